Context: an optimization exercise on an open-source flow, tuned for small area and a short achievable clock period. The choices shown serve that exercise and are no tape-out recipe. Where RTL was checked, it was by simulation tests only, not by an equivalence proof against the original. Runs are listed by start time; runs that overlapped did not see each other's results, and the first one shown may already differ from the original design. Not every run is shown, and edits may drop behaviour that the tests do not exercise. No functional check of the RTL was part of runs 5 to 8, 12, 19, 25, 26, 28, 29, 31 and 32. The flow treats the clock pin as an ideal source, which a real chip does not have. Power figures rest on the tool's default switching activity, not on a simulated workload.

## flow/design.v

```verilog
package rvIsaPkg;
    localparam int xlen     = 32;
    localparam int regAddrW = 5;
    localparam logic [6:0] opCompute  = 7'b0110011;
    localparam logic [6:0] opICompute = 7'b0010011;
    localparam logic [6:0] opBranch   = 7'b1100011;
    localparam logic [6:0] opLoad     = 7'b0000011;
    localparam logic [6:0] opStore    = 7'b0100011;
    localparam logic [6:0] opJal      = 7'b1101111;
    localparam logic [6:0] opJalr     = 7'b1100111;
    localparam logic [6:0] opLui      = 7'b0110111;
    localparam logic [6:0] opAuipc    = 7'b0010111;
    localparam logic [6:0] funct7Base = 7'h00;
    localparam logic [6:0] funct7Alt  = 7'h20;  
    localparam logic [2:0] f3AddSub = 3'b000;
    localparam logic [2:0] f3Sll    = 3'b001;
    localparam logic [2:0] f3Slt    = 3'b010;
    localparam logic [2:0] f3Sltu   = 3'b011;
    localparam logic [2:0] f3Xor    = 3'b100;
    localparam logic [2:0] f3SrlSra = 3'b101;
    localparam logic [2:0] f3Or     = 3'b110;
    localparam logic [2:0] f3And    = 3'b111;
    localparam logic [2:0] f3Beq  = 3'b000;
    localparam logic [2:0] f3Bne  = 3'b001;
    localparam logic [2:0] f3Blt  = 3'b100;
    localparam logic [2:0] f3Bge  = 3'b101;
    localparam logic [2:0] f3Bltu = 3'b110;
    localparam logic [2:0] f3Bgeu = 3'b111;
    localparam logic [2:0] f3Byte  = 3'b000;
    localparam logic [2:0] f3Half  = 3'b001;
    localparam logic [2:0] f3Word  = 3'b010;
    localparam logic [2:0] f3ByteU = 3'b100;  
    localparam logic [2:0] f3HalfU = 3'b101;  
    typedef enum logic [2:0] {
        immNone   = 3'b000,
        immI      = 3'b001,
        immS      = 3'b010,
        immB      = 3'b011,
        immU      = 3'b100,
        immJ      = 3'b101,
        immShiftI = 3'b110
    } immKindE;
    typedef enum logic [1:0] {
        sizeByte = 2'b00,
        sizeHalf = 2'b01,
        sizeWord = 2'b10
    } memSizeE;
endpackage
package rvPipePkg;
    typedef enum logic [1:0] {
        wbAlu = 2'b00,
        wbMem = 2'b01,
        wbPc4 = 2'b10,
        wbImm = 2'b11
    } wbSelE;
    typedef struct packed {
        logic [32-1:0]     pc;
        logic [32-1:0]     rs1Data;
        logic [32-1:0]     rs2Data;
        logic [32-1:0]     imm;
        logic [6:0]                    opcode;
        logic [2:0]                    funct3;
        logic [6:0]                    funct7;
        logic [5-1:0] rd;
        logic                          regWrite;
        logic                          aSelPc;   
        logic                          bSelImm;  
        wbSelE                         wbSel;
        logic                          memRead;
        logic                          memWrite;
        logic [1:0]                    memSize;
        logic                          illegal;
    } decodedOpT;
    typedef struct packed {
        logic [32-1:0]     pc;
        logic [32-1:0]     rs1Data;  
        logic [32-1:0]     rs2Data;
        logic [32-1:0]     imm;
        logic [32-1:0]     opA;
        logic [32-1:0]     opB;
        logic [6:0]                    opcode;
        logic [2:0]                    funct3;
        logic [6:0]                    funct7;
        logic [5-1:0] rd;
        logic                          regWrite;
        wbSelE                         wbSel;
        logic                          memRead;
        logic                          memWrite;
        logic [1:0]                    memSize;
        logic                          illegal;
    } operandOpT;
    typedef struct packed {
        logic [5-1:0] rd;
        logic                          regWrite;
        logic [32-1:0]     wbValue;
        logic                          memRead;
        logic                          memWrite;
        logic [32-1:0]     memAddr;
        logic [1:0]                    memSize;
        logic                          branchTaken;
        logic [32-1:0]     nextPc;
        logic                          halt;
    } execResultT;
endpackage
`timescale 1ns/1ps
module rvDecoder (
    input  logic                clk,
    input  logic                rstN,
    input  logic                instValid,
    input  logic [31:0]         instWord,
    input  logic [31:0]         pc,
    input  logic [31:0]         rs1Data,
    input  logic [31:0]         rs2Data,
    output logic                decValid,
    output rvPipePkg::decodedOpT dec
);
    rvPipePkg::decodedOpT decNext;
    rvIsaPkg::immKindE    immKind;
    logic [6:0]           opcode;
    logic [2:0]           funct3;
    logic [6:0]           funct7;
    assign opcode = instWord[6:0];
    assign funct3 = instWord[14:12];
    assign funct7 = instWord[31:25];
    always_comb begin
        decNext          = '0;
        decNext.pc       = pc;
        decNext.rs1Data  = rs1Data;
        decNext.rs2Data  = rs2Data;
        decNext.opcode   = opcode;
        decNext.funct3   = funct3;
        decNext.funct7   = funct7;
        decNext.rd       = instWord[11:7];
        decNext.wbSel    = rvPipePkg::wbAlu;
        decNext.memSize  = rvIsaPkg::sizeByte;
        immKind          = rvIsaPkg::immNone;
        case (opcode)
            rvIsaPkg::opCompute: begin
                decNext.regWrite = 1'b1;
                if (funct7 != rvIsaPkg::funct7Base &&
                    !(funct7 == rvIsaPkg::funct7Alt &&
                      (funct3 == rvIsaPkg::f3AddSub || funct3 == rvIsaPkg::f3SrlSra)))
                    decNext.illegal = 1'b1;  
            end
            rvIsaPkg::opICompute: begin
                decNext.regWrite = 1'b1;
                decNext.bSelImm  = 1'b1;
                if (funct3 == rvIsaPkg::f3Sll || funct3 == rvIsaPkg::f3SrlSra) begin
                    immKind = rvIsaPkg::immShiftI;
                    if (funct7 != rvIsaPkg::funct7Base &&
                        !(funct3 == rvIsaPkg::f3SrlSra && funct7 == rvIsaPkg::funct7Alt))
                        decNext.illegal = 1'b1;
                end else begin
                    immKind = rvIsaPkg::immI;
                end
            end
            rvIsaPkg::opLoad: begin
                immKind          = rvIsaPkg::immI;
                decNext.regWrite = 1'b1;
                decNext.bSelImm  = 1'b1;
                decNext.memRead  = 1'b1;
                decNext.wbSel    = rvPipePkg::wbMem;
                case (funct3)
                    rvIsaPkg::f3Byte, rvIsaPkg::f3ByteU: decNext.memSize = rvIsaPkg::sizeByte;
                    rvIsaPkg::f3Half, rvIsaPkg::f3HalfU: decNext.memSize = rvIsaPkg::sizeHalf;
                    rvIsaPkg::f3Word:                    decNext.memSize = rvIsaPkg::sizeWord;
                    default:                             decNext.illegal = 1'b1;
                endcase
            end
            rvIsaPkg::opStore: begin
                immKind          = rvIsaPkg::immS;
                decNext.bSelImm  = 1'b1;
                decNext.memWrite = 1'b1;
                case (funct3)
                    rvIsaPkg::f3Byte: decNext.memSize = rvIsaPkg::sizeByte;
                    rvIsaPkg::f3Half: decNext.memSize = rvIsaPkg::sizeHalf;
                    rvIsaPkg::f3Word: decNext.memSize = rvIsaPkg::sizeWord;
                    default:          decNext.illegal = 1'b1;
                endcase
            end
            rvIsaPkg::opBranch: begin
                immKind         = rvIsaPkg::immB;
                decNext.aSelPc  = 1'b1;  
                decNext.bSelImm = 1'b1;
                decNext.illegal = (funct3 == 3'b010 || funct3 == 3'b011);
            end
            rvIsaPkg::opJal: begin
                immKind          = rvIsaPkg::immJ;
                decNext.regWrite = 1'b1;
                decNext.aSelPc   = 1'b1;
                decNext.bSelImm  = 1'b1;
                decNext.wbSel    = rvPipePkg::wbPc4;
            end
            rvIsaPkg::opJalr: begin
                immKind          = rvIsaPkg::immI;
                decNext.regWrite = 1'b1;
                decNext.bSelImm  = 1'b1;
                decNext.wbSel    = rvPipePkg::wbPc4;
            end
            rvIsaPkg::opLui: begin
                immKind          = rvIsaPkg::immU;
                decNext.regWrite = 1'b1;
                decNext.wbSel    = rvPipePkg::wbImm;
            end
            rvIsaPkg::opAuipc: begin
                immKind          = rvIsaPkg::immU;
                decNext.regWrite = 1'b1;
                decNext.aSelPc   = 1'b1;
                decNext.bSelImm  = 1'b1;
            end
            default: decNext.illegal = 1'b1;  
        endcase
        case (immKind)
            rvIsaPkg::immI:      decNext.imm = {{20{instWord[31]}}, instWord[31:20]};
            rvIsaPkg::immS:      decNext.imm = {{20{instWord[31]}}, instWord[31:25],
                                                instWord[11:7]};
            rvIsaPkg::immB:      decNext.imm = {{19{instWord[31]}}, instWord[31], instWord[7],
                                                instWord[30:25], instWord[11:8], 1'b0};
            rvIsaPkg::immU:      decNext.imm = {instWord[31:12], 12'b0};
            rvIsaPkg::immJ:      decNext.imm = {{11{instWord[31]}}, instWord[31],
                                                instWord[19:12], instWord[20],
                                                instWord[30:21], 1'b0};
            rvIsaPkg::immShiftI: decNext.imm = {27'b0, instWord[24:20]};  
            default:             decNext.imm = '0;
        endcase
    end
    always_ff @(posedge clk or negedge rstN) begin
        if (!rstN) begin
            decValid <= 1'b0;
            dec      <= '0;
        end else begin
            decValid <= instValid;
            if (instValid)
                dec <= decNext;
        end
    end
endmodule
`timescale 1ns/1ps
module rvOperandStage (
    input  logic                 clk,
    input  logic                 rstN,
    input  logic                 decValid,
    input  rvPipePkg::decodedOpT dec,
    output logic                 opValid,
    output rvPipePkg::operandOpT op
);
    rvPipePkg::operandOpT opNext;
    always_comb begin
        opNext          = '0;
        opNext.pc       = dec.pc;
        opNext.rs1Data  = dec.rs1Data;
        opNext.rs2Data  = dec.rs2Data;
        opNext.imm      = dec.imm;
        opNext.opA      = dec.aSelPc ? dec.pc : dec.rs1Data;
        opNext.opB      = dec.bSelImm ? dec.imm : dec.rs2Data;
        opNext.opcode   = dec.opcode;
        opNext.funct3   = dec.funct3;
        opNext.funct7   = dec.funct7;
        opNext.rd       = dec.rd;
        opNext.regWrite = dec.regWrite;
        opNext.wbSel    = dec.wbSel;
        opNext.memRead  = dec.memRead;
        opNext.memWrite = dec.memWrite;
        opNext.memSize  = dec.memSize;
        opNext.illegal  = dec.illegal;
    end
    always_ff @(posedge clk or negedge rstN) begin
        if (!rstN) begin
            opValid <= 1'b0;
            op      <= '0;
        end else begin
            opValid <= decValid;
            if (decValid)
                op <= opNext;
        end
    end
endmodule
`timescale 1ns/1ps
module rvExecutor (
    input  logic                  clk,
    input  logic                  rstN,
    input  logic                  opValid,
    input  rvPipePkg::operandOpT  op,
    output logic                  resValid,
    output rvPipePkg::execResultT result
);
    rvPipePkg::execResultT resNext;
    logic [31:0] aluSum;
    logic [31:0] aluOut;
    logic [31:0] pcPlus4;
    logic [31:0] target;
    logic [4:0]  shamt;
    logic        isAlu;
    logic        isAlt;
    logic        cond;
    logic        taken;
    logic        sizeHalt;
    logic        pcHalt;
    logic        halt;
    assign aluSum  = op.opA + op.opB;
    assign pcPlus4 = op.pc + 32'd4;
    assign shamt   = op.opB[4:0];
    assign isAlu   = (op.opcode == rvIsaPkg::opCompute) || (op.opcode == rvIsaPkg::opICompute);
    assign isAlt   = (op.funct7 == rvIsaPkg::funct7Alt);
    always_comb begin
        aluOut = aluSum;
        if (isAlu) begin
            case (op.funct3)
                rvIsaPkg::f3AddSub:
                    if (op.opcode == rvIsaPkg::opCompute && isAlt)
                        aluOut = op.opA - op.opB;
                rvIsaPkg::f3Sll:    aluOut = op.opA << shamt;
                rvIsaPkg::f3Slt:    aluOut = {31'b0, $signed(op.opA) < $signed(op.opB)};
                rvIsaPkg::f3Sltu:   aluOut = {31'b0, op.opA < op.opB};
                rvIsaPkg::f3Xor:    aluOut = op.opA ^ op.opB;
                rvIsaPkg::f3SrlSra: aluOut = isAlt ? 32'($signed(op.opA) >>> shamt)
                                                   : op.opA >> shamt;
                rvIsaPkg::f3Or:     aluOut = op.opA | op.opB;
                rvIsaPkg::f3And:    aluOut = op.opA & op.opB;
                default:            aluOut = aluSum;
            endcase
        end
    end
    always_comb begin
        case (op.funct3)
            rvIsaPkg::f3Beq:  cond = (op.rs1Data == op.rs2Data);
            rvIsaPkg::f3Bne:  cond = (op.rs1Data != op.rs2Data);
            rvIsaPkg::f3Blt:  cond = ($signed(op.rs1Data) < $signed(op.rs2Data));
            rvIsaPkg::f3Bge:  cond = ($signed(op.rs1Data) >= $signed(op.rs2Data));
            rvIsaPkg::f3Bltu: cond = (op.rs1Data < op.rs2Data);
            rvIsaPkg::f3Bgeu: cond = (op.rs1Data >= op.rs2Data);
            default:          cond = 1'b0;
        endcase
    end
    assign taken = (op.opcode == rvIsaPkg::opBranch && cond) ||
                   op.opcode == rvIsaPkg::opJal || op.opcode == rvIsaPkg::opJalr;
    assign target = (op.opcode == rvIsaPkg::opJalr) ? {aluSum[31:1], 1'b0} : aluSum;
    assign sizeHalt = (op.memRead || op.memWrite) &&
                      ((op.memSize == rvIsaPkg::sizeHalf && aluOut[0]) ||
                       (op.memSize == rvIsaPkg::sizeWord && aluOut[1:0] != 2'b00));
    assign pcHalt   = taken && (target[1:0] != 2'b00);
    assign halt     = op.illegal || sizeHalt || pcHalt;
    always_comb begin
        resNext             = '0;
        resNext.rd          = op.rd;
        resNext.regWrite    = op.regWrite && !halt;  
        resNext.memRead     = op.memRead;
        resNext.memWrite    = op.memWrite;
        resNext.memAddr     = aluOut;
        resNext.memSize     = op.memSize;
        resNext.branchTaken = taken;
        resNext.nextPc      = taken ? target : pcPlus4;
        resNext.halt        = halt;
        case (op.wbSel)
            rvPipePkg::wbAlu: resNext.wbValue = aluOut;
            rvPipePkg::wbPc4: resNext.wbValue = pcPlus4;   
            rvPipePkg::wbImm: resNext.wbValue = op.imm;
            default:          resNext.wbValue = '0;        
        endcase
    end
    always_ff @(posedge clk or negedge rstN) begin
        if (!rstN) begin
            resValid <= 1'b0;
            result   <= '0;
        end else begin
            resValid <= opValid;
            if (opValid)
                result <= resNext;
        end
    end
endmodule
`timescale 1ns/1ps
module rvExecSlice (
    input  logic                  clk,
    input  logic                  rstN,
    input  logic                  instValid,
    input  logic [31:0]           instWord,
    input  logic [31:0]           pc,
    input  logic [31:0]           rs1Data,
    input  logic [31:0]           rs2Data,
    output logic                  resValid,
    output logic [4:0]            resRd,
    output logic                  resRegWrite,
    output logic [31:0]           resWbValue,
    output logic                  resMemRead,
    output logic                  resMemWrite,
    output logic [31:0]           resMemAddr,
    output logic [1:0]            resMemSize,
    output logic                  resBranchTaken,
    output logic [31:0]           resNextPc,
    output logic                  resHalt
);
    logic                  decValid;
    rvPipePkg::decodedOpT  dec;
    logic                  opValid;
    rvPipePkg::operandOpT  op;
    rvPipePkg::execResultT result;
    rvDecoder u_decoder (
        .clk       (clk),
        .rstN      (rstN),
        .instValid (instValid),
        .instWord  (instWord),
        .pc        (pc),
        .rs1Data   (rs1Data),
        .rs2Data   (rs2Data),
        .decValid  (decValid),
        .dec       (dec)
    );
    rvOperandStage u_operand (
        .clk      (clk),
        .rstN     (rstN),
        .decValid (decValid),
        .dec      (dec),
        .opValid  (opValid),
        .op       (op)
    );
    rvExecutor u_executor (
        .clk      (clk),
        .rstN     (rstN),
        .opValid  (opValid),
        .op       (op),
        .resValid (resValid),
        .result   (result)
    );
    assign resRd          = result.rd;
    assign resRegWrite    = result.regWrite;
    assign resWbValue     = result.wbValue;
    assign resMemRead     = result.memRead;
    assign resMemWrite    = result.memWrite;
    assign resMemAddr     = result.memAddr;
    assign resMemSize     = result.memSize;
    assign resBranchTaken = result.branchTaken;
    assign resNextPc      = result.nextPc;
    assign resHalt        = result.halt;
endmodule
```

## flow/run.sh

```bash
#!/bin/bash
# synth_recipe.tcl (not shown) runs the flow's synth.tcl, then flattens the netlist and writes it again
# the make line also repeats each setting of config.mk as NAME=value (left out here)
make -C /OpenROAD-flow-scripts/flow DESIGN_CONFIG=/design/flow/config.mk WORK_HOME=/design/flow/orfs CLKGATE_MAP_FILE= SYNTH_SCRIPT=/design/flow/synth_recipe.tcl finish
```

## flow/config.mk

```make
export PLATFORM = sky130hd
export DESIGN_NAME = rvExecSlice
export DESIGN_NICKNAME = rvExecSlice
export VERILOG_FILES = /design/flow/design.v
export SDC_FILE = /design/flow/constraint.sdc
export NUM_CORES = 4
export LEC_CHECK = 0
export CAP_MARGIN = 20
export CORE_MARGIN = 2
export CORE_UTILIZATION = 40
export SLEW_MARGIN = 20
```

## flow/constraint.sdc

```tcl
create_clock -name core_clock -period 5.0 [get_ports {clk}]
set_input_delay 1.0000 -clock core_clock [delete_from_list [all_inputs] [get_ports {clk}]]
set_output_delay 1.0000 -clock core_clock [all_outputs]
set_load 0.01 [all_outputs]
```

==> run notes, run 1 <==
- Outcome: no timing/DRC/antenna violations
- Grt total ovfl: 0
- Vias per cell: 6.13
- Final HPWL from detailed placement: 100 mm
- GPL Wtd Cong: 1.09
- CTS tree: built
- Cts-stage hold buffer count: 0
- Synth top area share: 40.4%
- Yosys cell types: 87
- CP arrival: 4.78 ns
- R2r startpoint: u_operand.op[189]
- Worst setup SP type: flop
- Post-Syn Area per Cell: between 9 and 10 µm²
- Final period util: 84.8%
- Period minus WS final: 4.24 ns
- Most used cell along the critical path: o31ai_1
- Slew HR: 18.9%
- Seq/Total Area, Yosys: between 40% and 50%
- Initial antenna violation count: 5
- Num rows: 101
- Placed cell count: 4,312
- Boundary pin count: between 200 and 250
- Pwr per Cell Area: 420 mW/mm²
- Worst min-delay path category: in2async
- Final Instance Count excl. Fillers: 4,407
- Final setup vio count: 0
- Required @ worst endpoint: roughly 5.5 ns
- Design area: 0.0360 mm²
- WL/cell: 29.3 µm
- Ys async rst share: 100%
- Clk sink count: 493
- Worst Setup SP: u_operand.op[189]
- Seq cells post-synth: between 400 and 500
- Worst-Margin Slew: ~1.2 ns
- Initial Utilization: about two fifths
- Drt first-iter violations: around 3,400
- PortBufs: 239
- Commonest non-fill, non-tap cell in the layout: dfrtp_1
- Syn Std Cell Area: 0.0305 mm²
- Most frequent cells in the layout: 483 x dfrtp_1, 359 x nor2_1, 310 x a21oi_1, 281 x mux2_2, 237 x clkdlybuf4s50_1
- Vias in the first global route: 25,800
- Chip width: 280 µm
- Multi-input gate area: 0.0167 mm²
- Tot Pwr: approximately 15,000 µW
- Slowest-stage cell, CP: buf_4
- Number of diodes: 0
- Crit end category: flop
- Final hold vios: 0
- Number of gates resized after cts: 0
- First-pass GRT wire length: 185 mm
- RSZ-0062 raised after global routing: no
- CTS Buf Count: 53
- Clock Tree Root: clkbuf_16
- Max Clk Rate: 0.236 GHz
- Vias post-DR: 27,000
- Syn Nets: 3,460
- Die extent in y: 280 µm
- Cell leakage power: 0.0152 µW
- Most common flop cell mapped by yosys: dfrtp_1
- Critical path, cell by cell: ha_1, nand4_1, nor4_1, o31ai_1, a211oi_1, o31ai_1, o211ai_4, buf_4, mux2i_1, mux2_2
- Fin nets: about 3,700
- CP max FO: 31
- Top post-synthesis cells by area: dfrtp_1 40%, mux2_2 10%, ha_1 5.3%
- Total core area: 0.0758 mm²
- Cells after synthesis: around 3,200
- Peak VDD IR: 0.000286 V
- # H-tree levels: 2
- Layout fillers: 7,213
- Dominant cell type by area after synthesis: dfrtp_1
- # Post-CTS Setup Buffers: 0
- Max-Cap Viols: 0
- Area Overhead vs Synth: 18.0%
- CTS clk-pin slew, worst paths: roughly 0.07 ns
- DIE AREA: 0.0786 mm²
- Final wirelength: 129 mm
- # DRC: 0
- Yosys warns: 3
- Final setup TNS: 0 ns
- EDFF count, synth: 0
- Layout Skew: 0.0541 ns
- First drt pass iteration count: 6
- Crit-path max cell delay: a little over 0.6 ns
- Final Max Tran Viols: 0
- Post-DRT Antenna Nets: 0
- Register area: 0.0124 mm²
- Largest net degree at the start of global routing: 145
- Clock Latency Late Sink: around 0.64 ns
- Critical path class: reg2reg
- Placed inst area: 0.0343 mm²
- Share of layout cells above drive strength 1: around 17%
- Tot GR Track Use: 32.5%
- Maximum buffer depth of the clock tree: 3
-- worst max-delay path: cells and delay by family (launching register included) --
kind	cells	cell delay (ns)
AOI/OAI and AO/OA	4	1.16
adders and majority gates	1	0.38
buffers and inverters	1	0.61
DFF	1	0.38
muxes	2	0.84
and+or+nand+nor	2	0.77
-- per-stage QoR --
step	hold slack, ns	setup WS [ns]	util, %
final	0.317	0.762	47.5
after detailed placement	0.471	0.838	45.2
after global placement	0.462	0.863	45.2
after global routing	0.351	0.632	47.5
after CTS	0.332	0.782	47.5
after floorplan	0.352	1.17	-
-- registers in the layout, indices dropped and copies added (netlist names) --
register             flops
u_operand.op           222
u_decoder.dec          160
u_executor.result      108
u_decoder.decValid       1
u_executor.resValid      1
u_operand.opValid        1
-- power by group --
part | switching, µW | total, µW | internal [µW]
clock | 1690 | 4020 | 2330
combinational | 3540 | 5840 | 2290
sequential | 683 | 5260 | 4580
-- area by class of cell --
class	count	area share, %
clock buffer	75	4.21
timing repair buffer	357	9.32
tap	978	3.39
sequential	493	34.3
multi-input combinational	2321	46.4
clock inverter	20	0.701
inverter	163	1.70
-- routing by layer --
layer / track usage [%] / part of all wire (%) / routed length (µm) / up-vias
met5: 0 / 0.016 / 21 / -
met4: 17.0 / 6.0 / 7800 / 4
met3: 6.32 / 9.4 / 12100 / 299
met2: 47.9 / 43 / 55600 / 1442
met1: 45.1 / 42 / 53700 / 13400
li1: - / - / - / 11900
-- cell families after synthesis --
| logic type | synth area share, % |
|---|---|
| adder cells (fa/ha/maj) | 5.46 |
| AND/OR/NAND/NOR | 11.4 |
| XOR/XNOR | 2.09 |
| AO/OA/AOI/OAI | 16.9 |
| buffers and inverters | 4.94 |
| flip-flops | 40.4 |
| multiplexers | 18.7 |
-- final timing paths --
| kind | endpoint | slack, ns | depth (start not counted) |
|---|---|---|---|
| setup / recovery | u_executor.result[16] | 0.76 | 10 |
| hold / removal | u_executor.result[40] | 0.32 | 1 |
| max in group asynchronous | u_decoder.dec[150] | 3.51 | 2 |
| hold reg to reg | u_executor.result[0] | 0.48 | 1 |
| setup reg to reg | u_executor.result[16] | 0.76 | 10 |
| min in group core_clock | u_executor.result[0] | 0.48 | 1 |
-- cell usage after synthesis (8+ instances only) --
master / count
o221ai_1: 21
mux2_2: 281
inv_1: 157
buf_2: 25
o21a_1: 15
a21oi_1: 311
nand3_1: 47
a211o_1: 10
a22oi_1: 23
nor4_1: 15
nand2_1: 228
nor3_1: 36
o31ai_1: 10
o21ai_1: 30
ha_1: 130
o21bai_1: 10
clkbuf_1: 166
dfrtp_1: 493
nor2_1: 360
and4_1: 8
nor2b_1: 19
o21ai_0: 180
buf_1: 20
mux2i_1: 141
xor2_1: 23
a31oi_1: 26
mux4_2: 46
a221oi_1: 14
o22ai_1: 33
or3_1: 9
nand2b_1: 12
a21o_1: 17
a211oi_1: 35
o211ai_1: 22
and3_1: 10
nand4_1: 23
mux2_1: 10
xnor2_1: 50
==> inputs of run 2 (changes only) <==
==> flow/design.v (replaced) <==
`timescale 1ns/1ps
module rvExecSlice (
    input  logic        clk,
    input  logic        rstN,
    input  logic        instValid,
    input  logic [31:0] instWord,
    input  logic [31:0] pc,
    input  logic [31:0] rs1Data,
    input  logic [31:0] rs2Data,
    output logic        resValid,
    output logic [4:0]  resRd,
    output logic        resRegWrite,
    output logic [31:0] resWbValue,
    output logic        resMemRead,
    output logic        resMemWrite,
    output logic [31:0] resMemAddr,
    output logic [1:0]  resMemSize,
    output logic        resBranchTaken,
    output logic [31:0] resNextPc,
    output logic        resHalt
);
    localparam logic [3:0] cOther = 4'd0, cOp = 4'd1, cOpI = 4'd2, cLoad = 4'd3,
                           cStore = 4'd4, cBr = 4'd5, cJal = 4'd6, cJalr = 4'd7,
                           cLui = 4'd8, cAuipc = 4'd9;
    logic [3:0]  cls0;
    logic [31:0] a0, b0;
    logic        sub0;
    logic [6:0]  opc0;
    logic [2:0]  f30;
    assign opc0 = instWord[6:0];
    assign f30  = instWord[14:12];
    always_comb begin
        case (opc0)
            7'b0110011: cls0 = cOp;
            7'b0010011: cls0 = cOpI;
            7'b0000011: cls0 = cLoad;
            7'b0100011: cls0 = cStore;
            7'b1100011: cls0 = cBr;
            7'b1101111: cls0 = cJal;
            7'b1100111: cls0 = cJalr;
            7'b0110111: cls0 = cLui;
            7'b0010111: cls0 = cAuipc;
            default:    cls0 = cOther;
        endcase
    end
    always_comb begin
        a0 = rs1Data;
        b0 = rs2Data;
        case (cls0)
            cOpI, cLoad, cJalr: b0 = {{20{instWord[31]}}, instWord[31:20]};
            cStore:             b0 = {{20{instWord[31]}}, instWord[31:25], instWord[11:7]};
            cJal: begin
                a0 = {pc[31:2], 2'b00};
                b0 = {{12{instWord[31]}}, instWord[19:12], instWord[20], instWord[30:21], 1'b0};
            end
            cAuipc: begin
                a0 = {pc[31:2], 2'b00};
                b0 = {instWord[31:12], 12'b0};
            end
            default: ;
        endcase
    end
    assign sub0 = (cls0 == cBr) ||
                  ((cls0 == cOp || cls0 == cOpI) && f30[2:1] == 2'b01) ||
                  (cls0 == cOp && f30 == 3'b000 && instWord[31:25] == 7'h20);
    logic        v1;
    logic [31:0] a1, b1;
    logic        sub1;
    logic [3:0]  cls1;
    logic [31:7] iw1;
    logic [31:2] pc1;
    always_ff @(posedge clk or negedge rstN)
        if (!rstN) v1 <= 1'b0;
        else       v1 <= instValid;
    always_ff @(posedge clk) begin
        a1   <= a0;
        b1   <= sub0 ? ~b0 : b0;
        sub1 <= sub0;
        cls1 <= cls0;
        iw1  <= instWord[31:7];
        pc1  <= pc[31:2];
    end
    logic [2:0]  f31;
    logic [6:0]  f71;
    logic        alt1;
    logic [32:0] sum1;
    logic [31:0] x1;
    logic        eq1, lt1, ltu1, cond1;
    logic [31:0] shIn1, shOut1, shRev1;
    logic [4:0]  shamt1;
    logic        fill1;
    logic [31:0] alu1;
    logic        isAlu1;
    assign f31  = iw1[14:12];
    assign f71  = iw1[31:25];
    assign alt1 = (f71 == 7'h20);
    assign sum1 = {1'b0, a1} + {1'b0, b1} + {32'b0, sub1};
    assign x1   = a1 ^ b1;
    assign eq1  = &x1;                                    
    assign ltu1 = ~sum1[32];
    assign lt1  = (a1[31] == b1[31]) ? a1[31] : sum1[31];
    always_comb begin
        case (f31)
            3'b000:  cond1 = eq1;
            3'b001:  cond1 = ~eq1;
            3'b100:  cond1 = lt1;
            3'b101:  cond1 = ~lt1;
            3'b110:  cond1 = ltu1;
            3'b111:  cond1 = ~ltu1;
            default: cond1 = 1'b0;
        endcase
    end
    function automatic logic [31:0] rev32(input logic [31:0] v);
        for (int i = 0; i < 32; i++) rev32[i] = v[31-i];
    endfunction
    assign shamt1 = b1[4:0];
    assign shIn1  = (f31[2] == 1'b0) ? rev32(a1) : a1;
    assign fill1  = f31[2] & alt1 & a1[31];
    assign shOut1 = 32'($signed({fill1, shIn1}) >>> shamt1);
    assign shRev1 = rev32(shOut1);
    assign isAlu1 = (cls1 == cOp) || (cls1 == cOpI);
    always_comb begin
        alu1 = sum1[31:0];
        if (isAlu1) begin
            case (f31)
                3'b001:  alu1 = shRev1;
                3'b010:  alu1 = {31'b0, lt1};
                3'b011:  alu1 = {31'b0, ltu1};
                3'b100:  alu1 = x1;
                3'b101:  alu1 = shOut1;
                3'b110:  alu1 = a1 | b1;
                3'b111:  alu1 = a1 & b1;
                default: alu1 = sum1[31:0];
            endcase
        end
    end
    logic        illegal1, regWr1, taken1;
    logic [1:0]  wbSel1, size1;
    always_comb begin
        illegal1 = 1'b0;
        regWr1   = 1'b1;
        wbSel1   = 2'd0;    
        size1    = 2'd0;
        case (cls1)
            cOp:    illegal1 = (f71 != 7'h00) && !(alt1 && (f31 == 3'b000 || f31 == 3'b101));
            cOpI:   illegal1 = (f31 == 3'b001 || f31 == 3'b101) && (f71 != 7'h00) &&
                               !(f31 == 3'b101 && alt1);
            cLoad: begin
                wbSel1   = 2'd1;
                illegal1 = (f31 == 3'b011 || f31[2:1] == 2'b11);
                size1    = (f31[1:0] == 2'b01) ? 2'd1 : (f31 == 3'b010) ? 2'd2 : 2'd0;
            end
            cStore: begin
                regWr1   = 1'b0;
                illegal1 = (f31[2] || f31[1:0] == 2'b11);
                size1    = (f31 == 3'b001) ? 2'd1 : (f31 == 3'b010) ? 2'd2 : 2'd0;
            end
            cBr: begin
                regWr1   = 1'b0;
                illegal1 = (f31[2:1] == 2'b01);
            end
            cJal, cJalr: wbSel1 = 2'd2;
            cLui:        wbSel1 = 2'd3;
            cAuipc: ;
            default: begin
                regWr1   = 1'b0;
                illegal1 = 1'b1;
            end
        endcase
    end
    assign taken1 = (cls1 == cBr && cond1) || cls1 == cJal || cls1 == cJalr;
    logic        v2;
    logic [31:0] a2;
    logic [31:2] pc2;
    logic [31:12] hi2;
    logic [4:0]  rd2;
    logic        isBr2, isJalr2, taken2, memRd2, memWr2, illegal2, regWr2;
    logic [1:0]  wbSel2, size2;
    always_ff @(posedge clk or negedge rstN)
        if (!rstN) v2 <= 1'b0;
        else       v2 <= v1;
    always_ff @(posedge clk) begin
        a2       <= alu1;
        pc2      <= pc1;
        hi2      <= iw1[31:12];
        rd2      <= iw1[11:7];
        isBr2    <= (cls1 == cBr);
        isJalr2  <= (cls1 == cJalr);
        taken2   <= taken1;
        memRd2   <= (cls1 == cLoad);
        memWr2   <= (cls1 == cStore);
        illegal2 <= illegal1;
        regWr2   <= regWr1;
        wbSel2   <= wbSel1;
        size2    <= size1;
    end
    logic [31:0] immB2, tgtB2, aF2, jt2, pc42, npc2, wb2;
    logic        sizeHalt2, pcHalt2, halt2;
    assign immB2 = {{20{hi2[31]}}, rd2[0], hi2[30:25], rd2[4:1], 1'b0};
    assign tgtB2 = {pc2, 2'b00} + immB2;
    assign pc42  = {pc2 + 30'd1, 2'b00};
    assign aF2   = isBr2 ? tgtB2 : a2;
    assign jt2   = {a2[31:1], a2[0] & ~isJalr2};
    assign npc2  = !taken2 ? pc42 : isBr2 ? tgtB2 : jt2;
    assign sizeHalt2 = (memRd2 || memWr2) &&
                       ((size2 == 2'd1 && a2[0]) || (size2 == 2'd2 && a2[1:0] != 2'b00));
    assign pcHalt2   = taken2 && (isBr2 ? tgtB2[1] : (jt2[1:0] != 2'b00));
    assign halt2     = illegal2 || sizeHalt2 || pcHalt2;
    always_comb begin
        case (wbSel2)
            2'd0:    wb2 = aF2;
            2'd1:    wb2 = 32'b0;
            2'd2:    wb2 = pc42;
            default: wb2 = {hi2, 12'b0};
        endcase
    end
    logic v3;
    always_ff @(posedge clk or negedge rstN)
        if (!rstN) v3 <= 1'b0;
        else       v3 <= v2;
    always_ff @(posedge clk) begin
        resRd          <= rd2;
        resRegWrite    <= regWr2 && !halt2;
        resWbValue     <= wb2;
        resMemRead     <= memRd2;
        resMemWrite    <= memWr2;
        resMemAddr     <= aF2;
        resMemSize     <= size2;
        resBranchTaken <= taken2;
        resNextPc      <= npc2;
        resHalt        <= halt2;
    end
    assign resValid = v3;
endmodule
==> run 2 against run 1 <==
  * Synthesized area decreased by 41%
  * Highest routed layer is now met4
  * Sequential share of layout area is 4.1 points lower
  * Die area down 40%
  * Sequential cell count shrank 160
  * Still clean
  * Critical path type unchanged
  * Clock skew is 0.022 ns lower
  * Sequential power is 39% lower
  * Combinational power down 63%
  * Via count decreased by 40%
  * Count of clock-buffer cells in the layout shrank 29
  * Final cell count down 36%
  * Setup slack improved by 0.47 ns
  * Maximum frequency grew 12%
==> run notes, run 2 <==
- Vias in the first global route: 15,200 (-41%)
- Initial Utilization: 40.7% (+0.39 points)
- Commonest non-fill, non-tap cell in the layout: dfxtp_1
- Yosys warns: 1 (-2)
- Vias post-DR: 16,100 (-40%)
- Worst r2r dst: resNextPc[30]
- Placed cell count: 2,772 (-36%)
- Final setup vio count: 0 (unchanged)
- CTS tree: built
- Final Instance Count excl. Fillers: 2,835 (-36%)
- Period minus WS final: 3.77 ns (-0.466 ns)
- Largest net degree at the start of global routing: 51 (-65%)
- Maximum buffer depth of the clock tree: 3 (unchanged)
- Total core area: 0.0443 mm² (-42%)
- Clock power frac: 33.0% (+6.4 points)
- Chip width: 216 µm (-23%)
- Clock Tree Root: clkbuf_16
- R2R depth: 11 (+1)
- GPL Wtd Cong: 0.960 (-12%)
- Number of diodes: 0 (unchanged)
- WL/cell: 23.2 µm (-21%)
- Final setup TNS: 0 ns (unchanged)
- Worst setup SP type: flop
- Share of layout cells above drive strength 1: 9.67% (-7.1 points)
- R2R setup slack: 1.23 ns (+0.47 ns)
- Syn Std Cell Area: 0.0180 mm² (-41%)
- EDFF count, synth: 0 (unchanged)
- CTS Buf Count: 36 (-32%)
- Cts-stage hold buffer count: 0 (unchanged)
- Syn Nets: 2,251 (-35%)
- RSZ-0062 raised after global routing: no
- CP max FO: 8 (-74%)
- Post-Syn Area per Cell: 8.91 µm² (-6.7%)
- Peak VDD IR: 0.000229 V (-20%)
- Tot Pwr: 8080 µW (-47%)
- Seq/Total Area, Yosys: 37.1% (-3.3 points)
- P_sw: 2500 µW (-58%)
- DIE AREA: 0.0468 mm² (-40%)
- Flop pwr share: 39.9% (+5.1 points)
- Critical path class: reg2reg
- Layout Skew: 0.0320 ns (-0.0220 ns)
- Hold depth: 0
- CTS clk-pin slew, worst paths: 0.06 ns (about the same)
- Worst-Margin Slew: 1.02 ns (-0.177 ns)
- Fin nets: 2,446 (-33%)
- Dominant cell type by area after synthesis: dfxtp_1
- Leading cell type by number of instances after synthesis: dfxtp_1
- Num rows: 77 (-24%)
- Sw frac: 31.0% (-8.1 points)
- Boundary pin count: 240 (unchanged)
- Worst min-delay path category: reg2reg
- Most frequent cells in the layout: 324 x dfxtp_1, 237 x clkdlybuf4s50_1, 180 x a21oi_1, 174 x nor2_1, 140 x nand2_1
- Internal Pwr Total: 5570 µW (-39%)
- Most common flop cell mapped by yosys: dfxtp_1
- # H-tree levels: 2 (unchanged)
- Clock Latency Late Sink: 0.55 ns (-0.09 ns)
- Drt first-iter violations: 1,485 (-56%)
- Post-DRT Antenna Nets: 0 (unchanged)
- Grt total ovfl: 0 (unchanged)
- # Post-CTS Setup Buffers: 0 (unchanged)
- Final wirelength: 65.8 mm (-49%)
- CP arrival: 4.18 ns (-0.60 ns)
- Number of gates resized after cts: 0 (unchanged)
- Required @ worst endpoint: 5.41 ns (-0.13 ns)
- Combinational power share: 27.1% (-12 points)
- R2r startpoint: hi2[31]
- Synth top area share: 36.6% (-3.7 points)
- Seq cells post-synth: 333 (-32%)
- Ys async rst share: 0.901% (-99 points)
- Final Max Tran Viols: 0 (unchanged)
- Yosys cell types: 83 (-4.6%)
- Final HPWL from detailed placement: 51.8 mm (-48%)
- PnR worst setup slack: 1.23 ns (+0.466 ns)
- Cells after synthesis: 2,023 (-37%)
- First drt pass iteration count: 6 (unchanged)
- Crit end category: flop
- Tot GR Track Use: 27.2% (-5.3 points)
- Final hold vios: 0 (unchanged)
- # DRC: 0 (unchanged)
- Vias per cell: 5.69 (-7.2%)
- Cell leakage power: 0.00913 µW (-40%)
- Max Clk Rate: 0.265 GHz (+12%)
- Setup WS pre-CTS: 0.773 ns (-0.0651 ns)
- Hold_sp: iw1[19]
- Layout fillers: 4,220 (-41%)
- Pwr per Cell Area: 364 mW/mm² (-13%)
- Slew HR: 31.5% (+13 points)
- Final period util: 75.4% (-9.3 points)
- First-pass GRT wire length: 96.0 mm (-48%)
- Die extent in y: 216 µm (-23%)
- Area Overhead vs Synth: 22.9%
- Initial antenna violation count: 2 (-3)
- Top post-synthesis cells by area: dfxtp_1 37%, ha_1 6.5%, mux4_2 6.0%
- Clk sink count: 333 (-32%)
- Outcome: no timing/DRC/antenna violations
- Synth cell count leaders: 330 x dfxtp_1, 180 x a21oi_1, 176 x nor2_1
- Worst hold endpoint: hi2[19]
- Max-Cap Viols: 0 (unchanged)
- PortBufs: 237 (-0.84%)
[run 2: power groups by stage]
stage          Clock, µW  Sequential [µW]  Combinational, µW
2_1_floorplan          0             3270               1150
3_3_place_gp           0             3280               2150
3_5_place_dp           0             3280               2160
4_1_cts             2710             3220               2170
5_1_grt             2820             3250               2350
6_report            2660             3220               2190
[run 2: routing by layer]
metal,part of all wire [%],track usage [%],up-vias
met5,0,0,-
met4,3.9,11.3,0
met3,6.4,3.66,104
met2,46,43.7,677
met1,44,36.8,7796
li1,-,-,7556
[run 2: kinds of logic after synthesis]
family / count (synthesis) / synth area share, %
buf+inv: 264 / 5.85
flops: 333 / 37.1
mux: 161 / 12.6
compound gates: 540 / 18.8
xor+xnor: 118 / 5.73
fa+ha+maj: 97 / 6.86
simple gates: 510 / 13.1
[run 2: worst max path at each step]
stage                      startpoint       endpoint
after CTS                     hi2[31]  resNextPc[30]
after detailed placement  instWord[2]         b1[17]
after global routing      instWord[5]         b1[15]
after global placement    instWord[2]         b1[16]
after floorplan                 b1[2]         a2[20]
final                         hi2[31]  resNextPc[30]
[run 2: stage by stage]
| stage | hold slack (ns) | cell area [µm²] | utilization, % |
|---|---|---|---|
| floorplan | 0.310 | 18000 | - |
| global placement | 0.312 | 21000 | 47.3 |
| detailed placement | 0.312 | 21000 | 47.3 |
| CTS | 0.312 | 22200 | 50.0 |
| global route | 0.319 | 22200 | 50.0 |
| finish | 0.310 | 22200 | 50.0 |
[run 2: layout make-up]
class | instances | area (µm²) | area share [%]
multi-input combinational | 1426 | 10300 | 46.5
sequential | 333 | 6690 | 30.2
timing repair buffer | 277 | 2670 | 12.1
clock buffer | 46 | 1010 | 4.55
tap | 592 | 741 | 3.34
inverter | 144 | 541 | 2.44
clock inverter | 17 | 194 | 0.875
[run 2: critical path, cell delays in order (launching register included)]
cell and delay (ns):
dfxtp_1 0.57, ha_1 0.38, a21oi_1 0.47, nand2_1 0.21
a21bo_1 0.23, a21oi_1 0.37, o21ba_1 0.20, or3b_1 0.41
a31o_1 0.27, xor2_1 0.15, mux2i_1 0.24, a21oi_1 0.11
==> inputs of run 3 (changes only) <==
--- a/flow/config.mk
+++ b/flow/config.mk
@@ -8,4 +8,5 @@
 export CAP_MARGIN = 20
 export CORE_MARGIN = 2
 export CORE_UTILIZATION = 40
+export SETUP_SLACK_MARGIN = 2.5
 export SLEW_MARGIN = 20
==> run 3 against run 2 <==
  * Still clean
  * Core utilization is 8.6 points higher
  * Design area increased by 17%
  * Register-to-register slack better by 0.67 ns
  * Maximum frequency is 22% higher
  * Critical path type unchanged
  * Largest cell class unchanged
  * Highest routed layer unchanged
==> run notes, run 3 <==
- Max Clk Rate: 0.323 GHz (+22%)
- Clock Latency Late Sink: 0.55 ns (about the same)
- GPL Wtd Cong: 0.970 (+1.0%)
- Chip width: 216 µm (unchanged)
- First drt pass iteration count: 7 (+1)
- Boundary pin count: 240 (unchanged)
- Flop pwr share: 36.9% (-3.0 points)
- Share of layout cells above drive strength 1: 30.0% (+20 points)
- Final setup vio count: 0 (unchanged)
- Syn Std Cell Area: 0.0180 mm² (unchanged)
- Outcome: no timing/DRC/antenna violations
- Fin nets: 2,599 (+6.3%)
- Worst-Margin Slew: 0.764 ns (-0.260 ns)
- Total core area: 0.0443 mm² (unchanged)
- Clk sink count: 333 (unchanged)
- Slew HR: 48.9% (+17 points)
- P_sw: 2770 µW (+11%)
- Tot GR Track Use: 29.6% (+2.4 points)
- Final Max Tran Viols: 0 (unchanged)
- Most frequent cells in the layout: 281 x dfxtp_1, 228 x clkdlybuf4s50_1, 150 x nor2_1, 130 x inv_1, 128 x buf_4
- Commonest non-fill, non-tap cell in the layout: dfxtp_1
- Layout fillers: 3,869 (-8.3%)
- Vias post-DR: 17,100 (+6.2%)
- Num rows: 77 (unchanged)
- Clock power frac: 30.5% (-2.5 points)
- Clock Tree Root: clkbuf_16
- Worst setup SP type: flop
- Worst min-delay path category: reg2reg
- Pwr per Cell Area: 339 mW/mm² (-7.0%)
- Seq cells post-synth: 333 (unchanged)
- Cells after synthesis: 2,023 (unchanged)
- Seq/Total Area, Yosys: 37.1% (unchanged)
- Post-DRT Antenna Nets: 0 (unchanged)
- First-pass GRT wire length: 105 mm (+9.4%)
- CTS Buf Count: 35 (-2.8%)
- Ys async rst share: 0.901% (unchanged)
- Initial Utilization: 40.7% (unchanged)
- Yosys warns: 1 (unchanged)
- Max-Cap Viols: 0 (unchanged)
- Post-Syn Area per Cell: 8.91 µm² (unchanged)
- Grt total ovfl: 0 (unchanged)
- Vias in the first global route: 16,700 (+9.8%)
- EDFF count, synth: 0 (unchanged)
- Combinational power share: 32.6% (+5.5 points)
- Dominant cell type by area after synthesis: dfxtp_1
- # H-tree levels: 2 (unchanged)
- # DRC: 0 (unchanged)
- Final hold vios: 0 (unchanged)
- Final wirelength: 71.3 mm (+8.4%)
- Synth top area share: 36.6% (unchanged)
- Synth cell count leaders: 330 x dfxtp_1, 180 x a21oi_1, 176 x nor2_1
- Layout Skew: 0.0267 ns (-0.00529 ns)
- Area Overhead vs Synth: 44.0%
- Syn Nets: 2,251 (unchanged)
- Internal Pwr Total: 6020 µW (+8.1%)
- WL/cell: 23.9 µm (+2.9%)
- Final setup TNS: 0 ns (unchanged)
- Final period util: 62.0% (-13 points)
- Required @ worst endpoint: 5.38 ns (-0.03 ns)
- Peak VDD IR: 0.000242 V (+5.5%)
- Most common flop cell mapped by yosys: dfxtp_1
- Critical path class: reg2reg
- Leading cell type by number of instances after synthesis: dfxtp_1
- Cts-stage hold buffer count: 0 (unchanged)
- Drt first-iter violations: 1,682 (+13%)
- CTS clk-pin slew, worst paths: 0.07 ns (about the same)
- Cell leakage power: 0.0105 µW (+15%)
- Largest net degree at the start of global routing: 51 (unchanged)
- PortBufs: 237 (unchanged)
- Die extent in y: 216 µm (unchanged)
- Yosys cell types: 83 (unchanged)
- Top post-synthesis cells by area: dfxtp_1 37%, ha_1 6.5%, mux4_2 6.0%
- Vias per cell: 5.74 (+0.83%)
- Number of diodes: 0 (unchanged)
- RSZ-0062 raised after global routing: yes
- Period minus WS final: 3.10 ns (-0.674 ns)
- Maximum buffer depth of the clock tree: 3 (unchanged)
- Hold Slack: 0.318 ns (+0.00844 ns)
- Sw frac: 31.5% (+0.55 points)
- CP arrival: 3.47 ns (-0.71 ns)
- Initial antenna violation count: 5 (+3)
- CP max FO: 4 (-4)
- Final HPWL from detailed placement: 52.1 mm (+0.51%)
- Crit end category: flop
- CTS tree: built
- DIE AREA: 0.0468 mm² (unchanged)
-- run 3: cell counts after synthesis --
Identical to the previous run, type by type.
-- run 3: through the flow --
stage                     cells  util [%]  instance area, µm²  power (µW)  worst slack (ns)
after floorplan            2023         -               18400        4470              1.95
after global placement     2758      47.7               21100        5460             0.725
after detailed placement   2758      47.7               21100        5460             0.635
after CTS                  2940      56.5               25000        8610              1.99
after global routing       2986      58.6               26000        9150              1.81
final                      2986      58.6               26000        8800              1.90
-- run 3: cell families (layout without fill, tap and decap cells) --
| logic type | after synthesis | count (layout) | synth area share [%] |
|---|---|---|---|
| AOI/OAI and AO/OA | 540 | 540 | 18.8 |
| xor gates and xnor gates | 118 | 118 | 5.73 |
| adders and majority gates | 97 | 97 | 6.86 |
| buffers and inverters | 264 | 634 | 5.85 |
| DFF | 333 | 333 | 37.1 |
| muxes | 161 | 161 | 12.6 |
| and+or+nand+nor | 510 | 511 | 13.1 |
-- run 3: worst paths after layout --
kind	startpoint	to	slack (ns)	depth (start not counted)
min reg2reg	iw1[15]	hi2[15]	0.32	0
max	b1[0]	a2[20]	1.90	15
max reg2reg	b1[0]	a2[20]	1.90	15
max in group asynchronous	rstN	v2	4.23	1
min	iw1[15]	hi2[15]	0.32	0
min in group asynchronous	rstN	v1	0.64	1
-- run 3: area by class of cell --
type	count	area, µm²	area share [%]
Clock inverter	14	219	0.843
Tap cell	592	741	2.85
Clock buffer	46	968	3.73
Inverter	144	563	2.17
Timing Repair Buffer	430	4330	16.7
Multi-Input combinational cell	1427	12300	47.5
Sequential cell	333	6800	26.2
-- run 3: repair_timing --
action                                  CTS  global route
gates resized for setup                 391           128
pin swaps                               134            82
setup buffers                           113            46
gates cloned                              9             0
endpoints found under the setup margin  155           126
-- run 3: layer usage --
layer  global-route usage, %  vias up  routed length, µm
met5                       0        -                  0
met4                    16.1        0               4400
met3                    4.04      224               4370
met2                    47.3      768              32500
met1                    38.7     8266              30000
li1                        -     7876                  -
-- run 3: worst max-delay path, cell delays in order, from the launching register on --
cell	delay, ns
dfxtp_4	0.39
inv_8	0.06
fa_2	0.18
inv_2	0.04
fa_2	0.37
a211oi_2	0.28
o21a_1	0.20
o31ai_2	0.08
buf_4	0.17
a21oi_4	0.14
nor2_2	0.07
o2111ai_2	0.23
a31oi_4	0.13
a221oi_2	0.34
xnor2_1	0.15
a22oi_1	0.10
-- run 3: power groups by stage --
stage,registers (µW),logic (µW),clock network (µW)
floorplan,3270,1200,0
global placement,3300,2160,0
detailed placement,3300,2160,0
CTS,3240,2640,2730
global route,3280,3040,2830
finish,3250,2870,2680
==> inputs of run 4 (changes only) <==
--- a/flow/config.mk
+++ b/flow/config.mk
@@ -8,5 +8,5 @@
 export CAP_MARGIN = 20
 export CORE_MARGIN = 2
 export CORE_UTILIZATION = 40
-export SETUP_SLACK_MARGIN = 2.5
+export SETUP_SLACK_MARGIN = 3.0
 export SLEW_MARGIN = 20
==> run 4 against run 3 <==
  * Sequential cell count unchanged
  * First-iteration DRC count increased by 9.2%
  * Hold slack lost 0.0023 ns
  * Die area unchanged
  * Sequential share of layout area shrank 1.3 points
  * Largest cell class unchanged
  * Combinational power increased by 6%
==> run notes, run 4 <==
- Yosys warns: 1 (unchanged)
- RSZ-0062 raised after global routing: yes
- Final wirelength: 77.5 mm (+8.7%)
- Slew HR: 35.2% (-14 points)
- Clock Latency Late Sink: 0.56 ns (about the same)
- CP arrival: 3.50 ns (+0.03 ns)
- Worst min-delay path category: reg2reg
- Syn Nets: 2,251 (unchanged)
- Final setup vio count: 0 (unchanged)
- EDFF count, synth: 0 (unchanged)
- PnR worst setup slack: 1.90 ns (+0.00304 ns)
- Seq/Total Area, Yosys: 37.1% (unchanged)
- Vias per cell: 5.82 (+1.4%)
- Worst-Margin Slew: 0.968 ns (+0.204 ns)
- Critical path class: reg2reg
- Total core area: 0.0443 mm² (unchanged)
- CTS Buf Count: 36 (+2.9%)
- Setup WS pre-CTS: 0.610 ns (-0.0254 ns)
- Top post-synthesis cells by area: dfxtp_1 37%, ha_1 6.5%, mux4_2 6.0%
- Outcome: no timing/DRC/antenna violations
- Synth top area share: 36.6% (unchanged)
- Period minus WS final: 3.10 ns (-0.00304 ns)
- Dominant cell type by area after synthesis: dfxtp_1
- Ys async rst share: 0.901% (unchanged)
- Pwr per Cell Area: 327 mW/mm² (-3.5%)
- Drt first-iter violations: 1,837 (+9.2%)
- # H-tree levels: 2 (unchanged)
- Seq cells post-synth: 333 (unchanged)
- Worst setup SP type: flop
- Initial antenna violation count: 6 (+1)
- Num rows: 77 (unchanged)
- Boundary pin count: 240 (unchanged)
- Syn Std Cell Area: 0.0180 mm² (unchanged)
- Cell leakage power: 0.0114 µW (+9.2%)
- Most common flop cell mapped by yosys: dfxtp_1
- CTS tree: built
- Synth cell count leaders: 330 x dfxtp_1, 180 x a21oi_1, 176 x nor2_1
- Final Max Tran Viols: 0 (unchanged)
- Grt total ovfl: 0 (unchanged)
- Leading cell type by number of instances after synthesis: dfxtp_1
- Most frequent cells in the layout: 221 x dfxtp_1, 161 x buf_4, 142 x nor2_1, 123 x inv_1
- # DRC: 0 (unchanged)
- Share of layout cells above drive strength 1: 43.0% (+13 points)
- Yosys cell types: 83 (unchanged)
- Post-DRT Antenna Nets: 0 (unchanged)
- CTS clk-pin slew, worst paths: 0.06 ns (about the same)
- Die extent in y: 216 µm (unchanged)
- First-pass GRT wire length: 109 mm (+4.3%)
- Peak VDD IR: 0.000235 V (-2.6%)
- Post-Syn Area per Cell: 8.91 µm² (unchanged)
- Cts-stage hold buffer count: 0 (unchanged)
- Cells after synthesis: 2,023 (unchanged)
- Final period util: 61.9% (about the same)
- DIE AREA: 0.0468 mm² (unchanged)
- CP max FO: 2 (-2)
- Required @ worst endpoint: 5.40 ns (+0.02 ns)
- Final HPWL from detailed placement: 53.3 mm (+2.4%)
- Max-Cap Viols: 0 (unchanged)
- Tot GR Track Use: 31.2% (+1.6 points)
- Vias in the first global route: 17,200 (+2.6%)
- Commonest non-fill, non-tap cell in the layout: dfxtp_1
- Initial Utilization: 40.7% (unchanged)
- Layout Skew: 0.0279 ns (+0.00117 ns)
- WL/cell: 25.3 µm (+6.0%)
- Largest net degree at the start of global routing: 51 (unchanged)
- Clk sink count: 333 (unchanged)
- Max Clk Rate: 0.323 GHz (about the same)
- Chip width: 216 µm (unchanged)
- GPL Wtd Cong: 0.994 (+2.4%)
- Clock Tree Root: clkbuf_16
- Fin nets: 2,669 (+2.7%)
- Final setup TNS: 0 ns (unchanged)
- Area Overhead vs Synth: 53.3%
- Maximum buffer depth of the clock tree: 3 (unchanged)
- Final hold vios: 0 (unchanged)
- Vias post-DR: 17,800 (+4.0%)
- First drt pass iteration count: 8 (+1)
- Crit end category: flop
- PortBufs: 237 (unchanged)
[run 4: layer usage]
layer | global-route usage, % | vias to the layer above | routed length (µm)
met4 | 17.6 | 4 | 5500
met3 | 4.80 | 277 | 5910
met5 | 0 | - | 27
met1 | 39.8 | 8587 | 31000
met2 | 50.6 | 916 | 35100
li1 | - | 8030 | -
[run 4: report_power, final]
| part | switching, µW | internal (µW) | total [µW] |
|---|---|---|---|
| registers | 262 | 3030 | 3290 |
| logic | 1560 | 1490 | 3050 |
| clock network | 1110 | 1590 | 2700 |
| total | 2930 | 6110 | 9040 |
[run 4: final timing paths]
check | start | slack (ns) | to | cells after the start
min | pc1[7] | 0.32 | pc2[7] | 0
max | a1[0] | 1.90 | a2[20] | 16
min reg2reg | pc1[7] | 0.32 | pc2[7] | 0
min in group asynchronous | rstN | 0.62 | v3 | 1
max in group asynchronous | rstN | 4.24 | v1 | 1
max reg2reg | a1[0] | 1.90 | a2[20] | 16
[run 4: logic make-up (layout without fill, tap and decap cells)]
family,count (synthesis),after routing,synth area share (%)
AOI/OAI and AO/OA,540,540,18.8
xor gates and xnor gates,118,118,5.73
adders and majority gates,97,97,6.86
buffers and inverters,264,707,5.85
DFF,333,333,37.1
muxes,161,161,12.6
other,0,2,0
and+or+nand+nor,510,512,13.1
[run 4: layout make-up]
type | instances | area, µm²
Clock buffer | 51 | 1050
Antenna cell | 2 | 5.00
Tap cell | 592 | 741
Timing Repair Buffer | 498 | 5070
Clock inverter | 14 | 168
Fill cell | 3618 | 16700
Sequential cell | 333 | 6890
Multi-Input combinational cell | 1428 | 13100
Inverter | 144 | 584
[run 4: per-stage QoR]
| step | power [µW] | utilization [%] | instances | hold slack (ns) | instance area (µm²) |
|---|---|---|---|---|---|
| after CTS | 8660 | 58.0 | 2987 | 0.311 | 25700 |
| after global routing | 9360 | 62.4 | 3061 | 0.325 | 27600 |
| final | 9040 | 62.4 | 3062 | 0.316 | 27600 |
| after floorplan | 4510 | - | 2023 | 0.309 | 18800 |
| after global placement | 5520 | 48.4 | 2762 | 0.313 | 21400 |
| after detailed placement | 5530 | 48.4 | 2762 | 0.312 | 21400 |
[run 4: worst max-delay path, cell delays in order, from the launching register on]
cell and delay [ns]:
dfxtp_4 0.36, inv_4 0.06, fa_2 0.19, inv_2 0.04, fa_2 0.38, a211oi_2 0.26
o21a_1 0.19, o31ai_2 0.07, buf_4 0.17, a21oi_4 0.13, nor2_2 0.07, o2111ai_2 0.18
a31oi_1 0.10, buf_4 0.17, a221oi_4 0.30, xnor2_1 0.15, a22oi_1 0.09
[run 4: timing repair]
item / CTS / global route
resized for setup: 1010 / 278
endpoints found under the setup margin: 288 / 248
gates cloned: 12 / 6
setup buffers: 148 / 67
pin swaps: 146 / 147
==> inputs of run 5 (changes only) <==
==> flow/design.v (replaced) <==
`timescale 1ns/1ps
module rvExecSlice (
    input  logic        clk,
    input  logic        rstN,
    input  logic        instValid,
    input  logic [31:0] instWord,
    input  logic [31:0] pc,
    input  logic [31:0] rs1Data,
    input  logic [31:0] rs2Data,
    output logic        resValid,
    output logic [4:0]  resRd,
    output logic        resRegWrite,
    output logic [31:0] resWbValue,
    output logic        resMemRead,
    output logic        resMemWrite,
    output logic [31:0] resMemAddr,
    output logic [1:0]  resMemSize,
    output logic        resBranchTaken,
    output logic [31:0] resNextPc,
    output logic        resHalt
);
    function automatic logic [31:0] rev32(input logic [31:0] v);
        for (int i = 0; i < 32; i++) rev32[i] = v[31-i];
    endfunction
    logic [6:0] opc0;
    logic [2:0] f30;
    logic       alt0;
    logic       isOp0, isOpI0, isLoad0, isStore0, isBr0, isJal0, isJalr0, isLui0, isAuipc0;
    logic       isAlu0, sub0, sll0;
    logic [31:0] immI0, immS0, immJ0, immU0, bSel0;
    logic [3:0] cls0;
    assign opc0     = instWord[6:0];
    assign f30      = instWord[14:12];
    assign alt0     = (instWord[31:25] == 7'h20);
    assign isOp0    = (opc0 == 7'b0110011);
    assign isOpI0   = (opc0 == 7'b0010011);
    assign isLoad0  = (opc0 == 7'b0000011);
    assign isStore0 = (opc0 == 7'b0100011);
    assign isBr0    = (opc0 == 7'b1100011);
    assign isJal0   = (opc0 == 7'b1101111);
    assign isJalr0  = (opc0 == 7'b1100111);
    assign isLui0   = (opc0 == 7'b0110111);
    assign isAuipc0 = (opc0 == 7'b0010111);
    assign isAlu0   = isOp0 | isOpI0;
    assign sub0 = isBr0 | (isAlu0 & f30[2:1] == 2'b01) | (isOp0 & f30 == 3'b000 & alt0);
    assign sll0 = isAlu0 & (f30 == 3'b001);
    assign immI0 = {{20{instWord[31]}}, instWord[31:20]};
    assign immS0 = {{20{instWord[31]}}, instWord[31:25], instWord[11:7]};
    assign immJ0 = {{12{instWord[31]}}, instWord[19:12], instWord[20], instWord[30:21], 1'b0};
    assign immU0 = {instWord[31:12], 12'b0};
    assign bSel0 = ({32{isOpI0 | isLoad0 | isJalr0}} & immI0) |
                   ({32{isStore0}} & immS0) |
                   ({32{isJal0}} & immJ0) |
                   ({32{isAuipc0}} & immU0) |
                   ({32{!(isOpI0 | isLoad0 | isJalr0 | isStore0 | isJal0 | isAuipc0)}} & rs2Data);
    always_comb begin
        if      (isOp0)    cls0 = 4'd1;
        else if (isOpI0)   cls0 = 4'd2;
        else if (isLoad0)  cls0 = 4'd3;
        else if (isStore0) cls0 = 4'd4;
        else if (isBr0)    cls0 = 4'd5;
        else if (isJal0)   cls0 = 4'd6;
        else if (isJalr0)  cls0 = 4'd7;
        else if (isLui0)   cls0 = 4'd8;
        else if (isAuipc0) cls0 = 4'd9;
        else               cls0 = 4'd0;
    end
    logic        v1;
    logic [31:0] a1, b1;
    logic        sub1;
    logic [3:0]  cls1;
    logic [31:7] iw1;
    logic [31:2] pc1;
    logic [4:0]  sa1;
    always_ff @(posedge clk or negedge rstN)
        if (!rstN) v1 <= 1'b0;
        else       v1 <= instValid;
    always_ff @(posedge clk) begin
        a1   <= (isJal0 | isAuipc0) ? {pc[31:2], 2'b00} : sll0 ? rev32(rs1Data) : rs1Data;
        b1   <= bSel0 ^ {32{sub0}};
        sub1 <= sub0;
        sa1  <= bSel0[4:0];    
        cls1 <= cls0;
        iw1  <= instWord[31:7];
        pc1  <= pc[31:2];
    end
    logic [2:0]  f31;
    logic        alt1;
    logic        isOp1, isOpI1, isLoad1, isStore1, isBr1, isJal1, isJalr1, isLui1, isAuipc1, isAlu1;
    logic [33:0] sumC1;
    logic [31:0] sum1, x1, sh1, tgt1;
    logic        cout1, eq1, lt1, ltu1, cmp1;
    logic        fill1;
    assign f31      = iw1[14:12];
    assign alt1     = (iw1[31:25] == 7'h20);
    assign isOp1    = (cls1 == 4'd1);
    assign isOpI1   = (cls1 == 4'd2);
    assign isLoad1  = (cls1 == 4'd3);
    assign isStore1 = (cls1 == 4'd4);
    assign isBr1    = (cls1 == 4'd5);
    assign isJal1   = (cls1 == 4'd6);
    assign isJalr1  = (cls1 == 4'd7);
    assign isLui1   = (cls1 == 4'd8);
    assign isAuipc1 = (cls1 == 4'd9);
    assign isAlu1   = isOp1 | isOpI1;
    assign sumC1 = {1'b0, a1, 1'b1} + {1'b0, b1, sub1};  
    assign sum1  = sumC1[32:1];
    assign cout1 = sumC1[33];
    assign x1    = a1 ^ b1;
    assign eq1   = &x1;                                   
    assign ltu1  = ~cout1;
    assign lt1   = (a1[31] == b1[31]) ? a1[31] : sum1[31];
    assign cmp1  = (isBr1 ? f31[1] : f31[0]) ? ltu1 : lt1;
    assign fill1 = f31[2] & alt1 & a1[31];
    assign sh1   = 32'($signed({fill1, a1}) >>> {sa1[4:3], 3'b000});
    assign tgt1  = {pc1, 2'b00} + {{20{iw1[31]}}, iw1[7], iw1[30:25], iw1[11:8], 1'b0};
    logic selSum1, selTgt1, selSh1, selXor1, selOr1, selAnd1, slt1;
    assign selTgt1 = isBr1;
    assign selSum1 = !(isAlu1 | isBr1) | (isAlu1 & f31 == 3'b000);
    assign selSh1  = isAlu1 & (f31[1:0] == 2'b01);
    assign slt1    = isAlu1 & (f31[2:1] == 2'b01);
    assign selXor1 = isAlu1 & (f31 == 3'b100);
    assign selOr1  = isAlu1 & (f31 == 3'b110);
    assign selAnd1 = isAlu1 & (f31 == 3'b111);
    logic [31:0] alu1;
    assign alu1 = ({32{selSum1}} & sum1) |
                  ({32{selTgt1}} & tgt1) |
                  ({32{selSh1}}  & sh1) |
                  ({32{selXor1}} & x1) |
                  ({32{selOr1}}  & (a1 | b1)) |
                  ({32{selAnd1}} & (a1 & b1));
    logic        illegal1, regWr1;
    logic [1:0]  wbSel1, size1;
    always_comb begin
        illegal1 = 1'b0;
        regWr1   = 1'b1;
        wbSel1   = 2'd0;    
        size1    = 2'd0;
        if (isOp1)
            illegal1 = (iw1[31:25] != 7'h00) && !(alt1 && (f31 == 3'b000 || f31 == 3'b101));
        else if (isOpI1)
            illegal1 = (f31 == 3'b001 || f31 == 3'b101) && (iw1[31:25] != 7'h00) &&
                       !(f31 == 3'b101 && alt1);
        else if (isLoad1) begin
            wbSel1   = 2'd1;
            illegal1 = (f31 == 3'b011 || f31[2:1] == 2'b11);
            size1    = (f31[1:0] == 2'b01) ? 2'd1 : (f31 == 3'b010) ? 2'd2 : 2'd0;
        end else if (isStore1) begin
            regWr1   = 1'b0;
            illegal1 = (f31[2] || f31[1:0] == 2'b11);
            size1    = (f31 == 3'b001) ? 2'd1 : (f31 == 3'b010) ? 2'd2 : 2'd0;
        end else if (isBr1) begin
            regWr1   = 1'b0;
            illegal1 = (f31[2:1] == 2'b01);
        end else if (isJal1 | isJalr1)
            wbSel1 = 2'd2;
        else if (isLui1)
            wbSel1 = 2'd3;
        else if (!isAuipc1) begin
            regWr1   = 1'b0;
            illegal1 = 1'b1;
        end
    end
    logic        v2;
    logic [31:0] a2;
    logic [31:2] pc42;
    logic [31:12] hi2;
    logic [4:0]  rd2;
    logic [2:0]  sh2;
    logic        fill2, sll2;
    logic        eq2, cmp2, slt2, isJ2, isJalr2, brEq2, brNe2, brLt2, brGe2;
    logic        memRd2, memWr2, illegal2, regWr2;
    logic [1:0]  wbSel2, size2;
    always_ff @(posedge clk or negedge rstN)
        if (!rstN) v2 <= 1'b0;
        else       v2 <= v1;
    always_ff @(posedge clk) begin
        a2       <= alu1;
        pc42     <= pc1 + 30'd1;
        hi2      <= iw1[31:12];
        rd2      <= iw1[11:7];
        sh2      <= selSh1 ? sa1[2:0] : 3'd0;
        fill2    <= fill1;
        sll2     <= selSh1 & ~f31[2];
        eq2      <= eq1;
        cmp2     <= cmp1;
        slt2     <= slt1;
        isJ2     <= isJal1 | isJalr1;
        isJalr2  <= isJalr1;
        brEq2    <= isBr1 & (f31 == 3'b000);
        brNe2    <= isBr1 & (f31 == 3'b001);
        brLt2    <= isBr1 & f31[2] & ~f31[0];
        brGe2    <= isBr1 & f31[2] & f31[0];
        memRd2   <= isLoad1;
        memWr2   <= isStore1;
        illegal2 <= illegal1;
        regWr2   <= regWr1;
        wbSel2   <= wbSel1;
        size2    <= size1;
    end
    logic [31:0] aS2, aR2, aF2, jt2, pc4F2, npc2, wb2;
    logic        taken2, sizeHalt2, pcHalt2, halt2;
    assign aS2    = 32'($signed({fill2, a2}) >>> sh2);
    assign aR2    = sll2 ? rev32(aS2) : aS2;
    assign aF2    = {aR2[31:1], aR2[0] | (slt2 & cmp2)};
    assign taken2 = isJ2 | (brEq2 & eq2) | (brNe2 & ~eq2) | (brLt2 & cmp2) | (brGe2 & ~cmp2);
    assign jt2    = {a2[31:1], a2[0] & ~isJalr2};      
    assign pc4F2  = {pc42, 2'b00};
    assign npc2   = taken2 ? jt2 : pc4F2;
    assign sizeHalt2 = (memRd2 || memWr2) &&
                       ((size2 == 2'd1 && a2[0]) || (size2 == 2'd2 && a2[1:0] != 2'b00));  
    assign pcHalt2   = taken2 && (jt2[1:0] != 2'b00);
    assign halt2     = illegal2 || sizeHalt2 || pcHalt2;
    always_comb begin
        case (wbSel2)
            2'd0:    wb2 = aF2;
            2'd1:    wb2 = 32'b0;
            2'd2:    wb2 = pc4F2;
            default: wb2 = {hi2, 12'b0};
        endcase
    end
    logic v3;
    always_ff @(posedge clk or negedge rstN)
        if (!rstN) v3 <= 1'b0;
        else       v3 <= v2;
    always_ff @(posedge clk) begin
        resRd          <= rd2;
        resRegWrite    <= regWr2 && !halt2;
        resWbValue     <= wb2;
        resMemRead     <= memRd2;
        resMemWrite    <= memWr2;
        resMemAddr     <= aF2;
        resMemSize     <= size2;
        resBranchTaken <= taken2;
        resNextPc      <= npc2;
        resHalt        <= halt2;
    end
    assign resValid = v3;
endmodule
==> flow/flow/run.sh (new file) <==
#!/bin/bash
# standard layout, but ports buffered with buf_2 instead of the default delay buffer
bash standard.sh BUFFER_PORTS_ARGS="-buffer_cell sky130_fd_sc_hd__buf_2" finish > standard.log 2>&1
==> flow/standard.sh (new file) <==
#!/bin/bash
# synth_recipe.tcl (not shown) runs the flow's synth.tcl, then flattens the netlist and writes it again
# the make line also repeats each setting of config.mk as NAME=value (left out here)
make -C /OpenROAD-flow-scripts/flow DESIGN_CONFIG=/design/flow/config.mk WORK_HOME=/design/flow/orfs CLKGATE_MAP_FILE= SYNTH_SCRIPT=/design/flow/synth_recipe.tcl "${@:-finish}"
--- a/flow/config.mk
+++ b/flow/config.mk
@@ -5,8 +5,9 @@
 export SDC_FILE = /design/flow/constraint.sdc
 export NUM_CORES = 4
 export LEC_CHECK = 0
+export ABC_AREA = 1
 export CAP_MARGIN = 20
 export CORE_MARGIN = 2
 export CORE_UTILIZATION = 40
-export SETUP_SLACK_MARGIN = 3.0
+export SETUP_SLACK_MARGIN = 2.5
 export SLEW_MARGIN = 20
removed: flow/run.sh
==> run 5 against run 4 <==
  * Hold slack worse by 0.098 ns
  * Register-to-register slack improved by 0.67 ns
  * Clock skew down 0.0040 ns
  * Maximum frequency is 28% higher
  * Design area shrank 18%
  * Still clean
  * Sequential power grew 2%
  * Highest routed layer is now met4
  * Global-route usage increased by 0.35 points
  * Non-clock buffer count is 233 lower
  * Via count up 12%
  * Critical path depth is 6 lower
  * Count of clock-buffer cells in the layout is 7 lower
==> run notes, run 5 <==
- Outcome: no timing/DRC/antenna violations
- DIE AREA: 0.0503 mm² (+7.6%)
- Tot GR Track Use: 31.6% (+0.35 points)
- Fin nets: 3,415 (+28%)
- Post-DRT Antenna Nets: 0 (unchanged)
- Synth cell count leaders: 1,022 x nand2_1, 396 x inv_1, 346 x dfxtp_1
- Worst min-delay path category: in2async
- Grt total ovfl: 0 (unchanged)
- Syn Nets: 3,201 (+42%)
- PortBufs: 237 (unchanged)
- Vias post-DR: 19,900 (+12%)
- CTS clk-pin slew, worst paths: 0.06 ns (about the same)
- Yosys warns: 1 (unchanged)
- Worst-Margin Slew: 0.958 ns (-0.0100 ns)
- Chip width: 224 µm (+3.7%)
- Die extent in y: 224 µm (+3.7%)
- Final Max Tran Viols: 0 (unchanged)
- Final wirelength: 80.9 mm (+4.3%)
- Pwr per Cell Area: 355 mW/mm² (+8.5%)
- Peak VDD IR: 0.000269 V (+14%)
- First drt pass iteration count: 6 (-2)
- Most common flop cell mapped by yosys: dfxtp_1
- Yosys cell types: 57 (-31%)
- Boundary pin count: 240 (unchanged)
- Final hold vios: 0 (unchanged)
- Period minus WS final: 2.43 ns (-0.668 ns)
- Design area: 0.0227 mm² (-18%)
- Max Clk Rate: 0.412 GHz (+28%)
- Cells after synthesis: 2,974 (+47%)
- Seq/Total Area, Yosys: 36.1% (-1.0 points)
- CTS Buf Count: 38 (+5.6%)
- # H-tree levels: 2 (unchanged)
- Initial antenna violation count: 2 (-4)
- Dominant cell type by area after synthesis: dfxtp_1
- Share of layout cells above drive strength 1: 13.6% (-29 points)
- Largest net degree at the start of global routing: 64 (+25%)
- Layout Skew: 0.0239 ns (-0.00396 ns)
- Final HPWL from detailed placement: 66.0 mm (+24%)
- Area Overhead vs Synth: 16.7%
- Cell leakage power: 0.0118 µW (+2.9%)
- Final Instance Count excl. Fillers: 3,833 (+25%)
- Setup WS pre-CTS: 1.35 ns (+0.744 ns)
- Post-Syn Area per Cell: 6.53 µm² (-27%)
- Final setup TNS: 0 ns (unchanged)
- GPL Wtd Cong: 1.02 (+2.7%)
- Crit end category: flop
- Max-Cap Viols: 0 (unchanged)
- Final period util: 48.5% (-13 points)
- Num rows: 80 (+3.9%)
- Placed inst area: 0.0210 mm² (-1.9%)
- Register area: 0.00704 mm² (+2.2%)
- EDFF count, synth: 0 (unchanged)
- Maximum buffer depth of the clock tree: 3 (unchanged)
- Commonest non-fill, non-tap cell in the layout: nand2_1
- Layout fillers: 4,970 (+37%)
- Seq cells post-synth: 349 (+4.8%)
- Vias in the first global route: 18,500 (+8.0%)
- Syn Std Cell Area: 0.0194 mm² (+7.7%)
- Initial Utilization: 40.6% (-0.094 points)
- CTS tree: built
- Critical path class: reg2reg
- Leading cell type by number of instances after synthesis: nand2_1
- Most frequent cells in the layout: 1,019 x nand2_1, 391 x inv_1, 327 x dfxtp_1, 265 x nand3_1, 237 x buf_2
- WL/cell: 21.1 µm (-17%)
- Core Util, Final: 47.4% (-15 points)
- Top post-synthesis cells by area: dfxtp_1 36%, nand2_1 20%, inv_1 7.7%
- RSZ-0062 raised after global routing: yes
- CP max FO: 5 (+3)
- Slew HR: 35.5% (+0.23 points)
- Drt first-iter violations: 1,663 (-9.5%)
- CP arrival: 2.78 ns (-0.72 ns)
- Required @ worst endpoint: 5.36 ns (-0.04 ns)
- Clk sink count: 349 (+4.8%)
- Clock Tree Root: clkbuf_16
- Placed cell count: 3,746 (+36%)
- Vias per cell: 5.20 (-11%)
- Worst setup SP type: flop
- Ys async rst share: 0.860% (-0.041 points)
- Clock Latency Late Sink: 0.58 ns (+0.02 ns)
- PnR worst setup slack: 2.57 ns (+0.668 ns)
- Synth top area share: 35.7% (-0.97 points)
- Final setup vio count: 0 (unchanged)
- # DRC: 0 (unchanged)
- Total core area: 0.0478 mm² (+8.0%)
- Multi-input gate area: 0.0105 mm² (-20%)
- First-pass GRT wire length: 117 mm (+6.9%)
-- run 5: changes by cell type after synthesis, sizes merged, moves of 53 or more --
| cell | previous run | this run |
|---|---|---|
| mux2 | 53 | 0 |
| xnor2 | 81 | 8 |
| nand3 | 46 | 274 |
| nand2 | 140 | 1028 |
| inv | 141 | 408 |
| mux2i | 60 | 1 |
-- run 5: critical path, stage by stage (launching register included) --
cell	delay (ns)
dfxtp_1	0.55
inv_1	0.11
fa_1	0.45
inv_1	0.09
nand3_1	0.06
nand3_1	0.16
nand2_1	0.10
nand2_1	0.12
a21oi_1	0.07
o21ai_1	0.19
nand4_1	0.30
-- run 5: layout make-up --
class | count | share of cell area, %
Multi-Input combinational cell | 2120 | 46.4
Clock buffer | 44 | 4.39
Sequential cell | 349 | 31.1
Timing Repair inverter | 5 | 0.155
Tap cell | 615 | 3.40
Timing Repair Buffer | 265 | 6.40
Antenna cell | 1 | 0.0110
Clock inverter | 25 | 1.21
Inverter | 409 | 6.94
-- run 5: path summary, 6_finish.rpt --
| check | startpoint | end | slack (ns) | cells past startpoint |
|---|---|---|---|---|
| max | pc1[3] | a2[8] | 2.57 | 10 |
| min | rstN | v3 | 0.22 | 1 |
| max reg2reg | pc1[3] | a2[8] | 2.57 | 10 |
| min reg2reg | iw1[23] | hi2[23] | 0.32 | 0 |
| max in group asynchronous | rstN | v2 | 4.68 | 1 |
| min in group core_clock | iw1[23] | hi2[23] | 0.32 | 0 |
-- run 5: report_power, final --
| part | internal (µW) | switching, µW |
|---|---|---|
| Combinational | 610 | 1240 |
| Sequential | 3110 | 256 |
| Clock | 1610 | 1210 |
| Total | 5330 | 2710 |
-- run 5: cells by family after synthesis --
logic type / after synthesis / synth area share [%]
buf+inv: 505 / 10.3
simple gates: 1610 / 34.9
fa+ha+maj: 96 / 6.26
xor+xnor: 32 / 1.44
compound gates: 381 / 11.0
mux: 1 / 0.0516
flops: 349 / 36.1
-- run 5: timing repair --
item	4_1_cts	5_1_grt
setup buffers	7	5
resized for setup	32	43
setup endpoints to repair	137	115
cloned	3	2
endpoints found under the hold margin	0	0
pin swaps	4	4
hold buffers	0	0
-- run 5: metal layers --
metal | wire length (µm) | GRT usage (%) | up-vias
li1 | - | - | 9848
met1 | 33300 | 39.5 | 9019
met2 | 36500 | 52.0 | 893
met3 | 5940 | 4.66 | 186
met4 | 5160 | 18.4 | 0
met5 | 0 | 0 | -
-- run 5: per-stage QoR --
| step | total power, µW | hold slack (ns) |
|---|---|---|
| CTS | 8040 | 0.196 |
| global route | 8390 | 0.201 |
| floorplan | 4380 | 0.310 |
| global placement | 5210 | 0.310 |
| detailed placement | 5220 | 0.312 |
| finish | 8040 | 0.218 |
==> inputs of run 6 (changes only) <==
--- a/flow/config.mk
+++ b/flow/config.mk
@@ -5,7 +5,6 @@
 export SDC_FILE = /design/flow/constraint.sdc
 export NUM_CORES = 4
 export LEC_CHECK = 0
-export ABC_AREA = 1
 export CAP_MARGIN = 20
 export CORE_MARGIN = 2
 export CORE_UTILIZATION = 40
==> run 6 against run 5 <==
  * Still clean on timing, DRC and antenna
  * Sequential share of layout area up 0.32 points
  * Sequential cell count did not move
  * Synthesized area down 9.1%
  * Sequential power is 2% higher
  * Critical endpoint is now a2[28]
  * Highest routed layer unchanged
==> run notes, run 6 <==
- Die extent in y: 214 µm (-4.6%)
- Final HPWL from detailed placement: 50.3 mm (-24%)
- Met1 usage: 38.3% (-1.2 points)
- Final Max Tran Viols: 0 (unchanged)
- Tot GR Track Use: 28.0% (-3.6 points)
- Initial Utilization: 40.8% (+0.21 points)
- RSZ-0062 raised after global routing: yes
- Most common flop cell mapped by yosys: dfxtp_1
- Commonest non-fill, non-tap cell in the layout: dfxtp_1
- PortBufs: 237 (unchanged)
- Number of diodes: 0 (-1)
- Crit-path max cell delay: 0.46 ns (-0.09 ns)
- Final period util: 55.0% (+6.4 points)
- Initial antenna violation count: 3 (+1)
- Vias per cell: 5.65 (+8.6%)
- First drt pass iteration count: 5 (-1)
- DIE AREA: 0.0458 mm² (-8.9%)
- Clk sink count: 349 (unchanged)
- PnR worst setup slack: 2.25 ns (-0.322 ns)
- Critical path, cell by cell: ha_1, and3_4, o211a_1, o31ai_4, nand3_2, a21o_4, a31oi_4, o31a_1, o2111a_1, a211o_1
- Fin nets: 2,445 (-28%)
- CTS tree: built
- Worst setup SP type: flop
- Total core area: 0.0433 mm² (-9.6%)
- Vias post-DR: 16,000 (-20%)
- Ys async rst share: 0.860% (unchanged)
- Vias in the first global route: 15,300 (-17%)
- Pwr per Cell Area: 369 mW/mm² (+3.9%)
- Final wirelength: 66.4 mm (-18%)
- EDFF count, synth: 0 (unchanged)
- Most frequent cells in the layout: 275 x dfxtp_1, 237 x buf_2, 203 x nand2_1, 144 x nor2_1, 100 x a21oi_1
- Dominant cell type by area after synthesis: dfxtp_1
- Crit end category: flop
- CTS Buf Count: 37 (-2.6%)
- Peak VDD IR: 0.000218 V (-19%)
- Maximum buffer depth of the clock tree: 3 (unchanged)
- Final setup vio count: 0 (unchanged)
- Final setup TNS: 0 ns (unchanged)
- Yosys warns: 1 (unchanged)
- Setup WS pre-CTS: 1.58 ns (+0.223 ns)
- First-pass GRT wire length: 97.6 mm (-17%)
- Outcome: no timing/DRC/antenna violations
- Max-Cap Viols: 0 (unchanged)
- Cell leakage power: 0.00944 µW (-20%)
- Syn Std Cell Area: 0.0176 mm² (-9.1%)
- Grt total ovfl: 0 (unchanged)
- Cells after synthesis: 1,948 (-34%)
- Syn Nets: 2,175 (-32%)
- # H-tree levels: 2 (unchanged)
- Post-Syn Area per Cell: 9.06 µm² (+39%)
- M2 GR Usage: 43.9% (-8.1 points)
- Slowest-stage cell, CP: ha_1
- Yosys cell types: 95 (+67%)
- Critical path class: reg2reg
- Post-DRT Antenna Nets: 0 (unchanged)
- CTS clk-pin slew, worst paths: 0.06 ns (about the same)
- Clock Tree Root: clkbuf_16
- Share of layout cells above drive strength 1: 35.2% (+22 points)
- Top post-synthesis cells by area: dfxtp_1 39%, ha_1 6.7%, nand2_1 4.4%
- Placed inst area: 0.0193 mm² (-8.4%)
- Layout Skew: 0.0200 ns (-0.00394 ns)
- Largest net degree at the start of global routing: 45 (-30%)
- Max Clk Rate: 0.364 GHz (-12%)
- CP max FO: 6 (+1)
- WL/cell: 23.5 µm (+11%)
- Synth cell count leaders: 346 x dfxtp_1, 209 x nand2_1, 153 x nor2_1
- Area Overhead vs Synth: 29.0%
- Gr busiest metal: met2
- CP arrival: 3.21 ns (+0.43 ns)
- GPL Wtd Cong: 0.927 (-9.2%)
- Drt first-iter violations: 1,338 (-20%)
- Design area: 0.0228 mm² (+0.46%)
- Worst-Margin Slew: 0.803 ns (-0.155 ns)
- Leading cell type by number of instances after synthesis: dfxtp_1
- Met3 usage: 3.57% (-1.1 points)
- Boundary pin count: 240 (unchanged)
- Num rows: 76 (-5.0%)
- Final hold vios: 0 (unchanged)
- Period minus WS final: 2.75 ns (+0.322 ns)
- Required @ worst endpoint: 5.46 ns (+0.10 ns)
- Seq cells post-synth: 349 (unchanged)
- Worst min-delay path category: in2async
- Slew HR: 45.8% (+10 points)
- Synth top area share: 39.2% (+3.6 points)
- Seq/Total Area, Yosys: 39.7% (+3.6 points)
- Clock Latency Late Sink: 0.58 ns (about the same)
- Chip width: 214 µm (-4.6%)
- # DRC: 0 (unchanged)
- Cts-stage hold buffer count: 0 (unchanged)
run 6: path summary, 6_finish.rpt:
| path | startpoint | endpoint | slack (ns) | cells after the start |
|---|---|---|---|---|
| min in group core_clock | iw1[19] | hi2[19] | 0.33 | 0 |
| max in group asynchronous | rstN | v2 | 4.69 | 1 |
| max reg2reg | pc1[11] | a2[28] | 2.25 | 10 |
| max | pc1[11] | a2[28] | 2.25 | 10 |
| min | rstN | v1 | 0.20 | 1 |
| min reg2reg | iw1[19] | hi2[19] | 0.33 | 0 |
run 6: power breakdown:
group | internal, µW | switching (µW) | total [µW]
sequential | 3140 | 280 | 3420
combinational | 952 | 1150 | 2100
clock | 1690 | 1180 | 2870
run 6: repair_timing:
item,4_1_cts,5_1_grt
setup buffers,62,27
setup endpoints to repair,132,85
resized for setup,276,105
gates cloned,3,2
hold endpoints to repair,0,0
pin swaps,93,75
run 6: cell families after synthesis:
| group | synth area share [%] |
|---|---|
| flops | 39.7 |
| xor+xnor | 5.21 |
| simple gates | 14.5 |
| mux | 8.96 |
| buf+inv | 5.34 |
| fa+ha+maj | 6.89 |
| compound gates | 19.4 |
run 6: layout make-up:
| class | instances | area [µm²] |
|---|---|---|
| flip-flops and latches | 349 | 7150 |
| multi-input cells | 1385 | 11100 |
| repair buffers | 348 | 2100 |
| clock inverters | 18 | 262 |
| fillers | 3968 | 20500 |
| inverters | 97 | 372 |
| clock buffers | 49 | 1030 |
| well taps | 585 | 732 |
run 6: critical path, delay by kind of cell (launching register included):
family                     cells  cell delay (ns)
AOI/OAI and AO/OA              7             1.40
adders and majority gates      1             0.46
DFF                            1             0.40
and+or+nand+nor                2             0.38
run 6: routing by layer:
| metal | wire length, µm | part of all wire (%) |
|---|---|---|
| met1 | 28800 | 43 |
| met2 | 29300 | 44 |
| met3 | 4950 | 7.4 |
| met5 | 0 | 0 |
| met4 | 3420 | 5.1 |
run 6: stage by stage:
stage	hold slack [ns]	cells	total power [µW]	utilization [%]
2_1_floorplan	0.310	1948	4480	-
3_3_place_gp	0.311	2670	5180	44.5
3_5_place_dp	0.312	2670	5200	44.5
4_1_cts	0.179	2802	8270	50.9
5_1_grt	0.195	2831	8740	52.6
6_report	0.205	2831	8390	52.6
==> inputs of run 7 (changes only) <==
--- a/flow/config.mk
+++ b/flow/config.mk
@@ -5,8 +5,9 @@
 export SDC_FILE = /design/flow/constraint.sdc
 export NUM_CORES = 4
 export LEC_CHECK = 0
+export ABC_AREA = 1
 export CAP_MARGIN = 20
 export CORE_MARGIN = 2
 export CORE_UTILIZATION = 40
-export SETUP_SLACK_MARGIN = 2.5
+export SETUP_SLACK_MARGIN = 3.0
 export SLEW_MARGIN = 20
==> run 7 against run 6 <==
  * Combinational power grew 13%
  * Core utilization grew 3.6 points
  * Sequential cell count unchanged
  * Setup slack better by 0.66 ns
  * Synthesized area is 10% higher
  * Global-route usage up 6.9 points
  * Hold slack improved by 0.0035 ns
  * Final cell count increased by 40%
  * Critical path type unchanged
  * Via count rose by 32%
  * Clock power about the same
  * Register-to-register slack better by 0.66 ns
  * Still clean
  * Die area rose by 9.8%
==> run notes, run 7 <==
- Final Max Tran Viols: 0 (unchanged)
- CP arrival: 2.53 ns (-0.68 ns)
- Largest net degree at the start of global routing: 57 (+27%)
- CTS Buf Count: 38 (+2.7%)
- Worst-Margin Slew: 0.684 ns (-0.119 ns)
- Most common flop cell mapped by yosys: dfxtp_1
- Seq cells post-synth: 349 (unchanged)
- Clk sink count: 349 (unchanged)
- Post-DRT Antenna Nets: 0 (unchanged)
- # DRC: 0 (unchanged)
- Final period util: 41.8% (-13 points)
- Syn Nets: 3,201 (+47%)
- First drt pass iteration count: 5 (unchanged)
- Required @ worst endpoint: 5.44 ns (-0.02 ns)
- Pwr per Cell Area: 323 mW/mm² (-12%)
- Outcome: no timing/DRC/antenna violations
- Sw frac: 34.3% (+3.2 points)
- Chip width: 224 µm (+4.8%)
- Internal Pwr Total: 5700 µW (-1.4%)
- Maximum buffer depth of the clock tree: 3 (unchanged)
- First-pass GRT wire length: 128 mm (+31%)
- Peak VDD IR: 0.000264 V (+21%)
- CTS tree: built
- CP max FO: 6 (unchanged)
- # H-tree levels: 2 (unchanged)
- Die extent in y: 224 µm (+4.8%)
- Most used cell along the critical path: buf_12
- Flop pwr share: 39.3% (-1.4 points)
- Number of diodes: 0 (unchanged)
- Cells after synthesis: 2,974 (+53%)
- Initial Utilization: 40.6% (-0.21 points)
- P_sw: 2970 µW (+14%)
- Fin nets: 3,537 (+45%)
- Max-Cap Viols: 0 (unchanged)
- Num rows: 80 (+5.3%)
- Area Overhead vs Synth: 38.4%
- EDFF count, synth: 0 (unchanged)
- Final hold vios: 0 (unchanged)
- Syn Std Cell Area: 0.0194 mm² (+10%)
- Most frequent cells in the layout: 910 x nand2_1, 364 x inv_1, 203 x dfxtp_1, 189 x nand3_1, 175 x buf_2
- Crit-path max cell delay: 0.40 ns (-0.06 ns)
- Vias post-DR: 21,100 (+32%)
- Initial antenna violation count: 5 (+2)
- Critical path class: reg2reg
- Slew HR: 54.2% (+8.4 points)
- Seq/Total Area, Yosys: 36.1% (-3.6 points)
- Vias in the first global route: 19,800 (+29%)
- Worst min-delay path category: in2async
- Period minus WS final: 2.09 ns (-0.658 ns)
- Grt total ovfl: 0 (unchanged)
- Worst setup SP type: flop
- Commonest non-fill, non-tap cell in the layout: nand2_1
- Clock power frac: 33.2% (-1.0 points)
- Crit end category: flop
- Combinational power share: 27.5% (+2.4 points)
- CTS clk-pin slew, worst paths: 0.06 ns (about the same)
- DIE AREA: 0.0503 mm² (+9.8%)
- Drt first-iter violations: 1,687 (+26%)
- GPL Wtd Cong: 0.983 (+6.0%)
- Boundary pin count: 240 (unchanged)
- Top post-synthesis cells by area: dfxtp_1 36%, nand2_1 20%, inv_1 7.7%
- Slowest-stage cell, CP: dfxtp_4
- RSZ-0062 raised after global routing: yes
- Total core area: 0.0478 mm² (+11%)
- Synth top area share: 35.7% (-3.6 points)
- Critical path, cell by cell: buf_12, buf_12, ha_4, nand2_4, nor2_4, inv_2, nor2_2, nand4_1, nand3_1, nand2_1, nand3_2, nand3b_1
- Ys async rst share: 0.860% (unchanged)
- Clock Tree Root: clkbuf_16
- Final HPWL from detailed placement: 70.0 mm (+39%)
- Layout fillers: 4,567 (+15%)
- Dominant cell type by area after synthesis: dfxtp_1
- Cell leakage power: 0.0131 µW (+39%)
- Yosys cell types: 57 (-40%)
- Max Clk Rate: 0.478 GHz (+31%)
- Final wirelength: 91.1 mm (+37%)
- Tot GR Track Use: 34.9% (+6.9 points)
- Synth cell count leaders: 1,022 x nand2_1, 396 x inv_1, 346 x dfxtp_1
- PortBufs: 237 (unchanged)
- Share of layout cells above drive strength 1: 31.8% (-3.3 points)
- Clock Latency Late Sink: 0.59 ns (about the same)
- Post-Syn Area per Cell: 6.53 µm² (-28%)
- WL/cell: 23.0 µm (-1.8%)
- Final setup vio count: 0 (unchanged)
- Vias per cell: 5.35 (-5.4%)
- Leading cell type by number of instances after synthesis: nand2_1
- Yosys warns: 1 (unchanged)
- Layout Skew: 0.0144 ns (-0.00562 ns)
- Hold Slack: 0.208 ns (+0.00355 ns)
- Final setup TNS: 0 ns (unchanged)
## run 7: cell types whose count changed after synthesis, moves of 38 or more
cell	before	now
nand2_1	209	1022
inv_1	96	396
nand3_1	38	268
xnor2_1	79	8
mux2_2	56	0
nor2_1	153	200
a221oi_1	46	0
mux2i_1	41	1
a31oi_1	41	2
a21oi_1	122	160
## run 7: final timing paths
path,cells past startpoint,slack [ns],to,start
worst max-delay path,12,2.91,a2[21],iw1[31]
worst min-delay path,1,0.21,v3,rstN
worst max register to register,12,2.91,a2[21],iw1[31]
worst min register to register,0,0.32,hi2[19],iw1[19]
max in group asynchronous,1,4.69,v1,rstN
min in group core_clock,0,0.32,hi2[19],iw1[19]
## run 7: routing by layer
metal | part of all wire, % | GRT usage (%)
met1 | 40 | 42.8
met2 | 46 | 58.0
met3 | 7.0 | 5.53
met4 | 6.8 | 20.4
met5 | 0.014 | 0
## run 7: power by group through the flow
stage          Sequential (µW)  Combinational (µW)  Clock (µW)
2_1_floorplan             3370                1010           0
3_3_place_gp              3420                1830           0
3_5_place_dp              3430                1840           0
4_1_cts                   3380                2050        2910
5_1_grt                   3430                2570        3020
6_report                  3410                2380        2880
## run 7: final cells by class
class | count | area (µm²) | area share, %
multi-input combinational | 2123 | 12800 | 47.6
sequential | 349 | 7300 | 27.2
timing repair buffer | 380 | 3050 | 11.3
inverter | 409 | 1620 | 6.03
clock buffer | 58 | 1120 | 4.15
tap | 615 | 769 | 2.86
clock inverter | 12 | 165 | 0.615
timing repair inverter | 9 | 71.3 | 0.265
## run 7: worst max-delay path, delay by kind of cell, from the launching register on
kind          cells  cell delay [ns]
flops             1             0.40
buf+inv           3             0.35
simple gates      8             0.89
fa+ha+maj         1             0.32
## run 7: timing repair
| action | 4_1_cts | 5_1_grt |
|---|---|---|
| gates cloned | 11 | 7 |
| pin swaps | 42 | 105 |
| hold buffers | 0 | 0 |
| setup buffers | 60 | 60 |
| setup endpoints to repair | 287 | 240 |
| gates resized for setup | 449 | 437 |
## run 7: logic make-up after synthesis
family                     count (synthesis)  synth area share (%)
and+or+nand+nor                         1610                  34.9
buffers and inverters                    505                  10.3
AOI/OAI and AO/OA                        381                  11.0
DFF                                      349                  36.1
adders and majority gates                 96                  6.26
xor gates and xnor gates                  32                  1.44
muxes                                      1                0.0516
## run 7: metrics by stage
stage | std cells | area (µm²) | worst slack, ns | util [%] | power (µW)
3_5_place_dp | 3746 | 21200 | 1.42 | 44.4 | 5270
2_1_floorplan | 2974 | 19600 | 2.79 | - | 4380
6_report | 3955 | 26900 | 2.91 | 56.2 | 8670
3_3_place_gp | 3746 | 21200 | 1.47 | 44.4 | 5260
4_1_cts | 3887 | 24600 | 2.89 | 51.5 | 8350
5_1_grt | 3955 | 26900 | 2.80 | 56.2 | 9020
==> inputs of run 8 (changes only) <==
--- a/flow/config.mk
+++ b/flow/config.mk
@@ -9,5 +9,6 @@
 export CAP_MARGIN = 20
 export CORE_MARGIN = 2
 export CORE_UTILIZATION = 40
-export SETUP_SLACK_MARGIN = 3.0
+export CTS_BUF_LIST = sky130_fd_sc_hd__clkbuf_4 sky130_fd_sc_hd__clkbuf_8
+export SETUP_SLACK_MARGIN = 2.5
 export SLEW_MARGIN = 20
==> run 8 against run 7 <==
  * Still clean on timing, DRC and antenna
  * Combinational power decreased by 22%
  * Clock skew is 0.027 ns higher
  * Sequential power decreased by 1%
  * Maximum frequency shrank 16%
  * Design area fell by 15%
  * Register-to-register slack got worse by 0.39 ns
  * Wire length shrank 11%
  * Highest routed layer is now met4
==> run notes, run 8 <==
- Leading cell type by number of instances after synthesis: nand2_1
- Max-Cap Viols: 0 (unchanged)
- Clk sink count: 349 (unchanged)
- Worst min-delay path category: in2async
- Dominant cell type by area after synthesis: dfxtp_1
- Required @ worst endpoint: 5.39 ns (-0.05 ns)
- Final Max Tran Viols: 0 (unchanged)
- Maximum buffer depth of the clock tree: 3 (unchanged)
- Syn Std Cell Area: 0.0194 mm² (unchanged)
- EDFF count, synth: 0 (unchanged)
- Final setup TNS: 0 ns (unchanged)
- Layout Skew: 0.0411 ns (+0.0268 ns)
- Placed inst area: 0.0210 mm² (-0.87%)
- Cells after synthesis: 2,974 (unchanged)
- Total core area: 0.0478 mm² (unchanged)
- Final Instance Count excl. Fillers: 3,868 (-2.2%)
- CP arrival: 2.88 ns (+0.35 ns)
- Peak VDD IR: 0.000196 V (-26%)
- Clock Latency Late Sink: 0.69 ns (+0.10 ns)
- Syn Nets: 3,201 (unchanged)
- Num rows: 80 (unchanged)
- Final setup vio count: 0 (unchanged)
- Design area: 0.0228 mm² (-15%)
- Clock Tree Root: clkbuf_8
- Vias per cell: 5.20 (-2.7%)
- Ys async rst share: 0.860% (unchanged)
- Slew HR: 37.3% (-17 points)
- Post-DRT Antenna Nets: 0 (unchanged)
- DIE AREA: 0.0503 mm² (unchanged)
- Worst-Margin Slew: 0.931 ns (+0.247 ns)
- Yosys warns: 1 (unchanged)
- Initial Utilization: 40.6% (unchanged)
- Die extent in y: 224 µm (unchanged)
- Final wirelength: 80.8 mm (-11%)
- Placed cell count: 3,746 (unchanged)
- Most frequent cells in the layout: 1,020 x nand2_1, 391 x inv_1, 327 x dfxtp_1, 265 x nand3_1, 237 x buf_2
- Boundary pin count: 240 (unchanged)
- Critical path class: reg2reg
- Grt total ovfl: 0 (unchanged)
- Outcome: no timing/DRC/antenna violations
- Max Clk Rate: 0.402 GHz (-16%)
- CTS clk-pin slew, worst paths: 0.07 ns (about the same)
- Seq cells post-synth: 349 (unchanged)
- PnR worst setup slack: 2.51 ns (-0.394 ns)
- WL/cell: 20.9 µm (-9.3%)
- Crit end category: flop
- Chip width: 224 µm (unchanged)
- Fin nets: 3,435 (-2.9%)
- # H-tree levels: 2 (unchanged)
- # DRC: 0 (unchanged)
- Largest net degree at the start of global routing: 64 (+12%)
- Vias post-DR: 20,100 (-4.9%)
- GPL Wtd Cong: 1.02 (+3.8%)
- Vias in the first global route: 18,800 (-5.2%)
- PortBufs: 237 (unchanged)
- Post-Syn Area per Cell: 6.53 µm² (unchanged)
- Share of layout cells above drive strength 1: 14.5% (-17 points)
- CTS Buf Count: 57 (+50%)
- Most common flop cell mapped by yosys: dfxtp_1
- CTS tree: built
- Tot GR Track Use: 31.7% (-3.3 points)
- Drt first-iter violations: 1,600 (-5.2%)
- Initial antenna violation count: 2 (-3)
- Synth cell count leaders: 1,022 x nand2_1, 396 x inv_1, 346 x dfxtp_1
- Commonest non-fill, non-tap cell in the layout: nand2_1
- Top post-synthesis cells by area: dfxtp_1 36%, nand2_1 20%, inv_1 7.7%
- Seq/Total Area, Yosys: 36.1% (unchanged)
- Cts-stage hold buffer count: 0 (unchanged)
- Period minus WS final: 2.49 ns (+0.394 ns)
- Final period util: 49.7% (+7.9 points)
- Synth top area share: 35.7% (unchanged)
- Yosys cell types: 57 (unchanged)
- Pwr per Cell Area: 359 mW/mm² (+11%)
- Worst setup SP type: flop
- Cell leakage power: 0.0119 µW (-9.5%)
- RSZ-0062 raised after global routing: yes
- Area Overhead vs Synth: 17.2%
- Final HPWL from detailed placement: 66.0 mm (-5.7%)
- First-pass GRT wire length: 118 mm (-8.3%)
- Setup WS pre-CTS: 1.35 ns (-0.0625 ns)
- Final hold vios: 0 (unchanged)
- CP max FO: 18 (+12)
- First drt pass iteration count: 6 (+1)
run 8: cell count changes in the layout (fill, tap and decap cells not counted), moves of 60 or more:
cell and delta:
dfxtp_1 +124, nand2_1 +110, dfxtp_2 -83, buf_4 -81, nand2_2 -78, nand3_1 +76
buf_6 -70, nand3_2 -65, buf_2 +62, clkbuf_8 +60
run 8: report_power, final:
group	switching, µW	internal, µW
clock	1220	1750
combinational	1240	609
sequential	257	3110
run 8: timing repair:
item / in CTS / in global routing
pin swaps: 4 / 5
setup buffers: 7 / 6
gates cloned: 3 / 2
resized for setup: 30 / 38
endpoints found under the setup margin: 137 / 70
hold endpoints to repair: 0 / 0
run 8: worst max-delay path, cell delays in order (launching register included):
cell and delay, ns:
dfxtp_1 0.56, nor2_1 0.13, nand2_1 0.09, buf_4 0.32, clkinvlp_4 0.28, a21oi_1 0.39, o2111ai_1 0.44
run 8: area by class of cell:
class / instances / area [µm²]
diodes: 1 / 2.50
clock buffers: 76 / 1000
clock inverters: 27 / 400
fillers: 4997 / 25100
inverters: 409 / 1570
multi-input cells: 2120 / 10500
flip-flops and latches: 349 / 7040
well taps: 615 / 769
repair buffers: 266 / 1440
repair inverters: 5 / 32.5
run 8: through the flow:
stage	util (%)	power [µW]	hold WS (ns)
2_1_floorplan	-	4380	0.310
3_3_place_gp	44.0	5210	0.310
3_5_place_dp	44.0	5220	0.312
4_1_cts	47.2	8190	0.0781
5_1_grt	47.6	8550	0.0945
6_report	47.6	8180	0.121
run 8: cell families (layout without fill, tap and decap cells):
group	Yosys count	after routing	synth area share, %
fa+ha+maj	96	96	6.26
flops	349	349	36.1
xor+xnor	32	32	1.44
other cells	0	1	0
simple gates	1610	1610	34.9
mux	1	1	0.0516
compound gates	381	381	11.0
buf+inv	505	783	10.3
run 8: worst paths after layout:
| path | startpoint | endpoint | slack, ns | cells after the start |
|---|---|---|---|---|
| worst max-delay path | cls1[1] | a2[2] | 2.51 | 6 |
| min in group core_clock | rd2[3] | resRd[3] | 0.32 | 0 |
| max in group asynchronous | rstN | v1 | 4.78 | 1 |
| worst max register to register | cls1[1] | a2[2] | 2.51 | 6 |
| worst min register to register | rd2[3] | resRd[3] | 0.32 | 0 |
| worst min-delay path | rstN | v3 | 0.12 | 1 |
run 8: metal layers:
| layer | global-route usage (%) | share of wire, % | routed length (µm) | vias to the layer above |
|---|---|---|---|---|
| met1 | 39.6 | 41 | 33300 | 9114 |
| li1 | - | - | - | 9903 |
| met4 | 19.7 | 7.0 | 5620 | 0 |
| met2 | 51.8 | 45 | 36100 | 909 |
| met3 | 4.17 | 7.1 | 5750 | 185 |
| met5 | 0 | 0 | 0 | - |
==> inputs of run 9 (changes only) <==
--- a/flow/design.v
+++ b/flow/design.v
@@ -114,49 +114,37 @@
     assign fill1 = f31[2] & alt1 & a1[31];
     assign sh1   = 32'($signed({fill1, a1}) >>> {sa1[4:3], 3'b000});
     assign tgt1  = {pc1, 2'b00} + {{20{iw1[31]}}, iw1[7], iw1[30:25], iw1[11:8], 1'b0};
-    logic selSum1, selTgt1, selSh1, selXor1, selOr1, selAnd1, slt1;
+    logic selSum1, selTgt1, selSh1, selG1, selP1, slt1;
     assign selTgt1 = isBr1;
     assign selSum1 = !(isAlu1 | isBr1) | (isAlu1 & f31 == 3'b000);
     assign selSh1  = isAlu1 & (f31[1:0] == 2'b01);
     assign slt1    = isAlu1 & (f31[2:1] == 2'b01);
-    assign selXor1 = isAlu1 & (f31 == 3'b100);
-    assign selOr1  = isAlu1 & (f31 == 3'b110);
-    assign selAnd1 = isAlu1 & (f31 == 3'b111);
+    assign selG1   = isAlu1 & (f31[2:1] == 2'b11);
+    assign selP1   = isAlu1 & f31[2] & ~f31[0];
     logic [31:0] alu1;
     assign alu1 = ({32{selSum1}} & sum1) |
                   ({32{selTgt1}} & tgt1) |
                   ({32{selSh1}}  & sh1) |
-                  ({32{selXor1}} & x1) |
-                  ({32{selOr1}}  & (a1 | b1)) |
-                  ({32{selAnd1}} & (a1 & b1));
+                  ({32{selP1}}   & x1) |
+                  ({32{selG1}}   & (a1 & b1));
     logic        illegal1, regWr1;
-    logic [1:0]  wbSel1, size1;
     always_comb begin
         illegal1 = 1'b0;
         regWr1   = 1'b1;
-        wbSel1   = 2'd0;    
-        size1    = 2'd0;
         if (isOp1)
             illegal1 = (iw1[31:25] != 7'h00) && !(alt1 && (f31 == 3'b000 || f31 == 3'b101));
         else if (isOpI1)
             illegal1 = (f31 == 3'b001 || f31 == 3'b101) && (iw1[31:25] != 7'h00) &&
                        !(f31 == 3'b101 && alt1);
-        else if (isLoad1) begin
-            wbSel1   = 2'd1;
+        else if (isLoad1)
             illegal1 = (f31 == 3'b011 || f31[2:1] == 2'b11);
-            size1    = (f31[1:0] == 2'b01) ? 2'd1 : (f31 == 3'b010) ? 2'd2 : 2'd0;
-        end else if (isStore1) begin
+        else if (isStore1) begin
             regWr1   = 1'b0;
             illegal1 = (f31[2] || f31[1:0] == 2'b11);
-            size1    = (f31 == 3'b001) ? 2'd1 : (f31 == 3'b010) ? 2'd2 : 2'd0;
         end else if (isBr1) begin
             regWr1   = 1'b0;
             illegal1 = (f31[2:1] == 2'b01);
-        end else if (isJal1 | isJalr1)
-            wbSel1 = 2'd2;
-        else if (isLui1)
-            wbSel1 = 2'd3;
-        else if (!isAuipc1) begin
+        end else if (!(isJal1 | isJalr1 | isLui1 | isAuipc1)) begin
             regWr1   = 1'b0;
             illegal1 = 1'b1;
         end
@@ -168,9 +156,8 @@
     logic [4:0]  rd2;
     logic [2:0]  sh2;
     logic        fill2, sll2;
-    logic        eq2, cmp2, slt2, isJ2, isJalr2, brEq2, brNe2, brLt2, brGe2;
+    logic        eq2, cmp2, slt2, isJ2, isJalr2, isBr2, isLui2;
     logic        memRd2, memWr2, illegal2, regWr2;
-    logic [1:0]  wbSel2, size2;
     always_ff @(posedge clk or negedge rstN)
         if (!rstN) v2 <= 1'b0;
         else       v2 <= v1;
@@ -187,23 +174,34 @@
         slt2     <= slt1;
         isJ2     <= isJal1 | isJalr1;
         isJalr2  <= isJalr1;
-        brEq2    <= isBr1 & (f31 == 3'b000);
-        brNe2    <= isBr1 & (f31 == 3'b001);
-        brLt2    <= isBr1 & f31[2] & ~f31[0];
-        brGe2    <= isBr1 & f31[2] & f31[0];
+        isBr2    <= isBr1;
+        isLui2   <= isLui1;
         memRd2   <= isLoad1;
         memWr2   <= isStore1;
         illegal2 <= illegal1;
         regWr2   <= regWr1;
-        wbSel2   <= wbSel1;
-        size2    <= size1;
     end
     logic [31:0] aS2, aR2, aF2, jt2, pc4F2, npc2, wb2;
-    logic        taken2, sizeHalt2, pcHalt2, halt2;
+    logic        taken2, cond2, sizeHalt2, pcHalt2, halt2;
+    logic [2:0]  f32;
+    logic [1:0]  size2;
+    assign f32 = hi2[14:12];
+    assign size2 = !(memRd2 | memWr2)                        ? 2'd0 :
+                   (f32[1:0] == 2'b01 && (memRd2 || !f32[2])) ? 2'd1 :
+                   (f32 == 3'b010)                            ? 2'd2 : 2'd0;
+    always_comb begin
+        case (f32)
+            3'b000:  cond2 = eq2;
+            3'b001:  cond2 = ~eq2;
+            3'b100, 3'b110: cond2 = cmp2;
+            3'b101, 3'b111: cond2 = ~cmp2;
+            default: cond2 = 1'b0;
+        endcase
+    end
     assign aS2    = 32'($signed({fill2, a2}) >>> sh2);
     assign aR2    = sll2 ? rev32(aS2) : aS2;
     assign aF2    = {aR2[31:1], aR2[0] | (slt2 & cmp2)};
-    assign taken2 = isJ2 | (brEq2 & eq2) | (brNe2 & ~eq2) | (brLt2 & cmp2) | (brGe2 & ~cmp2);
+    assign taken2 = isJ2 | (isBr2 & cond2);
     assign jt2    = {a2[31:1], a2[0] & ~isJalr2};      
     assign pc4F2  = {pc42, 2'b00};
     assign npc2   = taken2 ? jt2 : pc4F2;
@@ -212,12 +210,10 @@
     assign pcHalt2   = taken2 && (jt2[1:0] != 2'b00);
     assign halt2     = illegal2 || sizeHalt2 || pcHalt2;
     always_comb begin
-        case (wbSel2)
-            2'd0:    wb2 = aF2;
-            2'd1:    wb2 = 32'b0;
-            2'd2:    wb2 = pc4F2;
-            default: wb2 = {hi2, 12'b0};
-        endcase
+        if (memRd2)      wb2 = 32'b0;           
+        else if (isJ2)   wb2 = pc4F2;           
+        else if (isLui2) wb2 = {hi2, 12'b0};
+        else             wb2 = aF2;
     end
     logic v3;
     always_ff @(posedge clk or negedge rstN)
==> flow/flow/run.sh (replaced) <==
#!/bin/bash
# Standard ORFS layout with two changes:
#  - ports are buffered with buf_2 instead of the default delay buffer
#  - the ABC area recipe (ABC_AREA=1) is replaced by flow/abc_area.script;
#    this only changes the mapping of combinational logic, the registers are
#    those of the standard synthesis
set -e
rm -rf scripts_abc
cp -r "$FLOW_HOME/scripts" scripts_abc
cp flow/abc_area.script scripts_abc/abc_area.script
bash standard.sh SCRIPTS_DIR="$PWD/scripts_abc" \
    BUFFER_PORTS_ARGS="-buffer_cell sky130_fd_sc_hd__buf_2" finish > standard.log 2>&1
==> flow/flow/abc_area.script (new file) <==
strash
dch
map -a
topo
stime -c
buffer -c
upsize -c
dnsize -c
--- a/flow/config.mk
+++ b/flow/config.mk
@@ -9,6 +9,5 @@
 export CAP_MARGIN = 20
 export CORE_MARGIN = 2
 export CORE_UTILIZATION = 40
-export CTS_BUF_LIST = sky130_fd_sc_hd__clkbuf_4 sky130_fd_sc_hd__clkbuf_8
 export SETUP_SLACK_MARGIN = 2.5
 export SLEW_MARGIN = 20
==> run 9 against run 8 <==
  * Still clean
  * Design area fell by 9.8%
  * Setup slack worse by 0.082 ns
  * Total power is 3.5% lower
  * Die area decreased by 14%
  * Hold slack better by 0.11 ns
  * First-iteration DRC count fell by 12%
  * Clock skew is 0.016 ns lower
  * Sequential cell count is 6 lower
  * Sequential share of layout area rose by 2.9 points
  * Count of clock-buffer cells in the layout down 24
  * Via count down 18%
  * Non-clock buffer count increased by 10
  * Largest cell class unchanged
==> run notes, run 9 <==
- CP max FO: 12 (-6)
- Die extent in y: 208 µm (-7.2%)
- Crit end category: flop
- Final HPWL from detailed placement: 55.2 mm (-16%)
- Commonest non-fill, non-tap cell in the layout: nand2_1
- CTS Buf Count: 36 (-37%)
- EDFF count, synth: 0 (unchanged)
- Worst min-delay path category: in2async
- PnR worst setup slack: 2.43 ns (-0.0819 ns)
- DIE AREA: 0.0433 mm² (-14%)
- Tot Pwr: 7890 µW (-3.5%)
- Final Max Tran Viols: 0 (unchanged)
- Maximum buffer depth of the clock tree: 3 (unchanged)
- Fin nets: 2,644 (-23%)
- Yosys cell types: 61 (+7.0%)
- Top post-synthesis cells by area: dfxtp_1 41%, a21oi_1 8.9%, nand2_1 8.2%
- CTS tree: built
- Total core area: 0.0409 mm² (-14%)
- Cells after synthesis: 2,218 (-25%)
- Final setup vio count: 0 (unchanged)
- Vias per cell: 5.51 (+5.9%)
- Required @ worst endpoint: 5.39 ns (about the same)
- Final setup TNS: 0 ns (unchanged)
- Final wirelength: 68.5 mm (-15%)
- Seq cells post-synth: 343 (-1.7%)
- Synth cell count leaders: 363 x nand2_1, 340 x dfxtp_1, 295 x a21oi_1
- Core Util, Final: 50.2% (+2.6 points)
- Clock Latency Late Sink: 0.57 ns (-0.12 ns)
- Period minus WS final: 2.57 ns (+0.0819 ns)
- # DRC: 0 (unchanged)
- Area Overhead vs Synth: 23.2%
- Boundary pin count: 240 (unchanged)
- Leading cell type by number of instances after synthesis: nand2_1
- CP arrival: 2.96 ns (+0.08 ns)
- Slew HR: 45.2% (+8.0 points)
- First-pass GRT wire length: 99.2 mm (-16%)
- Worst-Margin Slew: 0.821 ns (-0.110 ns)
- Number of diodes: 0 (-1)
- Vias in the first global route: 15,600 (-17%)
- First drt pass iteration count: 6 (unchanged)
- Max Clk Rate: 0.389 GHz (-3.2%)
- Synth top area share: 40.9% (+5.2 points)
- Setup WS pre-CTS: 1.79 ns (+0.435 ns)
- Post-DRT Antenna Nets: 0 (unchanged)
- Initial Utilization: 40.7% (+0.12 points)
- Clock Tree Root: clkbuf_16
- Grt total ovfl: 0 (unchanged)
- Share of layout cells above drive strength 1: 22.7% (+8.2 points)
- Placed cell count: 2,921 (-22%)
- Final period util: 51.4% (+1.6 points)
- Clk sink count: 343 (-1.7%)
- Worst setup SP type: flop
- Syn Std Cell Area: 0.0167 mm² (-14%)
- RSZ-0062 raised after global routing: yes
- Final hold vios: 0 (unchanged)
- Yosys warns: 1 (unchanged)
- Pwr per Cell Area: 385 mW/mm² (+7.0%)
- Largest net degree at the start of global routing: 61 (-4.7%)
- Ys async rst share: 0.875% (+0.015 points)
- Syn Nets: 2,413 (-25%)
- Most common flop cell mapped by yosys: dfxtp_1
- Chip width: 208 µm (-7.2%)
- GPL Wtd Cong: 0.986 (-3.4%)
- Initial antenna violation count: 4 (+2)
- CTS clk-pin slew, worst paths: 0.06 ns (about the same)
- Layout Skew: 0.0253 ns (-0.0158 ns)
- Cell leakage power: 0.00905 µW (-24%)
- Tot GR Track Use: 30.6% (-1.0 points)
- Most frequent cells in the layout: 350 x nand2_1, 308 x dfxtp_1, 266 x a21oi_1, 237 x buf_2, 212 x nor2_1
- # H-tree levels: 2 (unchanged)
- Final Instance Count excl. Fillers: 3,007 (-22%)
- Max-Cap Viols: 0 (unchanged)
- Critical path class: reg2reg
- Peak VDD IR: 0.000191 V (-2.5%)
- WL/cell: 22.8 µm (+9.1%)
- Dominant cell type by area after synthesis: dfxtp_1
- Num rows: 74 (-7.5%)
- Drt first-iter violations: 1,401 (-12%)
- Seq/Total Area, Yosys: 41.3% (+5.3 points)
- Post-Syn Area per Cell: 7.51 µm² (+15%)
- Vias post-DR: 16,600 (-18%)
- Outcome: no timing/DRC/antenna violations
- PortBufs: 237 (unchanged)
-- run 9: cell count changes after synthesis, moves of 16 or more --
cell | previous run | this run
o21ai_0 | 129 | 225
a22oi_1 | 2 | 31
ha_1 | 94 | 62
buf_2 | 27 | 11
a21oi_1 | 160 | 295
inv_1 | 396 | 223
nand2_1 | 1022 | 363
o211ai_1 | 31 | 14
a31oi_1 | 2 | 22
nor2_1 | 200 | 225
nand3_1 | 268 | 50
xor2_1 | 24 | 72
o22ai_1 | 19 | 2
-- run 9: stage by stage --
stage	hold WS, ns	cell area, µm²
after floorplan	0.310	16700
after global placement	0.312	18300
after detailed placement	0.313	18300
after CTS	0.200	20100
after global routing	0.211	20500
final	0.227	20500
-- run 9: cell families after synthesis --
kind of cell / Yosys count / synth area share (%)
flip-flops: 343 / 41.3
XOR/XNOR: 81 / 4.26
AO/OA/AOI/OAI: 677 / 23.2
adder cells (fa/ha/maj): 64 / 4.90
buffers and inverters: 330 / 7.74
AND/OR/NAND/NOR: 723 / 18.6
-- run 9: area by class of cell --
| class | instances | area (µm²) |
|---|---|---|
| Timing Repair Buffer | 276 | 1540 |
| Sequential cell | 343 | 6950 |
| Tap cell | 532 | 666 |
| Clock buffer | 52 | 1040 |
| Inverter | 244 | 940 |
| Fill cell | 4006 | 20400 |
| Clock inverter | 12 | 200 |
| Multi-Input combinational cell | 1546 | 9180 |
| Timing Repair inverter | 2 | 12.5 |
-- run 9: repair_timing --
item	4_1_cts	5_1_grt
hold buffers	0	0
endpoints found under the setup margin	106	93
setup buffers	12	6
gates resized for setup	110	113
pin swaps	24	20
cloned	4	0
-- run 9: layer usage --
layer  routed length [µm]  part of all wire (%)  GRT usage [%]
met1                29600                    43           40.9
met2                30800                    45           49.7
met5                    0                     0              0
met3                 4890                   7.1           4.39
met4                 3200                   4.7           12.5
-- run 9: final timing paths --
path / end / slack (ns) / cells past startpoint / startpoint
setup reg to reg: a2[28] / 2.43 / 11 / iw1[31]
min in group core_clock: resRd[4] / 0.31 / 0 / rd2[4]
max in group asynchronous: v1 / 4.67 / 1 / rstN
hold / removal: v3 / 0.23 / 1 / rstN
hold reg to reg: resRd[4] / 0.31 / 0 / rd2[4]
setup / recovery: a2[28] / 2.43 / 11 / iw1[31]
-- run 9: where the power goes --
| part | leakage (µW) | internal, µW | switching [µW] |
|---|---|---|---|
| registers | 0.00290 | 3080 | 203 |
| logic | 0.00555 | 642 | 1210 |
| clock network | 0.000602 | 1630 | 1130 |
-- run 9: critical path, stage by stage, from the launching register on --
cell and delay [ns]:
dfxtp_4 0.38, buf_12 0.16, ha_1 0.33, inv_1 0.15
nor2_1 0.07, inv_1 0.14, o21ai_1 0.13, a21oi_1 0.22
o21ai_0 0.13, a41oi_2 0.22, xor2_2 0.26, o2111ai_2 0.20
==> inputs of run 10 (changes only) <==
==> flow/flow/abc_area.script (replaced) <==
strash
dch
map -B 0.5
topo
stime -c
buffer -c
upsize -c
dnsize -c
==> run 10 against run 9 <==
  * Via count is 11% higher
  * Global-route usage up 1.2 points
  * Core utilization down 2.8 points
  * Synthesized cell count grew 16%
  * Still clean
  * Total power shrank 0.60%
  * Synthesized area up 6.5%
  * Setup slack better by 0.16 ns
  * Hold slack hardly changed
  * Non-clock buffer count decreased by 21
  * Sequential share of layout area is 0.80 points lower
  * Combinational power is 2% lower
  * Largest cell class unchanged
==> run notes, run 10 <==
- Final wirelength: 75.7 mm (+11%)
- Leading cell type by number of instances after synthesis: nand2_1
- Max Clk Rate: 0.416 GHz (+6.9%)
- GPL Wtd Cong: 1.03 (+4.0%)
- CP max FO: 6 (-6)
- Synth top area share: 38.4% (-2.5 points)
- Maximum buffer depth of the clock tree: 3 (unchanged)
- Worst-Margin Slew: 0.986 ns (+0.166 ns)
- Vias post-DR: 18,300 (+11%)
- First-pass GRT wire length: 108 mm (+9.0%)
- Initial Utilization: 40.3% (-0.43 points)
- Vias in the first global route: 16,900 (+8.4%)
- Clock Latency Late Sink: 0.59 ns (+0.02 ns)
- Cells after synthesis: 2,575 (+16%)
- Final Max Tran Viols: 0 (unchanged)
- First drt pass iteration count: 5 (-1)
- Slowest-stage cell, CP: dfxtp_1
- Boundary pin count: 240 (unchanged)
- CTS tree: built
- Worst min-delay path category: in2async
- Tot GR Track Use: 31.8% (+1.2 points)
- Top post-synthesis cells by area: dfxtp_1 38%, nand2_1 16%, o21ai_0 7.4%
- CP arrival: 2.77 ns (-0.19 ns)
- Most common flop cell mapped by yosys: dfxtp_1
- Max-Cap Viols: 0 (unchanged)
- Dominant cell type by area after synthesis: dfxtp_1
- Drt first-iter violations: 1,508 (+7.6%)
- Pwr per Cell Area: 376 mW/mm² (-2.2%)
- # H-tree levels: 2 (unchanged)
- Crit end category: flop
- Worst setup SP type: flop
- DIE AREA: 0.0460 mm² (+6.3%)
- Critical path, cell by cell: ha_1, a21oi_1, nand2_1, a21oi_2, o21bai_4, nand2_1, nand3_1, nand3_1, nand4_1
- Slew HR: 34.1% (-11 points)
- Fin nets: 2,973 (+12%)
- Yosys cell types: 58 (-4.9%)
- Post-DRT Antenna Nets: 0 (unchanged)
- Syn Nets: 2,770 (+15%)
- Outcome: no timing/DRC/antenna violations
- EDFF count, synth: 0 (unchanged)
- Peak VDD IR: 0.000284 V (+49%)
- Period minus WS final: 2.40 ns (-0.165 ns)
- Chip width: 215 µm (+3.1%)
- Final period util: 48.1% (-3.3 points)
- CTS clk-pin slew, worst paths: 0.06 ns (about the same)
- Syn Std Cell Area: 0.0177 mm² (+6.5%)
- CTS Buf Count: 38 (+5.6%)
- PortBufs: 237 (unchanged)
- Final setup TNS: 0 ns (unchanged)
- WL/cell: 22.3 µm (-2.2%)
- Clk sink count: 343 (unchanged)
- # DRC: 0 (unchanged)
- Cell leakage power: 0.00994 µW (+9.8%)
- Design area: 0.0209 mm² (+1.6%)
- Largest net degree at the start of global routing: 60 (-1.6%)
- Vias per cell: 5.39 (-2.2%)
- Most frequent cells in the layout: 729 x nand2_1, 333 x dfxtp_1, 251 x o21ai_0, 238 x inv_1, 237 x buf_2
- Clock Tree Root: clkbuf_16
- Area Overhead vs Synth: 17.6%
- Seq/Total Area, Yosys: 38.8% (-2.5 points)
- Initial antenna violation count: 4 (unchanged)
- RSZ-0062 raised after global routing: yes
- Total core area: 0.0440 mm² (+7.6%)
- Required @ worst endpoint: 5.37 ns (-0.02 ns)
- Share of layout cells above drive strength 1: 14.9% (-7.7 points)
- Yosys warns: 1 (unchanged)
- Final hold vios: 0 (unchanged)
- Ys async rst share: 0.875% (unchanged)
- Final HPWL from detailed placement: 62.3 mm (+13%)
- Commonest non-fill, non-tap cell in the layout: nand2_1
- Post-Syn Area per Cell: 6.89 µm² (-8.3%)
- Seq cells post-synth: 343 (unchanged)
- Placed inst area: 0.0193 mm² (+5.3%)
- Grt total ovfl: 0 (unchanged)
- Final setup vio count: 0 (unchanged)
- Critical path class: reg2reg
- Crit-path max cell delay: 0.44 ns (+0.06 ns)
- Num rows: 77 (+4.1%)
- Layout Skew: 0.0303 ns (+0.00496 ns)
- Hold Slack: 0.227 ns (+0.000199 ns)
- Synth cell count leaders: 736 x nand2_1, 340 x dfxtp_1, 263 x o21ai_0
- Die extent in y: 215 µm (+3.1%)
==> run 10: cell count changes in the layout (fill, tap and decap cells not counted), sizes merged, moves of 14 or more <==
cell	previous run	this run
nand2	367	745
a21oi	306	158
nand3	54	168
o21ai	233	306
xor2	72	23
nor2	235	194
a22oi	31	8
buf	275	255
a31oi	22	40
nand4	14	30
nor3	34	20
==> run 10: path summary, 6_finish.rpt <==
check | start | to | slack (ns) | depth (start not counted)
setup / recovery | a1[2] | a2[17] | 2.60 | 9
setup reg to reg | a1[2] | a2[17] | 2.60 | 9
max in group asynchronous | rstN | v1 | 4.67 | 1
min in group core_clock | rd2[3] | resRd[3] | 0.31 | 0
hold reg to reg | rd2[3] | resRd[3] | 0.31 | 0
hold / removal | rstN | v2 | 0.23 | 1
==> run 10: what timing repair did <==
action	CTS	global route
pin swaps	4	2
hold buffers	0	0
endpoints found under the setup margin	94	115
gates resized for setup	21	55
hold endpoints to repair	0	0
cloned	2	4
setup buffers	1	3
==> run 10: per-layer routing <==
| layer | wire, µm | track usage [%] |
|---|---|---|
| met1 | 32900 | 41.7 |
| met2 | 34800 | 52.9 |
| met3 | 4750 | 3.96 |
| met4 | 3230 | 13.6 |
| met5 | 27 | 0 |
==> run 10: cell type report <==
type,count,area (µm²)
Fill cell,4565,23200
Multi-Input combinational cell,1887,9690
Clock inverter,14,180
Timing Repair Buffer,255,1330
Sequential cell,343,6890
Clock buffer,53,1060
Tap cell,592,741
Antenna cell,2,5.00
Timing Repair inverter,3,15.0
Inverter,250,950
==> run 10: stage by stage <==
stage	cells	util, %	setup WS (ns)	total power [µW]
final	3399	47.4	2.60	7850
after global routing	3397	47.4	2.48	8210
after CTS	3390	46.8	2.50	7840
after detailed placement	3320	43.8	1.61	5080
after global placement	3320	43.8	1.61	5080
after floorplan	2575	-	2.81	4260
==> run 10: kinds of logic after synthesis <==
group           count (synthesis)  synth area share [%]
flops                         343                  38.8
simple gates                 1200                  28.5
compound gates                581                  18.0
buf+inv                       348                  8.14
fa+ha+maj                      64                  4.60
xor+xnor                       35                  1.73
mux                             4                 0.226
==> run 10: report_power, final <==
| part | switching [µW] | internal (µW) | total (µW) | leakage (µW) |
|---|---|---|---|---|
| Sequential | 219 | 3060 | 3280 | 0.00289 |
| Combinational | 1230 | 584 | 1820 | 0.00645 |
| Clock | 1190 | 1560 | 2750 | 0.000596 |
==> run 10: worst max-delay path, delay by kind of cell (launching register included) <==
kind	cells	cell delay, ns
fa+ha+maj	1	0.34
compound gates	3	0.74
simple gates	5	0.67
flops	1	0.44
==> inputs of run 11 (changes only) <==
--- a/flow/config.mk
+++ b/flow/config.mk
@@ -9,5 +9,7 @@
 export CAP_MARGIN = 20
 export CORE_MARGIN = 2
 export CORE_UTILIZATION = 40
+export CTS_CLUSTER_DIAMETER = 60
+export CTS_CLUSTER_SIZE = 30
 export SETUP_SLACK_MARGIN = 2.5
 export SLEW_MARGIN = 20
==> run 11 against run 10 <==
  * Clock power is 9.8% lower
  * Design area is 1.0% lower
  * Total power is 3.6% lower
  * Synthesized area stayed put
  * Die area stayed put
  * Sequential power hardly changed
  * Hold slack worse by 0.025 ns
  * Critical path depth is 4 higher
==> run notes, run 11 <==
- Clk sink count: 343 (unchanged)
- Required @ worst endpoint: 5.42 ns (+0.05 ns)
- Final hold vios: 0 (unchanged)
- Post-DRT Antenna Nets: 0 (unchanged)
- Setup WS pre-CTS: 1.61 ns (unchanged)
- First-pass GRT wire length: 108 mm (-0.38%)
- CP arrival: 2.89 ns (+0.12 ns)
- CP Buf/Inv Count: 1 (+1)
- Last element of the critical path: a2[26]
- Final Max Tran Viols: 0 (unchanged)
- Fin nets: 2,960 (-0.44%)
- Vias per cell: 5.37 (-0.31%)
- Max-Cap Viols: 0 (unchanged)
- Placed cell count: 3,320 (unchanged)
- Worst path depth: 13 (+4)
- Clock Latency Late Sink: 0.61 ns (+0.02 ns)
- Initial Utilization: 40.3% (unchanged)
- Final setup vio count: 0 (unchanged)
- Maximum buffer depth of the clock tree: 3 (unchanged)
- R2R depth: 13 (+4)
- Vias post-DR: 18,100 (-0.90%)
- Area Overhead vs Synth: 16.5%
- Cell leakage power: 0.00985 µW (-0.90%)
- M2 GR Usage: 53.0% (about the same)
- RSZ-0062 raised after global routing: yes
- Most common flop cell mapped by yosys: dfxtp_1
- First drt pass iteration count: 5 (unchanged)
- Met3 usage: 3.76% (-0.20 points)
- Final setup TNS: 0 ns (unchanged)
- Tot GR Track Use: 31.5% (-0.31 points)
- Slew HR: 33.9% (-0.14 points)
- Outcome: no timing/DRC/antenna violations
- Boundary pin count: 240 (unchanged)
- Final wirelength: 74.9 mm (-1.1%)
- Chip width: 215 µm (unchanged)
- Syn Std Cell Area: 0.0177 mm² (unchanged)
- Period minus WS final: 2.47 ns (+0.0680 ns)
- Yosys warns: 1 (unchanged)
- Leading cell type by number of instances after synthesis: nand2_1
- Worst Setup SP: pc1[2]
- Vias in the first global route: 16,900 (-0.41%)
- EDFF count, synth: 0 (unchanged)
- Worst min-delay path category: in2async
- Drt first-iter violations: 1,531 (+1.5%)
- Gr busiest metal: met2
- Total core area: 0.0440 mm² (unchanged)
- Ys async rst share: 0.875% (unchanged)
- Die extent in y: 215 µm (unchanged)
- Seq/Total Area, Yosys: 38.8% (unchanged)
- Critical path class: reg2reg
- Syn Nets: 2,770 (unchanged)
- Post-Syn Area per Cell: 6.89 µm² (unchanged)
- CTS Buf Count: 27 (-29%)
- PortBufs: 237 (unchanged)
- Most used cell along the critical path: nand2_1
- CP delay by family, top: simple AND/OR/NAND/NOR gates
- Worst r2r dst: a2[26]
- Seq cells post-synth: 343 (unchanged)
- Worst-Margin Slew: 0.988 ns (+0.00204 ns)
- Crit-path max cell delay: 0.42 ns (-0.02 ns)
- Clock Tree Root: clkbuf_16
- CP max FO: 4 (-2)
- Crit end category: flop
- Max Clk Rate: 0.405 GHz (-2.8%)
- Slowest-stage cell, CP: dfxtp_2
- Peak VDD IR: 0.000282 V (-0.79%)
- Yosys cell types: 58 (unchanged)
- Cells after synthesis: 2,575 (unchanged)
- CTS clk-pin slew, worst paths: 0.09 ns (+0.03 ns)
- WL/cell: 22.2 µm (-0.47%)
- # H-tree levels: 1 (-1)
- GPL Wtd Cong: 1.03 (unchanged)
- Multi-input gate area: 0.00963 mm² (-0.61%)
- Synth top area share: 38.4% (unchanged)
- Final period util: 49.4% (+1.4 points)
- Met1 usage: 41.3% (-0.35 points)
- Initial antenna violation count: 4 (unchanged)
- Most frequent cells in the layout: 731 x nand2_1, 333 x dfxtp_1, 248 x o21ai_0, 238 x inv_1, 237 x buf_2
- Layout Skew: 0.0359 ns (+0.00556 ns)
- Largest net degree at the start of global routing: 60 (unchanged)
- Tot Pwr: 7560 µW (-3.6%)
- Worst setup SP type: flop
- Top post-synthesis cells by area: dfxtp_1 38%, nand2_1 16%, o21ai_0 7.4%
- CTS tree: built
- Register area: 0.00689 mm² (unchanged)
- Grt total ovfl: 0 (unchanged)
- Core Util, Final: 46.9% (-0.48 points)
- Dominant cell type by area after synthesis: dfxtp_1
- Num rows: 77 (unchanged)
- Final Instance Count excl. Fillers: 3,379 (-0.59%)
- PnR worst setup slack: 2.53 ns (-0.0680 ns)
- Pwr per Cell Area: 366 mW/mm² (-2.7%)
- Share of layout cells above drive strength 1: 14.5% (-0.47 points)
- DIE AREA: 0.0460 mm² (unchanged)
- Commonest non-fill, non-tap cell in the layout: nand2_1
- Layout fillers: 4,595 (+0.66%)
- Synth cell count leaders: 736 x nand2_1, 340 x dfxtp_1, 263 x o21ai_0
- Critical path, cell by cell: ha_2, inv_1, fa_2, o21ai_4, nand2_1, nand2_1, nand2_1, nand2_1, nand2_1, nand2_1, nand2_1, nand3_1, nand3_1
- R2r startpoint: pc1[2]
- Final HPWL from detailed placement: 62.3 mm (unchanged)
- R2R setup slack: 2.53 ns (-0.07 ns)
- # DRC: 0 (unchanged)
==> run 11: repair_timing <==
action,in CTS,in global routing
hold buffers,0,0
resized for setup,23,47
setup buffers,3,0
pin swaps,3,4
setup endpoints to repair,100,113
cloned,1,4
==> run 11: stage by stage <==
step / hold slack [ns] / instance area, µm²
after CTS: 0.188 / 20500
after global routing: 0.185 / 20600
final: 0.202 / 20700
after detailed placement: 0.312 / 19300
after global placement: 0.313 / 19300
after floorplan: 0.310 / 17700
==> run 11: how the worst min path moves through the flow <==
stage               endpoint  slack [ns]  startpoint  cells past startpoint
floorplan            hi2[15]        0.31     iw1[15]                      0
global placement    resRd[3]        0.31      rd2[3]                      0
detailed placement   hi2[15]        0.31     iw1[15]                      0
CTS                       v3        0.19        rstN                      1
global route              v3        0.19        rstN                      1
finish                    v3        0.20        rstN                      1
==> run 11: cells by family after synthesis <==
| kind of cell | count (synthesis) | synth area share, % |
|---|---|---|
| buffers and inverters | 348 | 8.14 |
| multiplexers | 4 | 0.226 |
| flip-flops | 343 | 38.8 |
| AND/OR/NAND/NOR | 1200 | 28.5 |
| AO/OA/AOI/OAI | 581 | 18.0 |
| adder cells (fa/ha/maj) | 64 | 4.60 |
| XOR/XNOR | 35 | 1.73 |
==> run 11: area by class of cell <==
cell class              instances  area share (%)
repair inverters                3          0.0848
multi-input cells            1886            46.6
inverters                     250            4.60
clock buffers                  28            3.34
flip-flops and latches        343            33.4
repair buffers                254            6.48
well taps                     592            3.59
clock inverters                22            1.90
diodes                          1          0.0121
==> run 11: per-layer routing <==
metal	share of wire, %	wire length (µm)
met2	46	34400
met1	43	32400
met3	6.1	4600
met4	4.6	3440
met5	0.055	41
==> run 11: worst reg2reg max path: stages, from the launching register on <==
cell	delay, ns
dfxtp_2	0.42
ha_2	0.23
inv_1	0.06
fa_2	0.39
o21ai_4	0.21
nand2_1	0.07
nand2_1	0.12
nand2_1	0.09
nand2_1	0.13
nand2_1	0.12
nand2_1	0.08
nand2_1	0.05
nand3_1	0.13
nand3_1	0.19
==> run 11: power by group <==
group / internal, µW / switching [µW] / leakage (µW)
Combinational: 581 / 1220 / 0.00644
Sequential: 3060 / 220 / 0.00289
Clock: 1200 / 1280 / 0.000511
==> inputs of run 12 (changes only) <==
--- a/flow/design.v
+++ b/flow/design.v
@@ -26,7 +26,9 @@
     logic [2:0] f30;
     logic       alt0;
     logic       isOp0, isOpI0, isLoad0, isStore0, isBr0, isJal0, isJalr0, isLui0, isAuipc0;
-    logic       isAlu0, sub0, sll0;
+    logic       isAlu0, sub0, sll0, shf0, fill0;
+    logic [1:0] shLo0;
+    logic [31:0] shIn0, shOut0;
     logic [31:0] immI0, immS0, immJ0, immU0, bSel0;
     logic [3:0] cls0;
     assign opc0     = instWord[6:0];
@@ -53,6 +55,11 @@
                    ({32{isJal0}} & immJ0) |
                    ({32{isAuipc0}} & immU0) |
                    ({32{!(isOpI0 | isLoad0 | isJalr0 | isStore0 | isJal0 | isAuipc0)}} & rs2Data);
+    assign shf0   = isAlu0 & (f30[1:0] == 2'b01);
+    assign shLo0  = isOp0 ? rs2Data[1:0] : instWord[21:20];
+    assign shIn0  = sll0 ? rev32(rs1Data) : rs1Data;
+    assign fill0  = f30[2] & alt0 & rs1Data[31];
+    assign shOut0 = 32'($signed({fill0, shIn0}) >>> shLo0);
     always_comb begin
         if      (isOp0)    cls0 = 4'd1;
         else if (isOpI0)   cls0 = 4'd2;
@@ -71,15 +78,15 @@
     logic [3:0]  cls1;
     logic [31:7] iw1;
     logic [31:2] pc1;
-    logic [4:0]  sa1;
+    logic [4:2]  sa1;
     always_ff @(posedge clk or negedge rstN)
         if (!rstN) v1 <= 1'b0;
         else       v1 <= instValid;
     always_ff @(posedge clk) begin
-        a1   <= (isJal0 | isAuipc0) ? {pc[31:2], 2'b00} : sll0 ? rev32(rs1Data) : rs1Data;
+        a1   <= (isJal0 | isAuipc0) ? {pc[31:2], 2'b00} : shf0 ? shOut0 : rs1Data;
         b1   <= bSel0 ^ {32{sub0}};
         sub1 <= sub0;
-        sa1  <= bSel0[4:0];    
+        sa1  <= bSel0[4:2];    
         cls1 <= cls0;
         iw1  <= instWord[31:7];
         pc1  <= pc[31:2];
@@ -87,7 +94,9 @@
     logic [2:0]  f31;
     logic        alt1;
     logic        isOp1, isOpI1, isLoad1, isStore1, isBr1, isJal1, isJalr1, isLui1, isAuipc1, isAlu1;
-    logic [33:0] sumC1;
+    logic [17:0] sumLo1;
+    logic [16:0] sumHi1;
+    logic        c16, pHi1;
     logic [31:0] sum1, x1, sh1, tgt1;
     logic        cout1, eq1, lt1, ltu1, cmp1;
     logic        fill1;
@@ -103,28 +112,33 @@
     assign isLui1   = (cls1 == 4'd8);
     assign isAuipc1 = (cls1 == 4'd9);
     assign isAlu1   = isOp1 | isOpI1;
-    assign sumC1 = {1'b0, a1, 1'b1} + {1'b0, b1, sub1};  
-    assign sum1  = sumC1[32:1];
-    assign cout1 = sumC1[33];
+    assign sumLo1 = {1'b0, a1[15:0], 1'b1} + {1'b0, b1[15:0], sub1};  
+    assign c16    = sumLo1[17];
+    assign sumHi1 = {1'b0, a1[31:16]} + {1'b0, b1[31:16]};
+    assign pHi1   = &(a1[31:16] ^ b1[31:16]);
+    assign sum1   = {sumHi1[15:0], sumLo1[16:1]};
+    assign cout1  = sumHi1[16] | (pHi1 & c16);
     assign x1    = a1 ^ b1;
     assign eq1   = &x1;                                   
     assign ltu1  = ~cout1;
-    assign lt1   = (a1[31] == b1[31]) ? a1[31] : sum1[31];
+    assign lt1   = (a1[31] == b1[31]) ? a1[31] : ltu1;  
     assign cmp1  = (isBr1 ? f31[1] : f31[0]) ? ltu1 : lt1;
     assign fill1 = f31[2] & alt1 & a1[31];
-    assign sh1   = 32'($signed({fill1, a1}) >>> {sa1[4:3], 3'b000});
+    assign sh1   = 32'($signed({fill1, a1}) >>> {sa1[4:2], 2'b00});
     assign tgt1  = {pc1, 2'b00} + {{20{iw1[31]}}, iw1[7], iw1[30:25], iw1[11:8], 1'b0};
-    logic selSum1, selTgt1, selSh1, selG1, selP1, slt1;
+    logic selSum1, selTgt1, selSr1, selSl1, selG1, selP1, slt1;
     assign selTgt1 = isBr1;
     assign selSum1 = !(isAlu1 | isBr1) | (isAlu1 & f31 == 3'b000);
-    assign selSh1  = isAlu1 & (f31[1:0] == 2'b01);
+    assign selSr1  = isAlu1 & (f31 == 3'b101);
+    assign selSl1  = isAlu1 & (f31 == 3'b001);
     assign slt1    = isAlu1 & (f31[2:1] == 2'b01);
     assign selG1   = isAlu1 & (f31[2:1] == 2'b11);
     assign selP1   = isAlu1 & f31[2] & ~f31[0];
     logic [31:0] alu1;
     assign alu1 = ({32{selSum1}} & sum1) |
                   ({32{selTgt1}} & tgt1) |
-                  ({32{selSh1}}  & sh1) |
+                  ({32{selSr1}}  & sh1) |
+                  ({32{selSl1}}  & rev32(sh1)) |
                   ({32{selP1}}   & x1) |
                   ({32{selG1}}   & (a1 & b1));
     logic        illegal1, regWr1;
@@ -154,8 +168,7 @@
     logic [31:2] pc42;
     logic [31:12] hi2;
     logic [4:0]  rd2;
-    logic [2:0]  sh2;
-    logic        fill2, sll2;
+    logic        c162;
     logic        eq2, cmp2, slt2, isJ2, isJalr2, isBr2, isLui2;
     logic        memRd2, memWr2, illegal2, regWr2;
     always_ff @(posedge clk or negedge rstN)
@@ -166,9 +179,7 @@
         pc42     <= pc1 + 30'd1;
         hi2      <= iw1[31:12];
         rd2      <= iw1[11:7];
-        sh2      <= selSh1 ? sa1[2:0] : 3'd0;
-        fill2    <= fill1;
-        sll2     <= selSh1 & ~f31[2];
+        c162     <= selSum1 & c16;
         eq2      <= eq1;
         cmp2     <= cmp1;
         slt2     <= slt1;
@@ -181,7 +192,7 @@
         illegal2 <= illegal1;
         regWr2   <= regWr1;
     end
-    logic [31:0] aS2, aR2, aF2, jt2, pc4F2, npc2, wb2;
+    logic [31:0] aU2, aF2, jt2, pc4F2, npc2, wb2;
     logic        taken2, cond2, sizeHalt2, pcHalt2, halt2;
     logic [2:0]  f32;
     logic [1:0]  size2;
@@ -198,11 +209,10 @@
             default: cond2 = 1'b0;
         endcase
     end
-    assign aS2    = 32'($signed({fill2, a2}) >>> sh2);
-    assign aR2    = sll2 ? rev32(aS2) : aS2;
-    assign aF2    = {aR2[31:1], aR2[0] | (slt2 & cmp2)};
+    assign aU2    = {a2[31:16] + {15'b0, c162}, a2[15:0]};
+    assign aF2    = {aU2[31:1], aU2[0] | (slt2 & cmp2)};
     assign taken2 = isJ2 | (isBr2 & cond2);
-    assign jt2    = {a2[31:1], a2[0] & ~isJalr2};      
+    assign jt2    = {aU2[31:1], aU2[0] & ~isJalr2};
     assign pc4F2  = {pc42, 2'b00};
     assign npc2   = taken2 ? jt2 : pc4F2;
     assign sizeHalt2 = (memRd2 || memWr2) &&
--- a/flow/config.mk
+++ b/flow/config.mk
@@ -9,7 +9,5 @@
 export CAP_MARGIN = 20
 export CORE_MARGIN = 2
 export CORE_UTILIZATION = 40
-export CTS_CLUSTER_DIAMETER = 60
-export CTS_CLUSTER_SIZE = 30
 export SETUP_SLACK_MARGIN = 2.5
 export SLEW_MARGIN = 20
==> run 12 against run 11 <==
  * Combinational power decreased by 7%
  * Register-to-register slack is essentially flat
  * Hold slack better by 0.033 ns
  * Non-clock buffer count grew 18
  * Clock skew is 0.017 ns lower
  * Critical path type unchanged
==> run notes, run 12 <==
- Outcome: no timing/DRC/antenna violations
- Vias post-DR: 18,800 (+3.7%)
- Syn Std Cell Area: 0.0179 mm² (+1.2%)
- Synth top area share: 37.3% (-1.1 points)
- CTS tree: built
- Worst setup SP type: flop
- DIE AREA: 0.0466 mm² (+1.1%)
- Crit end category: flop
- WL/cell: 22.0 µm (-1.0%)
- Top post-synthesis cells by area: dfxtp_1 37%, nand2_1 15%, nand3_1 11%
- Commonest non-fill, non-tap cell in the layout: nand2_1
- Peak VDD IR: 0.000233 V (-18%)
- Most frequent cells in the layout: 699 x nand2_1, 380 x nand3_1, 323 x dfxtp_1, 237 x buf_2, 222 x inv_1
- Clock Tree Root: clkbuf_16
- Most common flop cell mapped by yosys: dfxtp_1
- PortBufs: 237 (unchanged)
- Post-DRT Antenna Nets: 0 (unchanged)
- Die extent in y: 216 µm (+0.57%)
- Final setup TNS: 0 ns (unchanged)
- CTS Buf Count: 35 (+30%)
- Synth cell count leaders: 706 x nand2_1, 384 x nand3_1, 334 x dfxtp_1
- Yosys cell types: 56 (-3.4%)
- Placed cell count: 3,341 (+0.63%)
- Cell leakage power: 0.0101 µW (+2.1%)
- Worst r2r dst: a2[15]
- Maximum buffer depth of the clock tree: 3 (unchanged)
- Area Overhead vs Synth: 18.7%
- Slew HR: 40.0% (+6.1 points)
- Critical path class: reg2reg
- Final period util: 49.3% (-0.12 points)
- Clk sink count: 337 (-1.7%)
- First drt pass iteration count: 5 (unchanged)
- RSZ-0062 raised after global routing: yes
- Share of layout cells above drive strength 1: 15.6% (+1.2 points)
- R2R depth: 11 (-2)
- CP arrival: 2.80 ns (-0.09 ns)
- GPL Wtd Cong: 0.966 (-5.8%)
- Clock Latency Late Sink: 0.56 ns (-0.05 ns)
- CTS clk-pin slew, worst paths: 0.07 ns (-0.02 ns)
- Pwr per Cell Area: 355 mW/mm² (-2.9%)
- Vias in the first global route: 17,700 (+4.7%)
- Worst min-delay path category: in2async
- Slowest-stage cell, CP: dfxtp_1
- Layout Skew: 0.0187 ns (-0.0172 ns)
- EDFF count, synth: 0 (unchanged)
- First-pass GRT wire length: 109 mm (+1.5%)
- R2r startpoint: iw1[31]
- Period minus WS final: 2.47 ns (-0.00614 ns)
- Max Clk Rate: 0.406 GHz (+0.25%)
- Boundary pin count: 240 (unchanged)
- Final Max Tran Viols: 0 (unchanged)
- Initial antenna violation count: 5 (+1)
- Final HPWL from detailed placement: 60.5 mm (-3.0%)
- Max-Cap Viols: 0 (unchanged)
- Post-Syn Area per Cell: 6.92 µm² (+0.49%)
- Grt total ovfl: 0 (unchanged)
- Tot GR Track Use: 31.3% (-0.21 points)
- Syn Nets: 2,790 (+0.72%)
- Dominant cell type by area after synthesis: dfxtp_1
- Hold Slack: 0.235 ns (+0.0333 ns)
- Num rows: 77 (unchanged)
- Critical path, cell by cell: buf_12, ha_4, nand2_1, nor2_4, inv_1, nor3_2, nand2_1, nand2_1, a21oi_1, o21ai_1, nand4_1
- # DRC: 0 (unchanged)
- Worst-Margin Slew: 0.891 ns (-0.0974 ns)
- CP max FO: 23 (+19)
- Most used cell along the critical path: nand2_1
- Ys async rst share: 0.890% (+0.016 points)
- Seq cells post-synth: 337 (-1.7%)
- Drt first-iter violations: 1,672 (+9.2%)
- Largest net degree at the start of global routing: 71 (+18%)
- R2R setup slack: 2.53 ns (about the same)
- Cts-stage hold buffer count: 0 (unchanged)
- Required @ worst endpoint: 5.34 ns (-0.08 ns)
- Final Instance Count excl. Fillers: 3,424 (+1.3%)
- Final wirelength: 75.2 mm (+0.32%)
- Leading cell type by number of instances after synthesis: nand2_1
- Yosys warns: 1 (unchanged)
- Seq/Total Area, Yosys: 37.7% (-1.1 points)
- Chip width: 216 µm (+0.57%)
- Final setup vio count: 0 (unchanged)
- Crit-path max cell delay: 0.32 ns (-0.10 ns)
- Cells after synthesis: 2,592 (+0.66%)
- # H-tree levels: 2 (+1)
- Vias per cell: 5.50 (+2.4%)
- Fin nets: 3,001 (+1.4%)
- Final hold vios: 0 (unchanged)
- Initial Utilization: 40.6% (+0.29 points)
- Total core area: 0.0442 mm² (+0.44%)
run 12: critical path: cells and delay by family, from the launching register on:
| kind | cells | cell delay (ns) |
|---|---|---|
| compound gates | 2 | 0.25 |
| fa+ha+maj | 1 | 0.32 |
| buf+inv | 2 | 0.31 |
| flops | 1 | 0.32 |
| simple gates | 6 | 1.02 |
run 12: cell type report:
| type | instances | area (µm²) |
|---|---|---|
| clock inverter | 10 | 159 |
| antenna | 4 | 10.0 |
| inverter | 239 | 920 |
| timing repair buffer | 272 | 1490 |
| timing repair inverter | 1 | 7.51 |
| tap | 592 | 741 |
| sequential | 337 | 6780 |
| clock buffer | 52 | 1030 |
| fill | 4522 | 22900 |
| multi-input combinational | 1917 | 10200 |
run 12: kinds of logic (layout without fill, tap and decap cells):
logic type	Yosys count	in the layout	share of synthesized area, %
buffers and inverters	342	574	7.67
muxes	1	1	0.0558
adders and majority gates	67	67	4.80
and+or+nand+nor	1402	1404	34.3
AOI/OAI and AO/OA	375	377	12.2
xor gates and xnor gates	68	68	3.32
other	0	4	0
DFF	337	337	37.7
run 12: layer usage:
metal  vias up  track usage (%)  part of all wire [%]
met1      8823             41.3                    43
li1       9072                -                     -
met3       124             4.55                   7.2
met4         0             10.5                   3.5
met2       798             52.5                    47
met5         -                0                     0
run 12: timing repair:
action | CTS | global route
pin swaps | 5 | 6
resized for setup | 41 | 54
setup endpoints to repair | 111 | 83
endpoints found under the hold margin | 0 | 0
gates cloned | 3 | 2
setup buffers | 8 | 4
run 12: report_power, final:
group	internal [µW]	switching, µW
combinational	576	1100
sequential	3010	205
clock	1590	1080
run 12: per-stage QoR:
step	setup slack [ns]	total power [µW]	instance area [µm²]	utilization (%)
5_1_grt	2.43	7920	21300	48.1
3_5_place_dp	1.66	4880	19600	44.3
2_1_floorplan	2.80	4160	17900	-
3_3_place_gp	1.70	4870	19600	44.3
6_report	2.53	7570	21300	48.1
4_1_cts	2.49	7570	21000	47.5
run 12: worst max path at each step:
stage / from / endpoint / cells after the start
3_3_place_gp: instWord[6] / a1[11] / 9
3_5_place_dp: instWord[6] / a1[3] / 10
6_report: iw1[31] / a2[15] / 11
2_1_floorplan: instWord[1] / b1[14] / 11
4_1_cts: iw1[31] / a2[29] / 10
5_1_grt: iw1[31] / a2[25] / 11
==> inputs of run 13 (changes only) <==
==> flow/design.v: back to that of run 9 <==
--- a/flow/config.mk
+++ b/flow/config.mk
@@ -9,5 +9,5 @@
 export CAP_MARGIN = 20
 export CORE_MARGIN = 2
 export CORE_UTILIZATION = 40
-export SETUP_SLACK_MARGIN = 2.5
+export SETUP_SLACK_MARGIN = 2.8
 export SLEW_MARGIN = 20
==> run 13 against run 12 <==
  * Synthesized area down 1.1%
  * Hold slack worse by 0.0077 ns
  * Global-route usage up 0.92 points
  * Core utilization up 1.5 points
  * Largest cell class unchanged
  * Highest routed layer is now met5
==> run notes, run 13 <==
- Outcome: no timing/DRC/antenna violations
- Top post-synthesis cells by area: dfxtp_1 38%, nand2_1 16%, o21ai_0 7.4%
- Initial Utilization: 40.3% (-0.29 points)
- First-pass GRT wire length: 110 mm (+0.27%)
- Seq cells post-synth: 343 (+1.8%)
- Internal Pwr Total: 5270 µW (+1.8%)
- Crit end category: flop
- Max Clk Rate: 0.443 GHz (+9.2%)
- Critical path, cell by cell: ha_2, nand2_1, inv_1, a21oi_2, nor2_1, o21ai_1, nand4_1, nand3_1, nand3_1
- Total core area: 0.0440 mm² (-0.44%)
- Combinational power share: 24.2% (+2.0 points)
- Worst setup SP type: flop
- Grt total ovfl: 0 (unchanged)
- Critical path class: reg2reg
- Post-Syn Area per Cell: 6.89 µm² (-0.49%)
- # DRC: 0 (unchanged)
- Tot GR Track Use: 32.2% (+0.92 points)
- Clock power frac: 34.5% (-0.8 points)
- Worst min-delay path category: in2async
- Initial antenna violation count: 4 (-1)
- Num rows: 77 (unchanged)
- Dominant cell type by area after synthesis: dfxtp_1
- Yosys cell types: 58 (+3.6%)
- Slew HR: 51.0% (+11 points)
- Multi-input gate area: 0.0104 mm² (+2.1%)
- Most used cell along the critical path: nand3_1
- Clock Latency Late Sink: 0.58 ns (+0.02 ns)
- Syn Nets: 2,770 (-0.72%)
- Final HPWL from detailed placement: 62.3 mm (+3.1%)
- Commonest non-fill, non-tap cell in the layout: nand2_1
- CP arrival: 2.66 ns (-0.14 ns)
- Clock Tree Root: clkbuf_16
- Most common flop cell mapped by yosys: dfxtp_1
- Syn Std Cell Area: 0.0177 mm² (-1.1%)
- Flop pwr share: 41.3% (-1.2 points)
- Synth top area share: 38.4% (+1.1 points)
- Die extent in y: 215 µm (-0.56%)
- Final period util: 45.1% (-4.2 points)
- Final setup vio count: 0 (unchanged)
- Final Instance Count excl. Fillers: 3,423 (-0.029%)
- Layout fillers: 4,498 (-0.53%)
- Vias per cell: 5.40 (-1.8%)
- Yosys warns: 1 (unchanged)
- Seq/Total Area, Yosys: 38.8% (+1.1 points)
- Largest net degree at the start of global routing: 60 (-15%)
- Maximum buffer depth of the clock tree: 3 (unchanged)
- Vias post-DR: 18,500 (-1.8%)
- WL/cell: 22.5 µm (+2.7%)
- Synth cell count leaders: 736 x nand2_1, 340 x dfxtp_1, 263 x o21ai_0
- Chip width: 215 µm (-0.56%)
- Area Overhead vs Synth: 23.1%
- Clk sink count: 343 (+1.8%)
- Fin nets: 2,996 (-0.17%)
- Final hold vios: 0 (unchanged)
- Vias in the first global route: 17,200 (-2.7%)
- Crit-path max cell delay: 0.53 ns (+0.21 ns)
- Max-Cap Viols: 0 (unchanged)
- CTS clk-pin slew, worst paths: 0.06 ns (about the same)
- Cells after synthesis: 2,575 (-0.66%)
- PortBufs: 237 (unchanged)
- Worst-Margin Slew: 0.734 ns (-0.157 ns)
- Pwr per Cell Area: 365 mW/mm² (+2.7%)
- Share of layout cells above drive strength 1: 21.4% (+5.7 points)
- Cell leakage power: 0.0101 µW (+0.78%)
- Sw frac: 33.9% (+2.3 points)
- DIE AREA: 0.0460 mm² (-1.1%)
- CP max FO: 6 (-74%)
- Required @ worst endpoint: 5.41 ns (+0.07 ns)
- Period minus WS final: 2.26 ns (-0.208 ns)
- # H-tree levels: 2 (unchanged)
- GPL Wtd Cong: 1.03 (+6.2%)
- First drt pass iteration count: 8 (+3)
- Ys async rst share: 0.875% (-0.016 points)
- Slowest-stage cell, CP: dfxtp_1
- CTS Buf Count: 38 (+8.6%)
- CTS tree: built
- Post-DRT Antenna Nets: 0 (unchanged)
- Final wirelength: 77.2 mm (+2.6%)
- Final Max Tran Viols: 0 (unchanged)
- Final setup TNS: 0 ns (unchanged)
- Boundary pin count: 240 (unchanged)
- P_sw: 2700 µW (+13%)
- Most frequent cells in the layout: 707 x nand2_1, 304 x dfxtp_1, 235 x buf_2, 234 x inv_1, 217 x o21ai_0
- Leading cell type by number of instances after synthesis: nand2_1
- Register area: 0.00693 mm² (+2.3%)
- Layout Skew: 0.0277 ns (+0.00898 ns)
- RSZ-0062 raised after global routing: yes
- Drt first-iter violations: 1,570 (-6.1%)
- EDFF count, synth: 0 (unchanged)
- Placed cell count: 3,320 (-0.63%)
- Cts-stage hold buffer count: 0 (unchanged)
- Peak VDD IR: 0.000284 V (+22%)
## run 13: power by group through the flow
stage / logic (µW) / clock network [µW] / registers [µW]
after detailed placement: 1740 / 0 / 3340
final: 1930 / 2750 / 3290
after floorplan: 944 / 0 / 3320
after global routing: 2100 / 2910 / 3310
after global placement: 1740 / 0 / 3340
after CTS: 1820 / 2800 / 3280
## run 13: metrics by stage
step | power, µW | hold slack (ns) | cell area (µm²) | util, % | setup WS (ns)
finish | 7970 | 0.227 | 21800 | 49.6 | 2.74
global route | 8330 | 0.214 | 21800 | 49.6 | 2.65
detailed placement | 5080 | 0.312 | 19300 | 43.8 | 1.61
CTS | 7900 | 0.205 | 21100 | 48.0 | 2.77
global placement | 5080 | 0.313 | 19300 | 43.8 | 1.61
floorplan | 4260 | 0.310 | 17700 | - | 2.81
## run 13: cell type report
class / instances / share of cell area (%)
sequential: 343 / 31.8
clock inverter: 14 / 0.825
inverter: 250 / 4.42
tap: 592 / 3.39
clock buffer: 53 / 4.84
timing repair buffer: 276 / 7.15
timing repair inverter: 3 / 0.0802
antenna: 3 / 0.0344
multi-input combinational: 1889 / 47.5
## run 13: per-layer routing
| metal | up-vias | share of wire (%) | track usage [%] |
|---|---|---|---|
| met5 | - | 0.013 | 0 |
| met4 | 2 | 5.2 | 14.1 |
| met3 | 150 | 6.6 | 3.90 |
| met2 | 746 | 46 | 53.6 |
| met1 | 8580 | 43 | 42.1 |
| li1 | 8998 | - | - |
## run 13: kinds of logic (layout without fill, tap and decap cells)
group	Yosys count	count (layout)	synth area share, %
mux	4	4	0.226
compound gates	581	584	18.0
other cells	0	3	0
xor+xnor	35	35	1.73
simple gates	1200	1202	28.5
buf+inv	348	596	8.14
flops	343	343	38.8
fa+ha+maj	64	64	4.60
## run 13: worst paths after layout
| kind | startpoint | to | slack (ns) | cells after the start |
|---|---|---|---|---|
| min in group core_clock | rd2[3] | resRd[3] | 0.32 | 0 |
| max in group asynchronous | rstN | v1 | 4.67 | 1 |
| min reg2reg | rd2[3] | resRd[3] | 0.32 | 0 |
| max | pc1[15] | a2[28] | 2.74 | 9 |
| max reg2reg | pc1[15] | a2[28] | 2.74 | 9 |
| min | rstN | v2 | 0.23 | 1 |
## run 13: critical path, delay by kind of cell (launching register included)
| family | cells | cell delay [ns] |
|---|---|---|
| and+or+nand+nor | 5 | 0.70 |
| DFF | 1 | 0.53 |
| adders and majority gates | 1 | 0.40 |
| AOI/OAI and AO/OA | 2 | 0.40 |
| buffers and inverters | 1 | 0.07 |
## run 13: repair_timing
item                                    in CTS  in global routing
gates cloned                                 6                  2
pin swaps                                   12                 13
endpoints found under the setup margin     180                126
resized for setup                          141                170
setup buffers                               11                 14
hold endpoints to repair                     0                  0
==> inputs of run 14 (changes only) <==
--- a/flow/config.mk
+++ b/flow/config.mk
@@ -9,5 +9,5 @@
 export CAP_MARGIN = 20
 export CORE_MARGIN = 2
 export CORE_UTILIZATION = 40
-export SETUP_SLACK_MARGIN = 2.8
+export SETUP_SLACK_MARGIN = 2.2
 export SLEW_MARGIN = 20
==> run 14 against run 13 <==
  * Sequential share of layout area grew 1.7 points
  * Global-route usage down 0.48 points
  * Largest power group unchanged
  * Critical path depth is 2 higher
  * Register-to-register slack got worse by 0.44 ns
  * First-iteration DRC count decreased by 9.4%
  * Design area is 5.8% lower
  * Setup slack lost 0.44 ns
  * Critical endpoint is now a2[24]
  * Highest routed layer unchanged
  * Sequential power is essentially flat
  * Still clean
  * Non-clock buffer count down 25
==> run notes, run 14 <==
- Syn Nets: 2,770 (unchanged)
- Vias in the first global route: 16,900 (-1.8%)
- Chip width: 215 µm (unchanged)
- Period minus WS final: 2.69 ns (+0.436 ns)
- Outcome: no timing/DRC/antenna violations
- Sw frac: 33.5% (-0.34 points)
- Final period util: 53.9% (+8.7 points)
- Most frequent cells in the layout: 735 x nand2_1, 339 x dfxtp_1, 259 x o21ai_0, 240 x inv_1, 237 x buf_2
- Die extent in y: 215 µm (unchanged)
- Largest net degree at the start of global routing: 60 (unchanged)
- Drt first-iter violations: 1,423 (-9.4%)
- Synth top area share: 38.4% (unchanged)
- GPL Wtd Cong: 1.03 (unchanged)
- Worst r2r dst: a2[24]
- Peak VDD IR: 0.000287 V (+1.2%)
- EDFF count, synth: 0 (unchanged)
- Max-Cap Viols: 0 (unchanged)
- Combinational power share: 22.8% (-1.4 points)
- Post-Syn Area per Cell: 6.89 µm² (unchanged)
- Num rows: 77 (unchanged)
- Clock Tree Root: clkbuf_16
- First drt pass iteration count: 5 (-3)
- Pwr per Cell Area: 380 mW/mm² (+4.0%)
- Tot Pwr: 7810 µW (-2.0%)
- Initial antenna violation count: 6 (+2)
- # H-tree levels: 2 (unchanged)
- Total core area: 0.0440 mm² (unchanged)
- Vias per cell: 5.35 (-0.92%)
- Share of layout cells above drive strength 1: 13.1% (-8.2 points)
- Area Overhead vs Synth: 16.0%
- Cell leakage power: 0.00987 µW (-2.7%)
- Syn Std Cell Area: 0.0177 mm² (unchanged)
- Tot GR Track Use: 31.7% (-0.48 points)
- Boundary pin count: 240 (unchanged)
- Required @ worst endpoint: 5.38 ns (-0.03 ns)
- Initial Utilization: 40.3% (unchanged)
- Grt total ovfl: 0 (unchanged)
- Final Max Tran Viols: 0 (unchanged)
- CTS Buf Count: 38 (unchanged)
- R2R setup slack: 2.31 ns (-0.44 ns)
- CP max FO: 5 (-1)
- Flop pwr share: 42.0% (+0.7 points)
- CP arrival: 3.07 ns (+0.41 ns)
- CTS tree: built
- PortBufs: 237 (unchanged)
- Slew HR: 29.5% (-22 points)
- Final Instance Count excl. Fillers: 3,391 (-0.93%)
- RSZ-0062 raised after global routing: no
- Seq cells post-synth: 343 (unchanged)
- P_sw: 2620 µW (-3.0%)
- Final setup TNS: 0 ns (unchanged)
- # DRC: 0 (unchanged)
- Worst-Margin Slew: 1.05 ns (+0.315 ns)
- Worst setup SP type: flop
- Dominant cell type by area after synthesis: dfxtp_1
- Ys async rst share: 0.875% (unchanged)
- Layout fillers: 4,578 (+1.8%)
- Yosys cell types: 58 (unchanged)
- Commonest non-fill, non-tap cell in the layout: nand2_1
- # Post-CTS Setup Buffers: 0 (-11)
- Leading cell type by number of instances after synthesis: nand2_1
- Worst min-delay path category: in2async
- WL/cell: 22.1 µm (-1.9%)
- Post-DRT Antenna Nets: 0 (unchanged)
- Final HPWL from detailed placement: 62.3 mm (unchanged)
- Internal Pwr Total: 5190 µW (-1.5%)
- Critical path class: reg2reg
- Layout Skew: 0.0266 ns (-0.00111 ns)
- Cells after synthesis: 2,575 (unchanged)
- Crit end category: flop
- Yosys warns: 1 (unchanged)
- Clk sink count: 343 (unchanged)
- Vias post-DR: 18,100 (-1.9%)
- Synth cell count leaders: 736 x nand2_1, 340 x dfxtp_1, 263 x o21ai_0
- Clock Latency Late Sink: 0.58 ns (about the same)
- Placed cell count: 3,320 (unchanged)
- Final hold vios: 0 (unchanged)
- R2r startpoint: pc1[2]
- Seq/Total Area, Yosys: 38.8% (unchanged)
- Clock power frac: 35.2% (+0.7 points)
- Final wirelength: 75.0 mm (-2.8%)
- CTS clk-pin slew, worst paths: 0.06 ns (about the same)
- Max Clk Rate: 0.371 GHz (-16%)
- Final setup vio count: 0 (unchanged)
- First-pass GRT wire length: 108 mm (-1.6%)
- Most common flop cell mapped by yosys: dfxtp_1
- Maximum buffer depth of the clock tree: 3 (unchanged)
- Top post-synthesis cells by area: dfxtp_1 38%, nand2_1 16%, o21ai_0 7.4%
- Fin nets: 2,963 (-1.1%)
- DIE AREA: 0.0460 mm² (unchanged)
- R2R depth: 11 (+2)
## run 14: power by group through the flow
| stage | clock, µW | combinational (µW) | sequential, µW |
|---|---|---|---|
| 2_1_floorplan | 0 | 944 | 3320 |
| 3_3_place_gp | 0 | 1740 | 3340 |
| 3_5_place_dp | 0 | 1740 | 3340 |
| 4_1_cts | 2800 | 1750 | 3280 |
| 5_1_grt | 2910 | 1950 | 3310 |
| 6_report | 2750 | 1780 | 3280 |
## run 14: area by class of cell
cell class	count	area, µm²	share of cell area (%)
diodes	4	10.0	0.0487
clock buffers	53	1060	5.14
clock inverters	14	180	0.876
inverters	250	942	4.58
multi-input cells	1884	9470	46.0
flip-flops and latches	343	6890	33.5
well taps	592	741	3.60
repair buffers	251	1290	6.28
## run 14: worst max-delay path, stage by stage, from the launching register on
cell,delay (ns)
dfxtp_1,0.48
ha_1,0.27
inv_1,0.07
fa_1,0.45
o21ai_2,0.27
nand3_1,0.10
nand2_1,0.20
nand3_1,0.13
nand3_1,0.10
nand2_1,0.05
nand3_1,0.15
nand3_1,0.22
## run 14: through the flow
stage	setup slack [ns]	hold slack, ns	utilization, %	instance area [µm²]
final	2.31	0.226	46.7	20600
after global routing	2.20	0.214	46.7	20600
after CTS	2.22	0.205	46.6	20500
after detailed placement	1.61	0.312	43.8	19300
after global placement	1.61	0.313	43.8	19300
after floorplan	2.81	0.310	-	17700
## run 14: worst max path at each step
stage	start	end
2_1_floorplan	instWord[3]	b1[10]
3_3_place_gp	instWord[2]	b1[9]
3_5_place_dp	instWord[14]	a1[19]
4_1_cts	instWord[14]	a1[19]
5_1_grt	pc1[2]	a2[26]
6_report	pc1[2]	a2[24]
## run 14: what timing repair did
item,CTS,global route
resized for setup,3,9
hold buffers,0,0
endpoints found under the setup margin,6,46
## run 14: kinds of logic (layout without fill, tap and decap cells)
| logic type | Yosys count | in the layout | synth area share [%] |
|---|---|---|---|
| and+or+nand+nor | 1200 | 1200 | 28.5 |
| AOI/OAI and AO/OA | 581 | 581 | 18.0 |
| buffers and inverters | 348 | 568 | 8.14 |
| DFF | 343 | 343 | 38.8 |
| adders and majority gates | 64 | 64 | 4.60 |
| xor gates and xnor gates | 35 | 35 | 1.73 |
| muxes | 4 | 4 | 0.226 |
| other | 0 | 4 | 0 |
## run 14: metal layers
layer / global-route usage, % / part of all wire [%] / vias up
li1: - / - / 8925
met1: 41.5 / 44 / 8401
met2: 52.7 / 46 / 668
met3: 4.00 / 6.2 / 134
met4: 13.6 / 4.5 / 6
met5: 0 / 0.053 / -
==> inputs of run 15 (changes only) <==
==> flow/flow/run.sh (replaced) <==
#!/bin/bash
# Standard ORFS layout with three changes:
#  - ports are buffered with buf_2 instead of the default delay buffer
#  - the ABC area recipe (ABC_AREA=1) is replaced by flow/abc_area.script
#  - adders are mapped with Yosys's default Brent-Kung carry network instead of
#    ORFS's Kogge-Stone one (SYNTH_OPERATIONS_ARGS set, so no -extra-map)
#  These only change the mapping of combinational logic; the registers are
#  those of the standard synthesis.
set -e
rm -rf scripts_abc
cp -r "$FLOW_HOME/scripts" scripts_abc
cp flow/abc_area.script scripts_abc/abc_area.script
bash standard.sh SCRIPTS_DIR="$PWD/scripts_abc" "SYNTH_OPERATIONS_ARGS=-top $FLOW_TOP" \
    BUFFER_PORTS_ARGS="-buffer_cell sky130_fd_sc_hd__buf_2" finish > standard.log 2>&1
--- a/flow/config.mk
+++ b/flow/config.mk
@@ -9,5 +9,5 @@
 export CAP_MARGIN = 20
 export CORE_MARGIN = 2
 export CORE_UTILIZATION = 40
-export SETUP_SLACK_MARGIN = 2.2
+export SETUP_SLACK_MARGIN = 2.5
 export SLEW_MARGIN = 20
==> run 15 against run 14 <==
  * Design area shrank 3.2%
  * Hold slack gained 0.0066 ns
  * Non-clock buffer count is 24 higher
  * Sequential cell count is the same
  * Clock skew shrank 0.012 ns
  * Setup slack worse by 0.39 ns
  * Final cell count decreased by 15%
  * First-iteration DRC count down 33%
  * Sequential power about the same
==> run notes, run 15 <==
- Outcome: no timing/DRC/antenna violations
- Clock Tree Root: clkbuf_16
- Synth top area share: 41.1% (+2.8 points)
- # H-tree levels: 2 (unchanged)
- Area Overhead vs Synth: 20.4%
- Drt first-iter violations: 957 (-33%)
- Tot Pwr: 7670 µW (-1.8%)
- Final Max Tran Viols: 0 (unchanged)
- EDFF count, synth: 0 (unchanged)
- Share of layout cells above drive strength 1: 22.0% (+8.9 points)
- DIE AREA: 0.0430 mm² (-6.6%)
- Post-Syn Area per Cell: 7.85 µm² (+14%)
- RSZ-0062 raised after global routing: yes
- Worst-Margin Slew: 1.02 ns (-0.0244 ns)
- CP max FO: 3 (-2)
- Syn Nets: 2,345 (-15%)
- Final HPWL from detailed placement: 47.0 mm (-25%)
- Worst setup SP type: flop
- R2r startpoint: pc1[2]
- Fin nets: 2,568 (-13%)
- Layout fillers: 4,007 (-12%)
- Worst r2r dst: a2[29]
- Pwr per Cell Area: 385 mW/mm² (+1.5%)
- Vias post-DR: 15,200 (-16%)
- Leading cell type by number of instances after synthesis: nand2_1
- Num rows: 74 (-3.9%)
- Grt total ovfl: 0 (unchanged)
- Worst min-delay path category: in2async
- R2R depth: 18 (+7)
- Commonest non-fill, non-tap cell in the layout: nand2_1
- CTS clk-pin slew, worst paths: 0.06 ns (about the same)
- CP arrival: 3.52 ns (+0.45 ns)
- Chip width: 207 µm (-3.4%)
- Initial antenna violation count: 4 (-2)
- Crit end category: flop
- Total core area: 0.0408 mm² (-7.3%)
- First-pass GRT wire length: 88.4 mm (-18%)
- Cts-stage hold buffer count: 0 (unchanged)
- Period minus WS final: 3.08 ns (+0.392 ns)
- Most frequent cells in the layout: 525 x nand2_1, 322 x dfxtp_1, 237 x buf_2, 188 x inv_1, 160 x o21ai_0
- Post-DRT Antenna Nets: 0 (unchanged)
- Syn Std Cell Area: 0.0165 mm² (-6.7%)
- Boundary pin count: 240 (unchanged)
- PortBufs: 237 (unchanged)
- WL/cell: 20.5 µm (-7.3%)
- Synth cell count leaders: 537 x nand2_1, 340 x dfxtp_1, 194 x inv_1
- Yosys warns: 1 (unchanged)
- First drt pass iteration count: 5 (unchanged)
- Final setup TNS: 0 ns (unchanged)
- Slew HR: 31.7% (+2.2 points)
- GPL Wtd Cong: 0.953 (-7.0%)
- Vias per cell: 5.26 (-1.6%)
- Ys async rst share: 0.875% (unchanged)
- Required @ worst endpoint: 5.43 ns (+0.05 ns)
- Peak VDD IR: 0.000179 V (-38%)
- Final period util: 61.7% (+7.8 points)
- Max-Cap Viols: 0 (unchanged)
- Seq/Total Area, Yosys: 41.6% (+2.8 points)
- Cell leakage power: 0.00948 µW (-3.9%)
- CTS Buf Count: 37 (-2.6%)
- Cells after synthesis: 2,108 (-18%)
- Seq cells post-synth: 343 (unchanged)
- Initial Utilization: 40.5% (+0.24 points)
- Clk sink count: 343 (unchanged)
- Largest net degree at the start of global routing: 60 (unchanged)
- Maximum buffer depth of the clock tree: 3 (unchanged)
- Tot GR Track Use: 26.9% (-4.9 points)
- Vias in the first global route: 14,600 (-14%)
- CTS tree: built
- Final wirelength: 59.2 mm (-21%)
- Worst Setup SP: pc1[2]
- Die extent in y: 207 µm (-3.4%)
- Top post-synthesis cells by area: dfxtp_1 41%, nand2_1 12%, ha_1 5.6%
- Clock Latency Late Sink: 0.56 ns (-0.02 ns)
- Final setup vio count: 0 (unchanged)
- Yosys cell types: 59 (+1.7%)
- Layout Skew: 0.0149 ns (-0.0116 ns)
- Final hold vios: 0 (unchanged)
- R2R setup slack: 1.92 ns (-0.39 ns)
- Critical path class: reg2reg
- # DRC: 0 (unchanged)
- Most common flop cell mapped by yosys: dfxtp_1
- Max Clk Rate: 0.324 GHz (-13%)
- Dominant cell type by area after synthesis: dfxtp_1
- Last element of the critical path: a2[29]
-- run 15: cell types whose count changed after synthesis, moves of 30 or more --
cell / delta
nand2_1: -199
a31oi_1: -32
nor2_1: -58
o21ai_1: +48
inv_1: -47
nand3_1: -72
a21oi_1: -69
fa_1: +30
o21ai_0: -99
-- run 15: cells by family (layout without fill, tap and decap cells) --
| group | after synthesis | in the layout | share of synthesized area (%) |
|---|---|---|---|
| AOI/OAI and AO/OA | 492 | 492 | 17.7 |
| xor gates and xnor gates | 30 | 30 | 1.59 |
| adders and majority gates | 106 | 106 | 9.47 |
| buffers and inverters | 305 | 550 | 7.97 |
| DFF | 343 | 343 | 41.6 |
| muxes | 10 | 10 | 0.605 |
| other | 0 | 1 | 0 |
| and+or+nand+nor | 822 | 823 | 21.1 |
-- run 15: final cells by class --
class	count	area (µm²)	share of cell area, %
Clock buffer	52	1060	5.33
Timing Repair Buffer	275	1540	7.72
Multi-Input combinational cell	1461	8800	44.2
Inverter	212	813	4.08
Clock inverter	10	111	0.559
Timing Repair inverter	1	7.51	0.0377
Sequential cell	343	6910	34.7
Antenna cell	1	2.50	0.0126
Tap cell	532	666	3.34
-- run 15: repair_timing --
| item | 4_1_cts | 5_1_grt |
|---|---|---|
| hold endpoints to repair | 0 | 0 |
| setup buffers | 20 | 6 |
| gates resized for setup | 56 | 40 |
| pin swaps | 32 | 38 |
| setup endpoints to repair | 83 | 68 |
| gates cloned | 2 | 0 |
-- run 15: per-stage QoR --
step | utilization (%) | area, µm² | setup WS (ns) | instances | hold slack (ns)
final | 48.8 | 19900 | 1.92 | 2887 | 0.232
after global routing | 48.8 | 19900 | 1.82 | 2886 | 0.213
after CTS | 48.2 | 19700 | 1.93 | 2880 | 0.200
after detailed placement | 44.4 | 18100 | 1.60 | 2796 | 0.312
after global placement | 44.4 | 18100 | 1.71 | 2796 | 0.311
after floorplan | - | 16700 | 2.20 | 2108 | 0.310
-- run 15: worst max-delay path: stages, from the launching register on --
cell,delay [ns]
dfxtp_4,0.35
ha_4,0.12
inv_2,0.03
fa_2,0.34
nand3b_1,0.17
o211ai_1,0.15
inv_1,0.14
o21ai_4,0.30
nand2_2,0.08
nand2_2,0.09
nand2_2,0.07
nand2_4,0.09
a21oi_2,0.06
fa_2,0.34
or2_4,0.23
nand3_2,0.06
o21ai_1,0.07
a221oi_2,0.17
nand2_1,0.10
-- run 15: how the worst min path moves through the flow --
stage,startpoint,endpoint,slack (ns),cells after the start
3_3_place_gp,rd2[1],resRd[1],0.31,0
5_1_grt,rstN,v1,0.21,1
4_1_cts,rstN,v3,0.20,1
2_1_floorplan,iw1[15],hi2[15],0.31,0
6_report,rstN,v2,0.23,1
3_5_place_dp,rd2[0],resRd[0],0.31,0
-- run 15: routing by layer --
| layer | track usage, % | wire length, µm | up-vias |
|---|---|---|---|
| met5 | 0 | 0 | - |
| met4 | 9.63 | 2110 | 0 |
| met3 | 3.86 | 3530 | 96 |
| met2 | 42.0 | 25900 | 567 |
| met1 | 37.8 | 27700 | 7136 |
| li1 | - | - | 7389 |
-- run 15: power by group --
group / switching (µW) / total, µW / internal [µW]
logic: 1030 / 1690 / 665
registers: 218 / 3310 / 3090
clock network: 1090 / 2670 / 1580
==> inputs of run 16 (changes only) <==
==> flow/flow/run.sh (replaced) <==
#!/bin/bash
# Standard ORFS layout with two changes:
#  - ports are buffered with buf_2 instead of the default delay buffer
#  - the ABC area recipe (ABC_AREA=1) is replaced by flow/abc_area.script;
#    this only changes the mapping of combinational logic, the registers are
#    those of the standard synthesis
set -e
rm -rf scripts_abc
cp -r "$FLOW_HOME/scripts" scripts_abc
cp flow/abc_area.script scripts_abc/abc_area.script
bash standard.sh SCRIPTS_DIR="$PWD/scripts_abc" \
    BUFFER_PORTS_ARGS="-buffer_cell sky130_fd_sc_hd__buf_2" finish > standard.log 2>&1
--- a/flow/config.mk
+++ b/flow/config.mk
@@ -9,5 +9,8 @@
 export CAP_MARGIN = 20
 export CORE_MARGIN = 2
 export CORE_UTILIZATION = 40
+export CTS_BUF_LIST = sky130_fd_sc_hd__clkbuf_8
+export CTS_CLUSTER_DIAMETER = 60
+export CTS_CLUSTER_SIZE = 20
 export SETUP_SLACK_MARGIN = 2.5
 export SLEW_MARGIN = 20
==> run 16 against run 15 <==
  * Largest cell class unchanged
  * Maximum frequency is 24% higher
  * Still clean
  * Critical path depth decreased by 4
  * Synthesized cell count rose by 22%
  * Synthesized area rose by 7.2%
  * Hold slack lost 0.11 ns
==> run notes, run 16 <==
- Worst min-delay path category: in2async
- First drt pass iteration count: 7 (+2)
- Final Max Tran Viols: 0 (unchanged)
- Initial antenna violation count: 3 (-1)
- Post-Syn Area per Cell: 6.89 µm² (-12%)
- Seq/Total Area, Yosys: 38.8% (-2.8 points)
- Worst setup SP type: flop
- GPL Wtd Cong: 1.03 (+7.6%)
- Crit-path max cell delay: 0.42 ns (+0.07 ns)
- Leading cell type by number of instances after synthesis: nand2_1
- Boundary pin count: 240 (unchanged)
- PortBufs: 237 (unchanged)
- Internal Pwr Total: 4310 µW (-19%)
- Final setup vio count: 0 (unchanged)
- Seq cells post-synth: 343 (unchanged)
- Num rows: 77 (+4.1%)
- Initial Utilization: 40.3% (-0.24 points)
- # DRC: 0 (unchanged)
- Vias post-DR: 18,100 (+19%)
- # H-tree levels: 1 (-1)
- R2r startpoint: a1[0]
- Final HPWL from detailed placement: 62.3 mm (+32%)
- Top post-synthesis cells by area: dfxtp_1 38%, nand2_1 16%, o21ai_0 7.4%
- Crit end category: flop
- Critical path, cell by cell: inv_1, fa_1, inv_1, nand2_1, nand2_1, nand3_1, nand2_2, nand2_1, nand2_2, nand2_1, nand3_1, nand2_1, nand3_1, nand3_1
- Syn Nets: 2,770 (+18%)
- Slew HR: 34.1% (+2.5 points)
- Die extent in y: 215 µm (+3.5%)
- Final period util: 49.7% (-12 points)
- Fin nets: 2,961 (+15%)
- Total core area: 0.0440 mm² (+7.8%)
- Final wirelength: 74.7 mm (+26%)
- Layout fillers: 4,662 (+16%)
- Worst r2r dst: a2[27]
- Pwr per Cell Area: 338 mW/mm² (-12%)
- Maximum buffer depth of the clock tree: 3 (unchanged)
- CTS Buf Count: 28 (-24%)
- Largest net degree at the start of global routing: 60 (unchanged)
- Tot GR Track Use: 31.4% (+4.5 points)
- Period minus WS final: 2.48 ns (-0.601 ns)
- Yosys warns: 1 (unchanged)
- Outcome: no timing/DRC/antenna violations
- Final setup TNS: 0 ns (unchanged)
- CTS tree: built
- Cts-stage hold buffer count: 0 (unchanged)
- Clock Latency Late Sink: 0.67 ns (+0.11 ns)
- Most common flop cell mapped by yosys: dfxtp_1
- Max-Cap Viols: 0 (unchanged)
- Clock Tree Root: clkbuf_8
- Peak VDD IR: 0.000206 V (+15%)
- Share of layout cells above drive strength 1: 14.0% (-8.0 points)
- Dominant cell type by area after synthesis: dfxtp_1
- First-pass GRT wire length: 107 mm (+21%)
- Grt total ovfl: 0 (unchanged)
- EDFF count, synth: 0 (unchanged)
- Hold Slack: 0.119 ns (-0.113 ns)
- P_sw: 2500 µW (+7.1%)
- R2R setup slack: 2.52 ns (+0.60 ns)
- Combinational power share: 26.4% (+4.3 points)
- CP max FO: 4 (+1)
- CP Buf/Inv Count: 2 (unchanged)
- Yosys cell types: 58 (-1.7%)
- Slowest-stage cell, CP: fa_1
- Cell leakage power: 0.00963 µW (+1.6%)
- Max Clk Rate: 0.403 GHz (+24%)
- Required @ worst endpoint: 5.49 ns (+0.06 ns)
- Syn Std Cell Area: 0.0177 mm² (+7.2%)
- Synth top area share: 38.4% (-2.8 points)
- Most frequent cells in the layout: 731 x nand2_1, 333 x dfxtp_1, 252 x o21ai_0, 238 x inv_1, 237 x buf_2
- RSZ-0062 raised after global routing: yes
- Chip width: 215 µm (+3.5%)
- Worst-Margin Slew: 0.986 ns (-0.0384 ns)
- Critical path class: reg2reg
- Area Overhead vs Synth: 13.7%
- Clk sink count: 343 (unchanged)
- Cells after synthesis: 2,575 (+22%)
- CP delay by family, top: simple AND/OR/NAND/NOR gates
- CP arrival: 2.97 ns (-0.55 ns)
- WL/cell: 22.1 µm (+7.8%)
- Flop pwr share: 48.1% (+5.0 points)
- DIE AREA: 0.0460 mm² (+7.1%)
- Ys async rst share: 0.875% (unchanged)
- Synth cell count leaders: 736 x nand2_1, 340 x dfxtp_1, 263 x o21ai_0
- Clock power frac: 25.5% (-9.3 points)
- Drt first-iter violations: 1,498 (+57%)
- Final hold vios: 0 (unchanged)
- Commonest non-fill, non-tap cell in the layout: nand2_1
- CTS clk-pin slew, worst paths: 0.11 ns (+0.05 ns)
- R2R depth: 14 (-4)
- Layout Skew: 0.0202 ns (+0.00530 ns)
- Vias in the first global route: 16,800 (+15%)
- Sw frac: 36.7% (+6.3 points)
- Most used cell along the critical path: nand2_1
- Post-DRT Antenna Nets: 0 (unchanged)
- Vias per cell: 5.35 (+1.7%)
-- run 16: changes by cell type after synthesis, sizes merged, moves of 32 or more --
cell   delta
nor2     +63
nand3    +71
a31oi    +32
nand2   +202
a21oi    +69
inv      +35
-- run 16: layout make-up --
cell class	count	area, µm²	share of cell area [%]
multi-input cells	1886	9580	47.5
flip-flops and latches	343	6900	34.2
repair inverters	3	17.5	0.0869
clock inverters	17	224	1.11
diodes	3	7.51	0.0372
inverters	250	950	4.71
well taps	592	741	3.67
repair buffers	254	1330	6.62
clock buffers	30	413	2.05
-- run 16: what timing repair did --
action | 4_1_cts | 5_1_grt
resized for setup | 19 | 35
pin swaps | 3 | 5
cloned | 1 | 4
setup buffers | 3 | 0
setup endpoints to repair | 95 | 99
-- run 16: worst reg2reg max path, delay by kind of cell, from the launching register on --
kind	cells	cell delay [ns]
and+or+nand+nor	11	1.31
adders and majority gates	1	0.42
DFF	1	0.40
buffers and inverters	2	0.19
-- run 16: stage by stage --
stage	setup WS, ns	util, %	area, µm²	total power [µW]	cells
2_1_floorplan	2.81	-	17700	4260	2575
3_3_place_gp	1.61	43.8	19300	5080	3320
3_5_place_dp	1.61	43.8	19300	5080	3320
4_1_cts	2.50	45.5	20000	6800	3371
5_1_grt	2.44	45.8	20200	7150	3375
6_report	2.52	45.8	20200	6810	3378
-- run 16: metal layers --
metal	vias up	GRT usage (%)	wire length, µm
met5	-	0	42
met4	6	13.0	3540
met3	130	3.50	4490
met2	640	52.3	34200
met1	8373	41.3	32500
li1	8926	-	-
-- run 16: kinds of logic (layout without fill, tap and decap cells) --
kind of cell / after synthesis / after routing / share of synthesized area [%]
other: 0 / 3 / 0
adders and majority gates: 64 / 64 / 4.60
AOI/OAI and AO/OA: 581 / 582 / 18.0
muxes: 4 / 4 / 0.226
DFF: 343 / 343 / 38.8
buffers and inverters: 348 / 554 / 8.14
and+or+nand+nor: 1200 / 1201 / 28.5
xor gates and xnor gates: 35 / 35 / 1.73
-- run 16: worst max-delay path by stage --
stage                       from  endpoint  slack (ns)  cells past startpoint
global route              sa1[4]     a2[3]        2.44                      5
global placement     instWord[2]     b1[9]        1.61                     10
floorplan            instWord[3]    b1[10]        2.81                     11
detailed placement  instWord[14]    a1[19]        1.61                      6
CTS                       a1[12]    a2[29]        2.50                     10
finish                     a1[0]    a2[27]        2.52                     14
-- run 16: power groups by stage --
stage,Sequential (µW),Clock (µW),Combinational [µW]
2_1_floorplan,3320,0,944
3_3_place_gp,3340,0,1740
3_5_place_dp,3340,0,1740
4_1_cts,3270,1770,1760
5_1_grt,3300,1870,1970
6_report,3280,1740,1800
==> inputs of run 17 (changes only) <==
==> flow/flow/run.sh (replaced) <==
#!/bin/bash
# Standard ORFS layout with these changes:
#  - input ports are buffered with buf_1, output ports with buf_2 (after global
#    placement, flow/outbuf.tcl), instead of the default delay buffer
#  - the ABC area recipe (ABC_AREA=1) is replaced by flow/abc_area.script;
#    this only changes the mapping of combinational logic, the registers are
#    those of the standard synthesis
set -e
rm -rf scripts_abc
cp -r "$FLOW_HOME/scripts" scripts_abc
cp flow/abc_area.script scripts_abc/abc_area.script
bash standard.sh SCRIPTS_DIR="$PWD/scripts_abc" \
    BUFFER_PORTS_ARGS="-inputs -buffer_cell sky130_fd_sc_hd__buf_1" \
    POST_GLOBAL_PLACE_TCL="$PWD/flow/outbuf.tcl" finish > standard.log 2>&1
==> flow/flow/outbuf.tcl (new file) <==
# outputs get buf_2 port buffers; the inputs got buf_1 ones before global placement
buffer_ports -outputs -buffer_cell sky130_fd_sc_hd__buf_2
estimate_parasitics -placement
--- a/flow/config.mk
+++ b/flow/config.mk
@@ -9,8 +9,5 @@
 export CAP_MARGIN = 20
 export CORE_MARGIN = 2
 export CORE_UTILIZATION = 40
-export CTS_BUF_LIST = sky130_fd_sc_hd__clkbuf_8
-export CTS_CLUSTER_DIAMETER = 60
-export CTS_CLUSTER_SIZE = 20
-export SETUP_SLACK_MARGIN = 2.5
+export SETUP_SLACK_MARGIN = 2.8
 export SLEW_MARGIN = 20
==> run 17 against run 16 <==
  * Still clean on timing, DRC and antenna
  * Count of clock-buffer cells in the layout increased by 18
  * Critical path depth shrank 5
  * Global-route usage up 0.50 points
  * Hold slack improved by 0.12 ns
  * Maximum frequency grew 11%
  * Sequential share of layout area decreased by 2.4 points
  * Via count is 2.3% higher
  * Final cell count increased by 1.5%
  * Sequential power about the same
  * Design area is 8.2% higher
  * Critical path type unchanged
  * Largest cell class unchanged
==> run notes, run 17 <==
- Outcome: no timing/DRC/antenna violations
- WL/cell: 22.1 µm (about the same)
- Maximum buffer depth of the clock tree: 3 (unchanged)
- CTS clk-pin slew, worst paths: 0.06 ns (-0.05 ns)
- Clk sink count: 343 (unchanged)
- Clock Latency Late Sink: 0.57 ns (-0.10 ns)
- Post-DRT Antenna Nets: 0 (unchanged)
- Initial antenna violation count: 3 (unchanged)
- CP arrival: 2.65 ns (-0.32 ns)
- CP max FO: 12 (+8)
- Seq cells post-synth: 343 (unchanged)
- Area Overhead vs Synth: 23.0%
- Die extent in y: 215 µm (unchanged)
- Pwr per Cell Area: 363 mW/mm² (+7.4%)
- Drt first-iter violations: 1,495 (-0.20%)
- Chip width: 215 µm (unchanged)
- Max Clk Rate: 0.447 GHz (+11%)
- Syn Std Cell Area: 0.0177 mm² (unchanged)
- Leading cell type by number of instances after synthesis: nand2_1
- Crit end category: flop
- Final setup vio count: 0 (unchanged)
- Clock power frac: 34.2% (+8.7 points)
- Worst min-delay path category: in2async
- Met1 WL: 31.9 mm (-1.8%)
- Final setup TNS: 0 ns (unchanged)
- Cells after synthesis: 2,575 (unchanged)
- Yosys cell types: 58 (unchanged)
- EDFF count, synth: 0 (unchanged)
- # DRC: 0 (unchanged)
- Layout fillers: 4,462 (-4.3%)
- # H-tree levels: 2 (+1)
- Yosys warns: 1 (unchanged)
- Tot Pwr: 7920 µW (+16%)
- Placed cell count: 3,319 (-0.030%)
- Initial Utilization: 40.3% (unchanged)
- Final HPWL from detailed placement: 61.5 mm (-1.4%)
- Largest net degree at the start of global routing: 61 (+1.7%)
- Fin nets: 3,006 (+1.5%)
- Max-Cap Viols: 0 (unchanged)
- Post-Syn Area per Cell: 6.89 µm² (unchanged)
- Cell leakage power: 0.00985 µW (+2.3%)
- P_sw: 2670 µW (+6.9%)
- Num rows: 77 (unchanged)
- Vias per cell: 5.39 (+0.71%)
- Grt total ovfl: 0 (unchanged)
- Tot GR Track Use: 31.9% (+0.50 points)
- Setup WS pre-CTS: 1.49 ns (-0.119 ns)
- CTS Buf Count: 38 (+36%)
- Internal Pwr Total: 5240 µW (+22%)
- Syn Nets: 2,770 (unchanged)
- Clock Tree Root: clkbuf_16
- Synth cell count leaders: 736 x nand2_1, 340 x dfxtp_1, 263 x o21ai_0
- RSZ-0062 raised after global routing: yes
- Share of layout cells above drive strength 1: 17.9% (+3.9 points)
- Required @ worst endpoint: 5.42 ns (-0.07 ns)
- Combinational power share: 24.2% (-2.2 points)
- Worst setup SP type: flop
- DR WL met3: 5.23 mm (+16%)
- Total core area: 0.0440 mm² (unchanged)
- Worst-Margin Slew: 0.908 ns (-0.0775 ns)
- Critical path class: reg2reg
- Dominant cell type by area after synthesis: dfxtp_1
- Final Max Tran Viols: 0 (unchanged)
- Layout Skew: 0.0229 ns (+0.00272 ns)
- Vias post-DR: 18,500 (+2.3%)
- Met2 wire length: 34.4 mm (+0.73%)
- Sw frac: 33.8% (-2.9 points)
- CTS tree: built
- Max Used Layer: met5
- Final Instance Count excl. Fillers: 3,430 (+1.5%)
- Boundary pin count: 240 (unchanged)
- Slew HR: 38.8% (+4.7 points)
- Commonest non-fill, non-tap cell in the layout: nand2_1
- Ys async rst share: 0.875% (unchanged)
- First-pass GRT wire length: 109 mm (+1.6%)
- Final hold vios: 0 (unchanged)
- Final wirelength: 75.8 mm (+1.5%)
- Most frequent cells in the layout: 698 x nand2_1, 297 x dfxtp_1, 235 x inv_1, 218 x o21ai_0, 156 x nor2_1
- DIE AREA: 0.0460 mm² (unchanged)
- Vias in the first global route: 17,200 (+2.5%)
- Most common flop cell mapped by yosys: dfxtp_1
- Period minus WS final: 2.24 ns (-0.247 ns)
- Top post-synthesis cells by area: dfxtp_1 38%, nand2_1 16%, o21ai_0 7.4%
- First drt pass iteration count: 5 (-2)
- PortBufs: 237 (unchanged)
- Flop pwr share: 41.6% (-6.5 points)
- Synth top area share: 38.4% (unchanged)
- Peak VDD IR: 0.000326 V (+58%)
- Final period util: 44.7% (-4.9 points)
- PnR worst setup slack: 2.76 ns (+0.247 ns)
- Seq/Total Area, Yosys: 38.8% (unchanged)
## run 17: power groups by stage
stage | registers, µW | clock network, µW | logic, µW
2_1_floorplan | 3320 | 0 | 944
3_3_place_gp | 3450 | 0 | 1460
3_5_place_dp | 3340 | 0 | 1710
4_1_cts | 3290 | 2750 | 1780
5_1_grt | 3320 | 2870 | 2090
6_report | 3290 | 2710 | 1920
## run 17: worst paths after layout
check,startpoint,end,slack [ns],cells past startpoint
worst min-delay path,rstN,v1,0.24,1
max in group asynchronous,rstN,v2,4.61,1
worst max-delay path,iw1[31],a2[28],2.76,9
worst min register to register,iw1[19],hi2[19],0.32,0
min in group core_clock,iw1[19],hi2[19],0.32,0
worst max register to register,iw1[31],a2[28],2.76,9
## run 17: logic make-up (layout without fill, tap and decap cells)
logic type               Yosys count  count (layout)  synth area share, %
buffers and inverters            348             606                 8.14
other                              0               2                    0
AO/OA/AOI/OAI                    581             582                 18.0
XOR/XNOR                          35              35                 1.73
AND/OR/NAND/NOR                 1200            1202                 28.5
adder cells (fa/ha/maj)           64              64                 4.60
flip-flops                       343             343                 38.8
multiplexers                       4               4                0.226
## run 17: through the flow
stage / util (%) / hold slack, ns / cell area (µm²)
6_report: 49.5 / 0.241 / 21800
5_1_grt: 49.5 / 0.240 / 21800
4_1_cts: 47.3 / 0.225 / 20800
3_5_place_dp: 43.4 / 0.312 / 19100
3_3_place_gp: 42.2 / 0.313 / 18600
2_1_floorplan: - / 0.310 / 17700
## run 17: critical path, cell delays in order, from the launching register on
cell and delay [ns]:
dfxtp_4 0.38, buf_12 0.16, ha_2 0.39, nand2_1 0.17, nor4_4 0.35, nand3_1 0.19
nand3_1 0.11, nand2_1 0.05, nand3_1 0.13, nand3_2 0.15
## run 17: routing by layer
metal,GRT usage (%),up-vias
li1,-,9007
met1,41.5,8568
met3,4.41,151
met2,52.1,755
met4,15.3,2
met5,0,-
## run 17: repair_timing
action,4_1_cts,5_1_grt
hold buffers,0,0
hold endpoints to repair,0,0
resized for setup,135,213
pin swaps,9,22
setup buffers,9,27
gates cloned,5,3
endpoints found under the setup margin,180,144
## run 17: final cells by class
type | count | area [µm²] | share of cell area (%)
diodes | 2 | 5.00 | 0.0230
clock inverters | 17 | 174 | 0.798
clock buffers | 48 | 1030 | 4.72
well taps | 592 | 741 | 3.40
repair inverters | 4 | 22.5 | 0.103
flip-flops and latches | 343 | 6950 | 31.8
inverters | 250 | 977 | 4.48
multi-input cells | 1887 | 10400 | 47.9
repair buffers | 287 | 1470 | 6.76
==> inputs of run 18 (changes only) <==
==> flow/flow/run.sh (replaced) <==
#!/bin/bash
# Standard ORFS layout with two changes:
#  - ports are buffered with buf_2 instead of the default delay buffer
#  - the ABC area recipe (ABC_AREA=1) is replaced by flow/abc_area.script;
#    this only changes the mapping of combinational logic, the registers are
#    those of the standard synthesis
set -e
rm -rf scripts_abc
cp -r "$FLOW_HOME/scripts" scripts_abc
cp flow/abc_area.script scripts_abc/abc_area.script
bash standard.sh SCRIPTS_DIR="$PWD/scripts_abc" \
    BUFFER_PORTS_ARGS="-buffer_cell sky130_fd_sc_hd__buf_2" finish > standard.log 2>&1
--- a/flow/config.mk
+++ b/flow/config.mk
@@ -9,5 +9,8 @@
 export CAP_MARGIN = 20
 export CORE_MARGIN = 2
 export CORE_UTILIZATION = 40
+export CTS_BUF_LIST = sky130_fd_sc_hd__clkbuf_16
+export CTS_CLUSTER_DIAMETER = 80
+export CTS_CLUSTER_SIZE = 24
 export SETUP_SLACK_MARGIN = 2.8
 export SLEW_MARGIN = 20
removed: flow/flow/outbuf.tcl
==> run 18 against run 17 <==
  * Clock power down 21%
  * Still clean on timing, DRC and antenna
  * Critical path type unchanged
  * Combinational power barely moved
  * Total power fell by 7.2%
  * Sequential share of layout area grew 0.63 points
  * Synthesized area unchanged
  * Design area fell by 2.1%
  * Via count decreased by 0.61%
  * Wire length grew 0.68%
==> run notes, run 18 <==
- Combinational power share: 26.2% (+2.0 points)
- Internal Pwr Total: 4710 µW (-10%)
- Ys async rst share: 0.875% (unchanged)
- Period minus WS final: 2.26 ns (+0.0212 ns)
- Final setup vio count: 0 (unchanged)
- Total core area: 0.0440 mm² (unchanged)
- CP max FO: 5 (-7)
- Maximum buffer depth of the clock tree: 3 (unchanged)
- RSZ-0062 raised after global routing: yes
- DIE AREA: 0.0460 mm² (unchanged)
- CTS Buf Count: 24 (-37%)
- Clock Tree Root: clkbuf_16
- Syn Nets: 2,770 (unchanged)
- GPL Wtd Cong: 1.03
- Dominant cell type by area after synthesis: dfxtp_1
- CTS clk-pin slew, worst paths: 0.09 ns (+0.03 ns)
- Max-Cap Viols: 0 (unchanged)
- Worst setup SP type: flop
- Slew HR: 50.3% (+11 points)
- Syn Std Cell Area: 0.0177 mm² (unchanged)
- Final wirelength: 76.4 mm (+0.68%)
- P_sw: 2640 µW (-1.2%)
- Area Overhead vs Synth: 20.4%
- Tot Pwr: 7350 µW (-7.2%)
- Post-Syn Area per Cell: 6.89 µm² (unchanged)
- Post-DRT Antenna Nets: 0 (unchanged)
- # DRC: 0 (unchanged)
- Final setup TNS: 0 ns (unchanged)
- Layout fillers: 4,535 (+1.6%)
- Grt total ovfl: 0 (unchanged)
- Required @ worst endpoint: 5.44 ns (+0.02 ns)
- Critical path class: reg2reg
- Outcome: no timing/DRC/antenna violations
- Vias post-DR: 18,400 (-0.61%)
- Final HPWL from detailed placement: 62.3 mm (+1.4%)
- Tot GR Track Use: 31.9% (+0.043 points)
- Fin nets: 2,977 (-0.96%)
- Max Clk Rate: 0.443 GHz (-0.94%)
- R2R setup slack: 2.74 ns (-0.02 ns)
- Num rows: 77 (unchanged)
- Die extent in y: 215 µm (unchanged)
- Vias per cell: 5.42 (+0.50%)
- Setup WS pre-CTS: 1.61 ns (+0.119 ns)
- Clock power frac: 29.1% (-5.1 points)
- Layout Skew: 0.0322 ns (+0.00926 ns)
- Yosys cell types: 58 (unchanged)
- Synth cell count leaders: 736 x nand2_1, 340 x dfxtp_1, 263 x o21ai_0
- CTS tree: built
- Seq/Total Area, Yosys: 38.8% (unchanged)
- First drt pass iteration count: 5 (unchanged)
- Final hold vios: 0 (unchanged)
- Peak VDD IR: 0.000330 V (+1.2%)
- Most common flop cell mapped by yosys: dfxtp_1
- CP arrival: 2.70 ns (+0.05 ns)
- Clock Latency Late Sink: 0.59 ns (+0.02 ns)
- Cell leakage power: 0.00995 µW (+0.99%)
- Chip width: 215 µm (unchanged)
- Largest net degree at the start of global routing: 60 (-1.6%)
- # H-tree levels: 1 (-1)
- Final Max Tran Viols: 0 (unchanged)
- Drt first-iter violations: 1,535 (+2.7%)
- Flop pwr share: 44.7% (+3.1 points)
- Crit end category: flop
- PortBufs: 237 (unchanged)
- Pwr per Cell Area: 344 mW/mm² (-5.2%)
- EDFF count, synth: 0 (unchanged)
- Final period util: 45.2% (+0.42 points)
- Most frequent cells in the layout: 704 x nand2_1, 306 x dfxtp_1, 236 x inv_1, 236 x buf_2, 220 x o21ai_0
- Leading cell type by number of instances after synthesis: nand2_1
- Worst-Margin Slew: 0.745 ns (-0.163 ns)
- WL/cell: 22.5 µm (+1.8%)
- Seq cells post-synth: 343 (unchanged)
- Vias in the first global route: 17,100 (-0.64%)
- Yosys warns: 1 (unchanged)
- Share of layout cells above drive strength 1: 20.4% (+2.4 points)
- Cells after synthesis: 2,575 (unchanged)
- Core Util, Final: 48.5% (-1.0 points)
- Commonest non-fill, non-tap cell in the layout: nand2_1
- Sw frac: 35.9% (+2.2 points)
- Cts-stage hold buffer count: 0 (unchanged)
- Initial antenna violation count: 6 (+3)
- PnR worst setup slack: 2.74 ns (-0.0212 ns)
- First-pass GRT wire length: 109 mm (+0.25%)
- Top post-synthesis cells by area: dfxtp_1 38%, nand2_1 16%, o21ai_0 7.4%
- Initial Utilization: 40.3% (unchanged)
- Worst min-delay path category: in2async
- Synth top area share: 38.4% (unchanged)
- Clk sink count: 343 (unchanged)
- Boundary pin count: 240 (unchanged)
- R2R depth: 9 (unchanged)
[run 18: worst max-delay path, stage by stage (launching register included)]
cell,delay (ns)
dfxtp_1,0.38
ha_1,0.39
nand2_1,0.18
o21ai_1,0.33
nand3b_1,0.30
nand2_1,0.11
nand3_1,0.10
nand2_1,0.05
nand3_1,0.10
nand3_2,0.16
[run 18: final timing paths]
path / startpoint / end
worst max-delay path: iw1[29] / a2[27]
worst min-delay path: rstN / v2
worst max register to register: iw1[29] / a2[27]
worst min register to register: rd2[0] / resRd[0]
max in group asynchronous: rstN / v3
min in group core_clock: rd2[0] / resRd[0]
[run 18: final cells by class]
cell class                 instances  area [µm²]  area share, %
antenna                            4        10.0         0.0469
clock buffer                      24         601           2.81
clock inverter                    16         249           1.17
inverter                         250         961           4.50
multi-input combinational       1887       10300           48.3
sequential                       343        6940           32.5
tap                              592         741           3.47
timing repair buffer             273        1520           7.13
timing repair inverter             3        17.5         0.0820
[run 18: repair_timing]
item | CTS | global route
pin swaps | 8 | 15
endpoints found under the setup margin | 180 | 117
resized for setup | 116 | 183
setup buffers | 10 | 12
cloned | 6 | 0
[run 18: kinds of logic (layout without fill, tap and decap cells)]
group | after synthesis | count (layout) | share of synthesized area [%]
simple gates | 1200 | 1201 | 28.5
compound gates | 581 | 583 | 18.0
buf+inv | 348 | 566 | 8.14
flops | 343 | 343 | 38.8
fa+ha+maj | 64 | 64 | 4.60
xor+xnor | 35 | 35 | 1.73
mux | 4 | 4 | 0.226
other cells | 0 | 4 | 0
[run 18: through the flow]
stage	hold slack [ns]	cell area [µm²]	instances
finish	0.186	21400	3392
global route	0.172	21300	3388
CTS	0.166	20700	3376
detailed placement	0.312	19300	3320
global placement	0.313	19300	3320
floorplan	0.310	17700	2575
[run 18: power by group through the flow]
| stage | Combinational, µW | Clock [µW] | Sequential (µW) |
|---|---|---|---|
| global route | 2100 | 2280 | 3310 |
| CTS | 1810 | 2180 | 3280 |
| detailed placement | 1740 | 0 | 3340 |
| floorplan | 944 | 0 | 3320 |
| global placement | 1740 | 0 | 3340 |
| finish | 1920 | 2140 | 3290 |
[run 18: routing by layer]
metal | wire [µm] | GRT usage [%] | up-vias
li1 | - | - | 8954
met1 | 33400 | 42.3 | 8587
met2 | 34700 | 52.9 | 692
met3 | 4270 | 3.26 | 131
met4 | 3910 | 13.9 | 6
met5 | 42 | 0 | -
==> inputs of run 19 (changes only) <==
--- a/flow/design.v
+++ b/flow/design.v
@@ -26,7 +26,9 @@
     logic [2:0] f30;
     logic       alt0;
     logic       isOp0, isOpI0, isLoad0, isStore0, isBr0, isJal0, isJalr0, isLui0, isAuipc0;
-    logic       isAlu0, sub0, sll0;
+    logic       isAlu0, sub0, sll0, shf0, fill0;
+    logic [1:0] shLo0;
+    logic [31:0] shIn0, shOut0;
     logic [31:0] immI0, immS0, immJ0, immU0, bSel0;
     logic [3:0] cls0;
     assign opc0     = instWord[6:0];
@@ -53,6 +55,11 @@
                    ({32{isJal0}} & immJ0) |
                    ({32{isAuipc0}} & immU0) |
                    ({32{!(isOpI0 | isLoad0 | isJalr0 | isStore0 | isJal0 | isAuipc0)}} & rs2Data);
+    assign shf0   = isAlu0 & (f30[1:0] == 2'b01);
+    assign shLo0  = {2{shf0}} & (isOp0 ? rs2Data[1:0] : instWord[21:20]);
+    assign shIn0  = sll0 ? rev32(rs1Data) : rs1Data;
+    assign fill0  = isAlu0 & f30[2] & alt0 & rs1Data[31];
+    assign shOut0 = 32'($signed({fill0, shIn0}) >>> shLo0);
     always_comb begin
         if      (isOp0)    cls0 = 4'd1;
         else if (isOpI0)   cls0 = 4'd2;
@@ -71,15 +78,15 @@
     logic [3:0]  cls1;
     logic [31:7] iw1;
     logic [31:2] pc1;
-    logic [4:0]  sa1;
+    logic [4:2]  sa1;
     always_ff @(posedge clk or negedge rstN)
         if (!rstN) v1 <= 1'b0;
         else       v1 <= instValid;
     always_ff @(posedge clk) begin
-        a1   <= (isJal0 | isAuipc0) ? {pc[31:2], 2'b00} : sll0 ? rev32(rs1Data) : rs1Data;
+        a1   <= (isJal0 | isAuipc0) ? {pc[31:2], 2'b00} : shOut0;
         b1   <= bSel0 ^ {32{sub0}};
         sub1 <= sub0;
-        sa1  <= bSel0[4:0];    
+        sa1  <= bSel0[4:2];    
         cls1 <= cls0;
         iw1  <= instWord[31:7];
         pc1  <= pc[31:2];
@@ -87,7 +94,9 @@
     logic [2:0]  f31;
     logic        alt1;
     logic        isOp1, isOpI1, isLoad1, isStore1, isBr1, isJal1, isJalr1, isLui1, isAuipc1, isAlu1;
-    logic [33:0] sumC1;
+    logic [17:0] sumLo1;
+    logic [16:0] sumHi1;
+    logic        c16, pHi1;
     logic [31:0] sum1, x1, sh1, tgt1;
     logic        cout1, eq1, lt1, ltu1, cmp1;
     logic        fill1;
@@ -103,28 +112,33 @@
     assign isLui1   = (cls1 == 4'd8);
     assign isAuipc1 = (cls1 == 4'd9);
     assign isAlu1   = isOp1 | isOpI1;
-    assign sumC1 = {1'b0, a1, 1'b1} + {1'b0, b1, sub1};  
-    assign sum1  = sumC1[32:1];
-    assign cout1 = sumC1[33];
+    assign sumLo1 = {1'b0, a1[15:0], 1'b1} + {1'b0, b1[15:0], sub1};  
+    assign c16    = sumLo1[17];
+    assign sumHi1 = {1'b0, a1[31:16]} + {1'b0, b1[31:16]};
+    assign pHi1   = &(a1[31:16] ^ b1[31:16]);
+    assign sum1   = {sumHi1[15:0], sumLo1[16:1]};
+    assign cout1  = sumHi1[16] | (pHi1 & c16);
     assign x1    = a1 ^ b1;
     assign eq1   = &x1;                                   
     assign ltu1  = ~cout1;
-    assign lt1   = (a1[31] == b1[31]) ? a1[31] : sum1[31];
+    assign lt1   = (a1[31] == b1[31]) ? a1[31] : ltu1;  
     assign cmp1  = (isBr1 ? f31[1] : f31[0]) ? ltu1 : lt1;
     assign fill1 = f31[2] & alt1 & a1[31];
-    assign sh1   = 32'($signed({fill1, a1}) >>> {sa1[4:3], 3'b000});
+    assign sh1   = 32'($signed({fill1, a1}) >>> {sa1[4:2], 2'b00});
     assign tgt1  = {pc1, 2'b00} + {{20{iw1[31]}}, iw1[7], iw1[30:25], iw1[11:8], 1'b0};
-    logic selSum1, selTgt1, selSh1, selG1, selP1, slt1;
+    logic selSum1, selTgt1, selSr1, selSl1, selG1, selP1, slt1;
     assign selTgt1 = isBr1;
     assign selSum1 = !(isAlu1 | isBr1) | (isAlu1 & f31 == 3'b000);
-    assign selSh1  = isAlu1 & (f31[1:0] == 2'b01);
+    assign selSr1  = isAlu1 & (f31 == 3'b101);
+    assign selSl1  = isAlu1 & (f31 == 3'b001);
     assign slt1    = isAlu1 & (f31[2:1] == 2'b01);
     assign selG1   = isAlu1 & (f31[2:1] == 2'b11);
     assign selP1   = isAlu1 & f31[2] & ~f31[0];
     logic [31:0] alu1;
     assign alu1 = ({32{selSum1}} & sum1) |
                   ({32{selTgt1}} & tgt1) |
-                  ({32{selSh1}}  & sh1) |
+                  ({32{selSr1}}  & sh1) |
+                  ({32{selSl1}}  & rev32(sh1)) |
                   ({32{selP1}}   & x1) |
                   ({32{selG1}}   & (a1 & b1));
     logic        illegal1, regWr1;
@@ -154,8 +168,7 @@
     logic [31:2] pc42;
     logic [31:12] hi2;
     logic [4:0]  rd2;
-    logic [2:0]  sh2;
-    logic        fill2, sll2;
+    logic        c162;
     logic        eq2, cmp2, slt2, isJ2, isJalr2, isBr2, isLui2;
     logic        memRd2, memWr2, illegal2, regWr2;
     always_ff @(posedge clk or negedge rstN)
@@ -166,9 +179,7 @@
         pc42     <= pc1 + 30'd1;
         hi2      <= iw1[31:12];
         rd2      <= iw1[11:7];
-        sh2      <= selSh1 ? sa1[2:0] : 3'd0;
-        fill2    <= fill1;
-        sll2     <= selSh1 & ~f31[2];
+        c162     <= selSum1 & c16;
         eq2      <= eq1;
         cmp2     <= cmp1;
         slt2     <= slt1;
@@ -181,7 +192,7 @@
         illegal2 <= illegal1;
         regWr2   <= regWr1;
     end
-    logic [31:0] aS2, aR2, aF2, jt2, pc4F2, npc2, wb2;
+    logic [31:0] aU2, aF2, jt2, pc4F2, npc2, wb2;
     logic        taken2, cond2, sizeHalt2, pcHalt2, halt2;
     logic [2:0]  f32;
     logic [1:0]  size2;
@@ -198,11 +209,10 @@
             default: cond2 = 1'b0;
         endcase
     end
-    assign aS2    = 32'($signed({fill2, a2}) >>> sh2);
-    assign aR2    = sll2 ? rev32(aS2) : aS2;
-    assign aF2    = {aR2[31:1], aR2[0] | (slt2 & cmp2)};
+    assign aU2    = {a2[31:16] + {15'b0, c162}, a2[15:0]};
+    assign aF2    = {aU2[31:1], aU2[0] | (slt2 & cmp2)};
     assign taken2 = isJ2 | (isBr2 & cond2);
-    assign jt2    = {a2[31:1], a2[0] & ~isJalr2};      
+    assign jt2    = {aU2[31:1], aU2[0] & ~isJalr2};
     assign pc4F2  = {pc42, 2'b00};
     assign npc2   = taken2 ? jt2 : pc4F2;
     assign sizeHalt2 = (memRd2 || memWr2) &&
==> flow/flow/run.sh (replaced) <==
#!/bin/bash
# Standard ORFS layout with these changes:
#  - input ports are buffered with buf_1, output ports with buf_2 (after global
#    placement, flow/outbuf.tcl), instead of the default delay buffer
#  - the ABC area recipe (ABC_AREA=1) is replaced by flow/abc_area.script;
#    this only changes the mapping of combinational logic, the registers are
#    those of the standard synthesis
set -e
rm -rf scripts_abc
cp -r "$FLOW_HOME/scripts" scripts_abc
cp flow/abc_area.script scripts_abc/abc_area.script
bash standard.sh SCRIPTS_DIR="$PWD/scripts_abc" \
    BUFFER_PORTS_ARGS="-inputs -buffer_cell sky130_fd_sc_hd__buf_1" \
    POST_GLOBAL_PLACE_TCL="$PWD/flow/outbuf.tcl" finish > standard.log 2>&1
==> flow/flow/outbuf.tcl (new file) <==
# outputs get buf_2 port buffers; the inputs got buf_1 ones before global placement
buffer_ports -outputs -buffer_cell sky130_fd_sc_hd__buf_2
estimate_parasitics -placement
==> run 19 against run 18 <==
  * Sequential share of layout area is 1.6 points lower
  * Combinational power shrank 9%
  * Critical path depth rose by 2
  * Design area grew 3.6%
  * Total power down 8.4%
  * Largest power group unchanged
==> run notes, run 19 <==
- Outcome: no timing/DRC/antenna violations
- Worst setup SP type: flop
- Chip width: 215 µm (about the same)
- Final period util: 44.6% (-0.54 points)
- Post-Syn Area per Cell: 6.97 µm² (+1.2%)
- Worst-Margin Slew: 0.831 ns (+0.0860 ns)
- Num rows: 77 (unchanged)
- Synth top area share: 37.7% (-0.73 points)
- DIE AREA: 0.0461 mm² (+0.14%)
- Seq cells post-synth: 337 (-1.7%)
- Drt first-iter violations: 1,402 (-8.7%)
- Syn Nets: 2,747 (-0.83%)
- Top post-synthesis cells by area: dfxtp_1 38%, nand2_1 17%, nand3_1 8.9%
- Clock Tree Root: clkbuf_16
- CP arrival: 2.60 ns (-0.10 ns)
- Initial Utilization: 40.3% (+0.057 points)
- Vias in the first global route: 17,600 (+3.1%)
- Peak VDD IR: 0.000256 V (-22%)
- Final HPWL from detailed placement: 59.1 mm (-5.2%)
- Final hold vios: 0 (unchanged)
- # H-tree levels: 1 (unchanged)
- Vias per cell: 5.48 (+1.2%)
- Worst min-delay path category: in2async
- Largest net degree at the start of global routing: 45 (-25%)
- WL/cell: 22.3 µm (-0.80%)
- First drt pass iteration count: 6 (+1)
- Most frequent cells in the layout: 757 x nand2_1, 299 x dfxtp_1, 282 x nand3_1, 209 x inv_1, 123 x buf_1
- Initial antenna violation count: 3 (-3)
- First-pass GRT wire length: 110 mm (+0.74%)
- Synth cell count leaders: 819 x nand2_1, 334 x dfxtp_1, 315 x nand3_1
- Critical path class: reg2reg
- Register area: 0.00683 mm² (-1.6%)
- Period minus WS final: 2.23 ns (-0.0269 ns)
- R2R setup slack: 2.77 ns (+0.03 ns)
- Area Overhead vs Synth: 24.6%
- Layout fillers: 4,417 (-2.6%)
- Multi-input gate area: 0.0109 mm² (+6.0%)
- EDFF count, synth: 0 (unchanged)
- Crit end category: flop
- Max-Cap Viols: 0 (unchanged)
- CP max FO: 5 (unchanged)
- Fin nets: 3,030 (+1.8%)
- PortBufs: 237 (unchanged)
- Design area: 0.0221 mm² (+3.6%)
- Commonest non-fill, non-tap cell in the layout: nand2_1
- Total core area: 0.0440 mm² (unchanged)
- Max Clk Rate: 0.448 GHz (+1.2%)
- Slew HR: 44.5% (-5.7 points)
- Most common flop cell mapped by yosys: dfxtp_1
- Maximum buffer depth of the clock tree: 3 (unchanged)
- Leading cell type by number of instances after synthesis: nand2_1
- R2r startpoint: pc1[2]
- # DRC: 0 (unchanged)
- RSZ-0062 raised after global routing: yes
- Placed inst area: 0.0192 mm² (-0.34%)
- Dominant cell type by area after synthesis: dfxtp_1
- Worst r2r dst: a2[8]
- CTS clk-pin slew, worst paths: 0.09 ns (about the same)
- Vias post-DR: 18,800 (+2.4%)
- Cell leakage power: 0.0101 µW (+1.8%)
- Clock Latency Late Sink: 0.57 ns (-0.02 ns)
- Layout Skew: 0.0198 ns (-0.0124 ns)
- Post-DRT Antenna Nets: 0 (unchanged)
- Cells after synthesis: 2,549 (-1.0%)
- Required @ worst endpoint: 5.37 ns (-0.07 ns)
- Tot GR Track Use: 31.5% (-0.42 points)
- Number of diodes: 0 (-4)
- Yosys warns: 1 (unchanged)
- Pwr per Cell Area: 304 mW/mm² (-12%)
- Yosys cell types: 53 (-8.6%)
- CTS tree: built
- Die extent in y: 215 µm (about the same)
- Final setup TNS: 0 ns (unchanged)
- Syn Std Cell Area: 0.0178 mm² (+0.14%)
- Final setup vio count: 0 (unchanged)
- Clk sink count: 337 (-1.7%)
- Final Max Tran Viols: 0 (unchanged)
- Grt total ovfl: 0 (unchanged)
- Cts-stage hold buffer count: 0 (unchanged)
- Final wirelength: 76.6 mm (+0.37%)
- Ys async rst share: 0.890% (+0.016 points)
- Share of layout cells above drive strength 1: 19.1% (-1.3 points)
- Boundary pin count: 240 (unchanged)
- R2R depth: 11 (+2)
- CTS Buf Count: 20 (-17%)
- Seq/Total Area, Yosys: 38.1% (-0.73 points)
-- run 19: cell count changes after synthesis, sizes merged, moves of 11 or more --
| cell | before | now |
|---|---|---|
| nor2 | 193 | 116 |
| nand3 | 168 | 317 |
| xor2 | 23 | 57 |
| o211ai | 18 | 36 |
| nor3 | 20 | 31 |
| nand4 | 30 | 48 |
| a31oi | 39 | 21 |
| o21ai | 306 | 121 |
| inv | 247 | 228 |
| a21oi | 158 | 137 |
| nand2 | 745 | 822 |
| a22oi | 8 | 19 |
-- run 19: per-layer routing --
layer	routed length (µm)	vias up	GRT usage (%)
met5	0	-	0
met4	3750	0	13.1
met3	5250	182	3.38
met2	35800	864	53.8
met1	31800	8736	40.5
li1	-	9027	-
-- run 19: cell type report --
cell class / instances / area share [%]
timing repair buffer: 339 / 9.28
clock buffer: 20 / 2.26
clock inverter: 10 / 0.616
inverter: 230 / 4.16
sequential: 337 / 30.8
multi-input combinational: 1901 / 49.4
tap: 592 / 3.35
timing repair inverter: 3 / 0.0905
-- run 19: cell families (layout without fill, tap and decap cells) --
logic type | Yosys count | after routing | share of synthesized area, %
AOI/OAI and AO/OA | 376 | 381 | 12.6
xor gates and xnor gates | 69 | 69 | 3.40
adders and majority gates | 67 | 67 | 4.85
buffers and inverters | 322 | 602 | 7.65
DFF | 337 | 337 | 38.1
and+or+nand+nor | 1378 | 1384 | 33.4
-- run 19: stage by stage --
step | utilization [%] | hold slack, ns | instances | setup slack [ns] | power [µW]
floorplan | - | 0.310 | 2549 | 2.68 | 4130
global placement | 42.4 | 0.313 | 3193 | 1.79 | 4680
detailed placement | 43.6 | 0.313 | 3302 | 1.74 | 4810
CTS | 47.4 | 0.211 | 3384 | 2.69 | 6610
global route | 50.3 | 0.227 | 3432 | 2.72 | 7050
finish | 50.3 | 0.220 | 3432 | 2.77 | 6730
-- run 19: report_power, final --
| group | total (µW) | switching, µW | leakage [µW] | internal [µW] |
|---|---|---|---|---|
| clock | 1760 | 949 | 0.000308 | 814 |
| combinational | 1740 | 1120 | 0.00697 | 622 |
| sequential | 3230 | 222 | 0.00285 | 3010 |
-- run 19: critical path, stage by stage, from the launching register on --
cell and delay (ns):
dfxtp_4 0.44, ha_4 0.15, inv_1 0.04, fa_1 0.37
inv_2 0.10, nand3_2 0.09, nand2_4 0.14, a21oi_4 0.09
nor2_2 0.12, nor2_2 0.08, a31oi_1 0.16, nand4_1 0.24
-- run 19: worst max path at each step --
stage | from | endpoint | slack [ns]
2_1_floorplan | instWord[1] | b1[11] | 2.68
3_3_place_gp | instWord[5] | b1[23] | 1.79
3_5_place_dp | instWord[5] | b1[23] | 1.74
4_1_cts | iw1[31] | a2[26] | 2.69
5_1_grt | iw1[31] | a2[24] | 2.72
6_report | pc1[2] | a2[8] | 2.77
-- run 19: what timing repair did --
| item | CTS | global route |
|---|---|---|
| cloned | 12 | 6 |
| setup buffers | 40 | 42 |
| endpoints found under the setup margin | 143 | 109 |
| gates resized for setup | 151 | 214 |
| pin swaps | 19 | 46 |
==> inputs of run 20 (changes only) <==
==> flow/design.v: back to that of run 9 <==
==> run 20 against run 19 <==
  * Clock power grew 9%
  * First-iteration DRC count grew 9.0%
  * Combinational power grew 11%
  * Total power grew 5.9%
  * Global-route usage grew 0.095 points
  * Non-clock buffer count shrank 53
  * Sequential cell count grew 6
  * Critical path type unchanged
  * Highest routed layer is now met5
==> run notes, run 20 <==
- Outcome: no timing/DRC/antenna violations
- Total core area: 0.0440 mm² (unchanged)
- Layout fillers: 4,472 (+1.2%)
- Initial Utilization: 40.3% (-0.057 points)
- Multi-input gate area: 0.0106 mm² (-3.2%)
- Max Clk Rate: 0.451 GHz (+0.56%)
- Clock Latency Late Sink: 0.58 ns (about the same)
- Post-DRT Antenna Nets: 0 (unchanged)
- R2R depth: 8 (-3)
- Crit end category: flop
- Final hold vios: 0 (unchanged)
- Initial antenna violation count: 5 (+2)
- Syn Nets: 2,770 (+0.84%)
- CP arrival: 2.61 ns (about the same)
- Vias post-DR: 18,300 (-2.7%)
- WL/cell: 22.2 µm (-0.39%)
- Flop pwr share: 46.1% (-1.9 points)
- CTS Buf Count: 22 (+10%)
- Num rows: 77 (unchanged)
- Grt total ovfl: 0 (unchanged)
- Vias per cell: 5.38 (-1.8%)
- Boundary pin count: 240 (unchanged)
- Dominant cell type by area after synthesis: dfxtp_1
- Layout Skew: 0.0250 ns (+0.00520 ns)
- Clk sink count: 343 (+1.8%)
- First drt pass iteration count: 7 (+1)
- Drt first-iter violations: 1,528 (+9.0%)
- Final wirelength: 75.6 mm (-1.3%)
- Required @ worst endpoint: 5.39 ns (+0.02 ns)
- P_sw: 2560 µW (+12%)
- Sw frac: 35.9% (+1.8 points)
- Core Util, Final: 48.8% (-1.5 points)
- Final setup vio count: 0 (unchanged)
- Syn Std Cell Area: 0.0177 mm² (-0.14%)
- Final period util: 44.4% (-0.25 points)
- R2R setup slack: 2.78 ns (about the same)
- R2r startpoint: pc1[7]
- Cell leakage power: 0.00963 µW (-4.9%)
- DR WL met3: 5.01 mm (-4.6%)
- Vias in the first global route: 17,000 (-3.5%)
- Final HPWL from detailed placement: 61.5 mm (+4.0%)
- Max-Cap Viols: 0 (unchanged)
- First-pass GRT wire length: 108 mm (-1.5%)
- Met1 WL: 32.1 mm (+0.91%)
- Max Used Layer: met5
- EDFF count, synth: 0 (unchanged)
- Most common flop cell mapped by yosys: dfxtp_1
- PortBufs: 237 (unchanged)
- RSZ-0062 raised after global routing: yes
- Tot GR Track Use: 31.6% (+0.095 points)
- Most frequent cells in the layout: 690 x nand2_1, 297 x dfxtp_1, 235 x inv_1, 211 x o21ai_0, 159 x nor2_1
- Clock Tree Root: clkbuf_16
- Last element of the critical path: a2[14]
- Ys async rst share: 0.875% (-0.016 points)
- Met2 wire length: 34.0 mm (-5.0%)
- Register area: 0.00695 mm² (+1.9%)
- Post-Syn Area per Cell: 6.89 µm² (-1.1%)
- Top post-synthesis cells by area: dfxtp_1 38%, nand2_1 16%, o21ai_0 7.4%
- Chip width: 215 µm (about the same)
- Period minus WS final: 2.22 ns (-0.0125 ns)
- Final setup TNS: 0 ns (unchanged)
- Design area: 0.0215 mm² (-2.9%)
- Yosys warns: 1 (unchanged)
- # H-tree levels: 1 (unchanged)
- Slew HR: 41.7% (-2.8 points)
- Critical path class: reg2reg
- # DRC: 0 (unchanged)
- Seq cells post-synth: 343 (+1.8%)
- Leading cell type by number of instances after synthesis: nand2_1
- Worst Setup SP: pc1[7]
- Internal Pwr Total: 4570 µW (+2.9%)
- Yosys cell types: 58 (+9.4%)
- Synth cell count leaders: 736 x nand2_1, 340 x dfxtp_1, 263 x o21ai_0
- Worst r2r dst: a2[14]
- CP max FO: 6 (+1)
- Share of layout cells above drive strength 1: 17.9% (-1.2 points)
- Commonest non-fill, non-tap cell in the layout: nand2_1
- Worst min-delay path category: in2async
- Synth top area share: 38.4% (+0.73 points)
- Pwr per Cell Area: 332 mW/mm² (+9.0%)
- Area Overhead vs Synth: 21.1%
- Hold Slack: 0.235 ns (+0.0151 ns)
- Maximum buffer depth of the clock tree: 3 (unchanged)
- Worst setup SP type: flop
- Final Max Tran Viols: 0 (unchanged)
- Die extent in y: 215 µm (about the same)
- Largest net degree at the start of global routing: 61 (+36%)
- Fin nets: 2,989 (-1.4%)
- Peak VDD IR: 0.000253 V (-1.1%)
- Worst-Margin Slew: 0.866 ns (+0.0343 ns)
- Cells after synthesis: 2,575 (+1.0%)
- CTS clk-pin slew, worst paths: 0.09 ns (about the same)
- Clock power frac: 26.8% (+0.6 points)
- CTS tree: built
- Seq/Total Area, Yosys: 38.8% (+0.73 points)
- DIE AREA: 0.0460 mm² (-0.14%)
- Placed inst area: 0.0191 mm² (-0.55%)
- Combinational power share: 27.2% (+1.3 points)
-- run 20: cell types whose count changed after synthesis, sizes merged, moves of 18 or more --
cell	previous run	this run
xor2	57	23
nand2	822	745
a21oi	137	158
nand3	317	168
inv	228	247
a31oi	21	39
o21ai	121	306
nor2	116	193
o211ai	36	18
nand4	48	30
-- run 20: metal layers --
layer | global-route usage [%] | up-vias
met3 | 3.66 | 137
met2 | 51.1 | 754
met4 | 16.0 | 2
met1 | 41.7 | 8442
met5 | 0 | -
li1 | - | 8963
-- run 20: logic make-up (layout without fill, tap and decap cells) --
| group | after synthesis | after routing | share of synthesized area, % |
|---|---|---|---|
| AOI/OAI and AO/OA | 581 | 582 | 18.0 |
| muxes | 4 | 4 | 0.226 |
| adders and majority gates | 64 | 64 | 4.60 |
| other | 0 | 2 | 0 |
| xor gates and xnor gates | 35 | 35 | 1.73 |
| DFF | 343 | 343 | 38.8 |
| and+or+nand+nor | 1200 | 1203 | 28.5 |
| buffers and inverters | 348 | 575 | 8.14 |
-- run 20: through the flow --
step	setup slack [ns]	total power, µW	cells
finish	2.78	7130	3400
global route	2.71	7470	3398
CTS	2.76	7000	3368
detailed placement	1.49	5050	3319
global placement	1.51	4920	3210
floorplan	2.81	4260	2575
-- run 20: power by group through the flow --
stage,Combinational (µW),Clock (µW),Sequential [µW]
after floorplan,944,0,3320
after global placement,1460,0,3450
after detailed placement,1710,0,3340
after CTS,1780,1930,3280
after global routing,2100,2060,3310
final,1940,1910,3280
-- run 20: worst min-delay path by stage --
stage / startpoint / endpoint / slack [ns] / cells after the start
finish: rstN / v2 / 0.24 / 1
global route: rstN / v2 / 0.23 / 1
CTS: rstN / v3 / 0.22 / 1
detailed placement: iw1[19] / hi2[19] / 0.31 / 0
global placement: iw1[22] / hi2[22] / 0.31 / 0
floorplan: iw1[15] / hi2[15] / 0.31 / 0
-- run 20: worst max-delay path: stages, from the launching register on --
cell and delay [ns]:
dfxtp_4 0.43, ha_2 0.34, a21oi_2 0.23, nor2_1 0.12
o21ai_4 0.21, nand3_4 0.13, or2_2 0.29, nand3_1 0.10
nand4_1 0.18
-- run 20: cell type report --
type	count	area share, %
multi-input combinational	1888	49.3
sequential	343	32.4
timing repair buffer	286	6.95
inverter	250	4.55
tap	592	3.45
clock buffer	22	2.56
clock inverter	14	0.734
timing repair inverter	3	0.0815
antenna	2	0.0233
-- run 20: what timing repair did --
item                       CTS  global route
pin swaps                    9            35
resized for setup          149           232
hold buffers                 0             0
cloned                       5             3
setup endpoints to repair  179           145
setup buffers                8            27
==> inputs of run 21 (changes only) <==
--- a/flow/config.mk
+++ b/flow/config.mk
@@ -12,5 +12,5 @@
 export CTS_BUF_LIST = sky130_fd_sc_hd__clkbuf_16
 export CTS_CLUSTER_DIAMETER = 80
 export CTS_CLUSTER_SIZE = 24
-export SETUP_SLACK_MARGIN = 2.8
+export SETUP_SLACK_MARGIN = 3.0
 export SLEW_MARGIN = 20
==> run 21 against run 20 <==
  * Largest power group unchanged
  * Non-clock buffer count rose by 59
  * Still clean on timing, DRC and antenna
  * Critical path type unchanged
  * Count of clock-buffer cells in the layout rose by 1
  * Total power rose by 6.8%
  * Critical endpoint is now a2[30]
  * Synthesized cell count did not move
  * Critical path depth did not move
  * Hold slack got worse by 0.052 ns
  * Synthesized area did not move
  * Maximum frequency rose by 6.0%
==> run notes, run 21 <==
- Outcome: no timing/DRC/antenna violations
- First drt pass iteration count: 6 (-1)
- CP arrival: 2.57 ns (-0.04 ns)
- Leading cell type by number of instances after synthesis: nand2_1
- Most frequent cells in the layout: 666 x nand2_1, 228 x inv_1, 224 x dfxtp_1, 159 x o21ai_0, 143 x nor2_1
- Worst min-delay path category: in2async
- Chip width: 215 µm (unchanged)
- EDFF count, synth: 0 (unchanged)
- DIE AREA: 0.0460 mm² (unchanged)
- Initial antenna violation count: 7 (+2)
- Fin nets: 3,063 (+2.5%)
- WL/cell: 23.0 µm (+3.2%)
- Total core area: 0.0440 mm² (unchanged)
- Design area: 0.0239 mm² (+11%)
- Final setup vio count: 0 (unchanged)
- Maximum buffer depth of the clock tree: 3 (unchanged)
- Area Overhead vs Synth: 34.8%
- RSZ-0062 raised after global routing: yes
- Initial Utilization: 40.3% (unchanged)
- Dominant cell type by area after synthesis: dfxtp_1
- Clock Latency Late Sink: 0.60 ns (+0.02 ns)
- Vias per cell: 5.54 (+2.9%)
- Final Max Tran Viols: 0 (unchanged)
- Post-Syn Area per Cell: 6.89 µm² (unchanged)
- Boundary pin count: 240 (unchanged)
- CTS Buf Count: 23 (+4.5%)
- Max Clk Rate: 0.478 GHz (+6.0%)
- Synth top area share: 38.4% (unchanged)
- # DRC: 0 (unchanged)
- Share of layout cells above drive strength 1: 27.8% (+9.9 points)
- Most common flop cell mapped by yosys: dfxtp_1
- CTS tree: built
- First-pass GRT wire length: 111 mm (+2.5%)
- Synth cell count leaders: 736 x nand2_1, 340 x dfxtp_1, 263 x o21ai_0
- Seq cells post-synth: 343 (unchanged)
- Cts-stage hold buffer count: 0 (unchanged)
- Final hold vios: 0 (unchanged)
- Commonest non-fill, non-tap cell in the layout: nand2_1
- Layout Skew: 0.0554 ns (+0.0304 ns)
- Required @ worst endpoint: 5.48 ns (+0.09 ns)
- Drt first-iter violations: 1,590 (+4.1%)
- CP delay by family, top: compound AO/OA/AOI/OAI gates
- Post-DRT Antenna Nets: 0 (unchanged)
- Pwr per Cell Area: 318 mW/mm² (-4.1%)
- Final setup TNS: 0 ns (unchanged)
- Placed inst area: 0.0192 mm² (+0.50%)
- Syn Std Cell Area: 0.0177 mm² (unchanged)
- # H-tree levels: 1 (unchanged)
- Critical path, cell by cell: buf_12, ha_4, a21oi_1, o21bai_1, a211oi_2, nand4_1, nand3_2, nand3_4
- Gr busiest metal: met2
- Grt total ovfl: 0 (unchanged)
- CP max FO: 11 (+5)
- Period minus WS final: 2.09 ns (-0.126 ns)
- Tot Pwr: 7610 µW (+6.8%)
- Num rows: 77 (unchanged)
- Clk sink count: 343 (unchanged)
- Layout fillers: 4,208 (-5.9%)
- Critical path class: reg2reg
- Crit end category: flop
- CTS clk-pin slew, worst paths: 0.09 ns (about the same)
- Crit-path max cell delay: 0.49 ns (+0.06 ns)
- Max-Cap Viols: 0 (unchanged)
- Met1 usage: 41.4% (-0.34 points)
- Seq/Total Area, Yosys: 38.8% (unchanged)
- Final period util: 41.8% (-2.5 points)
- Ys async rst share: 0.875% (unchanged)
- Tot GR Track Use: 32.2% (+0.60 points)
- Slew HR: 41.1% (-0.54 points)
- CP Buf/Inv Count: 1 (+1)
- Peak VDD IR: 0.000284 V (+12%)
- PortBufs: 237 (unchanged)
- Largest net degree at the start of global routing: 62 (+1.6%)
- Yosys warns: 1 (unchanged)
- Slowest-stage cell, CP: dfxtp_4
- Cells after synthesis: 2,575 (unchanged)
- Cell leakage power: 0.0104 µW (+8.2%)
- Hold Slack: 0.184 ns (-0.0515 ns)
- Die extent in y: 215 µm (unchanged)
- Top post-synthesis cells by area: dfxtp_1 38%, nand2_1 16%, o21ai_0 7.4%
- Syn Nets: 2,770 (unchanged)
- Final wirelength: 79.9 mm (+5.6%)
- PnR worst setup slack: 2.91 ns (+0.126 ns)
- Vias in the first global route: 17,700 (+4.3%)
- Worst setup SP type: flop
- Clock Tree Root: clkbuf_16
- Met3 usage: 3.67% (+0.014 points)
- Final HPWL from detailed placement: 60.0 mm (-2.4%)
- Vias post-DR: 19,300 (+5.3%)
- M2 GR Usage: 52.4% (+1.3 points)
- Yosys cell types: 58 (unchanged)
- Worst-Margin Slew: 0.874 ns (+0.00799 ns)
- Setup WS pre-CTS: 1.32 ns (-0.172 ns)
==> run 21: stage by stage <==
| step | instances | utilization [%] |
|---|---|---|
| 6_report | 3477 | 54.3 |
| 3_5_place_dp | 3319 | 43.6 |
| 4_1_cts | 3423 | 50.3 |
| 5_1_grt | 3473 | 54.3 |
| 3_3_place_gp | 3210 | 42.4 |
| 2_1_floorplan | 2575 | - |
==> run 21: area by class of cell <==
class | count | area (µm²) | share of cell area, %
timing repair inverter | 8 | 57.6 | 0.241
clock buffer | 23 | 576 | 2.41
timing repair buffer | 345 | 2380 | 9.95
antenna | 4 | 10.0 | 0.0419
multi-input combinational | 1897 | 11800 | 49.5
inverter | 250 | 1030 | 4.32
sequential | 343 | 7080 | 29.6
tap | 592 | 741 | 3.10
clock inverter | 15 | 194 | 0.811
==> run 21: kinds of logic (layout without fill, tap and decap cells) <==
kind of cell / count (synthesis) / count (layout) / share of synthesized area, %
and+or+nand+nor: 1200 / 1209 / 28.5
AOI/OAI and AO/OA: 581 / 585 / 18.0
buffers and inverters: 348 / 641 / 8.14
DFF: 343 / 343 / 38.8
adders and majority gates: 64 / 64 / 4.60
xor gates and xnor gates: 35 / 35 / 1.73
muxes: 4 / 4 / 0.226
other: 0 / 4 / 0
==> run 21: repair_timing <==
action                                  CTS  global route
gates resized for setup                 437           347
endpoints found under the setup margin  308           241
gates cloned                             11            11
hold endpoints to repair                  0             0
setup buffers                            55            39
pin swaps                                45            76
==> run 21: worst paths after layout <==
kind / start / to / slack (ns) / cells past startpoint
hold reg to reg: rd2[0] / resRd[0] / 0.32 / 0
hold / removal: rstN / v1 / 0.18 / 1
setup / recovery: iw1[31] / a2[30] / 2.91 / 8
min in group core_clock: rd2[0] / resRd[0] / 0.32 / 0
max in group asynchronous: rstN / v3 / 4.66 / 1
setup reg to reg: iw1[31] / a2[30] / 2.91 / 8
==> run 21: layer usage <==
metal / share of wire (%) / wire length, µm
met5: 0.034 / 27
met3: 8.0 / 6390
met2: 45 / 35600
met1: 40 / 31800
met4: 7.5 / 5970
==> run 21: where the power goes <==
group	internal [µW]	total, µW	switching, µW
clock network	911	2010	1100
logic	872	2270	1400
registers	3080	3330	250
==> inputs of run 22 (changes only) <==
==> flow/flow/abc_area.script (replaced) <==
strash
dch
map -B 0.5
--- a/flow/config.mk
+++ b/flow/config.mk
@@ -12,5 +12,5 @@
 export CTS_BUF_LIST = sky130_fd_sc_hd__clkbuf_16
 export CTS_CLUSTER_DIAMETER = 80
 export CTS_CLUSTER_SIZE = 24
-export SETUP_SLACK_MARGIN = 3.0
+export SETUP_SLACK_MARGIN = 2.8
 export SLEW_MARGIN = 20
==> run 22 against run 21 <==
  * Critical endpoint is now a2[28]
  * Clock skew decreased by 0.016 ns
  * Synthesized area down 3.5%
  * Maximum frequency down 10%
  * Final cell count shrank 2.5%
  * Combinational power decreased by 11%
  * Sequential power shrank 2%
  * Global-route usage grew 2.4 points
  * Non-clock buffer count fell by 19
  * Still clean
==> run notes, run 22 <==
- Outcome: no timing/DRC/antenna violations
- Final setup TNS: 0 ns (unchanged)
- DIE AREA: 0.0444 mm² (-3.4%)
- Chip width: 211 µm (-1.7%)
- Final HPWL from detailed placement: 62.1 mm (+3.5%)
- Area Overhead vs Synth: 29.4%
- Vias post-DR: 18,900 (-2.0%)
- Max-Cap Viols: 0 (unchanged)
- Yosys warns: 1 (unchanged)
- Final wirelength: 79.7 mm (-0.23%)
- Layout Skew: 0.0396 ns (-0.0158 ns)
- Layout fillers: 4,184 (-0.57%)
- Total core area: 0.0420 mm² (-4.5%)
- Synth top area share: 39.8% (+1.4 points)
- Worst setup SP type: flop
- CP delay by family, top: compound AO/OA/AOI/OAI gates
- Ys async rst share: 0.875% (unchanged)
- Fin nets: 3,032 (-1.0%)
- Syn Nets: 2,672 (-3.5%)
- Syn Std Cell Area: 0.0171 mm² (-3.5%)
- Period minus WS final: 2.33 ns (+0.238 ns)
- Leading cell type by number of instances after synthesis: nand2_1
- Critical path class: reg2reg
- CP Buf/Inv Count: 2 (+1)
- Cells after synthesis: 2,477 (-3.8%)
- Post-DRT Antenna Nets: 0 (unchanged)
- Die extent in y: 211 µm (-1.7%)
- CP max FO: 7 (-4)
- CP arrival: 2.73 ns (+0.16 ns)
- Critical path, cell by cell: buf_4, buf_6, ha_4, a21oi_1, o21ai_1, a21oi_1, nand4_1, nand3_2, nand3_2
- Maximum buffer depth of the clock tree: 3 (unchanged)
- Final Max Tran Viols: 0 (unchanged)
- Boundary pin count: 240 (unchanged)
- Crit-path max cell delay: 0.43 ns (-0.06 ns)
- Drt first-iter violations: 1,492 (-6.2%)
- Seq/Total Area, Yosys: 40.2% (+1.4 points)
- Yosys cell types: 39 (-33%)
- Crit end category: flop
- RSZ-0062 raised after global routing: yes
- Dominant cell type by area after synthesis: dfxtp_1
- Most frequent cells in the layout: 685 x nand2_1, 310 x dfxtp_1, 232 x o21ai_0, 230 x clkinv_1, 138 x nand3_1
- Post-Syn Area per Cell: 6.91 µm² (+0.30%)
- First drt pass iteration count: 6 (unchanged)
- Cts-stage hold buffer count: 0 (unchanged)
- Commonest non-fill, non-tap cell in the layout: nand2_1
- Top post-synthesis cells by area: dfxtp_1 40%, nand2_1 16%, o21ai_0 9.0%
- Clock Latency Late Sink: 0.58 ns (-0.02 ns)
- R2R depth: 9 (+1)
- Share of layout cells above drive strength 1: 21.5% (-6.3 points)
- Grt total ovfl: 0 (unchanged)
- Worst path depth: 9 (+1)
- Setup WS pre-CTS: 1.52 ns (+0.203 ns)
- CTS clk-pin slew, worst paths: 0.09 ns (about the same)
- Initial Utilization: 40.7% (+0.42 points)
- R2r startpoint: iw1[31]
- Most common flop cell mapped by yosys: dfxtp_1
- Final hold vios: 0 (unchanged)
- Peak VDD IR: 0.000254 V (-11%)
- Final setup vio count: 0 (unchanged)
- Tot GR Track Use: 34.6% (+2.4 points)
- Clk sink count: 343 (unchanged)
- First-pass GRT wire length: 113 mm (+1.5%)
- # H-tree levels: 1 (unchanged)
- R2R setup slack: 2.67 ns (-0.24 ns)
- Initial antenna violation count: 12 (+5)
- Required @ worst endpoint: 5.40 ns (-0.08 ns)
- Worst-Margin Slew: 0.902 ns (+0.0284 ns)
- Final period util: 46.6% (+4.8 points)
- Tot Pwr: 7240 µW (-4.8%)
- WL/cell: 23.5 µm (+2.3%)
- Worst r2r dst: a2[28]
- Slew HR: 39.2% (-1.9 points)
- Worst min-delay path category: in2async
- PortBufs: 237 (unchanged)
- Slowest-stage cell, CP: dfxtp_4
- CTS tree: built
- Pwr per Cell Area: 327 mW/mm² (+2.8%)
- Vias per cell: 5.57 (+0.55%)
- Max Clk Rate: 0.429 GHz (-10%)
- PnR worst setup slack: 2.67 ns (-0.238 ns)
- Num rows: 75 (-2.6%)
- Cell leakage power: 0.00902 µW (-13%)
- # DRC: 0 (unchanged)
- Core Util, Final: 52.7% (-1.6 points)
- Seq cells post-synth: 343 (unchanged)
- Vias in the first global route: 17,500 (-1.2%)
- CTS Buf Count: 22 (-4.3%)
- EDFF count, synth: 0 (unchanged)
- Synth cell count leaders: 745 x nand2_1, 340 x dfxtp_1, 306 x o21ai_0
- Clock Tree Root: clkbuf_16
- Largest net degree at the start of global routing: 63 (+1.6%)
-- run 22: cell types whose count changed after synthesis, sizes merged --
cell	before	now
buf	50	0
clkbuf	48	0
clkinv	3	250
inv	247	0
-- run 22: worst max-delay path by stage --
stage | slack, ns | endpoint | start
2_1_floorplan | 2.58 | b1[13] | instWord[5]
3_3_place_gp | 1.57 | b1[27] | instWord[5]
3_5_place_dp | 1.52 | b1[19] | instWord[5]
4_1_cts | 2.64 | a2[13] | a1[12]
5_1_grt | 2.57 | a2[28] | iw1[31]
6_report | 2.67 | a2[28] | iw1[31]
-- run 22: where the power goes --
group	switching, µW	total (µW)	internal (µW)
Combinational	1320	2020	698
Clock	1050	1960	908
Sequential	205	3260	3060
Total	2580	7240	4660
-- run 22: per-layer routing --
layer	part of all wire, %	vias up	wire [µm]	global-route usage [%]
met5	0.031	-	25	0
met4	5.6	4	4460	15.0
met3	6.9	179	5460	3.90
met2	46	811	37000	58.5
met1	41	8801	32700	44.6
li1	-	9090	-	-
-- run 22: layout make-up --
type | count | area, µm² | share of cell area [%]
diodes | 4 | 10.0 | 0.0452
flip-flops and latches | 343 | 6940 | 31.3
repair buffers | 326 | 1860 | 8.38
clock buffers | 22 | 551 | 2.49
inverters | 250 | 1040 | 4.68
multi-input cells | 1893 | 10900 | 49.2
clock inverters | 12 | 179 | 0.808
repair inverters | 1 | 11.3 | 0.0509
well taps | 539 | 674 | 3.05
-- run 22: kinds of logic (layout without fill, tap and decap cells) --
group                      count (synthesis)  in the layout  synth area share, %
buffers and inverters                    250            611                 5.48
xor gates and xnor gates                  35             35                 1.79
adders and majority gates                 64             64                 4.77
muxes                                      4              4                0.234
other                                      0              4                    0
DFF                                      343            343                 40.2
and+or+nand+nor                         1200           1207                 28.9
AOI/OAI and AO/OA                        581            583                 18.6
-- run 22: metrics by stage --
stage / hold slack [ns] / instance area [µm²] / instances
6_report: 0.240 / 22100 / 3390
5_1_grt: 0.231 / 22100 / 3387
4_1_cts: 0.222 / 21100 / 3353
3_5_place_dp: 0.314 / 19200 / 3276
3_3_place_gp: 0.310 / 18700 / 3166
2_1_floorplan: 0.310 / 17400 / 2477
-- run 22: repair_timing --
action,in CTS,in global routing
cloned,6,4
resized for setup,225,202
endpoints found under the setup margin,178,147
setup buffers,37,29
pin swaps,31,29
==> inputs of run 23 (changes only) <==
==> flow/flow/abc_area.script (replaced) <==
strash
dch
map -B 0.5
topo
stime -c
buffer -c
upsize -c
dnsize -c
--- a/flow/config.mk
+++ b/flow/config.mk
@@ -10,7 +10,7 @@
 export CORE_MARGIN = 2
 export CORE_UTILIZATION = 40
 export CTS_BUF_LIST = sky130_fd_sc_hd__clkbuf_16
-export CTS_CLUSTER_DIAMETER = 80
-export CTS_CLUSTER_SIZE = 24
+export CTS_CLUSTER_DIAMETER = 90
+export CTS_CLUSTER_SIZE = 28
 export SETUP_SLACK_MARGIN = 2.8
 export SLEW_MARGIN = 20
==> run 23 against run 22 <==
  * Global-route usage fell by 3.1 points
  * Non-clock buffer count fell by 43
  * Register-to-register slack improved by 0.06 ns
  * Sequential cell count did not move
  * Hold slack got worse by 0.014 ns
  * Total power fell by 3.7%
  * Critical path type unchanged
  * Largest cell class unchanged
==> run notes, run 23 <==
- Max-Cap Viols: 0 (unchanged)
- Num rows: 77 (+2.7%)
- CTS Buf Count: 19 (-14%)
- Final wirelength: 75.8 mm (-4.9%)
- Area Overhead vs Synth: 18.4%
- Final setup vio count: 0 (unchanged)
- Met1 usage: 42.0% (-2.6 points)
- Drt first-iter violations: 1,526 (+2.3%)
- Clk sink count: 343 (unchanged)
- WL/cell: 22.3 µm (-5.0%)
- Synth top area share: 38.4% (-1.4 points)
- Worst min-delay path category: in2async
- Leading cell type by number of instances after synthesis: nand2_1
- EDFF count, synth: 0 (unchanged)
- Gr busiest metal: met2
- Total core area: 0.0440 mm² (+4.7%)
- Final hold vios: 0 (unchanged)
- Crit end category: flop
- # DRC: 0 (unchanged)
- Maximum buffer depth of the clock tree: 3 (unchanged)
- Peak VDD IR: 0.000289 V (+14%)
- Yosys cell types: 58 (+49%)
- R2R depth: 9 (unchanged)
- Final Max Tran Viols: 0 (unchanged)
- Share of layout cells above drive strength 1: 15.6% (-5.9 points)
- First drt pass iteration count: 5 (-1)
- Vias post-DR: 18,300 (-2.9%)
- Post-DRT Antenna Nets: 0 (unchanged)
- PortBufs: 237 (unchanged)
- Critical path class: reg2reg
- Layout fillers: 4,527 (+8.2%)
- Period minus WS final: 2.27 ns (-0.0567 ns)
- M2 GR Usage: 51.5% (-7.0 points)
- Synth cell count leaders: 736 x nand2_1, 340 x dfxtp_1, 263 x o21ai_0
- Die extent in y: 215 µm (+1.8%)
- Worst-Margin Slew: 0.914 ns (+0.0125 ns)
- CP max FO: 23 (+16)
- Final setup TNS: 0 ns (unchanged)
- Clock Tree Root: clkbuf_16
- First-pass GRT wire length: 108 mm (-4.2%)
- Slew HR: 38.4% (-0.84 points)
- Clock Latency Late Sink: 0.56 ns (-0.02 ns)
- Vias per cell: 5.40 (-3.0%)
- R2r startpoint: iw1[31]
- DIE AREA: 0.0460 mm² (+3.6%)
- Syn Std Cell Area: 0.0177 mm² (+3.6%)
- Most common flop cell mapped by yosys: dfxtp_1
- PnR worst setup slack: 2.73 ns (+0.0567 ns)
- Grt total ovfl: 0 (unchanged)
- Layout Skew: 0.0246 ns (-0.0150 ns)
- Top post-synthesis cells by area: dfxtp_1 38%, nand2_1 16%, o21ai_0 7.4%
- Initial antenna violation count: 5 (-7)
- Ys async rst share: 0.875% (unchanged)
- Boundary pin count: 240 (unchanged)
- CTS tree: built
- Worst setup SP type: flop
- Chip width: 215 µm (+1.8%)
- Post-Syn Area per Cell: 6.89 µm² (-0.30%)
- Required @ worst endpoint: 5.40 ns (about the same)
- Pwr per Cell Area: 332 mW/mm² (+1.5%)
- Met3 usage: 3.19% (-0.70 points)
- Most frequent cells in the layout: 710 x nand2_1, 302 x dfxtp_1, 235 x inv_1, 217 x o21ai_0, 159 x nor2_1
- Core Util, Final: 47.7% (-5.0 points)
- Max Clk Rate: 0.440 GHz (+2.5%)
- Design area: 0.0210 mm² (-5.2%)
- R2R setup slack: 2.73 ns (+0.06 ns)
- Worst Setup SP: iw1[31]
- CTS clk-pin slew, worst paths: 0.10 ns (about the same)
- Seq/Total Area, Yosys: 38.8% (-1.4 points)
- Yosys warns: 1 (unchanged)
- Final period util: 45.5% (-1.1 points)
- Setup WS pre-CTS: 1.49 ns (-0.0312 ns)
- Largest net degree at the start of global routing: 61 (-3.2%)
- Tot GR Track Use: 31.5% (-3.1 points)
- Final HPWL from detailed placement: 61.5 mm (-0.96%)
- Fin nets: 2,986 (-1.5%)
- CP arrival: 2.68 ns (-0.05 ns)
- Seq cells post-synth: 343 (unchanged)
- Commonest non-fill, non-tap cell in the layout: nand2_1
- Cells after synthesis: 2,575 (+4.0%)
- # H-tree levels: 1 (unchanged)
- Initial Utilization: 40.3% (-0.42 points)
- Placed inst area: 0.0191 mm² (-0.60%)
- Vias in the first global route: 16,900 (-3.5%)
- Dominant cell type by area after synthesis: dfxtp_1
- Syn Nets: 2,770 (+3.7%)
- Cell leakage power: 0.00953 µW (+5.7%)
- RSZ-0062 raised after global routing: yes
- Outcome: no timing/DRC/antenna violations
## run 23: cell count changes in the layout (fill, tap and decap cells not counted), sizes merged
cell	change
a31o	+1
a31oi	-1
buf	-44
clkbuf	-2
clkinv	-243
clkinvlp	+11
diode	-2
inv	+234
nand2	-3
## run 23: area by class of cell
cell class                      instances  area (µm²)  share of cell area (%)
Timing Repair inverter                  4        22.5                   0.107
Inverter                              250         981                    4.67
Sequential cell                       343        6940                    33.0
Clock inverter                         11         159                   0.757
Clock buffer                           19         475                    2.26
Timing Repair Buffer                  283        1440                    6.86
Multi-Input combinational cell       1890       10200                    48.7
Tap cell                              592         741                    3.53
Antenna cell                            2        5.00                  0.0238
## run 23: routing by layer
metal  vias up  wire length [µm]  part of all wire, %
li1       8980                 -                    -
met1      8469             32500                   43
met2       749             34100                   45
met3       135              4890                  6.4
met4         2              4260                  5.6
met5         -                13                0.017
## run 23: what timing repair did
item	4_1_cts	5_1_grt
hold endpoints to repair	0	0
setup endpoints to repair	180	141
resized for setup	150	144
pin swaps	9	23
setup buffers	9	24
hold buffers	0	0
gates cloned	5	5
## run 23: cell families after synthesis
logic type,after synthesis,share of synthesized area (%)
fa+ha+maj,64,4.60
compound gates,581,18.0
xor+xnor,35,1.73
flops,343,38.8
buf+inv,348,8.14
mux,4,0.226
simple gates,1200,28.5
## run 23: report_power, final
part	switching (µW)	internal [µW]
Clock	1020	799
Sequential	221	3060
Combinational	1260	618
Total	2500	4480
## run 23: through the flow
| stage | instances | hold slack (ns) | power, µW |
|---|---|---|---|
| 5_1_grt | 3392 | 0.220 | 7300 |
| 3_5_place_dp | 3319 | 0.312 | 5050 |
| 2_1_floorplan | 2575 | 0.310 | 4260 |
| 4_1_cts | 3363 | 0.213 | 6900 |
| 6_report | 3394 | 0.227 | 6980 |
| 3_3_place_gp | 3210 | 0.313 | 4920 |
## run 23: final timing paths
| kind | endpoint |
|---|---|
| setup reg to reg | a2[28] |
| setup / recovery | a2[28] |
| hold / removal | v2 |
| max in group asynchronous | v3 |
| min in group core_clock | hi2[22] |
| hold reg to reg | hi2[22] |
## run 23: worst max-delay path, cell delays in order (launching register included)
cell and delay (ns):
dfxtp_1 0.35, buf_12 0.17, ha_1 0.43, nand2_2 0.14, nor4_4 0.35, nand3_1 0.18, nand3_1 0.11, nand2_1 0.05
nand3_1 0.11, nand3_1 0.19
==> inputs of run 24 (changes only) <==
--- a/flow/flow/run.sh
+++ b/flow/flow/run.sh
@@ -11,4 +11,4 @@
 cp flow/abc_area.script scripts_abc/abc_area.script
 bash standard.sh SCRIPTS_DIR="$PWD/scripts_abc" \
     BUFFER_PORTS_ARGS="-inputs -buffer_cell sky130_fd_sc_hd__buf_1" \
-    POST_GLOBAL_PLACE_TCL="$PWD/flow/outbuf.tcl" finish > standard.log 2>&1
+    POST_GLOBAL_PLACE_TCL="$PWD/flow/outbuf.tcl" PRE_CTS_TCL="$PWD/flow/recover.tcl" finish > standard.log 2>&1
==> flow/flow/recover.tcl (new file) <==
# before clock tree synthesis: size down gates off the critical paths; the
# repair_timing that follows CTS (with SETUP_SLACK_MARGIN) sizes up again
# whatever then misses the margin
estimate_parasitics -placement
repair_timing -recover_power 100
--- a/flow/config.mk
+++ b/flow/config.mk
@@ -10,7 +10,7 @@
 export CORE_MARGIN = 2
 export CORE_UTILIZATION = 40
 export CTS_BUF_LIST = sky130_fd_sc_hd__clkbuf_16
-export CTS_CLUSTER_DIAMETER = 90
-export CTS_CLUSTER_SIZE = 28
+export CTS_CLUSTER_DIAMETER = 80
+export CTS_CLUSTER_SIZE = 24
 export SETUP_SLACK_MARGIN = 2.8
 export SLEW_MARGIN = 20
==> run 24 against run 23 <==
  * Global-route usage grew 0.17 points
  * Design area grew 3.6%
  * Non-clock buffer count grew 24
  * Clock power grew 5%
  * Wire length grew 2.3%
  * Synthesized cell count is the same
  * Hold slack gained 0.0059 ns
  * Synthesized area is the same
  * Register-to-register slack gained 0.04 ns
==> run notes, run 24 <==
- CP arrival: 2.64 ns (-0.04 ns)
- Final period util: 44.8% (-0.71 points)
- Worst setup SP type: flop
- Syn Nets: 2,770 (unchanged)
- Sw frac: 36.2% (+0.37 points)
- Combinational power share: 27.0% (about the same)
- P_sw: 2580 µW (+3.2%)
- Final HPWL from detailed placement: 61.5 mm (unchanged)
- Boundary pin count: 240 (unchanged)
- Final hold vios: 0 (unchanged)
- Worst-Margin Slew: 0.864 ns (-0.0503 ns)
- Synth cell count leaders: 736 x nand2_1, 340 x dfxtp_1, 263 x o21ai_0
- Final setup TNS: 0 ns (unchanged)
- Max Clk Rate: 0.447 GHz (+1.6%)
- First drt pass iteration count: 6 (+1)
- CTS Buf Count: 22 (+3)
- Most common flop cell mapped by yosys: dfxtp_1
- Crit-path max cell delay: 0.40 ns (-0.03 ns)
- Drt first-iter violations: 1,681 (+10%)
- Fin nets: 3,017 (+1.0%)
- Most used cell along the critical path: nand3_1
- Cts-stage hold buffer count: 0 (unchanged)
- Crit end category: flop
- Internal Pwr Total: 4550 µW (+1.6%)
- Pwr per Cell Area: 328 mW/mm² (-1.4%)
- Slew HR: 41.8% (+3.4 points)
- Total core area: 0.0440 mm² (unchanged)
- CP Buf/Inv Count: 1 (unchanged)
- Chip width: 215 µm (unchanged)
- Flop pwr share: 46.2% (-0.9 points)
- Grt total ovfl: 0 (unchanged)
- Yosys warns: 1 (unchanged)
- Critical path, cell by cell: clkbuf_16, ha_4, nand2_1, nor4_4, nand3_2, nand3_1, nand2_1, nand3_1, nand3_1
- Die extent in y: 215 µm (unchanged)
- Outcome: no timing/DRC/antenna violations
- CTS tree: built
- Ys async rst share: 0.875% (unchanged)
- Seq cells post-synth: 343 (unchanged)
- CP delay by family, top: simple AND/OR/NAND/NOR gates
- Largest net degree at the start of global routing: 62 (+1.6%)
- Synth top area share: 38.4% (unchanged)
- Top post-synthesis cells by area: dfxtp_1 38%, nand2_1 16%, o21ai_0 7.4%
- Slowest-stage cell, CP: dfxtp_4
- Leading cell type by number of instances after synthesis: nand2_1
- Most frequent cells in the layout: 692 x nand2_1, 295 x dfxtp_1, 234 x inv_1, 222 x o21ai_0, 157 x nor2_1
- Post-Syn Area per Cell: 6.89 µm² (unchanged)
- CP max FO: 6 (-74%)
- PortBufs: 237 (unchanged)
- Initial Utilization: 40.3% (unchanged)
- PnR worst setup slack: 2.76 ns (+0.0355 ns)
- Dominant cell type by area after synthesis: dfxtp_1
- Max-Cap Viols: 0 (unchanged)
- Final wirelength: 77.5 mm (+2.3%)
- Required @ worst endpoint: 5.40 ns (about the same)
- Worst min-delay path category: in2async
- Vias per cell: 5.42 (+0.33%)
- Peak VDD IR: 0.000258 V (-11%)
- Share of layout cells above drive strength 1: 15.0% (-0.57 points)
- Initial antenna violation count: 4 (-1)
- Vias post-DR: 18,600 (+1.4%)
- Syn Std Cell Area: 0.0177 mm² (unchanged)
- DIE AREA: 0.0460 mm² (unchanged)
- Cells after synthesis: 2,575 (unchanged)
- Clock Latency Late Sink: 0.58 ns (+0.02 ns)
- Seq/Total Area, Yosys: 38.8% (unchanged)
- First-pass GRT wire length: 108 mm (+0.63%)
- CTS clk-pin slew, worst paths: 0.09 ns (about the same)
- Clk sink count: 343 (unchanged)
- Critical path class: reg2reg
- Vias in the first global route: 17,000 (+0.45%)
- Period minus WS final: 2.24 ns (-0.0355 ns)
- Setup WS pre-CTS: 1.49 ns (unchanged)
- # DRC: 0 (unchanged)
- Yosys cell types: 58 (unchanged)
- Post-DRT Antenna Nets: 0 (unchanged)
- Final Max Tran Viols: 0 (unchanged)
- Final setup vio count: 0 (unchanged)
- EDFF count, synth: 0 (unchanged)
- Commonest non-fill, non-tap cell in the layout: nand2_1
- Clock power frac: 26.8% (+0.7 points)
- Area Overhead vs Synth: 22.7%
- WL/cell: 22.6 µm (+1.2%)
- Num rows: 77 (unchanged)
- Tot GR Track Use: 31.7% (+0.17 points)
- RSZ-0062 raised after global routing: yes
- Layout Skew: 0.0254 ns (+0.000760 ns)
- Cell leakage power: 0.00950 µW (-0.31%)
run 24: cell types whose count changed in the layout (fill, tap and decap cells not counted), sizes merged:
cell / delta
a31oi: +1
buf: -114
bufinv: -1
clkbuf: +141
clkinv: +6
clkinvlp: -1
diode: +1
inv: +1
nand2: +1
run 24: final cells by class:
type                       count  area [µm²]
fill                        4488       22300
antenna                        3        7.51
clock buffer                  22         551
tap                          592         741
multi-input combinational   1892       10700
inverter                     250         987
timing repair inverter         6        45.0
timing repair buffer         307        1590
clock inverter                14         158
sequential                   343        6950
run 24: power by group through the flow:
| stage | registers [µW] | logic [µW] | clock network, µW |
|---|---|---|---|
| 6_report | 3290 | 1920 | 1910 |
| 5_1_grt | 3320 | 2090 | 2060 |
| 4_1_cts | 3290 | 1720 | 1930 |
| 3_5_place_dp | 3340 | 1710 | 0 |
| 3_3_place_gp | 3450 | 1460 | 0 |
| 2_1_floorplan | 3320 | 944 | 0 |
run 24: worst paths after layout:
check / to / cells after the start / slack (ns) / start
max: a2[28] / 9 / 2.76 / iw1[31]
min: v2 / 1 / 0.23 / rstN
max reg2reg: a2[28] / 9 / 2.76 / iw1[31]
min reg2reg: hi2[22] / 0 / 0.33 / iw1[22]
max in group asynchronous: v1 / 1 / 4.62 / rstN
min in group core_clock: hi2[22] / 0 / 0.33 / iw1[22]
run 24: cell families (layout without fill, tap and decap cells):
| family | Yosys count | count (layout) | synth area share (%) |
|---|---|---|---|
| AOI/OAI and AO/OA | 581 | 584 | 18.0 |
| xor gates and xnor gates | 35 | 35 | 1.73 |
| adders and majority gates | 64 | 64 | 4.60 |
| buffers and inverters | 348 | 599 | 8.14 |
| DFF | 343 | 343 | 38.8 |
| muxes | 4 | 4 | 0.226 |
| other | 0 | 3 | 0 |
| and+or+nand+nor | 1200 | 1205 | 28.5 |
run 24: per-layer routing:
layer  track usage [%]  wire (µm)
met5                 0          0
met4              13.4       4050
met3              3.18       5180
met2              52.4      35600
met1              42.1      32700
run 24: per-stage QoR:
| step | total power, µW | utilization (%) | instances | hold WS [ns] | cell area (µm²) |
|---|---|---|---|---|---|
| floorplan | 4260 | - | 2575 | 0.310 | 17700 |
| global route | 7460 | 49.4 | 3426 | 0.228 | 21700 |
| finish | 7130 | 49.4 | 3429 | 0.233 | 21800 |
| detailed placement | 5050 | 43.4 | 3319 | 0.312 | 19100 |
| CTS | 6940 | 45.8 | 3375 | 0.220 | 20200 |
| global placement | 4920 | 42.2 | 3210 | 0.313 | 18600 |
run 24: what timing repair did:
| item | in CTS | in global routing |
|---|---|---|
| endpoints found under the setup margin | 217 | 129 |
| endpoints found under the hold margin | 0 | 0 |
| setup buffers | 14 | 40 |
| resized for setup | 157 | 295 |
| pin swaps | 9 | 49 |
| cloned | 6 | 11 |
==> inputs of run 25 (changes only) <==
--- a/flow/design.v
+++ b/flow/design.v
@@ -71,7 +71,6 @@
     logic [3:0]  cls1;
     logic [31:7] iw1;
     logic [31:2] pc1;
-    logic [4:0]  sa1;
     always_ff @(posedge clk or negedge rstN)
         if (!rstN) v1 <= 1'b0;
         else       v1 <= instValid;
@@ -79,7 +78,6 @@
         a1   <= (isJal0 | isAuipc0) ? {pc[31:2], 2'b00} : sll0 ? rev32(rs1Data) : rs1Data;
         b1   <= bSel0 ^ {32{sub0}};
         sub1 <= sub0;
-        sa1  <= bSel0[4:0];    
         cls1 <= cls0;
         iw1  <= instWord[31:7];
         pc1  <= pc[31:2];
@@ -112,7 +110,7 @@
     assign lt1   = (a1[31] == b1[31]) ? a1[31] : sum1[31];
     assign cmp1  = (isBr1 ? f31[1] : f31[0]) ? ltu1 : lt1;
     assign fill1 = f31[2] & alt1 & a1[31];
-    assign sh1   = 32'($signed({fill1, a1}) >>> {sa1[4:3], 3'b000});
+    assign sh1   = 32'($signed({fill1, a1}) >>> {b1[4:3], 3'b000});
     assign tgt1  = {pc1, 2'b00} + {{20{iw1[31]}}, iw1[7], iw1[30:25], iw1[11:8], 1'b0};
     logic selSum1, selTgt1, selSh1, selG1, selP1, slt1;
     assign selTgt1 = isBr1;
@@ -166,7 +164,7 @@
         pc42     <= pc1 + 30'd1;
         hi2      <= iw1[31:12];
         rd2      <= iw1[11:7];
-        sh2      <= selSh1 ? sa1[2:0] : 3'd0;
+        sh2      <= selSh1 ? b1[2:0] : 3'd0;
         fill2    <= fill1;
         sll2     <= selSh1 & ~f31[2];
         eq2      <= eq1;
--- a/flow/flow/run.sh
+++ b/flow/flow/run.sh
@@ -11,4 +11,4 @@
 cp flow/abc_area.script scripts_abc/abc_area.script
 bash standard.sh SCRIPTS_DIR="$PWD/scripts_abc" \
     BUFFER_PORTS_ARGS="-inputs -buffer_cell sky130_fd_sc_hd__buf_1" \
-    POST_GLOBAL_PLACE_TCL="$PWD/flow/outbuf.tcl" PRE_CTS_TCL="$PWD/flow/recover.tcl" finish > standard.log 2>&1
+    POST_GLOBAL_PLACE_TCL="$PWD/flow/outbuf.tcl" finish > standard.log 2>&1
removed: flow/flow/recover.tcl
==> run 25 against run 24 <==
  * Sequential share of layout area increased by 0.32 points
  * Via count decreased by 1.7%
  * Setup slack got worse by 0.0038 ns
  * Critical path depth decreased by 1
  * Clock power increased by 2%
  * Synthesized area decreased by 0.52%
  * Non-clock buffer count decreased by 27
  * Wire length decreased by 2.5%
  * Highest routed layer unchanged
  * Design area decreased by 2.6%
  * Largest power group unchanged
  * Total power increased by 0.36%
  * Count of clock-buffer cells in the layout unchanged
  * First-iteration DRC count decreased by 14%
==> run notes, run 25 <==
- Yosys cell types: 61 (+5.2%)
- First-pass GRT wire length: 108 mm (-0.65%)
- Die extent in y: 214 µm (-0.26%)
- Cts-stage hold buffer count: 0 (unchanged)
- Max Clk Rate: 0.446 GHz (-0.17%)
- Most common flop cell mapped by yosys: dfxtp_1
- RSZ-0062 raised after global routing: yes
- Seq/Total Area, Yosys: 38.4% (-0.36 points)
- Placed cell count: 3,290 (-0.87%)
- Period minus WS final: 2.24 ns (+0.00383 ns)
- CP max FO: 6 (unchanged)
- PortBufs: 237 (unchanged)
- Grt total ovfl: 0 (unchanged)
- CP delay by family, top: compound AO/OA/AOI/OAI gates
- Required @ worst endpoint: 5.41 ns (about the same)
- WL/cell: 22.5 µm (-0.37%)
- Pwr per Cell Area: 338 mW/mm² (+3.0%)
- Drt first-iter violations: 1,445 (-14%)
- R2r startpoint: iw1[30]
- Worst-Margin Slew: 0.969 ns (+0.104 ns)
- Leading cell type by number of instances after synthesis: nand2_1
- Clk sink count: 338 (-1.5%)
- EDFF count, synth: 0 (unchanged)
- Synth top area share: 38.0% (-0.37 points)
- Max-Cap Viols: 0 (unchanged)
- Vias in the first global route: 17,100 (+0.83%)
- Initial antenna violation count: 3 (-1)
- Synth cell count leaders: 718 x nand2_1, 335 x dfxtp_1, 236 x inv_1
- Vias per cell: 5.44 (+0.39%)
- Clock Latency Late Sink: 0.57 ns (about the same)
- CTS tree: built
- Largest net degree at the start of global routing: 60 (-3.2%)
- # H-tree levels: 1
- Ys async rst share: 0.888% (+0.013 points)
- CTS clk-pin slew, worst paths: 0.09 ns (about the same)
- Boundary pin count: 240 (unchanged)
- Core Util, Final: 49.0% (-0.43 points)
- Num rows: 76 (-1.3%)
- Tot GR Track Use: 31.4% (-0.27 points)
- Dominant cell type by area after synthesis: dfxtp_1
- Seq cells post-synth: 338 (-1.5%)
- Multi-input gate area: 0.0104 mm² (-3.1%)
- Most frequent cells in the layout: 687 x nand2_1, 301 x dfxtp_1, 234 x inv_1, 198 x o21ai_0, 146 x nor2_1
- Chip width: 214 µm (-0.26%)
- Critical path class: reg2reg
- Final HPWL from detailed placement: 61.0 mm (-0.74%)
- # DRC: 0 (unchanged)
- Initial Utilization: 40.8% (+0.50 points)
- Syn Std Cell Area: 0.0176 mm² (-0.52%)
- Area Overhead vs Synth: 20.2%
- Yosys warns: 1 (unchanged)
- Slowest-stage cell, CP: ha_1
- DIE AREA: 0.0458 mm² (-0.51%)
- Final Max Tran Viols: 0 (unchanged)
- Register area: 0.00684 mm² (-1.6%)
- Maximum buffer depth of the clock tree: 3
- Post-Syn Area per Cell: 6.91 µm² (+0.41%)
- Total core area: 0.0433 mm² (-1.7%)
- Vias post-DR: 18,300 (-1.7%)
- Critical path, cell by cell: ha_1, a21oi_1, o21ai_2, inv_1, o211ai_1, buf_4, o21ai_1, nand3_1
- Layout Skew: 0.0312 ns (+0.00583 ns)
- Final hold vios: 0 (unchanged)
- Worst setup SP type: flop
- Final wirelength: 75.6 mm (-2.5%)
- CP arrival: 2.65 ns (about the same)
- Final setup vio count: 0 (unchanged)
- Worst min-delay path category: in2async
- Crit end category: flop
- Top post-synthesis cells by area: dfxtp_1 38%, nand2_1 15%, o21ai_0 6.5%
- Fin nets: 2,954 (-2.1%)
- Cells after synthesis: 2,551 (-0.93%)
- Final period util: 44.8% (+0.077 points)
- Cell leakage power: 0.00953 µW (+0.29%)
- Share of layout cells above drive strength 1: 16.7% (+1.7 points)
- First drt pass iteration count: 6 (unchanged)
- Slew HR: 35.4% (-6.4 points)
- Outcome: no timing/DRC/antenna violations
- Syn Nets: 2,746 (-0.87%)
- Clock Tree Root: clkbuf_16
- Post-DRT Antenna Nets: 0 (unchanged)
- CP Buf/Inv Count: 2 (+1)
- Crit-path max cell delay: 0.40 ns (about the same)
- Commonest non-fill, non-tap cell in the layout: nand2_1
- CTS Buf Count: 22 (unchanged)
- Worst Setup SP: iw1[30]
- Final setup TNS: 0 ns (unchanged)
- Peak VDD IR: 0.000298 V (+16%)
- Layout fillers: 4,445 (-0.96%)
- Final Instance Count excl. Fillers: 3,356 (-2.1%)
-- run 25: power breakdown --
group / switching [µW] / internal (µW)
registers: 220 / 3020
logic: 1300 / 661
clock network: 1040 / 909
total: 2560 / 4590
-- run 25: layer usage --
metal / track usage [%] / share of wire [%] / vias to the layer above / wire length [µm]
met5: 0 / 0 / - / 0
met4: 15.2 / 5.6 / 0 / 4220
met3: 3.98 / 6.0 / 141 / 4510
met2: 51.2 / 45 / 707 / 34300
met1: 41.1 / 43 / 8537 / 32600
li1: - / - / 8876 / -
-- run 25: layout make-up --
class	instances	area share (%)
Multi-Input combinational cell	1867	49.1
Antenna cell	1	0.0118
Clock inverter	13	0.974
Inverter	246	4.43
Tap cell	585	3.45
Clock buffer	22	2.60
Timing Repair inverter	4	0.130
Sequential cell	338	32.3
Timing Repair Buffer	280	7.05
-- run 25: logic make-up after synthesis --
family	count (synthesis)	synth area share, %
compound gates	595	18.7
xor+xnor	36	1.79
fa+ha+maj	64	4.62
buf+inv	346	7.99
flops	338	38.4
mux	5	0.284
simple gates	1167	28.1
-- run 25: per-stage QoR --
| stage | setup WS, ns | hold WS (ns) | total power [µW] | cell area, µm² |
|---|---|---|---|---|
| floorplan | 2.82 | 0.310 | 4250 | 17600 |
| global route | 2.69 | 0.209 | 7480 | 21200 |
| finish | 2.76 | 0.215 | 7150 | 21200 |
| detailed placement | 1.89 | 0.312 | 5050 | 19000 |
| global placement | 1.87 | 0.314 | 4910 | 18500 |
| CTS | 2.74 | 0.207 | 7050 | 20400 |
-- run 25: worst paths after layout --
check	cells past startpoint	endpoint	slack, ns
worst max-delay path	8	a2[13]	2.76
worst min-delay path	1	v1	0.22
worst max register to register	8	a2[13]	2.76
worst min register to register	0	resRd[1]	0.33
max in group asynchronous	1	v3	4.64
min in group core_clock	0	resRd[1]	0.33
-- run 25: timing repair --
item | 4_1_cts | 5_1_grt
pin swaps | 11 | 20
cloned | 3 | 3
resized for setup | 139 | 179
setup buffers | 11 | 13
endpoints found under the setup margin | 165 | 127
==> inputs of run 26 (changes only) <==
--- a/flow/design.v
+++ b/flow/design.v
@@ -71,6 +71,7 @@
     logic [3:0]  cls1;
     logic [31:7] iw1;
     logic [31:2] pc1;
+    logic [4:0]  sa1;
     always_ff @(posedge clk or negedge rstN)
         if (!rstN) v1 <= 1'b0;
         else       v1 <= instValid;
@@ -78,6 +79,7 @@
         a1   <= (isJal0 | isAuipc0) ? {pc[31:2], 2'b00} : sll0 ? rev32(rs1Data) : rs1Data;
         b1   <= bSel0 ^ {32{sub0}};
         sub1 <= sub0;
+        sa1  <= bSel0[4:0];    
         cls1 <= cls0;
         iw1  <= instWord[31:7];
         pc1  <= pc[31:2];
@@ -110,7 +112,7 @@
     assign lt1   = (a1[31] == b1[31]) ? a1[31] : sum1[31];
     assign cmp1  = (isBr1 ? f31[1] : f31[0]) ? ltu1 : lt1;
     assign fill1 = f31[2] & alt1 & a1[31];
-    assign sh1   = 32'($signed({fill1, a1}) >>> {b1[4:3], 3'b000});
+    assign sh1   = 32'($signed({fill1, a1}) >>> {sa1[4:3], 3'b000});
     assign tgt1  = {pc1, 2'b00} + {{20{iw1[31]}}, iw1[7], iw1[30:25], iw1[11:8], 1'b0};
     logic selSum1, selTgt1, selSh1, selG1, selP1, slt1;
     assign selTgt1 = isBr1;
@@ -161,10 +163,10 @@
         else       v2 <= v1;
     always_ff @(posedge clk) begin
         a2       <= alu1;
-        pc42     <= pc1 + 30'd1;
+        pc42     <= {pc1[31:3] + {28'b0, pc1[2]}, ~pc1[2]};    
         hi2      <= iw1[31:12];
         rd2      <= iw1[11:7];
-        sh2      <= selSh1 ? b1[2:0] : 3'd0;
+        sh2      <= selSh1 ? sa1[2:0] : 3'd0;
         fill2    <= fill1;
         sll2     <= selSh1 & ~f31[2];
         eq2      <= eq1;
==> flow/flow/run.sh (replaced) <==
#!/bin/bash
# Standard ORFS layout with these changes:
#  - input ports are buffered with buf_1, output ports with buf_2 (after global
#    placement, flow/outbuf.tcl), instead of the default delay buffer
#  - the ABC area recipe (ABC_AREA=1) is replaced by flow/abc_area.script
#  - adders get flow/lcu_mixed.v as their carry network (Kogge-Stone for the
#    wide ones, Brent-Kung for the narrow ones) instead of ORFS's Kogge-Stone
#  The last two only change the mapping of combinational logic; the registers
#  are those of the standard synthesis.
set -e
rm -rf scripts_abc
cp -r "$FLOW_HOME/scripts" scripts_abc
cp flow/abc_area.script scripts_abc/abc_area.script
bash standard.sh SCRIPTS_DIR="$PWD/scripts_abc" \
    "SYNTH_OPERATIONS_ARGS=-extra-map $PWD/flow/lcu_mixed.v" \
    BUFFER_PORTS_ARGS="-inputs -buffer_cell sky130_fd_sc_hd__buf_1" \
    POST_GLOBAL_PLACE_TCL="$PWD/flow/outbuf.tcl" finish > standard.log 2>&1
==> flow/flow/lcu_mixed.v (new file) <==
// Carry network for Yosys $lcu cells, picked by width: Kogge-Stone (as ORFS
// maps it) for the wide adders on the critical paths, Brent-Kung (Yosys's
// default, about half the cells) for the 29-bit and narrower ones
(* techmap_celltype = "$lcu" *)
module _80_lcu_mixed (P, G, CI, CO);
	parameter WIDTH = 2;

	(* force_downto *)
	input [WIDTH-1:0] P, G;
	input CI;

	(* force_downto *)
	output [WIDTH-1:0] CO;

	integer i, j;
	(* force_downto *)
	reg [WIDTH-1:0] p, g;

	wire [1023:0] _TECHMAP_DO_ = "proc; opt -fast";

	always @* begin
		p = P;
		g = G;

		// in almost all cases CI will be constant zero
		g[0] = g[0] | (p[0] & CI);

		if (WIDTH > 29) begin
			// Kogge-Stone
			for (i = 0; i < $clog2(WIDTH); i = i + 1) begin
				for (j = WIDTH - 1; j >= 2**i; j = j - 1) begin
					g[j] = g[j] | p[j] & g[j - 2**i];
					p[j] = p[j] & p[j - 2**i];
				end
			end
		end else begin
			// Brent-Kung: main tree
			for (i = 1; i <= $clog2(WIDTH); i = i + 1) begin
				for (j = 2**i - 1; j < WIDTH; j = j + 2**i) begin
					g[j] = g[j] | p[j] & g[j - 2**(i-1)];
					p[j] = p[j] & p[j - 2**(i-1)];
				end
			end
			// inverse tree
			for (i = $clog2(WIDTH); i > 0; i = i - 1) begin
				for (j = 2**i + 2**(i-1) - 1; j < WIDTH; j = j + 2**i) begin
					g[j] = g[j] | p[j] & g[j - 2**(i-1)];
					p[j] = p[j] & p[j - 2**(i-1)];
				end
			end
		end
	end

	assign CO = g;
endmodule
==> run 26 against run 25 <==
  * Still clean
  * Critical path type unchanged
  * Clock power is 2% lower
  * Clock skew is 0.011 ns lower
  * Design area is 2.6% higher
  * Hold slack worse by 0.0072 ns
  * Largest cell class unchanged
  * Combinational power hardly changed
  * Global-route usage up 1.5 points
==> run notes, run 26 <==
- Required @ worst endpoint: 5.35 ns (-0.06 ns)
- RSZ-0062 raised after global routing: yes
- Leading cell type by number of instances after synthesis: nand2_1
- Worst setup SP type: flop
- Maximum buffer depth of the clock tree: 3 (unchanged)
- Initial Utilization: 40.6% (-0.17 points)
- Clk sink count: 343 (+1.5%)
- Post-Syn Area per Cell: 6.97 µm² (+0.75%)
- Grt total ovfl: 0 (unchanged)
- Die extent in y: 213 µm (-0.31%)
- Final Max Tran Viols: 0 (unchanged)
- Yosys cell types: 59 (-3.3%)
- Drt first-iter violations: 1,580 (+9.3%)
- Boundary pin count: 240 (unchanged)
- Crit end category: flop
- Worst Setup SP: pc1[2]
- Share of layout cells above drive strength 1: 18.8% (+2.2 points)
- EDFF count, synth: 0 (unchanged)
- Num rows: 76 (unchanged)
- Top post-synthesis cells by area: dfxtp_1 39%, nand2_1 16%, a21oi_1 6.1%
- Final setup TNS: 0 ns (unchanged)
- Commonest non-fill, non-tap cell in the layout: nand2_1
- Design area: 0.0218 mm² (+2.6%)
- Pwr per Cell Area: 329 mW/mm² (-2.5%)
- Worst r2r dst: a2[6]
- CTS Buf Count: 22 (unchanged)
- Tot GR Track Use: 32.9% (+1.5 points)
- Area Overhead vs Synth: 24.1%
- Total core area: 0.0432 mm² (-0.22%)
- Peak VDD IR: 0.000297 V (-0.38%)
- Clock Tree Root: clkbuf_16
- # H-tree levels: 1 (unchanged)
- Initial antenna violation count: 4 (+1)
- R2r startpoint: pc1[2]
- Vias in the first global route: 16,600 (-3.2%)
- PnR worst setup slack: 2.72 ns (-0.0387 ns)
- Chip width: 213 µm (-0.31%)
- R2R depth: 11 (+3)
- Syn Std Cell Area: 0.0175 mm² (-0.63%)
- First drt pass iteration count: 6 (unchanged)
- Vias post-DR: 18,700 (+2.4%)
- Register area: 0.00696 mm² (+1.8%)
- Outcome: no timing/DRC/antenna violations
- CP max FO: 4 (-2)
- Yosys warns: 1 (unchanged)
- Syn Nets: 2,725 (-0.76%)
- # DRC: 0 (unchanged)
- Synth cell count leaders: 736 x nand2_1, 340 x dfxtp_1, 230 x inv_1
- Period minus WS final: 2.28 ns (+0.0387 ns)
- Final setup vio count: 0 (unchanged)
- Vias per cell: 5.54 (+1.9%)
- Largest net degree at the start of global routing: 68 (+13%)
- Multi-input gate area: 0.0105 mm² (+0.69%)
- Most common flop cell mapped by yosys: dfxtp_1
- Final HPWL from detailed placement: 61.0 mm (about the same)
- Worst min-delay path category: in2async
- Cells after synthesis: 2,516 (-1.4%)
- Slew HR: 42.5% (+7.2 points)
- Fin nets: 2,985 (+1.0%)
- Post-DRT Antenna Nets: 0 (unchanged)
- CTS clk-pin slew, worst paths: 0.09 ns (about the same)
- Placed inst area: 0.0189 mm² (-0.66%)
- Seq/Total Area, Yosys: 39.3% (+0.82 points)
- Final period util: 45.6% (+0.77 points)
- Layout fillers: 4,406 (-0.88%)
- WL/cell: 23.2 µm (+3.2%)
- Max Clk Rate: 0.439 GHz (-1.7%)
- Critical path class: reg2reg
- Synth top area share: 38.8% (+0.81 points)
- Max-Cap Viols: 0 (unchanged)
- PortBufs: 237 (unchanged)
- CTS tree: built
- DIE AREA: 0.0455 mm² (-0.62%)
- CP arrival: 2.63 ns (-0.02 ns)
- Cell leakage power: 0.00986 µW (+3.5%)
- Ys async rst share: 0.875% (-0.013 points)
- R2R setup slack: 2.72 ns (-0.04 ns)
- First-pass GRT wire length: 108 mm (+0.51%)
- Final wirelength: 78.4 mm (+3.7%)
- Final hold vios: 0 (unchanged)
- Most frequent cells in the layout: 702 x nand2_1, 295 x dfxtp_1, 219 x inv_1, 188 x a21oi_1, 164 x o21ai_0
- Cts-stage hold buffer count: 0 (unchanged)
- Seq cells post-synth: 343 (+1.5%)
- Layout Skew: 0.0202 ns (-0.0110 ns)
- Clock Latency Late Sink: 0.57 ns (about the same)
- Setup WS pre-CTS: 1.68 ns (-0.214 ns)
- Dominant cell type by area after synthesis: dfxtp_1
- Worst-Margin Slew: 0.861 ns (-0.107 ns)
run 26: routing by layer:
metal | global-route usage [%] | wire, µm | up-vias | part of all wire, %
li1 | - | - | 8895 | -
met4 | 16.8 | 4470 | 0 | 5.7
met2 | 51.8 | 35200 | 830 | 45
met3 | 5.40 | 5730 | 156 | 7.3
met1 | 43.4 | 33000 | 8824 | 42
met5 | 0 | 0 | - | 0
run 26: layout make-up:
cell class / count / share of cell area, %
repair buffers: 323 / 8.57
clock buffers: 22 / 2.53
flip-flops and latches: 343 / 32.0
repair inverters: 7 / 0.207
diodes: 1 / 0.0115
clock inverters: 14 / 0.776
multi-input cells: 1839 / 48.2
well taps: 585 / 3.36
inverters: 240 / 4.38
run 26: stage by stage:
stage	std cells	total power (µW)	utilization, %	hold slack [ns]
global placement	3146	4900	42.6	0.313
detailed placement	3255	5030	43.8	0.312
global route	3373	7500	50.4	0.200
floorplan	2516	4250	-	0.310
finish	3374	7160	50.4	0.208
CTS	3327	6980	47.0	0.191
run 26: cells by family (layout without fill, tap and decap cells):
family,after synthesis,count (layout),synth area share [%]
compound gates,566,567,17.6
xor+xnor,19,19,0.949
fa+ha+maj,78,78,5.65
buf+inv,337,606,7.94
flops,343,343,39.3
mux,4,4,0.228
other cells,0,1,0
simple gates,1169,1171,28.3
run 26: worst max-delay path, cell delays in order (launching register included):
cell and delay [ns]:
dfxtp_4 0.43, buf_4 0.15, ha_4 0.13, inv_1 0.05
fa_2 0.33, inv_2 0.08, nand3_2 0.07, nand2_2 0.12
buf_4 0.12, a21oi_1 0.05, o21ai_0 0.16, o2111ai_1 0.36
run 26: how the worst max path moves through the flow:
stage          cells past startpoint        to
2_1_floorplan                     12     b1[7]
3_3_place_gp                      13    b1[31]
3_5_place_dp                      12    b1[31]
4_1_cts                            9    a2[14]
5_1_grt                           11  pc42[30]
6_report                          11     a2[6]
run 26: what timing repair did:
action                                  in CTS  in global routing
endpoints found under the setup margin     193                137
pin swaps                                   20                 32
gates cloned                                 6                  6
setup buffers                               30                 40
resized for setup                          124                254
run 26: power breakdown:
part	switching, µW	internal [µW]
Sequential	230	3060
Combinational	1280	676
Clock	1050	860
Total	2560	4600
==> inputs of run 27 (changes only) <==
--- a/flow/design.v
+++ b/flow/design.v
@@ -163,7 +163,7 @@
         else       v2 <= v1;
     always_ff @(posedge clk) begin
         a2       <= alu1;
-        pc42     <= {pc1[31:3] + {28'b0, pc1[2]}, ~pc1[2]};    
+        pc42     <= pc1 + 30'd1;
         hi2      <= iw1[31:12];
         rd2      <= iw1[11:7];
         sh2      <= selSh1 ? sa1[2:0] : 3'd0;
==> flow/flow/run.sh (replaced) <==
#!/bin/bash
# Standard ORFS layout with these changes:
#  - input ports are buffered with buf_1, output ports with buf_2 (after global
#    placement, flow/outbuf.tcl), instead of the default delay buffer
#  - the ABC area recipe (ABC_AREA=1) is replaced by flow/abc_area.script;
#    this only changes the mapping of combinational logic, the registers are
#    those of the standard synthesis
set -e
rm -rf scripts_abc
cp -r "$FLOW_HOME/scripts" scripts_abc
cp flow/abc_area.script scripts_abc/abc_area.script
bash standard.sh SCRIPTS_DIR="$PWD/scripts_abc" \
    BUFFER_PORTS_ARGS="-inputs -buffer_cell sky130_fd_sc_hd__buf_1" \
    POST_GLOBAL_PLACE_TCL="$PWD/flow/outbuf.tcl" finish > standard.log 2>&1
--- a/flow/config.mk
+++ b/flow/config.mk
@@ -8,7 +8,7 @@
 export ABC_AREA = 1
 export CAP_MARGIN = 20
 export CORE_MARGIN = 2
-export CORE_UTILIZATION = 40
+export CORE_UTILIZATION = 52
 export CTS_BUF_LIST = sky130_fd_sc_hd__clkbuf_16
 export CTS_CLUSTER_DIAMETER = 80
 export CTS_CLUSTER_SIZE = 24
removed: flow/flow/lcu_mixed.v
==> run 27 against run 26 <==
  * Clock power shrank 11%
  * Total power shrank 4.1%
  * Maximum frequency grew 0.46%
  * Hold slack gained 0.032 ns
  * Still clean
  * Largest power group unchanged
  * Highest routed layer is now met5
  * Count of clock-buffer cells in the layout shrank 3
  * Final cell count shrank 3.7%
  * Wire length shrank 7.7%
==> run notes, run 27 <==
- P_sw: 2410 µW (-5.9%)
- Fin nets: 2,988 (+0.10%)
- Placed inst area: 0.0189 mm² (about the same)
- Seq/Total Area, Yosys: 38.8% (-0.45 points)
- Area Overhead vs Synth: 17.7%
- Post-Syn Area per Cell: 6.89 µm² (-1.2%)
- Final setup TNS: 0 ns (unchanged)
- Num rows: 67 (-12%)
- Clock Tree Root: clkbuf_16
- Worst min-delay path category: in2async
- PortBufs: 237 (unchanged)
- # DRC: 0 (unchanged)
- Grt total ovfl: 0 (unchanged)
- DIE AREA: 0.0356 mm² (-22%)
- Dominant cell type by area after synthesis: dfxtp_1
- Most used cell along the critical path: nand2_2
- Design area: 0.0209 mm² (-4.1%)
- Vias per cell: 5.92 (+6.8%)
- Commonest non-fill, non-tap cell in the layout: nand2_1
- CP arrival: 2.61 ns (-0.02 ns)
- Max Clk Rate: 0.441 GHz (+0.46%)
- Crit-path max cell delay: 0.42 ns (about the same)
- Top post-synthesis cells by area: dfxtp_1 38%, nand2_1 16%, o21ai_0 7.4%
- Critical path, cell by cell: ha_4, inv_4, fa_2, o21ai_4, nand2_1, nand2_2, nand2_2, nand2_4, nand2_2, nand2_2, nand4_1
- Layout Skew: 0.0205 ns (+0.000269 ns)
- Final setup vio count: 0 (unchanged)
- Peak VDD IR: 0.000296 V (-0.48%)
- CTS tree: built
- Vias in the first global route: 17,500 (+5.5%)
- Final period util: 45.4% (-0.21 points)
- Synth cell count leaders: 736 x nand2_1, 340 x dfxtp_1, 263 x o21ai_0
- Largest net degree at the start of global routing: 61 (-10%)
- Hold Slack: 0.240 ns (+0.0317 ns)
- Syn Nets: 2,770 (+1.7%)
- Flop pwr share: 47.8% (+1.8 points)
- First drt pass iteration count: 14 (+8)
- Cts-stage hold buffer count: 0 (unchanged)
- CP Buf/Inv Count: 1 (-3)
- Final HPWL from detailed placement: 56.5 mm (-7.4%)
- Slowest-stage cell, CP: fa_2
- Outcome: no timing/DRC/antenna violations
- Final wirelength: 72.4 mm (-7.7%)
- CP delay by family, top: simple AND/OR/NAND/NOR gates
- Sw frac: 35.1% (-0.65 points)
- Internal Pwr Total: 4450 µW (-3.2%)
- Total core area: 0.0335 mm² (-22%)
- # H-tree levels: 1 (unchanged)
- Yosys warns: 1 (unchanged)
- Worst setup SP type: flop
- Worst-Margin Slew: 0.757 ns (-0.104 ns)
- Period minus WS final: 2.27 ns (-0.0104 ns)
- Clock Latency Late Sink: 0.55 ns (-0.02 ns)
- Drt first-iter violations: 1,938 (+23%)
- RSZ-0062 raised after global routing: yes
- CTS clk-pin slew, worst paths: 0.09 ns (about the same)
- Clock power frac: 24.8% (-1.9 points)
- Required @ worst endpoint: 5.34 ns (about the same)
- Pwr per Cell Area: 329 mW/mm² (about the same)
- Most frequent cells in the layout: 697 x nand2_1, 313 x dfxtp_1, 234 x inv_1, 218 x o21ai_0, 160 x nor2_1
- EDFF count, synth: 0 (unchanged)
- Boundary pin count: 240 (unchanged)
- Synth top area share: 38.4% (-0.45 points)
- Cells after synthesis: 2,575 (+2.3%)
- First-pass GRT wire length: 103 mm (-5.2%)
- Tot GR Track Use: 38.3% (+5.4 points)
- Syn Std Cell Area: 0.0177 mm² (+1.2%)
- Crit end category: flop
- Initial Utilization: 52.9% (+12 points)
- Die extent in y: 189 µm (-12%)
- Leading cell type by number of instances after synthesis: nand2_1
- Final hold vios: 0 (unchanged)
- Slew HR: 49.5% (+6.9 points)
- Yosys cell types: 58 (-1.7%)
- Ys async rst share: 0.875% (unchanged)
- Post-DRT Antenna Nets: 0 (unchanged)
- Cell leakage power: 0.00952 µW (-3.5%)
- CTS Buf Count: 19 (-14%)
- Vias post-DR: 19,200 (+2.8%)
- Clk sink count: 343 (unchanged)
- Initial antenna violation count: 12 (+8)
- Chip width: 189 µm (-12%)
- Critical path class: reg2reg
- Final Max Tran Viols: 0 (unchanged)
- Combinational power share: 27.4% (about the same)
- Max-Cap Viols: 0 (unchanged)
- CP max FO: 5 (+1)
- Most common flop cell mapped by yosys: dfxtp_1
- Seq cells post-synth: 343 (unchanged)
- WL/cell: 22.3 µm (-4.1%)
- Maximum buffer depth of the clock tree: 3 (unchanged)
- Share of layout cells above drive strength 1: 15.6% (-3.3 points)
==> run 27: cell types whose count changed in the layout (fill, tap and decap cells not counted), sizes merged, moves of 7 or more <==
cell / change
nand3: -7
nand4: -13
xnor2: +11
a31oi: +27
buf: -39
o21ai: +45
a21oi: -57
nor2: +56
nor3: -10
a21boi: -8
ha: -14
==> run 27: layout make-up <==
cell class	count	area, µm²
Tap cell	448	561
Clock inverter	6	90.1
Timing Repair Buffer	285	1480
Multi-Input combinational cell	1890	10300
Fill cell	3052	12700
Inverter	250	985
Antenna cell	3	7.51
Timing Repair inverter	4	27.5
Sequential cell	343	6930
Clock buffer	19	475
==> run 27: through the flow <==
step / std cells / utilization, % / power (µW) / setup WS [ns]
after global placement: 3065 / 54.8 / 4850 / 1.68
final: 3248 / 62.2 / 6860 / 2.73
after detailed placement: 3174 / 56.4 / 5000 / 1.58
after global routing: 3245 / 62.2 / 7120 / 2.68
after floorplan: 2575 / - / 4260 / 2.81
after CTS: 3214 / 59.5 / 6690 / 2.78
==> run 27: final timing paths <==
check	endpoint	start	cells past startpoint	slack, ns
setup / recovery	a2[18]	pc1[2]	11	2.73
hold / removal	v1	rstN	1	0.24
setup reg to reg	a2[18]	pc1[2]	11	2.73
hold reg to reg	resRd[0]	rd2[0]	0	0.33
max in group asynchronous	v3	rstN	1	4.61
min in group core_clock	resRd[0]	rd2[0]	0	0.33
==> run 27: power by group through the flow <==
stage          registers (µW)  logic (µW)  clock network [µW]
2_1_floorplan            3320         944                   0
3_3_place_gp             3430        1420                   0
3_5_place_dp             3330        1670                   0
4_1_cts                  3270        1720                1700
5_1_grt                  3300        2040                1790
6_report                 3280        1880                1700
==> run 27: what timing repair did <==
action                                  CTS  global route
setup buffers                             9            27
pin swaps                                 5            30
endpoints found under the setup margin  184           135
resized for setup                       117           196
gates cloned                              6             4
==> run 27: layer usage <==
metal,vias up,routed length [µm],GRT usage (%)
li1,8968,-,-
met1,8775,27200,46.9
met2,1185,31300,60.6
met3,302,7360,7.02
met4,8,6470,27.7
met5,-,54,0
==> run 27: cell families (layout without fill, tap and decap cells) <==
logic type | count (synthesis) | count (layout) | synth area share [%]
DFF | 343 | 343 | 38.8
AOI/OAI and AO/OA | 581 | 582 | 18.0
other | 0 | 3 | 0
xor gates and xnor gates | 35 | 35 | 1.73
and+or+nand+nor | 1200 | 1205 | 28.5
buffers and inverters | 348 | 564 | 8.14
muxes | 4 | 4 | 0.226
adders and majority gates | 64 | 64 | 4.60
==> inputs of run 28 (changes only) <==
--- a/flow/design.v
+++ b/flow/design.v
@@ -53,6 +53,15 @@
                    ({32{isJal0}} & immJ0) |
                    ({32{isAuipc0}} & immU0) |
                    ({32{!(isOpI0 | isLoad0 | isJalr0 | isStore0 | isJal0 | isAuipc0)}} & rs2Data);
+    logic [11:0] tLo0;
+    assign tLo0 = {1'b0, pc[12:2]} +
+                  {1'b0, instWord[31], instWord[7], instWord[30:25], instWord[11:9]};
+    logic selSum0, selTgt0, selSh0, selP0, selG0;
+    assign selTgt0 = isBr0;
+    assign selSum0 = !(isAlu0 | isBr0) | (isAlu0 & f30 == 3'b000);
+    assign selSh0  = isAlu0 & (f30[1:0] == 2'b01);
+    assign selP0   = isAlu0 & f30[2] & ~f30[0];
+    assign selG0   = isAlu0 & (f30[2:1] == 2'b11);
     always_comb begin
         if      (isOp0)    cls0 = 4'd1;
         else if (isOpI0)   cls0 = 4'd2;
@@ -72,6 +81,7 @@
     logic [31:7] iw1;
     logic [31:2] pc1;
     logic [4:0]  sa1;
+    logic        selSum1, selTgt1, selSh1, selG1, selP1;
     always_ff @(posedge clk or negedge rstN)
         if (!rstN) v1 <= 1'b0;
         else       v1 <= instValid;
@@ -81,7 +91,12 @@
         sub1 <= sub0;
         sa1  <= bSel0[4:0];    
         cls1 <= cls0;
-        iw1  <= instWord[31:7];
+        iw1  <= isBr0 ? {instWord[31], tLo0, instWord[18:7]} : instWord[31:7];
+        selSum1 <= selSum0;
+        selTgt1 <= selTgt0;
+        selSh1  <= selSh0;
+        selP1   <= selP0;
+        selG1   <= selG0;
         pc1  <= pc[31:2];
     end
     logic [2:0]  f31;
@@ -113,14 +128,11 @@
     assign cmp1  = (isBr1 ? f31[1] : f31[0]) ? ltu1 : lt1;
     assign fill1 = f31[2] & alt1 & a1[31];
     assign sh1   = 32'($signed({fill1, a1}) >>> {sa1[4:3], 3'b000});
-    assign tgt1  = {pc1, 2'b00} + {{20{iw1[31]}}, iw1[7], iw1[30:25], iw1[11:8], 1'b0};
-    logic selSum1, selTgt1, selSh1, selG1, selP1, slt1;
-    assign selTgt1 = isBr1;
-    assign selSum1 = !(isAlu1 | isBr1) | (isAlu1 & f31 == 3'b000);
-    assign selSh1  = isAlu1 & (f31[1:0] == 2'b01);
+    logic [31:13] tHi1;
+    assign tHi1 = pc1[31:13] + {{18{iw1[31] & ~iw1[30]}}, iw1[31] ^ iw1[30]};
+    assign tgt1 = {tHi1, iw1[29:19], iw1[8], 1'b0};
+    logic slt1;
     assign slt1    = isAlu1 & (f31[2:1] == 2'b01);
-    assign selG1   = isAlu1 & (f31[2:1] == 2'b11);
-    assign selP1   = isAlu1 & f31[2] & ~f31[0];
     logic [31:0] alu1;
     assign alu1 = ({32{selSum1}} & sum1) |
                   ({32{selTgt1}} & tgt1) |
@@ -163,7 +175,7 @@
         else       v2 <= v1;
     always_ff @(posedge clk) begin
         a2       <= alu1;
-        pc42     <= pc1 + 30'd1;
+        pc42     <= {pc1[31:3] + {28'b0, pc1[2]}, ~pc1[2]};    
         hi2      <= iw1[31:12];
         rd2      <= iw1[11:7];
         sh2      <= selSh1 ? sa1[2:0] : 3'd0;
==> flow/flow/run.sh (replaced) <==
#!/bin/bash
# Standard ORFS layout with these changes:
#  - input ports are buffered with buf_1, output ports with buf_2 (after global
#    placement, flow/outbuf.tcl), instead of the default delay buffer
#  - the ABC area recipe (ABC_AREA=1) is replaced by flow/abc_area.script
#  - adders get flow/lcu_mixed2.v as their carry network (Kogge-Stone for the
#    wide ones, Brent-Kung for the narrow ones) instead of ORFS's Kogge-Stone
#  The last two only change the mapping of combinational logic; the registers
#  are those of the standard synthesis.
set -e
rm -rf scripts_abc
cp -r "$FLOW_HOME/scripts" scripts_abc
cp flow/abc_area.script scripts_abc/abc_area.script
bash standard.sh SCRIPTS_DIR="$PWD/scripts_abc" \
    "SYNTH_OPERATIONS_ARGS=-extra-map $PWD/flow/lcu_mixed2.v" \
    BUFFER_PORTS_ARGS="-inputs -buffer_cell sky130_fd_sc_hd__buf_1" \
    POST_GLOBAL_PLACE_TCL="$PWD/flow/outbuf.tcl" finish > standard.log 2>&1
==> flow/flow/lcu_mixed2.v (new file) <==
// Carry network for Yosys $lcu cells, picked by width: Brent-Kung (Yosys's
// default, about half the cells) for the 29-bit pc + 4, which has time to
// spare, Kogge-Stone (as ORFS maps it) for the others, which are on critical
// paths (the 34-bit ALU adder and the two halves of the branch target)
(* techmap_celltype = "$lcu" *)
module _80_lcu_mixed (P, G, CI, CO);
	parameter WIDTH = 2;

	(* force_downto *)
	input [WIDTH-1:0] P, G;
	input CI;

	(* force_downto *)
	output [WIDTH-1:0] CO;

	integer i, j;
	(* force_downto *)
	reg [WIDTH-1:0] p, g;

	wire [1023:0] _TECHMAP_DO_ = "proc; opt -fast";

	always @* begin
		p = P;
		g = G;

		// in almost all cases CI will be constant zero
		g[0] = g[0] | (p[0] & CI);

		if (WIDTH > 29 || WIDTH < 24) begin
			// Kogge-Stone
			for (i = 0; i < $clog2(WIDTH); i = i + 1) begin
				for (j = WIDTH - 1; j >= 2**i; j = j - 1) begin
					g[j] = g[j] | p[j] & g[j - 2**i];
					p[j] = p[j] & p[j - 2**i];
				end
			end
		end else begin
			// Brent-Kung: main tree
			for (i = 1; i <= $clog2(WIDTH); i = i + 1) begin
				for (j = 2**i - 1; j < WIDTH; j = j + 2**i) begin
					g[j] = g[j] | p[j] & g[j - 2**(i-1)];
					p[j] = p[j] & p[j - 2**(i-1)];
				end
			end
			// inverse tree
			for (i = $clog2(WIDTH); i > 0; i = i - 1) begin
				for (j = 2**i + 2**(i-1) - 1; j < WIDTH; j = j + 2**i) begin
					g[j] = g[j] | p[j] & g[j - 2**(i-1)];
					p[j] = p[j] & p[j - 2**(i-1)];
				end
			end
		end
	end

	assign CO = g;
endmodule
--- a/flow/config.mk
+++ b/flow/config.mk
@@ -8,7 +8,7 @@
 export ABC_AREA = 1
 export CAP_MARGIN = 20
 export CORE_MARGIN = 2
-export CORE_UTILIZATION = 52
+export CORE_UTILIZATION = 40
 export CTS_BUF_LIST = sky130_fd_sc_hd__clkbuf_16
 export CTS_CLUSTER_DIAMETER = 80
 export CTS_CLUSTER_SIZE = 24
==> run 28 against run 27 <==
  * Critical path depth rose by 1
  * Highest routed layer unchanged
  * Largest power group unchanged
  * Sequential cell count rose by 5
  * Final cell count rose by 3.4%
  * Via count fell by 4.2%
  * Sequential power barely moved
  * Still clean
  * Non-clock buffer count rose by 25
  * Maximum frequency fell by 0.40%
  * First-iteration DRC count fell by 20%
==> run notes, run 28 <==
- First-pass GRT wire length: 110 mm (+6.9%)
- Yosys cell types: 59 (+1.7%)
- Post-DRT Antenna Nets: 0 (unchanged)
- Final hold vios: 0 (unchanged)
- Worst-Margin Slew: 0.900 ns (+0.143 ns)
- Vias per cell: 5.49 (-7.3%)
- Required @ worst endpoint: 5.42 ns (+0.08 ns)
- Drt first-iter violations: 1,559 (-20%)
- Yosys warns: 1 (unchanged)
- Total core area: 0.0433 mm² (+29%)
- Cells after synthesis: 2,522 (-2.1%)
- Synth top area share: 39.3% (+0.87 points)
- Final wirelength: 77.3 mm (+6.7%)
- Final HPWL from detailed placement: 61.6 mm (+9.0%)
- Initial Utilization: 40.7% (-12 points)
- CTS clk-pin slew, worst paths: 0.09 ns (about the same)
- Final Instance Count excl. Fillers: 3,357 (+3.4%)
- Final Max Tran Viols: 0 (unchanged)
- CTS Buf Count: 23 (+4)
- Boundary pin count: 240 (unchanged)
- Seq cells post-synth: 348 (+1.5%)
- Number of diodes: 0 (-3)
- Synth cell count leaders: 754 x nand2_1, 345 x dfxtp_1, 221 x a21oi_1
- Period minus WS final: 2.28 ns (+0.00910 ns)
- Final setup vio count: 0 (unchanged)
- Share of layout cells above drive strength 1: 18.4% (+2.8 points)
- Slew HR: 39.4% (-10 points)
- Crit-path max cell delay: 0.63 ns (+0.21 ns)
- Cell leakage power: 0.00981 µW (+3.0%)
- Gr busiest metal: met2
- Met1 usage: 43.2% (-3.7 points)
- EDFF count, synth: 0 (unchanged)
- Met3 usage: 4.12% (-2.9 points)
- Design area: 0.0214 mm² (+2.6%)
- Commonest non-fill, non-tap cell in the layout: nand2_1
- Leading cell type by number of instances after synthesis: nand2_1
- Slowest-stage cell, CP: dfxtp_1
- Dominant cell type by area after synthesis: dfxtp_1
- Max Clk Rate: 0.439 GHz (-0.40%)
- Placed cell count: 3,263 (+2.8%)
- First drt pass iteration count: 5 (-9)
- Clock Tree Root: clkbuf_16
- Post-Syn Area per Cell: 6.98 µm² (+1.3%)
- Final setup TNS: 0 ns (unchanged)
- Layout Skew: 0.0188 ns (-0.00165 ns)
- DIE AREA: 0.0457 mm² (+28%)
- Clock Latency Late Sink: 0.57 ns (+0.02 ns)
- Crit end category: flop
- Num rows: 76 (+13%)
- PortBufs: 237 (unchanged)
- Peak VDD IR: 0.000283 V (-4.3%)
- Top post-synthesis cells by area: dfxtp_1 39%, nand2_1 16%, a21oi_1 6.3%
- Worst setup SP type: flop
- Hold Slack: 0.217 ns (-0.0231 ns)
- WL/cell: 23.0 µm (+3.3%)
- Placed inst area: 0.0191 mm² (+0.97%)
- R2r startpoint: pc1[14]
- Tot GR Track Use: 33.1% (-5.2 points)
- Final period util: 45.6% (+0.18 points)
- Largest net degree at the start of global routing: 46 (-25%)
- Vias post-DR: 18,400 (-4.2%)
- Syn Std Cell Area: 0.0176 mm² (-0.78%)
- Chip width: 214 µm (+13%)
- # H-tree levels: 1 (unchanged)
- CP max FO: 6 (+1)
- Grt total ovfl: 0 (unchanged)
- Vias in the first global route: 17,200 (-1.7%)
- Initial antenna violation count: 2 (-10)
- Critical path, cell by cell: inv_1, nand2_4, nand2_2, inv_2, ha_4, a21o_1, nand2_4, o21bai_4, buf_4, a21oi_2, a21oi_2, nand3_2
- # DRC: 0 (unchanged)
- Pwr per Cell Area: 331 mW/mm² (+0.63%)
- Outcome: no timing/DRC/antenna violations
- Syn Nets: 2,718 (-1.9%)
- Seq/Total Area, Yosys: 39.7% (+0.87 points)
- Worst r2r dst: a2[17]
- Worst Setup SP: pc1[14]
- Clk sink count: 348 (+1.5%)
- M2 GR Usage: 54.3% (-6.3 points)
- Area Overhead vs Synth: 21.7%
- Most frequent cells in the layout: 700 x nand2_1, 328 x dfxtp_1, 194 x inv_1, 190 x a21oi_1, 186 x o21ai_0
- R2R setup slack: 2.72 ns (about the same)
- Critical path class: reg2reg
- Most common flop cell mapped by yosys: dfxtp_1
- Worst min-delay path category: in2async
- Max-Cap Viols: 0 (unchanged)
- CP arrival: 2.70 ns (+0.09 ns)
- RSZ-0062 raised after global routing: yes
- Fin nets: 2,956 (-1.1%)
- Maximum buffer depth of the clock tree: 3 (unchanged)
- Die extent in y: 214 µm (+13%)
- R2R depth: 12 (+1)
- Ys async rst share: 0.862% (-0.013 points)
- CTS tree: built
## run 28: changes by cell type in the layout (fill, tap and decap cells not counted), moves of 13 or more
cell | before | now
buf_4 | 39 | 61
nor2_1 | 160 | 120
o21ai_1 | 75 | 53
nand2_2 | 38 | 52
o21ai_0 | 218 | 186
inv_1 | 234 | 194
nand4_1 | 28 | 42
nand3_1 | 147 | 132
a21oi_2 | 16 | 29
a31oi_1 | 37 | 9
a21oi_1 | 139 | 190
dfxtp_1 | 313 | 328
## run 28: metrics by stage
stage	total power (µW)	setup WS [ns]	utilization [%]
after floorplan	4190	2.62	-
after global placement	4820	1.80	42.9
after detailed placement	4940	1.74	44.1
after CTS	6970	2.68	47.5
after global routing	7410	2.63	49.5
final	7080	2.72	49.5
## run 28: repair_timing
action,in CTS,in global routing
endpoints found under the setup margin,183,123
setup buffers,26,27
hold buffers,0,0
gates cloned,3,1
gates resized for setup,144,187
pin swaps,13,44
## run 28: cell families after synthesis
logic type	after synthesis	share of synthesized area, %
flip-flops	348	39.7
AO/OA/AOI/OAI	560	17.4
multiplexers	6	0.341
XOR/XNOR	30	1.49
adder cells (fa/ha/maj)	65	4.71
AND/OR/NAND/NOR	1191	28.7
buffers and inverters	322	7.69
## run 28: routing by layer
layer,part of all wire (%),up-vias
li1,-,8826
met5,0.031,-
met3,6.4,162
met1,43,8678
met2,45,765
met4,5.3,4
## run 28: final cells by class
type                            count  area [µm²]
Clock inverter                     14         176
Multi-Input combinational cell   1852       10300
Tap cell                          585         732
Sequential cell                   348        7010
Inverter                          221         877
Clock buffer                       23         576
Timing Repair inverter              4        30.0
Fill cell                        4349       21900
Timing Repair Buffer              310        1690
## run 28: critical path, delay by kind of cell, from the launching register on
family | cells | cell delay (ns)
AOI/OAI and AO/OA | 4 | 0.59
adders and majority gates | 1 | 0.12
buffers and inverters | 3 | 0.38
DFF | 1 | 0.63
and+or+nand+nor | 4 | 0.42
## run 28: worst max path at each step
stage               endpoint  slack [ns]  cells after the start
floorplan            iw1[27]        2.62                      9
global placement      b1[20]        1.80                     14
detailed placement    b1[30]        1.74                     14
CTS                 pc42[30]        2.68                     11
global route        pc42[28]        2.63                     12
finish                a2[17]        2.72                     12
## run 28: where the power goes
group | internal (µW) | switching [µW]
sequential | 3080 | 204
combinational | 603 | 1200
clock | 901 | 1090
==> inputs of run 29 (changes only) <==
--- a/flow/design.v
+++ b/flow/design.v
@@ -53,15 +53,6 @@
                    ({32{isJal0}} & immJ0) |
                    ({32{isAuipc0}} & immU0) |
                    ({32{!(isOpI0 | isLoad0 | isJalr0 | isStore0 | isJal0 | isAuipc0)}} & rs2Data);
-    logic [11:0] tLo0;
-    assign tLo0 = {1'b0, pc[12:2]} +
-                  {1'b0, instWord[31], instWord[7], instWord[30:25], instWord[11:9]};
-    logic selSum0, selTgt0, selSh0, selP0, selG0;
-    assign selTgt0 = isBr0;
-    assign selSum0 = !(isAlu0 | isBr0) | (isAlu0 & f30 == 3'b000);
-    assign selSh0  = isAlu0 & (f30[1:0] == 2'b01);
-    assign selP0   = isAlu0 & f30[2] & ~f30[0];
-    assign selG0   = isAlu0 & (f30[2:1] == 2'b11);
     always_comb begin
         if      (isOp0)    cls0 = 4'd1;
         else if (isOpI0)   cls0 = 4'd2;
@@ -80,8 +71,6 @@
     logic [3:0]  cls1;
     logic [31:7] iw1;
     logic [31:2] pc1;
-    logic [4:0]  sa1;
-    logic        selSum1, selTgt1, selSh1, selG1, selP1;
     always_ff @(posedge clk or negedge rstN)
         if (!rstN) v1 <= 1'b0;
         else       v1 <= instValid;
@@ -89,14 +78,8 @@
         a1   <= (isJal0 | isAuipc0) ? {pc[31:2], 2'b00} : sll0 ? rev32(rs1Data) : rs1Data;
         b1   <= bSel0 ^ {32{sub0}};
         sub1 <= sub0;
-        sa1  <= bSel0[4:0];    
         cls1 <= cls0;
-        iw1  <= isBr0 ? {instWord[31], tLo0, instWord[18:7]} : instWord[31:7];
-        selSum1 <= selSum0;
-        selTgt1 <= selTgt0;
-        selSh1  <= selSh0;
-        selP1   <= selP0;
-        selG1   <= selG0;
+        iw1  <= instWord[31:7];
         pc1  <= pc[31:2];
     end
     logic [2:0]  f31;
@@ -127,12 +110,15 @@
     assign lt1   = (a1[31] == b1[31]) ? a1[31] : sum1[31];
     assign cmp1  = (isBr1 ? f31[1] : f31[0]) ? ltu1 : lt1;
     assign fill1 = f31[2] & alt1 & a1[31];
-    assign sh1   = 32'($signed({fill1, a1}) >>> {sa1[4:3], 3'b000});
-    logic [31:13] tHi1;
-    assign tHi1 = pc1[31:13] + {{18{iw1[31] & ~iw1[30]}}, iw1[31] ^ iw1[30]};
-    assign tgt1 = {tHi1, iw1[29:19], iw1[8], 1'b0};
-    logic slt1;
+    assign sh1   = 32'($signed({fill1, a1}) >>> {b1[4:3], 3'b000});
+    assign tgt1  = {pc1, 2'b00} + {{20{iw1[31]}}, iw1[7], iw1[30:25], iw1[11:8], 1'b0};
+    logic selSum1, selTgt1, selSh1, selG1, selP1, slt1;
+    assign selTgt1 = isBr1;
+    assign selSum1 = !(isAlu1 | isBr1) | (isAlu1 & f31 == 3'b000);
+    assign selSh1  = isAlu1 & (f31[1:0] == 2'b01);
     assign slt1    = isAlu1 & (f31[2:1] == 2'b01);
+    assign selG1   = isAlu1 & (f31[2:1] == 2'b11);
+    assign selP1   = isAlu1 & f31[2] & ~f31[0];
     logic [31:0] alu1;
     assign alu1 = ({32{selSum1}} & sum1) |
                   ({32{selTgt1}} & tgt1) |
@@ -178,7 +164,7 @@
         pc42     <= {pc1[31:3] + {28'b0, pc1[2]}, ~pc1[2]};    
         hi2      <= iw1[31:12];
         rd2      <= iw1[11:7];
-        sh2      <= selSh1 ? sa1[2:0] : 3'd0;
+        sh2      <= selSh1 ? b1[2:0] : 3'd0;
         fill2    <= fill1;
         sll2     <= selSh1 & ~f31[2];
         eq2      <= eq1;
==> flow/flow/run.sh (replaced) <==
#!/bin/bash
# Standard ORFS layout with these changes:
#  - input ports are buffered with buf_1, output ports with buf_2 (after global
#    placement, flow/outbuf.tcl), instead of the default delay buffer
#  - the ABC area recipe (ABC_AREA=1) is replaced by flow/abc_area.script
#  - adders get flow/lcu_mixed.v as their carry network (Kogge-Stone for the
#    wide ones, Brent-Kung for the narrow ones) instead of ORFS's Kogge-Stone
#  The last two only change the mapping of combinational logic; the registers
#  are those of the standard synthesis.
set -e
rm -rf scripts_abc
cp -r "$FLOW_HOME/scripts" scripts_abc
cp flow/abc_area.script scripts_abc/abc_area.script
bash standard.sh SCRIPTS_DIR="$PWD/scripts_abc" \
    "SYNTH_OPERATIONS_ARGS=-extra-map $PWD/flow/lcu_mixed.v" \
    BUFFER_PORTS_ARGS="-inputs -buffer_cell sky130_fd_sc_hd__buf_1" \
    POST_GLOBAL_PLACE_TCL="$PWD/flow/outbuf.tcl" finish > standard.log 2>&1
==> flow/flow/lcu_mixed.v (new file) <==
// Carry network for Yosys $lcu cells, picked by width: Kogge-Stone (as ORFS
// maps it) for the wide adders on the critical paths, Brent-Kung (Yosys's
// default, about half the cells) for the 29-bit and narrower ones
(* techmap_celltype = "$lcu" *)
module _80_lcu_mixed (P, G, CI, CO);
	parameter WIDTH = 2;

	(* force_downto *)
	input [WIDTH-1:0] P, G;
	input CI;

	(* force_downto *)
	output [WIDTH-1:0] CO;

	integer i, j;
	(* force_downto *)
	reg [WIDTH-1:0] p, g;

	wire [1023:0] _TECHMAP_DO_ = "proc; opt -fast";

	always @* begin
		p = P;
		g = G;

		// in almost all cases CI will be constant zero
		g[0] = g[0] | (p[0] & CI);

		if (WIDTH > 29) begin
			// Kogge-Stone
			for (i = 0; i < $clog2(WIDTH); i = i + 1) begin
				for (j = WIDTH - 1; j >= 2**i; j = j - 1) begin
					g[j] = g[j] | p[j] & g[j - 2**i];
					p[j] = p[j] & p[j - 2**i];
				end
			end
		end else begin
			// Brent-Kung: main tree
			for (i = 1; i <= $clog2(WIDTH); i = i + 1) begin
				for (j = 2**i - 1; j < WIDTH; j = j + 2**i) begin
					g[j] = g[j] | p[j] & g[j - 2**(i-1)];
					p[j] = p[j] & p[j - 2**(i-1)];
				end
			end
			// inverse tree
			for (i = $clog2(WIDTH); i > 0; i = i - 1) begin
				for (j = 2**i + 2**(i-1) - 1; j < WIDTH; j = j + 2**i) begin
					g[j] = g[j] | p[j] & g[j - 2**(i-1)];
					p[j] = p[j] & p[j - 2**(i-1)];
				end
			end
		end
	end

	assign CO = g;
endmodule
removed: flow/flow/lcu_mixed2.v
==> run 29 against run 28 <==
  * Still clean
  * Register-to-register slack got worse by 0.06 ns
  * First-iteration DRC count up 15%
  * Total power grew 5.2%
  * Die area is 1.6% lower
  * Sequential share of layout area down 0.72 points
  * Via count about the same
  * Design area is 0.30% lower
  * Synthesized area decreased by 1.6%
  * Wire length decreased by 0.46%
  * Hold slack got worse by 0.0083 ns
  * Critical path type unchanged
  * Largest cell class unchanged
==> run notes, run 29 <==
- # H-tree levels: 1 (unchanged)
- Yosys cell types: 60 (+1.7%)
- Clock Tree Root: clkbuf_16
- Top post-synthesis cells by area: dfxtp_1 39%, nand2_1 16%, a21oi_1 6.1%
- Leading cell type by number of instances after synthesis: nand2_1
- Most frequent cells in the layout: 692 x nand2_1, 301 x dfxtp_1, 213 x inv_1, 189 x a21oi_1, 166 x o21ai_0
- Vias in the first global route: 16,900 (-1.3%)
- CTS clk-pin slew, worst paths: 0.09 ns (about the same)
- Vias post-DR: 18,400 (-0.0054%)
- Drt first-iter violations: 1,788 (+15%)
- Final setup vio count: 0 (unchanged)
- Worst setup SP type: flop
- Maximum buffer depth of the clock tree: 3 (unchanged)
- Clock Latency Late Sink: 0.60 ns (+0.03 ns)
- Pwr per Cell Area: 349 mW/mm² (+5.5%)
- Synth cell count leaders: 739 x nand2_1, 335 x dfxtp_1, 218 x inv_1
- Dominant cell type by area after synthesis: dfxtp_1
- Seq/Total Area, Yosys: 39.2% (-0.51 points)
- Setup WS pre-CTS: 1.84 ns (+0.104 ns)
- Chip width: 212 µm (-0.79%)
- Post-Syn Area per Cell: 6.96 µm² (-0.26%)
- Die extent in y: 212 µm (-0.79%)
- Critical path class: reg2reg
- EDFF count, synth: 0 (unchanged)
- Max Clk Rate: 0.428 GHz (-2.5%)
- Ys async rst share: 0.888% (+0.026 points)
- Post-DRT Antenna Nets: 0 (unchanged)
- Cts-stage hold buffer count: 0 (unchanged)
- Yosys warns: 1 (unchanged)
- Period minus WS final: 2.34 ns (+0.0590 ns)
- Syn Std Cell Area: 0.0173 mm² (-1.6%)
- CTS tree: built
- Layout Skew: 0.0338 ns (+0.0150 ns)
- Clk sink count: 338 (-2.9%)
- Total core area: 0.0429 mm² (-0.88%)
- R2r startpoint: a1[15]
- Final Max Tran Viols: 0 (unchanged)
- Number of diodes: 0 (unchanged)
- Final wirelength: 76.9 mm (-0.46%)
- Num rows: 76 (unchanged)
- # DRC: 0 (unchanged)
- Fin nets: 2,930 (-0.88%)
- Outcome: no timing/DRC/antenna violations
- CTS Buf Count: 24 (+4.3%)
- Worst min-delay path category: in2async
- Commonest non-fill, non-tap cell in the layout: nand2_1
- Largest net degree at the start of global routing: 56 (+22%)
- Final setup TNS: 0 ns (unchanged)
- Cells after synthesis: 2,488 (-1.3%)
- First drt pass iteration count: 8 (+3)
- R2R setup slack: 2.66 ns (-0.06 ns)
- Syn Nets: 2,697 (-0.77%)
- Cell leakage power: 0.00972 µW (-0.92%)
- Worst Setup SP: a1[15]
- Final Instance Count excl. Fillers: 3,323 (-1.0%)
- Final HPWL from detailed placement: 61.1 mm (-0.74%)
- CP max FO: 8 (+2)
- Initial antenna violation count: 7 (+5)
- Most common flop cell mapped by yosys: dfxtp_1
- Vias per cell: 5.55 (+1.0%)
- Tot GR Track Use: 33.0% (-0.11 points)
- Boundary pin count: 240 (unchanged)
- Synth top area share: 38.7% (-0.52 points)
- Hold Slack: 0.209 ns (-0.00830 ns)
- Tot Pwr: 7450 µW (+5.2%)
- Initial Utilization: 40.4% (-0.30 points)
- Required @ worst endpoint: 5.42 ns (about the same)
- PnR worst setup slack: 2.66 ns (-0.0590 ns)
- Area Overhead vs Synth: 23.3%
- Slew HR: 34.7% (-4.6 points)
- Worst-Margin Slew: 0.978 ns (+0.0779 ns)
- Layout fillers: 4,327 (-0.51%)
- WL/cell: 23.2 µm (+0.56%)
- Max-Cap Viols: 0 (unchanged)
- Share of layout cells above drive strength 1: 18.6% (+0.26 points)
- First-pass GRT wire length: 108 mm (-1.4%)
- CP arrival: 2.76 ns (+0.06 ns)
- PortBufs: 237 (unchanged)
- Crit end category: flop
- Final hold vios: 0 (unchanged)
- Final period util: 46.8% (+1.2 points)
- Placed cell count: 3,228 (-1.1%)
- Seq cells post-synth: 338 (-2.9%)
- RSZ-0062 raised after global routing: yes
- DIE AREA: 0.0450 mm² (-1.6%)
- Grt total ovfl: 0 (unchanged)
- Peak VDD IR: 0.000238 V (-16%)
==> run 29: changes by cell type after synthesis, sizes merged, moves of 6 or more <==
cell    change
inv        +15
nand2      -19
ha         +13
o211ai      +6
a21oi       -7
a21boi      +6
o21a        -7
dfxtp      -10
nor2       -18
==> run 29: cell type report <==
cell class | count | area, µm² | area share [%]
inverter | 234 | 938 | 4.40
sequential | 338 | 6840 | 32.0
clock inverter | 19 | 318 | 1.49
multi-input combinational | 1824 | 10300 | 48.2
clock buffer | 24 | 601 | 2.81
timing repair inverter | 2 | 10.0 | 0.0469
tap | 585 | 732 | 3.43
timing repair buffer | 297 | 1620 | 7.61
==> run 29: worst paths after layout <==
check / depth (start not counted) / to
max: 9 / a2[29]
min: 1 / v2
max reg2reg: 9 / a2[29]
min reg2reg: 0 / resRd[4]
max in group asynchronous: 1 / v3
min in group core_clock: 0 / resRd[4]
==> run 29: repair_timing <==
item                                    CTS  global route
endpoints found under the setup margin  185           105
setup buffers                            16            30
gates cloned                              2             4
pin swaps                                14            36
gates resized for setup                 163           168
==> run 29: cell families after synthesis <==
logic type,synth area share [%]
AND/OR/NAND/NOR,28.1
AO/OA/AOI/OAI,18.2
flip-flops,39.2
buffers and inverters,7.57
adder cells (fa/ha/maj),5.72
XOR/XNOR,1.01
multiplexers,0.231
==> run 29: per-layer routing <==
| metal | routed length [µm] | GRT usage, % |
|---|---|---|
| met1 | 31600 | 42.1 |
| met4 | 3970 | 14.1 |
| met3 | 5630 | 4.84 |
| met2 | 35700 | 55.4 |
| met5 | 20 | 0 |
==> run 29: critical path: stages, from the launching register on <==
cell	delay, ns
dfxtp_2	0.42
ha_2	0.35
nand2_1	0.27
inv_1	0.09
a21oi_2	0.20
o21ai_0	0.18
a21oi_1	0.24
nand3_1	0.12
nand3_2	0.14
nand3_1	0.17
==> run 29: power breakdown <==
group | switching, µW | internal (µW)
clock | 1140 | 1110
combinational | 1310 | 662
sequential | 209 | 3020
==> run 29: metrics by stage <==
stage | utilization [%] | instance area, µm²
floorplan | - | 17400
global placement | 42.6 | 18300
detailed placement | 43.9 | 18800
CTS | 47.7 | 20400
global route | 49.8 | 21300
finish | 49.8 | 21300
==> inputs of run 30 (changes only) <==
--- a/flow/design.v
+++ b/flow/design.v
@@ -71,6 +71,7 @@
     logic [3:0]  cls1;
     logic [31:7] iw1;
     logic [31:2] pc1;
+    logic [4:0]  sa1;
     always_ff @(posedge clk or negedge rstN)
         if (!rstN) v1 <= 1'b0;
         else       v1 <= instValid;
@@ -78,6 +79,7 @@
         a1   <= (isJal0 | isAuipc0) ? {pc[31:2], 2'b00} : sll0 ? rev32(rs1Data) : rs1Data;
         b1   <= bSel0 ^ {32{sub0}};
         sub1 <= sub0;
+        sa1  <= bSel0[4:0];    
         cls1 <= cls0;
         iw1  <= instWord[31:7];
         pc1  <= pc[31:2];
@@ -110,7 +112,7 @@
     assign lt1   = (a1[31] == b1[31]) ? a1[31] : sum1[31];
     assign cmp1  = (isBr1 ? f31[1] : f31[0]) ? ltu1 : lt1;
     assign fill1 = f31[2] & alt1 & a1[31];
-    assign sh1   = 32'($signed({fill1, a1}) >>> {b1[4:3], 3'b000});
+    assign sh1   = 32'($signed({fill1, a1}) >>> {sa1[4:3], 3'b000});
     assign tgt1  = {pc1, 2'b00} + {{20{iw1[31]}}, iw1[7], iw1[30:25], iw1[11:8], 1'b0};
     logic selSum1, selTgt1, selSh1, selG1, selP1, slt1;
     assign selTgt1 = isBr1;
@@ -161,10 +163,10 @@
         else       v2 <= v1;
     always_ff @(posedge clk) begin
         a2       <= alu1;
-        pc42     <= {pc1[31:3] + {28'b0, pc1[2]}, ~pc1[2]};    
+        pc42     <= pc1 + 30'd1;
         hi2      <= iw1[31:12];
         rd2      <= iw1[11:7];
-        sh2      <= selSh1 ? b1[2:0] : 3'd0;
+        sh2      <= selSh1 ? sa1[2:0] : 3'd0;
         fill2    <= fill1;
         sll2     <= selSh1 & ~f31[2];
         eq2      <= eq1;
==> flow/flow/run.sh (replaced) <==
#!/bin/bash
# Standard ORFS layout with these changes:
#  - input ports are buffered with buf_1, output ports with buf_2 (after global
#    placement, flow/outbuf.tcl), instead of the default delay buffer
#  - the ABC area recipe (ABC_AREA=1) is replaced by flow/abc_area.script;
#    this only changes the mapping of combinational logic, the registers are
#    those of the standard synthesis
set -e
rm -rf scripts_abc
cp -r "$FLOW_HOME/scripts" scripts_abc
cp flow/abc_area.script scripts_abc/abc_area.script
bash standard.sh SCRIPTS_DIR="$PWD/scripts_abc" \
    BUFFER_PORTS_ARGS="-inputs -buffer_cell sky130_fd_sc_hd__buf_1" \
    POST_GLOBAL_PLACE_TCL="$PWD/flow/outbuf.tcl" finish > standard.log 2>&1
--- a/flow/config.mk
+++ b/flow/config.mk
@@ -12,5 +12,5 @@
 export CTS_BUF_LIST = sky130_fd_sc_hd__clkbuf_16
 export CTS_CLUSTER_DIAMETER = 80
 export CTS_CLUSTER_SIZE = 24
-export SETUP_SLACK_MARGIN = 2.8
+export SETUP_SLACK_MARGIN = 2.9
 export SLEW_MARGIN = 20
removed: flow/flow/lcu_mixed.v
==> run 30 against run 29 <==
  * Critical path depth shrank 1
  * Non-clock buffer count grew 19
  * Wire length grew 2.0%
  * Hold slack gained 0.0026 ns
  * Count of clock-buffer cells in the layout shrank 1
  * Die area grew 2.4%
  * Maximum frequency grew 7.7%
  * Core utilization grew 1.4 points
  * Clock skew shrank 0.013 ns
  * Highest routed layer unchanged
  * Total power shrank 1.5%
  * Still clean
==> run notes, run 30 <==
- Final Instance Count excl. Fillers: 3,440 (+3.5%)
- # H-tree levels: 1 (unchanged)
- Pwr per Cell Area: 326 mW/mm² (-6.7%)
- Period minus WS final: 2.17 ns (-0.168 ns)
- Share of layout cells above drive strength 1: 22.5% (+3.9 points)
- Critical path class: reg2reg
- CTS Buf Count: 23 (-4.2%)
- Final setup vio count: 0 (unchanged)
- Worst r2r dst: a2[14]
- Worst Setup SP: pc1[9]
- Layout Skew: 0.0211 ns (-0.0127 ns)
- CP max FO: 5 (-3)
- Clk sink count: 343 (+1.5%)
- Most frequent cells in the layout: 680 x nand2_1, 276 x dfxtp_1, 231 x inv_1, 186 x o21ai_0, 141 x nor2_1
- Final Max Tran Viols: 0 (unchanged)
- Worst setup SP type: flop
- Max Clk Rate: 0.461 GHz (+7.7%)
- Max-Cap Viols: 0 (unchanged)
- Cell leakage power: 0.00999 µW (+2.8%)
- Post-Syn Area per Cell: 6.89 µm² (-1.0%)
- Critical path, cell by cell: ha_2, a21oi_2, inv_1, o21ai_4, nand3_4, or2_2, nand3_1, nand4_1
- R2R setup slack: 2.83 ns (+0.17 ns)
- Largest net degree at the start of global routing: 61 (+8.9%)
- Clock Latency Late Sink: 0.57 ns (-0.03 ns)
- Synth cell count leaders: 736 x nand2_1, 340 x dfxtp_1, 263 x o21ai_0
- CTS tree: built
- Commonest non-fill, non-tap cell in the layout: nand2_1
- EDFF count, synth: 0 (unchanged)
- Seq cells post-synth: 343 (+1.5%)
- Ys async rst share: 0.875% (-0.013 points)
- R2R depth: 8 (-1)
- Crit end category: flop
- Layout fillers: 4,413 (+2.0%)
- Final hold vios: 0 (unchanged)
- CP Buf/Inv Count: 1 (unchanged)
- Final setup TNS: 0 ns (unchanged)
- Post-DRT Antenna Nets: 0 (unchanged)
- RSZ-0062 raised after global routing: yes
- Worst-Margin Slew: 1.06 ns (+0.0789 ns)
- PortBufs: 237 (unchanged)
- Area Overhead vs Synth: 27.1%
- # DRC: 0 (unchanged)
- WL/cell: 22.8 µm (-1.5%)
- Final HPWL from detailed placement: 61.7 mm (+0.95%)
- Initial antenna violation count: 6 (-1)
- DIE AREA: 0.0460 mm² (+2.4%)
- Outcome: no timing/DRC/antenna violations
- Last element of the critical path: a2[14]
- Boundary pin count: 240 (unchanged)
- Required @ worst endpoint: 5.38 ns (-0.04 ns)
- Sw frac: 36.2% (+0.46 points)
- CP delay by family, top: simple AND/OR/NAND/NOR gates
- Final period util: 43.4% (-3.4 points)
- Cells after synthesis: 2,575 (+3.5%)
- Leading cell type by number of instances after synthesis: nand2_1
- Worst min-delay path category: in2async
- P_sw: 2660 µW (-0.26%)
- CTS clk-pin slew, worst paths: 0.09 ns (about the same)
- Seq/Total Area, Yosys: 38.8% (-0.36 points)
- Grt total ovfl: 0 (unchanged)
- R2r startpoint: pc1[9]
- First-pass GRT wire length: 111 mm (+2.3%)
- Vias in the first global route: 17,400 (+2.8%)
- Slowest-stage cell, CP: dfxtp_2
- Synth top area share: 38.4% (-0.35 points)
- Internal Pwr Total: 4680 µW (-2.2%)
- Clock power frac: 26.9% (-3.3 points)
- Vias post-DR: 18,700 (+1.7%)
- Maximum buffer depth of the clock tree: 3 (unchanged)
- Combinational power share: 28.2% (+1.7 points)
- Tot Pwr: 7340 µW (-1.5%)
- Most common flop cell mapped by yosys: dfxtp_1
- Placed cell count: 3,319 (+2.8%)
- Flop pwr share: 44.9% (+1.6 points)
- Final wirelength: 78.4 mm (+2.0%)
- Slew HR: 28.8% (-5.9 points)
- Top post-synthesis cells by area: dfxtp_1 38%, nand2_1 16%, o21ai_0 7.4%
- First drt pass iteration count: 5 (-3)
- Yosys warns: 1 (unchanged)
- Total core area: 0.0440 mm² (+2.7%)
- Clock Tree Root: clkbuf_16
- Tot GR Track Use: 32.3% (-0.72 points)
- Chip width: 215 µm (+1.2%)
- Die extent in y: 215 µm (+1.2%)
- Initial Utilization: 40.3% (-0.092 points)
- Num rows: 77 (+1.3%)
- Syn Std Cell Area: 0.0177 mm² (+2.4%)
- Drt first-iter violations: 1,586 (-11%)
- Syn Nets: 2,770 (+2.7%)
- Fin nets: 3,026 (+3.3%)
- Yosys cell types: 58 (-3.3%)
- Crit-path max cell delay: 0.42 ns (about the same)
- CP arrival: 2.55 ns (-0.21 ns)
- Dominant cell type by area after synthesis: dfxtp_1
- Vias per cell: 5.45 (-1.8%)
- Worst path depth: 8 (-1)
- Peak VDD IR: 0.000267 V (+12%)
run 30: cell count changes after synthesis, sizes merged, moves of 8 or more:
cell,before,now
o21ai,250,306
a21oi,214,158
nand3,160,168
nand4,44,30
nor2,137,193
a21boi,11,1
buf,39,50
ha,76,62
inv,232,247
xnor2,2,12
a31oi,12,39
run 30: cell families (layout without fill, tap and decap cells):
kind of cell / Yosys count / after routing / share of synthesized area, %
simple gates: 1200 / 1207 / 28.5
compound gates: 581 / 582 / 18.0
buf+inv: 348 / 608 / 8.14
flops: 343 / 343 / 38.8
fa+ha+maj: 64 / 64 / 4.60
xor+xnor: 35 / 35 / 1.73
mux: 4 / 4 / 0.226
other cells: 0 / 5 / 0
run 30: worst min-delay path by stage:
stage                     startpoint       to
after floorplan              iw1[15]  hi2[15]
after detailed placement     iw1[22]  hi2[22]
after global routing            rstN       v1
after global placement       iw1[20]  hi2[20]
after CTS                       rstN       v3
final                           rstN       v3
run 30: timing repair:
item,4_1_cts,5_1_grt
pin swaps,22,43
cloned,6,8
hold buffers,0,0
setup buffers,25,40
gates resized for setup,223,331
endpoints found under the setup margin,191,144
endpoints found under the hold margin,0,0
run 30: metrics by stage:
step / utilization (%) / hold slack [ns] / worst slack, ns / instance area [µm²]
2_1_floorplan: - / 0.310 / 2.90 / 17800
3_3_place_gp: 42.2 / 0.314 / 1.54 / 18600
3_5_place_dp: 43.5 / 0.312 / 1.51 / 19100
4_1_cts: 47.3 / 0.192 / 2.76 / 20800
5_1_grt: 51.1 / 0.214 / 2.77 / 22500
6_report: 51.2 / 0.211 / 2.83 / 22500
run 30: final cells by class:
| type | count | area, µm² | share of cell area [%] |
|---|---|---|---|
| clock inverter | 14 | 174 | 0.772 |
| antenna | 5 | 12.5 | 0.0555 |
| tap | 592 | 741 | 3.29 |
| sequential | 343 | 7000 | 31.1 |
| multi-input combinational | 1892 | 11200 | 49.8 |
| timing repair buffer | 316 | 1780 | 7.91 |
| inverter | 250 | 986 | 4.38 |
| timing repair inverter | 5 | 33.8 | 0.150 |
| clock buffer | 23 | 576 | 2.55 |
run 30: layer usage:
metal  up-vias  global-route usage (%)  share of wire (%)  wire (µm)
li1       9049                       -                  -          -
met1      8714                    41.7                 42      32700
met2       808                    52.1                 44      34700
met3       169                    4.45                7.1       5550
met4         2                    17.5                7.1       5540
met5         -                       0              0.017         13
run 30: power groups by stage:
stage | clock [µW] | sequential, µW | combinational (µW)
floorplan | 0 | 3320 | 946
global placement | 0 | 3450 | 1470
detailed placement | 0 | 3340 | 1720
CTS | 2000 | 3280 | 1840
global route | 2120 | 3320 | 2230
finish | 1980 | 3290 | 2070
run 30: worst register-to-register path, cell delays in order (launching register included):
cell and delay (ns):
dfxtp_2 0.42, ha_2 0.35, a21oi_2 0.19, inv_1 0.11
o21ai_4 0.21, nand3_4 0.12, or2_2 0.29, nand3_1 0.10
nand4_1 0.20
==> inputs of run 31 (changes only) <==
--- a/flow/design.v
+++ b/flow/design.v
@@ -53,6 +53,10 @@
                    ({32{isJal0}} & immJ0) |
                    ({32{isAuipc0}} & immU0) |
                    ({32{!(isOpI0 | isLoad0 | isJalr0 | isStore0 | isJal0 | isAuipc0)}} & rs2Data);
+    logic [31:2] pc40;
+    logic [11:0] bOff0;
+    assign pc40  = pc[31:2] + 30'd1;
+    assign bOff0 = {instWord[31], instWord[31], instWord[7], instWord[30:25], instWord[11:9]} - 12'd1;
     always_comb begin
         if      (isOp0)    cls0 = 4'd1;
         else if (isOpI0)   cls0 = 4'd2;
@@ -70,7 +74,7 @@
     logic        sub1;
     logic [3:0]  cls1;
     logic [31:7] iw1;
-    logic [31:2] pc1;
+    logic [31:2] pc41;
     logic [4:0]  sa1;
     always_ff @(posedge clk or negedge rstN)
         if (!rstN) v1 <= 1'b0;
@@ -81,8 +85,8 @@
         sub1 <= sub0;
         sa1  <= bSel0[4:0];    
         cls1 <= cls0;
-        iw1  <= instWord[31:7];
-        pc1  <= pc[31:2];
+        iw1  <= isBr0 ? {instWord[31], bOff0, instWord[18:7]} : instWord[31:7];
+        pc41 <= pc40;
     end
     logic [2:0]  f31;
     logic        alt1;
@@ -113,7 +117,7 @@
     assign cmp1  = (isBr1 ? f31[1] : f31[0]) ? ltu1 : lt1;
     assign fill1 = f31[2] & alt1 & a1[31];
     assign sh1   = 32'($signed({fill1, a1}) >>> {sa1[4:3], 3'b000});
-    assign tgt1  = {pc1, 2'b00} + {{20{iw1[31]}}, iw1[7], iw1[30:25], iw1[11:8], 1'b0};
+    assign tgt1  = {pc41 + {{18{iw1[30]}}, iw1[30:19]}, iw1[8], 1'b0};
     logic selSum1, selTgt1, selSh1, selG1, selP1, slt1;
     assign selTgt1 = isBr1;
     assign selSum1 = !(isAlu1 | isBr1) | (isAlu1 & f31 == 3'b000);
@@ -163,7 +167,7 @@
         else       v2 <= v1;
     always_ff @(posedge clk) begin
         a2       <= alu1;
-        pc42     <= pc1 + 30'd1;
+        pc42     <= pc41;
         hi2      <= iw1[31:12];
         rd2      <= iw1[11:7];
         sh2      <= selSh1 ? sa1[2:0] : 3'd0;
--- a/flow/config.mk
+++ b/flow/config.mk
@@ -12,5 +12,5 @@
 export CTS_BUF_LIST = sky130_fd_sc_hd__clkbuf_16
 export CTS_CLUSTER_DIAMETER = 80
 export CTS_CLUSTER_SIZE = 24
-export SETUP_SLACK_MARGIN = 2.9
+export SETUP_SLACK_MARGIN = 2.8
 export SLEW_MARGIN = 20
==> run 31 against run 30 <==
  * Total power increased by 0.50%
  * Clock power is essentially flat
  * Global-route usage fell by 0.45 points
  * Count of clock-buffer cells in the layout shrank 1
  * Sequential cell count did not move
  * Setup slack got worse by 0.12 ns
  * Sequential share of layout area increased by 1.5 points
  * Clock skew shrank 0.0026 ns
  * Final cell count decreased by 2.1%
  * Die area is 0.44% higher
  * Combinational power grew 2%
==> run notes, run 31 <==
- Setup WS pre-CTS: 1.83 ns (+0.313 ns)
- Synth top area share: 38.2% (-0.17 points)
- Share of layout cells above drive strength 1: 15.8% (-6.8 points)
- Compound-gate portion of the synthesized area: 19.4% (+1.4 points)
- # DRC: 0 (unchanged)
- Clock Tree Root: clkbuf_16
- Outcome: no timing/DRC/antenna violations
- Final setup vio count: 0 (unchanged)
- Chip width: 215 µm (+0.22%)
- Clock Latency Late Sink: 0.57 ns (about the same)
- Max-Cap Viols: 0 (unchanged)
- Crit end category: flop
- Layout fillers: 4,580 (+3.8%)
- Worst setup SP type: flop
- Most frequent cells in the layout: 652 x nand2_1, 309 x dfxtp_1, 233 x inv_1, 195 x o21ai_0
- First drt pass iteration count: 6 (+1)
- Yosys cell types: 60 (+3.4%)
- EDFF count, synth: 0 (unchanged)
- Clk sink count: 343 (unchanged)
- CTS Buf Count: 22 (-4.3%)
- Tot GR Track Use: 31.8% (-0.45 points)
- Die extent in y: 215 µm (+0.22%)
- Max Clk Rate: 0.436 GHz (-5.3%)
- Final hold vios: 0 (unchanged)
- Synth cell count leaders: 677 x nand2_1, 340 x dfxtp_1, 238 x inv_1
- Vias per cell: 5.57 (+2.3%)
- Commonest non-fill, non-tap cell in the layout: nand2_1
- Largest net degree at the start of global routing: 59 (-3.3%)
- R2R setup slack: 2.71 ns (-0.12 ns)
- Xor-xnor portion of the synthesized cell area: 1.82% (+0.091 points)
- Maximum buffer depth of the clock tree: 3 (unchanged)
- Fin nets: 2,960 (-2.2%)
- DIE AREA: 0.0462 mm² (+0.44%)
- Final period util: 45.8% (+2.4 points)
- PortBufs: 237 (unchanged)
- Final HPWL from detailed placement: 62.0 mm (+0.53%)
- Final setup TNS: 0 ns (unchanged)
- First-pass GRT wire length: 109 mm (-1.2%)
- Largest family of logic cells by synthesized area: simple AND/OR/NAND/NOR gates
- Final Max Tran Viols: 0 (unchanged)
- Post-synthesis simple-gate area fraction: 27.3% (-1.3 points)
- Period minus WS final: 2.29 ns (+0.122 ns)
- Most common flop cell mapped by yosys: dfxtp_1
- Required @ worst endpoint: 5.43 ns (+0.05 ns)
- Post-DRT Antenna Nets: 0 (unchanged)
- Post-Syn Area per Cell: 7.01 µm² (+1.8%)
- Final wirelength: 77.5 mm (-1.2%)
- CTS tree: built
- Placed cell count: 3,285 (-1.0%)
- Area Overhead vs Synth: 19.6%
- Syn Std Cell Area: 0.0178 mm² (+0.44%)
- Vias post-DR: 18,800 (+0.14%)
- Initial Utilization: 40.4% (+0.091 points)
- RSZ-0062 raised after global routing: yes
- Dominant cell type by area after synthesis: dfxtp_1
- Peak VDD IR: 0.000333 V (+25%)
- Layout Skew: 0.0185 ns (-0.00264 ns)
- Cells after synthesis: 2,541 (-1.3%)
- Seq cells post-synth: 343 (unchanged)
- Critical path class: reg2reg
- Tot Pwr: 7370 µW (+0.50%)
- Seq/Total Area, Yosys: 38.6% (-0.17 points)
- Total core area: 0.0441 mm² (+0.22%)
- Cell leakage power: 0.00962 µW (-3.7%)
- Drt first-iter violations: 1,695 (+6.9%)
- Top post-synthesis cells by area: dfxtp_1 38%, nand2_1 14%, o21ai_0 6.5%
- Syn Nets: 2,737 (-1.2%)
- Final Instance Count excl. Fillers: 3,369 (-2.1%)
- Multi-input gate area: 0.0103 mm² (-8.1%)
- Grt total ovfl: 0 (unchanged)
- Pwr per Cell Area: 346 mW/mm² (+6.3%)
- CP arrival: 2.72 ns (+0.17 ns)
- PnR worst setup slack: 2.71 ns (-0.122 ns)
- WL/cell: 23.0 µm (+0.92%)
- Vias in the first global route: 17,000 (-2.2%)
- Leading cell type by number of instances after synthesis: nand2_1
- Initial antenna violation count: 4 (-2)
- Adder-Cell Fraction of Synth Area: 4.65% (+0.050 points)
- Slew HR: 38.6% (+9.8 points)
- # H-tree levels: 1 (unchanged)
- Register area: 0.00694 mm² (-0.98%)
- Ys async rst share: 0.875% (unchanged)
- Yosys warns: 1 (unchanged)
- Num rows: 77 (unchanged)
- Worst-Margin Slew: 0.920 ns (-0.137 ns)
- Boundary pin count: 240 (unchanged)
- Mux cell area share after synthesis: 0.225% (-0.0010 points)
- CTS clk-pin slew, worst paths: 0.10 ns (about the same)
- CP max FO: 6 (+1)
- Worst min-delay path category: in2async
[run 31: cell types whose count changed after synthesis, moves of 6 or more]
cell and change:
a21oi_1 +10, o21ai_0 -33, or2_2 -6, a22oi_1 +11
nand4_1 +13, o22ai_1 +19, nor2_1 -18, xnor2_1 -12
a31oi_1 -21, nand2_1 -59, xor2_1 +14, o211ai_1 +12
o21ai_1 +17
[run 31: worst paths after layout]
path                       cells past startpoint     end  startpoint
setup / recovery                              11  a2[31]      a1[13]
max in group asynchronous                      1      v1        rstN
hold reg to reg                                0  rd2[4]     iw1[11]
min in group core_clock                        0  rd2[4]     iw1[11]
setup reg to reg                              11  a2[31]      a1[13]
hold / removal                                 1      v2        rstN
[run 31: repair_timing]
item / CTS / global route
hold buffers: 0 / 0
endpoints found under the setup margin: 190 / 109
setup buffers: 23 / 13
gates cloned: 6 / 5
pin swaps: 6 / 14
endpoints found under the hold margin: 0 / 0
gates resized for setup: 133 / 152
[run 31: where the power goes]
part / internal (µW) / leakage (µW) / switching, µW
logic: 704 / 0.00637 / 1400
clock network: 908 / 0.000360 / 1040
registers: 3090 / 0.00290 / 228
[run 31: cell type report]
cell class | count | share of cell area, %
antenna | 2 | 0.0235
inverter | 249 | 4.56
multi-input combinational | 1851 | 48.4
timing repair buffer | 292 | 7.35
sequential | 343 | 32.6
clock inverter | 13 | 0.887
clock buffer | 22 | 2.58
timing repair inverter | 5 | 0.164
tap | 592 | 3.48
[run 31: cell families after synthesis]
logic type / Yosys count
buffers and inverters: 350
and+or+nand+nor: 1130
AOI/OAI and AO/OA: 612
DFF: 343
adders and majority gates: 65
xor gates and xnor gates: 37
muxes: 4
[run 31: metal layers]
layer | share of wire (%) | vias to the layer above | GRT usage, % | wire length, µm
li1 | - | 8978 | - | -
met1 | 43 | 8823 | 42.6 | 33300
met2 | 45 | 816 | 52.2 | 34600
met3 | 8.0 | 150 | 4.97 | 6170
met4 | 4.4 | 2 | 10.9 | 3430
met5 | 0.066 | - | 0 | 51
[run 31: per-stage QoR]
| stage | area (µm²) | util (%) | hold slack [ns] |
|---|---|---|---|
| floorplan | 17800 | - | 0.310 |
| global placement | 18700 | 42.3 | 0.310 |
| detailed placement | 19200 | 43.5 | 0.312 |
| CTS | 20600 | 46.7 | 0.209 |
| global route | 21300 | 48.3 | 0.222 |
| finish | 21300 | 48.3 | 0.216 |
[run 31: worst max-delay path, stage by stage, from the launching register on]
cell and delay, ns:
dfxtp_1 0.38, ha_2 0.42, nand2_1 0.16, nor2_2 0.26
and2_1 0.17, nand2_1 0.08, nand2_4 0.11, nand2_1 0.10
nand3_1 0.10, nand2_1 0.11, nand2_1 0.13, nand3_2 0.13
==> inputs of run 32 (changes only) <==
--- a/flow/design.v
+++ b/flow/design.v
@@ -75,7 +75,6 @@
     logic [3:0]  cls1;
     logic [31:7] iw1;
     logic [31:2] pc41;
-    logic [4:0]  sa1;
     always_ff @(posedge clk or negedge rstN)
         if (!rstN) v1 <= 1'b0;
         else       v1 <= instValid;
@@ -83,7 +82,6 @@
         a1   <= (isJal0 | isAuipc0) ? {pc[31:2], 2'b00} : sll0 ? rev32(rs1Data) : rs1Data;
         b1   <= bSel0 ^ {32{sub0}};
         sub1 <= sub0;
-        sa1  <= bSel0[4:0];    
         cls1 <= cls0;
         iw1  <= isBr0 ? {instWord[31], bOff0, instWord[18:7]} : instWord[31:7];
         pc41 <= pc40;
@@ -116,7 +114,7 @@
     assign lt1   = (a1[31] == b1[31]) ? a1[31] : sum1[31];
     assign cmp1  = (isBr1 ? f31[1] : f31[0]) ? ltu1 : lt1;
     assign fill1 = f31[2] & alt1 & a1[31];
-    assign sh1   = 32'($signed({fill1, a1}) >>> {sa1[4:3], 3'b000});
+    assign sh1   = 32'($signed({fill1, a1}) >>> {b1[4:3], 3'b000});
     assign tgt1  = {pc41 + {{18{iw1[30]}}, iw1[30:19]}, iw1[8], 1'b0};
     logic selSum1, selTgt1, selSh1, selG1, selP1, slt1;
     assign selTgt1 = isBr1;
@@ -170,7 +168,7 @@
         pc42     <= pc41;
         hi2      <= iw1[31:12];
         rd2      <= iw1[11:7];
-        sh2      <= selSh1 ? sa1[2:0] : 3'd0;
+        sh2      <= selSh1 ? b1[2:0] : 3'd0;
         fill2    <= fill1;
         sll2     <= selSh1 & ~f31[2];
         eq2      <= eq1;
==> run 32 against run 31 <==
  * Clock skew grew 0.0069 ns
  * Highest routed layer is now met4
  * Final cell count shrank 1.9%
  * Still clean
  * First-iteration DRC count grew 4.1%
  * Global-route usage shrank 1.5 points
  * Sequential power shrank 2%
==> run notes, run 32 <==
- Drt first-iter violations: 1,764 (+4.1%)
- Sw frac: 36.0% (-0.16 points)
- CP delay by family, top: simple AND/OR/NAND/NOR gates
- Dominant cell type by area after synthesis: dfxtp_1
- Syn Nets: 2,670 (-2.4%)
- Cell leakage power: 0.00959 µW (-0.40%)
- Clock power frac: 25.8% (-0.6 points)
- Commonest non-fill, non-tap cell in the layout: nand2_1
- Worst-Margin Slew: 0.922 ns (+0.00227 ns)
- # H-tree levels: 1 (unchanged)
- # DRC: 0 (unchanged)
- Clock Latency Late Sink: 0.57 ns (about the same)
- Final HPWL from detailed placement: 59.1 mm (-4.7%)
- Layout fillers: 4,335 (-5.3%)
- Seq/Total Area, Yosys: 38.5% (-0.18 points)
- R2R setup slack: 2.76 ns (+0.05 ns)
- Hold Slack: 0.222 ns (+0.00617 ns)
- Worst path depth: 8 (-3)
- Final period util: 44.9% (-0.95 points)
- Clock Tree Root: clkbuf_16
- Most common flop cell mapped by yosys: dfxtp_1
- CTS Buf Count: 21 (-4.5%)
- P_sw: 2540 µW (-4.8%)
- Register area: 0.00684 mm² (-1.4%)
- Vias in the first global route: 16,700 (-1.6%)
- Chip width: 214 µm (-0.50%)
- First-pass GRT wire length: 104 mm (-4.7%)
- Combinational power share: 28.2% (-0.4 points)
- Vias per cell: 5.52 (-1.0%)
- Post-DRT Antenna Nets: 0 (unchanged)
- Share of layout cells above drive strength 1: 18.6% (+2.8 points)
- Grt total ovfl: 0 (unchanged)
- CTS tree: built
- Area Overhead vs Synth: 21.1%
- Layout Skew: 0.0253 ns (+0.00685 ns)
- Placed cell count: 3,216 (-2.1%)
- Slowest-stage cell, CP: dfxtp_2
- WL/cell: 22.4 µm (-2.6%)
- Tot Pwr: 7050 µW (-4.4%)
- Final setup TNS: 0 ns (unchanged)
- Die extent in y: 214 µm (-0.50%)
- Tot GR Track Use: 30.3% (-1.5 points)
- Final wirelength: 74.1 mm (-4.4%)
- Synth cell count leaders: 643 x nand2_1, 335 x dfxtp_1, 229 x o21ai_0
- Worst setup SP type: flop
- Outcome: no timing/DRC/antenna violations
- RSZ-0062 raised after global routing: yes
- Num rows: 76 (-1.3%)
- Vias post-DR: 18,200 (-2.9%)
- DIE AREA: 0.0458 mm² (-0.99%)
- Crit-path max cell delay: 0.44 ns (+0.02 ns)
- EDFF count, synth: 0 (unchanged)
- PortBufs: 237 (unchanged)
- Critical path, cell by cell: ha_2, nand2_1, o21ai_1, a21oi_2, o21ai_4, or2_2, nand3_1, nand4_1
- Peak VDD IR: 0.000267 V (-20%)
- Ys async rst share: 0.888% (+0.013 points)
- Total core area: 0.0433 mm² (-1.9%)
- R2R depth: 8 (-3)
- Initial Utilization: 40.8% (+0.39 points)
- Last element of the critical path: a2[13]
- Synth top area share: 38.0% (-0.18 points)
- Period minus WS final: 2.24 ns (-0.0474 ns)
- Largest net degree at the start of global routing: 56 (-5.1%)
- Initial antenna violation count: 1 (-3)
- Worst r2r dst: a2[13]
- Seq cells post-synth: 338 (-1.5%)
- Syn Std Cell Area: 0.0176 mm² (-1.0%)
- Required @ worst endpoint: 5.39 ns (-0.04 ns)
- Clk sink count: 338 (-1.5%)
- CTS clk-pin slew, worst paths: 0.10 ns (about the same)
- R2r startpoint: a1[12]
- Max-Cap Viols: 0 (unchanged)
- Final Instance Count excl. Fillers: 3,306 (-1.9%)
- Maximum buffer depth of the clock tree: 3 (unchanged)
- Cts-stage hold buffer count: 0 (unchanged)
- Slew HR: 38.5% (-0.15 points)
- Flop pwr share: 46.0% (+1.0 points)
- Final hold vios: 0 (unchanged)
- Boundary pin count: 240 (unchanged)
- Multi-input gate area: 0.0105 mm² (+2.1%)
- Yosys warns: 1 (unchanged)
- Max Clk Rate: 0.446 GHz (+2.1%)
- Worst min-delay path category: in2async
- Crit end category: flop
- Yosys cell types: 60 (unchanged)
- CP Buf/Inv Count: 0 (unchanged)
- Most frequent cells in the layout: 613 x nand2_1, 301 x dfxtp_1, 213 x inv_1, 191 x o21ai_0, 150 x nand3_1
- Post-Syn Area per Cell: 7.13 µm² (+1.7%)
- Cells after synthesis: 2,474 (-2.6%)
- Top post-synthesis cells by area: dfxtp_1 38%, nand2_1 14%, o21ai_0 6.5%
- First drt pass iteration count: 6 (unchanged)
- CP arrival: 2.63 ns (-0.09 ns)
- Final setup vio count: 0 (unchanged)
- Pwr per Cell Area: 330 mW/mm² (-4.6%)
- Internal Pwr Total: 4510 µW (-4.1%)
- Leading cell type by number of instances after synthesis: nand2_1
- CP max FO: 5 (-1)
- Worst Setup SP: a1[12]
- Final Max Tran Viols: 0 (unchanged)
- Fin nets: 2,903 (-1.9%)
- Critical path class: reg2reg
## run 32: cell count changes after synthesis, sizes merged, moves of 6 or more
cell    previous run  this run
o21ai            295       283
or2                8        15
nand2            683       652
xnor2              0        11
nor4              15        21
clkbuf            50        39
nand4             42        28
xor2              37        57
nand3            172       185
inv              248       232
nor2             167       157
o211ai            30        14
## run 32: cell families after synthesis
logic type,count (synthesis),share of synthesized area [%]
AND/OR/NAND/NOR,1107,27.8
AO/OA/AOI/OAI,567,17.6
flip-flops,338,38.5
buffers and inverters,325,7.82
XOR/XNOR,68,3.38
adder cells (fa/ha/maj),65,4.70
multiplexers,4,0.227
## run 32: power groups by stage
| stage | sequential (µW) | clock [µW] | combinational (µW) |
|---|---|---|---|
| after detailed placement | 3300 | 0 | 1760 |
| after CTS | 3240 | 1830 | 1810 |
| after floorplan | 3280 | 0 | 983 |
| after global routing | 3270 | 1930 | 2150 |
| after global placement | 3420 | 0 | 1500 |
| final | 3250 | 1820 | 1990 |
## run 32: worst min-delay path by stage
| stage | startpoint | to | slack, ns | cells past startpoint |
|---|---|---|---|---|
| 2_1_floorplan | iw1[15] | hi2[15] | 0.31 | 0 |
| 3_3_place_gp | rd2[4] | resRd[4] | 0.31 | 0 |
| 3_5_place_dp | iw1[10] | rd2[3] | 0.32 | 0 |
| 4_1_cts | rstN | v1 | 0.21 | 1 |
| 5_1_grt | rstN | v1 | 0.22 | 1 |
| 6_report | rstN | v2 | 0.22 | 1 |
## run 32: cell type report
class                      count  area share (%)
clock inverter                10           0.639
clock buffer                  21            2.46
antenna                        6          0.0703
timing repair buffer         293            7.52
sequential                   338            32.0
timing repair inverter         5           0.158
multi-input combinational   1815            49.3
inverter                     233            4.40
tap                          585            3.43
## run 32: layer usage
layer	track usage [%]	routed length, µm
met1	38.6	30000
met5	0	0
met2	49.9	33700
met3	4.12	5730
met4	16.2	4680
## run 32: through the flow
step                util [%]  cell area (µm²)  setup WS (ns)
floorplan                  -            17700           2.77
global placement        42.7            18500           1.78
detailed placement      43.9            19000           1.74
CTS                     46.7            20200           2.67
global route            49.3            21300           2.62
finish                  49.4            21400           2.76
## run 32: timing repair
item,in CTS,in global routing
cloned,6,5
setup buffers,13,29
setup endpoints to repair,173,140
pin swaps,15,36
gates resized for setup,114,235
==> inputs of run 33 (changes only) <==
--- a/flow/design.v
+++ b/flow/design.v
@@ -53,10 +53,6 @@
                    ({32{isJal0}} & immJ0) |
                    ({32{isAuipc0}} & immU0) |
                    ({32{!(isOpI0 | isLoad0 | isJalr0 | isStore0 | isJal0 | isAuipc0)}} & rs2Data);
-    logic [31:2] pc40;
-    logic [11:0] bOff0;
-    assign pc40  = pc[31:2] + 30'd1;
-    assign bOff0 = {instWord[31], instWord[31], instWord[7], instWord[30:25], instWord[11:9]} - 12'd1;
     always_comb begin
         if      (isOp0)    cls0 = 4'd1;
         else if (isOpI0)   cls0 = 4'd2;
@@ -74,7 +70,8 @@
     logic        sub1;
     logic [3:0]  cls1;
     logic [31:7] iw1;
-    logic [31:2] pc41;
+    logic [31:2] pc1;
+    logic [4:0]  sa1;
     always_ff @(posedge clk or negedge rstN)
         if (!rstN) v1 <= 1'b0;
         else       v1 <= instValid;
@@ -82,9 +79,10 @@
         a1   <= (isJal0 | isAuipc0) ? {pc[31:2], 2'b00} : sll0 ? rev32(rs1Data) : rs1Data;
         b1   <= bSel0 ^ {32{sub0}};
         sub1 <= sub0;
+        sa1  <= bSel0[4:0];    
         cls1 <= cls0;
-        iw1  <= isBr0 ? {instWord[31], bOff0, instWord[18:7]} : instWord[31:7];
-        pc41 <= pc40;
+        iw1  <= instWord[31:7];
+        pc1  <= pc[31:2];
     end
     logic [2:0]  f31;
     logic        alt1;
@@ -114,8 +112,8 @@
     assign lt1   = (a1[31] == b1[31]) ? a1[31] : sum1[31];
     assign cmp1  = (isBr1 ? f31[1] : f31[0]) ? ltu1 : lt1;
     assign fill1 = f31[2] & alt1 & a1[31];
-    assign sh1   = 32'($signed({fill1, a1}) >>> {b1[4:3], 3'b000});
-    assign tgt1  = {pc41 + {{18{iw1[30]}}, iw1[30:19]}, iw1[8], 1'b0};
+    assign sh1   = 32'($signed({fill1, a1}) >>> {sa1[4:3], 3'b000});
+    assign tgt1  = {pc1, 2'b00} + {{20{iw1[31]}}, iw1[7], iw1[30:25], iw1[11:8], 1'b0};
     logic selSum1, selTgt1, selSh1, selG1, selP1, slt1;
     assign selTgt1 = isBr1;
     assign selSum1 = !(isAlu1 | isBr1) | (isAlu1 & f31 == 3'b000);
@@ -165,10 +163,10 @@
         else       v2 <= v1;
     always_ff @(posedge clk) begin
         a2       <= alu1;
-        pc42     <= pc41;
+        pc42     <= pc1 + 30'd1;
         hi2      <= iw1[31:12];
         rd2      <= iw1[11:7];
-        sh2      <= selSh1 ? b1[2:0] : 3'd0;
+        sh2      <= selSh1 ? sa1[2:0] : 3'd0;
         fill2    <= fill1;
         sll2     <= selSh1 & ~f31[2];
         eq2      <= eq1;
==> flow/flow/abc_area.script (replaced) <==
strash
dch
map -B 0.5
topo
stime -c
buffer -c
dnsize -c
==> run 33 against run 32 <==
  * Hold slack got worse by 0.025 ns
  * Critical endpoint is now a2[28]
  * Largest power group unchanged
  * Register-to-register slack improved by 0.03 ns
  * Largest cell class unchanged
  * Via count rose by 0.84%
  * Combinational power fell by 3%
  * Count of clock-buffer cells in the layout rose by 3
  * Setup slack improved by 0.028 ns
  * Still clean
==> run notes, run 33 <==
- First-pass GRT wire length: 108 mm (+3.7%)
- Fin nets: 2,993 (+3.1%)
- Crit end category: flop
- Max Used Layer: met5
- Share of layout cells above drive strength 1: 16.0% (-2.6 points)
- CP arrival: 2.64 ns (about the same)
- R2r startpoint: a1[27]
- Yosys warns: 1 (unchanged)
- Die extent in y: 213 µm (-0.48%)
- Layout Skew: 0.0311 ns (+0.00576 ns)
- Dominant cell type by area after synthesis: dfxtp_1
- Yosys cell types: 44 (-27%)
- Clock Latency Late Sink: 0.59 ns (+0.02 ns)
- DR WL met3: 4.90 mm (-15%)
- Cells after synthesis: 2,575 (+4.1%)
- R2R setup slack: 2.78 ns (+0.03 ns)
- Most frequent cells in the layout: 709 x nand2_1, 309 x dfxtp_1, 235 x inv_1, 226 x o21ai_0, 154 x nor2_1
- Num rows: 76 (unchanged)
- Leading cell type by number of instances after synthesis: nand2_1
- Ys async rst share: 0.875% (-0.013 points)
- Commonest non-fill, non-tap cell in the layout: nand2_1
- Post-DRT Antenna Nets: 0 (unchanged)
- Seq cells post-synth: 343 (+1.5%)
- Cell leakage power: 0.00966 µW (+0.81%)
- Outcome: no timing/DRC/antenna violations
- Final wirelength: 77.0 mm (+3.9%)
- Met2 wire length: 34.7 mm (+2.9%)
- Total core area: 0.0431 mm² (-0.44%)
- Vias per cell: 5.41 (-1.9%)
- Required @ worst endpoint: 5.42 ns (+0.03 ns)
- Vias post-DR: 18,400 (+0.84%)
- Area Overhead vs Synth: 21.8%
- Final setup TNS: 0 ns (unchanged)
- R2R depth: 9 (+1)
- Grt total ovfl: 0 (unchanged)
- Worst-Margin Slew: 0.976 ns (+0.0543 ns)
- Period minus WS final: 2.22 ns (-0.0276 ns)
- CTS clk-pin slew, worst paths: 0.10 ns (about the same)
- Worst setup SP type: flop
- Initial Utilization: 40.5% (-0.22 points)
- Slew HR: 34.2% (-4.2 points)
- WL/cell: 22.6 µm (+1.1%)
- DIE AREA: 0.0453 mm² (-0.97%)
- CTS tree: built
- Most common flop cell mapped by yosys: dfxtp_1
- Chip width: 213 µm (-0.48%)
- Top post-synthesis cells by area: dfxtp_1 39%, nand2_1 16%, o21ai_0 8.8%
- Clk sink count: 343 (+1.5%)
- Vias in the first global route: 16,900 (+0.72%)
- EDFF count, synth: 0 (unchanged)
- Boundary pin count: 240 (unchanged)
- # DRC: 0 (unchanged)
- Cts-stage hold buffer count: 0 (unchanged)
- Final hold vios: 0 (unchanged)
- Largest net degree at the start of global routing: 62 (+11%)
- Initial antenna violation count: 6 (+5)
- Seq/Total Area, Yosys: 39.4% (+0.96 points)
- Final setup vio count: 0 (unchanged)
- Drt first-iter violations: 1,634 (-7.4%)
- Worst min-delay path category: in2async
- Max Clk Rate: 0.451 GHz (+1.2%)
- Peak VDD IR: 0.000256 V (-4.1%)
- RSZ-0062 raised after global routing: yes
- Syn Nets: 2,770 (+3.7%)
- Final period util: 44.3% (-0.55 points)
- CP max FO: 4 (-1)
- Post-Syn Area per Cell: 6.78 µm² (-4.9%)
- Final Max Tran Viols: 0 (unchanged)
- Syn Std Cell Area: 0.0175 mm² (-0.99%)
- Pwr per Cell Area: 343 mW/mm² (+3.8%)
- Synth cell count leaders: 745 x nand2_1, 340 x dfxtp_1, 306 x o21ai_0
- Critical path class: reg2reg
- Met1 WL: 32.7 mm (+9.3%)
- PortBufs: 237 (unchanged)
- # H-tree levels: 1 (unchanged)
- Maximum buffer depth of the clock tree: 3 (unchanged)
- Worst r2r dst: a2[28]
- Hold Slack: 0.196 ns (-0.0253 ns)
- Tot GR Track Use: 32.9% (+2.6 points)
- CTS Buf Count: 24 (+14%)
- Synth top area share: 39.0% (+0.95 points)
- Max-Cap Viols: 0 (unchanged)
- Layout fillers: 4,447 (+2.6%)
- Final HPWL from detailed placement: 62.2 mm (+5.3%)
- Clock Tree Root: clkbuf_16
- First drt pass iteration count: 5 (-1)
run 33: area by class of cell:
| class | instances | area, µm² | area share (%) |
|---|---|---|---|
| Antenna cell | 2 | 5.00 | 0.0235 |
| Clock buffer | 24 | 601 | 2.83 |
| Clock inverter | 15 | 213 | 1.00 |
| Inverter | 250 | 986 | 4.64 |
| Multi-Input combinational cell | 1891 | 10300 | 48.6 |
| Sequential cell | 343 | 6930 | 32.6 |
| Tap cell | 585 | 732 | 3.44 |
| Timing Repair Buffer | 284 | 1440 | 6.79 |
| Timing Repair inverter | 4 | 25.0 | 0.118 |
run 33: metal layers:
metal | global-route usage, % | vias to the layer above
met2 | 53.5 | 782
met3 | 3.66 | 146
li1 | - | 8981
met4 | 16.9 | 2
met5 | 0 | -
met1 | 43.1 | 8476
run 33: worst max path at each step:
stage                           start             end  slack, ns  cells after the start
after floorplan           instWord[2]          b1[21]       2.80                     11
after global placement    instWord[5]          b1[15]       1.49                     12
after detailed placement  instWord[5]          b1[12]       1.49                     12
after CTS                      sh2[0]  resWbValue[17]       2.77                     10
after global routing          iw1[31]          a2[27]       2.69                     11
final                          a1[27]          a2[28]       2.78                      9
run 33: where the power goes:
part	internal, µW	switching [µW]
clock	952	1140
combinational	639	1290
sequential	3060	214
run 33: cell families after synthesis:
| logic type | after synthesis | synth area share (%) |
|---|---|---|
| mux | 4 | 0.229 |
| simple gates | 1200 | 28.3 |
| compound gates | 581 | 18.1 |
| fa+ha+maj | 64 | 4.67 |
| xor+xnor | 35 | 1.76 |
| buf+inv | 348 | 7.50 |
| flops | 343 | 39.4 |
run 33: per-stage QoR:
stage	cell area, µm²	total power (µW)	setup WS, ns	util (%)	std cells
after floorplan	17700	4250	2.80	-	2575
after global placement	18600	4910	1.49	43.1	3208
after detailed placement	19100	5050	1.49	44.4	3317
after CTS	20500	7180	2.77	47.6	3372
after global routing	21300	7610	2.69	49.3	3396
final	21300	7290	2.78	49.4	3398
run 33: critical path, cell delays in order, from the launching register on:
cell and delay, ns:
dfxtp_1 0.55, ha_1 0.35, inv_1 0.15, o21ai_0 0.13, a21oi_1 0.25, nand2_1 0.09
a21oi_1 0.15, nand3_1 0.09, nand3_1 0.12, nand3_1 0.17
run 33: what timing repair did:
item	4_1_cts	5_1_grt
resized for setup	158	169
endpoints found under the setup margin	189	127
setup buffers	11	18
cloned	5	6
endpoints found under the hold margin	0	0
pin swaps	15	27
==> inputs of run 34 (changes only) <==
==> flow/flow/abc_area.script (replaced) <==
strash
dch -f
map -B 0.5
topo
stime -c
buffer -c
upsize -c
dnsize -c
==> run 34 against run 33 <==
  * Still clean on timing, DRC and antenna
  * Hold slack gained 0.0078 ns
  * Wire length fell by 0.28%
  * Via count rose by 1.8%
  * Sequential share of layout area shrank 0.25 points
  * Sequential cell count unchanged
  * Total power fell by 1.3%
  * Register-to-register slack got worse by 0.05 ns
  * Sequential power barely moved
  * Setup slack got worse by 0.054 ns
  * Critical path type unchanged
  * Highest routed layer unchanged
==> run notes, run 34 <==
- Outcome: no timing/DRC/antenna violations
- Synth cell count leaders: 789 x nand2_1, 340 x dfxtp_1, 297 x o21ai_0
- Post-Syn Area per Cell: 6.95 µm² (+2.6%)
- WL/cell: 22.7 µm (+0.37%)
- Syn Std Cell Area: 0.0177 mm² (+1.3%)
- Worst min-delay path category: in2async
- Initial Utilization: 40.3% (-0.27 points)
- Commonest non-fill, non-tap cell in the layout: nand2_1
- Worst-Margin Slew: 0.942 ns (-0.0345 ns)
- Critical path class: reg2reg
- Final setup TNS: 0 ns (unchanged)
- Vias post-DR: 18,700 (+1.8%)
- CP max FO: 19 (+15)
- Leading cell type by number of instances after synthesis: nand2_1
- Synth top area share: 38.5% (-0.51 points)
- Drt first-iter violations: 1,733 (+6.1%)
- Maximum buffer depth of the clock tree: 3 (unchanged)
- Share of layout cells above drive strength 1: 16.9% (+0.91 points)
- Most common flop cell mapped by yosys: dfxtp_1
- Placed inst area: 0.0192 mm² (+0.56%)
- Post-DRT Antenna Nets: 0 (unchanged)
- Yosys warns: 1 (unchanged)
- Final HPWL from detailed placement: 60.9 mm (-2.1%)
- Num rows: 77 (+1.3%)
- Initial antenna violation count: 3 (-3)
- Slew HR: 37.1% (+2.9 points)
- R2r startpoint: cls1[0]
- Fin nets: 2,965 (-0.94%)
- Grt total ovfl: 0 (unchanged)
- # H-tree levels: 1 (unchanged)
- Cells after synthesis: 2,544 (-1.2%)
- Final period util: 45.4% (+1.1 points)
- DIE AREA: 0.0459 mm² (+1.3%)
- First-pass GRT wire length: 110 mm (+2.0%)
- Vias per cell: 5.54 (+2.4%)
- Clock Tree Root: clkbuf_16
- Required @ worst endpoint: 5.44 ns (+0.02 ns)
- Ys async rst share: 0.875% (unchanged)
- Chip width: 214 µm (+0.64%)
- EDFF count, synth: 0 (unchanged)
- Peak VDD IR: 0.000280 V (+9.6%)
- CTS tree: built
- Tot Pwr: 7190 µW (-1.3%)
- Syn Nets: 2,739 (-1.1%)
- Worst Setup SP: cls1[0]
- Clk sink count: 343 (unchanged)
- Vias in the first global route: 17,200 (+2.2%)
- Most frequent cells in the layout: 757 x nand2_1, 298 x dfxtp_1, 261 x o21ai_0, 226 x inv_1, 142 x nand3_1
- Die extent in y: 214 µm (+0.64%)
- Max Clk Rate: 0.440 GHz (-2.4%)
- First drt pass iteration count: 6 (+1)
- Top post-synthesis cells by area: dfxtp_1 38%, nand2_1 17%, o21ai_0 8.4%
- Dominant cell type by area after synthesis: dfxtp_1
- Yosys cell types: 56 (+27%)
- Crit end category: flop
- Clock Latency Late Sink: 0.59 ns (about the same)
- Area Overhead vs Synth: 21.6%
- CTS clk-pin slew, worst paths: 0.09 ns (about the same)
- Max-Cap Viols: 0 (unchanged)
- Seq cells post-synth: 343 (unchanged)
- Cell leakage power: 0.00950 µW (-1.7%)
- Design area: 0.0215 mm² (+1.2%)
- Layout Skew: 0.0240 ns (-0.00708 ns)
- CP arrival: 2.72 ns (+0.08 ns)
- PortBufs: 237 (unchanged)
- Largest net degree at the start of global routing: 63 (+1.6%)
- # DRC: 0 (unchanged)
- Final setup vio count: 0 (unchanged)
- Number of diodes: 0 (-2)
- Total core area: 0.0439 mm² (+2.0%)
- Final Max Tran Viols: 0 (unchanged)
- Final hold vios: 0 (unchanged)
- Tot GR Track Use: 32.0% (-0.86 points)
- Seq/Total Area, Yosys: 38.9% (-0.51 points)
- Final wirelength: 76.7 mm (-0.28%)
- Layout fillers: 4,500 (+1.2%)
- Pwr per Cell Area: 334 mW/mm² (-2.5%)
- RSZ-0062 raised after global routing: yes
- Period minus WS final: 2.27 ns (+0.0538 ns)
- Worst setup SP type: flop
- Boundary pin count: 240 (unchanged)
- CTS Buf Count: 23 (-4.2%)
## run 34: repair_timing
| action | in CTS | in global routing |
|---|---|---|
| hold buffers | 0 | 0 |
| setup buffers | 17 | 21 |
| pin swaps | 9 | 12 |
| resized for setup | 147 | 184 |
| gates cloned | 3 | 3 |
| endpoints found under the setup margin | 160 | 122 |
## run 34: layout make-up
| class | instances | area, µm² | share of cell area (%) |
|---|---|---|---|
| Inverter | 242 | 950 | 4.41 |
| Tap cell | 592 | 741 | 3.44 |
| Clock inverter | 16 | 186 | 0.867 |
| Clock buffer | 23 | 576 | 2.68 |
| Timing Repair Buffer | 294 | 1580 | 7.35 |
| Sequential cell | 343 | 6960 | 32.4 |
| Timing Repair inverter | 4 | 30.0 | 0.140 |
| Multi-Input combinational cell | 1862 | 10500 | 48.8 |
## run 34: cell families after synthesis
group           share of synthesized area [%]
fa+ha+maj                                4.61
simple gates                             27.8
flops                                    38.9
xor+xnor                                 2.08
compound gates                           18.7
buf+inv                                  7.56
mux                                     0.396
## run 34: path summary, 6_finish.rpt
kind                       endpoint  slack, ns  cells after the start
max reg2reg                  a2[18]       2.73                     10
min in group core_clock    resRd[3]       0.32                      0
max in group asynchronous        v1       4.65                      1
max                          a2[18]       2.73                     10
min                              v3       0.20                      1
min reg2reg                resRd[3]       0.32                      0
## run 34: where the power goes
part	switching [µW]	internal (µW)	leakage, µW
clock	1080	905	0.000372
sequential	236	3060	0.00290
combinational	1260	649	0.00623
total	2580	4610	0.00950
## run 34: critical path, cell delays in order (launching register included)
cell	delay [ns]
dfxtp_2	0.40
inv_1	0.11
nand3_1	0.16
nand2_2	0.16
nand3_1	0.12
buf_6	0.20
inv_4	0.15
a22oi_1	0.27
nand2_1	0.18
a31oi_4	0.24
nand2_1	0.13
## run 34: metrics by stage
stage	utilization, %	hold WS (ns)	cells	setup slack [ns]
floorplan	-	0.310	2544	2.80
global placement	42.5	0.310	3184	1.78
detailed placement	43.7	0.315	3293	1.72
CTS	47.1	0.184	3352	2.70
global route	49.0	0.202	3376	2.67
finish	49.0	0.204	3376	2.73
## run 34: per-layer routing
| layer | GRT usage, % | part of all wire [%] |
|---|---|---|
| met1 | 42.9 | 43 |
| met2 | 51.7 | 45 |
| met3 | 3.73 | 6.2 |
| met4 | 15.2 | 5.6 |
| met5 | 0 | 0.021 |

## re-timing with driven ports
In the flow no input, the clock included, has a driving cell. The finished layouts below were timed again as built, in two steps. Step 1 assumes that a clkbuf_16 drives the clock port and a buf_2 every other input. Step 2 adds t to the input delays and takes it off the output delays; t is the mean of the earliest and latest rising clock arrival at the registers after step 1. Input paths then give back, and output paths get back, about the clock's delay inside the block. Three values: ideal ports, drivers, drivers and shift; two values: the first two.
run | t, ns | setup slack, ns | latest minus earliest clock arrival (ns) | cell pins on the clock port's net
run 1 | 0.669 | 0.762 / 0.762 / 0.762 | 0.054 / 0.054 | 1
run 2 | 0.593 | 1.228 / 1.228 / 0.669 | 0.036 / 0.035 | 1
run 3 | 0.587 | 1.901 / 1.901 / 1.901 | 0.027 / 0.026 | 1
run 4 | 0.602 | 1.904 / 1.904 / 1.904 | 0.028 / 0.028 | 1
run 5 | 0.631 | 2.573 / 2.573 / 2.022 | 0.029 / 0.029 | 1
run 6 | 0.627 | 2.250 / 2.250 / 1.880 | 0.021 / 0.021 | 1
run 7 | 0.636 | 2.908 / 2.878 / 2.381 | 0.016 / 0.016 | 1
run 8 | 0.726 | 2.514 / 2.514 / 1.882 | 0.043 / 0.042 | 1
run 9 | 0.614 | 2.432 / 2.432 / 1.989 | 0.029 / 0.030 | 1
run 10 | 0.626 | 2.597 / 2.597 / 2.025 | 0.035 / 0.036 | 1
run 11 | 0.643 | 2.529 / 2.529 / 2.056 | 0.036 / 0.036 | 1
run 12 | 0.603 | 2.535 / 2.535 / 2.035 | 0.019 / 0.019 | 1
run 13 | 0.623 | 2.743 / 2.743 / 2.340 | 0.032 / 0.031 | 1
run 14 | 0.624 | 2.307 / 2.307 / 1.860 | 0.031 / 0.032 | 1
run 15 | 0.605 | 1.915 / 1.915 / 1.915 | 0.015 / 0.015 | 1
run 16 | 0.715 | 2.517 / 2.517 / 1.997 | 0.026 / 0.026 | 1
run 17 | 0.621 | 2.764 / 2.764 / 2.343 | 0.025 / 0.025 | 1
run 18 | 0.631 | 2.742 / 2.742 / 2.295 | 0.032 / 0.033 | 1
run 19 | 0.611 | 2.769 / 2.769 / 2.195 | 0.023 / 0.023 | 1
run 20 | 0.619 | 2.782 / 2.782 / 2.333 | 0.035 / 0.035 | 1
run 21 | 0.625 | 2.908 / 2.863 / 2.424 | 0.055 / 0.056 | 1
run 22 | 0.617 | 2.670 / 2.670 / 2.244 | 0.040 / 0.040 | 1
run 23 | 0.607 | 2.727 / 2.727 / 2.280 | 0.028 / 0.027 | 1
run 24 | 0.620 | 2.762 / 2.762 / 2.279 | 0.034 / 0.034 | 1
run 25 | 0.618 | 2.758 / 2.758 / 2.312 | 0.032 / 0.032 | 1
run 26 | 0.623 | 2.720 / 2.720 / 2.328 | 0.020 / 0.021 | 1
run 27 | 0.589 | 2.730 / 2.730 / 2.285 | 0.023 / 0.023 | 1
run 28 | 0.616 | 2.721 / 2.721 / 2.167 | 0.021 / 0.020 | 1
run 29 | 0.638 | 2.662 / 2.662 / 2.253 | 0.034 / 0.034 | 1
run 30 | 0.621 | 2.830 / 2.830 / 2.391 | 0.021 / 0.021 | 1
run 31 | 0.618 | 2.708 / 2.708 / 2.206 | 0.022 / 0.022 | 1
run 32 | 0.611 | 2.756 / 2.756 / 2.250 | 0.028 / 0.028 | 1
run 33 | 0.635 | 2.783 / 2.783 / 2.293 | 0.038 / 0.038 | 1
run 34 | 0.636 | 2.730 / 2.730 / 2.296 | 0.024 / 0.024 | 1
After both steps setup and hold are still met in every run listed. For run 8, which loses most, drivers alone change the setup slack by 0.000 ns; drivers and shift together by -0.632 ns.
